Background: an optimization exercise with open tools, aiming at small area. Do not read the settings as production practice.
Where RTL was checked, it was by simulation tests only, not by an equivalence proof against the original.
Order is by start time. A run may have started before the one above it ended, and the first run may already hold edits.
Not every run is shown, and edits may drop behaviour that the tests do not exercise.
No functional check of the RTL was part of runs 14 to 16.
The flow treats the clock pin as an ideal source, which a real chip does not have.
Power and IR drop assume default switching activity.

==> design.v <==
`default_nettype none
package fir_tap_pkg;
    localparam int DATA_W = 26;
    localparam int PREADD_W = DATA_W + 1;
    localparam int COEFF_W = 18;
    localparam int PRODUCT_W = PREADD_W + COEFF_W;
    localparam int ACC_W = 48;
    localparam int MULT_STAGES = 3;
    typedef logic signed [DATA_W-1:0]    data_t;
    typedef logic signed [PREADD_W-1:0]  preadd_t;
    typedef logic signed [COEFF_W-1:0]   coeff_t;
    typedef logic signed [PRODUCT_W-1:0] product_t;
    typedef logic signed [ACC_W-1:0]     acc_t;
    typedef struct packed {
        data_t a;
        data_t d;
    } tap_sample_t;
    typedef struct packed {
        logic   load;
        logic   update;
        coeff_t coeff;
    } coeff_ctrl_t;
endpackage
`default_nettype wire
`default_nettype none
module fir_tap_mult_path (
    input  wire         clk_i,
    input  wire         rst_i,
    input  fir_tap_pkg::tap_sample_t sample_i,
    input  fir_tap_pkg::coeff_ctrl_t coeff_ctrl_i,
    output fir_tap_pkg::product_t    product_o
);
    fir_tap_pkg::coeff_t coeff_load_q;
    fir_tap_pkg::coeff_t coeff_work_q;
    fir_tap_pkg::tap_sample_t sample_q;
    fir_tap_pkg::coeff_t      coeff_s1_q;
    fir_tap_pkg::preadd_t     preadd_sum;
    fir_tap_pkg::preadd_t     preadd_q;
    fir_tap_pkg::coeff_t      coeff_s2_q;
    fir_tap_pkg::product_t    product_q;
    always_ff @(posedge clk_i) begin
        if (rst_i) begin
            coeff_load_q <= '0;
            coeff_work_q <= '0;
        end else begin
            if (coeff_ctrl_i.load) begin
                coeff_load_q <= coeff_ctrl_i.coeff;
            end
            if (coeff_ctrl_i.update) begin
                coeff_work_q <= coeff_load_q;
            end
        end
    end
    always_ff @(posedge clk_i) begin
        if (rst_i) begin
            sample_q   <= '0;
            coeff_s1_q <= '0;
        end else begin
            sample_q   <= sample_i;
            coeff_s1_q <= coeff_work_q;
        end
    end
    assign preadd_sum = fir_tap_pkg::preadd_t'(sample_q.d) + fir_tap_pkg::preadd_t'(sample_q.a);
    always_ff @(posedge clk_i) begin
        if (rst_i) begin
            preadd_q   <= '0;
            coeff_s2_q <= '0;
        end else begin
            preadd_q   <= preadd_sum;
            coeff_s2_q <= coeff_s1_q;
        end
    end
    always_ff @(posedge clk_i) begin
        if (rst_i) begin
            product_q <= '0;
        end else begin
            product_q <= preadd_q * coeff_s2_q;
        end
    end
    assign product_o = product_q;
endmodule
`default_nettype wire
`default_nettype none
module fir_tap_addend_path (
    input  wire  clk_i,
    input  wire  rst_i,
    input  fir_tap_pkg::acc_t c_i,
    output fir_tap_pkg::acc_t c_aligned_o
);
    fir_tap_pkg::acc_t c_pipe_q [fir_tap_pkg::MULT_STAGES];
    always_ff @(posedge clk_i) begin
        if (rst_i) begin
            for (int i = 0; i < fir_tap_pkg::MULT_STAGES; i++) begin
                c_pipe_q[i] <= '0;
            end
        end else begin
            c_pipe_q[0] <= c_i;
            for (int i = 1; i < fir_tap_pkg::MULT_STAGES; i++) begin
                c_pipe_q[i] <= c_pipe_q[i-1];
            end
        end
    end
    assign c_aligned_o = c_pipe_q[fir_tap_pkg::MULT_STAGES-1];
endmodule
`default_nettype wire
`default_nettype none
module fir_tap_post_adder (
    input  wire      clk_i,
    input  wire      rst_i,
    input  fir_tap_pkg::product_t product_i,
    input  fir_tap_pkg::acc_t     c_aligned_i,
    input  fir_tap_pkg::acc_t     pcin_i,
    output fir_tap_pkg::acc_t     p_o
);
    fir_tap_pkg::acc_t product_ext;
    fir_tap_pkg::acc_t sum;
    fir_tap_pkg::acc_t p_q;
    assign product_ext = {{(fir_tap_pkg::ACC_W-fir_tap_pkg::PRODUCT_W){product_i[fir_tap_pkg::PRODUCT_W-1]}}, product_i};
    assign sum = product_ext + c_aligned_i + pcin_i;
    always_ff @(posedge clk_i) begin
        if (rst_i) begin
            p_q <= '0;
        end else begin
            p_q <= sum;
        end
    end
    assign p_o = p_q;
endmodule
`default_nettype wire
`default_nettype none
module fir_tap_top (
    input  wire         clk_i,
    input  wire         rst_i,
    input  fir_tap_pkg::tap_sample_t sample_i,
    input  fir_tap_pkg::coeff_ctrl_t coeff_ctrl_i,
    input  fir_tap_pkg::acc_t        c_i,
    input  fir_tap_pkg::acc_t        pcin_i,
    output fir_tap_pkg::acc_t        p_o
);
    fir_tap_pkg::product_t product;
    fir_tap_pkg::acc_t     c_aligned;
    fir_tap_mult_path i_mult_path (
        .clk_i        (clk_i),
        .rst_i        (rst_i),
        .sample_i     (sample_i),
        .coeff_ctrl_i (coeff_ctrl_i),
        .product_o    (product)
    );
    fir_tap_addend_path i_addend_path (
        .clk_i       (clk_i),
        .rst_i       (rst_i),
        .c_i         (c_i),
        .c_aligned_o (c_aligned)
    );
    fir_tap_post_adder i_post_adder (
        .clk_i       (clk_i),
        .rst_i       (rst_i),
        .product_i   (product),
        .c_aligned_i (c_aligned),
        .pcin_i      (pcin_i),
        .p_o         (p_o)
    );
endmodule
`default_nettype wire
==> run.sh <==
#!/bin/bash
# synth_recipe.tcl (not shown) runs the flow's synth.tcl, then flattens the netlist and writes it again
# the make line also repeats each setting of config.mk as NAME=value (left out here)
make -C /OpenROAD-flow-scripts/flow DESIGN_CONFIG=/design/flow/config.mk WORK_HOME=/design/flow/orfs CLKGATE_MAP_FILE= SYNTH_SCRIPT=/design/flow/synth_recipe.tcl finish
==> config.mk <==
export PLATFORM = sky130hd
export DESIGN_NAME = fir_tap_top
export DESIGN_NICKNAME = fir_tap_top
export VERILOG_FILES = /design/flow/design.v
export SDC_FILE = /design/flow/constraint.sdc
export NUM_CORES = 4
export LEC_CHECK = 0
export CAP_MARGIN = 20
export CORE_MARGIN = 2
export CORE_UTILIZATION = 40
export SLEW_MARGIN = 20
==> constraint.sdc <==
create_clock -name core_clock -period 7.0 [get_ports {clk_i}]
set_input_delay 1.4000 -clock core_clock [delete_from_list [all_inputs] [get_ports {clk_i}]]
set_output_delay 1.4000 -clock core_clock [all_outputs]
set_load 0.01 [all_outputs]
==> summary.md, run 1 <==
| Metric | Value |
|---|---|
| Row count | `around 100` |
| GR Util All Layers | `0.189` |
| Port bufs | `217` |
| First-pass iteration count of the detailed router | `5` |
| Distinct cells, synth | `73` |
| RePlAce Congestion | `0.892` |
| Slowest cell on crit path | `dfxtp_1` |
| Post-Route WL | `74,300 um` |
| Post-DP HPWL | `between 50,000 and 60,000 um` |
| # setup viols final | `0` |
| Max FO, Critical Path | `14` |
| Post-synthesis mux area share | `0.0127` |
| Setup Crit Path Kind | `flop to flop` |
| Adder-cell area share of the yosys netlist | `0.397` |
| Post-synthesis instance area | `0.0321 mm^2` |
| Max incr delay on CP | `0.71 ns` |
| Slew HR | `0.304` |
| Syn Inst Count | `approximately 3,400` |
| Worst-skew pair later-pin latency | `0.58 ns` |
| Global-route wire length before repair | `around 120,000 um` |
| Post-synthesis simple-gate area fraction | `0.174` |
| Pwr per Cell Area | `153 mW/mm^2` |
| Worst slew pin tran | `1.04 ns` |
| Synth Warn # | `4` |
| Fill cells | `7,669` |
| Ys flop type | `dfxtp_1` |
| Setup ws final | `0.342 ns` |
| Reg area | `0.00777 mm^2` |
| Avg Cell Area, Syn | `9.55 um^2` |
| Top area cells in the synthesized netlist | `fa_1, dfxtp_1, ha_1` |
| Clock Tree Buf Depth | `3` |
| Type of the worst min-delay path | `flop to flop` |
| Asr flop ratio synth | `0` |
| GRT Residual Overflow | `0` |
| Die boundary height | `287 um` |
| Synth cell count leaders | `inv_1, fa_1, dfxtp_1` |
| Worst path top cell family by delay | `adder cells` |
| Register area share after synthesis | `0.242` |
| Seq cells post-synth | `388` |
| Slew Limit Fails | `0` |
| Initial Util | `0.405` |
| Post-Syn Nets | `about 4,200` |
| DRC | `0` |
| Ant diodes | `0` |
| CP Data Arrival Time | `7.09 ns` |
| Antenna Violating Nets Remaining | `0` |
| Max-cap violations | `0` |
| Crit share post-route | `0.951` |
| Startpoint types | `flop` |
| Layout cell share with drive strength beyond 1 | `0.0587` |
| CP Capture Type | `flop` |
| RSZ-0062 raised after global routing | `false` |
| Required time worst endpoint | `about 7.4 ns` |
| Largest net degree at the start of global routing | `173` |
| H-tree levels | `2` |
| Max Clk Rate | `approximately 150 MHz` |
| Initial antenna violation count | `0` |
| Post-synth top area share | `0.325` |
| 1st-iter DRT viols | `about 1,000` |
| DR vias/cell | `4.73` |
| Area growth syn-to-layout | `16.8%` |
| Worst vdd ir | `157 uV` |
| Clk sink count | `between 300 and 400` |
| Most common cell on crit path | `fa_1` |
| Vias in the first global route | `23,712` |
| Floorplan Core Area | `about 0.079 mm^2` |
| Compound-gate portion of the synthesized area | `0.0643` |
| XOR/XNOR Fraction of Synth Area | `0.0265` |
| Chip Width | `287 um` |
| EDFF count, synth | `0` |
| Net count, final | `around 4,500` |
| Die area | `0.0826 mm^2` |
| Sum Neg Setup Slack | `0 ns` |
| Cell taking the most area after synthesis | `fa_1` |
| Hold Violations, Final | `0` |
| Clock Skew | `0.0156 ns` |
| Worst Path Buf+Inv | `5` |
| CTS tree | `built` |
| Ports | `218` |
| CP Cell Sequence | `nand2_1 -> fa_1 -> inv_1 -> fa_1 -> fa_1 -> fa_1 -> fa_1 -> inv_1 -> fa_1 -> inv_1 -> ha_1 -> and4_1 -> and3_1 -> and3_1 -> o211ai_1 -> a31oi_1 -> buf_4 -> o21ai_0 -> o31ai_1 -> buf_4 -> a21oi_1 -> mux2i_1 -> a21oi_1` |
| Tmin final | `around 6.7 ns` |
| Area of the multi-input gates | `approximately 0.022 mm^2` |
| Status | `no timing/DRC/antenna violations` |
| Avg WL per Cell | `between 15 and 20 um` |
| Cell with the most instances after synthesis | `inv_1` |
| Root Buffer | `clkbuf_16` |
| Via count | `22,144` |
| Main combinational cell family by area after synthesis | `adder cells` |
| Clock-pin slew on the worst setup and hold paths | `around 0.070 ns` |
| CTS Buf Count | `45` |
| P_leak | `between 0.015 and 0.02 uW` |
| Pre-CTS setup slack | `0.354 ns` |
layer usage:
metal  GRT usage  part of all wire  vias up
li1            -                 -    10696
met1       0.237              0.42    10854
met2       0.335              0.50      452
met3      0.0190             0.037      142
met4      0.0702             0.040        0
met5           0                 0        -
where the power goes:
part           internal (uW)  total [uW]  switching [uW]
Combinational            429         886             457
Clock                   1450        2430             979
Sequential              2330        2430            95.7
state kept, by name (all words and copies together), names as in the netlist:
signal                    cells
i_mult_path.preadd_q         27
i_post_adder.p_q             48
i_mult_path.coeff_load_q     18
i_mult_path.coeff_work_q     18
i_mult_path.sample_q         52
i_mult_path.product_q        45
i_addend_path.c_pipe_q      144
i_mult_path.coeff_s2_q       18
i_mult_path.coeff_s1_q       18
metrics by stage:
stage | instances | area [um^2] | util | power, uW | hold WS (ns)
finish | 4677 | 37500 | 0.474 | 5740 | 0.426
global route | 4677 | 37500 | 0.474 | 6020 | 0.438
CTS | 4677 | 37500 | 0.473 | 5830 | 0.432
detailed placement | 4594 | 36000 | 0.454 | 3360 | 0.420
global placement | 4594 | 36000 | 0.454 | 3360 | 0.417
floorplan | 3365 | 32100 | - | 2960 | 0.414
logic make-up (layout without fill, tap and decap cells):
group	Yosys count	in the layout
and+or+nand+nor	1100	1100
DFF	388	388
adders and majority gates	705	705
xor gates and xnor gates	97	97
AOI/OAI and AO/OA	313	313
buffers and inverters	722	984
muxes	40	40
cells in the final DEF (no fill, tap or decap), types with 22 or more instances in the layout:
cell type and count:
inv_1 568, o21ai_0 42, o21a_1 22, ha_1 183, a21oi_1 99, a21o_1 53
buf_4 110, fa_1 522, xor2_1 34, clkdlybuf4s50_1 216, dfxtp_1 383, nor3_1 29
nor2_1 192, and2_1 190, mux2i_1 37, clkbuf_16 46, nor2b_1 258, xnor2_1 63
nand2_1 330
what timing repair did:
item,in CTS,in global routing
setup endpoints to repair,0,3
setup buffers,0,0
hold buffers,0,0
resized for setup,0,5
final cells by class:
class,instances,share of cell area
clock buffers,62,0.0344
inverters,568,0.0568
well taps,1050,0.0350
multi-input cells,2255,0.577
repair buffers,333,0.0832
flip-flops and latches,388,0.207
clock inverters,21,0.00680
path summary, 6_finish.rpt:
kind	start	to	slack [ns]	cells past startpoint
worst min register to register	i_mult_path.coeff_s1_q[3]	i_mult_path.coeff_s2_q[3]	0.43	1
worst min-delay path	i_mult_path.coeff_s1_q[3]	i_mult_path.coeff_s2_q[3]	0.43	1
worst max register to register	i_mult_path.preadd_q[15]	i_mult_path.product_q[42]	0.34	23
worst max-delay path	i_mult_path.preadd_q[15]	i_mult_path.product_q[42]	0.34	23
==> run 2: changes to the inputs <==
==> design.v (replaced) <==
`default_nettype none
package fir_tap_pkg;
    localparam int DATA_W = 26;
    localparam int PREADD_W = DATA_W + 1;
    localparam int COEFF_W = 18;
    localparam int PRODUCT_W = PREADD_W + COEFF_W;
    localparam int ACC_W = 48;
    localparam int MULT_STAGES = 3;
    typedef logic signed [DATA_W-1:0]    data_t;
    typedef logic signed [PREADD_W-1:0]  preadd_t;
    typedef logic signed [COEFF_W-1:0]   coeff_t;
    typedef logic signed [PRODUCT_W-1:0] product_t;
    typedef logic signed [ACC_W-1:0]     acc_t;
    typedef struct packed {
        data_t a;
        data_t d;
    } tap_sample_t;
    typedef struct packed {
        logic   load;
        logic   update;
        coeff_t coeff;
    } coeff_ctrl_t;
endpackage
`default_nettype wire
`default_nettype none
module fir_tap_mult_path (
    input  wire         clk_i,
    input  wire         rst_i,
    input  fir_tap_pkg::tap_sample_t sample_i,
    input  fir_tap_pkg::coeff_ctrl_t coeff_ctrl_i,
    input  fir_tap_pkg::acc_t        c_aligned_i,
    output fir_tap_pkg::acc_t        mac_o
);
    fir_tap_pkg::coeff_t coeff_load_q;
    fir_tap_pkg::coeff_t coeff_work_q;
    always_ff @(posedge clk_i) begin
        if (rst_i) begin
            coeff_load_q <= '0;
            coeff_work_q <= '0;
        end else begin
            if (coeff_ctrl_i.load) begin
                coeff_load_q <= coeff_ctrl_i.coeff;
            end
            if (coeff_ctrl_i.update) begin
                coeff_work_q <= coeff_load_q;
            end
        end
    end
    fir_tap_pkg::preadd_t preadd_q;
    fir_tap_pkg::coeff_t  coeff_s1_q;
    always_ff @(posedge clk_i) begin
        preadd_q   <= fir_tap_pkg::preadd_t'(sample_i.d) + fir_tap_pkg::preadd_t'(sample_i.a);
        coeff_s1_q <= coeff_work_q;
    end
    fir_tap_pkg::acc_t mac;
    fir_tap_pkg::acc_t mac_q;
    fir_tap_mac i_mac (
        .da_i (preadd_q),
        .w_i  (coeff_s1_q),
        .c_i  (c_aligned_i),
        .x_o  (mac)
    );
    always_ff @(posedge clk_i) begin
        mac_q <= mac;
    end
    assign mac_o = mac_q;
endmodule
`default_nettype wire
`default_nettype none
module fir_tap_mac (
    input  wire [26:0] da_i,
    input  wire [17:0] w_i,
    input  wire [47:0] c_i,
    output wire [47:0] x_o
);
    wire [27:0] x  = {da_i[26], da_i};
    wire [28:0] x1 = {x, 1'b0};
    wire [18:0] wb = {w_i, 1'b0};
    wire [8:0] one, two, neg;
    wire [27:0] pp0;
    wire [27:0] pp1;
    wire [27:0] pp2;
    wire [27:0] pp3;
    wire [27:0] pp4;
    wire [27:0] pp5;
    wire [27:0] pp6;
    wire [27:0] pp7;
    wire [27:0] pp8;
    genvar j;
    generate
        for (j = 0; j < 9; j++) begin : g_booth
            assign one[j] = wb[2*j+1] ^ wb[2*j];
            assign two[j] = (wb[2*j+2] & ~wb[2*j+1] & ~wb[2*j]) | (~wb[2*j+2] & wb[2*j+1] & wb[2*j]);
            assign neg[j] = wb[2*j+2];
        end
    endgenerate
    assign pp0 = (({28{one[0]}} & x) | ({28{two[0]}} & x1[27:0])) ^ {28{neg[0]}};
    assign pp1 = (({28{one[1]}} & x) | ({28{two[1]}} & x1[27:0])) ^ {28{neg[1]}};
    assign pp2 = (({28{one[2]}} & x) | ({28{two[2]}} & x1[27:0])) ^ {28{neg[2]}};
    assign pp3 = (({28{one[3]}} & x) | ({28{two[3]}} & x1[27:0])) ^ {28{neg[3]}};
    assign pp4 = (({28{one[4]}} & x) | ({28{two[4]}} & x1[27:0])) ^ {28{neg[4]}};
    assign pp5 = (({28{one[5]}} & x) | ({28{two[5]}} & x1[27:0])) ^ {28{neg[5]}};
    assign pp6 = (({28{one[6]}} & x) | ({28{two[6]}} & x1[27:0])) ^ {28{neg[6]}};
    assign pp7 = (({28{one[7]}} & x) | ({28{two[7]}} & x1[27:0])) ^ {28{neg[7]}};
    assign pp8 = (({28{one[8]}} & x) | ({28{two[8]}} & x1[27:0])) ^ {28{neg[8]}};
    wire t1, t2, t3, t4, t5, t6, t7, t8, t9, t10, t11, t12, t13, t14, t15, t16, t17, t18, t19, t20, t21, t22, t23, t24, t25, t26, t27, t28, t29, t30, t31, t32, t33, t34, t35, t36, t37, t38, t39, t40, t41, t42, t43, t44, t45, t46, t47, t48, t49, t50, t51, t52, t53, t54, t55, t56, t57, t58, t59, t60, t61, t62, t63, t64, t65, t66, t67, t68, t69, t70, t71, t72, t73, t74, t75, t76, t77, t78, t79, t80, t81, t82, t83, t84, t85, t86, t87, t88, t89, t90, t91, t92, t93, t94, t95, t96, t97, t98, t99, t100, t101, t102, t103, t104, t105, t106, t107, t108, t109, t110, t111, t112, t113, t114, t115, t116, t117, t118, t119, t120, t121, t122, t123, t124, t125, t126, t127, t128, t129, t130, t131, t132, t133, t134, t135, t136, t137, t138, t139, t140, t141, t142, t143, t144, t145, t146, t147, t148, t149, t150, t151, t152, t153, t154, t155, t156, t157, t158, t159, t160, t161, t162, t163, t164, t165, t166, t167, t168, t169, t170, t171, t172, t173, t174, t175, t176, t177, t178, t179, t180, t181, t182, t183, t184, t185, t186, t187, t188, t189, t190, t191, t192, t193, t194, t195, t196, t197, t198, t199, t200, t201, t202, t203, t204, t205, t206, t207, t208, t209, t210, t211, t212, t213, t214, t215, t216, t217, t218, t219, t220, t221, t222, t223, t224, t225, t226, t227, t228, t229, t230, t231, t232, t233, t234, t235, t236, t237, t238, t239, t240, t241, t242, t243, t244, t245, t246, t247, t248, t249, t250, t251, t252, t253, t254, t255, t256, t257, t258, t259, t260, t261, t262, t263, t264, t265, t266, t267, t268, t269, t270, t271, t272, t273, t274, t275, t276, t277, t278, t279, t280, t281, t282, t283, t284, t285, t286, t287, t288, t289, t290, t291, t292, t293, t294, t295, t296, t297, t298, t299, t300, t301, t302, t303, t304, t305, t306, t307, t308, t309, t310, t311, t312, t313, t314, t315, t316, t317, t318, t319, t320, t321, t322, t323, t324, t325, t326, t327, t328, t329, t330, t331, t332, t333, t334, t335, t336, t337, t338, t339, t340, t341, t342, t343, t344, t345, t346, t347, t348, t349, t350, t351, t352, t353, t354, t355, t356, t357, t358, t359, t360, t361, t362, t363, t364, t365, t366, t367, t368, t369, t370, t371, t372, t373, t374, t375, t376, t377, t378, t379, t380, t381, t382, t383, t384, t385, t386, t387, t388, t389, t390, t391, t392, t393, t394, t395, t396, t397, t398, t399, t400, t401, t402, t403, t404, t405, t406, t407, t408, t409, t410, t411, t412, t413, t414, t415, t416, t417, t418, t419, t420, t421, t422, t423, t424, t425, t426, t427, t428, t429, t430, t431, t432, t433, t434, t435, t436, t437, t438, t439, t440, t441, t442, t443, t444, t445, t446, t447, t448, t449, t450, t451, t452, t453, t454, t455, t456, t457, t458, t459, t460, t461, t462, t463, t464, t465, t466, t467, t468, t469, t470, t471, t472, t473, t474, t475, t476, t477, t478, t479, t480, t481, t482, t483, t484, t485, t486, t487, t488, t489, t490, t491, t492, t493, t494, t495, t496, t497, t498, t499, t500, t501, t502, t503, t504, t505, t506, t507, t508, t509, t510, t511, t512, t513, t514, t515, t516, t517, t518, t519, t520, t521, t522, t523, t524, t525, t526, t527, t528;
    assign t1 = c_i[14] ^ pp0[14];
    assign t2 = c_i[14] & pp0[14];
    assign t3 = c_i[15] ^ pp0[15];
    assign t4 = c_i[15] & pp0[15];
    assign t5 = c_i[16] ^ pp0[16] ^ pp1[14];
    assign t6 = (c_i[16] & pp0[16]) | (pp1[14] & (c_i[16] ^ pp0[16]));
    assign t7 = pp2[12] ^ pp3[10];
    assign t8 = pp2[12] & pp3[10];
    assign t9 = c_i[17] ^ pp0[17] ^ pp1[15];
    assign t10 = (c_i[17] & pp0[17]) | (pp1[15] & (c_i[17] ^ pp0[17]));
    assign t11 = pp2[13] ^ pp3[11];
    assign t12 = pp2[13] & pp3[11];
    assign t13 = c_i[18] ^ pp0[18] ^ pp1[16];
    assign t14 = (c_i[18] & pp0[18]) | (pp1[16] & (c_i[18] ^ pp0[18]));
    assign t15 = pp2[14] ^ pp3[12];
    assign t16 = pp2[14] & pp3[12];
    assign t17 = c_i[19] ^ pp0[19] ^ pp1[17];
    assign t18 = (c_i[19] & pp0[19]) | (pp1[17] & (c_i[19] ^ pp0[19]));
    assign t19 = pp2[15] ^ pp3[13];
    assign t20 = pp2[15] & pp3[13];
    assign t21 = c_i[20] ^ pp0[20] ^ pp1[18];
    assign t22 = (c_i[20] & pp0[20]) | (pp1[18] & (c_i[20] ^ pp0[20]));
    assign t23 = pp2[16] ^ pp3[14];
    assign t24 = pp2[16] & pp3[14];
    assign t25 = c_i[21] ^ pp0[21] ^ pp1[19];
    assign t26 = (c_i[21] & pp0[21]) | (pp1[19] & (c_i[21] ^ pp0[21]));
    assign t27 = pp2[17] ^ pp3[15];
    assign t28 = pp2[17] & pp3[15];
    assign t29 = c_i[22] ^ pp0[22] ^ pp1[20];
    assign t30 = (c_i[22] & pp0[22]) | (pp1[20] & (c_i[22] ^ pp0[22]));
    assign t31 = pp2[18] ^ pp3[16];
    assign t32 = pp2[18] & pp3[16];
    assign t33 = c_i[23] ^ pp0[23] ^ pp1[21];
    assign t34 = (c_i[23] & pp0[23]) | (pp1[21] & (c_i[23] ^ pp0[23]));
    assign t35 = pp2[19] ^ pp3[17];
    assign t36 = pp2[19] & pp3[17];
    assign t37 = c_i[24] ^ pp0[24] ^ pp1[22];
    assign t38 = (c_i[24] & pp0[24]) | (pp1[22] & (c_i[24] ^ pp0[24]));
    assign t39 = pp2[20] ^ pp3[18];
    assign t40 = pp2[20] & pp3[18];
    assign t41 = c_i[25] ^ pp0[25] ^ pp1[23];
    assign t42 = (c_i[25] & pp0[25]) | (pp1[23] & (c_i[25] ^ pp0[25]));
    assign t43 = pp2[21] ^ pp3[19];
    assign t44 = pp2[21] & pp3[19];
    assign t45 = c_i[26] ^ pp0[26] ^ pp1[24];
    assign t46 = (c_i[26] & pp0[26]) | (pp1[24] & (c_i[26] ^ pp0[26]));
    assign t47 = pp2[22] ^ pp3[20];
    assign t48 = pp2[22] & pp3[20];
    assign t49 = c_i[27] ^ ~pp0[27] ^ pp1[25];
    assign t50 = (c_i[27] & ~pp0[27]) | (pp1[25] & (c_i[27] ^ ~pp0[27]));
    assign t51 = pp2[23] ^ pp3[21] ^ pp4[19];
    assign t52 = (pp2[23] & pp3[21]) | (pp4[19] & (pp2[23] ^ pp3[21]));
    assign t53 = c_i[28] ^ pp1[26] ^ pp2[24];
    assign t54 = (c_i[28] & pp1[26]) | (pp2[24] & (c_i[28] ^ pp1[26]));
    assign t55 = pp3[22] ^ pp4[20];
    assign t56 = pp3[22] & pp4[20];
    assign t57 = c_i[29] ^ ~pp1[27] ^ pp2[25];
    assign t58 = (c_i[29] & ~pp1[27]) | (pp2[25] & (c_i[29] ^ ~pp1[27]));
    assign t59 = c_i[30] ^ pp2[26];
    assign t60 = c_i[30] & pp2[26];
    assign t61 = c_i[8] ^ pp0[8];
    assign t62 = c_i[8] & pp0[8];
    assign t63 = c_i[9] ^ pp0[9];
    assign t64 = c_i[9] & pp0[9];
    assign t65 = c_i[10] ^ pp0[10] ^ pp1[8];
    assign t66 = (c_i[10] & pp0[10]) | (pp1[8] & (c_i[10] ^ pp0[10]));
    assign t67 = pp2[6] ^ pp3[4];
    assign t68 = pp2[6] & pp3[4];
    assign t69 = c_i[11] ^ pp0[11] ^ pp1[9];
    assign t70 = (c_i[11] & pp0[11]) | (pp1[9] & (c_i[11] ^ pp0[11]));
    assign t71 = pp2[7] ^ pp3[5];
    assign t72 = pp2[7] & pp3[5];
    assign t73 = c_i[12] ^ pp0[12] ^ pp1[10];
    assign t74 = (c_i[12] & pp0[12]) | (pp1[10] & (c_i[12] ^ pp0[12]));
    assign t75 = pp2[8] ^ pp3[6] ^ pp4[4];
    assign t76 = (pp2[8] & pp3[6]) | (pp4[4] & (pp2[8] ^ pp3[6]));
    assign t77 = pp5[2] ^ pp6[0];
    assign t78 = pp5[2] & pp6[0];
    assign t79 = c_i[13] ^ pp0[13] ^ pp1[11];
    assign t80 = (c_i[13] & pp0[13]) | (pp1[11] & (c_i[13] ^ pp0[13]));
    assign t81 = pp2[9] ^ pp3[7] ^ pp4[5];
    assign t82 = (pp2[9] & pp3[7]) | (pp4[5] & (pp2[9] ^ pp3[7]));
    assign t83 = pp5[3] ^ pp6[1];
    assign t84 = pp5[3] & pp6[1];
    assign t85 = t1 ^ pp1[12] ^ pp2[10];
    assign t86 = (t1 & pp1[12]) | (pp2[10] & (t1 ^ pp1[12]));
    assign t87 = pp3[8] ^ pp4[6] ^ pp5[4];
    assign t88 = (pp3[8] & pp4[6]) | (pp5[4] & (pp3[8] ^ pp4[6]));
    assign t89 = pp6[2] ^ pp7[0] ^ neg[7];
    assign t90 = (pp6[2] & pp7[0]) | (neg[7] & (pp6[2] ^ pp7[0]));
    assign t91 = t3 ^ pp1[13] ^ pp2[11];
    assign t92 = (t3 & pp1[13]) | (pp2[11] & (t3 ^ pp1[13]));
    assign t93 = pp3[9] ^ pp4[7] ^ pp5[5];
    assign t94 = (pp3[9] & pp4[7]) | (pp5[5] & (pp3[9] ^ pp4[7]));
    assign t95 = pp6[3] ^ pp7[1] ^ t2;
    assign t96 = (pp6[3] & pp7[1]) | (t2 & (pp6[3] ^ pp7[1]));
    assign t97 = t5 ^ t7 ^ pp4[8];
    assign t98 = (t5 & t7) | (pp4[8] & (t5 ^ t7));
    assign t99 = pp5[6] ^ pp6[4] ^ pp7[2];
    assign t100 = (pp5[6] & pp6[4]) | (pp7[2] & (pp5[6] ^ pp6[4]));
    assign t101 = pp8[0] ^ neg[8] ^ t4;
    assign t102 = (pp8[0] & neg[8]) | (t4 & (pp8[0] ^ neg[8]));
    assign t103 = t9 ^ t11 ^ pp4[9];
    assign t104 = (t9 & t11) | (pp4[9] & (t9 ^ t11));
    assign t105 = pp5[7] ^ pp6[5] ^ pp7[3];
    assign t106 = (pp5[7] & pp6[5]) | (pp7[3] & (pp5[7] ^ pp6[5]));
    assign t107 = pp8[1] ^ t6 ^ t8;
    assign t108 = (pp8[1] & t6) | (t8 & (pp8[1] ^ t6));
    assign t109 = t13 ^ t15 ^ pp4[10];
    assign t110 = (t13 & t15) | (pp4[10] & (t13 ^ t15));
    assign t111 = pp5[8] ^ pp6[6] ^ pp7[4];
    assign t112 = (pp5[8] & pp6[6]) | (pp7[4] & (pp5[8] ^ pp6[6]));
    assign t113 = pp8[2] ^ t10 ^ t12;
    assign t114 = (pp8[2] & t10) | (t12 & (pp8[2] ^ t10));
    assign t115 = t17 ^ t19 ^ pp4[11];
    assign t116 = (t17 & t19) | (pp4[11] & (t17 ^ t19));
    assign t117 = pp5[9] ^ pp6[7] ^ pp7[5];
    assign t118 = (pp5[9] & pp6[7]) | (pp7[5] & (pp5[9] ^ pp6[7]));
    assign t119 = pp8[3] ^ t14 ^ t16;
    assign t120 = (pp8[3] & t14) | (t16 & (pp8[3] ^ t14));
    assign t121 = t21 ^ t23 ^ pp4[12];
    assign t122 = (t21 & t23) | (pp4[12] & (t21 ^ t23));
    assign t123 = pp5[10] ^ pp6[8] ^ pp7[6];
    assign t124 = (pp5[10] & pp6[8]) | (pp7[6] & (pp5[10] ^ pp6[8]));
    assign t125 = pp8[4] ^ t18 ^ t20;
    assign t126 = (pp8[4] & t18) | (t20 & (pp8[4] ^ t18));
    assign t127 = t25 ^ t27 ^ pp4[13];
    assign t128 = (t25 & t27) | (pp4[13] & (t25 ^ t27));
    assign t129 = pp5[11] ^ pp6[9] ^ pp7[7];
    assign t130 = (pp5[11] & pp6[9]) | (pp7[7] & (pp5[11] ^ pp6[9]));
    assign t131 = pp8[5] ^ t22 ^ t24;
    assign t132 = (pp8[5] & t22) | (t24 & (pp8[5] ^ t22));
    assign t133 = t29 ^ t31 ^ pp4[14];
    assign t134 = (t29 & t31) | (pp4[14] & (t29 ^ t31));
    assign t135 = pp5[12] ^ pp6[10] ^ pp7[8];
    assign t136 = (pp5[12] & pp6[10]) | (pp7[8] & (pp5[12] ^ pp6[10]));
    assign t137 = pp8[6] ^ t26 ^ t28;
    assign t138 = (pp8[6] & t26) | (t28 & (pp8[6] ^ t26));
    assign t139 = t33 ^ t35 ^ pp4[15];
    assign t140 = (t33 & t35) | (pp4[15] & (t33 ^ t35));
    assign t141 = pp5[13] ^ pp6[11] ^ pp7[9];
    assign t142 = (pp5[13] & pp6[11]) | (pp7[9] & (pp5[13] ^ pp6[11]));
    assign t143 = pp8[7] ^ t30 ^ t32;
    assign t144 = (pp8[7] & t30) | (t32 & (pp8[7] ^ t30));
    assign t145 = t37 ^ t39 ^ pp4[16];
    assign t146 = (t37 & t39) | (pp4[16] & (t37 ^ t39));
    assign t147 = pp5[14] ^ pp6[12] ^ pp7[10];
    assign t148 = (pp5[14] & pp6[12]) | (pp7[10] & (pp5[14] ^ pp6[12]));
    assign t149 = pp8[8] ^ t34 ^ t36;
    assign t150 = (pp8[8] & t34) | (t36 & (pp8[8] ^ t34));
    assign t151 = t41 ^ t43 ^ pp4[17];
    assign t152 = (t41 & t43) | (pp4[17] & (t41 ^ t43));
    assign t153 = pp5[15] ^ pp6[13] ^ pp7[11];
    assign t154 = (pp5[15] & pp6[13]) | (pp7[11] & (pp5[15] ^ pp6[13]));
    assign t155 = pp8[9] ^ t38 ^ t40;
    assign t156 = (pp8[9] & t38) | (t40 & (pp8[9] ^ t38));
    assign t157 = t45 ^ t47 ^ pp4[18];
    assign t158 = (t45 & t47) | (pp4[18] & (t45 ^ t47));
    assign t159 = pp5[16] ^ pp6[14] ^ pp7[12];
    assign t160 = (pp5[16] & pp6[14]) | (pp7[12] & (pp5[16] ^ pp6[14]));
    assign t161 = pp8[10] ^ t42 ^ t44;
    assign t162 = (pp8[10] & t42) | (t44 & (pp8[10] ^ t42));
    assign t163 = t49 ^ t51 ^ pp5[17];
    assign t164 = (t49 & t51) | (pp5[17] & (t49 ^ t51));
    assign t165 = pp6[15] ^ pp7[13] ^ pp8[11];
    assign t166 = (pp6[15] & pp7[13]) | (pp8[11] & (pp6[15] ^ pp7[13]));
    assign t167 = 1'b1 ^ t46 ^ t48;
    assign t168 = (1'b1 & t46) | (t48 & (1'b1 ^ t46));
    assign t169 = t53 ^ t55 ^ pp5[18];
    assign t170 = (t53 & t55) | (pp5[18] & (t53 ^ t55));
    assign t171 = pp6[16] ^ pp7[14] ^ pp8[12];
    assign t172 = (pp6[16] & pp7[14]) | (pp8[12] & (pp6[16] ^ pp7[14]));
    assign t173 = 1'b1 ^ t50 ^ t52;
    assign t174 = (1'b1 & t50) | (t52 & (1'b1 ^ t50));
    assign t175 = t57 ^ pp3[23] ^ pp4[21];
    assign t176 = (t57 & pp3[23]) | (pp4[21] & (t57 ^ pp3[23]));
    assign t177 = pp5[19] ^ pp6[17] ^ pp7[15];
    assign t178 = (pp5[19] & pp6[17]) | (pp7[15] & (pp5[19] ^ pp6[17]));
    assign t179 = pp8[13] ^ t54 ^ t56;
    assign t180 = (pp8[13] & t54) | (t56 & (pp8[13] ^ t54));
    assign t181 = t59 ^ pp3[24] ^ pp4[22];
    assign t182 = (t59 & pp3[24]) | (pp4[22] & (t59 ^ pp3[24]));
    assign t183 = pp5[20] ^ pp6[18] ^ pp7[16];
    assign t184 = (pp5[20] & pp6[18]) | (pp7[16] & (pp5[20] ^ pp6[18]));
    assign t185 = pp8[14] ^ 1'b1 ^ t58;
    assign t186 = (pp8[14] & 1'b1) | (t58 & (pp8[14] ^ 1'b1));
    assign t187 = c_i[31] ^ ~pp2[27] ^ pp3[25];
    assign t188 = (c_i[31] & ~pp2[27]) | (pp3[25] & (c_i[31] ^ ~pp2[27]));
    assign t189 = pp4[23] ^ pp5[21] ^ pp6[19];
    assign t190 = (pp4[23] & pp5[21]) | (pp6[19] & (pp4[23] ^ pp5[21]));
    assign t191 = pp7[17] ^ pp8[15] ^ t60;
    assign t192 = (pp7[17] & pp8[15]) | (t60 & (pp7[17] ^ pp8[15]));
    assign t193 = c_i[32] ^ pp3[26] ^ pp4[24];
    assign t194 = (c_i[32] & pp3[26]) | (pp4[24] & (c_i[32] ^ pp3[26]));
    assign t195 = pp5[22] ^ pp6[20] ^ pp7[18];
    assign t196 = (pp5[22] & pp6[20]) | (pp7[18] & (pp5[22] ^ pp6[20]));
    assign t197 = pp8[16] ^ 1'b1;
    assign t198 = pp8[16] & 1'b1;
    assign t199 = c_i[33] ^ ~pp3[27] ^ pp4[25];
    assign t200 = (c_i[33] & ~pp3[27]) | (pp4[25] & (c_i[33] ^ ~pp3[27]));
    assign t201 = pp5[23] ^ pp6[21] ^ pp7[19];
    assign t202 = (pp5[23] & pp6[21]) | (pp7[19] & (pp5[23] ^ pp6[21]));
    assign t203 = c_i[34] ^ pp4[26] ^ pp5[24];
    assign t204 = (c_i[34] & pp4[26]) | (pp5[24] & (c_i[34] ^ pp4[26]));
    assign t205 = pp6[22] ^ pp7[20];
    assign t206 = pp6[22] & pp7[20];
    assign t207 = c_i[35] ^ ~pp4[27] ^ pp5[25];
    assign t208 = (c_i[35] & ~pp4[27]) | (pp5[25] & (c_i[35] ^ ~pp4[27]));
    assign t209 = c_i[36] ^ pp5[26];
    assign t210 = c_i[36] & pp5[26];
    assign t211 = c_i[4] ^ pp0[4];
    assign t212 = c_i[4] & pp0[4];
    assign t213 = c_i[5] ^ pp0[5];
    assign t214 = c_i[5] & pp0[5];
    assign t215 = c_i[6] ^ pp0[6] ^ pp1[4];
    assign t216 = (c_i[6] & pp0[6]) | (pp1[4] & (c_i[6] ^ pp0[6]));
    assign t217 = pp2[2] ^ pp3[0];
    assign t218 = pp2[2] & pp3[0];
    assign t219 = c_i[7] ^ pp0[7] ^ pp1[5];
    assign t220 = (c_i[7] & pp0[7]) | (pp1[5] & (c_i[7] ^ pp0[7]));
    assign t221 = pp2[3] ^ pp3[1];
    assign t222 = pp2[3] & pp3[1];
    assign t223 = t61 ^ pp1[6] ^ pp2[4];
    assign t224 = (t61 & pp1[6]) | (pp2[4] & (t61 ^ pp1[6]));
    assign t225 = pp3[2] ^ pp4[0] ^ neg[4];
    assign t226 = (pp3[2] & pp4[0]) | (neg[4] & (pp3[2] ^ pp4[0]));
    assign t227 = t63 ^ pp1[7] ^ pp2[5];
    assign t228 = (t63 & pp1[7]) | (pp2[5] & (t63 ^ pp1[7]));
    assign t229 = pp3[3] ^ pp4[1] ^ t62;
    assign t230 = (pp3[3] & pp4[1]) | (t62 & (pp3[3] ^ pp4[1]));
    assign t231 = t65 ^ t67 ^ pp4[2];
    assign t232 = (t65 & t67) | (pp4[2] & (t65 ^ t67));
    assign t233 = pp5[0] ^ neg[5] ^ t64;
    assign t234 = (pp5[0] & neg[5]) | (t64 & (pp5[0] ^ neg[5]));
    assign t235 = t69 ^ t71 ^ pp4[3];
    assign t236 = (t69 & t71) | (pp4[3] & (t69 ^ t71));
    assign t237 = pp5[1] ^ t66 ^ t68;
    assign t238 = (pp5[1] & t66) | (t68 & (pp5[1] ^ t66));
    assign t239 = t73 ^ t75 ^ t77;
    assign t240 = (t73 & t75) | (t77 & (t73 ^ t75));
    assign t241 = neg[6] ^ t70 ^ t72;
    assign t242 = (neg[6] & t70) | (t72 & (neg[6] ^ t70));
    assign t243 = t79 ^ t81 ^ t83;
    assign t244 = (t79 & t81) | (t83 & (t79 ^ t81));
    assign t245 = t74 ^ t76 ^ t78;
    assign t246 = (t74 & t76) | (t78 & (t74 ^ t76));
    assign t247 = t85 ^ t87 ^ t89;
    assign t248 = (t85 & t87) | (t89 & (t85 ^ t87));
    assign t249 = t80 ^ t82 ^ t84;
    assign t250 = (t80 & t82) | (t84 & (t80 ^ t82));
    assign t251 = t91 ^ t93 ^ t95;
    assign t252 = (t91 & t93) | (t95 & (t91 ^ t93));
    assign t253 = t86 ^ t88 ^ t90;
    assign t254 = (t86 & t88) | (t90 & (t86 ^ t88));
    assign t255 = t97 ^ t99 ^ t101;
    assign t256 = (t97 & t99) | (t101 & (t97 ^ t99));
    assign t257 = t92 ^ t94 ^ t96;
    assign t258 = (t92 & t94) | (t96 & (t92 ^ t94));
    assign t259 = t103 ^ t105 ^ t107;
    assign t260 = (t103 & t105) | (t107 & (t103 ^ t105));
    assign t261 = t98 ^ t100 ^ t102;
    assign t262 = (t98 & t100) | (t102 & (t98 ^ t100));
    assign t263 = t109 ^ t111 ^ t113;
    assign t264 = (t109 & t111) | (t113 & (t109 ^ t111));
    assign t265 = t104 ^ t106 ^ t108;
    assign t266 = (t104 & t106) | (t108 & (t104 ^ t106));
    assign t267 = t115 ^ t117 ^ t119;
    assign t268 = (t115 & t117) | (t119 & (t115 ^ t117));
    assign t269 = t110 ^ t112 ^ t114;
    assign t270 = (t110 & t112) | (t114 & (t110 ^ t112));
    assign t271 = t121 ^ t123 ^ t125;
    assign t272 = (t121 & t123) | (t125 & (t121 ^ t123));
    assign t273 = t116 ^ t118 ^ t120;
    assign t274 = (t116 & t118) | (t120 & (t116 ^ t118));
    assign t275 = t127 ^ t129 ^ t131;
    assign t276 = (t127 & t129) | (t131 & (t127 ^ t129));
    assign t277 = t122 ^ t124 ^ t126;
    assign t278 = (t122 & t124) | (t126 & (t122 ^ t124));
    assign t279 = t133 ^ t135 ^ t137;
    assign t280 = (t133 & t135) | (t137 & (t133 ^ t135));
    assign t281 = t128 ^ t130 ^ t132;
    assign t282 = (t128 & t130) | (t132 & (t128 ^ t130));
    assign t283 = t139 ^ t141 ^ t143;
    assign t284 = (t139 & t141) | (t143 & (t139 ^ t141));
    assign t285 = t134 ^ t136 ^ t138;
    assign t286 = (t134 & t136) | (t138 & (t134 ^ t136));
    assign t287 = t145 ^ t147 ^ t149;
    assign t288 = (t145 & t147) | (t149 & (t145 ^ t147));
    assign t289 = t140 ^ t142 ^ t144;
    assign t290 = (t140 & t142) | (t144 & (t140 ^ t142));
    assign t291 = t151 ^ t153 ^ t155;
    assign t292 = (t151 & t153) | (t155 & (t151 ^ t153));
    assign t293 = t146 ^ t148 ^ t150;
    assign t294 = (t146 & t148) | (t150 & (t146 ^ t148));
    assign t295 = t157 ^ t159 ^ t161;
    assign t296 = (t157 & t159) | (t161 & (t157 ^ t159));
    assign t297 = t152 ^ t154 ^ t156;
    assign t298 = (t152 & t154) | (t156 & (t152 ^ t154));
    assign t299 = t163 ^ t165 ^ t167;
    assign t300 = (t163 & t165) | (t167 & (t163 ^ t165));
    assign t301 = t158 ^ t160 ^ t162;
    assign t302 = (t158 & t160) | (t162 & (t158 ^ t160));
    assign t303 = t169 ^ t171 ^ t173;
    assign t304 = (t169 & t171) | (t173 & (t169 ^ t171));
    assign t305 = t164 ^ t166 ^ t168;
    assign t306 = (t164 & t166) | (t168 & (t164 ^ t166));
    assign t307 = t175 ^ t177 ^ t179;
    assign t308 = (t175 & t177) | (t179 & (t175 ^ t177));
    assign t309 = t170 ^ t172 ^ t174;
    assign t310 = (t170 & t172) | (t174 & (t170 ^ t172));
    assign t311 = t181 ^ t183 ^ t185;
    assign t312 = (t181 & t183) | (t185 & (t181 ^ t183));
    assign t313 = t176 ^ t178 ^ t180;
    assign t314 = (t176 & t178) | (t180 & (t176 ^ t178));
    assign t315 = t187 ^ t189 ^ t191;
    assign t316 = (t187 & t189) | (t191 & (t187 ^ t189));
    assign t317 = t182 ^ t184 ^ t186;
    assign t318 = (t182 & t184) | (t186 & (t182 ^ t184));
    assign t319 = t193 ^ t195 ^ t197;
    assign t320 = (t193 & t195) | (t197 & (t193 ^ t195));
    assign t321 = t188 ^ t190 ^ t192;
    assign t322 = (t188 & t190) | (t192 & (t188 ^ t190));
    assign t323 = t199 ^ t201 ^ pp8[17];
    assign t324 = (t199 & t201) | (pp8[17] & (t199 ^ t201));
    assign t325 = t194 ^ t196 ^ t198;
    assign t326 = (t194 & t196) | (t198 & (t194 ^ t196));
    assign t327 = t203 ^ t205 ^ pp8[18];
    assign t328 = (t203 & t205) | (pp8[18] & (t203 ^ t205));
    assign t329 = 1'b1 ^ t200 ^ t202;
    assign t330 = (1'b1 & t200) | (t202 & (1'b1 ^ t200));
    assign t331 = t207 ^ pp6[23] ^ pp7[21];
    assign t332 = (t207 & pp6[23]) | (pp7[21] & (t207 ^ pp6[23]));
    assign t333 = pp8[19] ^ t204 ^ t206;
    assign t334 = (pp8[19] & t204) | (t206 & (pp8[19] ^ t204));
    assign t335 = t209 ^ pp6[24] ^ pp7[22];
    assign t336 = (t209 & pp6[24]) | (pp7[22] & (t209 ^ pp6[24]));
    assign t337 = pp8[20] ^ 1'b1 ^ t208;
    assign t338 = (pp8[20] & 1'b1) | (t208 & (pp8[20] ^ 1'b1));
    assign t339 = c_i[37] ^ ~pp5[27] ^ pp6[25];
    assign t340 = (c_i[37] & ~pp5[27]) | (pp6[25] & (c_i[37] ^ ~pp5[27]));
    assign t341 = pp7[23] ^ pp8[21] ^ t210;
    assign t342 = (pp7[23] & pp8[21]) | (t210 & (pp7[23] ^ pp8[21]));
    assign t343 = c_i[38] ^ pp6[26] ^ pp7[24];
    assign t344 = (c_i[38] & pp6[26]) | (pp7[24] & (c_i[38] ^ pp6[26]));
    assign t345 = pp8[22] ^ 1'b1;
    assign t346 = pp8[22] & 1'b1;
    assign t347 = c_i[39] ^ ~pp6[27] ^ pp7[25];
    assign t348 = (c_i[39] & ~pp6[27]) | (pp7[25] & (c_i[39] ^ ~pp6[27]));
    assign t349 = c_i[40] ^ pp7[26];
    assign t350 = c_i[40] & pp7[26];
    assign t351 = c_i[2] ^ pp0[2];
    assign t352 = c_i[2] & pp0[2];
    assign t353 = c_i[3] ^ pp0[3];
    assign t354 = c_i[3] & pp0[3];
    assign t355 = t211 ^ pp1[2] ^ pp2[0];
    assign t356 = (t211 & pp1[2]) | (pp2[0] & (t211 ^ pp1[2]));
    assign t357 = t213 ^ pp1[3] ^ pp2[1];
    assign t358 = (t213 & pp1[3]) | (pp2[1] & (t213 ^ pp1[3]));
    assign t359 = t215 ^ t217 ^ neg[3];
    assign t360 = (t215 & t217) | (neg[3] & (t215 ^ t217));
    assign t361 = t219 ^ t221 ^ t216;
    assign t362 = (t219 & t221) | (t216 & (t219 ^ t221));
    assign t363 = t223 ^ t225 ^ t220;
    assign t364 = (t223 & t225) | (t220 & (t223 ^ t225));
    assign t365 = t227 ^ t229 ^ t224;
    assign t366 = (t227 & t229) | (t224 & (t227 ^ t229));
    assign t367 = t231 ^ t233 ^ t228;
    assign t368 = (t231 & t233) | (t228 & (t231 ^ t233));
    assign t369 = t235 ^ t237 ^ t232;
    assign t370 = (t235 & t237) | (t232 & (t235 ^ t237));
    assign t371 = t239 ^ t241 ^ t236;
    assign t372 = (t239 & t241) | (t236 & (t239 ^ t241));
    assign t373 = t243 ^ t245 ^ t240;
    assign t374 = (t243 & t245) | (t240 & (t243 ^ t245));
    assign t375 = t247 ^ t249 ^ t244;
    assign t376 = (t247 & t249) | (t244 & (t247 ^ t249));
    assign t377 = t251 ^ t253 ^ t248;
    assign t378 = (t251 & t253) | (t248 & (t251 ^ t253));
    assign t379 = t255 ^ t257 ^ t252;
    assign t380 = (t255 & t257) | (t252 & (t255 ^ t257));
    assign t381 = t259 ^ t261 ^ t256;
    assign t382 = (t259 & t261) | (t256 & (t259 ^ t261));
    assign t383 = t263 ^ t265 ^ t260;
    assign t384 = (t263 & t265) | (t260 & (t263 ^ t265));
    assign t385 = t267 ^ t269 ^ t264;
    assign t386 = (t267 & t269) | (t264 & (t267 ^ t269));
    assign t387 = t271 ^ t273 ^ t268;
    assign t388 = (t271 & t273) | (t268 & (t271 ^ t273));
    assign t389 = t275 ^ t277 ^ t272;
    assign t390 = (t275 & t277) | (t272 & (t275 ^ t277));
    assign t391 = t279 ^ t281 ^ t276;
    assign t392 = (t279 & t281) | (t276 & (t279 ^ t281));
    assign t393 = t283 ^ t285 ^ t280;
    assign t394 = (t283 & t285) | (t280 & (t283 ^ t285));
    assign t395 = t287 ^ t289 ^ t284;
    assign t396 = (t287 & t289) | (t284 & (t287 ^ t289));
    assign t397 = t291 ^ t293 ^ t288;
    assign t398 = (t291 & t293) | (t288 & (t291 ^ t293));
    assign t399 = t295 ^ t297 ^ t292;
    assign t400 = (t295 & t297) | (t292 & (t295 ^ t297));
    assign t401 = t299 ^ t301 ^ t296;
    assign t402 = (t299 & t301) | (t296 & (t299 ^ t301));
    assign t403 = t303 ^ t305 ^ t300;
    assign t404 = (t303 & t305) | (t300 & (t303 ^ t305));
    assign t405 = t307 ^ t309 ^ t304;
    assign t406 = (t307 & t309) | (t304 & (t307 ^ t309));
    assign t407 = t311 ^ t313 ^ t308;
    assign t408 = (t311 & t313) | (t308 & (t311 ^ t313));
    assign t409 = t315 ^ t317 ^ t312;
    assign t410 = (t315 & t317) | (t312 & (t315 ^ t317));
    assign t411 = t319 ^ t321 ^ t316;
    assign t412 = (t319 & t321) | (t316 & (t319 ^ t321));
    assign t413 = t323 ^ t325 ^ t320;
    assign t414 = (t323 & t325) | (t320 & (t323 ^ t325));
    assign t415 = t327 ^ t329 ^ t324;
    assign t416 = (t327 & t329) | (t324 & (t327 ^ t329));
    assign t417 = t331 ^ t333 ^ t328;
    assign t418 = (t331 & t333) | (t328 & (t331 ^ t333));
    assign t419 = t335 ^ t337 ^ t332;
    assign t420 = (t335 & t337) | (t332 & (t335 ^ t337));
    assign t421 = t339 ^ t341 ^ t336;
    assign t422 = (t339 & t341) | (t336 & (t339 ^ t341));
    assign t423 = t343 ^ t345 ^ t340;
    assign t424 = (t343 & t345) | (t340 & (t343 ^ t345));
    assign t425 = t347 ^ pp8[23] ^ t344;
    assign t426 = (t347 & pp8[23]) | (t344 & (t347 ^ pp8[23]));
    assign t427 = t349 ^ pp8[24] ^ 1'b1;
    assign t428 = (t349 & pp8[24]) | (1'b1 & (t349 ^ pp8[24]));
    assign t429 = c_i[41] ^ ~pp7[27] ^ pp8[25];
    assign t430 = (c_i[41] & ~pp7[27]) | (pp8[25] & (c_i[41] ^ ~pp7[27]));
    assign t431 = c_i[42] ^ pp8[26];
    assign t432 = c_i[42] & pp8[26];
    assign t433 = c_i[0] ^ pp0[0];
    assign t434 = c_i[0] & pp0[0];
    assign t435 = c_i[1] ^ pp0[1];
    assign t436 = c_i[1] & pp0[1];
    assign t437 = t351 ^ pp1[0] ^ neg[1];
    assign t438 = (t351 & pp1[0]) | (neg[1] & (t351 ^ pp1[0]));
    assign t439 = t353 ^ pp1[1] ^ t352;
    assign t440 = (t353 & pp1[1]) | (t352 & (t353 ^ pp1[1]));
    assign t441 = t355 ^ neg[2] ^ t354;
    assign t442 = (t355 & neg[2]) | (t354 & (t355 ^ neg[2]));
    assign t443 = t357 ^ t212 ^ t356;
    assign t444 = (t357 & t212) | (t356 & (t357 ^ t212));
    assign t445 = t359 ^ t214 ^ t358;
    assign t446 = (t359 & t214) | (t358 & (t359 ^ t214));
    assign t447 = t361 ^ t218 ^ t360;
    assign t448 = (t361 & t218) | (t360 & (t361 ^ t218));
    assign t449 = t363 ^ t222 ^ t362;
    assign t450 = (t363 & t222) | (t362 & (t363 ^ t222));
    assign t451 = t365 ^ t226 ^ t364;
    assign t452 = (t365 & t226) | (t364 & (t365 ^ t226));
    assign t453 = t367 ^ t230 ^ t366;
    assign t454 = (t367 & t230) | (t366 & (t367 ^ t230));
    assign t455 = t369 ^ t234 ^ t368;
    assign t456 = (t369 & t234) | (t368 & (t369 ^ t234));
    assign t457 = t371 ^ t238 ^ t370;
    assign t458 = (t371 & t238) | (t370 & (t371 ^ t238));
    assign t459 = t373 ^ t242 ^ t372;
    assign t460 = (t373 & t242) | (t372 & (t373 ^ t242));
    assign t461 = t375 ^ t246 ^ t374;
    assign t462 = (t375 & t246) | (t374 & (t375 ^ t246));
    assign t463 = t377 ^ t250 ^ t376;
    assign t464 = (t377 & t250) | (t376 & (t377 ^ t250));
    assign t465 = t379 ^ t254 ^ t378;
    assign t466 = (t379 & t254) | (t378 & (t379 ^ t254));
    assign t467 = t381 ^ t258 ^ t380;
    assign t468 = (t381 & t258) | (t380 & (t381 ^ t258));
    assign t469 = t383 ^ t262 ^ t382;
    assign t470 = (t383 & t262) | (t382 & (t383 ^ t262));
    assign t471 = t385 ^ t266 ^ t384;
    assign t472 = (t385 & t266) | (t384 & (t385 ^ t266));
    assign t473 = t387 ^ t270 ^ t386;
    assign t474 = (t387 & t270) | (t386 & (t387 ^ t270));
    assign t475 = t389 ^ t274 ^ t388;
    assign t476 = (t389 & t274) | (t388 & (t389 ^ t274));
    assign t477 = t391 ^ t278 ^ t390;
    assign t478 = (t391 & t278) | (t390 & (t391 ^ t278));
    assign t479 = t393 ^ t282 ^ t392;
    assign t480 = (t393 & t282) | (t392 & (t393 ^ t282));
    assign t481 = t395 ^ t286 ^ t394;
    assign t482 = (t395 & t286) | (t394 & (t395 ^ t286));
    assign t483 = t397 ^ t290 ^ t396;
    assign t484 = (t397 & t290) | (t396 & (t397 ^ t290));
    assign t485 = t399 ^ t294 ^ t398;
    assign t486 = (t399 & t294) | (t398 & (t399 ^ t294));
    assign t487 = t401 ^ t298 ^ t400;
    assign t488 = (t401 & t298) | (t400 & (t401 ^ t298));
    assign t489 = t403 ^ t302 ^ t402;
    assign t490 = (t403 & t302) | (t402 & (t403 ^ t302));
    assign t491 = t405 ^ t306 ^ t404;
    assign t492 = (t405 & t306) | (t404 & (t405 ^ t306));
    assign t493 = t407 ^ t310 ^ t406;
    assign t494 = (t407 & t310) | (t406 & (t407 ^ t310));
    assign t495 = t409 ^ t314 ^ t408;
    assign t496 = (t409 & t314) | (t408 & (t409 ^ t314));
    assign t497 = t411 ^ t318 ^ t410;
    assign t498 = (t411 & t318) | (t410 & (t411 ^ t318));
    assign t499 = t413 ^ t322 ^ t412;
    assign t500 = (t413 & t322) | (t412 & (t413 ^ t322));
    assign t501 = t415 ^ t326 ^ t414;
    assign t502 = (t415 & t326) | (t414 & (t415 ^ t326));
    assign t503 = t417 ^ t330 ^ t416;
    assign t504 = (t417 & t330) | (t416 & (t417 ^ t330));
    assign t505 = t419 ^ t334 ^ t418;
    assign t506 = (t419 & t334) | (t418 & (t419 ^ t334));
    assign t507 = t421 ^ t338 ^ t420;
    assign t508 = (t421 & t338) | (t420 & (t421 ^ t338));
    assign t509 = t423 ^ t342 ^ t422;
    assign t510 = (t423 & t342) | (t422 & (t423 ^ t342));
    assign t511 = t425 ^ t346 ^ t424;
    assign t512 = (t425 & t346) | (t424 & (t425 ^ t346));
    assign t513 = t427 ^ t348 ^ t426;
    assign t514 = (t427 & t348) | (t426 & (t427 ^ t348));
    assign t515 = t429 ^ t350 ^ t428;
    assign t516 = (t429 & t350) | (t428 & (t429 ^ t350));
    assign t517 = t431 ^ 1'b1 ^ t430;
    assign t518 = (t431 & 1'b1) | (t430 & (t431 ^ 1'b1));
    assign t519 = c_i[43] ^ ~pp8[27] ^ t432;
    assign t520 = (c_i[43] & ~pp8[27]) | (t432 & (c_i[43] ^ ~pp8[27]));
    assign t521 = c_i[44] ^ 1'b1;
    assign t522 = c_i[44] & 1'b1;
    assign t523 = c_i[45] ^ 1'b1;
    assign t524 = c_i[45] & 1'b1;
    assign t525 = c_i[46] ^ 1'b1;
    assign t526 = c_i[46] & 1'b1;
    assign t527 = c_i[47] ^ 1'b1;
    assign t528 = c_i[47] & 1'b1;
    wire [47:0] row_a = {t527, t525, t523, t521, t519, t517, t515, t513, t511, t509, t507, t505, t503, t501, t499, t497, t495, t493, t491, t489, t487, t485, t483, t481, t479, t477, t475, t473, t471, t469, t467, t465, t463, t461, t459, t457, t455, t453, t451, t449, t447, t445, t443, t441, t439, t437, t435, t433};
    wire [47:0] row_b = {t526, t524, t522, t520, t518, t516, t514, t512, t510, t508, t506, t504, t502, t500, t498, t496, t494, t492, t490, t488, t486, t484, t482, t480, t478, t476, t474, t472, t470, t468, t466, t464, t462, t460, t458, t456, t454, t452, t450, t448, t446, t444, t442, t440, t438, t436, t434, neg[0]};
    assign x_o = row_a + row_b;
endmodule
`default_nettype wire
`default_nettype none
module fir_tap_addend_path (
    input  wire  clk_i,
    input  wire  rst_i,
    input  fir_tap_pkg::acc_t c_i,
    output fir_tap_pkg::acc_t c_aligned_o
);
    fir_tap_pkg::acc_t c_q;
    always_ff @(posedge clk_i) begin
        c_q <= c_i;
    end
    assign c_aligned_o = c_q;
endmodule
`default_nettype wire
`default_nettype none
module fir_tap_post_adder (
    input  wire      clk_i,
    input  wire      rst_i,
    input  fir_tap_pkg::acc_t     mac_i,
    input  fir_tap_pkg::acc_t     pcin_i,
    output fir_tap_pkg::acc_t     p_o
);
    fir_tap_pkg::acc_t mac_q;
    logic [2:0]        valid_q;
    always_ff @(posedge clk_i) begin
        mac_q <= mac_i;
    end
    always_ff @(posedge clk_i) begin
        if (rst_i) begin
            valid_q <= '0;
        end else begin
            valid_q <= {valid_q[1:0], 1'b1};
        end
    end
    fir_tap_pkg::acc_t mac_masked;
    fir_tap_pkg::acc_t p_q;
    assign mac_masked = valid_q[2] ? mac_q : '0;
    always_ff @(posedge clk_i) begin
        if (rst_i) begin
            p_q <= '0;
        end else begin
            p_q <= mac_masked + pcin_i;
        end
    end
    assign p_o = p_q;
endmodule
`default_nettype wire
`default_nettype none
module fir_tap_top (
    input  wire         clk_i,
    input  wire         rst_i,
    input  fir_tap_pkg::tap_sample_t sample_i,
    input  fir_tap_pkg::coeff_ctrl_t coeff_ctrl_i,
    input  fir_tap_pkg::acc_t        c_i,
    input  fir_tap_pkg::acc_t        pcin_i,
    output fir_tap_pkg::acc_t        p_o
);
    fir_tap_pkg::acc_t c_aligned;
    fir_tap_pkg::acc_t mac;
    fir_tap_addend_path i_addend_path (
        .clk_i       (clk_i),
        .rst_i       (rst_i),
        .c_i         (c_i),
        .c_aligned_o (c_aligned)
    );
    fir_tap_mult_path i_mult_path (
        .clk_i        (clk_i),
        .rst_i        (rst_i),
        .sample_i     (sample_i),
        .coeff_ctrl_i (coeff_ctrl_i),
        .c_aligned_i  (c_aligned),
        .mac_o        (mac)
    );
    fir_tap_post_adder i_post_adder (
        .clk_i     (clk_i),
        .rst_i     (rst_i),
        .mac_i     (mac),
        .pcin_i    (pcin_i),
        .p_o       (p_o)
    );
endmodule
`default_nettype wire
==> summary.md, run 2 <==
| Metric | Value |
|---|---|
| CTS-repair resized insts | `0 (unchanged)` |
| Sum Neg Setup Slack | `0 ns (unchanged)` |
| Max-cap violations | `0 (unchanged)` |
| CP Cell Sequence | `buf_4 -> nor2_4 -> buf_12 -> a21oi_1 -> nor2_1 -> a221oi_1 -> fa_1 -> fa_1 -> fa_1 -> inv_1 -> fa_1 -> fa_1 -> inv_1 -> ha_1 -> and4_1 -> nand3_2 -> or4_4 -> o22ai_2 -> o2111ai_2 -> o21ba_1 -> or2_1 -> a211o_2 -> o21ai_2 -> xnor2_1` |
| Synth cell count leaders | `a21oi_1, nand2_1, nor2_1` |
| Setup Buffers After CTS | `0 (unchanged)` |
| Max incr delay on CP | `0.54 ns (-0.17 ns)` |
| Global-route wire length before repair | `129,000 um (+3.7%)` |
| RePlAce Congestion | `0.919 (+3.0%)` |
| Slowest cell on crit path | `fa_1` |
| Port bufs | `217 (unchanged)` |
| Cell with the most instances after synthesis | `a21oi_1` |
| Die area | `0.0710 mm^2 (-14%)` |
| Post-DP HPWL | `64,000 um (+7.3%)` |
| First-pass iteration count of the detailed router | `5 (unchanged)` |
| Startpoint types | `flop` |
| CP Capture Type | `flop` |
| Die boundary height | `266 um (-7.3%)` |
| Type of the worst min-delay path | `flop to flop` |
| Max Clk Rate | `150 MHz (+0.15%)` |
| Post-synthesis instance area | `0.0275 mm^2 (-14%)` |
| Synth Warn # | `3 (-1)` |
| Post-Syn Nets | `4,068 (-4.1%)` |
| Avg WL per Cell | `18.2 um (+15%)` |
| Most common cell on crit path | `fa_1` |
| Floorplan Core Area | `0.0683 mm^2 (-14%)` |
| Clock Skew | `0.0148 ns (-0.000814 ns)` |
| Row count | `96 (-6.8%)` |
| Post-synth top area share | `0.201 (-0.125)` |
| Top area cells in the synthesized netlist | `dfxtp_1, fa_1, ha_1` |
| Initial Util | `0.403 (-0.00238)` |
| GRT Residual Overflow | `0 (unchanged)` |
| Slew HR | `0.262 (-0.0416)` |
| RSZ-0062 raised after global routing | `false` |
| Root Buffer | `clkbuf_16` |
| Register area share after synthesis | `0.201 (-0.0412)` |
| Ys flop type | `dfxtp_1` |
| Distinct cells, synth | `72 (-1.4%)` |
| Clk sink count | `276 (-29%)` |
| Largest net degree at the start of global routing | `72 (-58%)` |
| Hold Violations, Final | `0 (unchanged)` |
| Asr flop ratio synth | `0 (unchanged)` |
| Status | `no timing/DRC/antenna violations` |
| CTS Buf Count | `31 (-31%)` |
| Cts hold-fix bufs | `0 (unchanged)` |
| Most common cell after layout, fill and taps aside | `a21oi_1` |
| Tmin final | `6.65 ns (-0.00983 ns)` |
| Net count, final | `4,135 (-7.4%)` |
| # setup viols final | `0 (unchanged)` |
| Chip Width | `266 um (-7.3%)` |
| CP Data Arrival Time | `7.20 ns (+0.11 ns)` |
| Via count | `24,879 (+12%)` |
| H-tree levels | `1 (-1)` |
| DRC | `0 (unchanged)` |
| Seq cells post-synth | `276 (-29%)` |
| EDFF count, synth | `0 (unchanged)` |
| Ports | `218 (unchanged)` |
| Crit share post-route | `0.950 (-0.00140)` |
| Setup Crit Path Kind | `flop to flop` |
| Worst slew pin tran | `1.10 ns (+0.0622 ns)` |
| Worst-skew pair later-pin latency | `0.63 ns (+0.05 ns)` |
| Antenna Violating Nets Remaining | `0 (unchanged)` |
| Post-Route WL | `82,000 um (+10%)` |
| Slew Limit Fails | `0 (unchanged)` |
| Commonest cells after routing, fill and taps aside | `a21oi_1, nand2_1, nor2_1, inv_1, dfxtp_1` |
| Cell taking the most area after synthesis | `dfxtp_1` |
| Initial antenna violation count | `0 (unchanged)` |
| 1st-iter DRT viols | `2,650 (+170%)` |
| DR vias/cell | `5.53 (+17%)` |
| GR Util All Layers | `0.226 (+0.0371)` |
| Required time worst endpoint | `7.55 ns (+0.11 ns)` |
| Avg Cell Area, Syn | `7.82 um^2 (-18%)` |
| Syn Inst Count | `3,522 (+4.7%)` |
| Clock-pin slew on the worst setup and hold paths | `0.08 ns (about the same)` |
| Layout cell share with drive strength beyond 1 | `0.0670 (+0.00824)` |
| Max FO, Critical Path | `27 (+13)` |
| Area growth syn-to-layout | `15.9%` |
| CTS tree | `built` |
| Clock Tree Buf Depth | `3 (unchanged)` |
| Ant diodes | `0 (unchanged)` |
| Vias in the first global route | `22,985 (-3.1%)` |
-- run 2: changes by cell type in the layout (fill, tap and decap cells not counted), moves of 74 or more --
cell,before,now
maj3_1,0,81
fa_1,522,216
dfxtp_1,383,266
a21oi_1,99,349
o21ai_0,42,184
inv_1,568,276
nor2_1,192,312
a221oi_1,2,76
and2_1,190,63
o22ai_1,1,135
nor2b_1,258,62
-- run 2: per-stage QoR --
step / area [um^2] / instances / setup slack [ns] / hold slack [ns] / util
after floorplan: 27500 / 3522 / 0.321 / 0.310 / -
after global placement: 30800 / 4438 / 0.181 / 0.312 / 0.451
after detailed placement: 30800 / 4438 / 0.108 / 0.312 / 0.451
after CTS: 31900 / 4496 / 0.0713 / 0.323 / 0.466
after global routing: 31900 / 4496 / 0.0126 / 0.329 / 0.467
final: 31900 / 4496 / 0.352 / 0.322 / 0.467
-- run 2: worst paths after layout --
path | startpoint | end | slack, ns | cells past startpoint
worst max register to register | i_mult_path.coeff_s1_q[1] | i_mult_path.mac_q[47] | 0.35 | 24
worst min-delay path | i_mult_path.mac_q[13] | i_post_adder.mac_q[13] | 0.32 | 0
worst min register to register | i_mult_path.mac_q[13] | i_post_adder.mac_q[13] | 0.32 | 0
worst max-delay path | i_mult_path.coeff_s1_q[1] | i_mult_path.mac_q[47] | 0.35 | 24
-- run 2: cell families after synthesis --
group | share of synthesized area
muxes | 0.0234
buffers and inverters | 0.0831
and+or+nand+nor | 0.146
xor gates and xnor gates | 0.0401
adders and majority gates | 0.259
AOI/OAI and AO/OA | 0.247
DFF | 0.201
-- run 2: per-layer routing --
metal	share of wire	track usage	wire length, um	up-vias
met5	0	0	0	-
met4	0.020	0.0519	1660	0
met3	0.074	0.0325	6070	85
met2	0.43	0.349	35700	856
met1	0.47	0.331	38600	11621
li1	-	-	-	12317
-- run 2: layout make-up --
cell class / count / area (um^2)
Clock buffer: 34 / 797
Clock inverter: 24 / 265
Fill cell: 6767 / 36400
Inverter: 276 / 1040
Multi-Input combinational cell: 2639 / 19800
Sequential cell: 276 / 5550
Tap cell: 882 / 1100
Timing Repair Buffer: 365 / 3410
-- run 2: critical path, delay by kind of cell (launching register included) --
family,cells,cell delay (ns)
adders and majority gates,6,2.77
xor gates and xnor gates,1,0.11
buffers and inverters,4,0.46
DFF,1,0.39
AOI/OAI and AO/OA,7,1.57
and+or+nand+nor,6,1.25
Power of run 2 is not shown: the default activity estimate is doubtful for this run.
==> run 3: changes to the inputs <==
==> flow/run.sh (new file) <==
#!/bin/bash
# Own layout flow: the standard ORFS flow, with
#  - synthesis mapped by ABC for area (flow/abc.script) instead of ORFS's delay script;
#    everything else in synthesis, and so every register, is as in the standard synthesis
#  - port buffers of the smallest buffer cell, and no dummy clock-tree loads.
# Each step's full output is in orfs/logs/; make's own output in flow_*.log here.
set -euo pipefail
W=$(pwd)
F=$W/flow
export MY_ABC_SCRIPT=$F/abc.script
SYNTH="SYNTH_SCRIPT=$F/synth.tcl"
KNOBS=(ABC_AREA=1 ABC_CLOCK_PERIOD_IN_PS=7000
       "BUFFER_PORTS_ARGS=-buffer_cell sky130_fd_sc_hd__buf_1"
       "CTS_ARGS=-sink_clustering_enable -repair_clock_nets -dont_use_dummy_load")
if [[ -f $F/knobs.sh ]]; then source $F/knobs.sh; fi
make -C "$FLOW_HOME" DESIGN_CONFIG="$W/config.mk" WORK_HOME="$W/orfs" CLKGATE_MAP_FILE= \
  "$SYNTH" "${KNOBS[@]}" synth > "$W/flow_synth.log" 2>&1
make -C "$FLOW_HOME" DESIGN_CONFIG="$W/config.mk" WORK_HOME="$W/orfs" CLKGATE_MAP_FILE= \
  "$SYNTH" "${KNOBS[@]}" finish > "$W/flow_finish.log" 2>&1
R=$W/orfs/results/$FLOW_PLATFORM/fir_tap_top/base
: # left out here: write the final layout as DEF
==> flow/abc.script (new file) <==
strash; dch; map -a; topo; stime -c
==> flow/synth.tcl (new file) <==
proc synth {args} { yosys synth -nofsm -noshare {*}$args }
proc abc {args} {
  set i [lsearch -exact $args -script]
  if {$i >= 0 && [info exists ::env(MY_ABC_SCRIPT)]} {
    set args [lreplace $args [expr {$i + 1}] [expr {$i + 1}] $::env(MY_ABC_SCRIPT)]
  }
  yosys abc {*}$args
}
source $::env(SCRIPTS_DIR)/synth.tcl
# left out here: clear keep_hierarchy, flatten, clean up, hide names made inside functions, write 1_2_yosys.v
==> standard.sh (new file) <==
#!/bin/bash
# synth_recipe.tcl (not shown) runs the flow's synth.tcl, then flattens the netlist and writes it again
# the make line also repeats each setting of config.mk as NAME=value (left out here)
make -C /OpenROAD-flow-scripts/flow DESIGN_CONFIG=/design/flow/config.mk WORK_HOME=/design/flow/orfs CLKGATE_MAP_FILE= SYNTH_SCRIPT=/design/flow/synth_recipe.tcl "${@:-finish}"
removed: run.sh
==> summary.md, run 3 <==
| Metric | Value |
|---|---|
| Setup Crit Path Kind | `flop to flop` |
| Largest net degree at the start of global routing | `49 (-32%)` |
| Max Clk Rate | `157 MHz (+4.7%)` |
| Avg Cell Area, Syn | `8.05 um^2 (+3.0%)` |
| Root Buffer | `clkbuf_16` |
| Die area | `0.0605 mm^2 (-15%)` |
| First-pass iteration count of the detailed router | `6 (+1)` |
| Cell taking the most area after synthesis | `dfxtp_1` |
| Type of the worst min-delay path | `flop to flop` |
| Clock Tree Buf Depth | `3 (unchanged)` |
| CP Capture Type | `flop` |
| Asr flop ratio synth | `0 (unchanged)` |
| Seq cells post-synth | `276 (unchanged)` |
| Port bufs | `217 (unchanged)` |
| Clock-pin slew on the worst setup and hold paths | `0.06 ns (-0.02 ns)` |
| CP Data Arrival Time | `6.75 ns (-0.45 ns)` |
| Post-synthesis instance area | `0.0234 mm^2 (-15%)` |
| DR vias/cell | `5.18 (-6.4%)` |
| Layout cell share with drive strength beyond 1 | `0.0389 (-0.0281)` |
| H-tree levels | `2 (+1)` |
| Max-cap violations | `0 (unchanged)` |
| Fin util | `0.462 (-0.00525)` |
| Syn Inst Count | `2,909 (-17%)` |
| Ant diodes | `0 (unchanged)` |
| Slew Limit Fails | `0 (unchanged)` |
| 1st-iter DRT viols | `1,396 (-47%)` |
| Most common cell after layout, fill and taps aside | `clkinv_1` |
| Row count | `88 (-8.3%)` |
| Chip Width | `246 um (-7.7%)` |
| # setup viols final | `0 (unchanged)` |
| DRC | `0 (unchanged)` |
| Sum Neg Setup Slack | `0 ns (unchanged)` |
| Ys flop type | `dfxtp_1` |
| Floorplan Core Area | `0.0578 mm^2 (-15%)` |
| Post-synth top area share | `0.236 (+0.0352)` |
| Clock Skew | `0.0321 ns (+0.0173 ns)` |
| Global-route wire length before repair | `114,000 um (-12%)` |
| Synth Warn # | `3 (unchanged)` |
| Clk sink count | `276 (unchanged)` |
| Top area cells in the synthesized netlist | `dfxtp_1, fa_1, xor2_1` |
| CTS tree | `built` |
| Worst slew pin tran | `0.803 ns (-0.300 ns)` |
| Distinct cells, synth | `33 (-54%)` |
| Commonest cells after routing, fill and taps aside | `clkinv_1, a21oi_1, nor2_1, dfxtp_1, xor2_1` |
| Die boundary height | `246 um (-7.7%)` |
| Slew HR | `0.463 (+0.201)` |
| Worst-skew pair later-pin latency | `0.54 ns (-0.09 ns)` |
| Fill cells | `5,923 (-12%)` |
| Synth cell count leaders | `clkinv_1, a21oi_1, nor2_1` |
| Via count | `20,741 (-17%)` |
| Max FO, Critical Path | `48 (+78%)` |
| Initial Util | `0.405 (+0.00229)` |
| Avg WL per Cell | `18.0 um (-1.3%)` |
| Antenna Violating Nets Remaining | `0 (unchanged)` |
| Crit share post-route | `0.907 (-0.0424)` |
| Min Hold Slack | `0.303 ns (-0.0193 ns)` |
| Tmin final | `6.35 ns (-0.296 ns)` |
| Cell with the most instances after synthesis | `clkinv_1` |
| CTS Buf Count | `34 (+9.7%)` |
| Ports | `218 (unchanged)` |
| Net count, final | `3,789 (-8.4%)` |
| GR Util All Layers | `0.240 (+0.0141)` |
| GRT Residual Overflow | `0 (unchanged)` |
| Startpoint types | `flop` |
| Post-Syn Nets | `3,455 (-15%)` |
| Post-DP HPWL | `58,000 um (-9.4%)` |
| Initial antenna violation count | `0 (unchanged)` |
| Cts hold-fix bufs | `0 (unchanged)` |
| Post-Route WL | `72,100 um (-12%)` |
| Status | `no timing/DRC/antenna violations` |
| RePlAce Congestion | `0.943 (+2.7%)` |
| Required time worst endpoint | `7.40 ns (-0.15 ns)` |
| Vias in the first global route | `20,744 (-9.7%)` |
| Setup Buffers After CTS | `0 (unchanged)` |
| Hold Violations, Final | `0 (unchanged)` |
| RSZ-0062 raised after global routing | `false` |
| # placed instances | `3,972 (-11%)` |
| Register area share after synthesis | `0.236 (+0.0352)` |
| Area growth syn-to-layout | `13.9%` |
| EDFF count, synth | `0 (unchanged)` |
| R2r setup slk | `0.65 ns (+0.30 ns)` |
| CTS-repair resized insts | `0 (unchanged)` |
| Fin cells | `4,006 (-11%)` |
## run 3: cells by family (layout without fill, tap and decap cells)
family | count (synthesis) | count (layout) | share of synthesized area
compound gates | 791 | 791 | 0.190
buf+inv | 590 | 922 | 0.0946
simple gates | 580 | 580 | 0.0989
fa+ha+maj | 376 | 376 | 0.270
xor+xnor | 296 | 296 | 0.111
flops | 276 | 276 | 0.236
## run 3: final timing paths
kind                                end  depth (start not counted)                       from
hold / removal    i_post_adder.mac_q[9]                          0       i_mult_path.mac_q[9]
setup reg to reg  i_mult_path.mac_q[46]                         22  i_mult_path.coeff_s1_q[1]
setup / recovery  i_mult_path.mac_q[46]                         22  i_mult_path.coeff_s1_q[1]
hold reg to reg   i_post_adder.mac_q[9]                          0       i_mult_path.mac_q[9]
## run 3: per-stage QoR
step	setup slack (ns)	area (um^2)
after CTS	0.733	26700
after detailed placement	0.730	25800
after global placement	0.704	25800
after floorplan	0.0551	23400
after global routing	0.301	26700
final	0.649	26700
## run 3: cell type report
class / instances / area [um^2] / share of cell area
clock buffer: 34 / 851 / 0.0319
tap: 765 / 957 / 0.0359
inverter: 590 / 2210 / 0.0830
multi-input combinational: 2043 / 15700 / 0.588
sequential: 276 / 5530 / 0.207
timing repair buffer: 298 / 1440 / 0.0538
## run 3: per-layer routing
layer / up-vias / global-route usage / share of wire
met3: 182 / 0.0352 / 0.061
li1: 10321 / - / -
met1: 9517 / 0.305 / 0.43
met2: 721 / 0.411 / 0.47
met4: 0 / 0.0902 / 0.040
met5: - / 0 / 0
## run 3: worst max-delay path, cell delays in order, from the launching register on
cell,delay (ns)
dfxtp_1,0.34
buf_4,0.41
clkinv_1,0.31
or2_2,0.36
o21ai_0,0.21
xor2_1,0.14
fa_1,0.52
clkinv_1,0.08
fa_1,0.57
clkinv_1,0.10
fa_1,0.52
fa_1,0.55
clkinv_1,0.06
ha_1,0.37
a21oi_1,0.11
o21ai_0,0.40
a21oi_1,0.08
nand2_1,0.18
nand3_1,0.14
nand3_1,0.11
o21ai_0,0.14
o21ai_0,0.38
xor2_1,0.11
Power of run 3 is not shown: default switching activity piles up to over one toggle a cycle in this logic, so the estimate is an artifact.
==> run 4: changes to the inputs <==
--- a/design.v
+++ b/design.v
@@ -49,6 +49,12 @@
     fir_tap_pkg::preadd_t preadd_q;
     fir_tap_pkg::coeff_t  coeff_s1_q;
+    fir_tap_pkg::preadd_t preadd_sum;
+    fir_tap_add27 i_preadd (
+        .a (fir_tap_pkg::preadd_t'(sample_i.d)),
+        .b (fir_tap_pkg::preadd_t'(sample_i.a)),
+        .s (preadd_sum)
+    );
     always_ff @(posedge clk_i) begin
-        preadd_q   <= fir_tap_pkg::preadd_t'(sample_i.d) + fir_tap_pkg::preadd_t'(sample_i.a);
+        preadd_q   <= preadd_sum;
         coeff_s1_q <= coeff_work_q;
     end
@@ -635,5 +641,282 @@
     wire [47:0] row_a = {t527, t525, t523, t521, t519, t517, t515, t513, t511, t509, t507, t505, t503, t501, t499, t497, t495, t493, t491, t489, t487, t485, t483, t481, t479, t477, t475, t473, t471, t469, t467, t465, t463, t461, t459, t457, t455, t453, t451, t449, t447, t445, t443, t441, t439, t437, t435, t433};
     wire [47:0] row_b = {t526, t524, t522, t520, t518, t516, t514, t512, t510, t508, t506, t504, t502, t500, t498, t496, t494, t492, t490, t488, t486, t484, t482, t480, t478, t476, t474, t472, t470, t468, t466, t464, t462, t460, t458, t456, t454, t452, t450, t448, t446, t444, t442, t440, t438, t436, t434, neg[0]};
-    assign x_o = row_a + row_b;
+    fir_tap_cpa48 i_cpa (.a(row_a), .b(row_b), .s(x_o));
+endmodule
+module fir_tap_cpa48 (input wire [47:0] a, input wire [47:0] b, output wire [47:0] s);
+    wire [47:0] p = a ^ b;
+    wire [47:0] g = a & b;
+    wire [48:0] c;
+    assign c[0] = 1'b0;
+    wire [11:0] gg, gp;
+    assign gg[0] = (g[3] | (p[3] & (g[2] | (p[2] & (g[1] | (p[1] & g[0]))))));
+    assign gp[0] = &p[3:0];
+    assign gg[1] = (g[7] | (p[7] & (g[6] | (p[6] & (g[5] | (p[5] & g[4]))))));
+    assign gp[1] = &p[7:4];
+    assign gg[2] = (g[11] | (p[11] & (g[10] | (p[10] & (g[9] | (p[9] & g[8]))))));
+    assign gp[2] = &p[11:8];
+    assign gg[3] = (g[15] | (p[15] & (g[14] | (p[14] & (g[13] | (p[13] & g[12]))))));
+    assign gp[3] = &p[15:12];
+    assign gg[4] = (g[19] | (p[19] & (g[18] | (p[18] & (g[17] | (p[17] & g[16]))))));
+    assign gp[4] = &p[19:16];
+    assign gg[5] = (g[23] | (p[23] & (g[22] | (p[22] & (g[21] | (p[21] & g[20]))))));
+    assign gp[5] = &p[23:20];
+    assign gg[6] = (g[27] | (p[27] & (g[26] | (p[26] & (g[25] | (p[25] & g[24]))))));
+    assign gp[6] = &p[27:24];
+    assign gg[7] = (g[31] | (p[31] & (g[30] | (p[30] & (g[29] | (p[29] & g[28]))))));
+    assign gp[7] = &p[31:28];
+    assign gg[8] = (g[35] | (p[35] & (g[34] | (p[34] & (g[33] | (p[33] & g[32]))))));
+    assign gp[8] = &p[35:32];
+    assign gg[9] = (g[39] | (p[39] & (g[38] | (p[38] & (g[37] | (p[37] & g[36]))))));
+    assign gp[9] = &p[39:36];
+    assign gg[10] = (g[43] | (p[43] & (g[42] | (p[42] & (g[41] | (p[41] & g[40]))))));
+    assign gp[10] = &p[43:40];
+    assign gg[11] = (g[47] | (p[47] & (g[46] | (p[46] & (g[45] | (p[45] & g[44]))))));
+    assign gp[11] = &p[47:44];
+    wire [12:0] bc;
+    assign bc[0] = 1'b0;
+    wire sg1 = gg[1] | (gp[1] & gg[0]);
+    wire sp1 = gp[1] & gp[0];
+    wire sg2 = gg[3] | (gp[3] & gg[2]);
+    wire sp2 = gp[3] & gp[2];
+    wire sg3 = gg[5] | (gp[5] & gg[4]);
+    wire sp3 = gp[5] & gp[4];
+    wire sg4 = gg[7] | (gp[7] & gg[6]);
+    wire sp4 = gp[7] & gp[6];
+    wire sg5 = gg[9] | (gp[9] & gg[8]);
+    wire sp5 = gp[9] & gp[8];
+    wire sg6 = gg[11] | (gp[11] & gg[10]);
+    wire sp6 = gp[11] & gp[10];
+    wire sg7 = gg[2] | (gp[2] & sg1);
+    wire sp7 = gp[2] & sp1;
+    wire sg8 = sg2 | (sp2 & sg1);
+    wire sp8 = sp2 & sp1;
+    wire sg9 = gg[6] | (gp[6] & sg3);
+    wire sp9 = gp[6] & sp3;
+    wire sg10 = sg4 | (sp4 & sg3);
+    wire sp10 = sp4 & sp3;
+    wire sg11 = gg[10] | (gp[10] & sg5);
+    wire sp11 = gp[10] & sp5;
+    wire sg12 = sg6 | (sp6 & sg5);
+    wire sp12 = sp6 & sp5;
+    wire sg13 = gg[4] | (gp[4] & sg8);
+    wire sp13 = gp[4] & sp8;
+    wire sg14 = sg3 | (sp3 & sg8);
+    wire sp14 = sp3 & sp8;
+    wire sg15 = sg9 | (sp9 & sg8);
+    wire sp15 = sp9 & sp8;
+    wire sg16 = sg10 | (sp10 & sg8);
+    wire sp16 = sp10 & sp8;
+    wire sg17 = gg[8] | (gp[8] & sg16);
+    wire sp17 = gp[8] & sp16;
+    wire sg18 = sg5 | (sp5 & sg16);
+    wire sp18 = sp5 & sp16;
+    wire sg19 = sg11 | (sp11 & sg16);
+    wire sp19 = sp11 & sp16;
+    wire sg20 = sg12 | (sp12 & sg16);
+    wire sp20 = sp12 & sp16;
+    assign bc[1] = gg[0];
+    assign bc[2] = sg1;
+    assign bc[3] = sg7;
+    assign bc[4] = sg8;
+    assign bc[5] = sg13;
+    assign bc[6] = sg14;
+    assign bc[7] = sg15;
+    assign bc[8] = sg16;
+    assign bc[9] = sg17;
+    assign bc[10] = sg18;
+    assign bc[11] = sg19;
+    assign bc[12] = sg20;
+    assign c[1] = g[0] | (p[0] & c[0]);
+    assign c[2] = g[1] | (p[1] & c[1]);
+    assign c[3] = g[2] | (p[2] & c[2]);
+    assign c[4] = bc[1];
+    assign c[5] = g[4] | (p[4] & c[4]);
+    assign c[6] = g[5] | (p[5] & c[5]);
+    assign c[7] = g[6] | (p[6] & c[6]);
+    assign c[8] = bc[2];
+    assign c[9] = g[8] | (p[8] & c[8]);
+    assign c[10] = g[9] | (p[9] & c[9]);
+    assign c[11] = g[10] | (p[10] & c[10]);
+    assign c[12] = bc[3];
+    assign c[13] = g[12] | (p[12] & c[12]);
+    assign c[14] = g[13] | (p[13] & c[13]);
+    assign c[15] = g[14] | (p[14] & c[14]);
+    assign c[16] = bc[4];
+    assign c[17] = g[16] | (p[16] & c[16]);
+    assign c[18] = g[17] | (p[17] & c[17]);
+    assign c[19] = g[18] | (p[18] & c[18]);
+    assign c[20] = bc[5];
+    assign c[21] = g[20] | (p[20] & c[20]);
+    assign c[22] = g[21] | (p[21] & c[21]);
+    assign c[23] = g[22] | (p[22] & c[22]);
+    assign c[24] = bc[6];
+    assign c[25] = g[24] | (p[24] & c[24]);
+    assign c[26] = g[25] | (p[25] & c[25]);
+    assign c[27] = g[26] | (p[26] & c[26]);
+    assign c[28] = bc[7];
+    assign c[29] = g[28] | (p[28] & c[28]);
+    assign c[30] = g[29] | (p[29] & c[29]);
+    assign c[31] = g[30] | (p[30] & c[30]);
+    assign c[32] = bc[8];
+    assign c[33] = g[32] | (p[32] & c[32]);
+    assign c[34] = g[33] | (p[33] & c[33]);
+    assign c[35] = g[34] | (p[34] & c[34]);
+    assign c[36] = bc[9];
+    assign c[37] = g[36] | (p[36] & c[36]);
+    assign c[38] = g[37] | (p[37] & c[37]);
+    assign c[39] = g[38] | (p[38] & c[38]);
+    assign c[40] = bc[10];
+    assign c[41] = g[40] | (p[40] & c[40]);
+    assign c[42] = g[41] | (p[41] & c[41]);
+    assign c[43] = g[42] | (p[42] & c[42]);
+    assign c[44] = bc[11];
+    assign c[45] = g[44] | (p[44] & c[44]);
+    assign c[46] = g[45] | (p[45] & c[45]);
+    assign c[47] = g[46] | (p[46] & c[46]);
+    assign s = p ^ c[47:0];
+endmodule
+module fir_tap_add48 (input wire [47:0] a, input wire [47:0] b, output wire [47:0] s);
+    wire [47:0] p = a ^ b;
+    wire [47:0] g = a & b;
+    wire [48:0] c;
+    assign c[0] = 1'b0;
+    wire [11:0] gg, gp;
+    assign gg[0] = (g[3] | (p[3] & (g[2] | (p[2] & (g[1] | (p[1] & g[0]))))));
+    assign gp[0] = &p[3:0];
+    assign gg[1] = (g[7] | (p[7] & (g[6] | (p[6] & (g[5] | (p[5] & g[4]))))));
+    assign gp[1] = &p[7:4];
+    assign gg[2] = (g[11] | (p[11] & (g[10] | (p[10] & (g[9] | (p[9] & g[8]))))));
+    assign gp[2] = &p[11:8];
+    assign gg[3] = (g[15] | (p[15] & (g[14] | (p[14] & (g[13] | (p[13] & g[12]))))));
+    assign gp[3] = &p[15:12];
+    assign gg[4] = (g[19] | (p[19] & (g[18] | (p[18] & (g[17] | (p[17] & g[16]))))));
+    assign gp[4] = &p[19:16];
+    assign gg[5] = (g[23] | (p[23] & (g[22] | (p[22] & (g[21] | (p[21] & g[20]))))));
+    assign gp[5] = &p[23:20];
+    assign gg[6] = (g[27] | (p[27] & (g[26] | (p[26] & (g[25] | (p[25] & g[24]))))));
+    assign gp[6] = &p[27:24];
+    assign gg[7] = (g[31] | (p[31] & (g[30] | (p[30] & (g[29] | (p[29] & g[28]))))));
+    assign gp[7] = &p[31:28];
+    assign gg[8] = (g[35] | (p[35] & (g[34] | (p[34] & (g[33] | (p[33] & g[32]))))));
+    assign gp[8] = &p[35:32];
+    assign gg[9] = (g[39] | (p[39] & (g[38] | (p[38] & (g[37] | (p[37] & g[36]))))));
+    assign gp[9] = &p[39:36];
+    assign gg[10] = (g[43] | (p[43] & (g[42] | (p[42] & (g[41] | (p[41] & g[40]))))));
+    assign gp[10] = &p[43:40];
+    assign gg[11] = (g[47] | (p[47] & (g[46] | (p[46] & (g[45] | (p[45] & g[44]))))));
+    assign gp[11] = &p[47:44];
+    wire [12:0] bc;
+    assign bc[0] = 1'b0;
+    assign bc[1] = gg[0] | (gp[0] & bc[0]);
+    assign bc[2] = gg[1] | (gp[1] & bc[1]);
+    assign bc[3] = gg[2] | (gp[2] & bc[2]);
+    assign bc[4] = gg[3] | (gp[3] & bc[3]);
+    assign bc[5] = gg[4] | (gp[4] & bc[4]);
+    assign bc[6] = gg[5] | (gp[5] & bc[5]);
+    assign bc[7] = gg[6] | (gp[6] & bc[6]);
+    assign bc[8] = gg[7] | (gp[7] & bc[7]);
+    assign bc[9] = gg[8] | (gp[8] & bc[8]);
+    assign bc[10] = gg[9] | (gp[9] & bc[9]);
+    assign bc[11] = gg[10] | (gp[10] & bc[10]);
+    assign bc[12] = gg[11] | (gp[11] & bc[11]);
+    assign c[1] = g[0] | (p[0] & c[0]);
+    assign c[2] = g[1] | (p[1] & c[1]);
+    assign c[3] = g[2] | (p[2] & c[2]);
+    assign c[4] = bc[1];
+    assign c[5] = g[4] | (p[4] & c[4]);
+    assign c[6] = g[5] | (p[5] & c[5]);
+    assign c[7] = g[6] | (p[6] & c[6]);
+    assign c[8] = bc[2];
+    assign c[9] = g[8] | (p[8] & c[8]);
+    assign c[10] = g[9] | (p[9] & c[9]);
+    assign c[11] = g[10] | (p[10] & c[10]);
+    assign c[12] = bc[3];
+    assign c[13] = g[12] | (p[12] & c[12]);
+    assign c[14] = g[13] | (p[13] & c[13]);
+    assign c[15] = g[14] | (p[14] & c[14]);
+    assign c[16] = bc[4];
+    assign c[17] = g[16] | (p[16] & c[16]);
+    assign c[18] = g[17] | (p[17] & c[17]);
+    assign c[19] = g[18] | (p[18] & c[18]);
+    assign c[20] = bc[5];
+    assign c[21] = g[20] | (p[20] & c[20]);
+    assign c[22] = g[21] | (p[21] & c[21]);
+    assign c[23] = g[22] | (p[22] & c[22]);
+    assign c[24] = bc[6];
+    assign c[25] = g[24] | (p[24] & c[24]);
+    assign c[26] = g[25] | (p[25] & c[25]);
+    assign c[27] = g[26] | (p[26] & c[26]);
+    assign c[28] = bc[7];
+    assign c[29] = g[28] | (p[28] & c[28]);
+    assign c[30] = g[29] | (p[29] & c[29]);
+    assign c[31] = g[30] | (p[30] & c[30]);
+    assign c[32] = bc[8];
+    assign c[33] = g[32] | (p[32] & c[32]);
+    assign c[34] = g[33] | (p[33] & c[33]);
+    assign c[35] = g[34] | (p[34] & c[34]);
+    assign c[36] = bc[9];
+    assign c[37] = g[36] | (p[36] & c[36]);
+    assign c[38] = g[37] | (p[37] & c[37]);
+    assign c[39] = g[38] | (p[38] & c[38]);
+    assign c[40] = bc[10];
+    assign c[41] = g[40] | (p[40] & c[40]);
+    assign c[42] = g[41] | (p[41] & c[41]);
+    assign c[43] = g[42] | (p[42] & c[42]);
+    assign c[44] = bc[11];
+    assign c[45] = g[44] | (p[44] & c[44]);
+    assign c[46] = g[45] | (p[45] & c[45]);
+    assign c[47] = g[46] | (p[46] & c[46]);
+    assign s = p ^ c[47:0];
+endmodule
+module fir_tap_add27 (input wire [26:0] a, input wire [26:0] b, output wire [26:0] s);
+    wire [26:0] p = a ^ b;
+    wire [26:0] g = a & b;
+    wire [27:0] c;
+    assign c[0] = 1'b0;
+    wire [4:0] gg, gp;
+    assign gg[0] = (g[5] | (p[5] & (g[4] | (p[4] & (g[3] | (p[3] & (g[2] | (p[2] & (g[1] | (p[1] & g[0]))))))))));
+    assign gp[0] = &p[5:0];
+    assign gg[1] = (g[11] | (p[11] & (g[10] | (p[10] & (g[9] | (p[9] & (g[8] | (p[8] & (g[7] | (p[7] & g[6]))))))))));
+    assign gp[1] = &p[11:6];
+    assign gg[2] = (g[16] | (p[16] & (g[15] | (p[15] & (g[14] | (p[14] & (g[13] | (p[13] & g[12]))))))));
+    assign gp[2] = &p[16:12];
+    assign gg[3] = (g[21] | (p[21] & (g[20] | (p[20] & (g[19] | (p[19] & (g[18] | (p[18] & g[17]))))))));
+    assign gp[3] = &p[21:17];
+    assign gg[4] = (g[26] | (p[26] & (g[25] | (p[25] & (g[24] | (p[24] & (g[23] | (p[23] & g[22]))))))));
+    assign gp[4] = &p[26:22];
+    wire [5:0] bc;
+    assign bc[0] = 1'b0;
+    assign bc[1] = gg[0] | (gp[0] & bc[0]);
+    assign bc[2] = gg[1] | (gp[1] & bc[1]);
+    assign bc[3] = gg[2] | (gp[2] & bc[2]);
+    assign bc[4] = gg[3] | (gp[3] & bc[3]);
+    assign bc[5] = gg[4] | (gp[4] & bc[4]);
+    assign c[1] = g[0] | (p[0] & c[0]);
+    assign c[2] = g[1] | (p[1] & c[1]);
+    assign c[3] = g[2] | (p[2] & c[2]);
+    assign c[4] = g[3] | (p[3] & c[3]);
+    assign c[5] = g[4] | (p[4] & c[4]);
+    assign c[6] = bc[1];
+    assign c[7] = g[6] | (p[6] & c[6]);
+    assign c[8] = g[7] | (p[7] & c[7]);
+    assign c[9] = g[8] | (p[8] & c[8]);
+    assign c[10] = g[9] | (p[9] & c[9]);
+    assign c[11] = g[10] | (p[10] & c[10]);
+    assign c[12] = bc[2];
+    assign c[13] = g[12] | (p[12] & c[12]);
+    assign c[14] = g[13] | (p[13] & c[13]);
+    assign c[15] = g[14] | (p[14] & c[14]);
+    assign c[16] = g[15] | (p[15] & c[15]);
+    assign c[17] = bc[3];
+    assign c[18] = g[17] | (p[17] & c[17]);
+    assign c[19] = g[18] | (p[18] & c[18]);
+    assign c[20] = g[19] | (p[19] & c[19]);
+    assign c[21] = g[20] | (p[20] & c[20]);
+    assign c[22] = bc[4];
+    assign c[23] = g[22] | (p[22] & c[22]);
+    assign c[24] = g[23] | (p[23] & c[23]);
+    assign c[25] = g[24] | (p[24] & c[24]);
+    assign c[26] = g[25] | (p[25] & c[25]);
+    assign s = p ^ c[26:0];
 endmodule
 `default_nettype wire
@@ -673,11 +956,17 @@
     end
     fir_tap_pkg::acc_t mac_masked;
+    fir_tap_pkg::acc_t sum;
     fir_tap_pkg::acc_t p_q;
     assign mac_masked = valid_q[2] ? mac_q : '0;
+    fir_tap_add48 i_add (
+        .a (mac_masked),
+        .b (pcin_i),
+        .s (sum)
+    );
     always_ff @(posedge clk_i) begin
         if (rst_i) begin
             p_q <= '0;
         end else begin
-            p_q <= mac_masked + pcin_i;
+            p_q <= sum;
         end
     end
--- a/flow/synth.tcl
+++ b/flow/synth.tcl
@@ -1,3 +1,3 @@
-proc synth {args} { yosys synth -nofsm -noshare {*}$args }
+proc synth {args} { yosys synth -nofsm -noshare -noabc {*}$args }
 proc abc {args} {
   set i [lsearch -exact $args -script]
==> summary.md, run 4 <==
| Metric | Value |
|---|---|
| Row count | `82 (-6.8%)` |
| Distinct cells, synth | `28 (-15%)` |
| Clock-pin slew on the worst setup and hold paths | `0.06 ns (about the same)` |
| Vias in the first global route | `15,965 (-23%)` |
| Layout cell share with drive strength beyond 1 | `0.154 (+0.115)` |
| CTS Buf Count | `30 (-12%)` |
| Clock Skew | `0.0429 ns (+0.0109 ns)` |
| Initial antenna violation count | `1 (+1)` |
| Initial Util | `0.403 (-0.00258)` |
| Number of stages on the worst setup path | `28 (+27%)` |
| EDFF count, synth | `0 (unchanged)` |
| Fill cells | `4,621 (-22%)` |
| Antenna Violating Nets Remaining | `0 (unchanged)` |
| Most common cell after layout, fill and taps aside | `fa_1` |
| Fin area | `0.0248 mm^2 (-7.0%)` |
| Post-Route WL | `55,100 um (-24%)` |
| Net count, final | `2,939 (-22%)` |
| Crit share post-route | `0.979 (+0.0716)` |
| Post-synthesis instance area | `0.0201 mm^2 (-14%)` |
| Worst path top cell family by delay | `adder cells` |
| Type of the worst min-delay path | `flop to flop` |
| Avg WL per Cell | `18.4 um (+2.5%)` |
| Hold Violations, Final | `0 (unchanged)` |
| Tmin final | `6.85 ns (+0.501 ns)` |
| Port bufs | `217 (unchanged)` |
| Seq cells post-synth | `276 (unchanged)` |
| Register area share after synthesis | `0.275 (+0.0393)` |
| Slowest cell on crit path | `fa_2` |
| DR vias/cell | `5.13 (-0.89%)` |
| Cell taking the most area after synthesis | `fa_1` |
| GR Util All Layers | `0.212 (-0.0284)` |
| RePlAce Congestion | `0.932 (-1.2%)` |
| Floorplan Core Area | `0.0499 mm^2 (-14%)` |
| Setup Crit Path Kind | `flop to flop` |
| Clock Tree Buf Depth | `3 (unchanged)` |
| Chip Width | `228 um (-7.3%)` |
| Dpl cell area | `0.0234 mm^2 (-9.5%)` |
| Slew Limit Fails | `0 (unchanged)` |
| Via count | `15,328 (-26%)` |
| Status | `no timing/DRC/antenna violations` |
| FF-to-FF path depth | `28 (+27%)` |
| Required time worst endpoint | `7.53 ns (+0.13 ns)` |
| DRC | `0 (unchanged)` |
| Avg Cell Area, Syn | `10.8 um^2 (+34%)` |
| Slew HR | `0.601 (+0.138)` |
| 1st-iter DRT viols | `1,053 (-25%)` |
| GRT Residual Overflow | `0 (unchanged)` |
| Cell with the most instances after synthesis | `fa_1` |
| CP Data Arrival Time | `7.38 ns (+0.63 ns)` |
| Sum Neg Setup Slack | `0 ns (unchanged)` |
| CTS tree | `built` |
| Max-cap violations | `0 (unchanged)` |
| Synth cell count leaders | `fa_1, dfxtp_1, xor2_1` |
| H-tree levels | `1 (-1)` |
| Worst Path Buf+Inv | `8 (+3)` |
| Asr flop ratio synth | `0 (unchanged)` |
| Max Clk Rate | `146 MHz (-7.3%)` |
| Ys flop type | `dfxtp_1` |
| Global-route wire length before repair | `87,200 um (-23%)` |
| Post-Syn Nets | `2,482 (-28%)` |
| Most common cell on crit path | `buf_6` |
| Synth Warn # | `3 (unchanged)` |
| Die area | `0.0520 mm^2 (-14%)` |
| Post-synth top area share | `0.311 (+0.0752)` |
| Area growth syn-to-layout | `23.6%` |
| Max FO, Critical Path | `7 (-85%)` |
| First-pass iteration count of the detailed router | `8 (+2)` |
| Top area cells in the synthesized netlist | `fa_1, dfxtp_1, xor2_1` |
| RSZ-0062 raised after global routing | `true` |
| Syn Inst Count | `1,859 (-36%)` |
| Worst slew pin tran | `0.598 ns (-0.206 ns)` |
| Ports | `218 (unchanged)` |
| CP Capture Type | `flop` |
| Clk sink count | `276 (unchanged)` |
| Max incr delay on CP | `0.58 ns (about the same)` |
| Hold Path Depth | `0 (unchanged)` |
| Startpoint types | `flop` |
| Post-DP HPWL | `43,100 um (-26%)` |
| Commonest cells after routing, fill and taps aside | `fa_1, dfxtp_1, xor2_1, clkinv_1, o22ai_1` |
| Largest net degree at the start of global routing | `40 (-18%)` |
| Root Buffer | `clkbuf_16` |
| Die boundary height | `228 um (-7.3%)` |
| # setup viols final | `0 (unchanged)` |
| Worst-skew pair later-pin latency | `0.58 ns (+0.04 ns)` |
run 4: changes by cell type after synthesis, sizes merged, moves of 10 or more:
cell / before / now
nand2: 195 / 54
xnor2: 22 / 9
nor3: 16 / 0
o31ai: 11 / 1
nand3: 51 / 19
a21oi: 313 / 98
xor2: 274 / 259
ha: 160 / 141
o211ai: 24 / 1
nor2: 297 / 149
o22ai: 209 / 233
clkinv: 590 / 224
fa: 216 / 312
o21ai: 182 / 41
run 4: area by class of cell:
type	instances	area, um^2	share of cell area
Clock buffer	30	751	0.0302
Sequential cell	276	5550	0.224
Tap cell	672	841	0.0339
Timing Repair Buffer	425	2570	0.103
Multi-Input combinational cell	1359	14300	0.575
Antenna cell	1	2.50	0.000101
Inverter	224	841	0.0339
run 4: final timing paths:
path	startpoint	end	slack, ns
worst min register to register	i_mult_path.mac_q[31]	i_post_adder.mac_q[31]	0.31
worst max register to register	i_mult_path.coeff_s1_q[1]	i_mult_path.mac_q[46]	0.15
worst min-delay path	i_mult_path.mac_q[31]	i_post_adder.mac_q[31]	0.31
worst max-delay path	i_mult_path.coeff_s1_q[1]	i_mult_path.mac_q[46]	0.15
run 4: routing by layer:
layer	global-route usage	routed length, um	vias to the layer above
met5	0	0	-
met4	0.0637	1660	0
met3	0.0379	4410	115
met2	0.339	25100	643
met1	0.293	23900	7408
li1	-	-	7162
run 4: timing repair:
action                                  CTS  global route
pin swaps                                25            77
cloned                                    0             0
hold buffers                              0             0
resized for setup                        39            83
endpoints found under the hold margin     0             0
endpoints found under the setup margin    9            10
setup buffers                             5            13
run 4: cell families (layout without fill, tap and decap cells):
logic type,Yosys count,count (layout),synth area share
buffers and inverters,224,679,0.0419
other,0,1,0
AOI/OAI and AO/OA,401,401,0.119
and+or+nand+nor,237,237,0.0477
DFF,276,276,0.275
xor gates and xnor gates,268,268,0.117
adders and majority gates,453,453,0.399
run 4: per-stage QoR:
stage,cells,utilization,hold slack [ns],setup WS (ns)
floorplan,1859,-,0.310,0.000103
global placement,2939,0.469,0.311,-0.518
detailed placement,2939,0.469,0.312,-0.580
global route,2987,0.498,0.322,-0.0989
finish,2987,0.498,0.315,0.147
CTS,2974,0.488,0.317,0.0187
Power of run 4 is left out for the same reason.
==> run 5: changes to the inputs <==
==> flow/knobs.sh (new file) <==
KNOBS=(ABC_AREA=1 ABC_CLOCK_PERIOD_IN_PS=7000
       "BUFFER_PORTS_ARGS=-buffer_cell sky130_fd_sc_hd__buf_1"
       "CTS_ARGS=-sink_clustering_enable -repair_clock_nets -dont_use_dummy_load -buf_list sky130_fd_sc_hd__clkbuf_4 sky130_fd_sc_hd__clkbuf_8"
       GPL_TIMING_DRIVEN=0)
==> summary.md, run 5 <==
| Metric | Value |
|---|---|
| Synth cell count leaders | `fa_1, dfxtp_1, xor2_1` |
| Compound-gate portion of the synthesized area | `0.119 (unchanged)` |
| Seq cells post-synth | `276 (unchanged)` |
| Post-synth top area share | `0.311 (unchanged)` |
| Top area cells in the synthesized netlist | `fa_1, dfxtp_1, xor2_1` |
| # placed instances | `2,755 (-6.3%)` |
| Distinct cells, synth | `28 (unchanged)` |
| Ports | `218 (unchanged)` |
| EDFF count, synth | `0 (unchanged)` |
| Post-DP HPWL | `37,700 um (-13%)` |
| Die boundary height | `228 um (unchanged)` |
| Cell with the most instances after synthesis | `fa_1` |
| Row count | `82 (unchanged)` |
| Initial Util | `0.403 (unchanged)` |
| Port bufs | `217 (unchanged)` |
| Post-Syn Nets | `2,482 (unchanged)` |
| Halt Stage | `clock tree synthesis (4_1_cts)` |
| Ys flop type | `dfxtp_1` |
| Adder-cell area share of the yosys netlist | `0.399 (unchanged)` |
| Syn Inst Count | `1,859 (unchanged)` |
| XOR/XNOR Fraction of Synth Area | `0.117 (unchanged)` |
| Chip Width | `228 um (unchanged)` |
| Post-synthesis instance area | `0.0201 mm^2 (unchanged)` |
| Main combinational cell family by area after synthesis | `adder cells` |
| Asr flop ratio synth | `0 (unchanged)` |
| Halt Reason | `[ERROR STA-0564] clock_tree_synthesis positional arguments not supported.` |
| Post-synthesis mux area share | `0 (unchanged)` |
| RePlAce Congestion | `0.901 (-3.4%)` |
| Avg Cell Area, Syn | `10.8 um^2 (unchanged)` |
| Synth Warn # | `3 (unchanged)` |
| Status | `stopped before the end` |
| Register area share after synthesis | `0.275 (unchanged)` |
| Post-synthesis simple-gate area fraction | `0.0477 (unchanged)` |
| Cell taking the most area after synthesis | `fa_1` |
==> run 5: worst min-delay path by stage <==
stage                          start                     end  cells after the start
3_3_place_gp   i_mult_path.mac_q[46]  i_post_adder.mac_q[46]                      0
3_5_place_dp   i_mult_path.mac_q[11]  i_post_adder.mac_q[11]                      0
2_1_floorplan   i_mult_path.mac_q[0]   i_post_adder.mac_q[0]                      0
==> run 5: per-stage QoR <==
step	cell area, um^2	setup slack, ns	TNS (ns)
floorplan	20200	0.000103	0
global placement	21800	-2.06	-35.19
detailed placement	22100	-2.10	-36.36
==> run 5: logic make-up after synthesis <==
kind of cell    after synthesis
simple gates                237
flops                       276
compound gates              401
fa+ha+maj                   453
xor+xnor                    268
buf+inv                     224
==> run 6: changes to the inputs <==
==> flow/knobs.sh (replaced) <==
KNOBS+=(GPL_TIMING_DRIVEN=0)
==> summary.md, run 6 <==
| Metric | Value |
|---|---|
| Avg Cell Area, Syn | `10.8 um^2 (unchanged)` |
| Worst-skew pair later-pin latency | `0.59 ns` |
| Worst path top cell family by delay | `adder cells` |
| Cell taking the most area after synthesis | `fa_1` |
| Largest net degree at the start of global routing | `48` |
| Max FO, Critical Path | `14` |
| XOR/XNOR Fraction of Synth Area | `0.117 (unchanged)` |
| Startpoint types | `flop` |
| Clk sink count | `276` |
| Tmin final | `slightly below 7 ns` |
| Antenna Violating Nets Remaining | `0` |
| Main combinational cell family by area after synthesis | `adder cells` |
| EDFF count, synth | `0 (unchanged)` |
| Post-DP HPWL | `37,700 um (unchanged)` |
| Status | `no timing/DRC/antenna violations` |
| Ys flop type | `dfxtp_1` |
| Type of the worst min-delay path | `flop to flop` |
| Area growth syn-to-layout | `21.6%` |
| Post-synthesis simple-gate area fraction | `0.0477 (unchanged)` |
| Top area cells in the synthesized netlist | `fa_1, dfxtp_1, xor2_1` |
| Via count | `15,598` |
| Worst slew pin tran | `0.773 ns` |
| Ports | `218 (unchanged)` |
| Net count, final | `2,839` |
| GR Util All Layers | `0.221` |
| Post-Syn Nets | `2,482 (unchanged)` |
| CP Cell Sequence | `clkinvlp_4 -> nand2_4 -> nand2_8 -> o22ai_2 -> xor2_2 -> fa_1 -> clkinv_1 -> fa_1 -> fa_1 -> fa_1 -> fa_1 -> ha_1 -> nand2_1 -> clkinv_1 -> a221o_2 -> a21oi_1 -> o21ai_1 -> a21oi_4 -> o21ai_4 -> a211o_2 -> fa_2 -> fa_2 -> fa_1 -> xor2_1` |
| Clock Skew | `approximately 0.064 ns` |
| H-tree levels | `1` |
| Clock Tree Buf Depth | `3` |
| Most common cell on crit path | `fa_1` |
| Syn Inst Count | `1,859 (unchanged)` |
| GRT Residual Overflow | `0` |
| Required time worst endpoint | `7.49 ns` |
| Most common cell after layout, fill and taps aside | `fa_1` |
| Layout cell share with drive strength beyond 1 | `0.129` |
| Asr flop ratio synth | `0 (unchanged)` |
| Worst Path Buf+Inv | `3` |
| Slowest cell on crit path | `fa_1` |
| Max-cap violations | `0` |
| Setup Crit Path Kind | `flop to flop` |
| First-pass iteration count of the detailed router | `6` |
| Crit share post-route | `0.970` |
| CTS Buf Count | `30` |
| Root Buffer | `clkbuf_16` |
| Fin cells | `2,887` |
| Cell with the most instances after synthesis | `fa_1` |
| DR vias/cell | `5.40` |
| Die boundary height | `228 um (unchanged)` |
| Initial antenna violation count | `1` |
| Clock-pin slew on the worst setup and hold paths | `0.06 ns` |
| 1st-iter DRT viols | `1,159` |
| CP Capture Type | `flop` |
| Seq cells post-synth | `276 (unchanged)` |
| Post-synthesis instance area | `0.0201 mm^2 (unchanged)` |
| Slew HR | `0.484` |
| Row count | `82 (unchanged)` |
| Die area | `roughly 0.052 mm^2` |
| Post-Route WL | `between 50,000 and 60,000 um` |
| Synth cell count leaders | `fa_1, dfxtp_1, xor2_1` |
| Distinct cells, synth | `28 (unchanged)` |
| R2r setup slk | `~0.21 ns` |
| Floorplan Core Area | `0.0499 mm^2` |
| Commonest cells after routing, fill and taps aside | `fa_1, dfxtp_1, xor2_1, o22ai_1, buf_1` |
| RePlAce Congestion | `0.901 (unchanged)` |
| Slew Limit Fails | `0` |
| Max Clk Rate | `147 MHz` |
| Initial Util | `0.403 (unchanged)` |
| Avg WL per Cell | `approximately 20 um` |
| CTS tree | `built` |
| Hold Violations, Final | `0` |
| CP Data Arrival Time | `7.28 ns` |
| Global-route wire length before repair | `90,500 um` |
| Post-synthesis mux area share | `0 (unchanged)` |
| DRC | `0` |
| Cts hold-fix bufs | `0` |
| Compound-gate portion of the synthesized area | `0.119 (unchanged)` |
| Chip Width | `228 um (unchanged)` |
| Synth Warn # | `3 (unchanged)` |
| Port bufs | `217 (unchanged)` |
| Post-synth top area share | `0.311 (unchanged)` |
| # placed instances | `2,755 (unchanged)` |
| # setup viols final | `0` |
| Register area share after synthesis | `0.275 (unchanged)` |
| Max incr delay on CP | `0.58 ns` |
| Adder-cell area share of the yosys netlist | `0.399 (unchanged)` |
| Vias in the first global route | `16,604` |
[run 6: cell counts after synthesis]
No cell type changed its count.
[run 6: kinds of logic after synthesis]
kind of cell	Yosys count
buffers and inverters	224
xor gates and xnor gates	268
AOI/OAI and AO/OA	401
DFF	276
adders and majority gates	453
and+or+nand+nor	237
[run 6: stage by stage]
| stage | setup TNS [ns] | instance area (um^2) | hold WS (ns) | worst slack (ns) | util |
|---|---|---|---|---|---|
| floorplan | 0 | 20200 | 0.310 | 0.000103 | - |
| global placement | -35.19 | 21800 | 0.310 | -2.06 | 0.438 |
| detailed placement | -36.36 | 22100 | 0.312 | -2.10 | 0.443 |
| CTS | 0 | 23800 | 0.265 | 0.00220 | 0.478 |
| global route | -0.00758 | 24400 | 0.271 | -0.00758 | 0.490 |
| finish | 0 | 24400 | 0.271 | 0.213 | 0.490 |
[run 6: path summary, 6_finish.rpt]
| kind | depth (start not counted) | endpoint | start |
|---|---|---|---|
| worst max-delay path | 24 | i_mult_path.mac_q[43] | i_mult_path.coeff_s1_q[5] |
| worst min-delay path | 0 | i_post_adder.mac_q[24] | i_mult_path.mac_q[24] |
| worst max register to register | 24 | i_mult_path.mac_q[43] | i_mult_path.coeff_s1_q[5] |
| worst min register to register | 0 | i_post_adder.mac_q[24] | i_mult_path.mac_q[24] |
[run 6: metal layers]
metal / up-vias / part of all wire / GRT usage
met3: 218 / 0.12 / 0.0686
li1: 6977 / - / -
met4: 0 / 0.047 / 0.104
met1: 7493 / 0.39 / 0.275
met2: 910 / 0.44 / 0.351
met5: - / 0 / 0
[run 6: final cells by class]
class	count	area [um^2]
repair inverters	3	15.0
diodes	1	2.50
multi-input cells	1368	14400
flip-flops and latches	276	5570
fillers	4590	25400
repair buffers	313	1880
well taps	672	841
inverters	224	930
clock buffers	30	751
[run 6: timing repair]
| item | CTS | global route |
|---|---|---|
| endpoints found under the setup margin | 34 | 10 |
| cloned | 10 | 3 |
| setup buffers | 52 | 36 |
| pin swaps | 31 | 44 |
| gates resized for setup | 106 | 66 |
[run 6: worst register-to-register path, cell delays in order, from the launching register on]
cell	delay, ns
dfxtp_4	0.41
clkinvlp_4	0.16
nand2_4	0.13
nand2_8	0.14
o22ai_2	0.24
xor2_2	0.22
fa_1	0.45
clkinv_1	0.07
fa_1	0.44
fa_1	0.47
fa_1	0.58
fa_1	0.47
ha_1	0.32
nand2_1	0.08
clkinv_1	0.07
a221o_2	0.33
a21oi_1	0.13
o21ai_1	0.11
a21oi_4	0.20
o21ai_4	0.09
a211o_2	0.35
fa_2	0.35
fa_2	0.35
fa_1	0.38
xor2_1	0.15
Power of run 6 is not shown: the default activity estimate is doubtful for this run.
==> run 7: changes to the inputs <==
==> flow/knobs.sh (replaced) <==
KNOBS=(ABC_AREA=1 ABC_CLOCK_PERIOD_IN_PS=7000
       "BUFFER_PORTS_ARGS=-buffer_cell sky130_fd_sc_hd__buf_1"
       "CTS_ARGS=-sink_clustering_enable -repair_clock_nets -dont_use_dummy_load -buf_list {sky130_fd_sc_hd__clkbuf_4 sky130_fd_sc_hd__clkbuf_8}"
       GPL_TIMING_DRIVEN=0)
==> summary.md, run 7 <==
| Metric | Value |
|---|---|
| Status | `no timing/DRC/antenna violations` |
| First-pass iteration count of the detailed router | `5 (-1)` |
| Synth Warn # | `3 (unchanged)` |
| Vias in the first global route | `16,660 (+0.34%)` |
| Syn Inst Count | `1,859 (unchanged)` |
| Layout cell share with drive strength beyond 1 | `0.130 (+0.00134)` |
| Worst slew pin tran | `0.825 ns (+0.0513 ns)` |
| CP Data Arrival Time | `7.29 ns (about the same)` |
| DR vias/cell | `5.38 (-0.50%)` |
| Ports | `218 (unchanged)` |
| Commonest cells after routing, fill and taps aside | `fa_1, dfxtp_1, xor2_1, o22ai_1, buf_1` |
| 1st-iter DRT viols | `1,180 (+1.8%)` |
| Slew HR | `0.450 (-0.0342)` |
| Ys flop type | `dfxtp_1` |
| Global-route wire length before repair | `90,800 um (+0.31%)` |
| Die boundary height | `228 um (unchanged)` |
| Clk sink count | `276 (unchanged)` |
| Required time worst endpoint | `7.47 ns (-0.02 ns)` |
| EDFF count, synth | `0 (unchanged)` |
| Post-Route WL | `58,500 um (about the same)` |
| Type of the worst min-delay path | `flop to flop` |
| R2r setup slk | `0.18 ns (-0.03 ns)` |
| Largest net degree at the start of global routing | `48 (unchanged)` |
| Avg Cell Area, Syn | `10.8 um^2 (unchanged)` |
| GRT Residual Overflow | `0 (unchanged)` |
| Slowest cell on crit path | `fa_2` |
| Setup ws final | `0.179 ns (-0.0338 ns)` |
| Chip Width | `228 um (unchanged)` |
| Startpoint types | `flop` |
| RSZ-0062 raised after global routing | `true` |
| DRC | `0 (unchanged)` |
| Seq cells post-synth | `276 (unchanged)` |
| Tmin final | `6.82 ns (+0.0338 ns)` |
| Initial Util | `0.403 (unchanged)` |
| Port bufs | `217 (unchanged)` |
| Crit share post-route | `0.974 (+0.00483)` |
| Post-Syn Nets | `2,482 (unchanged)` |
| Net count, final | `2,847 (+0.28%)` |
| Root Buffer | `clkbuf_8` |
| Cell taking the most area after synthesis | `fa_1` |
| Clock-pin slew on the worst setup and hold paths | `0.05 ns (about the same)` |
| Max Clk Rate | `147 MHz (-0.50%)` |
| Row count | `82 (unchanged)` |
| Most common cell after layout, fill and taps aside | `fa_1` |
| Asr flop ratio synth | `0 (unchanged)` |
| Synth cell count leaders | `fa_1, dfxtp_1, xor2_1` |
| CTS Buf Count | `48 (+60%)` |
| Initial antenna violation count | `2 (+1)` |
| CTS tree | `built` |
| Die area | `0.0520 mm^2 (unchanged)` |
| Max FO, Critical Path | `17 (+3)` |
| Max-cap violations | `0 (unchanged)` |
| Slew Limit Fails | `0 (unchanged)` |
| CP Capture Type | `flop` |
| Avg WL per Cell | `20.2 um (-0.32%)` |
| Post-DP HPWL | `37,700 um (unchanged)` |
| Clock Skew | `0.0632 ns (-0.000778 ns)` |
| GR Util All Layers | `0.223 (+0.00138)` |
| Area growth syn-to-layout | `21.0%` |
| Cts hold-fix bufs | `0 (unchanged)` |
| Setup Crit Path Kind | `flop to flop` |
| Top area cells in the synthesized netlist | `fa_1, dfxtp_1, xor2_1` |
| Max incr delay on CP | `0.59 ns (about the same)` |
| Antenna Violating Nets Remaining | `0 (unchanged)` |
| Distinct cells, synth | `28 (unchanged)` |
| # setup viols final | `0 (unchanged)` |
| Worst-skew pair later-pin latency | `0.61 ns (+0.02 ns)` |
| Post-synthesis instance area | `0.0201 mm^2 (unchanged)` |
| Via count | `15,568 (-0.19%)` |
| Fin util | `0.487 (-0.00241)` |
| Clock Tree Buf Depth | `3 (unchanged)` |
| Floorplan Core Area | `0.0499 mm^2 (unchanged)` |
| Pre-CTS setup slack | `-2.10 ns (unchanged)` |
| H-tree levels | `2 (+1)` |
| Post-synth top area share | `0.311 (unchanged)` |
| Hold Violations, Final | `0 (unchanged)` |
| Min Hold Slack | `0.290 ns (+0.0191 ns)` |
| RePlAce Congestion | `0.901 (unchanged)` |
| CP Cell Sequence | `buf_8 -> buf_8 -> buf_16 -> a21oi_1 -> a21oi_1 -> fa_1 -> clkinv_1 -> fa_1 -> fa_2 -> fa_1 -> fa_2 -> ha_1 -> nand2_1 -> clkinv_1 -> a221o_2 -> a21oi_1 -> o21ai_1 -> a21oi_4 -> o21ai_4 -> a211o_2 -> fa_2 -> fa_2 -> fa_1 -> xor2_1` |
| Register area share after synthesis | `0.275 (unchanged)` |
| Cell with the most instances after synthesis | `fa_1` |
[run 7: final timing paths]
path	from	end	cells after the start
max	i_mult_path.coeff_s1_q[1]	i_mult_path.mac_q[43]	24
min	i_mult_path.mac_q[16]	i_post_adder.mac_q[16]	0
max reg2reg	i_mult_path.coeff_s1_q[1]	i_mult_path.mac_q[43]	24
min reg2reg	i_mult_path.mac_q[16]	i_post_adder.mac_q[16]	0
[run 7: critical path, delay by kind of cell, from the launching register on]
kind	cells	cell delay, ns
adders and majority gates	9	3.88
AOI/OAI and AO/OA	8	1.51
buffers and inverters	5	0.71
DFF	1	0.38
xor gates and xnor gates	1	0.15
and+or+nand+nor	1	0.06
[run 7: logic make-up after synthesis]
family          share of synthesized area
compound gates                      0.119
fa+ha+maj                           0.399
xor+xnor                            0.117
simple gates                       0.0477
flops                               0.275
buf+inv                            0.0419
[run 7: metrics by stage]
stage / TNS, ns / area, um^2 / cells
after detailed placement: -36.36 / 22100 / 2755
after CTS: -0.0167 / 23700 / 2864
after floorplan: 0 / 20200 / 1859
final: 0 / 24300 / 2896
after global placement: -35.19 / 21800 / 2748
after global routing: -0.0196 / 24300 / 2896
[run 7: final cells by class]
cell class	count	area, um^2
multi-input cells	1368	14400
well taps	672	841
clock buffers	48	661
diodes	2	5.00
inverters	224	948
repair inverters	2	10.0
flip-flops and latches	276	5570
fillers	4626	25600
repair buffers	304	1860
[run 7: timing repair]
| action | 4_1_cts | 5_1_grt |
|---|---|---|
| setup buffers | 52 | 28 |
| cloned | 9 | 2 |
| endpoints found under the setup margin | 34 | 10 |
| resized for setup | 102 | 72 |
| pin swaps | 25 | 43 |
[run 7: per-layer routing]
| layer | vias to the layer above | global-route usage | part of all wire |
|---|---|---|---|
| met4 | 0 | 0.115 | 0.052 |
| met2 | 849 | 0.350 | 0.45 |
| met3 | 219 | 0.0693 | 0.11 |
| li1 | 6995 | - | - |
| met5 | - | 0 | 0 |
| met1 | 7505 | 0.276 | 0.39 |
Power of run 7 is not shown: the default activity estimate is doubtful for this run.
==> run 8: changes to the inputs <==
--- a/flow/knobs.sh
+++ b/flow/knobs.sh
@@ -3,2 +3,5 @@
        "CTS_ARGS=-sink_clustering_enable -repair_clock_nets -dont_use_dummy_load -buf_list {sky130_fd_sc_hd__clkbuf_4 sky130_fd_sc_hd__clkbuf_8}"
        GPL_TIMING_DRIVEN=0)
+export SKEW_FIRST_BIT=8
+export SKEW_CELLS="sky130_fd_sc_hd__dlygate4sd3_1 sky130_fd_sc_hd__dlygate4sd3_1"
+KNOBS+=(PRE_CTS_TCL=$F/skew.tcl)
==> flow/skew.tcl (new file) <==
# Useful skew for an internal pipeline register: the clock of the upper bits
# of the multiply-add result register (i_mult_path.mac_q, fed only by the
# cut-1 registers and feeding only the alignment register) is taken through
# a few delay cells, giving the multiply-add stage more of the cycle and the
# plain register-to-register stage after it less. No register that an input
# port feeds, or that feeds an output port, is touched.
set skew_first_bit $::env(SKEW_FIRST_BIT)
set skew_cells $::env(SKEW_CELLS)
set block [ord::get_db_block]
set db [ord::get_db]
set clk_net [$block findNet clk_i]
set sinks {}
foreach inst [$block getInsts] {
  set name [$inst getName]
  if {[regexp {^i_mult_path\.mac_q\\?\[([0-9]+)\\?\]} $name -> bit] && $bit >= $skew_first_bit} {
    lappend sinks $inst
  }
}
puts "skew: [llength $sinks] registers"
set xs 0; set ys 0
foreach inst $sinks {
  set loc [$inst getLocation]
  set xs [expr {$xs + [lindex $loc 0]}]
  set ys [expr {$ys + [lindex $loc 1]}]
}
set cx [expr {$xs / [llength $sinks]}]
set cy [expr {$ys / [llength $sinks]}]
set prev $clk_net
set i 0
foreach cell $skew_cells {
  set master [$db findMaster $cell]
  set inst [odb::dbInst_create $block $master "skew_dly_$i"]
  set net [odb::dbNet_create $block "clk_skew_$i"]
  $net setSigType CLOCK
  [$inst findITerm A] connect $prev
  [$inst findITerm X] connect $net
  $inst setLocation $cx $cy
  $inst setPlacementStatus PLACED
  set prev $net
  incr i
}
foreach inst $sinks {
  set it [$inst findITerm CLK]
  $it disconnect
  $it connect $prev
}
puts "skew: clock of [llength $sinks] registers through $skew_cells"
==> summary.md, run 8 <==
| Metric | Value |
|---|---|
| Syn Inst Count | `1,859 (unchanged)` |
| CP Capture Type | `flop` |
| Global-route wire length before repair | `93,600 um (+3.1%)` |
| Via count | `16,237 (+4.3%)` |
| Chip Width | `228 um (unchanged)` |
| Port bufs | `217 (unchanged)` |
| Commonest cells after routing, fill and taps aside | `fa_1, dfxtp_1, xor2_1, o22ai_1, buf_1` |
| DRC | `0 (unchanged)` |
| Max-cap violations | `0 (unchanged)` |
| Worst Min Path Start | `sample_i[18]` |
| Fin util | `0.506 (+0.0190)` |
| Worst-skew pair later-pin latency | `1.76 ns (+1.15 ns)` |
| Synth Warn # | `3 (unchanged)` |
| CP Data Arrival Time | `8.49 ns (+1.20 ns)` |
| Type of the worst min-delay path | `primary input to flop` |
| Die area | `0.0520 mm^2 (unchanged)` |
| Initial Util | `0.403 (unchanged)` |
| Register area share after synthesis | `0.275 (unchanged)` |
| Antenna Violating Nets Remaining | `0 (unchanged)` |
| Post-Route WL | `60,700 um (+3.7%)` |
| R2r setup slk | `0.17 ns (about the same)` |
| Ports | `218 (unchanged)` |
| Required time worst endpoint | `8.66 ns (+1.19 ns)` |
| R2R Path Start | `i_mult_path.coeff_s1_q[3]` |
| Asr flop ratio synth | `0 (unchanged)` |
| FF-to-FF path depth | `25 (+4.2%)` |
| Row count | `82 (unchanged)` |
| Setup Crit Path Kind | `flop to flop` |
| Cell taking the most area after synthesis | `fa_1` |
| Synth cell count leaders | `fa_1, dfxtp_1, xor2_1` |
| Status | `no timing/DRC/antenna violations` |
| Ys flop type | `dfxtp_1` |
| Net count, final | `2,941 (+3.3%)` |
| CTS tree | `built` |
| Clock Skew | `0.118 ns (+0.0547 ns)` |
| Top area cells in the synthesized netlist | `fa_1, dfxtp_1, xor2_1` |
| Layout cell share with drive strength beyond 1 | `0.127 (-0.00312)` |
| DR vias/cell | `5.43 (+1.1%)` |
| Post-synthesis instance area | `0.0201 mm^2 (unchanged)` |
| Post-Syn Nets | `2,482 (unchanged)` |
| RePlAce Congestion | `0.901 (unchanged)` |
| GRT Residual Overflow | `0 (unchanged)` |
| Slew HR | `0.425 (-0.0251)` |
| First-pass iteration count of the detailed router | `7 (+2)` |
| Slew Limit Fails | `0 (unchanged)` |
| Floorplan Core Area | `0.0499 mm^2 (unchanged)` |
| Initial antenna violation count | `1 (-1)` |
| Most common cell after layout, fill and taps aside | `fa_1` |
| Max FO, Critical Path | `7 (-10)` |
| Seq cells post-synth | `276 (unchanged)` |
| Die boundary height | `228 um (unchanged)` |
| Distinct cells, synth | `28 (unchanged)` |
| Max Clk Rate | `146 MHz (-0.12%)` |
| Hold Path Depth | `2 (+2)` |
| Worst slew pin tran | `0.862 ns (+0.0376 ns)` |
| EDFF count, synth | `0 (unchanged)` |
| Tmin final | `6.83 ns (+0.00821 ns)` |
| RSZ-0062 raised after global routing | `true` |
| Crit share post-route | `0.976 (+0.00117)` |
| Area growth syn-to-layout | `25.8%` |
| Post-DP HPWL | `37,700 um (unchanged)` |
| Avg Cell Area, Syn | `10.8 um^2 (unchanged)` |
| Vias in the first global route | `17,225 (+3.4%)` |
| Largest net degree at the start of global routing | `48 (unchanged)` |
| # setup viols final | `0 (unchanged)` |
| Clock-pin slew on the worst setup and hold paths | `0.09 ns (+0.04 ns)` |
| Cell with the most instances after synthesis | `fa_1` |
| Hold Violations, Final | `0 (unchanged)` |
| Hold path endpoint | `i_mult_path.preadd_q[18]` |
| Avg WL per Cell | `20.3 um (+0.48%)` |
| GR Util All Layers | `0.233 (+0.0104)` |
| Startpoint types | `flop` |
| Post-synth top area share | `0.311 (unchanged)` |
| 1st-iter DRT viols | `1,352 (+15%)` |
| Worst reg2reg path endpoint | `i_mult_path.mac_q[43]` |
## run 8: cell counts after synthesis
No cell type changed its count.
## run 8: what timing repair did
action,CTS,global route
setup buffers,46,29
resized for setup,87,78
setup endpoints to repair,33,10
hold buffers,83,2
endpoints found under the hold margin,76,2
cloned,9,2
pin swaps,19,38
## run 8: area by class of cell, clock buffers not listed
| class | instances | area [um^2] |
|---|---|---|
| multi-input cells | 1367 | 14400 |
| repair inverters | 3 | 18.8 |
| plain buffers | 2 | 20.0 |
| well taps | 672 | 841 |
| diodes | 1 | 2.50 |
| flip-flops and latches | 276 | 5570 |
| fillers | 4506 | 24600 |
| inverters | 224 | 958 |
| repair buffers | 384 | 2630 |
## run 8: metal layers
metal  global-route usage  part of all wire  vias up  routed length, um
li1                     -                 -     7178                  -
met1                0.283              0.39     7827              23500
met2                0.361              0.45      966              27400
met3               0.0810              0.11      266               6720
met4                0.131             0.051        0               3090
met5                    0                 0        -                  0
## run 8: kinds of logic (layout without fill, tap and decap cells)
family | Yosys count | count (layout) | synth area share
buffers and inverters | 224 | 673 | 0.0419
XOR/XNOR | 268 | 268 | 0.117
AO/OA/AOI/OAI | 401 | 403 | 0.119
flip-flops | 276 | 276 | 0.275
AND/OR/NAND/NOR | 237 | 243 | 0.0477
other | 0 | 1 | 0
adder cells (fa/ha/maj) | 453 | 453 | 0.399
## run 8: worst max-delay path, stage by stage, from the launching register on
cell and delay, ns:
dfxtp_4 0.37, buf_4 0.15, o21ai_4 0.08, nand2_4 0.13
buf_6 0.19, o22ai_1 0.24, xor2_1 0.12, fa_1 0.53
clkinv_1 0.10, fa_1 0.49, fa_2 0.45, fa_1 0.48
fa_2 0.59, ha_1 0.23, nand2_1 0.06, clkinv_1 0.07
a221o_2 0.33, a21oi_1 0.13, o21ai_0 0.15, a21oi_4 0.21
o21ai_4 0.09, a211o_2 0.35, fa_2 0.35, fa_2 0.35
fa_1 0.38, xor2_1 0.15
## run 8: worst max-delay path by stage
stage / startpoint / to / slack [ns] / depth (start not counted)
final: i_mult_path.coeff_s1_q[3] / i_mult_path.mac_q[43] / 0.17 / 25
after global routing: i_post_adder.valid_q[2] / i_post_adder.p_q[47] / -0.07 / 28
after CTS: i_mult_path.coeff_s1_q[1] / i_mult_path.mac_q[43] / -0.04 / 24
after detailed placement: i_mult_path.coeff_s1_q[0] / i_mult_path.mac_q[43] / -2.10 / 24
after global placement: i_mult_path.coeff_s1_q[0] / i_mult_path.mac_q[43] / -2.06 / 24
after floorplan: i_mult_path.coeff_s1_q[1] / i_mult_path.mac_q[43] / 0.0001 / 23
## run 8: per-stage QoR
step | worst slack (ns) | TNS, ns | cells | cell area [um^2] | hold slack (ns)
after floorplan | 0.000103 | 0 | 1859 | 20200 | 0.310
after global routing | -0.0721 | -0.175 | 2989 | 25200 | 0.00137
final | 0.171 | 0 | 2989 | 25200 | 0.0455
after detailed placement | -2.10 | -36.36 | 2755 | 22100 | 0.312
after global placement | -2.06 | -35.19 | 2748 | 21800 | 0.310
after CTS | -0.0366 | -0.0366 | 2955 | 24600 | 0.000579
Power of run 8 is not shown: the default activity estimate is doubtful for this run.
==> run 9: changes to the inputs <==
==> flow/abc.script (replaced) <==
strash; dch -f; amap; topo; stime -c
==> flow/knobs.sh (replaced) <==
KNOBS=(ABC_AREA=1 ABC_CLOCK_PERIOD_IN_PS=7000
       "BUFFER_PORTS_ARGS=-buffer_cell sky130_fd_sc_hd__buf_1"
       "CTS_ARGS=-sink_clustering_enable -repair_clock_nets -dont_use_dummy_load -buf_list {sky130_fd_sc_hd__clkbuf_4 sky130_fd_sc_hd__clkbuf_8}"
       GPL_TIMING_DRIVEN=0)
removed: flow/skew.tcl
==> summary.md, run 9 <==
| Metric | Value |
|---|---|
| Ports | `218 (unchanged)` |
| Slew Limit Fails | `0 (unchanged)` |
| Number of stages on the worst setup path | `27 (+8.0%)` |
| Seq cells post-synth | `276 (unchanged)` |
| M1 wire length | `24,400 um (+3.8%)` |
| Status | `complete, but fails checks` |
| H-tree levels | `2` |
| Worst Path Buf+Inv | `4 (unchanged)` |
| GR Util All Layers | `0.257 (+0.0237)` |
| Initial Util | `0.405 (+0.00244)` |
| EDFF count, synth | `0 (unchanged)` |
| Most common cell after layout, fill and taps aside | `fa_1` |
| Post-synth top area share | `0.316 (+0.00455)` |
| FF-to-FF path depth | `27 (+8.0%)` |
| GRT Residual Overflow | `0 (unchanged)` |
| R2r setup slk | `-0.36 ns (-0.53 ns)` |
| Hold Path Depth | `0 (-2)` |
| Avg Cell Area, Syn | `10.2 um^2 (-5.9%)` |
| Net count, final | `3,004 (+2.1%)` |
| Hold Violations, Final | `0 (unchanged)` |
| Area growth syn-to-layout | `26.1%` |
| Port bufs | `217 (unchanged)` |
| Reg area | `0.00558 mm^2 (about the same)` |
| Largest net degree at the start of global routing | `62 (+29%)` |
| Distinct cells, synth | `32 (+14%)` |
| Ys flop type | `dfxtp_1` |
| Post-synthesis instance area | `0.0198 mm^2 (-1.4%)` |
| Tmin final | `7.36 ns (+0.531 ns)` |
| Register area share after synthesis | `0.279 (+0.00402)` |
| Routed met3 length | `6520 um (-2.8%)` |
| Clock Skew | `0.101 ns (-0.0168 ns)` |
| Vias in the first global route | `17,757 (+3.1%)` |
| Antenna Violating Nets Remaining | `0 (unchanged)` |
| Worst-skew pair later-pin latency | `0.65 ns (-1.11 ns)` |
| Die area | `0.0513 mm^2 (-1.4%)` |
| Clock Tree Buf Depth | `3` |
| DRC | `0 (unchanged)` |
| Initial antenna violation count | `1 (unchanged)` |
| Asr flop ratio synth | `0 (unchanged)` |
| Crit share post-route | `1.05 (+0.0758)` |
| Startpoint types | `flop` |
| Clk sink count | `roughly 280` |
| # setup viols final | `7 (+7)` |
| Failed Checks | `negative setup slack` |
| Worst slew pin tran | `0.955 ns (+0.0933 ns)` |
| DR vias/cell | `5.75 (+5.8%)` |
| Setup Crit Path Kind | `flop to flop` |
| Top routing layer used | `met4` |
| Root Buffer | `clkbuf_8` |
| Cell taking the most area after synthesis | `fa_1` |
| Max incr delay on CP | `0.61 ns (+0.02 ns)` |
| CTS tree | `built` |
| Die boundary height | `226 um (-0.71%)` |
| Clock-pin slew on the worst setup and hold paths | `0.08 ns (about the same)` |
| 1st-iter DRT viols | `1,671 (+24%)` |
| Commonest cells after routing, fill and taps aside | `fa_1, dfxtp_1, nand2_1, o22ai_1, buf_1` |
| Worst path top cell family by delay | `adder cells` |
| Max FO, Critical Path | `6 (-1)` |
| Post-Route WL | `65,100 um (+7.3%)` |
| RSZ-0062 raised after global routing | `true` |
| Type of the worst min-delay path | `flop to flop` |
| First-pass iteration count of the detailed router | `8 (+1)` |
| CTS Buf Count | `48` |
| Fill cells | `4,454 (-1.2%)` |
| Required time worst endpoint | `7.49 ns (-1.17 ns)` |
| Slew HR | `0.363 (-0.0621)` |
| Fin util | `0.511 (+0.00464)` |
| Cell with the most instances after synthesis | `fa_1` |
| Post-DP HPWL | `41,300 um (+9.8%)` |
| Synth cell count leaders | `fa_1, dfxtp_1, nand2_1` |
| Setup ws final | `-0.360 ns (-0.531 ns)` |
| Syn Inst Count | `1,947 (+4.7%)` |
| Most common cell on crit path | `fa_2` |
| Synth Warn # | `3 (unchanged)` |
| Global-route wire length before repair | `99,500 um (+6.2%)` |
| Row count | `81 (-1.2%)` |
| Slowest cell on crit path | `fa_2` |
| Via count | `17,502 (+7.8%)` |
| Floorplan Core Area | `0.0488 mm^2 (-2.0%)` |
| Post-Syn Nets | `2,570 (+3.5%)` |
| CP Data Arrival Time | `7.85 ns (-0.64 ns)` |
| Max-cap violations | `0 (unchanged)` |
| RePlAce Congestion | `0.868 (-3.6%)` |
| Layout cell share with drive strength beyond 1 | `0.166 (+0.0387)` |
| CP Capture Type | `flop` |
| Avg WL per Cell | `21.4 um (+5.4%)` |
| Area of the multi-input gates | `0.0150 mm^2 (+4.3%)` |
| Met2 Wirelength | `29,700 um (+8.4%)` |
| Chip Width | `226 um (-0.71%)` |
| Max Clk Rate | `136 MHz (-7.2%)` |
| Top area cells in the synthesized netlist | `fa_1, dfxtp_1, ha_1` |
## run 9: cell types whose count changed in the layout (fill, tap and decap cells not counted), moves of 34 or more
cell and delta:
clkinv_1 -119, nand2_1 +209, buf_4 +57, o21ai_0 +181, xor2_1 -254, a21oi_1 -34
a22oi_1 +36, nor2_1 -57, nor2b_1 +86, dlygate4sd3_1 -87
## run 9: final cells by class
cell class | instances | area share
multi-input cells | 1581 | 0.601
flip-flops and latches | 276 | 0.223
repair buffers | 362 | 0.0873
well taps | 664 | 0.0333
clock buffers | 48 | 0.0265
inverters | 102 | 0.0242
repair inverters | 10 | 0.00461
diodes | 1 | 0.000100
## run 9: worst register-to-register path, cell delays in order (launching register included)
cell	delay [ns]
dfxtp_4	0.40
buf_6	0.15
a32oi_4	0.24
buf_6	0.16
o22ai_2	0.09
nand2_1	0.10
o21ai_2	0.07
fa_2	0.57
fa_2	0.46
fa_2	0.59
fa_2	0.44
fa_2	0.61
ha_4	0.21
and2_4	0.13
a221o_1	0.36
a21oi_2	0.16
nor2_2	0.07
a2111oi_4	0.28
buf_6	0.17
o31ai_4	0.11
a221oi_4	0.36
o21ai_2	0.13
buf_4	0.15
fa_2	0.33
fa_2	0.35
fa_2	0.38
nor2_4	0.10
a21oi_2	0.04
## run 9: path summary, 6_finish.rpt
path,startpoint,endpoint
setup / recovery,i_mult_path.coeff_s1_q[1],i_mult_path.mac_q[43]
hold / removal,i_mult_path.coeff_work_q[8],i_mult_path.coeff_s1_q[8]
setup reg to reg,i_mult_path.coeff_s1_q[1],i_mult_path.mac_q[43]
hold reg to reg,i_mult_path.coeff_work_q[8],i_mult_path.coeff_s1_q[8]
## run 9: cells by family (layout without fill, tap and decap cells)
logic type | count (synthesis) | after routing | synth area share
other cells | 0 | 1 | 0
flops | 276 | 276 | 0.279
simple gates | 476 | 476 | 0.106
compound gates | 640 | 652 | 0.190
fa+ha+maj | 453 | 453 | 0.405
buf+inv | 102 | 522 | 0.0194
## run 9: repair_timing
action / CTS / global route
endpoints found under the setup margin: 39 / 23
setup buffers: 99 / 38
hold buffers: 0 / 0
gates resized for setup: 150 / 75
pin swaps: 98 / 68
cloned: 21 / 2
## run 9: metal layers
| metal | vias to the layer above | GRT usage |
|---|---|---|
| met5 | - | 0 |
| met4 | 0 | 0.164 |
| met3 | 300 | 0.0635 |
| met2 | 967 | 0.407 |
| met1 | 8369 | 0.313 |
| li1 | 7866 | - |
## run 9: stage by stage
| step | cells | setup TNS, ns | worst slack [ns] | instance area, um^2 | hold WS, ns |
|---|---|---|---|---|---|
| after detailed placement | 2835 | -57.91 | -2.75 | 21900 | 0.312 |
| after CTS | 3003 | -1.59 | -0.281 | 24300 | 0.320 |
| after global placement | 2828 | -56.65 | -2.69 | 21700 | 0.311 |
| after floorplan | 1947 | -1.70 | -0.277 | 20100 | 0.310 |
| final | 3044 | -1.85 | -0.360 | 25000 | 0.318 |
| after global routing | 3044 | -4.30 | -0.555 | 25000 | 0.326 |
Power of run 9 is not shown: the default activity estimate is doubtful for this run.
==> run 10: changes to the inputs <==
--- a/design.v
+++ b/design.v
@@ -48,5 +48,12 @@
     end
     fir_tap_pkg::preadd_t preadd_q;
-    fir_tap_pkg::coeff_t  coeff_s1_q;
+    logic [8:0] one, two, neg;
+    logic [8:0] one_s1_q, two_s1_q, neg_s1_q;
+    fir_tap_booth_enc i_booth_enc (
+        .w_i   (coeff_work_q),
+        .one_o (one),
+        .two_o (two),
+        .neg_o (neg)
+    );
     fir_tap_pkg::preadd_t preadd_sum;
     fir_tap_add27 i_preadd (
@@ -57,13 +64,17 @@
     always_ff @(posedge clk_i) begin
         preadd_q   <= preadd_sum;
-        coeff_s1_q <= coeff_work_q;
+        one_s1_q   <= one;
+        two_s1_q   <= two;
+        neg_s1_q   <= neg;
     end
     fir_tap_pkg::acc_t mac;
     fir_tap_pkg::acc_t mac_q;
     fir_tap_mac i_mac (
-        .da_i (preadd_q),
-        .w_i  (coeff_s1_q),
-        .c_i  (c_aligned_i),
-        .x_o  (mac)
+        .da_i  (preadd_q),
+        .one_i (one_s1_q),
+        .two_i (two_s1_q),
+        .neg_i (neg_s1_q),
+        .c_i   (c_aligned_i),
+        .x_o   (mac)
     );
     always_ff @(posedge clk_i) begin
@@ -76,5 +87,7 @@
 module fir_tap_mac (
     input  wire [26:0] da_i,
-    input  wire [17:0] w_i,
+    input  wire [8:0]  one_i,    
+    input  wire [8:0]  two_i,    
+    input  wire [8:0]  neg_i,    
     input  wire [47:0] c_i,
     output wire [47:0] x_o
@@ -82,6 +95,5 @@
     wire [27:0] x  = {da_i[26], da_i};
     wire [28:0] x1 = {x, 1'b0};
-    wire [18:0] wb = {w_i, 1'b0};
-    wire [8:0] one, two, neg;
+    wire [8:0] one = one_i, two = two_i, neg = neg_i;
     wire [27:0] pp0;
     wire [27:0] pp1;
@@ -93,12 +105,4 @@
     wire [27:0] pp7;
     wire [27:0] pp8;
-    genvar j;
-    generate
-        for (j = 0; j < 9; j++) begin : g_booth
-            assign one[j] = wb[2*j+1] ^ wb[2*j];
-            assign two[j] = (wb[2*j+2] & ~wb[2*j+1] & ~wb[2*j]) | (~wb[2*j+2] & wb[2*j+1] & wb[2*j]);
-            assign neg[j] = wb[2*j+2];
-        end
-    endgenerate
     assign pp0 = (({28{one[0]}} & x) | ({28{two[0]}} & x1[27:0])) ^ {28{neg[0]}};
     assign pp1 = (({28{one[1]}} & x) | ({28{two[1]}} & x1[27:0])) ^ {28{neg[1]}};
@@ -643,4 +647,20 @@
     fir_tap_cpa48 i_cpa (.a(row_a), .b(row_b), .s(x_o));
 endmodule
+module fir_tap_booth_enc (
+    input  wire [17:0] w_i,
+    output wire [8:0]  one_o,
+    output wire [8:0]  two_o,
+    output wire [8:0]  neg_o
+);
+    wire [18:0] wb = {w_i, 1'b0};
+    genvar j;
+    generate
+        for (j = 0; j < 9; j++) begin : g_digit
+            assign one_o[j] = wb[2*j+1] ^ wb[2*j];
+            assign two_o[j] = (wb[2*j+2] & ~wb[2*j+1] & ~wb[2*j]) | (~wb[2*j+2] & wb[2*j+1] & wb[2*j]);
+            assign neg_o[j] = wb[2*j+2];
+        end
+    endgenerate
+endmodule
 module fir_tap_cpa48 (input wire [47:0] a, input wire [47:0] b, output wire [47:0] s);
     wire [47:0] p = a ^ b;
==> flow/abc.script (replaced) <==
strash; dch; map -a; topo; stime -c
==> summary.md, run 10 <==
| Metric | Value |
|---|---|
| Synth Warn # | `3 (unchanged)` |
| Avg WL per Cell | `19.2 um (-10%)` |
| GR Layer Usage met2 | `0.338 (-0.0693)` |
| Global-route wire length before repair | `86,900 um (-13%)` |
| Clock Skew | `0.0843 ns (-0.0168 ns)` |
| Fin util | `0.465 (-0.0463)` |
| Distinct cells, synth | `27 (-16%)` |
| Port bufs | `217 (unchanged)` |
| Startpoint types | `flop` |
| EDFF count, synth | `0 (unchanged)` |
| Worst Min Path Start | `i_mult_path.mac_q[2]` |
| FF-to-FF path depth | `24 (-11%)` |
| Clock-pin slew on the worst setup and hold paths | `0.06 ns (-0.02 ns)` |
| Max FO, Critical Path | `18 (+12)` |
| Die boundary height | `230 um (+1.4%)` |
| Cell with the most instances after synthesis | `fa_1` |
| Die area | `0.0527 mm^2 (+2.8%)` |
| Post-DP HPWL | `39,400 um (-4.7%)` |
| 1st-iter DRT viols | `1,265 (-24%)` |
| Slew HR | `0.613 (+0.250)` |
| Worst-skew pair later-pin latency | `0.63 ns (-0.02 ns)` |
| Fill cells | `4,766 (+7.0%)` |
| Ports | `218 (unchanged)` |
| Layout cell share with drive strength beyond 1 | `0.0730 (-0.0927)` |
| Setup Crit Path Kind | `flop to flop` |
| CTS tree | `built` |
| Max Clk Rate | `150 MHz (+10%)` |
| Post-synthesis instance area | `0.0204 mm^2 (+2.9%)` |
| Post-Route WL | `55,100 um (-15%)` |
| Worst reg2reg path endpoint | `i_mult_path.mac_q[43]` |
| Via count | `15,195 (-13%)` |
| Asr flop ratio synth | `0 (unchanged)` |
| Commonest cells after routing, fill and taps aside | `fa_1, dfxtp_1, xor2_1, o22ai_1, buf_1` |
| RePlAce Congestion | `0.870 (+0.20%)` |
| Root Buffer | `clkbuf_8` |
| Hold Path Depth | `0 (unchanged)` |
| Max-cap violations | `0 (unchanged)` |
| Clock Tree Buf Depth | `3 (unchanged)` |
| Row count | `82 (+1.2%)` |
| Largest net degree at the start of global routing | `48 (-23%)` |
| Net count, final | `2,818 (-6.2%)` |
| Register area share after synthesis | `0.280 (+0.00106)` |
| Top area cells in the synthesized netlist | `fa_1, dfxtp_1, xor2_1` |
| Post-synth top area share | `0.307 (-0.00881)` |
| Area growth syn-to-layout | `14.5%` |
| Initial antenna violation count | `1 (unchanged)` |
| H-tree levels | `2 (unchanged)` |
| Cell taking the most area after synthesis | `fa_1` |
| Syn Inst Count | `1,904 (-2.2%)` |
| R2r setup slk | `0.32 ns (+0.68 ns)` |
| GR Util All Layers | `0.210 (-0.0469)` |
| Required time worst endpoint | `7.52 ns (+0.03 ns)` |
| Post-Syn Nets | `2,527 (-1.7%)` |
| Tmin final | `6.68 ns (-0.679 ns)` |
| DR vias/cell | `5.30 (-7.8%)` |
| Cts hold-fix bufs | `0 (unchanged)` |
| CTS Buf Count | `49 (+2.1%)` |
| Type of the worst min-delay path | `flop to flop` |
| Worst slew pin tran | `0.581 ns (-0.374 ns)` |
| Area of the multi-input gates | `0.0138 mm^2 (-8.0%)` |
| Most common cell after layout, fill and taps aside | `fa_1` |
| Floorplan Core Area | `0.0502 mm^2 (+2.7%)` |
| Vias in the first global route | `16,434 (-7.5%)` |
| Antenna Violating Nets Remaining | `0 (unchanged)` |
| First-pass iteration count of the detailed router | `5 (-3)` |
| Synth cell count leaders | `fa_1, dfxtp_1, xor2_1` |
| Top Usage Layer GRT | `met2` |
| Seq cells post-synth | `285 (+3.3%)` |
| Clk sink count | `285 (+3.3%)` |
| # setup viols final | `0 (-7)` |
| Status | `no timing/DRC/antenna violations` |
| GRT Residual Overflow | `0 (unchanged)` |
| Hold path endpoint | `i_post_adder.mac_q[2]` |
| Ys flop type | `dfxtp_1` |
| Hold Violations, Final | `0 (unchanged)` |
| Slew Limit Fails | `0 (unchanged)` |
| CP Capture Type | `flop` |
| CP Data Arrival Time | `7.21 ns (-0.64 ns)` |
| Initial Util | `0.406 (+0.000656)` |
| DRC | `0 (unchanged)` |
| Reg area | `0.00573 mm^2 (+2.8%)` |
| Chip Width | `230 um (+1.4%)` |
| Met3 Use GR | `0.0530 (-0.0105)` |
| Crit share post-route | `0.954 (-0.0969)` |
| R2R Path Start | `i_mult_path.preadd_q[14]` |
| Avg Cell Area, Syn | `10.7 um^2 (+5.2%)` |
| Routing usage on met1 | `0.268 (-0.0448)` |
==> run 10: changes by cell type in the layout (fill, tap and decap cells not counted), moves of 102 or more <==
cell,delta
buf_4,-106
clkinv_1,+132
nand2_1,-209
nor2_1,+102
o21ai_0,-182
xor2_1,+255
==> run 10: per-layer routing <==
| metal | wire length (um) | vias to the layer above |
|---|---|---|
| met5 | 0 | - |
| met4 | 2360 | 0 |
| met3 | 5050 | 183 |
| met2 | 25200 | 756 |
| met1 | 22400 | 7327 |
| li1 | - | 6929 |
==> run 10: how the worst max path moves through the flow <==
stage                                  start                    end  slack [ns]  depth (start not counted)
floorplan            i_mult_path.neg_s1_q[0]  i_mult_path.mac_q[43]        0.23                         20
global placement     i_mult_path.neg_s1_q[0]  i_mult_path.mac_q[43]       -1.40                         21
detailed placement   i_mult_path.one_s1_q[0]  i_mult_path.mac_q[43]       -1.43                         23
CTS                                pcin_i[0]   i_post_adder.p_q[47]       0.002                         30
global route        i_mult_path.preadd_q[17]  i_mult_path.mac_q[43]      -0.002                         22
finish              i_mult_path.preadd_q[14]  i_mult_path.mac_q[43]        0.32                         24
==> run 10: kinds of logic after synthesis <==
kind of cell / synth area share
AO/OA/AOI/OAI: 0.115
flip-flops: 0.280
adder cells (fa/ha/maj): 0.394
buffers and inverters: 0.0463
XOR/XNOR: 0.114
AND/OR/NAND/NOR: 0.0503
==> run 10: through the flow <==
| step | setup TNS, ns | instance area (um^2) | instances | hold WS, ns | worst slack [ns] |
|---|---|---|---|---|---|
| floorplan | 0 | 20400 | 1904 | 0.310 | 0.234 |
| global placement | -18.58 | 22000 | 2793 | 0.311 | -1.40 |
| detailed placement | -18.72 | 22200 | 2803 | 0.312 | -1.43 |
| CTS | 0 | 23100 | 2856 | 0.312 | 0.00184 |
| global route | -0.00157 | 23300 | 2866 | 0.311 | -0.00157 |
| finish | 0 | 23300 | 2866 | 0.311 | 0.319 |
==> run 10: repair_timing <==
| action | in CTS | in global routing |
|---|---|---|
| setup buffers | 3 | 7 |
| endpoints found under the hold margin | 0 | 0 |
| setup endpoints to repair | 21 | 8 |
| pin swaps | 5 | 9 |
| gates resized for setup | 81 | 30 |
| gates cloned | 1 | 2 |
==> run 10: worst max-delay path, stage by stage (launching register included) <==
cell and delay [ns]:
dfxtp_1 0.36, clkinv_4 0.20, o22ai_1 0.25, xor2_1 0.18, ha_1 0.26, fa_1 0.48, fa_1 0.60, fa_1 0.45
fa_1 0.52, ha_1 0.35, nand3_1 0.09, nand3_1 0.07, a21oi_1 0.14, clkinv_1 0.09, nor2_2 0.23, inv_2 0.09
a21oi_4 0.19, inv_2 0.09, a21oi_4 0.19, o21ai_2 0.10, a211o_2 0.33, fa_1 0.38, fa_1 0.39, fa_1 0.39
xor2_1 0.15
==> run 10: layout make-up <==
type / count / share of cell area
Timing Repair inverter: 3 / 0.000644
Sequential cell: 285 / 0.246
Tap cell: 672 / 0.0361
Clock buffer: 49 / 0.0289
Inverter: 251 / 0.0479
Antenna cell: 1 / 0.000107
Multi-Input combinational cell: 1368 / 0.592
Timing Repair Buffer: 237 / 0.0486
Power of run 10 is not shown: the default activity estimate is doubtful for this run.
==> run 11: changes to the inputs <==
--- a/flow/knobs.sh
+++ b/flow/knobs.sh
@@ -3,2 +3,3 @@
        "CTS_ARGS=-sink_clustering_enable -repair_clock_nets -dont_use_dummy_load -buf_list {sky130_fd_sc_hd__clkbuf_4 sky130_fd_sc_hd__clkbuf_8}"
        GPL_TIMING_DRIVEN=0)
+KNOBS+=(CORE_UTILIZATION=55 REMOVE_ABC_BUFFERS=1)
==> summary.md, run 11 <==
| Metric | Value |
|---|---|
| Worst-skew pair later-pin latency | `0.63 ns (about the same)` |
| Startpoint types | `flop` |
| Crit share post-route | `0.965 (+0.0104)` |
| DR vias/cell | `5.72 (+7.8%)` |
| Avg WL per Cell | `19.8 um (+3.2%)` |
| Post-synthesis instance area | `0.0204 mm^2 (unchanged)` |
| Setup ws final | `0.246 ns (-0.0729 ns)` |
| FF-to-FF path depth | `24 (unchanged)` |
| Area growth syn-to-layout | `14.9%` |
| RePlAce Congestion | `0.865 (-0.55%)` |
| Clock-pin slew on the worst setup and hold paths | `0.06 ns (about the same)` |
| Cell with the most instances after synthesis | `fa_1` |
| Ys flop type | `dfxtp_1` |
| Clock Tree Buf Depth | `3 (unchanged)` |
| CTS Buf Count | `46 (-6.1%)` |
| Post-Route WL | `53,200 um (-3.3%)` |
| Worst slew pin tran | `0.575 ns (-0.00586 ns)` |
| Initial antenna violation count | `2 (+1)` |
| Worst setup path endpoint | `i_mult_path.mac_q[43]` |
| GR Util All Layers | `0.278 (+0.0685)` |
| Status | `no timing/DRC/antenna violations` |
| Chip Width | `196 um (-14%)` |
| Avg Cell Area, Syn | `10.7 um^2 (unchanged)` |
| Max FO, Critical Path | `13 (-5)` |
| Net count, final | `2,843 (+0.89%)` |
| Row count | `70 (-15%)` |
| Slew Limit Fails | `0 (unchanged)` |
| DRC | `0 (unchanged)` |
| Vias in the first global route | `15,780 (-4.0%)` |
| Pre-CTS setup slack | `-1.59 ns (-0.159 ns)` |
| Worst reg2reg path endpoint | `i_mult_path.mac_q[43]` |
| Hold Violations, Final | `0 (unchanged)` |
| Via count | `15,351 (+1.0%)` |
| EDFF count, synth | `0 (unchanged)` |
| Max Clk Rate | `148 MHz (-1.1%)` |
| Setup Crit Path Kind | `flop to flop` |
| CP Data Arrival Time | `7.26 ns (+0.05 ns)` |
| Most common cell after layout, fill and taps aside | `fa_1` |
| Top area cells in the synthesized netlist | `fa_1, dfxtp_1, xor2_1` |
| Syn Inst Count | `1,904 (unchanged)` |
| Commonest cells after routing, fill and taps aside | `fa_1, dfxtp_1, xor2_1, o22ai_1, buf_1` |
| # setup viols final | `0 (unchanged)` |
| First-pass iteration count of the detailed router | `6 (+1)` |
| Register area share after synthesis | `0.280 (unchanged)` |
| CP Capture Type | `flop` |
| Global-route wire length before repair | `82,900 um (-4.6%)` |
| Floorplan Core Area | `0.0365 mm^2 (-27%)` |
| R2R Path Start | `i_mult_path.one_s1_q[0]` |
| CTS tree | `built` |
| Ant diodes | `0 (-1)` |
| Clk sink count | `285 (unchanged)` |
| 1st-iter DRT viols | `1,215 (-4.0%)` |
| Ports | `218 (unchanged)` |
| Post-synth top area share | `0.307 (unchanged)` |
| Synth Warn # | `3 (unchanged)` |
| Post-DP HPWL | `37,700 um (-4.3%)` |
| Cell taking the most area after synthesis | `fa_1` |
| Largest net degree at the start of global routing | `37 (-23%)` |
| Die area | `0.0386 mm^2 (-27%)` |
| Seq cells post-synth | `285 (unchanged)` |
| Antenna Violating Nets Remaining | `0 (unchanged)` |
| Slew HR | `0.617 (+0.00390)` |
| Max-cap violations | `0 (unchanged)` |
| CP Launch Point | `i_mult_path.one_s1_q[0]` |
| Asr flop ratio synth | `0 (unchanged)` |
| Required time worst endpoint | `7.50 ns (-0.02 ns)` |
| H-tree levels | `2 (unchanged)` |
| Layout cell share with drive strength beyond 1 | `0.0879 (+0.0150)` |
| Synth cell count leaders | `fa_1, dfxtp_1, xor2_1` |
| Tmin final | `6.75 ns (+0.0729 ns)` |
| Port bufs | `217 (unchanged)` |
| Type of the worst min-delay path | `flop to flop` |
| GRT Residual Overflow | `0 (unchanged)` |
| R2r setup slk | `0.25 ns (-0.07 ns)` |
| Initial Util | `0.557 (+0.152)` |
| Distinct cells, synth | `27 (unchanged)` |
| Cts hold-fix bufs | `0 (unchanged)` |
| Clock Skew | `0.0820 ns (-0.00225 ns)` |
| Hold Path Depth | `0 (unchanged)` |
| Root Buffer | `clkbuf_8` |
| Die boundary height | `196 um (-14%)` |
==> run 11: stage by stage <==
step | utilization | instances | setup TNS, ns | cell area (um^2) | hold slack (ns)
2_1_floorplan | - | 1904 | -0.0584 | 20400 | 0.310
3_3_place_gp | 0.596 | 2589 | -21.12 | 21800 | 0.310
3_5_place_dp | 0.603 | 2601 | -22.69 | 22000 | 0.312
4_1_cts | 0.627 | 2651 | 0 | 22900 | 0.289
5_1_grt | 0.640 | 2686 | -0.0608 | 23400 | 0.294
6_report | 0.640 | 2686 | 0 | 23400 | 0.276
==> run 11: worst min path at each step <==
stage,start,to,slack (ns)
after CTS,i_mult_path.mac_q[6],i_post_adder.mac_q[6],0.29
after floorplan,i_mult_path.mac_q[0],i_post_adder.mac_q[0],0.31
after global routing,i_mult_path.mac_q[6],i_post_adder.mac_q[6],0.29
after detailed placement,i_mult_path.mac_q[20],i_post_adder.mac_q[20],0.31
after global placement,i_mult_path.mac_q[46],i_post_adder.mac_q[46],0.31
final,i_mult_path.mac_q[6],i_post_adder.mac_q[6],0.28
==> run 11: area by class of cell <==
class	instances	area, um^2
inverter	251	1190
tap	468	586
timing repair buffer	263	1400
sequential	285	5750
fill	3060	13100
multi-input combinational	1368	13800
clock buffer	46	633
timing repair inverter	5	28.8
==> run 11: worst max-delay path: stages, from the launching register on <==
cell and delay, ns:
dfxtp_4 0.42, inv_8 0.08, o22ai_1 0.22, xor2_1 0.18, ha_1 0.27, fa_1 0.47
fa_1 0.63, fa_1 0.46, fa_1 0.53, ha_1 0.35, nand3_1 0.10, nand3_1 0.06
a21oi_1 0.15, clkinv_1 0.12, nor2_4 0.20, inv_2 0.09, a21oi_4 0.20, clkinv_2 0.14
a21oi_4 0.21, o21ai_2 0.12, a211o_2 0.35, fa_1 0.39, fa_1 0.38, fa_1 0.38
xor2_1 0.14
==> run 11: logic make-up after synthesis <==
group,count (synthesis),synth area share
AO/OA/AOI/OAI,390,0.115
AND/OR/NAND/NOR,259,0.0503
adder cells (fa/ha/maj),453,0.394
flip-flops,285,0.280
buffers and inverters,251,0.0463
XOR/XNOR,266,0.114
==> run 11: repair_timing <==
item / in CTS / in global routing
endpoints found under the hold margin: 0 / 0
setup buffers: 2 / 29
pin swaps: 2 / 14
setup endpoints to repair: 26 / 10
cloned: 2 / 6
gates resized for setup: 81 / 59
==> run 11: metal layers <==
metal / vias up / GRT usage / routed length (um) / part of all wire
met5: - / 0 / 13 / 0.00024
met4: 2 / 0.107 / 1770 / 0.033
met3: 151 / 0.0594 / 5240 / 0.098
met2: 768 / 0.439 / 24000 / 0.45
met1: 7450 / 0.379 / 22200 / 0.42
li1: 6980 / - / - / -
Power of run 11 is not shown: the default activity estimate is doubtful for this run.
==> run 12: changes to the inputs <==
==> flow/knobs.sh (replaced) <==
KNOBS=(ABC_AREA=1 ABC_CLOCK_PERIOD_IN_PS=7000
       "BUFFER_PORTS_ARGS=-buffer_cell sky130_fd_sc_hd__buf_1"
       "CTS_ARGS=-sink_clustering_enable -repair_clock_nets -dont_use_dummy_load -sink_clustering_size 16 -sink_clustering_max_diameter 60 -buf_list {sky130_fd_sc_hd__clkbuf_8}"
       GPL_TIMING_DRIVEN=0)
==> summary.md, run 12 <==
| Metric | Value |
|---|---|
| Area of the multi-input gates | `0.0138 mm^2 (+0.24%)` |
| Root Buffer | `clkbuf_8` |
| Max-cap violations | `0 (unchanged)` |
| Net count, final | `2,824 (-0.67%)` |
| Initial Util | `0.406 (-0.152)` |
| Type of the worst min-delay path | `flop to flop` |
| Slew Limit Fails | `0 (unchanged)` |
| Ys flop type | `dfxtp_1` |
| Slew HR | `0.611 (-0.00568)` |
| CTS Buf Count | `30 (-35%)` |
| Most common cell after layout, fill and taps aside | `fa_1` |
| Crit share post-route | `0.961 (-0.00358)` |
| DRC | `0 (unchanged)` |
| Die area | `0.0527 mm^2 (+37%)` |
| Sum Neg Setup Slack | `0 ns (unchanged)` |
| Ports | `218 (unchanged)` |
| Clk sink count | `285 (unchanged)` |
| Avg WL per Cell | `19.3 um (-2.6%)` |
| Asr flop ratio synth | `0 (unchanged)` |
| First-pass iteration count of the detailed router | `8 (+2)` |
| Setup Crit Path Kind | `flop to flop` |
| CP Data Arrival Time | `7.26 ns (about the same)` |
| Commonest cells after routing, fill and taps aside | `fa_1, dfxtp_1, xor2_1, o22ai_1, buf_1` |
| Setup ws final | `0.271 ns (+0.0251 ns)` |
| Clock Skew | `0.0749 ns (-0.00707 ns)` |
| Post-synth top area share | `0.307 (unchanged)` |
| Cell taking the most area after synthesis | `fa_1` |
| Tmin final | `6.73 ns (-0.0251 ns)` |
| RePlAce Congestion | `0.870 (+0.55%)` |
| Floorplan Core Area | `0.0502 mm^2 (+37%)` |
| Max FO, Critical Path | `18 (+5)` |
| Hold Violations, Final | `0 (unchanged)` |
| H-tree levels | `1 (-1)` |
| Post-synthesis instance area | `0.0204 mm^2 (unchanged)` |
| Initial antenna violation count | `2 (unchanged)` |
| Min Hold Slack | `0.279 ns (+0.00238 ns)` |
| GR Util All Layers | `0.209 (-0.0688)` |
| Syn Inst Count | `1,904 (unchanged)` |
| Area growth syn-to-layout | `14.7%` |
| Startpoint types | `flop` |
| Layout cell share with drive strength beyond 1 | `0.0791 (-0.00879)` |
| Reg area | `0.00574 mm^2 (-0.13%)` |
| Synth Warn # | `3 (unchanged)` |
| EDFF count, synth | `0 (unchanged)` |
| Status | `no timing/DRC/antenna violations` |
| Clock-pin slew on the worst setup and hold paths | `0.09 ns (+0.03 ns)` |
| Chip Width | `230 um (+17%)` |
| Post-Syn Nets | `2,527` |
| Largest net degree at the start of global routing | `48 (+30%)` |
| Top area cells in the synthesized netlist | `fa_1, dfxtp_1, xor2_1` |
| GRT Residual Overflow | `0 (unchanged)` |
| DR vias/cell | `5.31 (-7.2%)` |
| Avg Cell Area, Syn | `10.7 um^2 (unchanged)` |
| Fin util | `0.465 (-0.175)` |
| Distinct cells, synth | `27 (unchanged)` |
| Seq cells post-synth | `285 (unchanged)` |
| Vias in the first global route | `16,309 (+3.4%)` |
| Antenna Violating Nets Remaining | `0 (unchanged)` |
| Clock Tree Buf Depth | `3 (unchanged)` |
| Via count | `15,239 (-0.73%)` |
| Synth cell count leaders | `fa_1, dfxtp_1, xor2_1` |
| CTS tree | `built` |
| Post-Route WL | `55,500 um (+4.2%)` |
| Max Clk Rate | `149 MHz (+0.37%)` |
| Cts hold-fix bufs | `0 (unchanged)` |
| Port bufs | `217 (unchanged)` |
| Post-DP HPWL | `39,400 um (+4.5%)` |
| Row count | `82 (+17%)` |
| Required time worst endpoint | `7.53 ns (+0.03 ns)` |
| CP Capture Type | `flop` |
| Global-route wire length before repair | `87,100 um (+5.0%)` |
| Pre-CTS setup slack | `-1.43 ns (+0.159 ns)` |
| # setup viols final | `0 (unchanged)` |
| Worst slew pin tran | `0.584 ns (+0.00852 ns)` |
| Cell with the most instances after synthesis | `fa_1` |
| Register area share after synthesis | `0.280 (unchanged)` |
| Worst-skew pair later-pin latency | `0.65 ns (+0.02 ns)` |
| Die boundary height | `230 um (+17%)` |
| 1st-iter DRT viols | `1,299 (+6.9%)` |
| Fill cells | `4,760 (+56%)` |
-- run 12: layout make-up --
| type | count | share of cell area |
|---|---|---|
| sequential | 285 | 0.246 |
| tap | 672 | 0.0360 |
| timing repair buffer | 261 | 0.0563 |
| multi-input combinational | 1368 | 0.592 |
| inverter | 251 | 0.0506 |
| clock buffer | 30 | 0.0177 |
| antenna | 1 | 0.000107 |
| timing repair inverter | 4 | 0.00107 |
-- run 12: cells by family after synthesis --
family / Yosys count / synth area share
and+or+nand+nor: 259 / 0.0503
adders and majority gates: 453 / 0.394
AOI/OAI and AO/OA: 390 / 0.115
buffers and inverters: 251 / 0.0463
DFF: 285 / 0.280
xor gates and xnor gates: 266 / 0.114
-- run 12: per-stage QoR --
| step | cells | instance area [um^2] |
|---|---|---|
| 6_report | 2872 | 23300 |
| 5_1_grt | 2872 | 23300 |
| 4_1_cts | 2840 | 22900 |
| 3_5_place_dp | 2803 | 22200 |
| 3_3_place_gp | 2793 | 22000 |
| 2_1_floorplan | 1904 | 20400 |
-- run 12: critical path, stage by stage (launching register included) --
cell	delay [ns]
dfxtp_1	0.37
clkinv_4	0.20
o22ai_1	0.24
xor2_1	0.18
ha_1	0.26
fa_1	0.48
fa_1	0.60
fa_1	0.45
fa_1	0.58
ha_1	0.29
nand3_1	0.09
nand3_1	0.06
a21oi_1	0.14
clkinv_1	0.09
nor2_2	0.23
inv_2	0.09
a21oi_4	0.19
clkinv_2	0.12
a21oi_4	0.22
o21ai_2	0.10
a211o_2	0.33
fa_1	0.38
fa_1	0.39
fa_1	0.39
xor2_1	0.16
-- run 12: timing repair --
action	CTS	global route
setup buffers	4	30
pin swaps	5	11
gates resized for setup	85	45
gates cloned	3	1
endpoints found under the setup margin	22	8
-- run 12: worst paths after layout --
check | startpoint | end | slack [ns] | depth (start not counted)
max | i_mult_path.preadd_q[14] | i_mult_path.mac_q[43] | 0.27 | 24
min | i_mult_path.mac_q[14] | i_post_adder.mac_q[14] | 0.28 | 0
max reg2reg | i_mult_path.preadd_q[14] | i_mult_path.mac_q[43] | 0.27 | 24
min reg2reg | i_mult_path.mac_q[14] | i_post_adder.mac_q[14] | 0.28 | 0
-- run 12: routing by layer --
| layer | up-vias | part of all wire | GRT usage |
|---|---|---|---|
| li1 | 6931 | - | - |
| met1 | 7370 | 0.40 | 0.270 |
| met2 | 765 | 0.46 | 0.338 |
| met3 | 171 | 0.096 | 0.0510 |
| met4 | 2 | 0.037 | 0.0842 |
| met5 | - | 0.00022 | 0 |
Power of run 12 is not shown: the default activity estimate is doubtful for this run.
==> run 13: changes to the inputs <==
==> flow/knobs.sh (replaced) <==
KNOBS=(ABC_AREA=1 ABC_CLOCK_PERIOD_IN_PS=7000
       "BUFFER_PORTS_ARGS=-buffer_cell sky130_fd_sc_hd__buf_1"
       "CTS_ARGS=-sink_clustering_enable -repair_clock_nets -dont_use_dummy_load -sink_clustering_size 20 -sink_clustering_max_diameter 50 -buf_list {sky130_fd_sc_hd__clkbuf_8}"
       GPL_TIMING_DRIVEN=0)
==> summary.md, run 13 <==
| Metric | Value |
|---|---|
| Status | `no timing/DRC/antenna violations` |
| Clock Skew | `0.0906 ns (+0.0156 ns)` |
| Clk sink count | `285 (unchanged)` |
| Area growth syn-to-layout | `14.1%` |
| Avg Cell Area, Syn | `10.7 um^2 (unchanged)` |
| Cts hold-fix bufs | `0 (unchanged)` |
| Initial Util | `0.406 (unchanged)` |
| First-pass iteration count of the detailed router | `6 (-2)` |
| Ys flop type | `dfxtp_1` |
| Antenna Violating Nets Remaining | `0 (unchanged)` |
| Tmin final | `6.78 ns (+0.0477 ns)` |
| # placed instances | `2,803 (unchanged)` |
| Type of the worst min-delay path | `flop to flop` |
| Cell with the most instances after synthesis | `fa_1` |
| Synth cell count leaders | `fa_1, dfxtp_1, xor2_1` |
| Required time worst endpoint | `7.51 ns (-0.02 ns)` |
| Layout cell share with drive strength beyond 1 | `0.0708 (-0.00829)` |
| Initial antenna violation count | `2 (unchanged)` |
| Top area cells in the synthesized netlist | `fa_1, dfxtp_1, xor2_1` |
| DR vias/cell | `5.30 (-0.20%)` |
| Commonest cells after routing, fill and taps aside | `fa_1, dfxtp_1, xor2_1, o22ai_1, buf_1` |
| Post-Route WL | `55,100 um (-0.65%)` |
| Register area share after synthesis | `0.280 (unchanged)` |
| Post-DP HPWL | `39,400 um (unchanged)` |
| EDFF count, synth | `0 (unchanged)` |
| Distinct cells, synth | `27 (unchanged)` |
| Asr flop ratio synth | `0 (unchanged)` |
| RePlAce Congestion | `0.870 (unchanged)` |
| Floorplan Core Area | `0.0502 mm^2 (unchanged)` |
| Slew HR | `0.612 (+0.00100)` |
| Post-synth top area share | `0.307 (unchanged)` |
| Ports | `218 (unchanged)` |
| Syn Inst Count | `1,904 (unchanged)` |
| Avg WL per Cell | `19.3 um (-0.27%)` |
| DRC | `0 (unchanged)` |
| H-tree levels | `2 (+1)` |
| Net count, final | `2,813 (-0.39%)` |
| Vias in the first global route | `16,339 (+0.18%)` |
| Seq cells post-synth | `285 (unchanged)` |
| Post-synthesis instance area | `0.0204 mm^2 (unchanged)` |
| Worst-skew pair later-pin latency | `0.64 ns (about the same)` |
| Hold Violations, Final | `0 (unchanged)` |
| Die area | `0.0527 mm^2 (unchanged)` |
| CTS Buf Count | `36 (+20%)` |
| Global-route wire length before repair | `86,500 um (-0.71%)` |
| Cell taking the most area after synthesis | `fa_1` |
| Fill cells | `4,778 (+0.38%)` |
| Synth Warn # | `3 (unchanged)` |
| Max Clk Rate | `148 MHz (-0.70%)` |
| Crit share post-route | `0.968 (+0.00682)` |
| CP Data Arrival Time | `7.28 ns (+0.02 ns)` |
| GRT Residual Overflow | `0 (unchanged)` |
| Largest net degree at the start of global routing | `48 (unchanged)` |
| Setup Crit Path Kind | `flop to flop` |
| Max-cap violations | `0 (unchanged)` |
| Fin cells | `2,861 (-0.38%)` |
| Row count | `82 (unchanged)` |
| Most common cell after layout, fill and taps aside | `fa_1` |
| Port bufs | `217 (unchanged)` |
| Worst slew pin tran | `0.582 ns (-0.00151 ns)` |
| Clock-pin slew on the worst setup and hold paths | `0.08 ns (about the same)` |
| Root Buffer | `clkbuf_8` |
| Chip Width | `230 um (unchanged)` |
| Pre-CTS setup slack | `-1.43 ns (unchanged)` |
| Startpoint types | `flop` |
| CTS tree | `built` |
| Setup ws final | `0.223 ns (-0.0477 ns)` |
| # setup viols final | `0 (unchanged)` |
| Via count | `15,150 (-0.58%)` |
| GR Util All Layers | `0.209 (about the same)` |
| CP Capture Type | `flop` |
| Clock Tree Buf Depth | `3 (unchanged)` |
| Die boundary height | `230 um (unchanged)` |
| Post-Syn Nets | `2,527 (unchanged)` |
| Max FO, Critical Path | `18 (unchanged)` |
| 1st-iter DRT viols | `1,196 (-7.9%)` |
| Slew Limit Fails | `0 (unchanged)` |
-- run 13: final cells by class --
| class | count | area (um^2) | area share |
|---|---|---|---|
| diodes | 1 | 2.50 | 0.000108 |
| clock buffers | 36 | 495 | 0.0213 |
| inverters | 251 | 1140 | 0.0490 |
| multi-input cells | 1368 | 13800 | 0.594 |
| flip-flops and latches | 285 | 5730 | 0.247 |
| well taps | 672 | 841 | 0.0362 |
| repair buffers | 245 | 1190 | 0.0514 |
| repair inverters | 3 | 16.3 | 0.000701 |
-- run 13: path summary, 6_finish.rpt --
check                                               from  slack, ns                     to  depth (start not counted)
worst max-delay path            i_mult_path.preadd_q[13]       0.22  i_mult_path.mac_q[43]                         24
worst min-delay path                i_mult_path.mac_q[7]       0.29  i_post_adder.mac_q[7]                          0
worst max register to register  i_mult_path.preadd_q[13]       0.22  i_mult_path.mac_q[43]                         24
worst min register to register      i_mult_path.mac_q[7]       0.29  i_post_adder.mac_q[7]                          0
-- run 13: layer usage --
metal | routed length, um | share of wire | GRT usage | vias to the layer above
met5 | 12 | 0.00022 | 0 | -
met4 | 2230 | 0.041 | 0.0919 | 2
met3 | 5070 | 0.092 | 0.0527 | 164
met2 | 25400 | 0.46 | 0.337 | 712
met1 | 22300 | 0.41 | 0.266 | 7361
li1 | - | - | - | 6911
-- run 13: logic make-up after synthesis --
kind of cell	Yosys count	share of synthesized area
adder cells (fa/ha/maj)	453	0.394
AO/OA/AOI/OAI	390	0.115
AND/OR/NAND/NOR	259	0.0503
flip-flops	285	0.280
buffers and inverters	251	0.0463
XOR/XNOR	266	0.114
-- run 13: timing repair --
| action | 4_1_cts | 5_1_grt |
|---|---|---|
| pin swaps | 6 | 10 |
| setup buffers | 3 | 15 |
| endpoints found under the setup margin | 21 | 8 |
| cloned | 1 | 2 |
| gates resized for setup | 87 | 26 |
-- run 13: worst max-delay path, cell delays in order (launching register included) --
cell,delay (ns)
dfxtp_1,0.36
clkinv_4,0.20
o22ai_1,0.24
xor2_1,0.19
ha_1,0.26
fa_1,0.48
fa_1,0.61
fa_1,0.46
fa_1,0.58
ha_1,0.29
nand3_1,0.09
nand3_1,0.06
a21oi_1,0.14
clkinv_1,0.09
nor2_2,0.22
clkinv_1,0.19
a21oi_4,0.21
inv_2,0.09
a21oi_4,0.20
o21ai_2,0.10
a211o_2,0.33
fa_1,0.38
fa_1,0.39
fa_1,0.39
xor2_1,0.15
-- run 13: metrics by stage --
| stage | area (um^2) | hold WS (ns) | util | TNS (ns) |
|---|---|---|---|---|
| floorplan | 20400 | 0.310 | - | 0 |
| global placement | 22000 | 0.311 | 0.439 | -18.58 |
| detailed placement | 22200 | 0.312 | 0.443 | -18.72 |
| finish | 23200 | 0.287 | 0.463 | 0 |
| global route | 23200 | 0.291 | 0.463 | -0.0142 |
| CTS | 23000 | 0.286 | 0.458 | 0 |
Power of run 13 is not shown: the default activity estimate is doubtful for this run.
==> run 14: changes to the inputs <==
--- a/design.v
+++ b/design.v
@@ -658,5 +658,5 @@
         for (j = 0; j < 9; j++) begin : g_digit
             assign one_o[j] = wb[2*j+1] ^ wb[2*j];
-            assign two_o[j] = (wb[2*j+2] & ~wb[2*j+1] & ~wb[2*j]) | (~wb[2*j+2] & wb[2*j+1] & wb[2*j]);
+            assign two_o[j] = (wb[2*j+2] ^ wb[2*j+1]) & ~(wb[2*j+1] ^ wb[2*j]);
             assign neg_o[j] = wb[2*j+2];
         end
@@ -963,22 +963,24 @@
     output fir_tap_pkg::acc_t     p_o
 );
+    logic [1:0]        valid_q;
     fir_tap_pkg::acc_t mac_q;
-    logic [2:0]        valid_q;
-    always_ff @(posedge clk_i) begin
-        mac_q <= mac_i;
-    end
     always_ff @(posedge clk_i) begin
         if (rst_i) begin
             valid_q <= '0;
         end else begin
-            valid_q <= {valid_q[1:0], 1'b1};
+            valid_q <= {valid_q[0], 1'b1};
+        end
+    end
+    always_ff @(posedge clk_i) begin
+        if (rst_i || !valid_q[1]) begin
+            mac_q <= '0;
+        end else begin
+            mac_q <= mac_i;
         end
     end
-    fir_tap_pkg::acc_t mac_masked;
     fir_tap_pkg::acc_t sum;
     fir_tap_pkg::acc_t p_q;
-    assign mac_masked = valid_q[2] ? mac_q : '0;
     fir_tap_add48 i_add (
-        .a (mac_masked),
+        .a (mac_q),
         .b (pcin_i),
         .s (sum)
==> flow/knobs.sh (replaced) <==
KNOBS=(ABC_AREA=1 ABC_CLOCK_PERIOD_IN_PS=7000
       "BUFFER_PORTS_ARGS=-buffer_cell sky130_fd_sc_hd__buf_1"
       "CTS_ARGS=-sink_clustering_enable -repair_clock_nets -dont_use_dummy_load -sink_clustering_size 16 -sink_clustering_max_diameter 60 -buf_list {sky130_fd_sc_hd__clkbuf_8}"
       GPL_TIMING_DRIVEN=0)
KNOBS+=(RECOVER_POWER=100)
==> summary.md, run 14 <==
| Metric | Value |
|---|---|
| CTS Buf Count | `30 (-17%)` |
| Largest net degree at the start of global routing | `37 (-23%)` |
| Area growth syn-to-layout | `14.8%` |
| R2r setup slk | `0.26 ns (+0.04 ns)` |
| EDFF count, synth | `0 (unchanged)` |
| Worst Path Buf+Inv | `2 (-2)` |
| Max-cap violations | `3 (+3)` |
| Initial Util | `0.405 (about the same)` |
| Max Clk Rate | `148 MHz (+0.58%)` |
| Avg WL per Cell | `19.1 um (-0.60%)` |
| GRT Residual Overflow | `0 (unchanged)` |
| Worst path top cell family by delay | `adder cells` |
| Required time worst endpoint | `7.53 ns (+0.02 ns)` |
| Slew HR | `-0.0948 (-0.707)` |
| Compound-gate portion of the synthesized area | `0.117 (+0.00218)` |
| Max FO, Critical Path | `18 (unchanged)` |
| Worst Min Path Start | `i_mult_path.mac_q[10]` |
| Avg Cell Area, Syn | `10.7 um^2 (+0.51%)` |
| DR vias/cell | `5.32 (+0.55%)` |
| Clock Skew | `0.0568 ns (-0.0338 ns)` |
| Row count | `82 (unchanged)` |
| Antenna Violating Nets Remaining | `0 (unchanged)` |
| Seq cells post-synth | `284 (-0.35%)` |
| Slew Limit Fails | `96 (+96)` |
| CTS tree | `built` |
| 1st-iter DRT viols | `1,218 (+1.8%)` |
| Post-Route WL | `54,900 um (-0.40%)` |
| Top area cells in the synthesized netlist | `fa_1, dfxtp_1, xor2_1` |
| Post-DP HPWL | `39,500 um (+0.28%)` |
| Ys flop type | `dfxtp_1` |
| Post-synth top area share | `0.307 (about the same)` |
| Commonest cells after routing, fill and taps aside | `fa_1, dfxtp_1, xor2_1, o22ai_1, buf_1` |
| Cell taking the most area after synthesis | `fa_1` |
| Worst reg2reg path endpoint | `i_mult_path.mac_q[43]` |
| FF-to-FF path depth | `24 (unchanged)` |
| Main combinational cell family by area after synthesis | `adder cells` |
| Layout cell share with drive strength beyond 1 | `0.0820 (+0.0112)` |
| Setup Crit Path Kind | `flop to flop` |
| CP Data Arrival Time | `7.26 ns (-0.02 ns)` |
| # setup viols final | `0 (unchanged)` |
| Floorplan Core Area | `0.0502 mm^2 (unchanged)` |
| Type of the worst min-delay path | `flop to flop` |
| Post-Syn Nets | `2,517 (-0.40%)` |
| Crit share post-route | `0.963 (-0.00554)` |
| Hold Violations, Final | `0 (unchanged)` |
| Die boundary height | `229 um (about the same)` |
| Max incr delay on CP | `0.58 ns (-0.03 ns)` |
| Root Buffer | `clkbuf_8` |
| Adder-cell area share of the yosys netlist | `0.394 (+0.000906)` |
| Post-synthesis instance area | `0.0203 mm^2 (about the same)` |
| Status | `complete, but fails checks` |
| Hold Path Depth | `2 (+2)` |
| Startpoint types | `flop` |
| First-pass iteration count of the detailed router | `8 (+2)` |
| Worst slew pin tran | `1.64 ns (+1.06 ns)` |
| Distinct cells, synth | `28 (+3.7%)` |
| Initial antenna violation count | `0 (-2)` |
| Cts hold-fix bufs | `0 (unchanged)` |
| Port bufs | `217 (unchanged)` |
| Clk sink count | `284 (-0.35%)` |
| Failed Checks | `max-capacitance violations, max-slew violations` |
| GR Util All Layers | `0.209 (-0.000902)` |
| Synth Warn # | `3 (unchanged)` |
| Clock-pin slew on the worst setup and hold paths | `0.10 ns (+0.02 ns)` |
| Most common cell on crit path | `fa_1` |
| CP Capture Type | `flop` |
| R2R Path Start | `i_mult_path.preadd_q[13]` |
| Chip Width | `229 um (about the same)` |
| XOR/XNOR Fraction of Synth Area | `0.115 (about the same)` |
| Post-synthesis simple-gate area fraction | `0.0471 (-0.00316)` |
| DRC | `0 (unchanged)` |
| Worst-skew pair later-pin latency | `0.64 ns (about the same)` |
| Vias in the first global route | `16,417 (+0.48%)` |
| Net count, final | `2,821 (+0.28%)` |
| Via count | `15,265 (+0.76%)` |
| Synth cell count leaders | `fa_1, dfxtp_1, xor2_1` |
| Ant diodes | `0 (-1)` |
| Syn Inst Count | `1,893 (-0.58%)` |
| Global-route wire length before repair | `86,700 um (+0.29%)` |
| Setup ws final | `0.262 ns (+0.0388 ns)` |
| Asr flop ratio synth | `0 (unchanged)` |
| Most common cell after layout, fill and taps aside | `fa_1` |
| Pre-CTS setup slack | `-1.48 ns (-0.0505 ns)` |
| Cell with the most instances after synthesis | `fa_1` |
| Slowest cell on crit path | `fa_1` |
| Tmin final | `6.74 ns (-0.0388 ns)` |
| Hold path endpoint | `i_post_adder.mac_q[10]` |
| Register area share after synthesis | `0.280 (-0.000777)` |
| Post-synthesis mux area share | `0.000554 (+0.000554)` |
| Die area | `0.0527 mm^2 (about the same)` |
| H-tree levels | `1 (-1)` |
| RePlAce Congestion | `0.865 (-0.61%)` |
| Ports | `218 (unchanged)` |
| CP Cell Sequence | `clkinv_4 -> o22ai_1 -> xor2_1 -> fa_1 -> fa_1 -> fa_1 -> fa_1 -> fa_1 -> ha_1 -> a21oi_1 -> o21bai_1 -> a21oi_1 -> nor2_1 -> nor3b_2 -> o21ai_4 -> inv_2 -> o31ai_4 -> nand3b_1 -> a21oi_1 -> a211o_2 -> fa_1 -> fa_1 -> fa_1 -> xor2_1` |
| Clock Tree Buf Depth | `3 (unchanged)` |
## run 14: cell count changes after synthesis, sizes merged, moves of 2 or more
cell,before,now
o21ai,37,39
nand3,15,5
a41oi,1,3
nand4,7,10
and2,3,5
a21o,0,2
nor2,190,182
o21bai,2,7
nand2,43,36
## run 14: worst max-delay path by stage
stage	endpoint	from	cells past startpoint
2_1_floorplan	i_mult_path.mac_q[46]	i_mult_path.neg_s1_q[0]	21
3_3_place_gp	i_mult_path.mac_q[46]	i_mult_path.neg_s1_q[0]	21
4_1_cts	i_mult_path.mac_q[46]	i_mult_path.one_s1_q[0]	23
6_report	i_mult_path.mac_q[43]	i_mult_path.preadd_q[13]	24
3_5_place_dp	i_mult_path.mac_q[46]	i_mult_path.one_s1_q[0]	23
5_1_grt	i_mult_path.mac_q[46]	i_mult_path.preadd_q[17]	25
## run 14: kinds of logic after synthesis
family / Yosys count
adders and majority gates: 454
AOI/OAI and AO/OA: 396
DFF: 284
xor gates and xnor gates: 266
buffers and inverters: 252
and+or+nand+nor: 240
muxes: 1
## run 14: timing repair
action / 4_1_cts / 5_1_grt
gates resized for setup: 72 / 53
setup endpoints to repair: 21 / 8
setup buffers: 1 / 37
pin swaps: 3 / 14
cloned: 2 / 2
## run 14: area by class of cell
type                       count  area, um^2
clock buffer                  30         413
fill                        4770       26800
inverter                     252        1120
multi-input combinational   1357       13900
sequential                   284        5720
tap                          672         841
timing repair buffer         268        1350
timing repair inverter         4        20.0
## run 14: per-stage QoR
stage	area [um^2]	TNS, ns	hold WS [ns]	cells	utilization
after floorplan	20300	0	0.351	1893	-
after global placement	22000	-54.35	0.365	2782	0.438
after detailed placement	22300	-14.53	0.357	2795	0.444
after CTS	22900	-0.00471	0.339	2828	0.456
after global routing	23400	-0.0419	0.344	2867	0.465
final	23400	0	0.341	2867	0.465
## run 14: layer usage
| metal | routed length [um] | track usage |
|---|---|---|
| met1 | 22200 | 0.262 |
| met2 | 25800 | 0.350 |
| met3 | 4920 | 0.0478 |
| met4 | 2020 | 0.0779 |
| met5 | 0 | 0 |
## run 14: worst register-to-register path, stage by stage, from the launching register on
cell and delay (ns):
dfxtp_1 0.36, clkinv_4 0.22, o22ai_1 0.22, xor2_1 0.20
fa_1 0.48, fa_1 0.52, fa_1 0.49, fa_1 0.58
fa_1 0.46, ha_1 0.32, a21oi_1 0.13, o21bai_1 0.07
a21oi_1 0.17, nor2_1 0.07, nor3b_2 0.22, o21ai_4 0.11
inv_2 0.09, o31ai_4 0.09, nand3b_1 0.15, a21oi_1 0.09
a211o_2 0.30, fa_1 0.39, fa_1 0.41, fa_1 0.39
xor2_1 0.15
Power of run 14 is not shown: the default activity estimate is doubtful for this run.
==> run 15: changes to the inputs <==
==> flow/knobs.sh (replaced) <==
KNOBS=(ABC_AREA=1 ABC_CLOCK_PERIOD_IN_PS=7000
       "BUFFER_PORTS_ARGS=-buffer_cell sky130_fd_sc_hd__buf_1"
       "CTS_ARGS=-sink_clustering_enable -repair_clock_nets -dont_use_dummy_load -sink_clustering_size 20 -sink_clustering_max_diameter 50 -buf_list {sky130_fd_sc_hd__clkbuf_8}"
       GPL_TIMING_DRIVEN=0)
KNOBS+=(CAP_MARGIN=5 SLEW_MARGIN=5)
==> summary.md, run 15 <==
| Metric | Value |
|---|---|
| Status | `no timing/DRC/antenna violations` |
| RePlAce Congestion | `0.865 (unchanged)` |
| Syn Inst Count | `1,893 (unchanged)` |
| Net count, final | `2,836 (+0.53%)` |
| Asr flop ratio synth | `0 (unchanged)` |
| Global-route wire length before repair | `87,000 um (+0.38%)` |
| Seq cells post-synth | `284 (unchanged)` |
| R2R Path Start | `i_mult_path.preadd_q[8]` |
| First-pass iteration count of the detailed router | `5 (-3)` |
| Worst-skew pair later-pin latency | `0.61 ns (-0.03 ns)` |
| Avg WL per Cell | `19.3 um (+0.76%)` |
| Clk sink count | `284 (unchanged)` |
| Crit share post-route | `0.970 (+0.00751)` |
| Type of the worst min-delay path | `flop to flop` |
| Die area | `0.0527 mm^2 (unchanged)` |
| Via count | `15,496 (+1.5%)` |
| Antenna Violating Nets Remaining | `0 (unchanged)` |
| Fill cells | `4,722 (-1.0%)` |
| Slew HR | `0.402 (+0.497)` |
| GRT Residual Overflow | `0 (unchanged)` |
| H-tree levels | `2 (+1)` |
| CP Data Arrival Time | `7.27 ns (about the same)` |
| Root Buffer | `clkbuf_8` |
| Worst Min Path Start | `i_mult_path.mac_q[11]` |
| Clock Tree Buf Depth | `3 (unchanged)` |
| Port bufs | `217 (unchanged)` |
| Clock-pin slew on the worst setup and hold paths | `0.09 ns (about the same)` |
| Startpoint types | `flop` |
| Row count | `82 (unchanged)` |
| Post-DP HPWL | `39,400 um (-0.30%)` |
| Initial Util | `0.405 (unchanged)` |
| Ant diodes | `0 (unchanged)` |
| Ports | `218 (unchanged)` |
| Synth cell count leaders | `fa_1, dfxtp_1, xor2_1` |
| Clock Skew | `0.0769 ns (+0.0201 ns)` |
| R2r setup slk | `0.21 ns (-0.05 ns)` |
| Tmin final | `6.79 ns (+0.0526 ns)` |
| Avg Cell Area, Syn | `10.7 um^2 (unchanged)` |
| Floorplan Core Area | `0.0502 mm^2 (unchanged)` |
| CTS Buf Count | `36 (+20%)` |
| CP Launch Point | `i_mult_path.preadd_q[8]` |
| Area growth syn-to-layout | `16.0%` |
| Max Clk Rate | `147 MHz (-0.77%)` |
| Cts hold-fix bufs | `0 (unchanged)` |
| Cell taking the most area after synthesis | `fa_1` |
| Post-synth top area share | `0.307 (unchanged)` |
| Top area cells in the synthesized netlist | `fa_1, dfxtp_1, xor2_1` |
| Max-cap violations | `0 (-3)` |
| Post-Syn Nets | `2,517 (unchanged)` |
| Required time worst endpoint | `7.48 ns (-0.05 ns)` |
| DR vias/cell | `5.38 (+0.98%)` |
| Slew Limit Fails | `0 (-100%)` |
| Hold Violations, Final | `0 (unchanged)` |
| GR Util All Layers | `0.210 (+0.00184)` |
| Setup Crit Path Kind | `flop to flop` |
| Cell with the most instances after synthesis | `fa_1` |
| CTS tree | `built` |
| Worst slew pin tran | `0.897 ns (-0.745 ns)` |
| Synth Warn # | `3 (unchanged)` |
| Most common cell after layout, fill and taps aside | `fa_1` |
| Die boundary height | `229 um (unchanged)` |
| Ys flop type | `dfxtp_1` |
| CP Capture Type | `flop` |
| 1st-iter DRT viols | `1,261 (+3.5%)` |
| Layout cell share with drive strength beyond 1 | `0.0950 (+0.0130)` |
| EDFF count, synth | `0 (unchanged)` |
| Distinct cells, synth | `28 (unchanged)` |
| Min Hold Slack | `0.368 ns (+0.0267 ns)` |
| Post-Route WL | `55,600 um (+1.3%)` |
| Commonest cells after routing, fill and taps aside | `fa_1, dfxtp_1, xor2_1, o22ai_1, buf_1` |
| Chip Width | `229 um (unchanged)` |
| Post-synthesis instance area | `0.0203 mm^2 (unchanged)` |
| Initial antenna violation count | `1 (+1)` |
| Register area share after synthesis | `0.280 (unchanged)` |
| # setup viols final | `0 (unchanged)` |
| DRC | `0 (unchanged)` |
| Max FO, Critical Path | `18 (unchanged)` |
| Vias in the first global route | `16,510 (+0.57%)` |
| Largest net degree at the start of global routing | `41 (+11%)` |
-- run 15: through the flow --
stage	area (um^2)	std cells	util	worst slack, ns	TNS [ns]
after detailed placement	22200	2792	0.443	-1.50	-14.77
after global routing	23600	2882	0.470	-0.0224	-0.0334
final	23600	2882	0.470	0.210	0
after global placement	22000	2782	0.438	-1.57	-54.35
after floorplan	20300	1893	-	0.0872	0
after CTS	22900	2832	0.457	0.00147	0
-- run 15: repair_timing --
| item | in CTS | in global routing |
|---|---|---|
| setup buffers | 2 | 44 |
| gates resized for setup | 73 | 63 |
| pin swaps | 8 | 32 |
| setup endpoints to repair | 21 | 9 |
| cloned | 2 | 5 |
-- run 15: final cells by class --
type / count / area, um^2 / share of cell area
clock buffers: 36 / 495 / 0.0210
inverters: 252 / 1160 / 0.0492
multi-input cells: 1357 / 13900 / 0.590
flip-flops and latches: 284 / 5730 / 0.243
well taps: 672 / 841 / 0.0356
repair buffers: 274 / 1420 / 0.0600
repair inverters: 7 / 38.8 / 0.00164
-- run 15: cell families (layout without fill, tap and decap cells) --
family                   Yosys count  count (layout)  synth area share
XOR/XNOR                         266             266             0.115
buffers and inverters            252             569            0.0465
AO/OA/AOI/OAI                    396             396             0.117
multiplexers                       1               1          0.000554
AND/OR/NAND/NOR                  240             240            0.0471
adder cells (fa/ha/maj)          454             454             0.394
flip-flops                       284             284             0.280
-- run 15: final timing paths --
path | to | cells after the start
hold / removal | i_post_adder.mac_q[11] | 2
setup reg to reg | i_mult_path.mac_q[43] | 23
hold reg to reg | i_post_adder.mac_q[11] | 2
setup / recovery | i_mult_path.mac_q[43] | 23
-- run 15: per-layer routing --
layer,track usage,vias to the layer above,part of all wire
met1,0.265,7562,0.40
met4,0.0956,2,0.040
met2,0.345,808,0.47
met5,0,-,0.00023
li1,-,6944,-
met3,0.0466,180,0.089
-- run 15: critical path, stage by stage (launching register included) --
cell and delay (ns):
dfxtp_1 0.33, clkinv_2 0.32, o22ai_1 0.27, xor2_1 0.20
fa_1 0.46, fa_1 0.51, fa_1 0.56, fa_1 0.46
ha_1 0.31, and2_2 0.20, a221o_2 0.33, a21oi_1 0.21
a21oi_1 0.13, nor2_2 0.28, o21ai_4 0.12, inv_4 0.08
o31ai_4 0.07, nand3b_1 0.16, a21oi_2 0.07, a211o_2 0.30
fa_1 0.39, fa_1 0.41, fa_1 0.39, xor2_1 0.15
Power of run 15 is not shown: the default activity estimate is doubtful for this run.
==> run 16: changes to the inputs <==
--- a/flow/knobs.sh
+++ b/flow/knobs.sh
@@ -3,3 +3,2 @@
        "CTS_ARGS=-sink_clustering_enable -repair_clock_nets -dont_use_dummy_load -sink_clustering_size 20 -sink_clustering_max_diameter 50 -buf_list {sky130_fd_sc_hd__clkbuf_8}"
        GPL_TIMING_DRIVEN=0)
-KNOBS+=(CAP_MARGIN=5 SLEW_MARGIN=5)
==> summary.md, run 16 <==
| Metric | Value |
|---|---|
| Clock Skew | `0.0704 ns (-0.00645 ns)` |
| # setup viols final | `0 (unchanged)` |
| Max FO, Critical Path | `17 (-1)` |
| Worst reg2reg path endpoint | `i_mult_path.mac_q[43]` |
| Initial Util | `0.405 (unchanged)` |
| Max incr delay on CP | `0.63 ns (+0.07 ns)` |
| Worst setup path endpoint | `i_mult_path.mac_q[43]` |
| CP Launch Point | `i_mult_path.neg_s1_q[2]` |
| EDFF count, synth | `0 (unchanged)` |
| Ports | `218 (unchanged)` |
| Number of stages on the worst setup path | `21 (-8.7%)` |
| Post-Route WL | `55,000 um (-1.1%)` |
| Layout cell share with drive strength beyond 1 | `0.0850 (-0.00998)` |
| GRT Residual Overflow | `0 (unchanged)` |
| Clock-pin slew on the worst setup and hold paths | `0.08 ns (about the same)` |
| Avg WL per Cell | `19.2 um (-0.69%)` |
| Largest net degree at the start of global routing | `37 (-9.8%)` |
| Post-synth top area share | `0.307 (unchanged)` |
| Die boundary height | `229 um (unchanged)` |
| H-tree levels | `2 (unchanged)` |
| Row count | `82 (unchanged)` |
| Floorplan Core Area | `0.0502 mm^2 (unchanged)` |
| FF-to-FF path depth | `21 (-8.7%)` |
| R2R Path Start | `i_mult_path.neg_s1_q[2]` |
| Tmin final | `6.77 ns (-0.0235 ns)` |
| Cell with the most instances after synthesis | `fa_1` |
| Synth Warn # | `3 (unchanged)` |
| Post-Syn Nets | `2,517 (unchanged)` |
| Register area share after synthesis | `0.280 (unchanged)` |
| Distinct cells, synth | `28 (unchanged)` |
| Asr flop ratio synth | `0 (unchanged)` |
| Vias in the first global route | `16,452 (-0.35%)` |
| Initial antenna violation count | `0 (-1)` |
| GR Util All Layers | `0.210 (about the same)` |
| Worst-skew pair later-pin latency | `0.60 ns (about the same)` |
| CP Data Arrival Time | `7.26 ns (about the same)` |
| Most common cell after layout, fill and taps aside | `fa_1` |
| Global-route wire length before repair | `86,800 um (-0.28%)` |
| Worst path top cell family by delay | `adder cells` |
| Type of the worst min-delay path | `flop to flop` |
| RePlAce Congestion | `0.865 (unchanged)` |
| DRC | `0 (unchanged)` |
| Crit share post-route | `0.967 (-0.00336)` |
| Setup Crit Path Kind | `flop to flop` |
| CTS tree | `built` |
| Area of the multi-input gates | `0.0139 mm^2 (-0.47%)` |
| Seq cells post-synth | `284 (unchanged)` |
| Ys flop type | `dfxtp_1` |
| Worst Path Buf+Inv | `3 (+1)` |
| Post-DP HPWL | `39,500 um (+0.30%)` |
| Status | `no timing/DRC/antenna violations` |
| Max Clk Rate | `148 MHz (+0.35%)` |
| Slew HR | `0.613 (+0.211)` |
| Fill cells | `4,767 (+0.95%)` |
| Root Buffer | `clkbuf_8` |
| CP Cell Sequence | `buf_12 -> clkinv_1 -> xor2_1 -> fa_1 -> clkinv_1 -> fa_1 -> fa_1 -> fa_1 -> fa_1 -> ha_1 -> nand4_1 -> nor2_1 -> a211oi_2 -> o31ai_4 -> nand3b_1 -> a21oi_1 -> a211o_2 -> fa_1 -> fa_1 -> fa_1 -> xor2_1` |
| Synth cell count leaders | `fa_1, dfxtp_1, xor2_1` |
| Net count, final | `2,825 (-0.39%)` |
| Clk sink count | `284 (unchanged)` |
| DR vias/cell | `5.31 (-1.3%)` |
| Ant diodes | `0 (unchanged)` |
| Via count | `15,238 (-1.7%)` |
| CP Capture Type | `flop` |
| R2r setup slk | `0.23 ns (+0.02 ns)` |
| Area growth syn-to-layout | `15.1%` |
| Slowest cell on crit path | `fa_1` |
| Clock Tree Buf Depth | `3 (unchanged)` |
| Syn Inst Count | `1,893 (unchanged)` |
| Antenna Violating Nets Remaining | `0 (unchanged)` |
| Max-cap violations | `0 (unchanged)` |
| Startpoint types | `flop` |
| Slew Limit Fails | `0 (unchanged)` |
| Die area | `0.0527 mm^2 (unchanged)` |
| Cell taking the most area after synthesis | `fa_1` |
| Chip Width | `229 um (unchanged)` |
| Most common cell on crit path | `fa_1` |
| Required time worst endpoint | `7.49 ns (about the same)` |
| Reg area | `0.00571 mm^2 (-0.22%)` |
| Fin util | `0.467 (-0.00367)` |
| Hold Violations, Final | `0 (unchanged)` |
| First-pass iteration count of the detailed router | `5 (unchanged)` |
| 1st-iter DRT viols | `1,174 (-6.9%)` |
| Top area cells in the synthesized netlist | `fa_1, dfxtp_1, xor2_1` |
| Worst slew pin tran | `0.581 ns (-0.316 ns)` |
| CTS Buf Count | `37 (+2.8%)` |
| Port bufs | `217 (unchanged)` |
| Avg Cell Area, Syn | `10.7 um^2 (unchanged)` |
| Commonest cells after routing, fill and taps aside | `fa_1, dfxtp_1, xor2_1, o22ai_1, buf_1` |
| Post-synthesis instance area | `0.0203 mm^2 (unchanged)` |
| Cts hold-fix bufs | `0 (unchanged)` |
-- run 16: cell counts after synthesis --
Identical to the previous run, type by type.
-- run 16: per-stage QoR --
stage	setup slack [ns]	setup TNS (ns)	cells	hold slack, ns	instance area (um^2)
global placement	-1.57	-54.35	2782	0.365	22000
global route	-0.0315	-0.0660	2871	0.360	23400
detailed placement	-1.48	-14.53	2795	0.357	22300
floorplan	0.0872	0	1893	0.351	20300
CTS	0.0218	0	2836	0.337	23000
finish	0.233	0	2871	0.347	23400
-- run 16: worst min-delay path by stage --
stage                                 startpoint                      end  slack, ns  cells past startpoint
floorplan            i_mult_path.coeff_work_q[0]  i_mult_path.one_s1_q[0]       0.35                      0
global placement    i_mult_path.coeff_work_q[17]  i_mult_path.neg_s1_q[8]       0.37                      0
detailed placement  i_mult_path.coeff_work_q[17]  i_mult_path.neg_s1_q[8]       0.36                      0
CTS                        i_mult_path.mac_q[11]   i_post_adder.mac_q[11]       0.34                      2
global route               i_mult_path.mac_q[11]   i_post_adder.mac_q[11]       0.36                      2
finish                     i_mult_path.mac_q[11]   i_post_adder.mac_q[11]       0.35                      2
-- run 16: layout make-up --
class                      instances  area share
multi-input combinational       1357       0.592
sequential                       284       0.244
timing repair buffer             265      0.0587
inverter                         252      0.0471
tap                              672      0.0359
clock buffer                      37      0.0217
timing repair inverter             4    0.000855
-- run 16: repair_timing --
action,CTS,global route
cloned,2,2
gates resized for setup,73,45
pin swaps,4,16
setup endpoints to repair,21,8
setup buffers,2,33
endpoints found under the hold margin,0,0
-- run 16: cells by family (layout without fill, tap and decap cells) --
group / after synthesis / count (layout) / synth area share
compound gates: 396 / 396 / 0.117
xor+xnor: 266 / 266 / 0.115
fa+ha+maj: 454 / 454 / 0.394
buf+inv: 252 / 558 / 0.0465
flops: 284 / 284 / 0.280
mux: 1 / 1 / 0.000554
simple gates: 240 / 240 / 0.0471
-- run 16: worst reg2reg max path, delay by kind of cell (launching register included) --
| family | cells | cell delay [ns] |
|---|---|---|
| compound gates | 4 | 0.83 |
| xor+xnor | 2 | 0.33 |
| fa+ha+maj | 9 | 4.08 |
| buf+inv | 3 | 0.48 |
| flops | 1 | 0.61 |
| simple gates | 3 | 0.40 |
-- run 16: layer usage --
| metal | track usage | vias to the layer above | part of all wire |
|---|---|---|---|
| met1 | 0.262 | 7431 | 0.40 |
| met5 | 0 | - | 0 |
| met4 | 0.0858 | 0 | 0.036 |
| met3 | 0.0473 | 141 | 0.087 |
| li1 | - | 6928 | - |
| met2 | 0.352 | 738 | 0.47 |
Power of run 16 is not shown: the default activity estimate is doubtful for this run.
==> run 17: changes to the inputs <==
==> design.v (replaced) <==
`default_nettype none
package fir_tap_pkg;
    localparam int DATA_W = 26;
    localparam int PREADD_W = DATA_W + 1;
    localparam int COEFF_W = 18;
    localparam int PRODUCT_W = PREADD_W + COEFF_W;
    localparam int ACC_W = 48;
    localparam int MULT_STAGES = 3;
    typedef logic signed [DATA_W-1:0]    data_t;
    typedef logic signed [PREADD_W-1:0]  preadd_t;
    typedef logic signed [COEFF_W-1:0]   coeff_t;
    typedef logic signed [PRODUCT_W-1:0] product_t;
    typedef logic signed [ACC_W-1:0]     acc_t;
    typedef struct packed {
        data_t a;
        data_t d;
    } tap_sample_t;
    typedef struct packed {
        logic   load;
        logic   update;
        coeff_t coeff;
    } coeff_ctrl_t;
endpackage
`default_nettype wire
`default_nettype none
module fir_tap_mult_path (
    input  wire         clk_i,
    input  wire         rst_i,
    input  fir_tap_pkg::tap_sample_t sample_i,
    input  fir_tap_pkg::coeff_ctrl_t coeff_ctrl_i,
    input  fir_tap_pkg::acc_t        c_aligned_i,
    output fir_tap_pkg::acc_t        mac_o
);
    fir_tap_pkg::coeff_t coeff_load_q;
    fir_tap_pkg::coeff_t coeff_work_q;
    always_ff @(posedge clk_i) begin
        if (rst_i) begin
            coeff_load_q <= '0;
            coeff_work_q <= '0;
        end else begin
            if (coeff_ctrl_i.load) begin
                coeff_load_q <= coeff_ctrl_i.coeff;
            end
            if (coeff_ctrl_i.update) begin
                coeff_work_q <= coeff_load_q;
            end
        end
    end
    fir_tap_pkg::preadd_t preadd_q;
    logic [8:0] one, two, neg;
    logic [8:0] one_s1_q, two_s1_q, neg_s1_q;
    fir_tap_booth_enc i_booth_enc (
        .w_i   (coeff_work_q),
        .one_o (one),
        .two_o (two),
        .neg_o (neg)
    );
    fir_tap_pkg::preadd_t preadd_sum;
    fir_tap_add27 i_preadd (
        .a (fir_tap_pkg::preadd_t'(sample_i.d)),
        .b (fir_tap_pkg::preadd_t'(sample_i.a)),
        .s (preadd_sum)
    );
    always_ff @(posedge clk_i) begin
        preadd_q   <= preadd_sum;
        one_s1_q   <= one;
        two_s1_q   <= two;
        neg_s1_q   <= neg;
    end
    fir_tap_pkg::acc_t mac;
    fir_tap_pkg::acc_t mac_q;
    fir_tap_mac i_mac (
        .da_i  (preadd_q),
        .one_i (one_s1_q),
        .two_i (two_s1_q),
        .neg_i (neg_s1_q),
        .c_i   (c_aligned_i),
        .x_o   (mac)
    );
    always_ff @(posedge clk_i) begin
        mac_q <= mac;
    end
    assign mac_o = mac_q;
endmodule
`default_nettype wire
`default_nettype none
module fir_tap_mac (
    input  wire [26:0] da_i,
    input  wire [8:0]  one_i,    
    input  wire [8:0]  two_i,    
    input  wire [8:0]  neg_i,    
    input  wire [47:0] c_i,
    output wire [47:0] x_o
);
    wire [27:0] x  = {da_i[26], da_i};
    wire [28:0] x1 = {x, 1'b0};
    wire [8:0] one = one_i, two = two_i, neg = neg_i;
    wire [27:0] pp0;
    wire [27:0] pp1;
    wire [27:0] pp2;
    wire [27:0] pp3;
    wire [27:0] pp4;
    wire [27:0] pp5;
    wire [27:0] pp6;
    wire [27:0] pp7;
    wire [27:0] pp8;
    assign pp0 = (({28{one[0]}} & x) | ({28{two[0]}} & x1[27:0])) ^ {28{neg[0]}};
    assign pp1 = (({28{one[1]}} & x) | ({28{two[1]}} & x1[27:0])) ^ {28{neg[1]}};
    assign pp2 = (({28{one[2]}} & x) | ({28{two[2]}} & x1[27:0])) ^ {28{neg[2]}};
    assign pp3 = (({28{one[3]}} & x) | ({28{two[3]}} & x1[27:0])) ^ {28{neg[3]}};
    assign pp4 = (({28{one[4]}} & x) | ({28{two[4]}} & x1[27:0])) ^ {28{neg[4]}};
    assign pp5 = (({28{one[5]}} & x) | ({28{two[5]}} & x1[27:0])) ^ {28{neg[5]}};
    assign pp6 = (({28{one[6]}} & x) | ({28{two[6]}} & x1[27:0])) ^ {28{neg[6]}};
    assign pp7 = (({28{one[7]}} & x) | ({28{two[7]}} & x1[27:0])) ^ {28{neg[7]}};
    assign pp8 = (({28{one[8]}} & x) | ({28{two[8]}} & x1[27:0])) ^ {28{neg[8]}};
    wire t1, t2, t3, t4, t5, t6, t7, t8, t9, t10, t11, t12, t13, t14, t15, t16, t17, t18, t19, t20, t21, t22, t23, t24, t25, t26, t27, t28, t29, t30, t31, t32, t33, t34, t35, t36, t37, t38, t39, t40, t41, t42, t43, t44, t45, t46, t47, t48, t49, t50, t51, t52, t53, t54, t55, t56, t57, t58, t59, t60, t61, t62, t63, t64, t65, t66, t67, t68, t69, t70, t71, t72, t73, t74, t75, t76, t77, t78, t79, t80, t81, t82, t83, t84, t85, t86, t87, t88, t89, t90, t91, t92, t93, t94, t95, t96, t97, t98, t99, t100, t101, t102, t103, t104, t105, t106, t107, t108, t109, t110, t111, t112, t113, t114, t115, t116, t117, t118, t119, t120, t121, t122, t123, t124, t125, t126, t127, t128, t129, t130, t131, t132, t133, t134, t135, t136, t137, t138, t139, t140, t141, t142, t143, t144, t145, t146, t147, t148, t149, t150, t151, t152, t153, t154, t155, t156, t157, t158, t159, t160, t161, t162, t163, t164, t165, t166, t167, t168, t169, t170, t171, t172, t173, t174, t175, t176, t177, t178, t179, t180, t181, t182, t183, t184, t185, t186, t187, t188, t189, t190, t191, t192, t193, t194, t195, t196, t197, t198, t199, t200, t201, t202, t203, t204, t205, t206, t207, t208, t209, t210, t211, t212, t213, t214, t215, t216, t217, t218, t219, t220, t221, t222, t223, t224, t225, t226, t227, t228, t229, t230, t231, t232, t233, t234, t235, t236, t237, t238, t239, t240, t241, t242, t243, t244, t245, t246, t247, t248, t249, t250, t251, t252, t253, t254, t255, t256, t257, t258, t259, t260, t261, t262, t263, t264, t265, t266, t267, t268, t269, t270, t271, t272, t273, t274, t275, t276, t277, t278, t279, t280, t281, t282, t283, t284, t285, t286, t287, t288, t289, t290, t291, t292, t293, t294, t295, t296, t297, t298, t299, t300, t301, t302, t303, t304, t305, t306, t307, t308, t309, t310, t311, t312, t313, t314, t315, t316, t317, t318, t319, t320, t321, t322, t323, t324, t325, t326, t327, t328, t329, t330, t331, t332, t333, t334, t335, t336, t337, t338, t339, t340, t341, t342, t343, t344, t345, t346, t347, t348, t349, t350, t351, t352, t353, t354, t355, t356, t357, t358, t359, t360, t361, t362, t363, t364, t365, t366, t367, t368, t369, t370, t371, t372, t373, t374, t375, t376, t377, t378, t379, t380, t381, t382, t383, t384, t385, t386, t387, t388, t389, t390, t391, t392, t393, t394, t395, t396, t397, t398, t399, t400, t401, t402, t403, t404, t405, t406, t407, t408, t409, t410, t411, t412, t413, t414, t415, t416, t417, t418, t419, t420, t421, t422, t423, t424, t425, t426, t427, t428, t429, t430, t431, t432, t433, t434, t435, t436, t437, t438, t439, t440, t441, t442, t443, t444, t445, t446, t447, t448, t449, t450, t451, t452, t453, t454, t455, t456, t457, t458, t459, t460, t461, t462, t463, t464, t465, t466, t467, t468, t469, t470, t471, t472, t473, t474, t475, t476, t477, t478, t479, t480, t481, t482, t483, t484, t485, t486, t487, t488, t489, t490, t491, t492, t493, t494, t495, t496, t497, t498, t499, t500, t501, t502, t503, t504, t505, t506, t507, t508, t509, t510, t511, t512, t513, t514, t515, t516, t517, t518, t519, t520, t521, t522, t523, t524, t525, t526, t527, t528;
    assign t1 = c_i[0] ^ pp0[0] ^ neg[0];
    assign t2 = (c_i[0] & pp0[0]) | (neg[0] & (c_i[0] ^ pp0[0]));
    assign t3 = c_i[2] ^ pp0[2] ^ pp1[0];
    assign t4 = (c_i[2] & pp0[2]) | (pp1[0] & (c_i[2] ^ pp0[2]));
    assign t5 = c_i[3] ^ pp0[3] ^ pp1[1];
    assign t6 = (c_i[3] & pp0[3]) | (pp1[1] & (c_i[3] ^ pp0[3]));
    assign t7 = c_i[4] ^ pp0[4] ^ pp1[2];
    assign t8 = (c_i[4] & pp0[4]) | (pp1[2] & (c_i[4] ^ pp0[4]));
    assign t9 = c_i[5] ^ pp0[5] ^ pp1[3];
    assign t10 = (c_i[5] & pp0[5]) | (pp1[3] & (c_i[5] ^ pp0[5]));
    assign t11 = c_i[6] ^ pp0[6] ^ pp1[4];
    assign t12 = (c_i[6] & pp0[6]) | (pp1[4] & (c_i[6] ^ pp0[6]));
    assign t13 = pp2[2] ^ pp3[0] ^ neg[3];
    assign t14 = (pp2[2] & pp3[0]) | (neg[3] & (pp2[2] ^ pp3[0]));
    assign t15 = c_i[7] ^ pp0[7] ^ pp1[5];
    assign t16 = (c_i[7] & pp0[7]) | (pp1[5] & (c_i[7] ^ pp0[7]));
    assign t17 = c_i[8] ^ pp0[8] ^ pp1[6];
    assign t18 = (c_i[8] & pp0[8]) | (pp1[6] & (c_i[8] ^ pp0[8]));
    assign t19 = pp2[4] ^ pp3[2] ^ pp4[0];
    assign t20 = (pp2[4] & pp3[2]) | (pp4[0] & (pp2[4] ^ pp3[2]));
    assign t21 = c_i[9] ^ pp0[9] ^ pp1[7];
    assign t22 = (c_i[9] & pp0[9]) | (pp1[7] & (c_i[9] ^ pp0[9]));
    assign t23 = pp2[5] ^ pp3[3] ^ pp4[1];
    assign t24 = (pp2[5] & pp3[3]) | (pp4[1] & (pp2[5] ^ pp3[3]));
    assign t25 = c_i[10] ^ pp0[10] ^ pp1[8];
    assign t26 = (c_i[10] & pp0[10]) | (pp1[8] & (c_i[10] ^ pp0[10]));
    assign t27 = pp2[6] ^ pp3[4] ^ pp4[2];
    assign t28 = (pp2[6] & pp3[4]) | (pp4[2] & (pp2[6] ^ pp3[4]));
    assign t29 = c_i[11] ^ pp0[11] ^ pp1[9];
    assign t30 = (c_i[11] & pp0[11]) | (pp1[9] & (c_i[11] ^ pp0[11]));
    assign t31 = pp2[7] ^ pp3[5] ^ pp4[3];
    assign t32 = (pp2[7] & pp3[5]) | (pp4[3] & (pp2[7] ^ pp3[5]));
    assign t33 = c_i[12] ^ pp0[12] ^ pp1[10];
    assign t34 = (c_i[12] & pp0[12]) | (pp1[10] & (c_i[12] ^ pp0[12]));
    assign t35 = pp2[8] ^ pp3[6] ^ pp4[4];
    assign t36 = (pp2[8] & pp3[6]) | (pp4[4] & (pp2[8] ^ pp3[6]));
    assign t37 = pp5[2] ^ pp6[0] ^ neg[6];
    assign t38 = (pp5[2] & pp6[0]) | (neg[6] & (pp5[2] ^ pp6[0]));
    assign t39 = c_i[13] ^ pp0[13] ^ pp1[11];
    assign t40 = (c_i[13] & pp0[13]) | (pp1[11] & (c_i[13] ^ pp0[13]));
    assign t41 = pp2[9] ^ pp3[7] ^ pp4[5];
    assign t42 = (pp2[9] & pp3[7]) | (pp4[5] & (pp2[9] ^ pp3[7]));
    assign t43 = c_i[14] ^ pp0[14] ^ pp1[12];
    assign t44 = (c_i[14] & pp0[14]) | (pp1[12] & (c_i[14] ^ pp0[14]));
    assign t45 = pp2[10] ^ pp3[8] ^ pp4[6];
    assign t46 = (pp2[10] & pp3[8]) | (pp4[6] & (pp2[10] ^ pp3[8]));
    assign t47 = pp5[4] ^ pp6[2] ^ pp7[0];
    assign t48 = (pp5[4] & pp6[2]) | (pp7[0] & (pp5[4] ^ pp6[2]));
    assign t49 = c_i[15] ^ pp0[15] ^ pp1[13];
    assign t50 = (c_i[15] & pp0[15]) | (pp1[13] & (c_i[15] ^ pp0[15]));
    assign t51 = pp2[11] ^ pp3[9] ^ pp4[7];
    assign t52 = (pp2[11] & pp3[9]) | (pp4[7] & (pp2[11] ^ pp3[9]));
    assign t53 = pp5[5] ^ pp6[3] ^ pp7[1];
    assign t54 = (pp5[5] & pp6[3]) | (pp7[1] & (pp5[5] ^ pp6[3]));
    assign t55 = c_i[16] ^ pp0[16] ^ pp1[14];
    assign t56 = (c_i[16] & pp0[16]) | (pp1[14] & (c_i[16] ^ pp0[16]));
    assign t57 = pp2[12] ^ pp3[10] ^ pp4[8];
    assign t58 = (pp2[12] & pp3[10]) | (pp4[8] & (pp2[12] ^ pp3[10]));
    assign t59 = pp5[6] ^ pp6[4] ^ pp7[2];
    assign t60 = (pp5[6] & pp6[4]) | (pp7[2] & (pp5[6] ^ pp6[4]));
    assign t61 = c_i[17] ^ pp0[17] ^ pp1[15];
    assign t62 = (c_i[17] & pp0[17]) | (pp1[15] & (c_i[17] ^ pp0[17]));
    assign t63 = pp2[13] ^ pp3[11] ^ pp4[9];
    assign t64 = (pp2[13] & pp3[11]) | (pp4[9] & (pp2[13] ^ pp3[11]));
    assign t65 = pp5[7] ^ pp6[5] ^ pp7[3];
    assign t66 = (pp5[7] & pp6[5]) | (pp7[3] & (pp5[7] ^ pp6[5]));
    assign t67 = c_i[18] ^ pp0[18] ^ pp1[16];
    assign t68 = (c_i[18] & pp0[18]) | (pp1[16] & (c_i[18] ^ pp0[18]));
    assign t69 = pp2[14] ^ pp3[12] ^ pp4[10];
    assign t70 = (pp2[14] & pp3[12]) | (pp4[10] & (pp2[14] ^ pp3[12]));
    assign t71 = pp5[8] ^ pp6[6] ^ pp7[4];
    assign t72 = (pp5[8] & pp6[6]) | (pp7[4] & (pp5[8] ^ pp6[6]));
    assign t73 = c_i[19] ^ pp0[19] ^ pp1[17];
    assign t74 = (c_i[19] & pp0[19]) | (pp1[17] & (c_i[19] ^ pp0[19]));
    assign t75 = pp2[15] ^ pp3[13] ^ pp4[11];
    assign t76 = (pp2[15] & pp3[13]) | (pp4[11] & (pp2[15] ^ pp3[13]));
    assign t77 = pp5[9] ^ pp6[7] ^ pp7[5];
    assign t78 = (pp5[9] & pp6[7]) | (pp7[5] & (pp5[9] ^ pp6[7]));
    assign t79 = c_i[20] ^ pp0[20] ^ pp1[18];
    assign t80 = (c_i[20] & pp0[20]) | (pp1[18] & (c_i[20] ^ pp0[20]));
    assign t81 = pp2[16] ^ pp3[14] ^ pp4[12];
    assign t82 = (pp2[16] & pp3[14]) | (pp4[12] & (pp2[16] ^ pp3[14]));
    assign t83 = pp5[10] ^ pp6[8] ^ pp7[6];
    assign t84 = (pp5[10] & pp6[8]) | (pp7[6] & (pp5[10] ^ pp6[8]));
    assign t85 = c_i[21] ^ pp0[21] ^ pp1[19];
    assign t86 = (c_i[21] & pp0[21]) | (pp1[19] & (c_i[21] ^ pp0[21]));
    assign t87 = pp2[17] ^ pp3[15] ^ pp4[13];
    assign t88 = (pp2[17] & pp3[15]) | (pp4[13] & (pp2[17] ^ pp3[15]));
    assign t89 = pp5[11] ^ pp6[9] ^ pp7[7];
    assign t90 = (pp5[11] & pp6[9]) | (pp7[7] & (pp5[11] ^ pp6[9]));
    assign t91 = c_i[22] ^ pp0[22] ^ pp1[20];
    assign t92 = (c_i[22] & pp0[22]) | (pp1[20] & (c_i[22] ^ pp0[22]));
    assign t93 = pp2[18] ^ pp3[16] ^ pp4[14];
    assign t94 = (pp2[18] & pp3[16]) | (pp4[14] & (pp2[18] ^ pp3[16]));
    assign t95 = pp5[12] ^ pp6[10] ^ pp7[8];
    assign t96 = (pp5[12] & pp6[10]) | (pp7[8] & (pp5[12] ^ pp6[10]));
    assign t97 = c_i[23] ^ pp0[23] ^ pp1[21];
    assign t98 = (c_i[23] & pp0[23]) | (pp1[21] & (c_i[23] ^ pp0[23]));
    assign t99 = pp2[19] ^ pp3[17] ^ pp4[15];
    assign t100 = (pp2[19] & pp3[17]) | (pp4[15] & (pp2[19] ^ pp3[17]));
    assign t101 = pp5[13] ^ pp6[11] ^ pp7[9];
    assign t102 = (pp5[13] & pp6[11]) | (pp7[9] & (pp5[13] ^ pp6[11]));
    assign t103 = c_i[24] ^ pp0[24] ^ pp1[22];
    assign t104 = (c_i[24] & pp0[24]) | (pp1[22] & (c_i[24] ^ pp0[24]));
    assign t105 = pp2[20] ^ pp3[18] ^ pp4[16];
    assign t106 = (pp2[20] & pp3[18]) | (pp4[16] & (pp2[20] ^ pp3[18]));
    assign t107 = pp5[14] ^ pp6[12] ^ pp7[10];
    assign t108 = (pp5[14] & pp6[12]) | (pp7[10] & (pp5[14] ^ pp6[12]));
    assign t109 = c_i[25] ^ pp0[25] ^ pp1[23];
    assign t110 = (c_i[25] & pp0[25]) | (pp1[23] & (c_i[25] ^ pp0[25]));
    assign t111 = pp2[21] ^ pp3[19] ^ pp4[17];
    assign t112 = (pp2[21] & pp3[19]) | (pp4[17] & (pp2[21] ^ pp3[19]));
    assign t113 = pp5[15] ^ pp6[13] ^ pp7[11];
    assign t114 = (pp5[15] & pp6[13]) | (pp7[11] & (pp5[15] ^ pp6[13]));
    assign t115 = c_i[26] ^ pp0[26] ^ pp1[24];
    assign t116 = (c_i[26] & pp0[26]) | (pp1[24] & (c_i[26] ^ pp0[26]));
    assign t117 = pp2[22] ^ pp3[20] ^ pp4[18];
    assign t118 = (pp2[22] & pp3[20]) | (pp4[18] & (pp2[22] ^ pp3[20]));
    assign t119 = pp5[16] ^ pp6[14] ^ pp7[12];
    assign t120 = (pp5[16] & pp6[14]) | (pp7[12] & (pp5[16] ^ pp6[14]));
    assign t121 = c_i[27] ^ ~pp0[27] ^ pp1[25];
    assign t122 = (c_i[27] & ~pp0[27]) | (pp1[25] & (c_i[27] ^ ~pp0[27]));
    assign t123 = pp2[23] ^ pp3[21] ^ pp4[19];
    assign t124 = (pp2[23] & pp3[21]) | (pp4[19] & (pp2[23] ^ pp3[21]));
    assign t125 = pp5[17] ^ pp6[15] ^ pp7[13];
    assign t126 = (pp5[17] & pp6[15]) | (pp7[13] & (pp5[17] ^ pp6[15]));
    assign t127 = c_i[28] ^ pp1[26] ^ pp2[24];
    assign t128 = (c_i[28] & pp1[26]) | (pp2[24] & (c_i[28] ^ pp1[26]));
    assign t129 = pp3[22] ^ pp4[20] ^ pp5[18];
    assign t130 = (pp3[22] & pp4[20]) | (pp5[18] & (pp3[22] ^ pp4[20]));
    assign t131 = pp6[16] ^ pp7[14] ^ pp8[12];
    assign t132 = (pp6[16] & pp7[14]) | (pp8[12] & (pp6[16] ^ pp7[14]));
    assign t133 = c_i[29] ^ ~pp1[27] ^ pp2[25];
    assign t134 = (c_i[29] & ~pp1[27]) | (pp2[25] & (c_i[29] ^ ~pp1[27]));
    assign t135 = pp3[23] ^ pp4[21] ^ pp5[19];
    assign t136 = (pp3[23] & pp4[21]) | (pp5[19] & (pp3[23] ^ pp4[21]));
    assign t137 = pp6[17] ^ pp7[15] ^ pp8[13];
    assign t138 = (pp6[17] & pp7[15]) | (pp8[13] & (pp6[17] ^ pp7[15]));
    assign t139 = c_i[30] ^ pp2[26] ^ pp3[24];
    assign t140 = (c_i[30] & pp2[26]) | (pp3[24] & (c_i[30] ^ pp2[26]));
    assign t141 = pp4[22] ^ pp5[20] ^ pp6[18];
    assign t142 = (pp4[22] & pp5[20]) | (pp6[18] & (pp4[22] ^ pp5[20]));
    assign t143 = pp7[16] ^ pp8[14] ^ 1'b1;
    assign t144 = (pp7[16] & pp8[14]) | (1'b1 & (pp7[16] ^ pp8[14]));
    assign t145 = c_i[31] ^ ~pp2[27] ^ pp3[25];
    assign t146 = (c_i[31] & ~pp2[27]) | (pp3[25] & (c_i[31] ^ ~pp2[27]));
    assign t147 = pp4[23] ^ pp5[21] ^ pp6[19];
    assign t148 = (pp4[23] & pp5[21]) | (pp6[19] & (pp4[23] ^ pp5[21]));
    assign t149 = c_i[32] ^ pp3[26] ^ pp4[24];
    assign t150 = (c_i[32] & pp3[26]) | (pp4[24] & (c_i[32] ^ pp3[26]));
    assign t151 = pp5[22] ^ pp6[20] ^ pp7[18];
    assign t152 = (pp5[22] & pp6[20]) | (pp7[18] & (pp5[22] ^ pp6[20]));
    assign t153 = c_i[33] ^ ~pp3[27] ^ pp4[25];
    assign t154 = (c_i[33] & ~pp3[27]) | (pp4[25] & (c_i[33] ^ ~pp3[27]));
    assign t155 = pp5[23] ^ pp6[21] ^ pp7[19];
    assign t156 = (pp5[23] & pp6[21]) | (pp7[19] & (pp5[23] ^ pp6[21]));
    assign t157 = c_i[34] ^ pp4[26] ^ pp5[24];
    assign t158 = (c_i[34] & pp4[26]) | (pp5[24] & (c_i[34] ^ pp4[26]));
    assign t159 = pp6[22] ^ pp7[20] ^ pp8[18];
    assign t160 = (pp6[22] & pp7[20]) | (pp8[18] & (pp6[22] ^ pp7[20]));
    assign t161 = c_i[35] ^ ~pp4[27] ^ pp5[25];
    assign t162 = (c_i[35] & ~pp4[27]) | (pp5[25] & (c_i[35] ^ ~pp4[27]));
    assign t163 = pp6[23] ^ pp7[21] ^ pp8[19];
    assign t164 = (pp6[23] & pp7[21]) | (pp8[19] & (pp6[23] ^ pp7[21]));
    assign t165 = c_i[36] ^ pp5[26] ^ pp6[24];
    assign t166 = (c_i[36] & pp5[26]) | (pp6[24] & (c_i[36] ^ pp5[26]));
    assign t167 = pp7[22] ^ pp8[20] ^ 1'b1;
    assign t168 = (pp7[22] & pp8[20]) | (1'b1 & (pp7[22] ^ pp8[20]));
    assign t169 = c_i[37] ^ ~pp5[27] ^ pp6[25];
    assign t170 = (c_i[37] & ~pp5[27]) | (pp6[25] & (c_i[37] ^ ~pp5[27]));
    assign t171 = c_i[38] ^ pp6[26] ^ pp7[24];
    assign t172 = (c_i[38] & pp6[26]) | (pp7[24] & (c_i[38] ^ pp6[26]));
    assign t173 = c_i[39] ^ ~pp6[27] ^ pp7[25];
    assign t174 = (c_i[39] & ~pp6[27]) | (pp7[25] & (c_i[39] ^ ~pp6[27]));
    assign t175 = c_i[40] ^ pp7[26] ^ pp8[24];
    assign t176 = (c_i[40] & pp7[26]) | (pp8[24] & (c_i[40] ^ pp7[26]));
    assign t177 = c_i[41] ^ ~pp7[27] ^ pp8[25];
    assign t178 = (c_i[41] & ~pp7[27]) | (pp8[25] & (c_i[41] ^ ~pp7[27]));
    assign t179 = c_i[42] ^ pp8[26] ^ 1'b1;
    assign t180 = (c_i[42] & pp8[26]) | (1'b1 & (c_i[42] ^ pp8[26]));
    assign t181 = c_i[1] ^ pp0[1] ^ t2;
    assign t182 = (c_i[1] & pp0[1]) | (t2 & (c_i[1] ^ pp0[1]));
    assign t183 = t7 ^ pp2[0] ^ neg[2];
    assign t184 = (t7 & pp2[0]) | (neg[2] & (t7 ^ pp2[0]));
    assign t185 = t9 ^ pp2[1] ^ t8;
    assign t186 = (t9 & pp2[1]) | (t8 & (t9 ^ pp2[1]));
    assign t187 = t11 ^ t13 ^ t10;
    assign t188 = (t11 & t13) | (t10 & (t11 ^ t13));
    assign t189 = t15 ^ pp2[3] ^ pp3[1];
    assign t190 = (t15 & pp2[3]) | (pp3[1] & (t15 ^ pp2[3]));
    assign t191 = t17 ^ t19 ^ neg[4];
    assign t192 = (t17 & t19) | (neg[4] & (t17 ^ t19));
    assign t193 = t21 ^ t23 ^ t18;
    assign t194 = (t21 & t23) | (t18 & (t21 ^ t23));
    assign t195 = t25 ^ t27 ^ pp5[0];
    assign t196 = (t25 & t27) | (pp5[0] & (t25 ^ t27));
    assign t197 = neg[5] ^ t22 ^ t24;
    assign t198 = (neg[5] & t22) | (t24 & (neg[5] ^ t22));
    assign t199 = t29 ^ t31 ^ pp5[1];
    assign t200 = (t29 & t31) | (pp5[1] & (t29 ^ t31));
    assign t201 = t33 ^ t35 ^ t37;
    assign t202 = (t33 & t35) | (t37 & (t33 ^ t35));
    assign t203 = t39 ^ t41 ^ pp5[3];
    assign t204 = (t39 & t41) | (pp5[3] & (t39 ^ t41));
    assign t205 = pp6[1] ^ t34 ^ t36;
    assign t206 = (pp6[1] & t34) | (t36 & (pp6[1] ^ t34));
    assign t207 = t43 ^ t45 ^ t47;
    assign t208 = (t43 & t45) | (t47 & (t43 ^ t45));
    assign t209 = neg[7] ^ t40 ^ t42;
    assign t210 = (neg[7] & t40) | (t42 & (neg[7] ^ t40));
    assign t211 = t49 ^ t51 ^ t53;
    assign t212 = (t49 & t51) | (t53 & (t49 ^ t51));
    assign t213 = t44 ^ t46 ^ t48;
    assign t214 = (t44 & t46) | (t48 & (t44 ^ t46));
    assign t215 = t55 ^ t57 ^ t59;
    assign t216 = (t55 & t57) | (t59 & (t55 ^ t57));
    assign t217 = pp8[0] ^ neg[8] ^ t50;
    assign t218 = (pp8[0] & neg[8]) | (t50 & (pp8[0] ^ neg[8]));
    assign t219 = t61 ^ t63 ^ t65;
    assign t220 = (t61 & t63) | (t65 & (t61 ^ t63));
    assign t221 = pp8[1] ^ t56 ^ t58;
    assign t222 = (pp8[1] & t56) | (t58 & (pp8[1] ^ t56));
    assign t223 = t67 ^ t69 ^ t71;
    assign t224 = (t67 & t69) | (t71 & (t67 ^ t69));
    assign t225 = pp8[2] ^ t62 ^ t64;
    assign t226 = (pp8[2] & t62) | (t64 & (pp8[2] ^ t62));
    assign t227 = t73 ^ t75 ^ t77;
    assign t228 = (t73 & t75) | (t77 & (t73 ^ t75));
    assign t229 = pp8[3] ^ t68 ^ t70;
    assign t230 = (pp8[3] & t68) | (t70 & (pp8[3] ^ t68));
    assign t231 = t79 ^ t81 ^ t83;
    assign t232 = (t79 & t81) | (t83 & (t79 ^ t81));
    assign t233 = pp8[4] ^ t74 ^ t76;
    assign t234 = (pp8[4] & t74) | (t76 & (pp8[4] ^ t74));
    assign t235 = t85 ^ t87 ^ t89;
    assign t236 = (t85 & t87) | (t89 & (t85 ^ t87));
    assign t237 = pp8[5] ^ t80 ^ t82;
    assign t238 = (pp8[5] & t80) | (t82 & (pp8[5] ^ t80));
    assign t239 = t91 ^ t93 ^ t95;
    assign t240 = (t91 & t93) | (t95 & (t91 ^ t93));
    assign t241 = pp8[6] ^ t86 ^ t88;
    assign t242 = (pp8[6] & t86) | (t88 & (pp8[6] ^ t86));
    assign t243 = t97 ^ t99 ^ t101;
    assign t244 = (t97 & t99) | (t101 & (t97 ^ t99));
    assign t245 = pp8[7] ^ t92 ^ t94;
    assign t246 = (pp8[7] & t92) | (t94 & (pp8[7] ^ t92));
    assign t247 = t103 ^ t105 ^ t107;
    assign t248 = (t103 & t105) | (t107 & (t103 ^ t105));
    assign t249 = pp8[8] ^ t98 ^ t100;
    assign t250 = (pp8[8] & t98) | (t100 & (pp8[8] ^ t98));
    assign t251 = t109 ^ t111 ^ t113;
    assign t252 = (t109 & t111) | (t113 & (t109 ^ t111));
    assign t253 = pp8[9] ^ t104 ^ t106;
    assign t254 = (pp8[9] & t104) | (t106 & (pp8[9] ^ t104));
    assign t255 = t115 ^ t117 ^ t119;
    assign t256 = (t115 & t117) | (t119 & (t115 ^ t117));
    assign t257 = pp8[10] ^ t110 ^ t112;
    assign t258 = (pp8[10] & t110) | (t112 & (pp8[10] ^ t110));
    assign t259 = t121 ^ t123 ^ t125;
    assign t260 = (t121 & t123) | (t125 & (t121 ^ t123));
    assign t261 = pp8[11] ^ 1'b1 ^ t116;
    assign t262 = (pp8[11] & 1'b1) | (t116 & (pp8[11] ^ 1'b1));
    assign t263 = t127 ^ t129 ^ t131;
    assign t264 = (t127 & t129) | (t131 & (t127 ^ t129));
    assign t265 = 1'b1 ^ t122 ^ t124;
    assign t266 = (1'b1 & t122) | (t124 & (1'b1 ^ t122));
    assign t267 = t133 ^ t135 ^ t137;
    assign t268 = (t133 & t135) | (t137 & (t133 ^ t135));
    assign t269 = t128 ^ t130 ^ t132;
    assign t270 = (t128 & t130) | (t132 & (t128 ^ t130));
    assign t271 = t139 ^ t141 ^ t143;
    assign t272 = (t139 & t141) | (t143 & (t139 ^ t141));
    assign t273 = t134 ^ t136 ^ t138;
    assign t274 = (t134 & t136) | (t138 & (t134 ^ t136));
    assign t275 = t145 ^ t147 ^ pp7[17];
    assign t276 = (t145 & t147) | (pp7[17] & (t145 ^ t147));
    assign t277 = pp8[15] ^ t140 ^ t142;
    assign t278 = (pp8[15] & t140) | (t142 & (pp8[15] ^ t140));
    assign t279 = t149 ^ t151 ^ pp8[16];
    assign t280 = (t149 & t151) | (pp8[16] & (t149 ^ t151));
    assign t281 = 1'b1 ^ t146 ^ t148;
    assign t282 = (1'b1 & t146) | (t148 & (1'b1 ^ t146));
    assign t283 = t153 ^ t155 ^ pp8[17];
    assign t284 = (t153 & t155) | (pp8[17] & (t153 ^ t155));
    assign t285 = t157 ^ t159 ^ 1'b1;
    assign t286 = (t157 & t159) | (1'b1 & (t157 ^ t159));
    assign t287 = t161 ^ t163 ^ t158;
    assign t288 = (t161 & t163) | (t158 & (t161 ^ t163));
    assign t289 = t165 ^ t167 ^ t162;
    assign t290 = (t165 & t167) | (t162 & (t165 ^ t167));
    assign t291 = t169 ^ pp7[23] ^ pp8[21];
    assign t292 = (t169 & pp7[23]) | (pp8[21] & (t169 ^ pp7[23]));
    assign t293 = t171 ^ pp8[22] ^ 1'b1;
    assign t294 = (t171 & pp8[22]) | (1'b1 & (t171 ^ pp8[22]));
    assign t295 = t173 ^ pp8[23] ^ t172;
    assign t296 = (t173 & pp8[23]) | (t172 & (t173 ^ pp8[23]));
    assign t297 = t175 ^ 1'b1 ^ t174;
    assign t298 = (t175 & 1'b1) | (t174 & (t175 ^ 1'b1));
    assign t299 = c_i[43] ^ ~pp8[27] ^ t180;
    assign t300 = (c_i[43] & ~pp8[27]) | (t180 & (c_i[43] ^ ~pp8[27]));
    assign t301 = t3 ^ neg[1] ^ t182;
    assign t302 = (t3 & neg[1]) | (t182 & (t3 ^ neg[1]));
    assign t303 = t189 ^ t12 ^ t14;
    assign t304 = (t189 & t12) | (t14 & (t189 ^ t12));
    assign t305 = t191 ^ t16 ^ t190;
    assign t306 = (t191 & t16) | (t190 & (t191 ^ t16));
    assign t307 = t193 ^ t20 ^ t192;
    assign t308 = (t193 & t20) | (t192 & (t193 ^ t20));
    assign t309 = t195 ^ t197 ^ t194;
    assign t310 = (t195 & t197) | (t194 & (t195 ^ t197));
    assign t311 = t199 ^ t26 ^ t28;
    assign t312 = (t199 & t26) | (t28 & (t199 ^ t26));
    assign t313 = t201 ^ t30 ^ t32;
    assign t314 = (t201 & t30) | (t32 & (t201 ^ t30));
    assign t315 = t203 ^ t205 ^ t38;
    assign t316 = (t203 & t205) | (t38 & (t203 ^ t205));
    assign t317 = t207 ^ t209 ^ t204;
    assign t318 = (t207 & t209) | (t204 & (t207 ^ t209));
    assign t319 = t211 ^ t213 ^ t208;
    assign t320 = (t211 & t213) | (t208 & (t211 ^ t213));
    assign t321 = t215 ^ t217 ^ t52;
    assign t322 = (t215 & t217) | (t52 & (t215 ^ t217));
    assign t323 = t54 ^ t212 ^ t214;
    assign t324 = (t54 & t212) | (t214 & (t54 ^ t212));
    assign t325 = t219 ^ t221 ^ t60;
    assign t326 = (t219 & t221) | (t60 & (t219 ^ t221));
    assign t327 = t216 ^ t218;
    assign t328 = t216 & t218;
    assign t329 = t223 ^ t225 ^ t66;
    assign t330 = (t223 & t225) | (t66 & (t223 ^ t225));
    assign t331 = t220 ^ t222;
    assign t332 = t220 & t222;
    assign t333 = t227 ^ t229 ^ t72;
    assign t334 = (t227 & t229) | (t72 & (t227 ^ t229));
    assign t335 = t224 ^ t226;
    assign t336 = t224 & t226;
    assign t337 = t231 ^ t233 ^ t78;
    assign t338 = (t231 & t233) | (t78 & (t231 ^ t233));
    assign t339 = t228 ^ t230;
    assign t340 = t228 & t230;
    assign t341 = t235 ^ t237 ^ t84;
    assign t342 = (t235 & t237) | (t84 & (t235 ^ t237));
    assign t343 = t232 ^ t234;
    assign t344 = t232 & t234;
    assign t345 = t239 ^ t241 ^ t90;
    assign t346 = (t239 & t241) | (t90 & (t239 ^ t241));
    assign t347 = t236 ^ t238;
    assign t348 = t236 & t238;
    assign t349 = t243 ^ t245 ^ t96;
    assign t350 = (t243 & t245) | (t96 & (t243 ^ t245));
    assign t351 = t240 ^ t242;
    assign t352 = t240 & t242;
    assign t353 = t247 ^ t249 ^ t102;
    assign t354 = (t247 & t249) | (t102 & (t247 ^ t249));
    assign t355 = t244 ^ t246;
    assign t356 = t244 & t246;
    assign t357 = t251 ^ t253 ^ t108;
    assign t358 = (t251 & t253) | (t108 & (t251 ^ t253));
    assign t359 = t248 ^ t250;
    assign t360 = t248 & t250;
    assign t361 = t255 ^ t257 ^ t114;
    assign t362 = (t255 & t257) | (t114 & (t255 ^ t257));
    assign t363 = t252 ^ t254;
    assign t364 = t252 & t254;
    assign t365 = t259 ^ t261 ^ t118;
    assign t366 = (t259 & t261) | (t118 & (t259 ^ t261));
    assign t367 = t120 ^ t256 ^ t258;
    assign t368 = (t120 & t256) | (t258 & (t120 ^ t256));
    assign t369 = t263 ^ t265 ^ t126;
    assign t370 = (t263 & t265) | (t126 & (t263 ^ t265));
    assign t371 = t260 ^ t262;
    assign t372 = t260 & t262;
    assign t373 = t267 ^ t269 ^ t264;
    assign t374 = (t267 & t269) | (t264 & (t267 ^ t269));
    assign t375 = t271 ^ t273 ^ t268;
    assign t376 = (t271 & t273) | (t268 & (t271 ^ t273));
    assign t377 = t275 ^ t277 ^ t144;
    assign t378 = (t275 & t277) | (t144 & (t275 ^ t277));
    assign t379 = t279 ^ t281 ^ t276;
    assign t380 = (t279 & t281) | (t276 & (t279 ^ t281));
    assign t381 = t283 ^ t150 ^ t152;
    assign t382 = (t283 & t150) | (t152 & (t283 ^ t150));
    assign t383 = t285 ^ t154 ^ t156;
    assign t384 = (t285 & t154) | (t156 & (t285 ^ t154));
    assign t385 = t287 ^ t160 ^ t286;
    assign t386 = (t287 & t160) | (t286 & (t287 ^ t160));
    assign t387 = t289 ^ t164 ^ t288;
    assign t388 = (t289 & t164) | (t288 & (t289 ^ t164));
    assign t389 = t291 ^ t166 ^ t168;
    assign t390 = (t291 & t166) | (t168 & (t291 ^ t166));
    assign t391 = t293 ^ t170 ^ t292;
    assign t392 = (t293 & t170) | (t292 & (t293 ^ t170));
    assign t393 = t177 ^ t176 ^ t298;
    assign t394 = (t177 & t176) | (t298 & (t177 ^ t176));
    assign t395 = c_i[44] ^ 1'b1 ^ t300;
    assign t396 = (c_i[44] & 1'b1) | (t300 & (c_i[44] ^ 1'b1));
    assign t397 = t5 ^ t4 ^ t302;
    assign t398 = (t5 & t4) | (t302 & (t5 ^ t4));
    assign t399 = t311 ^ t196 ^ t198;
    assign t400 = (t311 & t196) | (t198 & (t311 ^ t196));
    assign t401 = t313 ^ t200 ^ t312;
    assign t402 = (t313 & t200) | (t312 & (t313 ^ t200));
    assign t403 = t315 ^ t202 ^ t314;
    assign t404 = (t315 & t202) | (t314 & (t315 ^ t202));
    assign t405 = t317 ^ t206 ^ t316;
    assign t406 = (t317 & t206) | (t316 & (t317 ^ t206));
    assign t407 = t319 ^ t210 ^ t318;
    assign t408 = (t319 & t210) | (t318 & (t319 ^ t210));
    assign t409 = t321 ^ t323 ^ t320;
    assign t410 = (t321 & t323) | (t320 & (t321 ^ t323));
    assign t411 = t325 ^ t327 ^ t322;
    assign t412 = (t325 & t327) | (t322 & (t325 ^ t327));
    assign t413 = t329 ^ t331 ^ t326;
    assign t414 = (t329 & t331) | (t326 & (t329 ^ t331));
    assign t415 = t333 ^ t335 ^ t330;
    assign t416 = (t333 & t335) | (t330 & (t333 ^ t335));
    assign t417 = t337 ^ t339 ^ t334;
    assign t418 = (t337 & t339) | (t334 & (t337 ^ t339));
    assign t419 = t341 ^ t343 ^ t338;
    assign t420 = (t341 & t343) | (t338 & (t341 ^ t343));
    assign t421 = t345 ^ t347 ^ t342;
    assign t422 = (t345 & t347) | (t342 & (t345 ^ t347));
    assign t423 = t349 ^ t351 ^ t346;
    assign t424 = (t349 & t351) | (t346 & (t349 ^ t351));
    assign t425 = t353 ^ t355 ^ t350;
    assign t426 = (t353 & t355) | (t350 & (t353 ^ t355));
    assign t427 = t357 ^ t359 ^ t354;
    assign t428 = (t357 & t359) | (t354 & (t357 ^ t359));
    assign t429 = t361 ^ t363 ^ t358;
    assign t430 = (t361 & t363) | (t358 & (t361 ^ t363));
    assign t431 = t365 ^ t367 ^ t362;
    assign t432 = (t365 & t367) | (t362 & (t365 ^ t367));
    assign t433 = t369 ^ t371 ^ t366;
    assign t434 = (t369 & t371) | (t366 & (t369 ^ t371));
    assign t435 = t373 ^ t266 ^ t370;
    assign t436 = (t373 & t266) | (t370 & (t373 ^ t266));
    assign t437 = t375 ^ t270 ^ t374;
    assign t438 = (t375 & t270) | (t374 & (t375 ^ t270));
    assign t439 = t377 ^ t272 ^ t274;
    assign t440 = (t377 & t272) | (t274 & (t377 ^ t272));
    assign t441 = t379 ^ t278 ^ t378;
    assign t442 = (t379 & t278) | (t378 & (t379 ^ t278));
    assign t443 = t381 ^ t280 ^ t282;
    assign t444 = (t381 & t280) | (t282 & (t381 ^ t280));
    assign t445 = t383 ^ t284 ^ t382;
    assign t446 = (t383 & t284) | (t382 & (t383 ^ t284));
    assign t447 = t389 ^ t290 ^ t388;
    assign t448 = (t389 & t290) | (t388 & (t389 ^ t290));
    assign t449 = t295 ^ t294 ^ t392;
    assign t450 = (t295 & t294) | (t392 & (t295 ^ t294));
    assign t451 = t179 ^ t178 ^ t394;
    assign t452 = (t179 & t178) | (t394 & (t179 ^ t178));
    assign t453 = c_i[45] ^ 1'b1 ^ t396;
    assign t454 = (c_i[45] & 1'b1) | (t396 & (c_i[45] ^ 1'b1));
    assign t455 = t183 ^ t6 ^ t398;
    assign t456 = (t183 & t6) | (t398 & (t183 ^ t6));
    assign t457 = t185 ^ t184;
    assign t458 = t185 & t184;
    assign t459 = t187 ^ t186;
    assign t460 = t187 & t186;
    assign t461 = t303 ^ t188;
    assign t462 = t303 & t188;
    assign t463 = t305 ^ t304;
    assign t464 = t305 & t304;
    assign t465 = t307 ^ t306;
    assign t466 = t307 & t306;
    assign t467 = t309 ^ t308;
    assign t468 = t309 & t308;
    assign t469 = t399 ^ t310;
    assign t470 = t399 & t310;
    assign t471 = t401 ^ t400;
    assign t472 = t401 & t400;
    assign t473 = t403 ^ t402;
    assign t474 = t403 & t402;
    assign t475 = t405 ^ t404;
    assign t476 = t405 & t404;
    assign t477 = t407 ^ t406;
    assign t478 = t407 & t406;
    assign t479 = t409 ^ t408;
    assign t480 = t409 & t408;
    assign t481 = t411 ^ t324 ^ t410;
    assign t482 = (t411 & t324) | (t410 & (t411 ^ t324));
    assign t483 = t413 ^ t328 ^ t412;
    assign t484 = (t413 & t328) | (t412 & (t413 ^ t328));
    assign t485 = t415 ^ t332 ^ t414;
    assign t486 = (t415 & t332) | (t414 & (t415 ^ t332));
    assign t487 = t417 ^ t336 ^ t416;
    assign t488 = (t417 & t336) | (t416 & (t417 ^ t336));
    assign t489 = t419 ^ t340 ^ t418;
    assign t490 = (t419 & t340) | (t418 & (t419 ^ t340));
    assign t491 = t421 ^ t344 ^ t420;
    assign t492 = (t421 & t344) | (t420 & (t421 ^ t344));
    assign t493 = t423 ^ t348 ^ t422;
    assign t494 = (t423 & t348) | (t422 & (t423 ^ t348));
    assign t495 = t425 ^ t352 ^ t424;
    assign t496 = (t425 & t352) | (t424 & (t425 ^ t352));
    assign t497 = t427 ^ t356 ^ t426;
    assign t498 = (t427 & t356) | (t426 & (t427 ^ t356));
    assign t499 = t429 ^ t360 ^ t428;
    assign t500 = (t429 & t360) | (t428 & (t429 ^ t360));
    assign t501 = t431 ^ t364 ^ t430;
    assign t502 = (t431 & t364) | (t430 & (t431 ^ t364));
    assign t503 = t433 ^ t368 ^ t432;
    assign t504 = (t433 & t368) | (t432 & (t433 ^ t368));
    assign t505 = t435 ^ t372 ^ t434;
    assign t506 = (t435 & t372) | (t434 & (t435 ^ t372));
    assign t507 = t437 ^ t436;
    assign t508 = t437 & t436;
    assign t509 = t439 ^ t376 ^ t438;
    assign t510 = (t439 & t376) | (t438 & (t439 ^ t376));
    assign t511 = t441 ^ t440;
    assign t512 = t441 & t440;
    assign t513 = t443 ^ t380 ^ t442;
    assign t514 = (t443 & t380) | (t442 & (t443 ^ t380));
    assign t515 = t445 ^ t444;
    assign t516 = t445 & t444;
    assign t517 = t385 ^ t384 ^ t446;
    assign t518 = (t385 & t384) | (t446 & (t385 ^ t384));
    assign t519 = t387 ^ t386;
    assign t520 = t387 & t386;
    assign t521 = t391 ^ t390 ^ t448;
    assign t522 = (t391 & t390) | (t448 & (t391 ^ t390));
    assign t523 = t297 ^ t296 ^ t450;
    assign t524 = (t297 & t296) | (t450 & (t297 ^ t296));
    assign t525 = c_i[46] ^ 1'b1 ^ t454;
    assign t526 = (c_i[46] & 1'b1) | (t454 & (c_i[46] ^ 1'b1));
    assign t527 = c_i[47] ^ 1'b1;
    assign t528 = c_i[47] & 1'b1;
    wire [47:0] row_a = {t527, t525, t453, t395, t299, t451, t393, t523, t449, t521, t447, t519, t517, t515, t513, t511, t509, t507, t505, t503, t501, t499, t497, t495, t493, t491, t489, t487, t485, t483, t481, t479, t477, t475, t473, t471, t469, t467, t465, t463, t461, t459, t457, t455, t397, t301, t181, t1};
    wire [47:0] row_b = {t526, 1'b0, 1'b0, 1'b0, t452, 1'b0, t524, 1'b0, t522, 1'b0, t520, t518, t516, t514, t512, t510, t508, t506, t504, t502, t500, t498, t496, t494, t492, t490, t488, t486, t484, t482, t480, t478, t476, t474, t472, t470, t468, t466, t464, t462, t460, t458, t456, 1'b0, 1'b0, 1'b0, 1'b0, 1'b0};
    fir_tap_cpa48 i_cpa (.a(row_a), .b(row_b), .s(x_o));
endmodule
module fir_tap_booth_enc (
    input  wire [17:0] w_i,
    output wire [8:0]  one_o,
    output wire [8:0]  two_o,
    output wire [8:0]  neg_o
);
    wire [18:0] wb = {w_i, 1'b0};
    genvar j;
    generate
        for (j = 0; j < 9; j++) begin : g_digit
            assign one_o[j] = wb[2*j+1] ^ wb[2*j];
            assign two_o[j] = (wb[2*j+2] ^ wb[2*j+1]) & ~(wb[2*j+1] ^ wb[2*j]);
            assign neg_o[j] = wb[2*j+2];
        end
    endgenerate
endmodule
module fir_tap_cpa48 (input wire [47:0] a, input wire [47:0] b, output wire [47:0] s);
    wire [47:0] p = a ^ b;
    wire [47:0] g = a & b;
    wire [48:0] c;
    assign c[0] = 1'b0;
    wire [11:0] gg, gp;
    assign gg[0] = (g[3] | (p[3] & (g[2] | (p[2] & (g[1] | (p[1] & g[0]))))));
    assign gp[0] = &p[3:0];
    assign gg[1] = (g[7] | (p[7] & (g[6] | (p[6] & (g[5] | (p[5] & g[4]))))));
    assign gp[1] = &p[7:4];
    assign gg[2] = (g[11] | (p[11] & (g[10] | (p[10] & (g[9] | (p[9] & g[8]))))));
    assign gp[2] = &p[11:8];
    assign gg[3] = (g[15] | (p[15] & (g[14] | (p[14] & (g[13] | (p[13] & g[12]))))));
    assign gp[3] = &p[15:12];
    assign gg[4] = (g[19] | (p[19] & (g[18] | (p[18] & (g[17] | (p[17] & g[16]))))));
    assign gp[4] = &p[19:16];
    assign gg[5] = (g[23] | (p[23] & (g[22] | (p[22] & (g[21] | (p[21] & g[20]))))));
    assign gp[5] = &p[23:20];
    assign gg[6] = (g[27] | (p[27] & (g[26] | (p[26] & (g[25] | (p[25] & g[24]))))));
    assign gp[6] = &p[27:24];
    assign gg[7] = (g[31] | (p[31] & (g[30] | (p[30] & (g[29] | (p[29] & g[28]))))));
    assign gp[7] = &p[31:28];
    assign gg[8] = (g[35] | (p[35] & (g[34] | (p[34] & (g[33] | (p[33] & g[32]))))));
    assign gp[8] = &p[35:32];
    assign gg[9] = (g[39] | (p[39] & (g[38] | (p[38] & (g[37] | (p[37] & g[36]))))));
    assign gp[9] = &p[39:36];
    assign gg[10] = (g[43] | (p[43] & (g[42] | (p[42] & (g[41] | (p[41] & g[40]))))));
    assign gp[10] = &p[43:40];
    assign gg[11] = (g[47] | (p[47] & (g[46] | (p[46] & (g[45] | (p[45] & g[44]))))));
    assign gp[11] = &p[47:44];
    wire [12:0] bc;
    assign bc[0] = 1'b0;
    wire sg1 = gg[1] | (gp[1] & gg[0]);
    wire sp1 = gp[1] & gp[0];
    wire sg2 = gg[3] | (gp[3] & gg[2]);
    wire sp2 = gp[3] & gp[2];
    wire sg3 = gg[5] | (gp[5] & gg[4]);
    wire sp3 = gp[5] & gp[4];
    wire sg4 = gg[7] | (gp[7] & gg[6]);
    wire sp4 = gp[7] & gp[6];
    wire sg5 = gg[9] | (gp[9] & gg[8]);
    wire sp5 = gp[9] & gp[8];
    wire sg6 = gg[11] | (gp[11] & gg[10]);
    wire sp6 = gp[11] & gp[10];
    wire sg7 = gg[2] | (gp[2] & sg1);
    wire sp7 = gp[2] & sp1;
    wire sg8 = sg2 | (sp2 & sg1);
    wire sp8 = sp2 & sp1;
    wire sg9 = gg[6] | (gp[6] & sg3);
    wire sp9 = gp[6] & sp3;
    wire sg10 = sg4 | (sp4 & sg3);
    wire sp10 = sp4 & sp3;
    wire sg11 = gg[10] | (gp[10] & sg5);
    wire sp11 = gp[10] & sp5;
    wire sg12 = sg6 | (sp6 & sg5);
    wire sp12 = sp6 & sp5;
    wire sg13 = gg[4] | (gp[4] & sg8);
    wire sp13 = gp[4] & sp8;
    wire sg14 = sg3 | (sp3 & sg8);
    wire sp14 = sp3 & sp8;
    wire sg15 = sg9 | (sp9 & sg8);
    wire sp15 = sp9 & sp8;
    wire sg16 = sg10 | (sp10 & sg8);
    wire sp16 = sp10 & sp8;
    wire sg17 = gg[8] | (gp[8] & sg16);
    wire sp17 = gp[8] & sp16;
    wire sg18 = sg5 | (sp5 & sg16);
    wire sp18 = sp5 & sp16;
    wire sg19 = sg11 | (sp11 & sg16);
    wire sp19 = sp11 & sp16;
    wire sg20 = sg12 | (sp12 & sg16);
    wire sp20 = sp12 & sp16;
    assign bc[1] = gg[0];
    assign bc[2] = sg1;
    assign bc[3] = sg7;
    assign bc[4] = sg8;
    assign bc[5] = sg13;
    assign bc[6] = sg14;
    assign bc[7] = sg15;
    assign bc[8] = sg16;
    assign bc[9] = sg17;
    assign bc[10] = sg18;
    assign bc[11] = sg19;
    assign bc[12] = sg20;
    assign c[1] = g[0] | (p[0] & c[0]);
    assign c[2] = g[1] | (p[1] & c[1]);
    assign c[3] = g[2] | (p[2] & c[2]);
    assign c[4] = bc[1];
    assign c[5] = g[4] | (p[4] & c[4]);
    assign c[6] = g[5] | (p[5] & c[5]);
    assign c[7] = g[6] | (p[6] & c[6]);
    assign c[8] = bc[2];
    assign c[9] = g[8] | (p[8] & c[8]);
    assign c[10] = g[9] | (p[9] & c[9]);
    assign c[11] = g[10] | (p[10] & c[10]);
    assign c[12] = bc[3];
    assign c[13] = g[12] | (p[12] & c[12]);
    assign c[14] = g[13] | (p[13] & c[13]);
    assign c[15] = g[14] | (p[14] & c[14]);
    assign c[16] = bc[4];
    assign c[17] = g[16] | (p[16] & c[16]);
    assign c[18] = g[17] | (p[17] & c[17]);
    assign c[19] = g[18] | (p[18] & c[18]);
    assign c[20] = bc[5];
    assign c[21] = g[20] | (p[20] & c[20]);
    assign c[22] = g[21] | (p[21] & c[21]);
    assign c[23] = g[22] | (p[22] & c[22]);
    assign c[24] = bc[6];
    assign c[25] = g[24] | (p[24] & c[24]);
    assign c[26] = g[25] | (p[25] & c[25]);
    assign c[27] = g[26] | (p[26] & c[26]);
    assign c[28] = bc[7];
    assign c[29] = g[28] | (p[28] & c[28]);
    assign c[30] = g[29] | (p[29] & c[29]);
    assign c[31] = g[30] | (p[30] & c[30]);
    assign c[32] = bc[8];
    assign c[33] = g[32] | (p[32] & c[32]);
    assign c[34] = g[33] | (p[33] & c[33]);
    assign c[35] = g[34] | (p[34] & c[34]);
    assign c[36] = bc[9];
    assign c[37] = g[36] | (p[36] & c[36]);
    assign c[38] = g[37] | (p[37] & c[37]);
    assign c[39] = g[38] | (p[38] & c[38]);
    assign c[40] = bc[10];
    assign c[41] = g[40] | (p[40] & c[40]);
    assign c[42] = g[41] | (p[41] & c[41]);
    assign c[43] = g[42] | (p[42] & c[42]);
    assign c[44] = bc[11];
    assign c[45] = g[44] | (p[44] & c[44]);
    assign c[46] = g[45] | (p[45] & c[45]);
    assign c[47] = g[46] | (p[46] & c[46]);
    assign s = p ^ c[47:0];
endmodule
module fir_tap_add48 (input wire [47:0] a, input wire [47:0] b, output wire [47:0] s);
    wire [47:0] p = a ^ b;
    wire [47:0] g = a & b;
    wire [48:0] c;
    assign c[0] = 1'b0;
    wire [11:0] gg, gp;
    assign gg[0] = (g[3] | (p[3] & (g[2] | (p[2] & (g[1] | (p[1] & g[0]))))));
    assign gp[0] = &p[3:0];
    assign gg[1] = (g[7] | (p[7] & (g[6] | (p[6] & (g[5] | (p[5] & g[4]))))));
    assign gp[1] = &p[7:4];
    assign gg[2] = (g[11] | (p[11] & (g[10] | (p[10] & (g[9] | (p[9] & g[8]))))));
    assign gp[2] = &p[11:8];
    assign gg[3] = (g[15] | (p[15] & (g[14] | (p[14] & (g[13] | (p[13] & g[12]))))));
    assign gp[3] = &p[15:12];
    assign gg[4] = (g[19] | (p[19] & (g[18] | (p[18] & (g[17] | (p[17] & g[16]))))));
    assign gp[4] = &p[19:16];
    assign gg[5] = (g[23] | (p[23] & (g[22] | (p[22] & (g[21] | (p[21] & g[20]))))));
    assign gp[5] = &p[23:20];
    assign gg[6] = (g[27] | (p[27] & (g[26] | (p[26] & (g[25] | (p[25] & g[24]))))));
    assign gp[6] = &p[27:24];
    assign gg[7] = (g[31] | (p[31] & (g[30] | (p[30] & (g[29] | (p[29] & g[28]))))));
    assign gp[7] = &p[31:28];
    assign gg[8] = (g[35] | (p[35] & (g[34] | (p[34] & (g[33] | (p[33] & g[32]))))));
    assign gp[8] = &p[35:32];
    assign gg[9] = (g[39] | (p[39] & (g[38] | (p[38] & (g[37] | (p[37] & g[36]))))));
    assign gp[9] = &p[39:36];
    assign gg[10] = (g[43] | (p[43] & (g[42] | (p[42] & (g[41] | (p[41] & g[40]))))));
    assign gp[10] = &p[43:40];
    assign gg[11] = (g[47] | (p[47] & (g[46] | (p[46] & (g[45] | (p[45] & g[44]))))));
    assign gp[11] = &p[47:44];
    wire [12:0] bc;
    assign bc[0] = 1'b0;
    assign bc[1] = gg[0] | (gp[0] & bc[0]);
    assign bc[2] = gg[1] | (gp[1] & bc[1]);
    assign bc[3] = gg[2] | (gp[2] & bc[2]);
    assign bc[4] = gg[3] | (gp[3] & bc[3]);
    assign bc[5] = gg[4] | (gp[4] & bc[4]);
    assign bc[6] = gg[5] | (gp[5] & bc[5]);
    assign bc[7] = gg[6] | (gp[6] & bc[6]);
    assign bc[8] = gg[7] | (gp[7] & bc[7]);
    assign bc[9] = gg[8] | (gp[8] & bc[8]);
    assign bc[10] = gg[9] | (gp[9] & bc[9]);
    assign bc[11] = gg[10] | (gp[10] & bc[10]);
    assign bc[12] = gg[11] | (gp[11] & bc[11]);
    assign c[1] = g[0] | (p[0] & c[0]);
    assign c[2] = g[1] | (p[1] & c[1]);
    assign c[3] = g[2] | (p[2] & c[2]);
    assign c[4] = bc[1];
    assign c[5] = g[4] | (p[4] & c[4]);
    assign c[6] = g[5] | (p[5] & c[5]);
    assign c[7] = g[6] | (p[6] & c[6]);
    assign c[8] = bc[2];
    assign c[9] = g[8] | (p[8] & c[8]);
    assign c[10] = g[9] | (p[9] & c[9]);
    assign c[11] = g[10] | (p[10] & c[10]);
    assign c[12] = bc[3];
    assign c[13] = g[12] | (p[12] & c[12]);
    assign c[14] = g[13] | (p[13] & c[13]);
    assign c[15] = g[14] | (p[14] & c[14]);
    assign c[16] = bc[4];
    assign c[17] = g[16] | (p[16] & c[16]);
    assign c[18] = g[17] | (p[17] & c[17]);
    assign c[19] = g[18] | (p[18] & c[18]);
    assign c[20] = bc[5];
    assign c[21] = g[20] | (p[20] & c[20]);
    assign c[22] = g[21] | (p[21] & c[21]);
    assign c[23] = g[22] | (p[22] & c[22]);
    assign c[24] = bc[6];
    assign c[25] = g[24] | (p[24] & c[24]);
    assign c[26] = g[25] | (p[25] & c[25]);
    assign c[27] = g[26] | (p[26] & c[26]);
    assign c[28] = bc[7];
    assign c[29] = g[28] | (p[28] & c[28]);
    assign c[30] = g[29] | (p[29] & c[29]);
    assign c[31] = g[30] | (p[30] & c[30]);
    assign c[32] = bc[8];
    assign c[33] = g[32] | (p[32] & c[32]);
    assign c[34] = g[33] | (p[33] & c[33]);
    assign c[35] = g[34] | (p[34] & c[34]);
    assign c[36] = bc[9];
    assign c[37] = g[36] | (p[36] & c[36]);
    assign c[38] = g[37] | (p[37] & c[37]);
    assign c[39] = g[38] | (p[38] & c[38]);
    assign c[40] = bc[10];
    assign c[41] = g[40] | (p[40] & c[40]);
    assign c[42] = g[41] | (p[41] & c[41]);
    assign c[43] = g[42] | (p[42] & c[42]);
    assign c[44] = bc[11];
    assign c[45] = g[44] | (p[44] & c[44]);
    assign c[46] = g[45] | (p[45] & c[45]);
    assign c[47] = g[46] | (p[46] & c[46]);
    assign s = p ^ c[47:0];
endmodule
module fir_tap_add27 (input wire [26:0] a, input wire [26:0] b, output wire [26:0] s);
    wire [26:0] p = a ^ b;
    wire [26:0] g = a & b;
    wire [27:0] c;
    assign c[0] = 1'b0;
    wire [4:0] gg, gp;
    assign gg[0] = (g[5] | (p[5] & (g[4] | (p[4] & (g[3] | (p[3] & (g[2] | (p[2] & (g[1] | (p[1] & g[0]))))))))));
    assign gp[0] = &p[5:0];
    assign gg[1] = (g[11] | (p[11] & (g[10] | (p[10] & (g[9] | (p[9] & (g[8] | (p[8] & (g[7] | (p[7] & g[6]))))))))));
    assign gp[1] = &p[11:6];
    assign gg[2] = (g[16] | (p[16] & (g[15] | (p[15] & (g[14] | (p[14] & (g[13] | (p[13] & g[12]))))))));
    assign gp[2] = &p[16:12];
    assign gg[3] = (g[21] | (p[21] & (g[20] | (p[20] & (g[19] | (p[19] & (g[18] | (p[18] & g[17]))))))));
    assign gp[3] = &p[21:17];
    assign gg[4] = (g[26] | (p[26] & (g[25] | (p[25] & (g[24] | (p[24] & (g[23] | (p[23] & g[22]))))))));
    assign gp[4] = &p[26:22];
    wire [5:0] bc;
    assign bc[0] = 1'b0;
    assign bc[1] = gg[0] | (gp[0] & bc[0]);
    assign bc[2] = gg[1] | (gp[1] & bc[1]);
    assign bc[3] = gg[2] | (gp[2] & bc[2]);
    assign bc[4] = gg[3] | (gp[3] & bc[3]);
    assign bc[5] = gg[4] | (gp[4] & bc[4]);
    assign c[1] = g[0] | (p[0] & c[0]);
    assign c[2] = g[1] | (p[1] & c[1]);
    assign c[3] = g[2] | (p[2] & c[2]);
    assign c[4] = g[3] | (p[3] & c[3]);
    assign c[5] = g[4] | (p[4] & c[4]);
    assign c[6] = bc[1];
    assign c[7] = g[6] | (p[6] & c[6]);
    assign c[8] = g[7] | (p[7] & c[7]);
    assign c[9] = g[8] | (p[8] & c[8]);
    assign c[10] = g[9] | (p[9] & c[9]);
    assign c[11] = g[10] | (p[10] & c[10]);
    assign c[12] = bc[2];
    assign c[13] = g[12] | (p[12] & c[12]);
    assign c[14] = g[13] | (p[13] & c[13]);
    assign c[15] = g[14] | (p[14] & c[14]);
    assign c[16] = g[15] | (p[15] & c[15]);
    assign c[17] = bc[3];
    assign c[18] = g[17] | (p[17] & c[17]);
    assign c[19] = g[18] | (p[18] & c[18]);
    assign c[20] = g[19] | (p[19] & c[19]);
    assign c[21] = g[20] | (p[20] & c[20]);
    assign c[22] = bc[4];
    assign c[23] = g[22] | (p[22] & c[22]);
    assign c[24] = g[23] | (p[23] & c[23]);
    assign c[25] = g[24] | (p[24] & c[24]);
    assign c[26] = g[25] | (p[25] & c[25]);
    assign s = p ^ c[26:0];
endmodule
`default_nettype wire
`default_nettype none
module fir_tap_addend_path (
    input  wire  clk_i,
    input  wire  rst_i,
    input  fir_tap_pkg::acc_t c_i,
    output fir_tap_pkg::acc_t c_aligned_o
);
    fir_tap_pkg::acc_t c_q;
    always_ff @(posedge clk_i) begin
        c_q <= c_i;
    end
    assign c_aligned_o = c_q;
endmodule
`default_nettype wire
`default_nettype none
module fir_tap_post_adder (
    input  wire      clk_i,
    input  wire      rst_i,
    input  fir_tap_pkg::acc_t     mac_i,
    input  fir_tap_pkg::acc_t     pcin_i,
    output fir_tap_pkg::acc_t     p_o
);
    logic [1:0]        valid_q;
    fir_tap_pkg::acc_t mac_q;
    always_ff @(posedge clk_i) begin
        if (rst_i) begin
            valid_q <= '0;
        end else begin
            valid_q <= {valid_q[0], 1'b1};
        end
    end
    always_ff @(posedge clk_i) begin
        if (rst_i || !valid_q[1]) begin
            mac_q <= '0;
        end else begin
            mac_q <= mac_i;
        end
    end
    fir_tap_pkg::acc_t sum;
    fir_tap_pkg::acc_t p_q;
    fir_tap_add48 i_add (
        .a (mac_q),
        .b (pcin_i),
        .s (sum)
    );
    always_ff @(posedge clk_i) begin
        if (rst_i) begin
            p_q <= '0;
        end else begin
            p_q <= sum;
        end
    end
    assign p_o = p_q;
endmodule
`default_nettype wire
`default_nettype none
module fir_tap_top (
    input  wire         clk_i,
    input  wire         rst_i,
    input  fir_tap_pkg::tap_sample_t sample_i,
    input  fir_tap_pkg::coeff_ctrl_t coeff_ctrl_i,
    input  fir_tap_pkg::acc_t        c_i,
    input  fir_tap_pkg::acc_t        pcin_i,
    output fir_tap_pkg::acc_t        p_o
);
    fir_tap_pkg::acc_t c_aligned;
    fir_tap_pkg::acc_t mac;
    fir_tap_addend_path i_addend_path (
        .clk_i       (clk_i),
        .rst_i       (rst_i),
        .c_i         (c_i),
        .c_aligned_o (c_aligned)
    );
    fir_tap_mult_path i_mult_path (
        .clk_i        (clk_i),
        .rst_i        (rst_i),
        .sample_i     (sample_i),
        .coeff_ctrl_i (coeff_ctrl_i),
        .c_aligned_i  (c_aligned),
        .mac_o        (mac)
    );
    fir_tap_post_adder i_post_adder (
        .clk_i     (clk_i),
        .rst_i     (rst_i),
        .mac_i     (mac),
        .pcin_i    (pcin_i),
        .p_o       (p_o)
    );
endmodule
`default_nettype wire
==> summary.md, run 17 <==
| Metric | Value |
|---|---|
| Initial antenna violation count | `0 (unchanged)` |
| Layout cell share with drive strength beyond 1 | `0.0744 (-0.0107)` |
| Port bufs | `217 (unchanged)` |
| CP Capture Type | `flop` |
| Ys flop type | `dfxtp_1` |
| Ant diodes | `0 (unchanged)` |
| Crit share post-route | `0.948 (-0.0183)` |
| Syn Inst Count | `1,851 (-2.2%)` |
| Max FO, Critical Path | `26 (+9)` |
| Chip Width | `228 um (-0.56%)` |
| Worst-skew pair later-pin latency | `0.61 ns (about the same)` |
| Worst slew pin tran | `0.998 ns (+0.417 ns)` |
| Largest net degree at the start of global routing | `37 (unchanged)` |
| Asr flop ratio synth | `0 (unchanged)` |
| CTS tree | `built` |
| Startpoint types | `flop` |
| # setup viols final | `0 (unchanged)` |
| Row count | `82 (unchanged)` |
| GRT Residual Overflow | `0 (unchanged)` |
| Register area share after synthesis | `0.283 (+0.00318)` |
| Cell taking the most area after synthesis | `fa_1` |
| Cell with the most instances after synthesis | `fa_1` |
| Fin area | `0.0231 mm^2 (-1.3%)` |
| Die boundary height | `228 um (-0.56%)` |
| Clock Tree Buf Depth | `3 (unchanged)` |
| Floorplan Core Area | `0.0499 mm^2 (-0.61%)` |
| Status | `no timing/DRC/antenna violations` |
| R2R Path Start | `i_mult_path.two_s1_q[7]` |
| Vias in the first global route | `16,020 (-2.6%)` |
| Die area | `0.0521 mm^2 (-1.1%)` |
| Top area cells in the synthesized netlist | `fa_1, dfxtp_1, xor2_1` |
| GR Util All Layers | `0.206 (-0.00414)` |
| Avg WL per Cell | `18.7 um (-2.4%)` |
| Type of the worst min-delay path | `flop to flop` |
| Via count | `14,859 (-2.5%)` |
| Distinct cells, synth | `25 (-11%)` |
| Post-synth top area share | `0.307 (-0.000485)` |
| Slew HR | `0.331 (-0.282)` |
| DR vias/cell | `5.26 (-0.83%)` |
| Clk sink count | `284 (unchanged)` |
| Clock Skew | `0.101 ns (+0.0308 ns)` |
| CP Data Arrival Time | `7.10 ns (-0.16 ns)` |
| Hold Violations, Final | `0 (unchanged)` |
| Global-route wire length before repair | `84,900 um (-2.2%)` |
| Net count, final | `2,770 (-1.9%)` |
| Slew Limit Fails | `0 (unchanged)` |
| Tmin final | `6.64 ns (-0.128 ns)` |
| Clock-pin slew on the worst setup and hold paths | `0.09 ns (about the same)` |
| Fill cells | `4,785 (+0.38%)` |
| Max Clk Rate | `151 MHz (+1.9%)` |
| DRC | `0 (unchanged)` |
| Dpl cell area | `0.0221 mm^2 (-1.1%)` |
| CP Launch Point | `i_mult_path.two_s1_q[7]` |
| Post-DP HPWL | `38,100 um (-3.7%)` |
| Commonest cells after routing, fill and taps aside | `fa_1, dfxtp_1, xor2_1, o22ai_1, buf_1` |
| Post-Route WL | `52,800 um (-4.0%)` |
| Post-Syn Nets | `2,468 (-1.9%)` |
| Seq cells post-synth | `284 (unchanged)` |
| Most common cell after layout, fill and taps aside | `fa_1` |
| Avg Cell Area, Syn | `10.9 um^2 (+1.1%)` |
| RePlAce Congestion | `0.866 (+0.21%)` |
| Root Buffer | `clkbuf_8` |
| 1st-iter DRT viols | `1,056 (-10%)` |
| CTS Buf Count | `37 (unchanged)` |
| First-pass iteration count of the detailed router | `5 (unchanged)` |
| Max-cap violations | `0 (unchanged)` |
| Synth Warn # | `3 (unchanged)` |
| Initial Util | `0.403 (-0.00209)` |
| Area growth syn-to-layout | `14.9%` |
| Required time worst endpoint | `7.46 ns (-0.03 ns)` |
| EDFF count, synth | `0 (unchanged)` |
| Post-synthesis instance area | `0.0201 mm^2 (-1.1%)` |
| H-tree levels | `2 (unchanged)` |
| Synth cell count leaders | `fa_1, dfxtp_1, xor2_1` |
| Antenna Violating Nets Remaining | `0 (unchanged)` |
| Setup Crit Path Kind | `flop to flop` |
| Worst Min Path Start | `i_mult_path.coeff_work_q[0]` |
| Ports | `218 (unchanged)` |
==> run 17: cell count changes in the layout (fill, tap and decap cells not counted), moves of 5 or more <==
cell / change
xnor2_1: +9
xor2_1: +9
buf_12: +5
nor2_1: -39
clkinv_1: -8
clkinv_4: -11
nand2_1: +7
clkinv_2: -9
o22ai_1: +5
buf_4: -8
clkinvlp_4: +20
==> run 17: final timing paths <==
| check | endpoint | slack (ns) | cells after the start |
|---|---|---|---|
| max | i_mult_path.mac_q[31] | 0.36 | 21 |
| min | i_mult_path.one_s1_q[0] | 0.35 | 0 |
| max reg2reg | i_mult_path.mac_q[31] | 0.36 | 21 |
| min reg2reg | i_mult_path.one_s1_q[0] | 0.35 | 0 |
==> run 17: stage by stage <==
stage                     setup TNS [ns]  worst slack (ns)  instances  utilization  hold slack [ns]
after global routing             -0.0338           -0.0338       2823        0.464            0.348
after detailed placement           -9.69             -1.01       2752        0.442            0.365
after CTS                              0            0.0181       2791        0.454            0.355
final                                  0             0.361       2823        0.464            0.348
after floorplan                        0             0.261       1851            -            0.351
after global placement            -83.28             -1.24       2740        0.436            0.368
==> run 17: routing by layer <==
layer	share of wire	up-vias	routed length, um	global-route usage
met5	0	-	0	0
met4	0.041	0	2190	0.0854
met3	0.086	155	4570	0.0444
met2	0.47	662	24800	0.344
met1	0.40	7266	21200	0.260
li1	-	6776	-	-
==> run 17: critical path: stages (launching register included) <==
cell	delay, ns
dfxtp_1	0.35
clkinv_2	0.39
o22ai_1	0.36
xor2_1	0.20
fa_1	0.46
fa_1	0.57
fa_1	0.46
fa_1	0.50
fa_1	0.50
ha_1	0.36
a21oi_1	0.14
nand2_1	0.06
a21oi_1	0.20
nor2_1	0.07
a211oi_1	0.22
nand2_2	0.16
clkinv_1	0.06
o21ai_0	0.09
fa_1	0.40
fa_1	0.40
fa_1	0.38
xor2_1	0.15
==> run 17: repair_timing <==
item	in CTS	in global routing
cloned	0	2
pin swaps	3	2
endpoints found under the setup margin	23	17
resized for setup	27	54
hold buffers	0	0
setup buffers	2	30
==> run 17: cells by family (layout without fill, tap and decap cells) <==
group                    count (synthesis)  count (layout)  share of synthesized area
XOR/XNOR                               282             282                      0.123
buffers and inverters                  241             541                     0.0450
adder cells (fa/ha/maj)                447             447                      0.393
AO/OA/AOI/OAI                          392             392                      0.116
flip-flops                             284             284                      0.283
AND/OR/NAND/NOR                        205             205                     0.0402
==> run 17: cell type report <==
type / count / area (um^2) / share of cell area
multi-input cells: 1326 / 13600 / 0.588
flip-flops and latches: 284 / 5710 / 0.247
repair buffers: 261 / 1400 / 0.0607
inverters: 241 / 1040 / 0.0451
well taps: 672 / 841 / 0.0364
clock buffers: 37 / 509 / 0.0220
repair inverters: 2 / 10.0 / 0.000433
Power of run 17 is left out: the tool's default activity adds up to more than one toggle a clock period on the data nets, which glitch-free logic cannot reach.
==> run 18: changes to the inputs <==
==> flow/knobs.sh (replaced) <==
KNOBS=(ABC_AREA=1 ABC_CLOCK_PERIOD_IN_PS=7000
       "BUFFER_PORTS_ARGS=-buffer_cell sky130_fd_sc_hd__buf_1"
       "CTS_ARGS=-sink_clustering_enable -repair_clock_nets -dont_use_dummy_load -buf_list {sky130_fd_sc_hd__clkbuf_4 sky130_fd_sc_hd__clkbuf_8}"
       GPL_TIMING_DRIVEN=0)
==> summary.md, run 18 <==
| Metric | Value |
|---|---|
| H-tree levels | `2 (unchanged)` |
| Synth Warn # | `3 (unchanged)` |
| Root Buffer | `clkbuf_8` |
| Clock-pin slew on the worst setup and hold paths | `0.06 ns (-0.03 ns)` |
| Worst slew pin tran | `1.00 ns (+0.00537 ns)` |
| GR Util All Layers | `0.207 (+0.000640)` |
| Min Hold Slack | `0.366 ns (+0.0182 ns)` |
| Synth cell count leaders | `fa_1, dfxtp_1, xor2_1` |
| Top area cells in the synthesized netlist | `fa_1, dfxtp_1, xor2_1` |
| CP Data Arrival Time | `7.21 ns (+0.11 ns)` |
| Clock Skew | `0.0914 ns (-0.00982 ns)` |
| First-pass iteration count of the detailed router | `5 (unchanged)` |
| Slowest cell on crit path | `fa_1` |
| Cell with the most instances after synthesis | `fa_1` |
| Max incr delay on CP | `0.60 ns (+0.03 ns)` |
| Worst path top cell family by delay | `adder cells` |
| Cell taking the most area after synthesis | `fa_1` |
| Distinct cells, synth | `25 (unchanged)` |
| Type of the worst min-delay path | `flop to flop` |
| Area of the multi-input gates | `0.0136 mm^2 (about the same)` |
| Vias in the first global route | `16,162 (+0.89%)` |
| Net count, final | `2,784 (+0.51%)` |
| Die boundary height | `228 um (unchanged)` |
| Post-synth top area share | `0.307 (unchanged)` |
| CTS tree | `built` |
| Area growth syn-to-layout | `15.9%` |
| Max Clk Rate | `149 MHz (-1.1%)` |
| Slew HR | `0.327 (-0.00360)` |
| Worst Path Buf+Inv | `1 (-1)` |
| Startpoint types | `flop` |
| Setup Crit Path Kind | `flop to flop` |
| Floorplan Core Area | `0.0499 mm^2 (unchanged)` |
| Fill cells | `4,761 (-0.50%)` |
| Avg Cell Area, Syn | `10.9 um^2 (unchanged)` |
| Max-cap violations | `0 (unchanged)` |
| Clk sink count | `284 (unchanged)` |
| Syn Inst Count | `1,851 (unchanged)` |
| Worst-skew pair later-pin latency | `0.64 ns (+0.03 ns)` |
| Die area | `0.0521 mm^2 (unchanged)` |
| Via count | `14,975 (+0.78%)` |
| Commonest cells after routing, fill and taps aside | `fa_1, dfxtp_1, xor2_1, o22ai_1, buf_1` |
| Antenna Violating Nets Remaining | `0 (unchanged)` |
| Tmin final | `6.71 ns (+0.0746 ns)` |
| Required time worst endpoint | `7.50 ns (+0.04 ns)` |
| RePlAce Congestion | `0.866 (unchanged)` |
| Avg WL per Cell | `18.7 um (+0.18%)` |
| Post-DP HPWL | `38,100 um (unchanged)` |
| Crit share post-route | `0.959 (+0.0107)` |
| Hold Violations, Final | `0 (unchanged)` |
| CP Capture Type | `flop` |
| Ys flop type | `dfxtp_1` |
| Chip Width | `228 um (unchanged)` |
| Layout cell share with drive strength beyond 1 | `0.0794 (+0.00506)` |
| Status | `no timing/DRC/antenna violations` |
| Asr flop ratio synth | `0 (unchanged)` |
| GRT Residual Overflow | `0 (unchanged)` |
| Ports | `218 (unchanged)` |
| Post-Syn Nets | `2,468 (unchanged)` |
| Register area share after synthesis | `0.283 (unchanged)` |
| Post-Route WL | `53,200 um (+0.67%)` |
| Initial antenna violation count | `0 (unchanged)` |
| DR vias/cell | `5.28 (+0.28%)` |
| Seq cells post-synth | `284 (unchanged)` |
| CTS Buf Count | `51 (+38%)` |
| Max FO, Critical Path | `26 (unchanged)` |
| EDFF count, synth | `0 (unchanged)` |
| Most common cell after layout, fill and taps aside | `fa_1` |
| Ant diodes | `0 (unchanged)` |
| DRC | `0 (unchanged)` |
| Clock Tree Buf Depth | `3 (unchanged)` |
| Largest net degree at the start of global routing | `37 (unchanged)` |
| Initial Util | `0.403 (unchanged)` |
| Reg area | `0.00571 mm^2 (unchanged)` |
| Port bufs | `217 (unchanged)` |
| CP Cell Sequence | `clkinv_2 -> o22ai_1 -> xor2_1 -> fa_1 -> fa_1 -> fa_1 -> fa_1 -> fa_1 -> ha_1 -> a21oi_1 -> nand2_1 -> a21oi_1 -> nor2_1 -> a211oi_1 -> nand2_2 -> nand2_1 -> nand2_1 -> fa_1 -> fa_1 -> fa_1 -> xor2_1` |
| Cts hold-fix bufs | `0 (unchanged)` |
| 1st-iter DRT viols | `1,130 (+7.0%)` |
| Slew Limit Fails | `0 (unchanged)` |
| Row count | `82 (unchanged)` |
| # setup viols final | `0 (unchanged)` |
| Post-synthesis instance area | `0.0201 mm^2 (unchanged)` |
| Most common cell on crit path | `fa_1` |
| Global-route wire length before repair | `85,100 um (+0.29%)` |
## run 18: cell counts after synthesis
Identical to the previous run, type by type.
## run 18: logic make-up after synthesis
family / Yosys count / synth area share
buffers and inverters: 241 / 0.0450
adder cells (fa/ha/maj): 447 / 0.393
AND/OR/NAND/NOR: 205 / 0.0402
XOR/XNOR: 282 / 0.123
AO/OA/AOI/OAI: 392 / 0.116
flip-flops: 284 / 0.283
## run 18: cell type report
class / instances / share of cell area
sequential: 284 / 0.245
clock buffer: 51 / 0.0301
inverter: 241 / 0.0449
tap: 672 / 0.0361
timing repair buffer: 261 / 0.0607
multi-input combinational: 1326 / 0.583
timing repair inverter: 2 / 0.000429
## run 18: through the flow
step | TNS [ns] | util | cell area, um^2 | cells | worst slack [ns]
final | 0 | 0.468 | 23300 | 2837 | 0.286
after global routing | -0.0493 | 0.468 | 23300 | 2837 | -0.0260
after CTS | 0 | 0.457 | 22800 | 2804 | 0.0192
after detailed placement | -9.69 | 0.442 | 22100 | 2752 | -1.01
after global placement | -83.28 | 0.436 | 21800 | 2740 | -1.24
after floorplan | 0 | - | 20100 | 1851 | 0.261
## run 18: path summary, 6_finish.rpt
check                                        startpoint                     end  slack, ns  cells after the start
worst max-delay path            i_mult_path.two_s1_q[5]   i_mult_path.mac_q[35]       0.29                     21
worst min-delay path              i_mult_path.mac_q[47]  i_post_adder.mac_q[47]       0.37                      2
worst max register to register  i_mult_path.two_s1_q[5]   i_mult_path.mac_q[35]       0.29                     21
worst min register to register    i_mult_path.mac_q[47]  i_post_adder.mac_q[47]       0.37                      2
## run 18: routing by layer
metal	GRT usage	routed length [um]	vias up
met3	0.0420	4350	147
li1	-	-	6811
met4	0.0931	2110	0
met5	0	0	-
met2	0.345	25300	658
met1	0.259	21400	7359
## run 18: what timing repair did
item / CTS / global route
cloned: 0 / 2
pin swaps: 2 / 2
gates resized for setup: 25 / 56
endpoints found under the setup margin: 24 / 17
setup buffers: 1 / 31
## run 18: worst min-delay path: cells and delay by family, from the launching register on
kind	cells	cell delay, ns
buffers and inverters	1	0.04
and+or+nand+nor	1	0.03
DFF	1	0.29
Power of run 18 is left out for the same reason.
==> run 19: changes to the inputs <==
--- a/flow/run.sh
+++ b/flow/run.sh
@@ -1,7 +1,16 @@
 #!/bin/bash
-# Own layout flow: the standard ORFS flow, with
-#  - synthesis mapped by ABC for area (flow/abc.script) instead of ORFS's delay script;
-#    everything else in synthesis, and so every register, is as in the standard synthesis
-#  - port buffers of the smallest buffer cell, and no dummy clock-tree loads.
+# Own layout flow: the standard ORFS flow (same make targets, config.mk and
+# SDC), with these changes:
+#  - synthesis (flow/synth.tcl, synth_recipe.tcl with two wrappers): Yosys's
+#    synth runs with -noabc, so extract_fa finds the adder cells in clean
+#    gates rather than in ABC's inverted forms, and the final ABC mapping uses
+#    flow/abc.script (area-oriented "map -a") instead of ORFS's delay script.
+#    Every other synthesis step, and so every register, is as in the
+#    standard synthesis.
+#  - port buffers are the smallest buffer cell (buf_1), global placement is
+#    not timing driven (repair_timing after CTS and global routing still
+#    fixes setup), and CTS uses clkbuf_8 in clusters of up to 20 registers without dummy
+#    loads (flow/knobs.sh).
+# flow/knobs.sh, if present, adjusts the make variables.
 # Each step's full output is in orfs/logs/; make's own output in flow_*.log here.
 set -euo pipefail
==> flow/knobs.sh (replaced) <==
KNOBS=(ABC_AREA=1 ABC_CLOCK_PERIOD_IN_PS=7000
       "BUFFER_PORTS_ARGS=-buffer_cell sky130_fd_sc_hd__buf_1"
       "CTS_ARGS=-sink_clustering_enable -repair_clock_nets -dont_use_dummy_load -sink_clustering_size 20 -sink_clustering_max_diameter 50 -buf_list {sky130_fd_sc_hd__clkbuf_8}"
       GPL_TIMING_DRIVEN=0)
==> summary.md, run 19 <==
| Metric | Value |
|---|---|
| FF-to-FF path depth | `21 (unchanged)` |
| Compound-gate portion of the synthesized area | `0.116 (unchanged)` |
| Clock Skew | `0.101 ns (+0.00982 ns)` |
| Startpoint types | `flop` |
| Fin area | `0.0231 mm^2 (-0.86%)` |
| Post-DP HPWL | `38,100 um (unchanged)` |
| Area growth syn-to-layout | `14.9%` |
| Adder-cell area share of the yosys netlist | `0.393 (unchanged)` |
| Initial antenna violation count | `0 (unchanged)` |
| Root Buffer | `clkbuf_8` |
| Ys flop type | `dfxtp_1` |
| Via count | `14,859 (-0.77%)` |
| Cell taking the most area after synthesis | `fa_1` |
| Syn Inst Count | `1,851 (unchanged)` |
| Layout cell share with drive strength beyond 1 | `0.0744 (-0.00506)` |
| CP Data Arrival Time | `7.10 ns (-0.11 ns)` |
| Required time worst endpoint | `7.46 ns (-0.04 ns)` |
| Crit share post-route | `0.948 (-0.0107)` |
| R2R Path Start | `i_mult_path.two_s1_q[7]` |
| Net count, final | `2,770 (-0.50%)` |
| Fill cells | `4,785 (+0.50%)` |
| Slew Limit Fails | `0 (unchanged)` |
| Synth Warn # | `3 (unchanged)` |
| Max FO, Critical Path | `26 (unchanged)` |
| Ant diodes | `0 (unchanged)` |
| Ports | `218 (unchanged)` |
| Port bufs | `217 (unchanged)` |
| R2r setup slk | `0.36 ns (+0.07 ns)` |
| Post-Route WL | `52,800 um (-0.67%)` |
| # setup viols final | `0 (unchanged)` |
| Largest net degree at the start of global routing | `37 (unchanged)` |
| Dpl cell area | `0.0221 mm^2 (unchanged)` |
| Setup Crit Path Kind | `flop to flop` |
| Status | `no timing/DRC/antenna violations` |
| Avg Cell Area, Syn | `10.9 um^2 (unchanged)` |
| Min Hold Slack | `0.348 ns (-0.0182 ns)` |
| XOR/XNOR Fraction of Synth Area | `0.123 (unchanged)` |
| Clock-pin slew on the worst setup and hold paths | `0.09 ns (+0.03 ns)` |
| Slew HR | `0.331 (+0.00360)` |
| CTS tree | `built` |
| Hold Path Depth | `0 (-2)` |
| EDFF count, synth | `0 (unchanged)` |
| Register area share after synthesis | `0.283 (unchanged)` |
| Worst slew pin tran | `0.998 ns (-0.00537 ns)` |
| Type of the worst min-delay path | `flop to flop` |
| Max Clk Rate | `151 MHz (+1.1%)` |
| Die boundary height | `228 um (unchanged)` |
| Top area cells in the synthesized netlist | `fa_1, dfxtp_1, xor2_1` |
| Hold Violations, Final | `0 (unchanged)` |
| Cell with the most instances after synthesis | `fa_1` |
| Most common cell after layout, fill and taps aside | `fa_1` |
| Worst-skew pair later-pin latency | `0.61 ns (-0.03 ns)` |
| Hold path endpoint | `i_mult_path.one_s1_q[0]` |
| Post-synthesis simple-gate area fraction | `0.0402 (unchanged)` |
| Post-synthesis mux area share | `0 (unchanged)` |
| Worst reg2reg path endpoint | `i_mult_path.mac_q[31]` |
| H-tree levels | `2 (unchanged)` |
| GR Util All Layers | `0.206 (-0.000640)` |
| Antenna Violating Nets Remaining | `0 (unchanged)` |
| GRT Residual Overflow | `0 (unchanged)` |
| Post-Syn Nets | `2,468 (unchanged)` |
| RePlAce Congestion | `0.866 (unchanged)` |
| First-pass iteration count of the detailed router | `5 (unchanged)` |
| Die area | `0.0521 mm^2 (unchanged)` |
| DR vias/cell | `5.26 (-0.28%)` |
| Commonest cells after routing, fill and taps aside | `fa_1, dfxtp_1, xor2_1, o22ai_1, buf_1` |
| DRC | `0 (unchanged)` |
| Post-synth top area share | `0.307 (unchanged)` |
| Tmin final | `6.64 ns (-0.0746 ns)` |
| Avg WL per Cell | `18.7 um (-0.18%)` |
| Max-cap violations | `0 (unchanged)` |
| Global-route wire length before repair | `84,900 um (-0.29%)` |
| Vias in the first global route | `16,020 (-0.88%)` |
| Asr flop ratio synth | `0 (unchanged)` |
| CP Capture Type | `flop` |
| Post-synthesis instance area | `0.0201 mm^2 (unchanged)` |
| Worst Min Path Start | `i_mult_path.coeff_work_q[0]` |
| Initial Util | `0.403 (unchanged)` |
| Cts hold-fix bufs | `0 (unchanged)` |
| CTS Buf Count | `37 (-27%)` |
| Row count | `82 (unchanged)` |
| Main combinational cell family by area after synthesis | `adder cells` |
| Clk sink count | `284 (unchanged)` |
| Distinct cells, synth | `25 (unchanged)` |
| Floorplan Core Area | `0.0499 mm^2 (unchanged)` |
| Reg area | `0.00571 mm^2 (unchanged)` |
| Synth cell count leaders | `fa_1, dfxtp_1, xor2_1` |
| Chip Width | `228 um (unchanged)` |
| 1st-iter DRT viols | `1,056 (-6.5%)` |
| Clock Tree Buf Depth | `3 (unchanged)` |
| Seq cells post-synth | `284 (unchanged)` |
| Area of the multi-input gates | `0.0136 mm^2 (about the same)` |
## run 19: cell counts after synthesis
No cell type changed its count.
## run 19: area by class of cell
class / instances / area share
inverters: 241 / 0.0451
clock buffers: 37 / 0.0220
repair inverters: 2 / 0.000433
repair buffers: 261 / 0.0607
multi-input cells: 1326 / 0.588
flip-flops and latches: 284 / 0.247
well taps: 672 / 0.0364
## run 19: worst max-delay path by stage
stage,start,endpoint,slack (ns),cells after the start
2_1_floorplan,i_mult_path.neg_s1_q[0],i_mult_path.mac_q[35],0.26,25
3_3_place_gp,rst_i,i_post_adder.mac_q[24],-1.24,4
3_5_place_dp,pcin_i[0],i_post_adder.p_q[47],-1.01,28
4_1_cts,i_mult_path.preadd_q[13],i_mult_path.mac_q[35],0.02,21
5_1_grt,pcin_i[0],i_post_adder.p_q[47],-0.03,29
6_report,i_mult_path.two_s1_q[7],i_mult_path.mac_q[31],0.36,21
## run 19: repair_timing
action,4_1_cts,5_1_grt
resized for setup,27,54
pin swaps,3,2
setup buffers,2,30
cloned,0,2
endpoints found under the setup margin,23,17
## run 19: metal layers
metal | wire length (um) | share of wire | vias to the layer above | track usage
met5 | 0 | 0 | - | 0
met4 | 2190 | 0.041 | 0 | 0.0854
li1 | - | - | 6776 | -
met2 | 24800 | 0.47 | 662 | 0.344
met1 | 21200 | 0.40 | 7266 | 0.260
met3 | 4570 | 0.086 | 155 | 0.0444
## run 19: kinds of logic (layout without fill, tap and decap cells)
logic type,Yosys count,count (layout)
AOI/OAI and AO/OA,392,392
xor gates and xnor gates,282,282
adders and majority gates,447,447
buffers and inverters,241,541
DFF,284,284
and+or+nand+nor,205,205
## run 19: through the flow
step           TNS [ns]  utilization  std cells  setup WS, ns
3_5_place_dp      -9.69        0.442       2752         -1.01
4_1_cts               0        0.454       2791        0.0181
3_3_place_gp     -83.28        0.436       2740         -1.24
5_1_grt         -0.0338        0.464       2823       -0.0338
2_1_floorplan         0            -       1851         0.261
6_report              0        0.464       2823         0.361
## run 19: worst max-delay path, stage by stage, from the launching register on
cell and delay [ns]:
dfxtp_1 0.35, clkinv_2 0.39, o22ai_1 0.36, xor2_1 0.20, fa_1 0.46, fa_1 0.57
fa_1 0.46, fa_1 0.50, fa_1 0.50, ha_1 0.36, a21oi_1 0.14, nand2_1 0.06
a21oi_1 0.20, nor2_1 0.07, a211oi_1 0.22, nand2_2 0.16, clkinv_1 0.06, o21ai_0 0.09
fa_1 0.40, fa_1 0.40, fa_1 0.38, xor2_1 0.15
Power of run 19 is left out for the same reason.
==> run 20: changes to the inputs <==
--- a/flow/knobs.sh
+++ b/flow/knobs.sh
@@ -3,2 +3,3 @@
        "CTS_ARGS=-sink_clustering_enable -repair_clock_nets -dont_use_dummy_load -sink_clustering_size 20 -sink_clustering_max_diameter 50 -buf_list {sky130_fd_sc_hd__clkbuf_8}"
        GPL_TIMING_DRIVEN=0)
+KNOBS+=(PLACE_DENSITY=0.75)
==> summary.md, run 20 <==
| Metric | Value |
|---|---|
| Syn Inst Count | `1,851 (unchanged)` |
| Initial antenna violation count | `0 (unchanged)` |
| Clk sink count | `284 (unchanged)` |
| GRT Residual Overflow | `0 (unchanged)` |
| Initial Util | `0.403 (unchanged)` |
| RePlAce Congestion | `0.908 (+4.7%)` |
| Vias in the first global route | `16,503 (+3.0%)` |
| Global-route wire length before repair | `84,800 um (-0.13%)` |
| Row count | `82 (unchanged)` |
| Clock Skew | `0.102 ns (+0.000693 ns)` |
| DR vias/cell | `5.35 (+1.6%)` |
| Slew HR | `0.579 (+0.248)` |
| Worst Path Buf+Inv | `1 (-1)` |
| Via count | `15,094 (+1.6%)` |
| Worst reg2reg path endpoint | `i_mult_path.mac_q[35]` |
| DRC | `0 (unchanged)` |
| First-pass iteration count of the detailed router | `8 (+3)` |
| H-tree levels | `2 (unchanged)` |
| Startpoint types | `flop` |
| Ports | `218 (unchanged)` |
| Setup Crit Path Kind | `flop to flop` |
| Worst slew pin tran | `0.630 ns (-0.368 ns)` |
| Slowest cell on crit path | `fa_1` |
| Min Hold Slack | `0.362 ns (+0.0147 ns)` |
| Avg WL per Cell | `19.1 um (+2.0%)` |
| Register area share after synthesis | `0.283 (unchanged)` |
| Post-synthesis instance area | `0.0201 mm^2 (unchanged)` |
| Cts hold-fix bufs | `0 (unchanged)` |
| 1st-iter DRT viols | `1,071 (+1.4%)` |
| Seq cells post-synth | `284 (unchanged)` |
| CTS tree | `built` |
| Synth cell count leaders | `fa_1, dfxtp_1, xor2_1` |
| Most common cell on crit path | `fa_1` |
| Hold path endpoint | `i_post_adder.mac_q[0]` |
| Cell with the most instances after synthesis | `fa_1` |
| Port bufs | `217 (unchanged)` |
| R2r setup slk | `0.27 ns (-0.09 ns)` |
| Chip Width | `228 um (unchanged)` |
| FF-to-FF path depth | `21 (unchanged)` |
| Required time worst endpoint | `7.46 ns (about the same)` |
| Post-Syn Nets | `2,468 (unchanged)` |
| Net count, final | `2,770 (unchanged)` |
| CP Data Arrival Time | `7.19 ns (+0.09 ns)` |
| Commonest cells after routing, fill and taps aside | `fa_1, dfxtp_1, xor2_1, o22ai_1, buf_1` |
| Root Buffer | `clkbuf_8` |
| Status | `no timing/DRC/antenna violations` |
| Area growth syn-to-layout | `15.2%` |
| Fill cells | `4,644 (-2.9%)` |
| Type of the worst min-delay path | `flop to flop` |
| Max FO, Critical Path | `18 (-31%)` |
| Ant diodes | `0 (unchanged)` |
| Antenna Violating Nets Remaining | `0 (unchanged)` |
| CP Cell Sequence | `clkinv_2 -> o22ai_1 -> xor2_1 -> fa_1 -> fa_1 -> fa_1 -> fa_1 -> fa_1 -> ha_1 -> a21oi_1 -> nand2_1 -> a21oi_1 -> nor2_1 -> a211oi_1 -> nand2_2 -> nand2_1 -> nand2_1 -> fa_1 -> fa_1 -> fa_1 -> xor2_1` |
| Hold Path Depth | `2 (+2)` |
| Worst-skew pair later-pin latency | `0.61 ns (about the same)` |
| Slew Limit Fails | `0 (unchanged)` |
| Post-synth top area share | `0.307 (unchanged)` |
| CTS Buf Count | `35 (-5.4%)` |
| Largest net degree at the start of global routing | `37 (unchanged)` |
| EDFF count, synth | `0 (unchanged)` |
| Tmin final | `6.73 ns (+0.0885 ns)` |
| Worst Min Path Start | `i_mult_path.mac_q[0]` |
| Asr flop ratio synth | `0 (unchanged)` |
| Max Clk Rate | `149 MHz (-1.3%)` |
| Worst path top cell family by delay | `adder cells` |
| Cell taking the most area after synthesis | `fa_1` |
| Die boundary height | `228 um (unchanged)` |
| Post-Route WL | `53,900 um (+2.0%)` |
| Clock-pin slew on the worst setup and hold paths | `0.10 ns (about the same)` |
| Crit share post-route | `0.961 (+0.0126)` |
| Clock Tree Buf Depth | `3 (unchanged)` |
| Top area cells in the synthesized netlist | `fa_1, dfxtp_1, xor2_1` |
| Avg Cell Area, Syn | `10.9 um^2 (unchanged)` |
| Max incr delay on CP | `0.64 ns (+0.07 ns)` |
| R2R Path Start | `i_mult_path.preadd_q[13]` |
| Distinct cells, synth | `25 (unchanged)` |
| Most common cell after layout, fill and taps aside | `fa_1` |
| Floorplan Core Area | `0.0499 mm^2 (unchanged)` |
| Layout cell share with drive strength beyond 1 | `0.0739 (-0.000465)` |
| Ys flop type | `dfxtp_1` |
| CP Capture Type | `flop` |
| Max-cap violations | `0 (unchanged)` |
| GR Util All Layers | `0.206 (-0.000414)` |
| Post-DP HPWL | `39,300 um (+3.3%)` |
| Hold Violations, Final | `0 (unchanged)` |
| # setup viols final | `0 (unchanged)` |
| Synth Warn # | `3 (unchanged)` |
| Die area | `0.0521 mm^2 (unchanged)` |
run 20: cell counts after synthesis:
No cell type changed its count.
run 20: worst max path at each step:
stage	from	end	slack, ns	depth (start not counted)
floorplan	i_mult_path.neg_s1_q[0]	i_mult_path.mac_q[35]	0.26	25
global placement	rst_i	i_post_adder.mac_q[34]	-1.15	4
detailed placement	pcin_i[0]	i_post_adder.p_q[47]	-0.99	28
CTS	i_mult_path.preadd_q[16]	i_mult_path.mac_q[35]	0.006	21
global route	i_mult_path.preadd_q[7]	i_mult_path.mac_q[35]	-0.007	21
finish	i_mult_path.preadd_q[13]	i_mult_path.mac_q[35]	0.27	21
run 20: cell families after synthesis:
logic type / count (synthesis) / share of synthesized area
buf+inv: 241 / 0.0450
xor+xnor: 282 / 0.123
flops: 284 / 0.283
simple gates: 205 / 0.0402
fa+ha+maj: 447 / 0.393
compound gates: 392 / 0.116
run 20: layout make-up:
cell class                 instances  area (um^2)  share of cell area
tap                              672          841              0.0363
sequential                       284         5710               0.246
clock buffer                      35          482              0.0208
multi-input combinational       1326        13600               0.586
timing repair buffer             263         1490              0.0645
timing repair inverter             2         10.0            0.000432
inverter                         241         1050              0.0452
run 20: per-stage QoR:
step           setup slack [ns]  setup TNS, ns  std cells   util  cell area, um^2
2_1_floorplan             0.261              0       1851      -            20100
3_3_place_gp              -1.15         -67.76       2740  0.436            21800
3_5_place_dp             -0.987          -8.67       2752  0.443            22100
4_1_cts                 0.00646              0       2790  0.455            22700
5_1_grt                -0.00693       -0.00693       2823  0.465            23200
6_report                  0.272              0       2823  0.465            23200
run 20: layer usage:
metal | vias to the layer above | part of all wire | GRT usage
met5 | - | 0 | 0
met4 | 0 | 0.047 | 0.0899
met3 | 196 | 0.088 | 0.0450
met2 | 792 | 0.48 | 0.351
met1 | 7327 | 0.39 | 0.250
li1 | 6779 | - | -
run 20: worst reg2reg max path: stages, from the launching register on:
cell and delay [ns]:
dfxtp_1 0.35, clkinv_2 0.35, o22ai_1 0.34, xor2_1 0.20, fa_1 0.47, fa_1 0.64, fa_1 0.47, fa_1 0.50
fa_1 0.49, ha_1 0.35, a21oi_1 0.15, nand2_1 0.06, a21oi_1 0.19, nor2_1 0.07, a211oi_1 0.22, nand2_2 0.16
nand2_1 0.10, nand2_1 0.13, fa_1 0.41, fa_1 0.39, fa_1 0.38, xor2_1 0.15
run 20: repair_timing:
item | CTS | global route
setup endpoints to repair | 21 | 16
gates cloned | 0 | 2
pin swaps | 3 | 4
setup buffers | 3 | 31
gates resized for setup | 32 | 53
Power of run 20 is left out for the same reason.
==> run 21: changes to the inputs <==
==> flow/knobs.sh (replaced) <==
KNOBS=(ABC_AREA=1 ABC_CLOCK_PERIOD_IN_PS=7000
       "BUFFER_PORTS_ARGS=-buffer_cell sky130_fd_sc_hd__buf_1"
       "CTS_ARGS=-sink_clustering_enable -repair_clock_nets -dont_use_dummy_load -sink_clustering_size 20 -sink_clustering_max_diameter 80 -buf_list {sky130_fd_sc_hd__clkbuf_8}"
       GPL_TIMING_DRIVEN=0)
==> summary.md, run 21 <==
| Metric | Value |
|---|---|
| CP Data Arrival Time | `7.20 ns (about the same)` |
| Crit share post-route | `0.961 (about the same)` |
| Ports | `218 (unchanged)` |
| Ant diodes | `0 (unchanged)` |
| Initial Util | `0.403 (unchanged)` |
| Compound-gate portion of the synthesized area | `0.116 (unchanged)` |
| Post-synthesis instance area | `0.0201 mm^2 (unchanged)` |
| Worst slew pin tran | `0.667 ns (+0.0371 ns)` |
| RePlAce Congestion | `0.866 (-4.5%)` |
| Setup Crit Path Kind | `flop to flop` |
| Floorplan Core Area | `0.0499 mm^2 (unchanged)` |
| Clock-pin slew on the worst setup and hold paths | `0.12 ns (+0.02 ns)` |
| # placed instances | `2,752 (unchanged)` |
| Max Clk Rate | `149 MHz (about the same)` |
| GRT Residual Overflow | `0 (unchanged)` |
| Commonest cells after routing, fill and taps aside | `fa_1, dfxtp_1, xor2_1, o22ai_1, buf_1` |
| Max-cap violations | `0 (unchanged)` |
| DR vias/cell | `5.30 (-0.93%)` |
| Root Buffer | `clkbuf_8` |
| H-tree levels | `1 (-1)` |
| Ys flop type | `dfxtp_1` |
| Post-Syn Nets | `2,468 (unchanged)` |
| 1st-iter DRT viols | `1,055 (-1.5%)` |
| # setup viols final | `0 (unchanged)` |
| Most common cell after layout, fill and taps aside | `fa_1` |
| XOR/XNOR Fraction of Synth Area | `0.123 (unchanged)` |
| Area growth syn-to-layout | `13.9%` |
| Via count | `14,885 (-1.4%)` |
| Synth Warn # | `3 (unchanged)` |
| Initial antenna violation count | `0 (unchanged)` |
| Max FO, Critical Path | `26 (+8)` |
| Setup ws final | `0.273 ns (+0.000421 ns)` |
| DRC | `0 (unchanged)` |
| Die boundary height | `228 um (unchanged)` |
| Type of the worst min-delay path | `flop to flop` |
| Chip Width | `228 um (unchanged)` |
| Post-synth top area share | `0.307 (unchanged)` |
| Met3 Use GR | `0.0361 (-0.00888)` |
| CP Capture Type | `flop` |
| Clock Tree Buf Depth | `3 (unchanged)` |
| Required time worst endpoint | `7.48 ns (+0.02 ns)` |
| Register area share after synthesis | `0.283 (unchanged)` |
| Largest net degree at the start of global routing | `37 (unchanged)` |
| Row count | `82 (unchanged)` |
| Main combinational cell family by area after synthesis | `adder cells` |
| Post-synthesis simple-gate area fraction | `0.0402 (unchanged)` |
| Layout cell share with drive strength beyond 1 | `0.0683 (-0.00563)` |
| Top Usage Layer GRT | `met2` |
| GR Util All Layers | `0.204 (-0.00184)` |
| Top area cells in the synthesized netlist | `fa_1, dfxtp_1, xor2_1` |
| Adder-cell area share of the yosys netlist | `0.393 (unchanged)` |
| Die area | `0.0521 mm^2 (unchanged)` |
| Syn Inst Count | `1,851 (unchanged)` |
| Sum Neg Setup Slack | `0 ns (unchanged)` |
| Vias in the first global route | `15,882 (-3.8%)` |
| Net count, final | `2,757 (-0.47%)` |
| Clk sink count | `284 (unchanged)` |
| CTS Buf Count | `22 (-37%)` |
| Synth cell count leaders | `fa_1, dfxtp_1, xor2_1` |
| Routing usage on met1 | `0.261 (+0.0111)` |
| Worst-skew pair later-pin latency | `0.64 ns (+0.03 ns)` |
| EDFF count, synth | `0 (unchanged)` |
| Distinct cells, synth | `25 (unchanged)` |
| Avg WL per Cell | `18.8 um (-1.7%)` |
| Cell with the most instances after synthesis | `fa_1` |
| Hold Violations, Final | `0 (unchanged)` |
| Cell taking the most area after synthesis | `fa_1` |
| First-pass iteration count of the detailed router | `7 (-1)` |
| Pre-CTS setup slack | `-1.01 ns (-0.0229 ns)` |
| Post-synthesis mux area share | `0 (unchanged)` |
| GR Layer Usage met2 | `0.344 (-0.00743)` |
| CTS tree | `built` |
| Post-Route WL | `52,700 um (-2.2%)` |
| Tmin final | `6.73 ns (-0.000421 ns)` |
| Seq cells post-synth | `284 (unchanged)` |
| Slew HR | `0.554 (-0.0248)` |
| Status | `no timing/DRC/antenna violations` |
| Fin cells | `2,810 (-0.46%)` |
| Slew Limit Fails | `0 (unchanged)` |
| Post-DP HPWL | `38,100 um (-3.2%)` |
| Antenna Violating Nets Remaining | `0 (unchanged)` |
| Cts hold-fix bufs | `0 (unchanged)` |
| Port bufs | `217 (unchanged)` |
| Startpoint types | `flop` |
| Global-route wire length before repair | `84,500 um (-0.33%)` |
| Asr flop ratio synth | `0 (unchanged)` |
| Clock Skew | `0.138 ns (+0.0366 ns)` |
| Avg Cell Area, Syn | `10.9 um^2 (unchanged)` |
[run 21: cell types whose count changed in the layout (fill, tap and decap cells not counted), sizes merged]
cell / change
clkbuf: -12
clkinv: +5
buf: -1
inv: -5
[run 21: worst paths after layout]
kind / startpoint / end / slack (ns) / cells past startpoint
worst max-delay path: i_mult_path.two_s1_q[7] / i_mult_path.mac_q[35] / 0.27 / 21
worst min-delay path: i_mult_path.coeff_work_q[9] / i_mult_path.neg_s1_q[4] / 0.33 / 0
worst max register to register: i_mult_path.two_s1_q[7] / i_mult_path.mac_q[35] / 0.27 / 21
worst min register to register: i_mult_path.coeff_work_q[9] / i_mult_path.neg_s1_q[4] / 0.33 / 0
[run 21: what timing repair did]
item / in CTS / in global routing
setup buffers: 1 / 33
gates resized for setup: 29 / 52
hold endpoints to repair: 0 / 0
setup endpoints to repair: 23 / 16
cloned: 0 / 2
pin swaps: 2 / 2
[run 21: per-layer routing]
| layer | share of wire | wire length (um) |
|---|---|---|
| met1 | 0.40 | 21200 |
| met2 | 0.47 | 24800 |
| met3 | 0.087 | 4560 |
| met4 | 0.040 | 2120 |
| met5 | 0 | 0 |
[run 21: through the flow]
stage          hold slack [ns]  utilization  area [um^2]
4_1_cts                  0.332        0.450        22400
3_3_place_gp             0.368        0.436        21800
5_1_grt                  0.330        0.459        22900
2_1_floorplan            0.351            -        20100
3_5_place_dp             0.365        0.442        22100
6_report                 0.333        0.459        22900
[run 21: cell type report]
| class | instances | area (um^2) |
|---|---|---|
| well taps | 672 | 841 |
| repair buffers | 263 | 1410 |
| repair inverters | 2 | 10.0 |
| flip-flops and latches | 284 | 5710 |
| inverters | 241 | 1040 |
| fillers | 4803 | 27000 |
| multi-input cells | 1326 | 13600 |
| clock buffers | 22 | 303 |
[run 21: logic make-up after synthesis]
kind of cell               count (synthesis)
adders and majority gates                447
AOI/OAI and AO/OA                        392
DFF                                      284
xor gates and xnor gates                 282
buffers and inverters                    241
and+or+nand+nor                          205
[run 21: worst max-delay path: stages (launching register included)]
cell	delay, ns
dfxtp_1	0.37
clkinv_2	0.38
o22ai_1	0.35
xor2_1	0.20
fa_1	0.46
fa_1	0.52
fa_1	0.52
fa_1	0.49
fa_1	0.53
ha_1	0.34
a21oi_1	0.14
nand2_1	0.06
a21oi_1	0.20
nor2_1	0.07
a211oi_1	0.22
nand2_2	0.16
nand2_1	0.09
nand2_1	0.13
fa_1	0.41
fa_1	0.39
fa_1	0.38
xor2_1	0.14
Power of run 21 is left out for the same reason.
==> run 22: changes to the inputs <==
==> flow/knobs.sh (replaced) <==
KNOBS=(ABC_AREA=1 ABC_CLOCK_PERIOD_IN_PS=7000
       "BUFFER_PORTS_ARGS=-buffer_cell sky130_fd_sc_hd__buf_1"
       "CTS_ARGS=-sink_clustering_enable -repair_clock_nets -dont_use_dummy_load -sink_clustering_size 20 -sink_clustering_max_diameter 65 -buf_list {sky130_fd_sc_hd__clkbuf_8}"
       GPL_TIMING_DRIVEN=0)
==> summary.md, run 22 <==
| Metric | Value |
|---|---|
| Ports | `218 (unchanged)` |
| Cell taking the most area after synthesis | `fa_1` |
| Worst slew pin tran | `0.647 ns (-0.0199 ns)` |
| RePlAce Congestion | `0.866 (unchanged)` |
| Min Hold Slack | `0.351 ns (+0.0171 ns)` |
| Top Usage Layer GRT | `met2` |
| R2r setup slk | `0.34 ns (+0.06 ns)` |
| Largest net degree at the start of global routing | `37 (unchanged)` |
| Most common cell after layout, fill and taps aside | `fa_1` |
| Root Buffer | `clkbuf_8` |
| Slew HR | `0.567 (+0.0133)` |
| Max FO, Critical Path | `18 (-31%)` |
| Worst-skew pair later-pin latency | `0.66 ns (+0.02 ns)` |
| GR Util All Layers | `0.203 (-0.000456)` |
| Avg Cell Area, Syn | `10.9 um^2 (unchanged)` |
| Commonest cells after routing, fill and taps aside | `fa_1, dfxtp_1, xor2_1, o22ai_1, buf_1` |
| Register area share after synthesis | `0.283 (unchanged)` |
| Global-route wire length before repair | `84,500 um (about the same)` |
| Tmin final | `6.66 ns (-0.0625 ns)` |
| Required time worst endpoint | `7.51 ns (+0.03 ns)` |
| CP Capture Type | `flop` |
| Slowest cell on crit path | `fa_1` |
| Setup Crit Path Kind | `flop to flop` |
| Worst Min Path Start | `i_mult_path.mac_q[32]` |
| Status | `no timing/DRC/antenna violations` |
| CP Data Arrival Time | `7.18 ns (-0.02 ns)` |
| Cell with the most instances after synthesis | `fa_1` |
| Top area cells in the synthesized netlist | `fa_1, dfxtp_1, xor2_1` |
| Synth Warn # | `3 (unchanged)` |
| CP Cell Sequence | `clkinvlp_4 -> o22ai_1 -> xor2_1 -> fa_1 -> fa_1 -> fa_1 -> fa_1 -> fa_1 -> ha_1 -> a21oi_1 -> nand2_1 -> a21oi_1 -> nor2_1 -> a211oi_1 -> nand2_2 -> nand2_1 -> nand2_1 -> fa_1 -> fa_1 -> fa_1 -> xor2_1` |
| Antenna Violating Nets Remaining | `0 (unchanged)` |
| Post-DP HPWL | `38,100 um (unchanged)` |
| CTS tree | `built` |
| Syn Inst Count | `1,851 (unchanged)` |
| Ys flop type | `dfxtp_1` |
| GRT Residual Overflow | `0 (unchanged)` |
| H-tree levels | `1 (unchanged)` |
| EDFF count, synth | `0 (unchanged)` |
| First-pass iteration count of the detailed router | `5 (-2)` |
| R2R Path Start | `i_mult_path.preadd_q[5]` |
| Post-Route WL | `52,600 um (-0.11%)` |
| Worst path top cell family by delay | `adder cells` |
| Die area | `0.0521 mm^2 (unchanged)` |
| Worst Path Buf+Inv | `1 (unchanged)` |
| Area growth syn-to-layout | `14.5%` |
| DRC | `0 (unchanged)` |
| Max Clk Rate | `150 MHz (+0.94%)` |
| Asr flop ratio synth | `0 (unchanged)` |
| Clock-pin slew on the worst setup and hold paths | `0.09 ns (-0.03 ns)` |
| Initial Util | `0.403 (unchanged)` |
| Vias in the first global route | `15,953 (+0.45%)` |
| Max-cap violations | `0 (unchanged)` |
| Max incr delay on CP | `0.59 ns (+0.06 ns)` |
| Fin util | `0.462 (+0.00236)` |
| Post-synthesis instance area | `0.0201 mm^2 (unchanged)` |
| Chip Width | `228 um (unchanged)` |
| Clock Skew | `0.116 ns (-0.0223 ns)` |
| Distinct cells, synth | `25 (unchanged)` |
| Clk sink count | `284 (unchanged)` |
| Net count, final | `2,764 (+0.25%)` |
| Die boundary height | `228 um (unchanged)` |
| # setup viols final | `0 (unchanged)` |
| Synth cell count leaders | `fa_1, dfxtp_1, xor2_1` |
| Met3 Use GR | `0.0371 (+0.00100)` |
| Layout cell share with drive strength beyond 1 | `0.0713 (+0.00304)` |
| Row count | `82 (unchanged)` |
| Hold Violations, Final | `0 (unchanged)` |
| Most common cell on crit path | `fa_1` |
| DR vias/cell | `5.28 (-0.31%)` |
| Routing usage on met1 | `0.260 (-0.00111)` |
| Crit share post-route | `0.952 (-0.00892)` |
| CP Launch Point | `i_mult_path.preadd_q[5]` |
| Startpoint types | `flop` |
| CTS Buf Count | `28 (+27%)` |
| Floorplan Core Area | `0.0499 mm^2 (unchanged)` |
| Ant diodes | `0 (unchanged)` |
| Avg WL per Cell | `18.7 um (-0.36%)` |
| Slew Limit Fails | `0 (unchanged)` |
| 1st-iter DRT viols | `968 (-8.2%)` |
| Via count | `14,876 (-0.060%)` |
| Seq cells post-synth | `284 (unchanged)` |
| Port bufs | `217 (unchanged)` |
| Type of the worst min-delay path | `flop to flop` |
| Post-synth top area share | `0.307 (unchanged)` |
| GR Layer Usage met2 | `0.345 (+0.00143)` |
| Post-Syn Nets | `2,468 (unchanged)` |
| Clock Tree Buf Depth | `3 (unchanged)` |
| Initial antenna violation count | `0 (unchanged)` |
## run 22: cell counts after synthesis
No cell type changed its count.
## run 22: cells by family (layout without fill, tap and decap cells)
family | Yosys count | after routing | share of synthesized area
AOI/OAI and AO/OA | 392 | 392 | 0.116
adders and majority gates | 447 | 447 | 0.393
DFF | 284 | 284 | 0.283
xor gates and xnor gates | 282 | 282 | 0.123
and+or+nand+nor | 205 | 205 | 0.0402
buffers and inverters | 241 | 535 | 0.0450
## run 22: timing repair
item,4_1_cts,5_1_grt
gates cloned,0,2
resized for setup,28,54
hold buffers,0,0
setup buffers,1,34
pin swaps,2,2
endpoints found under the setup margin,24,16
## run 22: layer usage
| metal | vias to the layer above | part of all wire |
|---|---|---|
| li1 | 6758 | - |
| met3 | 140 | 0.090 |
| met2 | 715 | 0.47 |
| met5 | - | 0 |
| met1 | 7263 | 0.40 |
| met4 | 0 | 0.038 |
## run 22: through the flow
| stage | instances | cell area, um^2 | worst slack [ns] | setup TNS, ns |
|---|---|---|---|---|
| 2_1_floorplan | 1851 | 20100 | 0.261 | 0 |
| 3_3_place_gp | 2740 | 21800 | -1.24 | -83.28 |
| 3_5_place_dp | 2752 | 22100 | -1.01 | -9.69 |
| 4_1_cts | 2781 | 22500 | 0.00432 | 0 |
| 5_1_grt | 2817 | 23000 | -0.00264 | -0.00264 |
| 6_report | 2817 | 23000 | 0.335 | 0 |
## run 22: area by class of cell
type	count	area, um^2
Fill cell	4792	26800
Multi-Input combinational cell	1326	13600
Sequential cell	284	5710
Timing Repair Buffer	264	1440
Inverter	241	1040
Tap cell	672	841
Clock buffer	28	385
Timing Repair inverter	2	10.0
## run 22: worst register-to-register path, delay by kind of cell (launching register included)
family                     cells  cell delay (ns)
AOI/OAI and AO/OA              4             0.90
xor gates and xnor gates       2             0.27
adders and majority gates      9             4.13
buffers and inverters          1             0.38
DFF                            1             0.36
and+or+nand+nor                5             0.51
## run 22: final timing paths
check | to | cells after the start
max | i_mult_path.mac_q[35] | 21
min | i_post_adder.mac_q[32] | 2
min reg2reg | i_post_adder.mac_q[32] | 2
max reg2reg | i_mult_path.mac_q[35] | 21
Power of run 22 is left out for the same reason.
==> run 23: changes to the inputs <==
==> flow/knobs.sh (replaced) <==
KNOBS=(ABC_AREA=1 ABC_CLOCK_PERIOD_IN_PS=7000
       "BUFFER_PORTS_ARGS=-buffer_cell sky130_fd_sc_hd__buf_1"
       "CTS_ARGS=-sink_clustering_enable -repair_clock_nets -dont_use_dummy_load -sink_clustering_size 16 -sink_clustering_max_diameter 80 -buf_list {sky130_fd_sc_hd__clkbuf_8}"
       GPL_TIMING_DRIVEN=0)
==> summary.md, run 23 <==
| Metric | Value |
|---|---|
| Most common cell after layout, fill and taps aside | `fa_1` |
| Ports | `218 (unchanged)` |
| # setup viols final | `0 (unchanged)` |
| Ant diodes | `0 (unchanged)` |
| Type of the worst min-delay path | `flop to flop` |
| Fin area | `0.0230 mm^2 (-0.26%)` |
| Cell with the most instances after synthesis | `fa_1` |
| DR vias/cell | `5.30 (+0.30%)` |
| Post-DP HPWL | `38,100 um (unchanged)` |
| First-pass iteration count of the detailed router | `6 (+1)` |
| 1st-iter DRT viols | `1,090 (+13%)` |
| Die area | `0.0521 mm^2 (unchanged)` |
| Post-synth top area share | `0.307 (unchanged)` |
| Slew Limit Fails | `0 (unchanged)` |
| Max-cap violations | `0 (unchanged)` |
| Worst Path Buf+Inv | `1 (unchanged)` |
| Area growth syn-to-layout | `14.2%` |
| Clock Skew | `0.101 ns (-0.0155 ns)` |
| CP Capture Type | `flop` |
| Hold Violations, Final | `0 (unchanged)` |
| Synth cell count leaders | `fa_1, dfxtp_1, xor2_1` |
| Commonest cells after routing, fill and taps aside | `fa_1, dfxtp_1, xor2_1, o22ai_1, buf_1` |
| Slowest cell on crit path | `fa_1` |
| Worst-skew pair later-pin latency | `0.61 ns (-0.05 ns)` |
| DRC | `0 (unchanged)` |
| GRT Residual Overflow | `0 (unchanged)` |
| Layout cell share with drive strength beyond 1 | `0.0692 (-0.00214)` |
| Avg Cell Area, Syn | `10.9 um^2 (unchanged)` |
| Initial antenna violation count | `0 (unchanged)` |
| Via count | `14,889 (+0.087%)` |
| Global-route wire length before repair | `84,500 um (unchanged)` |
| Asr flop ratio synth | `0 (unchanged)` |
| Crit share post-route | `0.962 (+0.0101)` |
| CP Data Arrival Time | `7.22 ns (+0.04 ns)` |
| Cell taking the most area after synthesis | `fa_1` |
| Synth Warn # | `3 (unchanged)` |
| EDFF count, synth | `0 (unchanged)` |
| Max incr delay on CP | `0.53 ns (-0.06 ns)` |
| Worst path top cell family by delay | `adder cells` |
| Syn Inst Count | `1,851 (unchanged)` |
| CTS Buf Count | `25 (-11%)` |
| Port bufs | `217 (unchanged)` |
| Top area cells in the synthesized netlist | `fa_1, dfxtp_1, xor2_1` |
| Avg WL per Cell | `18.7 um (+0.26%)` |
| Status | `no timing/DRC/antenna violations` |
| CTS tree | `built` |
| Post-Route WL | `52,700 um (about the same)` |
| Distinct cells, synth | `25 (unchanged)` |
| Min Hold Slack | `0.342 ns (-0.00863 ns)` |
| Floorplan Core Area | `0.0499 mm^2 (unchanged)` |
| Dpl cell area | `0.0221 mm^2 (unchanged)` |
| Setup Crit Path Kind | `flop to flop` |
| Cts hold-fix bufs | `0 (unchanged)` |
| RePlAce Congestion | `0.866 (unchanged)` |
| Worst slew pin tran | `0.641 ns (-0.00607 ns)` |
| Slew HR | `0.572 (+0.00406)` |
| Net count, final | `2,758 (-0.22%)` |
| Clock-pin slew on the worst setup and hold paths | `0.10 ns (about the same)` |
| CP Cell Sequence | `clkinv_2 -> o22ai_1 -> xor2_1 -> fa_1 -> fa_1 -> fa_1 -> fa_1 -> fa_1 -> ha_1 -> a21oi_1 -> nand2_1 -> a21oi_1 -> nor2_1 -> a211oi_1 -> nand2_2 -> nand2_1 -> nand2_1 -> fa_1 -> fa_1 -> fa_1 -> xor2_1` |
| Max FO, Critical Path | `26 (+8)` |
| Ys flop type | `dfxtp_1` |
| Most common cell on crit path | `fa_1` |
| Post-synthesis instance area | `0.0201 mm^2 (unchanged)` |
| Largest net degree at the start of global routing | `37 (unchanged)` |
| Post-Syn Nets | `2,468 (unchanged)` |
| Startpoint types | `flop` |
| Root Buffer | `clkbuf_8` |
| H-tree levels | `1 (unchanged)` |
| Clk sink count | `284 (unchanged)` |
| Max Clk Rate | `148 MHz (-1.0%)` |
| Fin cells | `2,811 (-0.21%)` |
| Vias in the first global route | `15,940 (-0.081%)` |
| RSZ-0062 raised after global routing | `true` |
| GR Util All Layers | `0.204 (about the same)` |
| Tmin final | `6.74 ns (+0.0705 ns)` |
| Required time worst endpoint | `7.48 ns (-0.03 ns)` |
| Register area share after synthesis | `0.283 (unchanged)` |
| Seq cells post-synth | `284 (unchanged)` |
| # placed instances | `2,752 (unchanged)` |
| Clock Tree Buf Depth | `3 (unchanged)` |
| Antenna Violating Nets Remaining | `0 (unchanged)` |
| Initial Util | `0.403 (unchanged)` |
| Row count | `82 (unchanged)` |
| Die boundary height | `228 um (unchanged)` |
| Chip Width | `228 um (unchanged)` |
-- run 23: cell count changes in the layout (fill, tap and decap cells not counted) --
| cell | before | now |
|---|---|---|
| buf_4 | 28 | 25 |
| clkbuf_8 | 28 | 25 |
| clkinv_2 | 6 | 7 |
| clkinvlp_4 | 23 | 24 |
| dfxtp_2 | 8 | 7 |
| dfxtp_4 | 4 | 5 |
| fa_1 | 306 | 305 |
| fa_2 | 2 | 3 |
| inv_4 | 15 | 13 |
-- run 23: area by class of cell --
cell class	count	area (um^2)
Fill cell	4788	26900
Multi-Input combinational cell	1326	13600
Sequential cell	284	5710
Timing Repair Buffer	261	1420
Inverter	241	1040
Tap cell	672	841
Clock buffer	25	344
Timing Repair inverter	2	10.0
-- run 23: worst reg2reg max path, stage by stage, from the launching register on --
cell	delay [ns]
dfxtp_1	0.39
clkinv_2	0.42
o22ai_1	0.38
xor2_1	0.28
fa_1	0.48
fa_1	0.53
fa_1	0.44
fa_1	0.53
fa_1	0.46
ha_1	0.34
a21oi_1	0.14
nand2_1	0.06
a21oi_1	0.20
nor2_1	0.07
a211oi_1	0.22
nand2_2	0.16
nand2_1	0.09
nand2_1	0.13
fa_1	0.41
fa_1	0.39
fa_1	0.38
xor2_1	0.14
-- run 23: cell families (layout without fill, tap and decap cells) --
group / after synthesis / in the layout / share of synthesized area
xor+xnor: 282 / 282 / 0.123
compound gates: 392 / 392 / 0.116
buf+inv: 241 / 529 / 0.0450
simple gates: 205 / 205 / 0.0402
fa+ha+maj: 447 / 447 / 0.393
flops: 284 / 284 / 0.283
-- run 23: final timing paths --
check                         startpoint                       to  cells past startpoint  slack [ns]
max reg2reg      i_mult_path.one_s1_q[5]    i_mult_path.mac_q[35]                     21        0.26
max              i_mult_path.one_s1_q[5]    i_mult_path.mac_q[35]                     21        0.26
min          i_mult_path.coeff_work_q[9]  i_mult_path.neg_s1_q[4]                      0        0.34
min reg2reg  i_mult_path.coeff_work_q[9]  i_mult_path.neg_s1_q[4]                      0        0.34
-- run 23: what timing repair did --
action	4_1_cts	5_1_grt
setup buffers	1	31
endpoints found under the setup margin	24	16
resized for setup	27	55
gates cloned	0	2
pin swaps	2	2
-- run 23: layer usage --
metal  wire length [um]  up-vias  track usage
met4               1960        0       0.0758
met5                  0        -            0
li1                   -     6754            -
met3               4180      127       0.0381
met2              24900      660        0.344
met1              21600     7348        0.260
-- run 23: metrics by stage --
| step | setup slack (ns) | setup TNS, ns | util |
|---|---|---|---|
| after CTS | 0.00183 | 0 | 0.450 |
| after floorplan | 0.261 | 0 | - |
| final | 0.265 | 0 | 0.460 |
| after detailed placement | -1.01 | -9.69 | 0.442 |
| after global routing | -0.0443 | -0.0443 | 0.460 |
| after global placement | -1.24 | -83.28 | 0.436 |
Power of run 23 is left out for the same reason.
==> run 24: changes to the inputs <==
--- a/design.v
+++ b/design.v
@@ -47,7 +47,7 @@
         end
     end
-    fir_tap_pkg::preadd_t preadd_q;
+    fir_tap_pkg::preadd_t preadd_n_q;
     logic [8:0] one, two, neg;
-    logic [8:0] one_s1_q, two_s1_q, neg_s1_q;
+    logic [8:0] one_n_s1_q, two_n_s1_q, neg_s1_q;
     fir_tap_booth_enc i_booth_enc (
         .w_i   (coeff_work_q),
@@ -63,7 +63,7 @@
     );
     always_ff @(posedge clk_i) begin
-        preadd_q   <= preadd_sum;
-        one_s1_q   <= one;
-        two_s1_q   <= two;
+        preadd_n_q <= ~preadd_sum;
+        one_n_s1_q <= ~one;
+        two_n_s1_q <= ~two;
         neg_s1_q   <= neg;
     end
@@ -71,10 +71,10 @@
     fir_tap_pkg::acc_t mac_q;
     fir_tap_mac i_mac (
-        .da_i  (preadd_q),
-        .one_i (one_s1_q),
-        .two_i (two_s1_q),
-        .neg_i (neg_s1_q),
-        .c_i   (c_aligned_i),
-        .x_o   (mac)
+        .da_n_i  (preadd_n_q),
+        .one_n_i (one_n_s1_q),
+        .two_n_i (two_n_s1_q),
+        .neg_i   (neg_s1_q),
+        .c_i     (c_aligned_i),
+        .x_o     (mac)
     );
     always_ff @(posedge clk_i) begin
@@ -86,14 +86,15 @@
 `default_nettype none
 module fir_tap_mac (
-    input  wire [26:0] da_i,
-    input  wire [8:0]  one_i,    
-    input  wire [8:0]  two_i,    
+    input  wire [26:0] da_n_i,   
+    input  wire [8:0]  one_n_i,  
+    input  wire [8:0]  two_n_i,  
     input  wire [8:0]  neg_i,    
     input  wire [47:0] c_i,
     output wire [47:0] x_o
 );
-    wire [27:0] x  = {da_i[26], da_i};
+    wire [26:0] da = ~da_n_i;
+    wire [27:0] x  = {da[26], da};
     wire [28:0] x1 = {x, 1'b0};
-    wire [8:0] one = one_i, two = two_i, neg = neg_i;
+    wire [8:0] one = ~one_n_i, two = ~two_n_i, neg = neg_i;
     wire [27:0] pp0;
     wire [27:0] pp1;
--- a/flow/run.sh
+++ b/flow/run.sh
@@ -10,5 +10,5 @@
 #  - port buffers are the smallest buffer cell (buf_1), global placement is
 #    not timing driven (repair_timing after CTS and global routing still
-#    fixes setup), and CTS uses clkbuf_8 in clusters of up to 20 registers without dummy
+#    fixes setup), and CTS uses clkbuf_8 in clusters of up to 16 registers without dummy
 #    loads (flow/knobs.sh).
 # flow/knobs.sh, if present, adjusts the make variables.
==> summary.md, run 24 <==
| Metric | Value |
|---|---|
| CP Capture Type | `flop` |
| Chip Width | `228 um (-0.23%)` |
| Dpl cell area | `0.0220 mm^2 (-0.28%)` |
| Seq cells post-synth | `284 (unchanged)` |
| R2r setup slk | `0.25 ns (-0.02 ns)` |
| # placed instances | `2,713 (-1.4%)` |
| Max Clk Rate | `148 MHz (-0.27%)` |
| Vias in the first global route | `15,828 (-0.70%)` |
| FF-to-FF path depth | `19 (-9.5%)` |
| Slew Limit Fails | `0 (unchanged)` |
| Max-cap violations | `0 (unchanged)` |
| DR vias/cell | `5.34 (+0.90%)` |
| Largest net degree at the start of global routing | `39 (+5.4%)` |
| Worst-skew pair later-pin latency | `0.62 ns (about the same)` |
| R2R Path Start | `i_mult_path.preadd_n_q[20]` |
| CTS tree | `built` |
| H-tree levels | `1 (unchanged)` |
| Worst slew pin tran | `0.980 ns (+0.339 ns)` |
| Clock Tree Buf Depth | `3 (unchanged)` |
| DRC | `0 (unchanged)` |
| Required time worst endpoint | `7.47 ns (about the same)` |
| Row count | `81 (-1.2%)` |
| Port bufs | `217 (unchanged)` |
| Avg WL per Cell | `19.4 um (+3.5%)` |
| GR Util All Layers | `0.208 (+0.00470)` |
| Most common cell after layout, fill and taps aside | `fa_1` |
| # setup viols final | `0 (unchanged)` |
| 1st-iter DRT viols | `977 (-10%)` |
| Post-synth top area share | `0.308 (+0.00146)` |
| Max FO, Critical Path | `18 (-31%)` |
| Distinct cells, synth | `29 (+16%)` |
| First-pass iteration count of the detailed router | `5 (-1)` |
| Hold path endpoint | `i_post_adder.mac_q[31]` |
| Hold Violations, Final | `0 (unchanged)` |
| Tmin final | `6.75 ns (+0.0186 ns)` |
| Clock Skew | `0.0560 ns (-0.0447 ns)` |
| Type of the worst min-delay path | `flop to flop` |
| Startpoint types | `flop` |
| Die area | `0.0518 mm^2 (-0.46%)` |
| Asr flop ratio synth | `0 (unchanged)` |
| Global-route wire length before repair | `84,000 um (-0.56%)` |
| Avg Cell Area, Syn | `11.0 um^2 (+1.3%)` |
| Syn Inst Count | `1,819 (-1.7%)` |
| Initial antenna violation count | `1 (+1)` |
| Post-Route WL | `53,300 um (+1.2%)` |
| Synth cell count leaders | `fa_1, dfxtp_1, xor2_1` |
| Register area share after synthesis | `0.284 (+0.00134)` |
| GRT Residual Overflow | `0 (unchanged)` |
| Post-synthesis instance area | `0.0200 mm^2 (-0.47%)` |
| Post-Syn Nets | `2,436 (-1.3%)` |
| Crit share post-route | `0.965 (+0.00265)` |
| Antenna Violating Nets Remaining | `0 (unchanged)` |
| Slew HR | `0.346 (-0.226)` |
| Net count, final | `2,702 (-2.0%)` |
| Cell taking the most area after synthesis | `fa_1` |
| Fin area | `0.0225 mm^2 (-2.0%)` |
| Fill cells | `4,648 (-2.9%)` |
| Hold Path Depth | `2 (+2)` |
| Ports | `218 (unchanged)` |
| RePlAce Congestion | `0.882 (+1.8%)` |
| Cell with the most instances after synthesis | `fa_1` |
| Worst reg2reg path endpoint | `i_mult_path.mac_q[31]` |
| Synth Warn # | `3 (unchanged)` |
| Commonest cells after routing, fill and taps aside | `fa_1, xor2_1, dfxtp_1, o22ai_1, buf_1` |
| Fin cells | `2,748 (-2.2%)` |
| Worst Min Path Start | `i_mult_path.mac_q[31]` |
| Status | `no timing/DRC/antenna violations` |
| Die boundary height | `228 um (-0.23%)` |
| RSZ-0062 raised after global routing | `false` |
| Ys flop type | `dfxtp_1` |
| Clock-pin slew on the worst setup and hold paths | `0.09 ns (about the same)` |
| Top area cells in the synthesized netlist | `fa_1, dfxtp_1, xor2_1` |
| CP Data Arrival Time | `7.22 ns (about the same)` |
| Post-DP HPWL | `38,000 um (about the same)` |
| Floorplan Core Area | `0.0492 mm^2 (-1.4%)` |
| Via count | `14,686 (-1.4%)` |
| Root Buffer | `clkbuf_8` |
| Clk sink count | `284 (unchanged)` |
| CTS Buf Count | `24 (-4.0%)` |
| Area growth syn-to-layout | `12.4%` |
| Setup Crit Path Kind | `flop to flop` |
| Initial Util | `0.407 (+0.00389)` |
| Layout cell share with drive strength beyond 1 | `0.0542 (-0.0149)` |
| EDFF count, synth | `0 (unchanged)` |
-- run 24: layout make-up --
| class | instances | area, um^2 | share of cell area |
|---|---|---|---|
| Sequential cell | 284 | 5780 | 0.257 |
| Multi-Input combinational cell | 1324 | 13600 | 0.603 |
| Antenna cell | 1 | 2.50 | 0.000111 |
| Clock buffer | 24 | 330 | 0.0147 |
| Tap cell | 664 | 831 | 0.0369 |
| Timing Repair Buffer | 240 | 1190 | 0.0530 |
| Inverter | 211 | 792 | 0.0352 |
-- run 24: cells by family (layout without fill, tap and decap cells) --
kind of cell	after synthesis	in the layout	share of synthesized area
xor gates and xnor gates	282	282	0.123
and+or+nand+nor	207	207	0.0413
buffers and inverters	211	475	0.0396
adders and majority gates	447	447	0.395
DFF	284	284	0.284
other	0	1	0
AOI/OAI and AO/OA	388	388	0.117
-- run 24: worst max path at each step --
| stage | startpoint | to | slack, ns | depth (start not counted) |
|---|---|---|---|---|
| 2_1_floorplan | i_mult_path.neg_s1_q[0] | i_mult_path.mac_q[35] | 0.30 | 25 |
| 3_3_place_gp | i_mult_path.neg_s1_q[0] | i_mult_path.mac_q[35] | -0.89 | 25 |
| 3_5_place_dp | pcin_i[0] | i_post_adder.p_q[47] | -0.80 | 30 |
| 4_1_cts | i_mult_path.neg_s1_q[0] | i_mult_path.mac_q[35] | 0.01 | 26 |
| 5_1_grt | i_mult_path.preadd_n_q[12] | i_mult_path.mac_q[31] | 0.007 | 20 |
| 6_report | i_mult_path.preadd_n_q[20] | i_mult_path.mac_q[31] | 0.25 | 19 |
-- run 24: what timing repair did --
item,in CTS,in global routing
endpoints found under the hold margin,0,0
setup endpoints to repair,10,20
pin swaps,0,3
setup buffers,0,10
hold buffers,0,0
resized for setup,20,23
-- run 24: worst max-delay path: stages (launching register included) --
cell,delay [ns]
dfxtp_1,0.97
o22ai_1,0.25
xor2_1,0.22
fa_1,0.53
fa_1,0.59
fa_1,0.46
fa_1,0.60
fa_1,0.49
ha_1,0.33
a21oi_1,0.13
nor2_1,0.04
o21ai_0,0.12
nor3b_1,0.22
nand2_1,0.14
clkinv_1,0.09
o21ai_0,0.09
fa_1,0.40
fa_1,0.39
fa_1,0.39
xor2_1,0.15
-- run 24: metal layers --
layer  global-route usage  vias up  share of wire
li1                     -     6636              -
met1                0.273     7142           0.41
met2                0.335      751           0.45
met3               0.0576      155           0.11
met4               0.0645        2          0.029
met5              0.00949        -         0.0012
-- run 24: through the flow --
step | utilization | setup slack [ns] | TNS [ns] | hold slack (ns)
final | 0.458 | 0.246 | 0 | 0.382
after CTS | 0.455 | 0.0118 | 0 | 0.384
after global routing | 0.458 | 0.00695 | 0 | 0.406
after detailed placement | 0.447 | -0.805 | -3.34 | 0.376
after floorplan | - | 0.299 | 0 | 0.359
after global placement | 0.441 | -0.890 | -50.66 | 0.372
Power of run 24 is left out for the same reason.

port drivers added, routing unchanged:
Ports are ideal in the flow. The routed layouts listed here were re-timed in OpenROAD.
Step 1 sets driving cells, clkbuf_16 on the clock port and buf_2 on the other inputs (assumed; they add their load-dependent delay and slew).
Step 2 also shifts input and output timing later by t, the mid clock arrival at the registers, as if the neighbouring blocks saw the same clock.
Slacks: ideal / step 1 / step 2; pairs: ideal / step 1.
| run | shift t [ns] | setup slack, ns | worst setup path after step 2 |
|---|---|---|---|
| run 1 | 0.639 | 0.342 / 0.343 / 0.343 | register to register |
| run 2 | 0.681 | 0.352 / 0.352 / 0.352 | register to register |
| run 3 | 0.582 | 0.649 / 0.649 / 0.649 | register to register |
| run 4 | 0.621 | 0.147 / 0.147 / -0.184 | input to register |
| run 6 | 0.617 | 0.213 / 0.213 / -0.172 | input to register |
| run 7 | 0.627 | 0.179 / 0.179 / -0.200 | input to register |
| run 8 | 1.755 | 0.171 / 0.171 / -0.439 | input to register |
| run 9 | 0.658 | -0.360 / -0.360 / -0.586 | input to register |
| run 10 | 0.646 | 0.319 / 0.319 / -0.085 | input to register |
| run 11 | 0.639 | 0.246 / 0.246 / -0.224 | input to register |
| run 12 | 0.668 | 0.271 / 0.271 / -0.145 | input to register |
| run 13 | 0.642 | 0.223 / 0.223 / -0.046 | input to register |
| run 14 | 0.668 | 0.262 / 0.262 / -0.082 | input to register |
| run 15 | 0.623 | 0.210 / 0.210 / -0.035 | input to register |
| run 16 | 0.621 | 0.233 / 0.233 / -0.068 | input to register |
| run 17 | 0.613 | 0.361 / 0.361 / -0.175 | input to register |
| run 18 | 0.642 | 0.286 / 0.286 / -0.186 | input to register |
| run 19 | 0.613 | 0.361 / 0.361 / -0.175 | input to register |
| run 20 | 0.609 | 0.272 / 0.272 / -0.216 | input to register |
| run 21 | 0.619 | 0.273 / 0.273 / -0.164 | input to register |
| run 22 | 0.654 | 0.335 / 0.335 / -0.184 | input to register |
| run 23 | 0.615 | 0.265 / 0.265 / -0.121 | input to register |
| run 24 | 0.649 | 0.246 / 0.246 / -0.190 | input to register |
The setup slack of run 8, which loses most, moves by 0.000 ns with the drivers and by -0.610 ns with both steps.
